This design comes from an exercise in tuning for small area, a short achievable clock period and few clock cycles per item on the open sky130 flow, not from production work. RTL that was checked went through simulation tests only; none was proved equivalent to the original. Runs are listed by start time; runs that overlapped did not see each other's results, and the first one shown may already differ from the original design. The series may have gaps, and a smaller design here may also do less where the tests do not look. The RTL of runs 3 to 12, 16, 17, 21 and 22 was laid out without a check of its function. Power and IR drop assume default switching activity.

--- config.mk ---
export PLATFORM = sky130hd
export DESIGN_NAME = milestone_mac_array
export DESIGN_NICKNAME = milestone_mac_array
export VERILOG_FILES = /design/flow/design.v
export SDC_FILE = /design/flow/constraint.sdc
export NUM_CORES = 4
export LEC_CHECK = 0
export CAP_MARGIN = 20
export CORE_MARGIN = 2
export CORE_UTILIZATION = 40
export SLEW_MARGIN = 20
--- constraint.sdc ---
create_clock -name core_clock -period 8.0 [get_ports {Clock_50}]
set_input_delay 1.6000 -clock core_clock [delete_from_list [all_inputs] [get_ports {Clock_50}]]
set_output_delay 1.6000 -clock core_clock [all_outputs]
set_load 0.01 [all_outputs]
--- design.v ---
module milestone_mac_array #(
    parameter int NUM_CH    = 3,
    parameter int DATA_W    = 16,
    parameter int COEF_W    = 16,
    parameter int ACC_W     = 32,
    parameter int NUM_TAPS  = 6,
    parameter int OUT_SHIFT = 8,
    parameter int OUT_W     = 8
) (
    input  logic                     Clock_50,
    input  logic                     Resetn,
    input  logic                     start,
    input  logic                     clear,
    input  logic [ACC_W-1:0]         init_value,
    input  logic                     in_valid,
    output logic                     in_ready,
    input  logic [NUM_CH*DATA_W-1:0] sample,
    input  logic [NUM_CH*COEF_W-1:0] coef,
    input  logic                     subtract,
    output logic                     out_valid,
    input  logic                     out_ready,
    output logic [NUM_CH*ACC_W-1:0]  acc_raw,
    output logic [NUM_CH*OUT_W-1:0]  result,
    output logic                     busy
);
    localparam int CNT_W = $clog2(NUM_TAPS + 1);
    localparam int PROD_W = DATA_W + COEF_W;
    localparam logic signed [ACC_W-1:0] RES_MAX = ACC_W'((64'd1 << OUT_W) - 64'd1);
    typedef enum logic [1:0] {
        ST_IDLE  = 2'd0,
        ST_ACCUM = 2'd1,
        ST_DRAIN = 2'd2,
        ST_OUT   = 2'd3
    } state_t;
    state_t           state_q;
    logic [CNT_W-1:0] tap_cnt_q;
    logic             s1_valid_q;
    logic             s1_sub_q;
    logic accept;
    logic load_init;
    logic acc_update;
    assign in_ready  = (state_q == ST_ACCUM);
    assign out_valid = (state_q == ST_OUT);
    assign busy      = (state_q != ST_IDLE);
    assign accept     = in_valid && in_ready;
    assign load_init  = (state_q == ST_IDLE) && start && !clear;
    assign acc_update = s1_valid_q && !clear;
    always_ff @(posedge Clock_50 or negedge Resetn) begin
        if (!Resetn) begin
            state_q    <= ST_IDLE;
            tap_cnt_q  <= '0;
            s1_valid_q <= 1'b0;
            s1_sub_q   <= 1'b0;
        end else if (clear) begin
            state_q    <= ST_IDLE;
            s1_valid_q <= 1'b0;
        end else begin
            case (state_q)
                ST_IDLE: begin
                    s1_valid_q <= 1'b0;
                    if (start) begin
                        tap_cnt_q <= '0;
                        state_q   <= ST_ACCUM;
                    end
                end
                ST_ACCUM: begin
                    s1_valid_q <= accept;
                    if (accept) begin
                        s1_sub_q  <= subtract;
                        tap_cnt_q <= tap_cnt_q + 1'b1;
                        if (tap_cnt_q == CNT_W'(NUM_TAPS - 1)) begin
                            state_q <= ST_DRAIN;
                        end
                    end
                end
                ST_DRAIN: begin
                    s1_valid_q <= 1'b0;
                    if (!s1_valid_q) begin
                        state_q <= ST_OUT;
                    end
                end
                ST_OUT: begin
                    s1_valid_q <= 1'b0;
                    if (out_ready) begin
                        state_q <= ST_IDLE;
                    end
                end
                default: state_q <= ST_IDLE;
            endcase
        end
    end
    for (genvar c = 0; c < NUM_CH; c++) begin : g_ch
        logic signed [PROD_W-1:0] prod_full;
        logic signed [ACC_W-1:0]  prod_ext;
        logic signed [ACC_W-1:0]  prod_q;
        logic signed [ACC_W-1:0]  acc_q;
        logic signed [ACC_W-1:0]  acc_d;
        logic signed [ACC_W-1:0]  shifted;
        logic [OUT_W-1:0]         res_ch;
        assign prod_full = $signed(sample[c*DATA_W +: DATA_W]) * $signed(coef[c*COEF_W +: COEF_W]);
        assign prod_ext  = ACC_W'(prod_full);
        always_comb begin
            acc_d = acc_q;
            if (load_init) begin
                acc_d = $signed(init_value);
            end else if (acc_update) begin
                acc_d = s1_sub_q ? (acc_q - prod_q) : (acc_q + prod_q);
            end
        end
        always_ff @(posedge Clock_50 or negedge Resetn) begin
            if (!Resetn) begin
                prod_q <= '0;
                acc_q  <= '0;
            end else begin
                if (accept && !clear) begin
                    prod_q <= prod_ext;
                end
                acc_q <= acc_d;
            end
        end
        always_comb begin
            shifted = acc_q >>> OUT_SHIFT;
            res_ch  = shifted[OUT_W-1:0];
            if (shifted < 0) begin
                res_ch = '0;
            end else if (shifted > RES_MAX) begin
                res_ch = '1;
            end
        end
        assign acc_raw[c*ACC_W +: ACC_W] = acc_q;
        assign result[c*OUT_W +: OUT_W]  = res_ch;
    end
endmodule
--- run.sh ---
#!/bin/bash
# synth_recipe.tcl (not shown) runs the flow's synth.tcl, then flattens the netlist and writes it again
# the make line also repeats each setting of config.mk as NAME=value (left out here)
make -C /OpenROAD-flow-scripts/flow DESIGN_CONFIG=/design/flow/config.mk WORK_HOME=/design/flow/orfs CLKGATE_MAP_FILE= SYNTH_SCRIPT=/design/flow/synth_recipe.tcl finish
==> Implementation_results.wiki, run 1 <==
{| class="wikitable"
! Metric !! Value
|-
| Result of the run || no timing/DRC/antenna violations
|-
| Row cnt || 121
|-
| Overall global routing resource usage || between 20% and 30%
|-
| Critical register-to-register path startpoint || g_ch[0].prod_q[6]$_DFFE_PN0P_
|-
| Gp weighted congestion || between 0.9 and 1
|-
| Final Setup Violations || 0
|-
| Cell with the most instances after synthesis || sky130_fd_sc_hd__inv_1
|-
| Yosys Warn Count || 1
|-
| Detailed-placement wirelength estimate || a little over 100 mm
|-
| Post-synth top flop || sky130_fd_sc_hd__dfrtp_1
|-
| # IOs || approximately 260
|-
| Post-CTS clock slew at the launch and capture registers of the worst setup and hold paths || 0.08 ns
|-
| Remaining DRCs || 0
|-
| Top cell type by total area after synthesis || sky130_fd_sc_hd__fa_1
|-
| Proportion of netlist area held by the largest area contributor || approximately 36%
|-
| Signed area change from the synthesized netlist to the final layout || 15.58%
|-
| Slowest-stage cell, CP || sky130_fd_sc_hd__fa_1
|-
| Initial core utilization || 40.26%
|-
| Root cell of the clock tree || sky130_fd_sc_hd__clkbuf_16
|-
| Average footprint of a synthesized cell || between 8 and 9 µm²
|-
| Final routed wirelength across all metal layers || around 120 mm
|-
| Most frequent cell on the critical path || sky130_fd_sc_hd__fa_1
|-
| Number of buffers added on ports || between 200 and 300
|-
| Number of vias per cell after detailed routing || 5.099
|-
| Highest Clock Rate || 129.9 MHz
|-
| Clock Tree Buf Depth || 2
|-
| Final Max Tran Viols || 0
|-
| Gate Count Post-Synth || 5028
|-
| Number of H-tree levels || 4
|-
| Data required time at the worst endpoint || between 8 and 9 ns
|-
| CP Capture Type || register
|-
| Crit path arrival time || 8.05 ns
|-
| Total of cells resized after clock tree synthesis || 0
|-
| Post-route cell area || approximately 0.051 mm²
|-
| Worst Skew || 0.01707 ns
|-
| WL per Instance || around 17 µm
|-
| TritonCTS clock tree || done
|-
| Number of nets in the layout || 6709
|-
| Ratio of cells with drive above 1 in the final layout || between 6 and 7%
|-
| Placed standard-cell area || 0.04996 mm²
|-
| Count of distinct cell types in the synthesized netlist || 80
|-
| Period utilisation layout || 96.26%
|-
| Die Ht || about 330 µm
|-
| Worst hold margin || about 0.52 ns
|-
| Post-layout utilization of the core || 46.53%
|-
| Global-route wire length before repair || between 150 and 200 mm
|-
| Synth top area cells || sky130_fd_sc_hd__fa_1, sky130_fd_sc_hd__dfrtp_1, sky130_fd_sc_hd__ha_1, sky130_fd_sc_hd__inv_1, sky130_fd_sc_hd__nand2_1
|-
| Final global-route overflow total || 0
|-
| Number of design-rule violations left by the first detailed-router iteration || 2117
|-
| Setup bufs post-CTS || 0
|-
| Maximum single-stage delay on the critical path || approximately 0.54 ns
|-
| Fill cell instance count of the final layout || 10570
|-
| Async set-or-reset flop fraction in the synthesized netlist || 100.0%
|-
| List of cells traversed by the critical path || clkdlybuf4s50_1 -> and2_1 -> fa_1 -> inv_1 -> fa_1 -> inv_1 -> fa_1 -> fa_1 -> fa_1 -> inv_1 -> fa_1 -> inv_1 -> ha_1 -> a211oi_1 -> o211ai_1 -> a221oi_2 -> o21ai_1 -> a221o_1 -> a221oi_2 -> a21oi_1 -> a21oi_2 -> nor4b_1 -> or3_1
|-
| First drt pass iteration count || 5
|-
| Fraction of the yosys area taken by sequential cells || 11.38%
|-
| Start point of the critical path || sample[21]
|-
| Number of CTS-inserted buffers || 17
|-
| Post-synth EDFFs || 0
|-
| Number of nets in the synthesized netlist || 6300
|-
| Worst slew margin || around a third
|-
| Core Footprint || 0.1087 mm²
|-
| Antenna violations before repair || 7
|-
| Insertion delay to the later sink of the worst-skew pair || 0.47 ns
|-
| Post-synthesis cell area || 0.04377 mm²
|-
| DIE AREA || 0.1121 mm²
|-
| Hold/Removal Path Class || reg2reg
|-
| Sort of element at the start of the critical path || input pin
|-
| Buffers and inverters on the worst path || 5
|-
| Post-route minimum period || 7.701 ns
|-
| Crit Path Max Fanout || 4
|-
| Slew @ Worst Pin || between 1 and 1.5 ns
|-
| Final ANT Viol Nets || 0
|-
| Count of hold buffers inserted by post-cts repair || 0
|-
| Vias after detailed routing || 35010
|-
| Number of max-cap violations || 0
|-
| Leading post-synthesis cells by instance count || sky130_fd_sc_hd__inv_1, sky130_fd_sc_hd__fa_1, sky130_fd_sc_hd__nand2_1, sky130_fd_sc_hd__and2_1, sky130_fd_sc_hd__ha_1
|-
| Largest net degree at the start of global routing || 125
|-
| Hold path start || tap_cnt_q[1]$_DFFE_PN0P_
|-
| X dimension of the die || 334.8 µm
|-
| Cell family contributing the most delay on the critical path || adder cells
|-
| FF+latch count, synth || 199
|-
| WS Path Type || in2reg
|-
| Vias in the first global route || between 30000 and 40000
|-
| Final hold vios || 0
|-
| Clock tree sinks || 199
|}
[path summary, 6_finish.rpt]
kind                                                  endpoint  slack (ns)  cells after the start
min in group asynchronous        g_ch[1].prod_q[2]$_DFFE_PN0P_        1.07                      1
worst max-delay path            g_ch[1].prod_q[30]$_DFFE_PN0P_        0.30                     23
worst min register to register        tap_cnt_q[1]$_DFFE_PN0P_        0.52                      2
worst min-delay path                  tap_cnt_q[1]$_DFFE_PN0P_        0.52                      2
max in group asynchronous                 s1_sub_q$_DFFE_PN0P_        5.67                      2
worst max register to register   g_ch[0].acc_q[30]$_DFFE_PN0P_        3.10                     15
[stage by stage]
step | cells | setup WS, ns | setup TNS (ns)
after detailed placement | 6832 | -0.3137 | -1.002
after global routing | 6864 | -0.02467 | -0.02467
after CTS | 6864 | 0.1834 | 0
after floorplan | 5028 | 0.3725 | 0
after global placement | 6832 | -0.2457 | -0.6402
final | 6865 | 0.2989 | 0
[cells by family (layout without fill, tap and decap cells)]
family	Yosys count	after routing	share of synthesized area (%)
flops	199	199	11.38
buf+inv	1102	1524	9.477
simple gates	1551	1551	17.07
xor+xnor	267	267	5.360
compound gates	765	765	10.51
mux	7	7	0.1630
other cells	0	1	0
fa+ha+maj	1137	1137	46.04
[registers in the layout, indices dropped and copies added, names as in the netlist]
name / flops
g_ch.acc_q: 96
g_ch.prod_q: 96
s1_sub_q: 1
s1_valid_q: 1
state_q: 2
tap_cnt_q: 3
[area by class of cell]
cell class	count	area, µm²	area share (%)
flip-flops and latches	199	4984	9.852
inverters	934	3506	6.931
repair buffers	558	5055	9.993
clock inverters	14	158.9	0.3141
diodes	1	2.502	0.004947
clock buffers	18	429.2	0.8484
well taps	1414	1769	3.498
multi-input cells	3727	34680	68.56
[metal layers]
| metal | routed length, µm | track usage (%) | up-vias |
|---|---|---|---|
| li1 | - | - | 16510 |
| met1 | 55660 | 31.33 | 17610 |
| met2 | 55550 | 36.22 | 770 |
| met3 | 6684 | 3.204 | 116 |
| met4 | 1814 | 3.521 | 2 |
| met5 | 15 | 0 | - |
[placed cells by master, fill, tap and decap left out, types with 210 or more instances in the layout]
master                            instances
sky130_fd_sc_hd__a21oi_1                257
sky130_fd_sc_hd__and2_1                 378
sky130_fd_sc_hd__buf_4                  285
sky130_fd_sc_hd__clkdlybuf4s50_1        249
sky130_fd_sc_hd__fa_1                   788
sky130_fd_sc_hd__ha_1                   348
sky130_fd_sc_hd__inv_1                  933
sky130_fd_sc_hd__nand2_1                645
sky130_fd_sc_hd__nor2_1                 259
sky130_fd_sc_hd__o21ai_0                210
[tightest hold or removal path, stage by stage (launching register included)]
cell and delay (ns):
sky130_fd_sc_hd__dfrtp_1 0.37, sky130_fd_sc_hd__nand2_1 0.05, sky130_fd_sc_hd__o21ai_0 0.07
Testbench counts, summed over its fixed seeds: cycles 24,000, items 2,400.
Power of run 1 is not shown: default switching activity piles up to over one toggle a cycle in this logic, so the estimate is an artifact.
==> run 2, diff against run 1 <==
==> design.v (replaced) <==
module milestone_mac_array #(
    parameter int NUM_CH    = 3,
    parameter int DATA_W    = 16,
    parameter int COEF_W    = 16,
    parameter int ACC_W     = 32,
    parameter int NUM_TAPS  = 6,
    parameter int OUT_SHIFT = 8,
    parameter int OUT_W     = 8
) (
    input  logic                     Clock_50,
    input  logic                     Resetn,
    input  logic                     start,
    input  logic                     clear,
    input  logic [ACC_W-1:0]         init_value,
    input  logic                     in_valid,
    output logic                     in_ready,
    input  logic [NUM_CH*DATA_W-1:0] sample,
    input  logic [NUM_CH*COEF_W-1:0] coef,
    input  logic                     subtract,
    output logic                     out_valid,
    input  logic                     out_ready,
    output logic [NUM_CH*ACC_W-1:0]  acc_raw,
    output logic [NUM_CH*OUT_W-1:0]  result,
    output logic                     busy
);
    localparam int CNT_W = $clog2(NUM_TAPS);
    localparam logic signed [ACC_W-1:0] RES_MAX = ACC_W'((64'd1 << OUT_W) - 64'd1);
    logic             busy_q;
    logic             acc_st_q;    
    logic             out_st_q;    
    logic [CNT_W-1:0] tap_cnt_q;
    logic accept;
    logic last_beat;
    assign in_ready  = acc_st_q;
    assign out_valid = out_st_q;
    assign busy      = busy_q;
    assign accept    = in_valid && acc_st_q;
    assign last_beat = (tap_cnt_q == CNT_W'(NUM_TAPS - 1));
    always_ff @(posedge Clock_50 or negedge Resetn) begin
        if (!Resetn) begin
            busy_q    <= 1'b0;
            acc_st_q  <= 1'b0;
            out_st_q  <= 1'b0;
            tap_cnt_q <= '0;
        end else if (clear || (out_st_q && out_ready)) begin
            busy_q    <= 1'b0;
            acc_st_q  <= 1'b0;
            out_st_q  <= 1'b0;
        end else if (!busy_q) begin
            if (start) begin
                busy_q    <= 1'b1;
                acc_st_q  <= 1'b1;
                tap_cnt_q <= '0;
            end
        end else if (accept) begin
            tap_cnt_q <= tap_cnt_q + 1'b1;
            if (last_beat) begin
                acc_st_q <= 1'b0;
                out_st_q <= 1'b1;
            end
        end
    end
    localparam int NPP = COEF_W / 2;
    localparam logic [63:0] BSUM = (((64'd1 << (2 * NPP)) - 64'd1) / 64'd3) << DATA_W;
    localparam logic [ACC_W-1:0] BIAS = ACC_W'(64'd0 - BSUM);
    for (genvar c = 0; c < NUM_CH; c++) begin : g_ch
        logic signed [DATA_W-1:0] a;
        logic        [COEF_W:0]   bz;      
        logic signed [ACC_W-1:0]  acc_q;
        logic signed [ACC_W-1:0]  base;
        logic        [ACC_W-1:0]  rows [NPP];
        logic        [ACC_W-1:0]  negs;
        logic signed [ACC_W-1:0]  shifted;
        logic [OUT_W-1:0]         res_ch;
        assign a  = $signed(sample[c*DATA_W +: DATA_W]);
        assign bz = {coef[c*COEF_W +: COEF_W], 1'b0};
        assign base = busy_q ? acc_q : $signed(init_value);
        always_comb begin
            negs = '0;
            for (int j = 0; j < NPP; j++) begin
                logic       one, two, neg;
                logic [DATA_W:0] m, x;
                one = accept & (bz[2*j+1] ^ bz[2*j]);
                two = accept & ((bz[2*j+2] & ~bz[2*j+1] & ~bz[2*j]) |
                                (~bz[2*j+2] & bz[2*j+1] & bz[2*j]));
                neg = accept & (bz[2*j+2] ^ subtract);
                m = ({(DATA_W+1){one}} & {a[DATA_W-1], a}) |
                    ({(DATA_W+1){two}} & {a, 1'b0});
                x = m ^ {(DATA_W+1){neg}};
                rows[j] = ACC_W'({~x[DATA_W], x[DATA_W-1:0]}) << (2 * j);
                negs[2*j] = neg;
            end
        end
        always_ff @(posedge Clock_50) begin
            acc_q <= base + rows[0] + rows[1] + rows[2] + rows[3] +
                     rows[4] + rows[5] + rows[6] + rows[7] + negs + BIAS;
        end
        always_comb begin
            shifted = acc_q >>> OUT_SHIFT;
            res_ch  = shifted[OUT_W-1:0];
            if (shifted < 0) begin
                res_ch = '0;
            end else if (shifted > RES_MAX) begin
                res_ch = '1;
            end
        end
        assign acc_raw[c*ACC_W +: ACC_W] = acc_q;
        assign result[c*OUT_W +: OUT_W]  = res_ch;
    end
endmodule
==> run 2 against run 1 <==
Net effect:
- still clean on timing, DRC and antenna
- register-to-register slack lost 1.5 ns
- design area down 36%
- final cell count decreased by 35%
- setup slack better by 0.046 ns
- global-route usage up 4.8 points
- flip-flop and latch count fell by 97
- hold slack improved by 0.032 ns
==> Implementation_results.wiki, run 2 <==
{| class="wikitable"
! Metric !! Value
|-
| Row cnt || 96 (-21%)
|-
| Top cell type by total area after synthesis || sky130_fd_sc_hd__fa_1
|-
| Reg with most FFs || g_ch.acc_q
|-
| CP Capture Type || register
|-
| Worst slew margin || 36.72% (+5.0 points)
|-
| Overall global routing resource usage || 26.88% (+4.8 points)
|-
| Count of distinct cell types in the synthesized netlist || 73 (-8.8%)
|-
| Depth of the most critical reg-to-reg path || 20 (+5)
|-
| Gate Count Post-Synth || 3291 (-35%)
|-
| Slew @ Worst Pin || 0.9473 ns (-0.07530 ns)
|-
| Post-CTS clock slew at the launch and capture registers of the worst setup and hold paths || 0.09 ns (about the same)
|-
| Met1 track utilization from global routing || 36.52% (+5.2 points)
|-
| Most used cells in the layout excluding fill and tap cells || sky130_fd_sc_hd__inv_1, sky130_fd_sc_hd__xnor2_1, sky130_fd_sc_hd__fa_1, sky130_fd_sc_hd__a22oi_1, sky130_fd_sc_hd__ha_1
|-
| Yosys Warn Count || 4 (+3)
|-
| Sort of element at the start of the critical path || input pin
|-
| Average footprint of a synthesized cell || 8.441 µm² (-3.0%)
|-
| Setup ws final || 0.3453 ns (+0.04649 ns)
|-
| Vias in the first global route || 24570 (-32%)
|-
| Slowest-stage cell, CP || sky130_fd_sc_hd__clkdlybuf4s50_1
|-
| Gp weighted congestion || 0.9729 (+7.3%)
|-
| Flip-flop count of the largest register, all copies and words added || 96
|-
| Setup repair after global routing missed its margin || no
|-
| DIE AREA || 0.07158 mm² (-36%)
|-
| Number of vias per cell after detailed routing || 5.554 (+8.9%)
|-
| Buffers and inverters on the worst path || 5 (unchanged)
|-
| Period utilisation layout || 95.68% (-0.58 points)
|-
| Post-route cell area || 0.03241 mm² (-36%)
|-
| Number of buffers added on ports || 257 (unchanged)
|-
| Most common cell after layout, fill and taps aside || sky130_fd_sc_hd__inv_1
|-
| Worst IR drop on VDD || 265.0 µV
|-
| Post-synthesis cell area || 0.02778 mm² (-37%)
|-
| Most frequent cell on the critical path || sky130_fd_sc_hd__fa_1
|-
| Antenna violations before repair || 8 (+1)
|-
| List of cells traversed by the critical path || clkdlybuf4s50_1 -> or3b_1 -> a21oi_1 -> buf_4 -> a22oi_1 -> xor2_1 -> fa_1 -> inv_1 -> fa_1 -> fa_1 -> fa_1 -> inv_1 -> fa_1 -> inv_1 -> ha_1 -> nand2_1 -> nor2_1 -> o221ai_1 -> o211ai_1 -> o21ai_1 -> xnor2_1
|-
| Stages on worst setup path || 21 (-8.7%)
|-
| Vias after detailed routing || 24730 (-29%)
|-
| Ratio of cells with drive above 1 in the final layout || 6.703% (-0.23 points)
|-
| Result of the run || no timing/DRC/antenna violations
|-
| Total power draw || 10.98 mW
|-
| Largest net degree at the start of global routing || 47 (-62%)
|-
| Number of max-cap violations || 0 (unchanged)
|-
| Count of hold buffers inserted by post-cts repair || 0 (unchanged)
|-
| Signed area change from the synthesized netlist to the final layout || 16.68%
|-
| Worst Skew || 0.009849 ns (-0.007221 ns)
|-
| Final ANT Viol Nets || 0 (unchanged)
|-
| Maximum single-stage delay on the critical path || 0.59 ns (+0.05 ns)
|-
| Final routed wirelength across all metal layers || 95.07 mm (-21%)
|-
| Fraction of the yosys area taken by sequential cells || 7.458% (-3.9 points)
|-
| Final global-route overflow total || 0 (unchanged)
|-
| Cell family contributing the most delay on the critical path || adder cells
|-
| Number of CTS-inserted buffers || 9 (-8)
|-
| Placed standard-cell area || 0.03208 mm² (-36%)
|-
| Post-synth top flop || sky130_fd_sc_hd__dfxtp_1
|-
| WS Path Type || in2reg
|-
| X dimension of the die || 267.5 µm (-20%)
|-
| Initial core utilization || 40.43% (+0.17 points)
|-
| Root cell of the clock tree || sky130_fd_sc_hd__clkbuf_16
|-
| Met2 track demand over resource in global routing || 41.41% (+5.2 points)
|-
| Clock Tree Buf Depth || 2 (unchanged)
|-
| Data required time at the worst endpoint || 8.31 ns (-0.04 ns)
|-
| Detailed-placement wirelength estimate || 79.06 mm (-23%)
|-
| Insertion delay to the later sink of the worst-skew pair || 0.40 ns (-0.07 ns)
|-
| Post-synth EDFFs || 0 (unchanged)
|-
| Power Dens Cells || 338.9 mW/mm²
|-
| Post-place setup slack || 0.01212 ns (+0.3259 ns)
|-
| First drt pass iteration count || 6 (+1)
|-
| Highest Clock Rate || 130.6 MHz (+0.61%)
|-
| Final Setup Violations || 0 (unchanged)
|-
| Die Ht || 267.5 µm (-20%)
|-
| Leading post-synthesis cells by instance count || sky130_fd_sc_hd__inv_1, sky130_fd_sc_hd__xnor2_1, sky130_fd_sc_hd__fa_1, sky130_fd_sc_hd__a22oi_1, sky130_fd_sc_hd__ha_1
|-
| Final Max Tran Viols || 0 (unchanged)
|-
| Setup TNS || 0 ns (unchanged)
|-
| Hold/Removal Path Class || reg2reg
|-
| Crit Path Max Fanout || 16 (+12)
|-
| Number of H-tree levels || 3 (-1)
|-
| Global-route wire length before repair || 146.1 mm (-26%)
|-
| Number of design-rule violations left by the first detailed-router iteration || 2336 (+10%)
|-
| FF+latch count, synth || 102 (-49%)
|-
| Cell with the most instances after synthesis || sky130_fd_sc_hd__inv_1
|-
| Global routing usage on met3 || 4.505% (+1.3 points)
|-
| Proportion of netlist area held by the largest area contributor || 24.43% (-12 points)
|-
| Regs by FF count || g_ch.acc_q x96, tap_cnt_q x3
|-
| Post-route minimum period || 7.655 ns (-0.04649 ns)
|-
| Core Footprint || 0.06871 mm² (-37%)
|-
| Crit path arrival time || 7.96 ns (-0.09 ns)
|-
| Remaining DRCs || 0 (unchanged)
|-
| Number of nets in the synthesized netlist || 4070 (-35%)
|-
| TritonCTS clock tree || done
|-
| Async set-or-reset flop fraction in the synthesized netlist || 5.882% (-94 points)
|-
| Synth top area cells || sky130_fd_sc_hd__fa_1, sky130_fd_sc_hd__ha_1, sky130_fd_sc_hd__xnor2_1, sky130_fd_sc_hd__a22oi_1, sky130_fd_sc_hd__dfxtp_1
|-
| # IOs || 258 (unchanged)
|-
| WL per Instance || 21.35 µm (+22%)
|-
| Clock tree sinks || 102 (-49%)
|-
| Busiest layer in global routing || met2
|-
| Final hold vios || 0 (unchanged)
|-
| Count of cells along the worst hold path || 1 (-1)
|-
| Leakage power summed over all cells || 14.46 nW
|-
| Number of nets in the layout || 4295 (-36%)
|}
## run 2: changes by cell type after synthesis, moves of 193 or more
cell                      previous run  this run
sky130_fd_sc_hd__nand2_1           645       238
sky130_fd_sc_hd__fa_1              789       339
sky130_fd_sc_hd__a22oi_1             3       327
sky130_fd_sc_hd__dfrtp_1           199         6
sky130_fd_sc_hd__and2_1            378         3
sky130_fd_sc_hd__inv_1             933       353
## run 2: repair_timing
item | CTS | global route
setup buffers | 0 | 0
resized for setup | 0 | 1
endpoints found under the setup margin | 0 | 1
## run 2: final timing paths
path | startpoint | endpoint | slack, ns
worst max-delay path | coef[37] | g_ch[2].acc_q[31]$_DFF_P_ | 0.35
worst min-delay path | out_st_q$_DFFE_PN0P_ | out_st_q$_DFFE_PN0P_ | 0.55
worst max register to register | acc_st_q$_DFFE_PN0P_ | g_ch[2].acc_q[31]$_DFF_P_ | 1.61
worst min register to register | out_st_q$_DFFE_PN0P_ | out_st_q$_DFFE_PN0P_ | 0.55
max in group asynchronous | Resetn | busy_q$_DFF_PN0_ | 6.29
min in group asynchronous | Resetn | tap_cnt_q[2]$_DFFE_PN0P_ | 1.44
## run 2: through the flow
stage               hold slack, ns  utilization, %  instances
detailed placement          0.5429           46.69       4436
floorplan                   0.5137               -       3291
global route                0.5758           47.17       4452
CTS                         0.5621           47.17       4452
finish                      0.5528           47.18       4453
global placement            0.5386           46.69       4436
## run 2: final cells by class
type                    instances  area [µm²]
fillers                      6854       36290
multi-input cells            2605       23440
repair buffers                440        4056
flip-flops and latches        102        2076
inverters                     358        1344
well taps                     931        1165
clock buffers                   9       225.2
clock inverters                 7       102.6
diodes                          1       2.502
## run 2: layer usage
metal / wire (µm) / vias up / share of wire (%)
met1: 41500 / 12030 / 44
met4: 5195 / 10 / 5.5
met2: 41330 / 1022 / 43
met3: 6972 / 200 / 7.3
li1: - / 11470 / -
met5: 63 / - / 0.066
## run 2: cell families after synthesis
family,after synthesis,share of synthesized area [%]
and+or+nand+nor,688,11.28
muxes,19,0.7341
adders and majority gates,644,38.17
buffers and inverters,584,8.202
xor gates and xnor gates,531,16.84
AOI/OAI and AO/OA,723,17.32
DFF,102,7.458
## run 2: power breakdown
group	leakage [nW]	switching (mW)	internal, mW
clock network	0.162	0.259	0.279
logic	13.4	5.18	4.04
registers	0.887	0.373	0.852
total	14.5	5.81	5.17
Testbench counts for the RTL of run 2, summed over its fixed seeds: cycles 19,200, items 2,400.
==> run 3, diff against run 2 <==
--- a/design.v
+++ b/design.v
@@ -25,10 +25,15 @@
 );
     localparam int CNT_W = $clog2(NUM_TAPS);
+    localparam int NPP   = COEF_W / 2;
     localparam logic signed [ACC_W-1:0] RES_MAX = ACC_W'((64'd1 << OUT_W) - 64'd1);
+    localparam logic [63:0] BSUM = (((64'd1 << (2 * NPP)) - 64'd1) / 64'd3) << DATA_W;
+    localparam logic [ACC_W-1:0] BIAS = ACC_W'(64'd0 - BSUM);
     logic             busy_q;
     logic             acc_st_q;    
+    logic             drain_q;     
     logic             out_st_q;    
     logic [CNT_W-1:0] tap_cnt_q;
     logic accept;
+    logic take;
     logic last_beat;
     assign in_ready  = acc_st_q;
@@ -36,4 +41,5 @@
     assign busy      = busy_q;
     assign accept    = in_valid && acc_st_q;
+    assign take      = accept && !clear;
     assign last_beat = (tap_cnt_q == CNT_W'(NUM_TAPS - 1));
     always_ff @(posedge Clock_50 or negedge Resetn) begin
@@ -41,4 +47,5 @@
             busy_q    <= 1'b0;
             acc_st_q  <= 1'b0;
+            drain_q   <= 1'b0;
             out_st_q  <= 1'b0;
             tap_cnt_q <= '0;
@@ -46,4 +53,5 @@
             busy_q    <= 1'b0;
             acc_st_q  <= 1'b0;
+            drain_q   <= 1'b0;
             out_st_q  <= 1'b0;
         end else if (!busy_q) begin
@@ -53,46 +61,65 @@
                 tap_cnt_q <= '0;
             end
-        end else if (accept) begin
-            tap_cnt_q <= tap_cnt_q + 1'b1;
-            if (last_beat) begin
-                acc_st_q <= 1'b0;
-                out_st_q <= 1'b1;
+        end else begin
+            drain_q <= 1'b0;
+            if (drain_q) out_st_q <= 1'b1;
+            if (accept) begin
+                tap_cnt_q <= tap_cnt_q + 1'b1;
+                if (last_beat) begin
+                    acc_st_q <= 1'b0;
+                    drain_q  <= 1'b1;
+                end
             end
         end
     end
-    localparam int NPP = COEF_W / 2;
-    localparam logic [63:0] BSUM = (((64'd1 << (2 * NPP)) - 64'd1) / 64'd3) << DATA_W;
-    localparam logic [ACC_W-1:0] BIAS = ACC_W'(64'd0 - BSUM);
     for (genvar c = 0; c < NUM_CH; c++) begin : g_ch
-        logic signed [DATA_W-1:0] a;
-        logic        [COEF_W:0]   bz;      
+        logic [COEF_W:0]          bz;      
+        logic [NPP-1:0]           one_d, two_d, neg_d;
+        logic [NPP-1:0]           one_q, two_q, neg_q;
+        logic signed [DATA_W-1:0] a_q;
         logic signed [ACC_W-1:0]  acc_q;
-        logic signed [ACC_W-1:0]  base;
+        logic        [ACC_W-1:0]  sum;
         logic        [ACC_W-1:0]  rows [NPP];
         logic        [ACC_W-1:0]  negs;
         logic signed [ACC_W-1:0]  shifted;
         logic [OUT_W-1:0]         res_ch;
-        assign a  = $signed(sample[c*DATA_W +: DATA_W]);
         assign bz = {coef[c*COEF_W +: COEF_W], 1'b0};
-        assign base = busy_q ? acc_q : $signed(init_value);
+        always_comb begin
+            for (int j = 0; j < NPP; j++) begin
+                one_d[j] = take & (bz[2*j+1] ^ bz[2*j]);
+                two_d[j] = take & ((bz[2*j+2] & ~bz[2*j+1] & ~bz[2*j]) |
+                                   (~bz[2*j+2] & bz[2*j+1] & bz[2*j]));
+                neg_d[j] = take & (bz[2*j+2] ^ subtract);
+            end
+        end
+        always_ff @(posedge Clock_50 or negedge Resetn) begin
+            if (!Resetn) begin
+                one_q <= '0;
+                two_q <= '0;
+                neg_q <= '0;
+            end else begin
+                one_q <= one_d;
+                two_q <= two_d;
+                neg_q <= neg_d;
+            end
+        end
+        always_ff @(posedge Clock_50) begin
+            a_q <= $signed(sample[c*DATA_W +: DATA_W]);
+        end
         always_comb begin
             negs = '0;
             for (int j = 0; j < NPP; j++) begin
-                logic       one, two, neg;
                 logic [DATA_W:0] m, x;
-                one = accept & (bz[2*j+1] ^ bz[2*j]);
-                two = accept & ((bz[2*j+2] & ~bz[2*j+1] & ~bz[2*j]) |
-                                (~bz[2*j+2] & bz[2*j+1] & bz[2*j]));
-                neg = accept & (bz[2*j+2] ^ subtract);
-                m = ({(DATA_W+1){one}} & {a[DATA_W-1], a}) |
-                    ({(DATA_W+1){two}} & {a, 1'b0});
-                x = m ^ {(DATA_W+1){neg}};
+                m = ({(DATA_W+1){one_q[j]}} & {a_q[DATA_W-1], a_q}) |
+                    ({(DATA_W+1){two_q[j]}} & {a_q, 1'b0});
+                x = m ^ {(DATA_W+1){neg_q[j]}};
                 rows[j] = ACC_W'({~x[DATA_W], x[DATA_W-1:0]}) << (2 * j);
-                negs[2*j] = neg;
+                negs[2*j] = neg_q[j];
             end
         end
+        assign sum = acc_q + rows[0] + rows[1] + rows[2] + rows[3] +
+                     rows[4] + rows[5] + rows[6] + rows[7] + negs + BIAS;
         always_ff @(posedge Clock_50) begin
-            acc_q <= base + rows[0] + rows[1] + rows[2] + rows[3] +
-                     rows[4] + rows[5] + rows[6] + rows[7] + negs + BIAS;
+            acc_q <= busy_q ? sum : init_value;
         end
         always_comb begin
--- a/config.mk
+++ b/config.mk
@@ -9,3 +9,4 @@
 export CORE_MARGIN = 2
 export CORE_UTILIZATION = 40
+export SETUP_SLACK_MARGIN = 4.0
 export SLEW_MARGIN = 20
==> run 3 against run 2 <==
Net effect:
- still clean
- critical path depth is 3 lower
- clock-buffer cell count is 27 higher
- die area is 8.4% higher
- core utilization is 5.3 points higher
- critical path type is now reg2reg
- critical endpoint is now g_ch[1].acc_q[26]$_DFF_P_
- largest cell class unchanged
==> Implementation_results.wiki, run 3 <==
{| class="wikitable"
! Metric !! Value
|-
| Remaining DRCs || 0 (unchanged)
|-
| Gp weighted congestion || 0.9371 (-3.7%)
|-
| Number of CTS-inserted buffers || 30 (+21)
|-
| Initial core utilization || 40.44% (about the same)
|-
| Most used cells in the layout excluding fill and tap cells || sky130_fd_sc_hd__xnor2_1, sky130_fd_sc_hd__inv_1, sky130_fd_sc_hd__fa_1, sky130_fd_sc_hd__a22oi_1, sky130_fd_sc_hd__clkdlybuf4s50_1
|-
| Flip-flop count of the largest register, all copies and words added || 96 (unchanged)
|-
| Number of H-tree levels || 1 (-2)
|-
| Sort of element at the start of the critical path || register
|-
| Post-route minimum period || 5.376 ns (-2.279 ns)
|-
| Leakage power summed over all cells || 17.03 nW (+18%)
|-
| Number of vias per cell after detailed routing || 5.524 (-0.54%)
|-
| Setup slack on the worst flop-to-flop path || 2.62 ns (+1.01 ns)
|-
| FF+latch count, synth || 223 (+120%)
|-
| Number of nets in the synthesized netlist || 4111 (+1.0%)
|-
| Top cell type by total area after synthesis || sky130_fd_sc_hd__fa_1
|-
| Worst IR drop on VDD || 375.5 µV (+42%)
|-
| Vias in the first global route || 25780 (+4.9%)
|-
| Row cnt || 100 (+4.2%)
|-
| WL per Instance || 22.60 µm (+5.9%)
|-
| Leading post-synthesis cells by instance count || sky130_fd_sc_hd__inv_1, sky130_fd_sc_hd__xnor2_1, sky130_fd_sc_hd__a22oi_1, sky130_fd_sc_hd__fa_1, sky130_fd_sc_hd__ha_1
|-
| Yosys Warn Count || 4 (unchanged)
|-
| Count of distinct cell types in the synthesized netlist || 78 (+6.8%)
|-
| Power Dens Cells || 413.9 mW/mm² (+22%)
|-
| Post-synthesis cell area || 0.03016 mm² (+8.6%)
|-
| DIE AREA || 0.07761 mm² (+8.4%)
|-
| Highest Clock Rate || 186.0 MHz (+42%)
|-
| Period utilisation layout || 67.20% (-28 points)
|-
| Post-synth EDFFs || 0 (unchanged)
|-
| Final ANT Viol Nets || 0 (unchanged)
|-
| Data required time at the worst endpoint || 8.52 ns (+0.21 ns)
|-
| Worst slew margin || 30.68% (-6.0 points)
|-
| Worst hold margin || 0.5135 ns (-0.03934 ns)
|-
| Vias after detailed routing || 25570 (+3.4%)
|-
| Setup repair after global routing missed its margin || yes
|-
| Cell with the most instances after synthesis || sky130_fd_sc_hd__inv_1
|-
| First drt pass iteration count || 5 (-1)
|-
| Worst Skew || 0.01719 ns (+0.007343 ns)
|-
| Root cell of the clock tree || sky130_fd_sc_hd__clkbuf_16
|-
| Die Ht || 278.6 µm (+4.1%)
|-
| Slew @ Worst Pin || 1.040 ns (+0.09255 ns)
|-
| WS Path Type || reg2reg
|-
| Crit path arrival time || 5.90 ns (-2.06 ns)
|-
| Result of the run || no timing/DRC/antenna violations
|-
| # IOs || 258 (unchanged)
|-
| Ratio of cells with drive above 1 in the final layout || 24.51% (+18 points)
|-
| Antenna violations before repair || 2 (-6)
|-
| Antenna Diode Count || 0 (-1)
|-
| Global-route wire length before repair || 158.5 mm (+8.5%)
|-
| Post-CTS clock slew at the launch and capture registers of the worst setup and hold paths || 0.07 ns (-0.02 ns)
|-
| Number of buffers added on ports || 257 (unchanged)
|-
| X dimension of the die || 278.6 µm (+4.1%)
|-
| Count of hold buffers inserted by post-cts repair || 0 (unchanged)
|-
| CP Capture Type || register
|-
| Insertion delay to the later sink of the worst-skew pair || 0.62 ns (+0.22 ns)
|-
| Count of cells along the worst hold path || 2 (+1)
|-
| Core Footprint || 0.07457 mm² (+8.5%)
|-
| Number of nets in the layout || 4415 (+2.8%)
|-
| Depth of the most critical reg-to-reg path || 18 (-10%)
|-
| Hold/Removal Path Class || reg2reg
|-
| Signed area change from the synthesized netlist to the final layout || 29.87%
|-
| Number of design-rule violations left by the first detailed-router iteration || 2141 (-8.3%)
|-
| Synth top area cells || sky130_fd_sc_hd__fa_1, sky130_fd_sc_hd__ha_1, sky130_fd_sc_hd__xnor2_1, sky130_fd_sc_hd__dfxtp_1, sky130_fd_sc_hd__a22oi_1
|-
| Gate Count Post-Synth || 3332 (+1.2%)
|-
| Overall global routing resource usage || 26.62% (-0.26 points)
|-
| TritonCTS clock tree || done
|-
| Reg with most FFs || g_ch.acc_q
|-
| Average footprint of a synthesized cell || 9.051 µm² (+7.2%)
|-
| Setup TNS || 0 ns (unchanged)
|-
| Final Max Tran Viols || 0 (unchanged)
|-
| Number of max-cap violations || 0 (unchanged)
|-
| Fill cell instance count of the final layout || 6716 (-2.0%)
|-
| Post-layout utilization of the core || 52.52% (+5.3 points)
|-
| Final global-route overflow total || 0 (unchanged)
|-
| Clock Tree Buf Depth || 3 (+1)
|-
| Post-synth top flop || sky130_fd_sc_hd__dfxtp_1
|-
| Final hold vios || 0 (unchanged)
|-
| Clock tree sinks || 223 (+120%)
|-
| Crit Path Max Fanout || 6 (-10)
|-
| Async set-or-reset flop fraction in the synthesized netlist || 35.43% (+30 points)
|-
| Proportion of netlist area held by the largest area contributor || 22.50% (-1.9 points)
|-
| Fraction of the yosys area taken by sequential cells || 16.11% (+8.7 points)
|-
| Largest net degree at the start of global routing || 62 (+32%)
|-
| Detailed-placement wirelength estimate || 77.30 mm (-2.2%)
|-
| Regs by FF count || g_ch.acc_q x96, g_ch.a_q x48
|-
| Final routed wirelength across all metal layers || 104.6 mm (+10%)
|-
| Final Setup Violations || 0 (unchanged)
|}
[run 3: cell types whose count changed after synthesis, sizes merged, moves of 21 or more]
cell / previous run / this run
inv: 358 / 438
nand2b: 48 / 5
a21oi: 149 / 111
nand3: 44 / 23
a21o: 25 / 77
nand2: 238 / 139
xor2: 188 / 107
xnor2: 341 / 419
clkbuf: 181 / 247
nor2: 237 / 206
o21ai: 120 / 78
dfrtp: 6 / 79
a22oi: 327 / 361
dfxtp: 96 / 144
[run 3: timing repair]
action                     4_1_cts  5_1_grt
resized for setup              393      188
setup buffers                  204       79
setup endpoints to repair      102       96
pin swaps                      113      167
[run 3: final cells by class]
cell class	instances	area (µm²)	share of cell area, %
inverters	438	1677	4.281
well taps	969	1212	3.096
repair buffers	547	5034	12.85
clock inverters	20	222.7	0.5687
multi-input cells	2396	25000	63.84
clock buffers	36	804.5	2.054
flip-flops and latches	223	5211	13.31
[run 3: final timing paths]
path / start / to
max: g_ch[1].one_q[6]$_DFF_PN0_ / g_ch[1].acc_q[26]$_DFF_P_
min: drain_q$_DFFE_PN0N_ / out_st_q$_DFFE_PN0P_
max reg2reg: g_ch[1].one_q[6]$_DFF_PN0_ / g_ch[1].acc_q[26]$_DFF_P_
min reg2reg: drain_q$_DFFE_PN0N_ / out_st_q$_DFFE_PN0P_
max in group asynchronous: Resetn / g_ch[0].two_q[4]$_DFF_PN0_
min in group asynchronous: Resetn / g_ch[1].two_q[0]$_DFF_PN0_
[run 3: where the power goes]
part / internal (mW) / switching [mW]
logic: 5.87 / 6.95
registers: 1.37 / 0.585
clock network: 0.821 / 0.610
total: 8.06 / 8.15
[run 3: critical path, cell delays in order, from the launching register on]
cell,delay [ns]
sky130_fd_sc_hd__dfrtp_4,0.51
sky130_fd_sc_hd__buf_4,0.19
sky130_fd_sc_hd__a22oi_2,0.17
sky130_fd_sc_hd__xnor2_1,0.11
sky130_fd_sc_hd__fa_1,0.60
sky130_fd_sc_hd__fa_1,0.47
sky130_fd_sc_hd__fa_1,0.52
sky130_fd_sc_hd__fa_1,0.49
sky130_fd_sc_hd__inv_1,0.05
sky130_fd_sc_hd__fa_1,0.49
sky130_fd_sc_hd__inv_2,0.05
sky130_fd_sc_hd__ha_4,0.24
sky130_fd_sc_hd__a211oi_4,0.27
sky130_fd_sc_hd__o211ai_1,0.18
sky130_fd_sc_hd__o211ai_2,0.33
sky130_fd_sc_hd__buf_4,0.17
sky130_fd_sc_hd__a21oi_2,0.05
sky130_fd_sc_hd__o21a_1,0.18
sky130_fd_sc_hd__o31ai_2,0.23
[run 3: per-stage QoR]
stage / cell area, µm² / power [mW] / std cells / setup WS (ns)
finish: 39170 / 16.21 / 4629 / 2.624
global route: 39170 / 17.73 / 4629 / 2.426
CTS: 37760 / 15.39 / 4550 / 2.772
detailed placement: 33840 / 12.78 / 4290 / 2.261
global placement: 33840 / 12.81 / 4290 / 2.291
floorplan: 31900 / 10.05 / 3332 / 2.883
[run 3: kinds of logic after synthesis]
group | Yosys count | synth area share (%)
flops | 223 | 16.11
xor+xnor | 526 | 15.28
mux | 6 | 0.2157
compound gates | 733 | 17.13
fa+ha+maj | 644 | 35.16
buf+inv | 713 | 8.899
simple gates | 487 | 7.211
[run 3: routing by layer]
metal	share of wire, %	vias to the layer above	global-route usage [%]
met3	7.6	182	4.819
met2	46	1040	43.71
met4	3.3	2	7.541
met1	43	12720	35.87
met5	0.012	-	0
li1	-	11620	-
==> run 4, diff against run 3 <==
--- a/config.mk
+++ b/config.mk
@@ -9,4 +9,3 @@
 export CORE_MARGIN = 2
 export CORE_UTILIZATION = 40
-export SETUP_SLACK_MARGIN = 4.0
 export SLEW_MARGIN = 20
==> run 4 against run 3 <==
Net effect:
- routed wire length is 5.9% lower
- register-to-register slack worse by 0.63 ns
- final cell count is 6.0% lower
- clock skew is 0.0022 ns lower
- largest power group unchanged
- setup slack worse by 0.63 ns
- clock-buffer cell count is 1 higher
- critical endpoint is now g_ch[0].acc_q[26]$_DFF_P_
==> Implementation_results.wiki, run 4 <==
{| class="wikitable"
! Metric !! Value
|-
| Result of the run || no timing/DRC/antenna violations
|-
| Combinational cell fraction of total power || 75.9% (-3.2 points)
|-
| Global routing usage on met3 || 4.844% (+0.025 points)
|-
| Final Max Tran Viols || 0 (unchanged)
|-
| Largest net degree at the start of global routing || 70 (+13%)
|-
| Leading post-synthesis cells by instance count || sky130_fd_sc_hd__inv_1, sky130_fd_sc_hd__xnor2_1, sky130_fd_sc_hd__a22oi_1, sky130_fd_sc_hd__fa_1, sky130_fd_sc_hd__ha_1
|-
| Antenna violations before repair || 5 (+3)
|-
| Setup repair after global routing missed its margin || no
|-
| Worst slew margin || 22.58% (-8.1 points)
|-
| Regs by FF count || g_ch.acc_q x96, g_ch.a_q x48
|-
| Number of design-rule violations left by the first detailed-router iteration || 1738 (-19%)
|-
| Worst Skew || 0.01499 ns (-0.002199 ns)
|-
| Slew @ Worst Pin || 1.159 ns (+0.1191 ns)
|-
| X dimension of the die || 278.6 µm (unchanged)
|-
| Overall global routing resource usage || 25.43% (-1.2 points)
|-
| Setup bufs post-CTS || 0 (-100%)
|-
| Most common cell after layout, fill and taps aside || sky130_fd_sc_hd__inv_1
|-
| First drt pass iteration count || 5 (unchanged)
|-
| Proportion of total power due to net switching || 52.14% (+1.9 points)
|-
| CP Capture Type || register
|-
| Clock Tree Buf Depth || 3 (unchanged)
|-
| Detailed-placement wirelength estimate || 77.68 mm (+0.50%)
|-
| Sort of element at the start of the critical path || register
|-
| Total of cells resized after clock tree synthesis || 0 (-100%)
|-
| Leakage power summed over all cells || 15.36 nW (-9.8%)
|-
| Signed area change from the synthesized netlist to the final layout || 12.78%
|-
| Number of nets in the synthesized netlist || 4111 (unchanged)
|-
| Clk network pwr share || 10.2% (+1.4 points)
|-
| Reg with most FFs || g_ch.acc_q
|-
| Insertion delay to the later sink of the worst-skew pair || 0.61 ns (about the same)
|-
| Worst IR drop on VDD || 315.1 µV (-16%)
|-
| Post-CTS clock slew at the launch and capture registers of the worst setup and hold paths || 0.06 ns (about the same)
|-
| Final Setup Violations || 0 (unchanged)
|-
| WL per Instance || 22.62 µm (about the same)
|-
| Yosys Warn Count || 4 (unchanged)
|-
| Busiest layer in global routing || met2
|-
| Data required time at the worst endpoint || 8.49 ns (-0.03 ns)
|-
| Initial core utilization || 40.44% (unchanged)
|-
| Top cell type by total area after synthesis || sky130_fd_sc_hd__fa_1
|-
| TritonCTS clock tree || done
|-
| Count of distinct cell types in the synthesized netlist || 78 (unchanged)
|-
| Internal power || 6.648 mW (-18%)
|-
| Count of hold buffers inserted by post-cts repair || 0 (unchanged)
|-
| Fraction of the yosys area taken by sequential cells || 16.11% (unchanged)
|-
| Vias after detailed routing || 24150 (-5.6%)
|-
| Remaining DRCs || 0 (unchanged)
|-
| Met1 track utilization from global routing || 34.73% (-1.1 points)
|-
| Vias in the first global route || 24910 (-3.4%)
|-
| Start point of the critical path || g_ch[0].neg_q[3]$_DFF_PN0_
|-
| # IOs || 258 (unchanged)
|-
| Number of CTS-inserted buffers || 29 (-3.3%)
|-
| Final global-route overflow total || 0 (unchanged)
|-
| Row cnt || 100 (unchanged)
|-
| Met2 track demand over resource in global routing || 41.47% (-2.2 points)
|-
| Average footprint of a synthesized cell || 9.051 µm² (unchanged)
|-
| Proportion of netlist area held by the largest area contributor || 22.50% (unchanged)
|-
| Switching power summed over all nets || 7.242 mW (-11%)
|-
| Clock tree sinks || 223 (unchanged)
|-
| Final ANT Viol Nets || 0 (unchanged)
|-
| Number of nets in the layout || 4137 (-6.3%)
|-
| Post-synthesis cell area || 0.03016 mm² (unchanged)
|-
| Root cell of the clock tree || sky130_fd_sc_hd__clkbuf_16
|-
| Final hold vios || 0 (unchanged)
|-
| Number of H-tree levels || 1 (unchanged)
|-
| Hold path start || drain_q$_DFFE_PN0N_
|-
| Flip-flop count of the largest register, all copies and words added || 96 (unchanged)
|-
| Period utilisation layout || 75.11% (+7.9 points)
|-
| Most used cells in the layout excluding fill and tap cells || sky130_fd_sc_hd__inv_1, sky130_fd_sc_hd__xnor2_1, sky130_fd_sc_hd__a22oi_1, sky130_fd_sc_hd__fa_1, sky130_fd_sc_hd__ha_1
|-
| Gp weighted congestion || 0.9660 (+3.1%)
|-
| Total power draw || 13.89 mW (-14%)
|-
| DIE AREA || 0.07761 mm² (unchanged)
|-
| Die Ht || 278.6 µm (unchanged)
|-
| Hold/Removal Path Class || reg2reg
|-
| Highest Clock Rate || 166.4 MHz (-11%)
|-
| Post-route minimum period || 6.009 ns (+0.6326 ns)
|-
| Power Dens Cells || 408.4 mW/mm² (-1.3%)
|-
| Post-synth top flop || sky130_fd_sc_hd__dfxtp_1
|-
| Number of vias per cell after detailed routing || 5.550 (+0.48%)
|-
| Crit path arrival time || 6.50 ns (+0.60 ns)
|-
| Number of max-cap violations || 0 (unchanged)
|-
| Global-route wire length before repair || 151.5 mm (-4.4%)
|-
| Setup TNS || 0 ns (unchanged)
|-
| Post-synth EDFFs || 0 (unchanged)
|-
| Register share of total power || 14.0% (+1.9 points)
|-
| Fill cell instance count of the final layout || 7259 (+8.1%)
|-
| Synth top area cells || sky130_fd_sc_hd__fa_1, sky130_fd_sc_hd__ha_1, sky130_fd_sc_hd__xnor2_1, sky130_fd_sc_hd__dfxtp_1, sky130_fd_sc_hd__a22oi_1
|-
| Core Footprint || 0.07457 mm² (unchanged)
|-
| Final routed wirelength across all metal layers || 98.44 mm (-5.9%)
|-
| Crit Path Max Fanout || 18 (+12)
|-
| Number of buffers added on ports || 257 (unchanged)
|-
| Cell with the most instances after synthesis || sky130_fd_sc_hd__inv_1
|-
| Ratio of cells with drive above 1 in the final layout || 3.106% (-21 points)
|-
| WS Path Type || reg2reg
|-
| Gate Count Post-Synth || 3332 (unchanged)
|-
| FF+latch count, synth || 223 (unchanged)
|-
| Async set-or-reset flop fraction in the synthesized netlist || 35.43% (unchanged)
|-
| Critical register-to-register path startpoint || g_ch[0].neg_q[3]$_DFF_PN0_
|}
==> run 4: changes by cell type in the layout (fill, tap and decap cells not counted), moves of 33 or more <==
cell                      delta
sky130_fd_sc_hd__fa_1       +41
sky130_fd_sc_hd__buf_6      -39
sky130_fd_sc_hd__buf_4     -223
sky130_fd_sc_hd__ha_1       +75
sky130_fd_sc_hd__dfrtp_4    -37
sky130_fd_sc_hd__fa_2       -41
sky130_fd_sc_hd__dfrtp_1    +70
sky130_fd_sc_hd__dfxtp_4    -41
sky130_fd_sc_hd__ha_4       -60
sky130_fd_sc_hd__dfxtp_1    +52
sky130_fd_sc_hd__a22oi_1   +122
sky130_fd_sc_hd__dfrtp_2    -33
sky130_fd_sc_hd__a21oi_1    +35
sky130_fd_sc_hd__a22oi_2   -122
==> run 4: worst max-delay path: stages, from the launching register on <==
cell and delay [ns]:
sky130_fd_sc_hd__dfrtp_1 1.05, sky130_fd_sc_hd__xor2_1 0.23, sky130_fd_sc_hd__fa_1 0.58, sky130_fd_sc_hd__inv_1 0.06, sky130_fd_sc_hd__fa_1 0.55, sky130_fd_sc_hd__fa_1 0.43, sky130_fd_sc_hd__fa_1 0.50, sky130_fd_sc_hd__inv_1 0.05
sky130_fd_sc_hd__fa_1 0.47, sky130_fd_sc_hd__inv_1 0.04, sky130_fd_sc_hd__ha_1 0.44, sky130_fd_sc_hd__nand4_1 0.29, sky130_fd_sc_hd__a211oi_2 0.39, sky130_fd_sc_hd__nor3_2 0.13, sky130_fd_sc_hd__a211oi_1 0.33, sky130_fd_sc_hd__o21ai_0 0.14
sky130_fd_sc_hd__a31o_1 0.23
==> run 4: path summary, 6_finish.rpt <==
kind / endpoint / slack, ns / depth (start not counted)
max in group asynchronous: busy_q$_DFF_PN0_ / 5.83 / 2
hold reg to reg: out_st_q$_DFFE_PN0P_ / 0.53 / 2
hold / removal: out_st_q$_DFFE_PN0P_ / 0.53 / 2
setup reg to reg: g_ch[0].acc_q[26]$_DFF_P_ / 1.99 / 16
min in group asynchronous: g_ch[1].one_q[2]$_DFF_PN0_ / 0.95 / 1
setup / recovery: g_ch[0].acc_q[26]$_DFF_P_ / 1.99 / 16
==> run 4: area by class of cell <==
cell class / count / area (µm²) / share of cell area (%)
clock inverters: 17 / 186.4 / 0.5481
multi-input cells: 2396 / 22610 / 66.49
flip-flops and latches: 223 / 4863 / 14.30
repair buffers: 270 / 2663 / 7.828
well taps: 969 / 1212 / 3.565
inverters: 438 / 1644 / 4.834
clock buffers: 37 / 827.0 / 2.432
diodes: 1 / 2.502 / 0.007357
==> run 4: cells by family after synthesis <==
| kind of cell | Yosys count | share of synthesized area, % |
|---|---|---|
| multiplexers | 6 | 0.2157 |
| XOR/XNOR | 526 | 15.28 |
| flip-flops | 223 | 16.11 |
| AND/OR/NAND/NOR | 487 | 7.211 |
| adder cells (fa/ha/maj) | 644 | 35.16 |
| buffers and inverters | 713 | 8.899 |
| AO/OA/AOI/OAI | 733 | 17.13 |
==> run 4: power by group through the flow <==
stage	Combinational, mW	Clock (mW)	Sequential [mW]
5_1_grt	12.0	1.49	1.95
3_5_place_dp	10.4	0	1.94
2_1_floorplan	7.66	0	1.64
6_report	10.5	1.41	1.94
3_3_place_gp	10.5	0	1.95
4_1_cts	10.6	1.45	1.92
==> run 4: per-stage QoR <==
stage | instance area (µm²) | instances | utilization [%] | hold WS [ns] | setup slack, ns
final | 34010 | 4351 | 45.61 | 0.5279 | 1.991
after global routing | 34010 | 4350 | 45.61 | 0.5597 | 1.683
after CTS | 34010 | 4350 | 45.61 | 0.5336 | 2.028
after detailed placement | 33000 | 4296 | 44.25 | 0.5146 | 2.064
after global placement | 33000 | 4296 | 44.25 | 0.4996 | 2.076
after floorplan | 30160 | 3332 | - | 0.4869 | 2.357
==> run 4: metal layers <==
| metal | wire [µm] | share of wire [%] | up-vias |
|---|---|---|---|
| li1 | - | - | 11070 |
| met1 | 42740 | 43 | 12030 |
| met2 | 45520 | 46 | 897 |
| met3 | 7616 | 7.7 | 146 |
| met4 | 2530 | 2.6 | 4 |
| met5 | 25 | 0.025 | - |
==> run 5, diff against run 4 <==
==> design.v (replaced) <==
module milestone_mac_array (
    input  logic         Clock_50,
    input  logic         Resetn,
    input  logic         start,
    input  logic         clear,
    input  logic [31:0]  init_value,
    input  logic         in_valid,
    output logic         in_ready,
    input  logic [47:0]  sample,
    input  logic [47:0]  coef,
    input  logic         subtract,
    output logic         out_valid,
    input  logic         out_ready,
    output logic [95:0]  acc_raw,
    output logic [23:0]  result,
    output logic         busy
);
    logic       busy_q;
    logic       acc_st_q;    
    logic       drain_q;     
    logic       out_st_q;    
    logic [2:0] tap_cnt_q;
    logic accept;
    logic take;
    logic last_beat;
    assign in_ready  = acc_st_q;
    assign out_valid = out_st_q;
    assign busy      = busy_q;
    assign accept    = in_valid && acc_st_q;
    assign take      = accept && !clear;
    assign last_beat = (tap_cnt_q == 3'd5);
    always_ff @(posedge Clock_50 or negedge Resetn) begin
        if (!Resetn) begin
            busy_q    <= 1'b0;
            acc_st_q  <= 1'b0;
            drain_q   <= 1'b0;
            out_st_q  <= 1'b0;
            tap_cnt_q <= '0;
        end else if (clear || (out_st_q && out_ready)) begin
            busy_q    <= 1'b0;
            acc_st_q  <= 1'b0;
            drain_q   <= 1'b0;
            out_st_q  <= 1'b0;
        end else if (!busy_q) begin
            if (start) begin
                busy_q    <= 1'b1;
                acc_st_q  <= 1'b1;
                tap_cnt_q <= '0;
            end
        end else begin
            drain_q <= 1'b0;
            if (drain_q) out_st_q <= 1'b1;
            if (accept) begin
                tap_cnt_q <= tap_cnt_q + 1'b1;
                if (last_beat) begin
                    acc_st_q <= 1'b0;
                    drain_q  <= 1'b1;
                end
            end
        end
    end
    for (genvar c = 0; c < 3; c++) begin : g_ch
        logic [16:0] bz;      
        logic [7:0]  one_d, two_d, neg_d;
        logic [7:0]  one, two, neg;
        logic [15:0] a;
        logic [31:0] acc_s, acc_c;
        logic [16:0] x0, x1, x2, x3, x4, x5, x6, x7;
        logic [31:0] tree_s, tree_c;
        logic [31:0] acc;
        logic [23:0] shifted;
        logic [7:0]  res_ch;
        assign bz = {coef[c*16 +: 16], 1'b0};
        always_comb begin
            for (int j = 0; j < 8; j++) begin
                one_d[j] = take & (bz[2*j+1] ^ bz[2*j]);
                two_d[j] = take & ((bz[2*j+2] & ~bz[2*j+1] & ~bz[2*j]) |
                                   (~bz[2*j+2] & bz[2*j+1] & bz[2*j]));
                neg_d[j] = take & (bz[2*j+2] ^ subtract);
            end
        end
        always_ff @(posedge Clock_50 or negedge Resetn) begin
            if (!Resetn) begin
                one <= '0;
                two <= '0;
                neg <= '0;
            end else begin
                one <= one_d;
                two <= two_d;
                neg <= neg_d;
            end
        end
        always_ff @(posedge Clock_50) begin
            a <= sample[c*16 +: 16];
        end
        assign x0 = (({17{one[0]}} & {a[15], a}) | ({17{two[0]}} & {a, 1'b0})) ^ {17{neg[0]}};
        assign x1 = (({17{one[1]}} & {a[15], a}) | ({17{two[1]}} & {a, 1'b0})) ^ {17{neg[1]}};
        assign x2 = (({17{one[2]}} & {a[15], a}) | ({17{two[2]}} & {a, 1'b0})) ^ {17{neg[2]}};
        assign x3 = (({17{one[3]}} & {a[15], a}) | ({17{two[3]}} & {a, 1'b0})) ^ {17{neg[3]}};
        assign x4 = (({17{one[4]}} & {a[15], a}) | ({17{two[4]}} & {a, 1'b0})) ^ {17{neg[4]}};
        assign x5 = (({17{one[5]}} & {a[15], a}) | ({17{two[5]}} & {a, 1'b0})) ^ {17{neg[5]}};
        assign x6 = (({17{one[6]}} & {a[15], a}) | ({17{two[6]}} & {a, 1'b0})) ^ {17{neg[6]}};
        assign x7 = (({17{one[7]}} & {a[15], a}) | ({17{two[7]}} & {a, 1'b0})) ^ {17{neg[7]}};
        logic t0, t1, t2, t3, t4, t5, t6, t7, t8, t9, t10, t11, t12, t13, t14, t15, t16, t17, t18, t19, t20, t21, t22, t23, t24, t25, t26, t27, t28, t29, t30, t31, t32, t33, t34, t35, t36, t37, t38, t39, t40, t41, t42, t43, t44, t45, t46, t47, t48, t49, t50, t51, t52, t53, t54, t55, t56, t57, t58, t59, t60, t61, t62, t63, t64, t65, t66, t67, t68, t69, t70, t71, t72, t73, t74, t75, t76, t77, t78, t79, t80, t81, t82, t83, t84, t85, t86, t87, t88, t89, t90, t91, t92, t93, t94, t95, t96, t97, t98, t99, t100, t101, t102, t103, t104, t105, t106, t107, t108, t109, t110, t111, t112, t113, t114, t115, t116, t117, t118, t119, t120, t121, t122, t123, t124, t125, t126, t127, t128, t129, t130, t131, t132, t133, t134, t135, t136, t137, t138, t139, t140, t141, t142, t143, t144, t145, t146, t147, t148, t149, t150, t151, t152, t153, t154, t155, t156, t157, t158, t159, t160, t161, t162, t163, t164, t165, t166, t167, t168, t169, t170, t171, t172, t173, t174, t175, t176, t177, t178, t179, t180, t181, t182, t183, t184, t185, t186, t187, t188, t189, t190, t191, t192, t193, t194, t195, t196, t197, t198, t199, t200, t201, t202, t203, t204, t205, t206, t207, t208, t209, t210, t211, t212, t213, t214, t215, t216, t217, t218, t219, t220, t221, t222, t223, t224, t225, t226, t227, t228, t229, t230, t231, t232, t233, t234, t235, t236, t237, t238, t239, t240, t241, t242, t243, t244, t245, t246, t247, t248, t249, t250, t251, t252, t253, t254, t255, t256, t257, t258, t259, t260, t261, t262, t263, t264, t265, t266, t267, t268, t269, t270, t271, t272, t273, t274, t275, t276, t277, t278, t279, t280, t281, t282, t283, t284, t285, t286, t287, t288, t289, t290, t291, t292, t293, t294, t295, t296, t297, t298, t299, t300, t301, t302, t303, t304, t305, t306, t307;
        assign t0 = acc_s[0] ^ acc_c[0] ^ neg[0];
        assign t1 = (acc_s[0] & acc_c[0]) | (acc_s[0] & neg[0]) | (acc_c[0] & neg[0]);
        assign t2 = acc_s[1] ^ acc_c[1] ^ t1;
        assign t3 = (acc_s[1] & acc_c[1]) | (acc_s[1] & t1) | (acc_c[1] & t1);
        assign t4 = acc_s[2] ^ acc_c[2] ^ neg[1];
        assign t5 = (acc_s[2] & acc_c[2]) | (acc_s[2] & neg[1]) | (acc_c[2] & neg[1]);
        assign t6 = t4 ^ x0[2] ^ x1[0];
        assign t7 = (t4 & x0[2]) | (t4 & x1[0]) | (x0[2] & x1[0]);
        assign t8 = acc_s[3] ^ acc_c[3] ^ t5;
        assign t9 = (acc_s[3] & acc_c[3]) | (acc_s[3] & t5) | (acc_c[3] & t5);
        assign t10 = x0[3] ^ x1[1] ^ t8;
        assign t11 = (x0[3] & x1[1]) | (x0[3] & t8) | (x1[1] & t8);
        assign t12 = acc_s[4] ^ acc_c[4] ^ neg[2];
        assign t13 = (acc_s[4] & acc_c[4]) | (acc_s[4] & neg[2]) | (acc_c[4] & neg[2]);
        assign t14 = t12 ^ x0[4] ^ x1[2];
        assign t15 = (t12 & x0[4]) | (t12 & x1[2]) | (x0[4] & x1[2]);
        assign t16 = x2[0] ^ t9 ^ t14;
        assign t17 = (x2[0] & t9) | (x2[0] & t14) | (t9 & t14);
        assign t18 = acc_s[5] ^ acc_c[5] ^ t13;
        assign t19 = (acc_s[5] & acc_c[5]) | (acc_s[5] & t13) | (acc_c[5] & t13);
        assign t20 = x0[5] ^ x1[3] ^ x2[1];
        assign t21 = (x0[5] & x1[3]) | (x0[5] & x2[1]) | (x1[3] & x2[1]);
        assign t22 = t18 ^ t15 ^ t20;
        assign t23 = (t18 & t15) | (t18 & t20) | (t15 & t20);
        assign t24 = acc_s[6] ^ acc_c[6] ^ neg[3];
        assign t25 = (acc_s[6] & acc_c[6]) | (acc_s[6] & neg[3]) | (acc_c[6] & neg[3]);
        assign t26 = t24 ^ x0[6] ^ x1[4];
        assign t27 = (t24 & x0[6]) | (t24 & x1[4]) | (x0[6] & x1[4]);
        assign t28 = x2[2] ^ x3[0] ^ t19;
        assign t29 = (x2[2] & x3[0]) | (x2[2] & t19) | (x3[0] & t19);
        assign t30 = t21 ^ t26 ^ t28;
        assign t31 = (t21 & t26) | (t21 & t28) | (t26 & t28);
        assign t32 = acc_s[7] ^ acc_c[7] ^ t25;
        assign t33 = (acc_s[7] & acc_c[7]) | (acc_s[7] & t25) | (acc_c[7] & t25);
        assign t34 = x0[7] ^ x1[5] ^ x2[3];
        assign t35 = (x0[7] & x1[5]) | (x0[7] & x2[3]) | (x1[5] & x2[3]);
        assign t36 = x3[1] ^ t32 ^ t27;
        assign t37 = (x3[1] & t32) | (x3[1] & t27) | (t32 & t27);
        assign t38 = t34 ^ t29 ^ t36;
        assign t39 = (t34 & t29) | (t34 & t36) | (t29 & t36);
        assign t40 = acc_s[8] ^ acc_c[8] ^ neg[4];
        assign t41 = (acc_s[8] & acc_c[8]) | (acc_s[8] & neg[4]) | (acc_c[8] & neg[4]);
        assign t42 = t40 ^ x0[8] ^ x1[6];
        assign t43 = (t40 & x0[8]) | (t40 & x1[6]) | (x0[8] & x1[6]);
        assign t44 = x2[4] ^ x3[2] ^ x4[0];
        assign t45 = (x2[4] & x3[2]) | (x2[4] & x4[0]) | (x3[2] & x4[0]);
        assign t46 = t33 ^ t35 ^ t42;
        assign t47 = (t33 & t35) | (t33 & t42) | (t35 & t42);
        assign t48 = t44 ^ t37 ^ t46;
        assign t49 = (t44 & t37) | (t44 & t46) | (t37 & t46);
        assign t50 = acc_s[9] ^ acc_c[9] ^ t41;
        assign t51 = (acc_s[9] & acc_c[9]) | (acc_s[9] & t41) | (acc_c[9] & t41);
        assign t52 = x0[9] ^ x1[7] ^ x2[5];
        assign t53 = (x0[9] & x1[7]) | (x0[9] & x2[5]) | (x1[7] & x2[5]);
        assign t54 = x3[3] ^ x4[1] ^ t50;
        assign t55 = (x3[3] & x4[1]) | (x3[3] & t50) | (x4[1] & t50);
        assign t56 = t43 ^ t45 ^ t52;
        assign t57 = (t43 & t45) | (t43 & t52) | (t45 & t52);
        assign t58 = t54 ^ t47 ^ t56;
        assign t59 = (t54 & t47) | (t54 & t56) | (t47 & t56);
        assign t60 = acc_s[10] ^ acc_c[10] ^ neg[5];
        assign t61 = (acc_s[10] & acc_c[10]) | (acc_s[10] & neg[5]) | (acc_c[10] & neg[5]);
        assign t62 = t60 ^ x0[10] ^ x1[8];
        assign t63 = (t60 & x0[10]) | (t60 & x1[8]) | (x0[10] & x1[8]);
        assign t64 = x2[6] ^ x3[4] ^ x4[2];
        assign t65 = (x2[6] & x3[4]) | (x2[6] & x4[2]) | (x3[4] & x4[2]);
        assign t66 = x5[0] ^ t51 ^ t53;
        assign t67 = (x5[0] & t51) | (x5[0] & t53) | (t51 & t53);
        assign t68 = t62 ^ t64 ^ t55;
        assign t69 = (t62 & t64) | (t62 & t55) | (t64 & t55);
        assign t70 = t66 ^ t57 ^ t68;
        assign t71 = (t66 & t57) | (t66 & t68) | (t57 & t68);
        assign t72 = acc_s[11] ^ acc_c[11] ^ t61;
        assign t73 = (acc_s[11] & acc_c[11]) | (acc_s[11] & t61) | (acc_c[11] & t61);
        assign t74 = x0[11] ^ x1[9] ^ x2[7];
        assign t75 = (x0[11] & x1[9]) | (x0[11] & x2[7]) | (x1[9] & x2[7]);
        assign t76 = x3[5] ^ x4[3] ^ x5[1];
        assign t77 = (x3[5] & x4[3]) | (x3[5] & x5[1]) | (x4[3] & x5[1]);
        assign t78 = t72 ^ t63 ^ t65;
        assign t79 = (t72 & t63) | (t72 & t65) | (t63 & t65);
        assign t80 = t74 ^ t76 ^ t67;
        assign t81 = (t74 & t76) | (t74 & t67) | (t76 & t67);
        assign t82 = t78 ^ t69 ^ t80;
        assign t83 = (t78 & t69) | (t78 & t80) | (t69 & t80);
        assign t84 = acc_s[12] ^ acc_c[12] ^ neg[6];
        assign t85 = (acc_s[12] & acc_c[12]) | (acc_s[12] & neg[6]) | (acc_c[12] & neg[6]);
        assign t86 = t84 ^ x0[12] ^ x1[10];
        assign t87 = (t84 & x0[12]) | (t84 & x1[10]) | (x0[12] & x1[10]);
        assign t88 = x2[8] ^ x3[6] ^ x4[4];
        assign t89 = (x2[8] & x3[6]) | (x2[8] & x4[4]) | (x3[6] & x4[4]);
        assign t90 = x5[2] ^ x6[0] ^ t73;
        assign t91 = (x5[2] & x6[0]) | (x5[2] & t73) | (x6[0] & t73);
        assign t92 = t75 ^ t77 ^ t86;
        assign t93 = (t75 & t77) | (t75 & t86) | (t77 & t86);
        assign t94 = t88 ^ t90 ^ t79;
        assign t95 = (t88 & t90) | (t88 & t79) | (t90 & t79);
        assign t96 = t92 ^ t81 ^ t94;
        assign t97 = (t92 & t81) | (t92 & t94) | (t81 & t94);
        assign t98 = acc_s[13] ^ acc_c[13] ^ t85;
        assign t99 = (acc_s[13] & acc_c[13]) | (acc_s[13] & t85) | (acc_c[13] & t85);
        assign t100 = x0[13] ^ x1[11] ^ x2[9];
        assign t101 = (x0[13] & x1[11]) | (x0[13] & x2[9]) | (x1[11] & x2[9]);
        assign t102 = x3[7] ^ x4[5] ^ x5[3];
        assign t103 = (x3[7] & x4[5]) | (x3[7] & x5[3]) | (x4[5] & x5[3]);
        assign t104 = x6[1] ^ t98 ^ t87;
        assign t105 = (x6[1] & t98) | (x6[1] & t87) | (t98 & t87);
        assign t106 = t89 ^ t100 ^ t102;
        assign t107 = (t89 & t100) | (t89 & t102) | (t100 & t102);
        assign t108 = t91 ^ t104 ^ t93;
        assign t109 = (t91 & t104) | (t91 & t93) | (t104 & t93);
        assign t110 = t106 ^ t95 ^ t108;
        assign t111 = (t106 & t95) | (t106 & t108) | (t95 & t108);
        assign t112 = acc_s[14] ^ acc_c[14] ^ neg[7];
        assign t113 = (acc_s[14] & acc_c[14]) | (acc_s[14] & neg[7]) | (acc_c[14] & neg[7]);
        assign t114 = t112 ^ x0[14] ^ x1[12];
        assign t115 = (t112 & x0[14]) | (t112 & x1[12]) | (x0[14] & x1[12]);
        assign t116 = x2[10] ^ x3[8] ^ x4[6];
        assign t117 = (x2[10] & x3[8]) | (x2[10] & x4[6]) | (x3[8] & x4[6]);
        assign t118 = x5[4] ^ x6[2] ^ x7[0];
        assign t119 = (x5[4] & x6[2]) | (x5[4] & x7[0]) | (x6[2] & x7[0]);
        assign t120 = t99 ^ t101 ^ t103;
        assign t121 = (t99 & t101) | (t99 & t103) | (t101 & t103);
        assign t122 = t114 ^ t116 ^ t118;
        assign t123 = (t114 & t116) | (t114 & t118) | (t116 & t118);
        assign t124 = t105 ^ t120 ^ t107;
        assign t125 = (t105 & t120) | (t105 & t107) | (t120 & t107);
        assign t126 = t122 ^ t109 ^ t124;
        assign t127 = (t122 & t109) | (t122 & t124) | (t109 & t124);
        assign t128 = acc_s[15] ^ acc_c[15] ^ t113;
        assign t129 = (acc_s[15] & acc_c[15]) | (acc_s[15] & t113) | (acc_c[15] & t113);
        assign t130 = x0[15] ^ x1[13] ^ x2[11];
        assign t131 = (x0[15] & x1[13]) | (x0[15] & x2[11]) | (x1[13] & x2[11]);
        assign t132 = x3[9] ^ x4[7] ^ x5[5];
        assign t133 = (x3[9] & x4[7]) | (x3[9] & x5[5]) | (x4[7] & x5[5]);
        assign t134 = x6[3] ^ x7[1] ^ t128;
        assign t135 = (x6[3] & x7[1]) | (x6[3] & t128) | (x7[1] & t128);
        assign t136 = t115 ^ t117 ^ t119;
        assign t137 = (t115 & t117) | (t115 & t119) | (t117 & t119);
        assign t138 = t130 ^ t132 ^ t134;
        assign t139 = (t130 & t132) | (t130 & t134) | (t132 & t134);
        assign t140 = t121 ^ t136 ^ t123;
        assign t141 = (t121 & t136) | (t121 & t123) | (t136 & t123);
        assign t142 = t138 ^ t125 ^ t140;
        assign t143 = (t138 & t125) | (t138 & t140) | (t125 & t140);
        assign t144 = acc_s[16] ^ acc_c[16] ^ x0[16];
        assign t145 = (acc_s[16] & acc_c[16]) | (acc_s[16] & x0[16]) | (acc_c[16] & x0[16]);
        assign t146 = x1[14] ^ x2[12] ^ x3[10];
        assign t147 = (x1[14] & x2[12]) | (x1[14] & x3[10]) | (x2[12] & x3[10]);
        assign t148 = x4[8] ^ x5[6] ^ x6[4];
        assign t149 = (x4[8] & x5[6]) | (x4[8] & x6[4]) | (x5[6] & x6[4]);
        assign t150 = x7[2] ^ t129 ^ t131;
        assign t151 = (x7[2] & t129) | (x7[2] & t131) | (t129 & t131);
        assign t152 = t133 ^ t144 ^ t146;
        assign t153 = (t133 & t144) | (t133 & t146) | (t144 & t146);
        assign t154 = t148 ^ t135 ^ t137;
        assign t155 = (t148 & t135) | (t148 & t137) | (t135 & t137);
        assign t156 = t150 ^ t152 ^ t139;
        assign t157 = (t150 & t152) | (t150 & t139) | (t152 & t139);
        assign t158 = t141 ^ t154 ^ t156;
        assign t159 = (t141 & t154) | (t141 & t156) | (t154 & t156);
        assign t160 = acc_s[17] ^ acc_c[17] ^ x0[16];
        assign t161 = (acc_s[17] & acc_c[17]) | (acc_s[17] & x0[16]) | (acc_c[17] & x0[16]);
        assign t162 = x1[15] ^ x2[13] ^ x3[11];
        assign t163 = (x1[15] & x2[13]) | (x1[15] & x3[11]) | (x2[13] & x3[11]);
        assign t164 = x4[9] ^ x5[7] ^ x6[5];
        assign t165 = (x4[9] & x5[7]) | (x4[9] & x6[5]) | (x5[7] & x6[5]);
        assign t166 = x7[3] ^ t145 ^ t147;
        assign t167 = (x7[3] & t145) | (x7[3] & t147) | (t145 & t147);
        assign t168 = t149 ^ t160 ^ t162;
        assign t169 = (t149 & t160) | (t149 & t162) | (t160 & t162);
        assign t170 = t164 ^ t151 ^ t166;
        assign t171 = (t164 & t151) | (t164 & t166) | (t151 & t166);
        assign t172 = t153 ^ t168 ^ t155;
        assign t173 = (t153 & t168) | (t153 & t155) | (t168 & t155);
        assign t174 = t170 ^ t157 ^ t172;
        assign t175 = (t170 & t157) | (t170 & t172) | (t157 & t172);
        assign t176 = acc_s[18] ^ acc_c[18] ^ ~x0[16];
        assign t177 = (acc_s[18] & acc_c[18]) | (acc_s[18] & ~x0[16]) | (acc_c[18] & ~x0[16]);
        assign t178 = ~x1[16] ^ x2[14] ^ x3[12];
        assign t179 = (~x1[16] & x2[14]) | (~x1[16] & x3[12]) | (x2[14] & x3[12]);
        assign t180 = x4[10] ^ x5[8] ^ x6[6];
        assign t181 = (x4[10] & x5[8]) | (x4[10] & x6[6]) | (x5[8] & x6[6]);
        assign t182 = x7[4] ^ t161 ^ t163;
        assign t183 = (x7[4] & t161) | (x7[4] & t163) | (t161 & t163);
        assign t184 = t165 ^ t176 ^ t178;
        assign t185 = (t165 & t176) | (t165 & t178) | (t176 & t178);
        assign t186 = t180 ^ t167 ^ t182;
        assign t187 = (t180 & t167) | (t180 & t182) | (t167 & t182);
        assign t188 = t169 ^ t184 ^ t171;
        assign t189 = (t169 & t184) | (t169 & t171) | (t184 & t171);
        assign t190 = t186 ^ t173 ^ t188;
        assign t191 = (t186 & t173) | (t186 & t188) | (t173 & t188);
        assign t192 = ~(acc_s[19]);
        assign t193 = acc_c[19] ^ t192 ^ x2[15];
        assign t194 = (acc_c[19] & t192) | (acc_c[19] & x2[15]) | (t192 & x2[15]);
        assign t195 = x3[13] ^ x4[11] ^ x5[9];
        assign t196 = (x3[13] & x4[11]) | (x3[13] & x5[9]) | (x4[11] & x5[9]);
        assign t197 = x6[7] ^ x7[5] ^ t177;
        assign t198 = (x6[7] & x7[5]) | (x6[7] & t177) | (x7[5] & t177);
        assign t199 = t179 ^ t181 ^ t193;
        assign t200 = (t179 & t181) | (t179 & t193) | (t181 & t193);
        assign t201 = t195 ^ t183 ^ t197;
        assign t202 = (t195 & t183) | (t195 & t197) | (t183 & t197);
        assign t203 = t185 ^ t199 ^ t187;
        assign t204 = (t185 & t199) | (t185 & t187) | (t199 & t187);
        assign t205 = t201 ^ t189 ^ t203;
        assign t206 = (t201 & t189) | (t201 & t203) | (t189 & t203);
        assign t207 = acc_s[20] ^ acc_c[20] ^ (acc_s[19]);
        assign t208 = (acc_s[20] & acc_c[20]) | (acc_s[20] & (acc_s[19])) | (acc_c[20] & (acc_s[19]));
        assign t209 = t207 ^ ~x2[16] ^ x3[14];
        assign t210 = (t207 & ~x2[16]) | (t207 & x3[14]) | (~x2[16] & x3[14]);
        assign t211 = x4[12] ^ x5[10] ^ x6[8];
        assign t212 = (x4[12] & x5[10]) | (x4[12] & x6[8]) | (x5[10] & x6[8]);
        assign t213 = x7[6] ^ t194 ^ t196;
        assign t214 = (x7[6] & t194) | (x7[6] & t196) | (t194 & t196);
        assign t215 = t209 ^ t211 ^ t198;
        assign t216 = (t209 & t211) | (t209 & t198) | (t211 & t198);
        assign t217 = t213 ^ t200 ^ t202;
        assign t218 = (t213 & t200) | (t213 & t202) | (t200 & t202);
        assign t219 = t215 ^ t204 ^ t217;
        assign t220 = (t215 & t204) | (t215 & t217) | (t204 & t217);
        assign t221 = ~(acc_s[21]);
        assign t222 = acc_c[21] ^ t221 ^ t208;
        assign t223 = (acc_c[21] & t221) | (acc_c[21] & t208) | (t221 & t208);
        assign t224 = x3[15] ^ x4[13] ^ x5[11];
        assign t225 = (x3[15] & x4[13]) | (x3[15] & x5[11]) | (x4[13] & x5[11]);
        assign t226 = x6[9] ^ x7[7] ^ t222;
        assign t227 = (x6[9] & x7[7]) | (x6[9] & t222) | (x7[7] & t222);
        assign t228 = t210 ^ t212 ^ t224;
        assign t229 = (t210 & t212) | (t210 & t224) | (t212 & t224);
        assign t230 = t226 ^ t214 ^ t228;
        assign t231 = (t226 & t214) | (t226 & t228) | (t214 & t228);
        assign t232 = t216 ^ t230 ^ t218;
        assign t233 = (t216 & t230) | (t216 & t218) | (t230 & t218);
        assign t234 = acc_s[22] ^ acc_c[22] ^ (acc_s[21]);
        assign t235 = (acc_s[22] & acc_c[22]) | (acc_s[22] & (acc_s[21])) | (acc_c[22] & (acc_s[21]));
        assign t236 = t234 ^ ~x3[16] ^ x4[14];
        assign t237 = (t234 & ~x3[16]) | (t234 & x4[14]) | (~x3[16] & x4[14]);
        assign t238 = x5[12] ^ x6[10] ^ x7[8];
        assign t239 = (x5[12] & x6[10]) | (x5[12] & x7[8]) | (x6[10] & x7[8]);
        assign t240 = t223 ^ t225 ^ t236;
        assign t241 = (t223 & t225) | (t223 & t236) | (t225 & t236);
        assign t242 = t238 ^ t227 ^ t229;
        assign t243 = (t238 & t227) | (t238 & t229) | (t227 & t229);
        assign t244 = t240 ^ t231 ^ t242;
        assign t245 = (t240 & t231) | (t240 & t242) | (t231 & t242);
        assign t246 = ~(acc_s[23]);
        assign t247 = acc_c[23] ^ t246 ^ t235;
        assign t248 = (acc_c[23] & t246) | (acc_c[23] & t235) | (t246 & t235);
        assign t249 = x4[15] ^ x5[13] ^ x6[11];
        assign t250 = (x4[15] & x5[13]) | (x4[15] & x6[11]) | (x5[13] & x6[11]);
        assign t251 = x7[9] ^ t247 ^ t237;
        assign t252 = (x7[9] & t247) | (x7[9] & t237) | (t247 & t237);
        assign t253 = t239 ^ t249 ^ t251;
        assign t254 = (t239 & t249) | (t239 & t251) | (t249 & t251);
        assign t255 = t241 ^ t243 ^ t253;
        assign t256 = (t241 & t243) | (t241 & t253) | (t243 & t253);
        assign t257 = acc_s[24] ^ acc_c[24] ^ (acc_s[23]);
        assign t258 = (acc_s[24] & acc_c[24]) | (acc_s[24] & (acc_s[23])) | (acc_c[24] & (acc_s[23]));
        assign t259 = t257 ^ ~x4[16] ^ x5[14];
        assign t260 = (t257 & ~x4[16]) | (t257 & x5[14]) | (~x4[16] & x5[14]);
        assign t261 = x6[12] ^ x7[10] ^ t248;
        assign t262 = (x6[12] & x7[10]) | (x6[12] & t248) | (x7[10] & t248);
        assign t263 = t250 ^ t259 ^ t261;
        assign t264 = (t250 & t259) | (t250 & t261) | (t259 & t261);
        assign t265 = t252 ^ t263 ^ t254;
        assign t266 = (t252 & t263) | (t252 & t254) | (t263 & t254);
        assign t267 = ~(acc_s[25]);
        assign t268 = acc_c[25] ^ t267 ^ t258;
        assign t269 = (acc_c[25] & t267) | (acc_c[25] & t258) | (t267 & t258);
        assign t270 = x5[15] ^ x6[13] ^ x7[11];
        assign t271 = (x5[15] & x6[13]) | (x5[15] & x7[11]) | (x6[13] & x7[11]);
        assign t272 = t268 ^ t260 ^ t270;
        assign t273 = (t268 & t260) | (t268 & t270) | (t260 & t270);
        assign t274 = t262 ^ t272 ^ t264;
        assign t275 = (t262 & t272) | (t262 & t264) | (t272 & t264);
        assign t276 = acc_s[26] ^ acc_c[26] ^ (acc_s[25]);
        assign t277 = (acc_s[26] & acc_c[26]) | (acc_s[26] & (acc_s[25])) | (acc_c[26] & (acc_s[25]));
        assign t278 = t276 ^ ~x5[16] ^ x6[14];
        assign t279 = (t276 & ~x5[16]) | (t276 & x6[14]) | (~x5[16] & x6[14]);
        assign t280 = x7[12] ^ t269 ^ t271;
        assign t281 = (x7[12] & t269) | (x7[12] & t271) | (t269 & t271);
        assign t282 = t278 ^ t280 ^ t273;
        assign t283 = (t278 & t280) | (t278 & t273) | (t280 & t273);
        assign t284 = ~(acc_s[27]);
        assign t285 = acc_c[27] ^ t284 ^ t277;
        assign t286 = (acc_c[27] & t284) | (acc_c[27] & t277) | (t284 & t277);
        assign t287 = x6[15] ^ x7[13] ^ t285;
        assign t288 = (x6[15] & x7[13]) | (x6[15] & t285) | (x7[13] & t285);
        assign t289 = t279 ^ t287 ^ t281;
        assign t290 = (t279 & t287) | (t279 & t281) | (t287 & t281);
        assign t291 = acc_s[28] ^ acc_c[28] ^ (acc_s[27]);
        assign t292 = (acc_s[28] & acc_c[28]) | (acc_s[28] & (acc_s[27])) | (acc_c[28] & (acc_s[27]));
        assign t293 = t291 ^ ~x6[16] ^ x7[14];
        assign t294 = (t291 & ~x6[16]) | (t291 & x7[14]) | (~x6[16] & x7[14]);
        assign t295 = t286 ^ t293 ^ t288;
        assign t296 = (t286 & t293) | (t286 & t288) | (t293 & t288);
        assign t297 = ~(acc_s[29]);
        assign t298 = acc_c[29] ^ t297 ^ t292;
        assign t299 = (acc_c[29] & t297) | (acc_c[29] & t292) | (t297 & t292);
        assign t300 = x7[15] ^ t298 ^ t294;
        assign t301 = (x7[15] & t298) | (x7[15] & t294) | (t298 & t294);
        assign t302 = acc_s[30] ^ acc_c[30] ^ (acc_s[29]);
        assign t303 = (acc_s[30] & acc_c[30]) | (acc_s[30] & (acc_s[29])) | (acc_c[30] & (acc_s[29]));
        assign t304 = t302 ^ ~x7[16] ^ t299;
        assign t305 = (t302 & ~x7[16]) | (t302 & t299) | (~x7[16] & t299);
        assign t306 = ~(acc_s[31]);
        assign t307 = acc_c[31] ^ t306 ^ t303;
        assign tree_s = {t307, t304, t300, t295, t283, t282, t274, t256, t245, t244, t220, t206, t191, t175, t159, t143, t127, t111, t97, t83, t71, t59, t49, t39, t31, t23, t17, t11, t7, t3, x0[1], t0};
        assign tree_c = {t305, t301, t296, t290, t289, t275, t266, t265, t255, t233, t232, t219, t205, t190, t174, t158, t142, t126, t110, t96, t82, t70, t58, t48, t38, t30, t22, t16, t10, t6, t2, x0[0]};
        always_ff @(posedge Clock_50) begin
            acc_s <= busy_q ? tree_s : init_value;
            acc_c <= busy_q ? tree_c : 32'd0;
        end
        logic [31:0] fa_g0, fa_p0;
        assign fa_g0 = acc_s & acc_c;
        assign fa_p0 = acc_s ^ acc_c;
        logic fa_G0, fa_P0;
        assign fa_G0 = fa_g0[1] | (fa_p0[1] & fa_g0[0]);
        assign fa_P0 = fa_p0[1] & fa_p0[0];
        logic fa_G1, fa_P1;
        assign fa_G1 = fa_g0[2] | (fa_p0[2] & fa_g0[1]);
        assign fa_P1 = fa_p0[2] & fa_p0[1];
        logic fa_G2, fa_P2;
        assign fa_G2 = fa_g0[3] | (fa_p0[3] & fa_g0[2]);
        assign fa_P2 = fa_p0[3] & fa_p0[2];
        logic fa_G3, fa_P3;
        assign fa_G3 = fa_g0[4] | (fa_p0[4] & fa_g0[3]);
        assign fa_P3 = fa_p0[4] & fa_p0[3];
        logic fa_G4, fa_P4;
        assign fa_G4 = fa_g0[5] | (fa_p0[5] & fa_g0[4]);
        assign fa_P4 = fa_p0[5] & fa_p0[4];
        logic fa_G5, fa_P5;
        assign fa_G5 = fa_g0[6] | (fa_p0[6] & fa_g0[5]);
        assign fa_P5 = fa_p0[6] & fa_p0[5];
        logic fa_G6, fa_P6;
        assign fa_G6 = fa_g0[7] | (fa_p0[7] & fa_g0[6]);
        assign fa_P6 = fa_p0[7] & fa_p0[6];
        logic fa_G7, fa_P7;
        assign fa_G7 = fa_g0[8] | (fa_p0[8] & fa_g0[7]);
        assign fa_P7 = fa_p0[8] & fa_p0[7];
        logic fa_G8, fa_P8;
        assign fa_G8 = fa_g0[9] | (fa_p0[9] & fa_g0[8]);
        assign fa_P8 = fa_p0[9] & fa_p0[8];
        logic fa_G9, fa_P9;
        assign fa_G9 = fa_g0[10] | (fa_p0[10] & fa_g0[9]);
        assign fa_P9 = fa_p0[10] & fa_p0[9];
        logic fa_G10, fa_P10;
        assign fa_G10 = fa_g0[11] | (fa_p0[11] & fa_g0[10]);
        assign fa_P10 = fa_p0[11] & fa_p0[10];
        logic fa_G11, fa_P11;
        assign fa_G11 = fa_g0[12] | (fa_p0[12] & fa_g0[11]);
        assign fa_P11 = fa_p0[12] & fa_p0[11];
        logic fa_G12, fa_P12;
        assign fa_G12 = fa_g0[13] | (fa_p0[13] & fa_g0[12]);
        assign fa_P12 = fa_p0[13] & fa_p0[12];
        logic fa_G13, fa_P13;
        assign fa_G13 = fa_g0[14] | (fa_p0[14] & fa_g0[13]);
        assign fa_P13 = fa_p0[14] & fa_p0[13];
        logic fa_G14, fa_P14;
        assign fa_G14 = fa_g0[15] | (fa_p0[15] & fa_g0[14]);
        assign fa_P14 = fa_p0[15] & fa_p0[14];
        logic fa_G15, fa_P15;
        assign fa_G15 = fa_g0[16] | (fa_p0[16] & fa_g0[15]);
        assign fa_P15 = fa_p0[16] & fa_p0[15];
        logic fa_G16, fa_P16;
        assign fa_G16 = fa_g0[17] | (fa_p0[17] & fa_g0[16]);
        assign fa_P16 = fa_p0[17] & fa_p0[16];
        logic fa_G17, fa_P17;
        assign fa_G17 = fa_g0[18] | (fa_p0[18] & fa_g0[17]);
        assign fa_P17 = fa_p0[18] & fa_p0[17];
        logic fa_G18, fa_P18;
        assign fa_G18 = fa_g0[19] | (fa_p0[19] & fa_g0[18]);
        assign fa_P18 = fa_p0[19] & fa_p0[18];
        logic fa_G19, fa_P19;
        assign fa_G19 = fa_g0[20] | (fa_p0[20] & fa_g0[19]);
        assign fa_P19 = fa_p0[20] & fa_p0[19];
        logic fa_G20, fa_P20;
        assign fa_G20 = fa_g0[21] | (fa_p0[21] & fa_g0[20]);
        assign fa_P20 = fa_p0[21] & fa_p0[20];
        logic fa_G21, fa_P21;
        assign fa_G21 = fa_g0[22] | (fa_p0[22] & fa_g0[21]);
        assign fa_P21 = fa_p0[22] & fa_p0[21];
        logic fa_G22, fa_P22;
        assign fa_G22 = fa_g0[23] | (fa_p0[23] & fa_g0[22]);
        assign fa_P22 = fa_p0[23] & fa_p0[22];
        logic fa_G23, fa_P23;
        assign fa_G23 = fa_g0[24] | (fa_p0[24] & fa_g0[23]);
        assign fa_P23 = fa_p0[24] & fa_p0[23];
        logic fa_G24, fa_P24;
        assign fa_G24 = fa_g0[25] | (fa_p0[25] & fa_g0[24]);
        assign fa_P24 = fa_p0[25] & fa_p0[24];
        logic fa_G25, fa_P25;
        assign fa_G25 = fa_g0[26] | (fa_p0[26] & fa_g0[25]);
        assign fa_P25 = fa_p0[26] & fa_p0[25];
        logic fa_G26, fa_P26;
        assign fa_G26 = fa_g0[27] | (fa_p0[27] & fa_g0[26]);
        assign fa_P26 = fa_p0[27] & fa_p0[26];
        logic fa_G27, fa_P27;
        assign fa_G27 = fa_g0[28] | (fa_p0[28] & fa_g0[27]);
        assign fa_P27 = fa_p0[28] & fa_p0[27];
        logic fa_G28, fa_P28;
        assign fa_G28 = fa_g0[29] | (fa_p0[29] & fa_g0[28]);
        assign fa_P28 = fa_p0[29] & fa_p0[28];
        logic fa_G29, fa_P29;
        assign fa_G29 = fa_g0[30] | (fa_p0[30] & fa_g0[29]);
        assign fa_P29 = fa_p0[30] & fa_p0[29];
        logic fa_G30, fa_P30;
        assign fa_G30 = fa_g0[31] | (fa_p0[31] & fa_g0[30]);
        assign fa_P30 = fa_p0[31] & fa_p0[30];
        logic fa_G31, fa_P31;
        assign fa_G31 = fa_G1 | (fa_P1 & fa_g0[0]);
        assign fa_P31 = fa_P1 & fa_p0[0];
        logic fa_G32, fa_P32;
        assign fa_G32 = fa_G2 | (fa_P2 & fa_G0);
        assign fa_P32 = fa_P2 & fa_P0;
        logic fa_G33, fa_P33;
        assign fa_G33 = fa_G3 | (fa_P3 & fa_G1);
        assign fa_P33 = fa_P3 & fa_P1;
        logic fa_G34, fa_P34;
        assign fa_G34 = fa_G4 | (fa_P4 & fa_G2);
        assign fa_P34 = fa_P4 & fa_P2;
        logic fa_G35, fa_P35;
        assign fa_G35 = fa_G5 | (fa_P5 & fa_G3);
        assign fa_P35 = fa_P5 & fa_P3;
        logic fa_G36, fa_P36;
        assign fa_G36 = fa_G6 | (fa_P6 & fa_G4);
        assign fa_P36 = fa_P6 & fa_P4;
        logic fa_G37, fa_P37;
        assign fa_G37 = fa_G7 | (fa_P7 & fa_G5);
        assign fa_P37 = fa_P7 & fa_P5;
        logic fa_G38, fa_P38;
        assign fa_G38 = fa_G8 | (fa_P8 & fa_G6);
        assign fa_P38 = fa_P8 & fa_P6;
        logic fa_G39, fa_P39;
        assign fa_G39 = fa_G9 | (fa_P9 & fa_G7);
        assign fa_P39 = fa_P9 & fa_P7;
        logic fa_G40, fa_P40;
        assign fa_G40 = fa_G10 | (fa_P10 & fa_G8);
        assign fa_P40 = fa_P10 & fa_P8;
        logic fa_G41, fa_P41;
        assign fa_G41 = fa_G11 | (fa_P11 & fa_G9);
        assign fa_P41 = fa_P11 & fa_P9;
        logic fa_G42, fa_P42;
        assign fa_G42 = fa_G12 | (fa_P12 & fa_G10);
        assign fa_P42 = fa_P12 & fa_P10;
        logic fa_G43, fa_P43;
        assign fa_G43 = fa_G13 | (fa_P13 & fa_G11);
        assign fa_P43 = fa_P13 & fa_P11;
        logic fa_G44, fa_P44;
        assign fa_G44 = fa_G14 | (fa_P14 & fa_G12);
        assign fa_P44 = fa_P14 & fa_P12;
        logic fa_G45, fa_P45;
        assign fa_G45 = fa_G15 | (fa_P15 & fa_G13);
        assign fa_P45 = fa_P15 & fa_P13;
        logic fa_G46, fa_P46;
        assign fa_G46 = fa_G16 | (fa_P16 & fa_G14);
        assign fa_P46 = fa_P16 & fa_P14;
        logic fa_G47, fa_P47;
        assign fa_G47 = fa_G17 | (fa_P17 & fa_G15);
        assign fa_P47 = fa_P17 & fa_P15;
        logic fa_G48, fa_P48;
        assign fa_G48 = fa_G18 | (fa_P18 & fa_G16);
        assign fa_P48 = fa_P18 & fa_P16;
        logic fa_G49, fa_P49;
        assign fa_G49 = fa_G19 | (fa_P19 & fa_G17);
        assign fa_P49 = fa_P19 & fa_P17;
        logic fa_G50, fa_P50;
        assign fa_G50 = fa_G20 | (fa_P20 & fa_G18);
        assign fa_P50 = fa_P20 & fa_P18;
        logic fa_G51, fa_P51;
        assign fa_G51 = fa_G21 | (fa_P21 & fa_G19);
        assign fa_P51 = fa_P21 & fa_P19;
        logic fa_G52, fa_P52;
        assign fa_G52 = fa_G22 | (fa_P22 & fa_G20);
        assign fa_P52 = fa_P22 & fa_P20;
        logic fa_G53, fa_P53;
        assign fa_G53 = fa_G23 | (fa_P23 & fa_G21);
        assign fa_P53 = fa_P23 & fa_P21;
        logic fa_G54, fa_P54;
        assign fa_G54 = fa_G24 | (fa_P24 & fa_G22);
        assign fa_P54 = fa_P24 & fa_P22;
        logic fa_G55, fa_P55;
        assign fa_G55 = fa_G25 | (fa_P25 & fa_G23);
        assign fa_P55 = fa_P25 & fa_P23;
        logic fa_G56, fa_P56;
        assign fa_G56 = fa_G26 | (fa_P26 & fa_G24);
        assign fa_P56 = fa_P26 & fa_P24;
        logic fa_G57, fa_P57;
        assign fa_G57 = fa_G27 | (fa_P27 & fa_G25);
        assign fa_P57 = fa_P27 & fa_P25;
        logic fa_G58, fa_P58;
        assign fa_G58 = fa_G28 | (fa_P28 & fa_G26);
        assign fa_P58 = fa_P28 & fa_P26;
        logic fa_G59, fa_P59;
        assign fa_G59 = fa_G29 | (fa_P29 & fa_G27);
        assign fa_P59 = fa_P29 & fa_P27;
        logic fa_G60, fa_P60;
        assign fa_G60 = fa_G30 | (fa_P30 & fa_G28);
        assign fa_P60 = fa_P30 & fa_P28;
        logic fa_G61, fa_P61;
        assign fa_G61 = fa_G33 | (fa_P33 & fa_g0[0]);
        assign fa_P61 = fa_P33 & fa_p0[0];
        logic fa_G62, fa_P62;
        assign fa_G62 = fa_G34 | (fa_P34 & fa_G0);
        assign fa_P62 = fa_P34 & fa_P0;
        logic fa_G63, fa_P63;
        assign fa_G63 = fa_G35 | (fa_P35 & fa_G31);
        assign fa_P63 = fa_P35 & fa_P31;
        logic fa_G64, fa_P64;
        assign fa_G64 = fa_G36 | (fa_P36 & fa_G32);
        assign fa_P64 = fa_P36 & fa_P32;
        logic fa_G65, fa_P65;
        assign fa_G65 = fa_G37 | (fa_P37 & fa_G33);
        assign fa_P65 = fa_P37 & fa_P33;
        logic fa_G66, fa_P66;
        assign fa_G66 = fa_G38 | (fa_P38 & fa_G34);
        assign fa_P66 = fa_P38 & fa_P34;
        logic fa_G67, fa_P67;
        assign fa_G67 = fa_G39 | (fa_P39 & fa_G35);
        assign fa_P67 = fa_P39 & fa_P35;
        logic fa_G68, fa_P68;
        assign fa_G68 = fa_G40 | (fa_P40 & fa_G36);
        assign fa_P68 = fa_P40 & fa_P36;
        logic fa_G69, fa_P69;
        assign fa_G69 = fa_G41 | (fa_P41 & fa_G37);
        assign fa_P69 = fa_P41 & fa_P37;
        logic fa_G70, fa_P70;
        assign fa_G70 = fa_G42 | (fa_P42 & fa_G38);
        assign fa_P70 = fa_P42 & fa_P38;
        logic fa_G71, fa_P71;
        assign fa_G71 = fa_G43 | (fa_P43 & fa_G39);
        assign fa_P71 = fa_P43 & fa_P39;
        logic fa_G72, fa_P72;
        assign fa_G72 = fa_G44 | (fa_P44 & fa_G40);
        assign fa_P72 = fa_P44 & fa_P40;
        logic fa_G73, fa_P73;
        assign fa_G73 = fa_G45 | (fa_P45 & fa_G41);
        assign fa_P73 = fa_P45 & fa_P41;
        logic fa_G74, fa_P74;
        assign fa_G74 = fa_G46 | (fa_P46 & fa_G42);
        assign fa_P74 = fa_P46 & fa_P42;
        logic fa_G75, fa_P75;
        assign fa_G75 = fa_G47 | (fa_P47 & fa_G43);
        assign fa_P75 = fa_P47 & fa_P43;
        logic fa_G76, fa_P76;
        assign fa_G76 = fa_G48 | (fa_P48 & fa_G44);
        assign fa_P76 = fa_P48 & fa_P44;
        logic fa_G77, fa_P77;
        assign fa_G77 = fa_G49 | (fa_P49 & fa_G45);
        assign fa_P77 = fa_P49 & fa_P45;
        logic fa_G78, fa_P78;
        assign fa_G78 = fa_G50 | (fa_P50 & fa_G46);
        assign fa_P78 = fa_P50 & fa_P46;
        logic fa_G79, fa_P79;
        assign fa_G79 = fa_G51 | (fa_P51 & fa_G47);
        assign fa_P79 = fa_P51 & fa_P47;
        logic fa_G80, fa_P80;
        assign fa_G80 = fa_G52 | (fa_P52 & fa_G48);
        assign fa_P80 = fa_P52 & fa_P48;
        logic fa_G81, fa_P81;
        assign fa_G81 = fa_G53 | (fa_P53 & fa_G49);
        assign fa_P81 = fa_P53 & fa_P49;
        logic fa_G82, fa_P82;
        assign fa_G82 = fa_G54 | (fa_P54 & fa_G50);
        assign fa_P82 = fa_P54 & fa_P50;
        logic fa_G83, fa_P83;
        assign fa_G83 = fa_G55 | (fa_P55 & fa_G51);
        assign fa_P83 = fa_P55 & fa_P51;
        logic fa_G84, fa_P84;
        assign fa_G84 = fa_G56 | (fa_P56 & fa_G52);
        assign fa_P84 = fa_P56 & fa_P52;
        logic fa_G85, fa_P85;
        assign fa_G85 = fa_G57 | (fa_P57 & fa_G53);
        assign fa_P85 = fa_P57 & fa_P53;
        logic fa_G86, fa_P86;
        assign fa_G86 = fa_G58 | (fa_P58 & fa_G54);
        assign fa_P86 = fa_P58 & fa_P54;
        logic fa_G87, fa_P87;
        assign fa_G87 = fa_G59 | (fa_P59 & fa_G55);
        assign fa_P87 = fa_P59 & fa_P55;
        logic fa_G88, fa_P88;
        assign fa_G88 = fa_G60 | (fa_P60 & fa_G56);
        assign fa_P88 = fa_P60 & fa_P56;
        logic fa_G89, fa_P89;
        assign fa_G89 = fa_G65 | (fa_P65 & fa_g0[0]);
        assign fa_P89 = fa_P65 & fa_p0[0];
        logic fa_G90, fa_P90;
        assign fa_G90 = fa_G66 | (fa_P66 & fa_G0);
        assign fa_P90 = fa_P66 & fa_P0;
        logic fa_G91, fa_P91;
        assign fa_G91 = fa_G67 | (fa_P67 & fa_G31);
        assign fa_P91 = fa_P67 & fa_P31;
        logic fa_G92, fa_P92;
        assign fa_G92 = fa_G68 | (fa_P68 & fa_G32);
        assign fa_P92 = fa_P68 & fa_P32;
        logic fa_G93, fa_P93;
        assign fa_G93 = fa_G69 | (fa_P69 & fa_G61);
        assign fa_P93 = fa_P69 & fa_P61;
        logic fa_G94, fa_P94;
        assign fa_G94 = fa_G70 | (fa_P70 & fa_G62);
        assign fa_P94 = fa_P70 & fa_P62;
        logic fa_G95, fa_P95;
        assign fa_G95 = fa_G71 | (fa_P71 & fa_G63);
        assign fa_P95 = fa_P71 & fa_P63;
        logic fa_G96, fa_P96;
        assign fa_G96 = fa_G72 | (fa_P72 & fa_G64);
        assign fa_P96 = fa_P72 & fa_P64;
        logic fa_G97, fa_P97;
        assign fa_G97 = fa_G73 | (fa_P73 & fa_G65);
        assign fa_P97 = fa_P73 & fa_P65;
        logic fa_G98, fa_P98;
        assign fa_G98 = fa_G74 | (fa_P74 & fa_G66);
        assign fa_P98 = fa_P74 & fa_P66;
        logic fa_G99, fa_P99;
        assign fa_G99 = fa_G75 | (fa_P75 & fa_G67);
        assign fa_P99 = fa_P75 & fa_P67;
        logic fa_G100, fa_P100;
        assign fa_G100 = fa_G76 | (fa_P76 & fa_G68);
        assign fa_P100 = fa_P76 & fa_P68;
        logic fa_G101, fa_P101;
        assign fa_G101 = fa_G77 | (fa_P77 & fa_G69);
        assign fa_P101 = fa_P77 & fa_P69;
        logic fa_G102, fa_P102;
        assign fa_G102 = fa_G78 | (fa_P78 & fa_G70);
        assign fa_P102 = fa_P78 & fa_P70;
        logic fa_G103, fa_P103;
        assign fa_G103 = fa_G79 | (fa_P79 & fa_G71);
        assign fa_P103 = fa_P79 & fa_P71;
        logic fa_G104, fa_P104;
        assign fa_G104 = fa_G80 | (fa_P80 & fa_G72);
        assign fa_P104 = fa_P80 & fa_P72;
        logic fa_G105, fa_P105;
        assign fa_G105 = fa_G81 | (fa_P81 & fa_G73);
        assign fa_P105 = fa_P81 & fa_P73;
        logic fa_G106, fa_P106;
        assign fa_G106 = fa_G82 | (fa_P82 & fa_G74);
        assign fa_P106 = fa_P82 & fa_P74;
        logic fa_G107, fa_P107;
        assign fa_G107 = fa_G83 | (fa_P83 & fa_G75);
        assign fa_P107 = fa_P83 & fa_P75;
        logic fa_G108, fa_P108;
        assign fa_G108 = fa_G84 | (fa_P84 & fa_G76);
        assign fa_P108 = fa_P84 & fa_P76;
        logic fa_G109, fa_P109;
        assign fa_G109 = fa_G85 | (fa_P85 & fa_G77);
        assign fa_P109 = fa_P85 & fa_P77;
        logic fa_G110, fa_P110;
        assign fa_G110 = fa_G86 | (fa_P86 & fa_G78);
        assign fa_P110 = fa_P86 & fa_P78;
        logic fa_G111, fa_P111;
        assign fa_G111 = fa_G87 | (fa_P87 & fa_G79);
        assign fa_P111 = fa_P87 & fa_P79;
        logic fa_G112, fa_P112;
        assign fa_G112 = fa_G88 | (fa_P88 & fa_G80);
        assign fa_P112 = fa_P88 & fa_P80;
        logic fa_G113, fa_P113;
        assign fa_G113 = fa_G97 | (fa_P97 & fa_g0[0]);
        assign fa_P113 = fa_P97 & fa_p0[0];
        logic fa_G114, fa_P114;
        assign fa_G114 = fa_G98 | (fa_P98 & fa_G0);
        assign fa_P114 = fa_P98 & fa_P0;
        logic fa_G115, fa_P115;
        assign fa_G115 = fa_G99 | (fa_P99 & fa_G31);
        assign fa_P115 = fa_P99 & fa_P31;
        logic fa_G116, fa_P116;
        assign fa_G116 = fa_G100 | (fa_P100 & fa_G32);
        assign fa_P116 = fa_P100 & fa_P32;
        logic fa_G117, fa_P117;
        assign fa_G117 = fa_G101 | (fa_P101 & fa_G61);
        assign fa_P117 = fa_P101 & fa_P61;
        logic fa_G118, fa_P118;
        assign fa_G118 = fa_G102 | (fa_P102 & fa_G62);
        assign fa_P118 = fa_P102 & fa_P62;
        logic fa_G119, fa_P119;
        assign fa_G119 = fa_G103 | (fa_P103 & fa_G63);
        assign fa_P119 = fa_P103 & fa_P63;
        logic fa_G120, fa_P120;
        assign fa_G120 = fa_G104 | (fa_P104 & fa_G64);
        assign fa_P120 = fa_P104 & fa_P64;
        logic fa_G121, fa_P121;
        assign fa_G121 = fa_G105 | (fa_P105 & fa_G89);
        assign fa_P121 = fa_P105 & fa_P89;
        logic fa_G122, fa_P122;
        assign fa_G122 = fa_G106 | (fa_P106 & fa_G90);
        assign fa_P122 = fa_P106 & fa_P90;
        logic fa_G123, fa_P123;
        assign fa_G123 = fa_G107 | (fa_P107 & fa_G91);
        assign fa_P123 = fa_P107 & fa_P91;
        logic fa_G124, fa_P124;
        assign fa_G124 = fa_G108 | (fa_P108 & fa_G92);
        assign fa_P124 = fa_P108 & fa_P92;
        logic fa_G125, fa_P125;
        assign fa_G125 = fa_G109 | (fa_P109 & fa_G93);
        assign fa_P125 = fa_P109 & fa_P93;
        logic fa_G126, fa_P126;
        assign fa_G126 = fa_G110 | (fa_P110 & fa_G94);
        assign fa_P126 = fa_P110 & fa_P94;
        logic fa_G127, fa_P127;
        assign fa_G127 = fa_G111 | (fa_P111 & fa_G95);
        assign fa_P127 = fa_P111 & fa_P95;
        logic fa_G128, fa_P128;
        assign fa_G128 = fa_G112 | (fa_P112 & fa_G96);
        assign fa_P128 = fa_P112 & fa_P96;
        assign acc = {fa_p0[31] ^ fa_G127, fa_p0[30] ^ fa_G126, fa_p0[29] ^ fa_G125, fa_p0[28] ^ fa_G124, fa_p0[27] ^ fa_G123, fa_p0[26] ^ fa_G122, fa_p0[25] ^ fa_G121, fa_p0[24] ^ fa_G120, fa_p0[23] ^ fa_G119, fa_p0[22] ^ fa_G118, fa_p0[21] ^ fa_G117, fa_p0[20] ^ fa_G116, fa_p0[19] ^ fa_G115, fa_p0[18] ^ fa_G114, fa_p0[17] ^ fa_G113, fa_p0[16] ^ fa_G96, fa_p0[15] ^ fa_G95, fa_p0[14] ^ fa_G94, fa_p0[13] ^ fa_G93, fa_p0[12] ^ fa_G92, fa_p0[11] ^ fa_G91, fa_p0[10] ^ fa_G90, fa_p0[9] ^ fa_G89, fa_p0[8] ^ fa_G64, fa_p0[7] ^ fa_G63, fa_p0[6] ^ fa_G62, fa_p0[5] ^ fa_G61, fa_p0[4] ^ fa_G32, fa_p0[3] ^ fa_G31, fa_p0[2] ^ fa_G0, fa_p0[1] ^ fa_g0[0], fa_p0[0]};
        assign shifted = acc[31:8];
        always_comb begin
            res_ch = shifted[7:0];
            if (shifted[23]) begin
                res_ch = '0;
            end else if (|shifted[22:8]) begin
                res_ch = '1;
            end
        end
        assign acc_raw[c*32 +: 32] = acc;
        assign result[c*8 +: 8]    = res_ch;
    end
endmodule
==> run 5 against run 4 <==
Net effect:
- still clean
- first-iteration DRC count grew 40%
- flip-flop and latch count grew 96
- core utilization grew 0.31 points
- combinational power shrank 32%
- via count grew 11%
- critical endpoint is now result[23]
- largest cell class unchanged
- largest power group unchanged
==> Implementation_results.wiki, run 5 <==
{| class="wikitable"
! Metric !! Value
|-
| Result of the run || no timing/DRC/antenna violations
|-
| Cell family contributing the most delay on the critical path || simple AND/OR/NAND/NOR gates
|-
| Number of CTS-inserted buffers || 42 (+45%)
|-
| Total of cells resized after clock tree synthesis || 0 (unchanged)
|-
| Gate Count Post-Synth || 3798 (+14%)
|-
| Die Ht || 295.6 µm (+6.1%)
|-
| Post-CTS clock slew at the launch and capture registers of the worst setup and hold paths || 0.06 ns (about the same)
|-
| Fill cell instance count of the final layout || 8066 (+11%)
|-
| Non-filler instance count after layout || 5000 (+15%)
|-
| Vias in the first global route || 26950 (+8.2%)
|-
| Synth top area cells || sky130_fd_sc_hd__fa_1, sky130_fd_sc_hd__dfxtp_1, sky130_fd_sc_hd__xnor2_1, sky130_fd_sc_hd__a22oi_1, sky130_fd_sc_hd__dfrtp_1
|-
| Proportion of netlist area held by the largest area contributor || 26.66% (+4.2 points)
|-
| Number of nets in the layout || 4529 (+9.5%)
|-
| Final Max Tran Viols || 0 (unchanged)
|-
| Worst IR drop on VDD || 194.2 µV (-38%)
|-
| Regs by FF count || g_ch.acc_c x96, g_ch.acc_s x96, g_ch.a x48
|-
| Clk network pwr share || 17.8% (+7.6 points)
|-
| Count of distinct cell types in the synthesized netlist || 78 (unchanged)
|-
| Root cell of the clock tree || sky130_fd_sc_hd__clkbuf_16
|-
| Clock tree sinks || 319 (+43%)
|-
| Crit Path Max Fanout || 8 (-10)
|-
| Slowest-stage cell, CP || sky130_fd_sc_hd__or4b_2
|-
| Remaining DRCs || 0 (unchanged)
|-
| Fraction of the yosys area taken by sequential cells || 19.94% (+3.8 points)
|-
| Insertion delay to the later sink of the worst-skew pair || 0.60 ns (about the same)
|-
| Proportion of total power due to net switching || 44.55% (-7.6 points)
|-
| Number of max-cap violations || 0 (unchanged)
|-
| Most used cells in the layout excluding fill and tap cells || sky130_fd_sc_hd__inv_1, sky130_fd_sc_hd__fa_1, sky130_fd_sc_hd__xnor2_1, sky130_fd_sc_hd__a22oi_1, sky130_fd_sc_hd__nand2_1
|-
| Worst Skew || 0.02837 ns (+0.01338 ns)
|-
| First drt pass iteration count || 8 (+3)
|-
| Vias after detailed routing || 26860 (+11%)
|-
| FF+latch count, synth || 319 (+43%)
|-
| Setup bufs post-CTS || 0 (unchanged)
|-
| Leakage power summed over all cells || 16.16 nW (+5.2%)
|-
| Power Dens Cells || 296.2 mW/mm² (-27%)
|-
| Antenna violations before repair || 11 (+6)
|-
| Sort of element at the start of the critical path || register
|-
| Core Footprint || 0.08395 mm² (+13%)
|-
| Cell with the most instances after synthesis || sky130_fd_sc_hd__inv_1
|-
| Async set-or-reset flop fraction in the synthesized netlist || 24.76% (-11 points)
|-
| Slew @ Worst Pin || 1.130 ns (-0.02888 ns)
|-
| X dimension of the die || 295.6 µm (+6.1%)
|-
| Largest net degree at the start of global routing || 91 (+30%)
|-
| Yosys Warn Count || 1 (-3)
|-
| Final Setup Violations || 0 (unchanged)
|-
| Overall global routing resource usage || 25.54% (+0.11 points)
|-
| Number of H-tree levels || 2 (+1)
|-
| Count of hold buffers inserted by post-cts repair || 0 (unchanged)
|-
| Post-route minimum period || 6.424 ns (+0.4159 ns)
|-
| Setup TNS || 0 ns (unchanged)
|-
| Switching power summed over all nets || 5.088 mW (-30%)
|-
| Maximum single-stage delay on the critical path || 0.67 ns (-0.38 ns)
|-
| Number of design-rule violations left by the first detailed-router iteration || 2441 (+40%)
|-
| Detailed-placement wirelength estimate || 86.03 mm (+11%)
|-
| Final ANT Viol Nets || 0 (unchanged)
|-
| Placed insts || 4918 (+14%)
|-
| Period utilisation layout || 80.31% (+5.2 points)
|-
| # IOs || 258 (unchanged)
|-
| Global-route wire length before repair || 169.1 mm (+12%)
|-
| CP Capture Type || primary output
|-
| Most common cell after layout, fill and taps aside || sky130_fd_sc_hd__inv_1
|-
| Number of nets in the synthesized netlist || 4499 (+9.4%)
|-
| Setup repair after global routing missed its margin || no
|-
| Crit path arrival time || 4.82 ns (-1.68 ns)
|-
| Gp weighted congestion || 0.9642 (-0.19%)
|-
| Hold/Removal Path Class || reg2reg
|-
| Highest Clock Rate || 155.7 MHz (-6.5%)
|-
| Buffers and inverters on the worst path || 2 (-1)
|-
| Post-synth top flop || sky130_fd_sc_hd__dfxtp_1
|-
| Number of buffers added on ports || 257 (unchanged)
|-
| Worst hold margin || 0.5295 ns (+0.001513 ns)
|-
| Leading post-synthesis cells by instance count || sky130_fd_sc_hd__inv_1, sky130_fd_sc_hd__fa_1, sky130_fd_sc_hd__xnor2_1, sky130_fd_sc_hd__a22oi_1, sky130_fd_sc_hd__nand2_1
|-
| Combinational cell fraction of total power || 62.4% (-14 points)
|-
| TritonCTS clock tree || done
|-
| WL per Instance || 22.24 µm (-1.7%)
|-
| WS Path Type || reg2out
|-
| Top cell type by total area after synthesis || sky130_fd_sc_hd__fa_1
|-
| Internal power || 6.332 mW (-4.8%)
|-
| Post-synthesis cell area || 0.03402 mm² (+13%)
|-
| Worst slew margin || 24.38% (+1.8 points)
|-
| Number of vias per cell after detailed routing || 5.372 (-3.2%)
|-
| Row cnt || 106 (+6.0%)
|-
| Average footprint of a synthesized cell || 8.957 µm² (-1.0%)
|-
| Signed area change from the synthesized netlist to the final layout || 13.33%
|-
| Final hold vios || 0 (unchanged)
|-
| Ratio of cells with drive above 1 in the final layout || 2.979% (-0.13 points)
|-
| DIE AREA || 0.08739 mm² (+13%)
|-
| Register share of total power || 19.8% (+5.8 points)
|-
| Clock Tree Buf Depth || 3 (unchanged)
|-
| Final routed wirelength across all metal layers || 111.2 mm (+13%)
|-
| Final global-route overflow total || 0 (unchanged)
|-
| List of cells traversed by the critical path || ha_1 -> inv_1 -> fa_1 -> nor2b_1 -> o2111ai_2 -> a31oi_1 -> a311o_1 -> o21ai_0 -> a211oi_1 -> or4b_2 -> nor4_4 -> a21oi_1 -> clkdlybuf4s50_1
|-
| Initial core utilization || 40.52% (+0.079 points)
|-
| Data required time at the worst endpoint || 6.40 ns (-2.09 ns)
|-
| Post-synth EDFFs || 0 (unchanged)
|}
## run 5: cell count changes in the layout (fill, tap and decap cells not counted), moves of 14 or more
cell / before / now
sky130_fd_sc_hd__o21ai_0: 66 / 90
sky130_fd_sc_hd__inv_1: 425 / 512
sky130_fd_sc_hd__dfxtp_1: 144 / 240
sky130_fd_sc_hd__a21o_1: 77 / 20
sky130_fd_sc_hd__a21oi_1: 110 / 157
sky130_fd_sc_hd__nand2_1: 138 / 314
sky130_fd_sc_hd__and2_1: 6 / 106
sky130_fd_sc_hd__clkbuf_16: 30 / 44
sky130_fd_sc_hd__fa_1: 339 / 453
sky130_fd_sc_hd__ha_1: 305 / 113
sky130_fd_sc_hd__nand2b_1: 5 / 22
## run 5: area by class of cell
class                           instances  area [µm²]  area share, %
Tap cell                             1134        1419          3.680
Clock buffer                           54        1159          3.005
Sequential cell                       319        6785          17.60
Clock inverter                         23       319.1         0.8276
Antenna cell                            5       12.51        0.03245
Multi-Input combinational cell       2664       24170          62.69
Timing Repair Buffer                  279        2730          7.082
Inverter                              522        1959          5.082
## run 5: metrics by stage
stage	utilization [%]	power, mW	worst slack, ns	instance area [µm²]
final	45.92	11.42	1.576	38550
after global routing	45.91	12.51	1.193	38540
after CTS	45.91	11.49	1.552	38540
after global placement	44.15	9.306	2.299	37060
after floorplan	-	6.686	3.152	34020
after detailed placement	44.15	9.382	2.217	37060
## run 5: kinds of logic (layout without fill, tap and decap cells)
group	after synthesis	in the layout	share of synthesized area, %
buffers and inverters	815	878	9.019
multiplexers	4	4	0.1177
other	0	5	0
AND/OR/NAND/NOR	787	787	10.82
XOR/XNOR	529	529	13.62
AO/OA/AOI/OAI	778	778	15.68
flip-flops	319	319	19.94
adder cells (fa/ha/maj)	566	566	30.82
## run 5: worst reg2reg max path: cells and delay by family (launching register included)
family                   cells  cell delay, ns
adder cells (fa/ha/maj)      5            2.01
flip-flops                   1            0.58
XOR/XNOR                     1            0.82
AND/OR/NAND/NOR              1            0.16
buffers and inverters        5            0.97
## run 5: final timing paths
| path | start | end | slack, ns | cells past startpoint |
|---|---|---|---|---|
| worst max-delay path | g_ch[2].acc_s[0]$_DFF_P_ | result[23] | 1.58 | 13 |
| worst min-delay path | drain_q$_DFFE_PN0N_ | out_st_q$_DFFE_PN0P_ | 0.53 | 2 |
| worst max register to register | g_ch[1].neg[0]$_DFF_PN0_ | g_ch[1].acc_c[20]$_SDFF_PN0_ | 3.35 | 12 |
| worst min register to register | drain_q$_DFFE_PN0N_ | out_st_q$_DFFE_PN0P_ | 0.53 | 2 |
| max in group asynchronous | Resetn | busy_q$_DFF_PN0_ | 5.93 | 2 |
| min in group asynchronous | Resetn | g_ch[2].neg[6]$_DFF_PN0_ | 1.00 | 1 |
## run 5: metal layers
metal / vias up / global-route usage [%] / part of all wire (%) / wire length, µm
met5: - / 0 / 0.088 / 98
met3: 218 / 6.603 / 10 / 11500
met2: 1302 / 36.67 / 41 / 45770
met4: 14 / 9.868 / 4.2 / 4649
met1: 13040 / 36.65 / 44 / 49210
li1: 12290 / - / - / -
## run 5: power by group through the flow
stage | clock network [mW] | logic (mW) | registers, mW
after CTS | 2.09 | 7.14 | 2.26
final | 2.03 | 7.13 | 2.26
after global routing | 2.14 | 8.06 | 2.31
after floorplan | 0 | 4.57 | 2.12
after global placement | 0 | 7.03 | 2.27
after detailed placement | 0 | 7.09 | 2.29
==> run 6, diff against run 5 <==
==> design.v: back to that of run 3 <==
--- a/config.mk
+++ b/config.mk
@@ -6,4 +6,5 @@
 export NUM_CORES = 4
 export LEC_CHECK = 0
+export ABC_CLOCK_PERIOD_IN_PS = 4000
 export CAP_MARGIN = 20
 export CORE_MARGIN = 2
==> run 6 against run 5 <==
Net effect:
- register-to-register slack worse by 1.4 ns
- design area down 12%
- global-route usage down 0.11 points
- clock skew down 0.013 ns
- combinational power up 47%
- flip-flop and latch count down 96
- clock-buffer cell count down 17
- via count down 10%
- fmax up 6.9%
- die area down 11%
- first-iteration DRC count down 29%
- non-clock buffer count down 9
- largest power group unchanged
==> Implementation_results.wiki, run 6 <==
{| class="wikitable"
! Metric !! Value
|-
| Result of the run || no timing/DRC/antenna violations
|-
| # IOs || 258 (unchanged)
|-
| Root cell of the clock tree || sky130_fd_sc_hd__clkbuf_16
|-
| Average footprint of a synthesized cell || 9.051 µm² (+1.1%)
|-
| Post-route cell area || 0.03401 mm² (-12%)
|-
| Most common cell after layout, fill and taps aside || sky130_fd_sc_hd__inv_1
|-
| Post-CTS clock slew at the launch and capture registers of the worst setup and hold paths || 0.06 ns (about the same)
|-
| Remaining DRCs || 0 (unchanged)
|-
| Largest net degree at the start of global routing || 70 (-23%)
|-
| Synth top area cells || sky130_fd_sc_hd__fa_1, sky130_fd_sc_hd__ha_1, sky130_fd_sc_hd__xnor2_1, sky130_fd_sc_hd__dfxtp_1, sky130_fd_sc_hd__a22oi_1
|-
| Detailed-placement wirelength estimate || 77.68 mm (-9.7%)
|-
| Final Max Tran Viols || 0 (unchanged)
|-
| X dimension of the die || 278.6 µm (-5.8%)
|-
| Leakage power summed over all cells || 15.36 nW (-5.0%)
|-
| Number of design-rule violations left by the first detailed-router iteration || 1738 (-29%)
|-
| Placed standard-cell area || 0.03300 mm² (-11%)
|-
| Insertion delay to the later sink of the worst-skew pair || 0.61 ns (about the same)
|-
| FF+latch count, synth || 223 (-30%)
|-
| Power Dens Cells || 408.4 mW/mm² (+38%)
|-
| Clock tree sinks || 223 (-30%)
|-
| Number of buffers added on ports || 257 (unchanged)
|-
| Core Footprint || 0.07457 mm² (-11%)
|-
| Gp weighted congestion || 0.9660 (+0.19%)
|-
| Crit Path Max Fanout || 18 (+10)
|-
| Hold/Removal Path Class || reg2reg
|-
| Crit path arrival time || 6.50 ns (+1.68 ns)
|-
| TritonCTS clock tree || done
|-
| Post-synth top flop || sky130_fd_sc_hd__dfxtp_1
|-
| Flip-flop count of the largest register, all copies and words added || 96
|-
| Setup bufs post-CTS || 0 (unchanged)
|-
| Setup repair after global routing missed its margin || no
|-
| Sort of element at the start of the critical path || register
|-
| WS Path Type || reg2reg
|-
| Final routed wirelength across all metal layers || 98.44 mm (-11%)
|-
| Yosys Warn Count || 4 (+3)
|-
| First drt pass iteration count || 5 (-3)
|-
| Gate Count Post-Synth || 3332 (-12%)
|-
| Worst IR drop on VDD || 315.1 µV (+62%)
|-
| Ratio of cells with drive above 1 in the final layout || 3.106% (+0.13 points)
|-
| WL per Instance || 22.62 µm (+1.7%)
|-
| Signed area change from the synthesized netlist to the final layout || 12.78%
|-
| Final Setup Violations || 0 (unchanged)
|-
| Final hold vios || 0 (unchanged)
|-
| Post-layout utilization of the core || 45.61% (-0.31 points)
|-
| Post-synth EDFFs || 0 (unchanged)
|-
| CP Capture Type || register
|-
| Proportion of netlist area held by the largest area contributor || 22.50% (-4.2 points)
|-
| Worst slew margin || 22.58% (-1.8 points)
|-
| Count of hold buffers inserted by post-cts repair || 0 (unchanged)
|-
| Number of max-cap violations || 0 (unchanged)
|-
| Period utilisation layout || 75.11% (-5.2 points)
|-
| Vias after detailed routing || 24150 (-10%)
|-
| Clock Tree Buf Depth || 3 (unchanged)
|-
| Regs by FF count || g_ch.acc_q x96, g_ch.a_q x48
|-
| Reg with most FFs || g_ch.acc_q
|-
| Most used cells in the layout excluding fill and tap cells || sky130_fd_sc_hd__inv_1, sky130_fd_sc_hd__xnor2_1, sky130_fd_sc_hd__a22oi_1, sky130_fd_sc_hd__fa_1, sky130_fd_sc_hd__ha_1
|-
| Vias in the first global route || 24910 (-7.6%)
|-
| Setup TNS || 0 ns (unchanged)
|-
| Initial core utilization || 40.44% (-0.079 points)
|-
| DIE AREA || 0.07761 mm² (-11%)
|-
| Number of H-tree levels || 1 (-1)
|-
| Antenna violations before repair || 5 (-6)
|-
| Fraction of the yosys area taken by sequential cells || 16.11% (-3.8 points)
|-
| Number of nets in the synthesized netlist || 4111 (-8.6%)
|-
| Worst Skew || 0.01499 ns (-0.01338 ns)
|-
| Global-route wire length before repair || 151.5 mm (-10%)
|-
| Final ANT Viol Nets || 0 (unchanged)
|-
| Die Ht || 278.6 µm (-5.8%)
|-
| Data required time at the worst endpoint || 8.49 ns (+2.09 ns)
|-
| Total of cells resized after clock tree synthesis || 0 (unchanged)
|-
| Final global-route overflow total || 0 (unchanged)
|-
| Cell with the most instances after synthesis || sky130_fd_sc_hd__inv_1
|-
| Post-synthesis cell area || 0.03016 mm² (-11%)
|-
| Top cell type by total area after synthesis || sky130_fd_sc_hd__fa_1
|-
| Leading post-synthesis cells by instance count || sky130_fd_sc_hd__inv_1, sky130_fd_sc_hd__xnor2_1, sky130_fd_sc_hd__a22oi_1, sky130_fd_sc_hd__fa_1, sky130_fd_sc_hd__ha_1
|-
| Fill cell instance count of the final layout || 7259 (-10%)
|-
| Number of nets in the layout || 4137 (-8.7%)
|-
| Number of vias per cell after detailed routing || 5.550 (+3.3%)
|-
| Overall global routing resource usage || 25.43% (-0.11 points)
|-
| Count of distinct cell types in the synthesized netlist || 78 (unchanged)
|-
| Row cnt || 100 (-5.7%)
|-
| Highest Clock Rate || 166.4 MHz (+6.9%)
|-
| Async set-or-reset flop fraction in the synthesized netlist || 35.43% (+11 points)
|-
| Number of CTS-inserted buffers || 29 (-31%)
|-
| Post-route minimum period || 6.009 ns (-0.4159 ns)
|-
| Slew @ Worst Pin || 1.159 ns (+0.02888 ns)
|}
run 6: cell types whose count changed after synthesis, sizes merged, moves of 74 or more:
cell   before  now
nand2     314  139
and2      106    6
dfxtp     240  144
ha        113  305
fa        453  339
inv       512  438
run 6: stage by stage:
step / setup slack (ns) / power, mW / cells / hold slack, ns
detailed placement: 2.064 / 12.37 / 4296 / 0.5146
global placement: 2.076 / 12.43 / 4296 / 0.4996
global route: 1.683 / 15.39 / 4350 / 0.5597
finish: 1.991 / 13.89 / 4351 / 0.5279
CTS: 2.028 / 13.93 / 4350 / 0.5336
floorplan: 2.357 / 9.303 / 3332 / 0.4869
run 6: final cells by class:
class / count / area (µm²) / area share (%)
Multi-Input combinational cell: 2396 / 22610 / 66.49
Sequential cell: 223 / 4863 / 14.30
Timing Repair Buffer: 270 / 2663 / 7.828
Inverter: 438 / 1644 / 4.834
Tap cell: 969 / 1212 / 3.565
Clock buffer: 37 / 827.0 / 2.432
Clock inverter: 17 / 186.4 / 0.5481
Antenna cell: 1 / 2.502 / 0.007357
run 6: layer usage:
metal  vias to the layer above  routed length (µm)  GRT usage (%)
li1                      11070                   -              -
met1                     12030               42740          34.73
met5                         -                  25              0
met3                       146                7616          4.844
met2                       897               45520          41.47
met4                         4                2530          6.286
run 6: cells by family after synthesis:
group           share of synthesized area (%)
buf+inv                                 8.899
flops                                   16.11
fa+ha+maj                               35.16
compound gates                          17.13
mux                                    0.2157
simple gates                            7.211
xor+xnor                                15.28
run 6: final timing paths:
path	cells past startpoint	end	start	slack (ns)
worst max-delay path	16	g_ch[0].acc_q[26]$_DFF_P_	g_ch[0].neg_q[3]$_DFF_PN0_	1.99
worst min-delay path	2	out_st_q$_DFFE_PN0P_	drain_q$_DFFE_PN0N_	0.53
worst max register to register	16	g_ch[0].acc_q[26]$_DFF_P_	g_ch[0].neg_q[3]$_DFF_PN0_	1.99
worst min register to register	2	out_st_q$_DFFE_PN0P_	drain_q$_DFFE_PN0N_	0.53
max in group asynchronous	2	busy_q$_DFF_PN0_	Resetn	5.83
min in group asynchronous	1	g_ch[1].one_q[2]$_DFF_PN0_	Resetn	0.95
run 6: worst max-delay path: stages, from the launching register on:
cell and delay [ns]:
sky130_fd_sc_hd__dfrtp_1 1.05, sky130_fd_sc_hd__xor2_1 0.23, sky130_fd_sc_hd__fa_1 0.58, sky130_fd_sc_hd__inv_1 0.06
sky130_fd_sc_hd__fa_1 0.55, sky130_fd_sc_hd__fa_1 0.43, sky130_fd_sc_hd__fa_1 0.50, sky130_fd_sc_hd__inv_1 0.05
sky130_fd_sc_hd__fa_1 0.47, sky130_fd_sc_hd__inv_1 0.04, sky130_fd_sc_hd__ha_1 0.44, sky130_fd_sc_hd__nand4_1 0.29
sky130_fd_sc_hd__a211oi_2 0.39, sky130_fd_sc_hd__nor3_2 0.13, sky130_fd_sc_hd__a211oi_1 0.33, sky130_fd_sc_hd__o21ai_0 0.14
sky130_fd_sc_hd__a31o_1 0.23
run 6: power by group:
part	switching, mW	internal, mW
combinational	6.09	4.45
clock	0.585	0.829
sequential	0.570	1.37
==> run 7, diff against run 6 <==
--- a/config.mk
+++ b/config.mk
@@ -6,7 +6,7 @@
 export NUM_CORES = 4
 export LEC_CHECK = 0
-export ABC_CLOCK_PERIOD_IN_PS = 4000
 export CAP_MARGIN = 20
 export CORE_MARGIN = 2
 export CORE_UTILIZATION = 40
+export SETUP_SLACK_MARGIN = 2.5
 export SLEW_MARGIN = 20
==> run 7 against run 6 <==
Net effect:
- still clean on timing, DRC and antenna
- synthesized cell count unchanged
- die area unchanged
- power increased by 3.3%
- critical endpoint unchanged
- highest routed layer is now met4
==> Implementation_results.wiki, run 7 <==
{| class="wikitable"
! Metric !! Value
|-
| Most used cells in the layout excluding fill and tap cells || sky130_fd_sc_hd__inv_1, sky130_fd_sc_hd__xnor2_1, sky130_fd_sc_hd__a22oi_1, sky130_fd_sc_hd__fa_1, sky130_fd_sc_hd__ha_1
|-
| Share of synthesized cell area in and, or, nand and nor gates || 7.211% (unchanged)
|-
| Post-synthesis mux area share || 0.2157% (unchanged)
|-
| Gate Count Post-Synth || 3332 (unchanged)
|-
| Largest net degree at the start of global routing || 71 (+1.4%)
|-
| Final global-route overflow total || 0 (unchanged)
|-
| Slew @ Worst Pin || 1.191 ns (+0.03166 ns)
|-
| Synth top area cells || sky130_fd_sc_hd__fa_1, sky130_fd_sc_hd__ha_1, sky130_fd_sc_hd__xnor2_1, sky130_fd_sc_hd__dfxtp_1, sky130_fd_sc_hd__a22oi_1
|-
| Setup repair after global routing missed its margin || yes
|-
| Post-synth top flop || sky130_fd_sc_hd__dfxtp_1
|-
| Result of the run || no timing/DRC/antenna violations
|-
| WL per Instance || 22.33 µm (-1.3%)
|-
| Final Max Tran Viols || 0 (unchanged)
|-
| Highest Clock Rate || 184.1 MHz (+11%)
|-
| Final ANT Viol Nets || 0 (unchanged)
|-
| Power Dens Cells || 399.4 mW/mm² (-2.2%)
|-
| Global-route wire length before repair || 148.8 mm (-1.8%)
|-
| Most common cell after layout, fill and taps aside || sky130_fd_sc_hd__inv_1
|-
| Compound-gate portion of the synthesized area || 17.13% (unchanged)
|-
| Worst IR drop on VDD || 337.4 µV (+7.1%)
|-
| Yosys Warn Count || 4 (unchanged)
|-
| First drt pass iteration count || 6 (+1)
|-
| Flip-flop count of the largest register, all copies and words added || 96 (unchanged)
|-
| Async set-or-reset flop fraction in the synthesized netlist || 35.43% (unchanged)
|-
| Count of hold buffers inserted by post-cts repair || 0 (unchanged)
|-
| Root cell of the clock tree || sky130_fd_sc_hd__clkbuf_16
|-
| DIE AREA || 0.07761 mm² (unchanged)
|-
| Leading post-synthesis cells by instance count || sky130_fd_sc_hd__inv_1, sky130_fd_sc_hd__xnor2_1, sky130_fd_sc_hd__a22oi_1, sky130_fd_sc_hd__fa_1, sky130_fd_sc_hd__ha_1
|-
| Met2 track demand over resource in global routing || 40.08% (-1.4 points)
|-
| Crit path arrival time || 5.95 ns (-0.55 ns)
|-
| Final hold vios || 0 (unchanged)
|-
| Vias after detailed routing || 24840 (+2.9%)
|-
| Largest family of logic cells by synthesized area || adder cells
|-
| Number of nets in the layout || 4270 (+3.2%)
|-
| Number of max-cap violations || 0 (unchanged)
|-
| Antenna violations before repair || 3 (-2)
|-
| CP Capture Type || register
|-
| Number of design-rule violations left by the first detailed-router iteration || 1856 (+6.8%)
|-
| FF/Latch Area || 0.005146 mm² (+5.8%)
|-
| Post-synthesis cell area || 0.03016 mm² (unchanged)
|-
| Post-layout utilization of the core || 48.19% (+2.6 points)
|-
| # IOs || 258 (unchanged)
|-
| Cell with the most instances after synthesis || sky130_fd_sc_hd__inv_1
|-
| Post-route minimum period || 5.432 ns (-0.5767 ns)
|-
| Worst Skew || 0.05079 ns (+0.03580 ns)
|-
| Global routing usage on met3 || 6.389% (+1.5 points)
|-
| TritonCTS clock tree || done
|-
| Multi-input combinational cell area || 0.02314 mm² (+2.3%)
|-
| Number of buffers added on ports || 257 (unchanged)
|-
| Final Setup Violations || 0 (unchanged)
|-
| Reg with most FFs || g_ch.acc_q
|-
| Remaining DRCs || 0 (unchanged)
|-
| Proportion of netlist area held by the largest area contributor || 22.50% (unchanged)
|-
| Row cnt || 100 (unchanged)
|-
| FF+latch count, synth || 223 (unchanged)
|-
| Clock tree sinks || 223 (unchanged)
|-
| Number of nets in the synthesized netlist || 4111 (unchanged)
|-
| Post-synth EDFFs || 0 (unchanged)
|-
| Insertion delay to the later sink of the worst-skew pair || 0.63 ns (+0.02 ns)
|-
| Ratio of cells with drive above 1 in the final layout || 12.44% (+9.3 points)
|-
| Final routed wirelength across all metal layers || 100.1 mm (+1.7%)
|-
| Initial core utilization || 40.44% (unchanged)
|-
| Crit Path Max Fanout || 16 (-2)
|-
| Gp weighted congestion || 0.9291 (-3.8%)
|-
| Leakage power summed over all cells || 16.05 nW (+4.5%)
|-
| Fill cell instance count of the final layout || 7204 (-0.76%)
|-
| Count of distinct cell types in the synthesized netlist || 78 (unchanged)
|-
| Die Ht || 278.6 µm (unchanged)
|-
| Detailed-placement wirelength estimate || 76.61 mm (-1.4%)
|-
| X dimension of the die || 278.6 µm (unchanged)
|-
| Xor/xnor share of the synthesized area || 15.28% (unchanged)
|-
| Hold/Removal Path Class || reg2reg
|-
| Number of vias per cell after detailed routing || 5.540 (-0.19%)
|-
| Post-CTS clock slew at the launch and capture registers of the worst setup and hold paths || 0.06 ns (about the same)
|-
| Clock Tree Buf Depth || 3 (unchanged)
|-
| Signed area change from the synthesized netlist to the final layout || 19.16%
|-
| Adder-cell share of the synthesized area || 35.16% (unchanged)
|-
| Regs by FF count || g_ch.acc_q x96, g_ch.a_q x48
|-
| WS Path Type || reg2reg
|-
| Vias in the first global route || 24520 (-1.6%)
|-
| Fraction of the yosys area taken by sequential cells || 16.11% (unchanged)
|-
| Worst slew margin || 20.46% (-2.1 points)
|-
| Busiest layer in global routing || met2
|-
| Setup TNS || 0 ns (unchanged)
|-
| Overall global routing resource usage || 25.07% (-0.36 points)
|-
| Top cell type by total area after synthesis || sky130_fd_sc_hd__fa_1
|-
| Average footprint of a synthesized cell || 9.051 µm² (unchanged)
|-
| Met1 track utilization from global routing || 33.64% (-1.1 points)
|-
| Number of CTS-inserted buffers || 29 (unchanged)
|-
| Data required time at the worst endpoint || 8.52 ns (+0.03 ns)
|-
| Sort of element at the start of the critical path || register
|-
| Period utilisation layout || 67.90% (-7.2 points)
|-
| Core Footprint || 0.07457 mm² (unchanged)
|-
| Number of H-tree levels || 1 (unchanged)
|}
-- run 7: cell types whose count changed in the layout (fill, tap and decap cells not counted), moves of 26 or more --
cell	delta
sky130_fd_sc_hd__a22oi_1	-27
sky130_fd_sc_hd__dfxtp_4	+26
sky130_fd_sc_hd__dfxtp_1	-45
sky130_fd_sc_hd__buf_4	+117
sky130_fd_sc_hd__dfrtp_4	+29
sky130_fd_sc_hd__dfrtp_2	+42
sky130_fd_sc_hd__a22oi_2	+27
sky130_fd_sc_hd__dfrtp_1	-71
-- run 7: cells by family (layout without fill, tap and decap cells) --
kind of cell | count (synthesis) | count (layout)
AO/OA/AOI/OAI | 733 | 733
buffers and inverters | 713 | 895
adder cells (fa/ha/maj) | 644 | 644
XOR/XNOR | 526 | 526
AND/OR/NAND/NOR | 487 | 487
flip-flops | 223 | 223
multiplexers | 6 | 6
other | 0 | 1
-- run 7: report_power, final --
part           internal [mW]  switching, mW
logic                   4.71           6.27
clock network          0.859          0.579
registers               1.37          0.569
total                   6.94           7.41
-- run 7: layout make-up --
| cell class | count | share of cell area [%] |
|---|---|---|
| Sequential cell | 223 | 14.32 |
| Tap cell | 969 | 3.374 |
| Antenna cell | 1 | 0.006964 |
| Multi-Input combinational cell | 2396 | 64.38 |
| Inverter | 438 | 4.662 |
| Clock inverter | 19 | 0.7207 |
| Clock buffer | 35 | 2.166 |
| Timing Repair Buffer | 403 | 10.37 |
-- run 7: worst max-delay path, cell delays in order (launching register included) --
cell and delay [ns]:
sky130_fd_sc_hd__dfxtp_2 0.57, sky130_fd_sc_hd__a22oi_1 0.16, sky130_fd_sc_hd__xnor2_1 0.25, sky130_fd_sc_hd__fa_1 0.47, sky130_fd_sc_hd__fa_1 0.51, sky130_fd_sc_hd__inv_1 0.06, sky130_fd_sc_hd__fa_1 0.49, sky130_fd_sc_hd__fa_1 0.52
sky130_fd_sc_hd__inv_1 0.05, sky130_fd_sc_hd__fa_1 0.48, sky130_fd_sc_hd__inv_1 0.04, sky130_fd_sc_hd__ha_2 0.30, sky130_fd_sc_hd__nand4_1 0.11, sky130_fd_sc_hd__buf_4 0.16, sky130_fd_sc_hd__o221ai_2 0.16, sky130_fd_sc_hd__nor3_4 0.33
sky130_fd_sc_hd__a211oi_2 0.12, sky130_fd_sc_hd__or3_1 0.32, sky130_fd_sc_hd__a31o_1 0.20
-- run 7: through the flow --
step / total power, mW / instances / worst slack (ns) / hold WS [ns] / area, µm²
after floorplan: 9.304 / 3332 / 2.529 / 0.4869 / 30160
after global placement: 12.37 / 4293 / 2.107 / 0.5014 / 32970
after detailed placement: 12.33 / 4293 / 2.045 / 0.5149 / 32970
after CTS: 13.93 / 4367 / 2.480 / 0.5300 / 34340
after global routing: 15.82 / 4483 / 2.398 / 0.5652 / 35930
final: 14.35 / 4484 / 2.568 / 0.5294 / 35940
-- run 7: repair_timing --
item                       in CTS  in global routing
pin swaps                       2                 33
gates resized for setup       122                170
setup endpoints to repair      44                 40
cloned                          0                  0
setup buffers                  20                116
-- run 7: routing by layer --
layer | wire (µm) | up-vias
met1 | 42150 | 12240
met3 | 9171 | 170
met2 | 45560 | 1088
met4 | 3231 | 0
li1 | - | 11340
met5 | 0 | -
-- run 7: worst paths after layout --
check | from | to | slack [ns] | depth (start not counted)
worst max-delay path | g_ch[0].a_q[3]$_DFF_P_ | g_ch[0].acc_q[26]$_DFF_P_ | 2.57 | 18
worst min-delay path | drain_q$_DFFE_PN0N_ | out_st_q$_DFFE_PN0P_ | 0.53 | 2
worst max register to register | g_ch[0].a_q[3]$_DFF_P_ | g_ch[0].acc_q[26]$_DFF_P_ | 2.57 | 18
worst min register to register | drain_q$_DFFE_PN0N_ | out_st_q$_DFFE_PN0P_ | 0.53 | 2
max in group asynchronous | Resetn | g_ch[0].one_q[4]$_DFF_PN0_ | 5.80 | 2
min in group asynchronous | Resetn | g_ch[1].one_q[2]$_DFF_PN0_ | 0.96 | 1
==> run 8, diff against run 7 <==
==> design.v (replaced) <==
module milestone_mac_array (
    input  logic         Clock_50,
    input  logic         Resetn,
    input  logic         start,
    input  logic         clear,
    input  logic [31:0]  init_value,
    input  logic         in_valid,
    output logic         in_ready,
    input  logic [47:0]  sample,
    input  logic [47:0]  coef,
    input  logic         subtract,
    output logic         out_valid,
    input  logic         out_ready,
    output logic [95:0]  acc_raw,
    output logic [23:0]  result,
    output logic         busy
);
    logic       busy_q;
    logic       acc_st_q;    
    logic       drain_q;     
    logic       fin_q;       
    logic       out_st_q;    
    logic [2:0] tap_cnt_q;
    logic accept;
    logic take;
    logic last_beat;
    logic resolve;           
    assign in_ready  = acc_st_q;
    assign out_valid = out_st_q;
    assign busy      = busy_q;
    assign accept    = in_valid && acc_st_q;
    assign take      = accept && !clear;
    assign last_beat = (tap_cnt_q == 3'd5);
    assign resolve   = fin_q || out_st_q;
    always_ff @(posedge Clock_50 or negedge Resetn) begin
        if (!Resetn) begin
            busy_q    <= 1'b0;
            acc_st_q  <= 1'b0;
            drain_q   <= 1'b0;
            fin_q     <= 1'b0;
            out_st_q  <= 1'b0;
            tap_cnt_q <= '0;
        end else if (clear || (out_st_q && out_ready)) begin
            busy_q    <= 1'b0;
            acc_st_q  <= 1'b0;
            drain_q   <= 1'b0;
            fin_q     <= 1'b0;
            out_st_q  <= 1'b0;
        end else if (!busy_q) begin
            if (start) begin
                busy_q    <= 1'b1;
                acc_st_q  <= 1'b1;
                tap_cnt_q <= '0;
            end
        end else begin
            drain_q <= 1'b0;
            fin_q   <= drain_q;
            if (fin_q) out_st_q <= 1'b1;
            if (accept) begin
                tap_cnt_q <= tap_cnt_q + 1'b1;
                if (last_beat) begin
                    acc_st_q <= 1'b0;
                    drain_q  <= 1'b1;
                end
            end
        end
    end
    for (genvar c = 0; c < 3; c++) begin : g_ch
        logic [16:0] bz;      
        logic [7:0]  one_d, two_d, neg_d;
        logic [7:0]  one, two, neg;
        logic [15:0] a;
        logic [31:0] acc_s, acc_c;
        logic [16:0] x0, x1, x2, x3, x4, x5, x6, x7;
        logic [31:0] tree_s, tree_c;
        logic [31:0] sum;
        logic [23:0] shifted;
        logic [7:0]  res_ch;
        assign bz = {coef[c*16 +: 16], 1'b0};
        always_comb begin
            for (int j = 0; j < 8; j++) begin
                one_d[j] = take & (bz[2*j+1] ^ bz[2*j]);
                two_d[j] = take & ((bz[2*j+2] & ~bz[2*j+1] & ~bz[2*j]) |
                                   (~bz[2*j+2] & bz[2*j+1] & bz[2*j]));
                neg_d[j] = take & (bz[2*j+2] ^ subtract);
            end
        end
        always_ff @(posedge Clock_50 or negedge Resetn) begin
            if (!Resetn) begin
                one <= '0;
                two <= '0;
                neg <= '0;
            end else begin
                one <= one_d;
                two <= two_d;
                neg <= neg_d;
            end
        end
        always_ff @(posedge Clock_50) begin
            a <= sample[c*16 +: 16];
        end
        assign x0 = (({17{one[0]}} & {a[15], a}) | ({17{two[0]}} & {a, 1'b0})) ^ {17{neg[0]}};
        assign x1 = (({17{one[1]}} & {a[15], a}) | ({17{two[1]}} & {a, 1'b0})) ^ {17{neg[1]}};
        assign x2 = (({17{one[2]}} & {a[15], a}) | ({17{two[2]}} & {a, 1'b0})) ^ {17{neg[2]}};
        assign x3 = (({17{one[3]}} & {a[15], a}) | ({17{two[3]}} & {a, 1'b0})) ^ {17{neg[3]}};
        assign x4 = (({17{one[4]}} & {a[15], a}) | ({17{two[4]}} & {a, 1'b0})) ^ {17{neg[4]}};
        assign x5 = (({17{one[5]}} & {a[15], a}) | ({17{two[5]}} & {a, 1'b0})) ^ {17{neg[5]}};
        assign x6 = (({17{one[6]}} & {a[15], a}) | ({17{two[6]}} & {a, 1'b0})) ^ {17{neg[6]}};
        assign x7 = (({17{one[7]}} & {a[15], a}) | ({17{two[7]}} & {a, 1'b0})) ^ {17{neg[7]}};
        logic t0, t1, t2, t3, t4, t5, t6, t7, t8, t9, t10, t11, t12, t13, t14, t15, t16, t17, t18, t19, t20, t21, t22, t23, t24, t25, t26, t27, t28, t29, t30, t31, t32, t33, t34, t35, t36, t37, t38, t39, t40, t41, t42, t43, t44, t45, t46, t47, t48, t49, t50, t51, t52, t53, t54, t55, t56, t57, t58, t59, t60, t61, t62, t63, t64, t65, t66, t67, t68, t69, t70, t71, t72, t73, t74, t75, t76, t77, t78, t79, t80, t81, t82, t83, t84, t85, t86, t87, t88, t89, t90, t91, t92, t93, t94, t95, t96, t97, t98, t99, t100, t101, t102, t103, t104, t105, t106, t107, t108, t109, t110, t111, t112, t113, t114, t115, t116, t117, t118, t119, t120, t121, t122, t123, t124, t125, t126, t127, t128, t129, t130, t131, t132, t133, t134, t135, t136, t137, t138, t139, t140, t141, t142, t143, t144, t145, t146, t147, t148, t149, t150, t151, t152, t153, t154, t155, t156, t157, t158, t159, t160, t161, t162, t163, t164, t165, t166, t167, t168, t169, t170, t171, t172, t173, t174, t175, t176, t177, t178, t179, t180, t181, t182, t183, t184, t185, t186, t187, t188, t189, t190, t191, t192, t193, t194, t195, t196, t197, t198, t199, t200, t201, t202, t203, t204, t205, t206, t207, t208, t209, t210, t211, t212, t213, t214, t215, t216, t217, t218, t219, t220, t221, t222, t223, t224, t225, t226, t227, t228, t229, t230, t231, t232, t233, t234, t235, t236, t237, t238, t239, t240, t241, t242, t243, t244, t245, t246, t247, t248, t249, t250, t251, t252, t253, t254, t255, t256, t257, t258, t259, t260, t261, t262, t263, t264, t265, t266, t267, t268, t269, t270, t271, t272, t273, t274, t275, t276, t277, t278, t279, t280, t281, t282, t283, t284, t285, t286, t287, t288, t289, t290, t291, t292, t293, t294, t295, t296, t297, t298, t299, t300, t301, t302, t303, t304, t305, t306, t307;
        assign t0 = acc_s[0] ^ acc_c[0] ^ neg[0];
        assign t1 = (acc_s[0] & acc_c[0]) | (acc_s[0] & neg[0]) | (acc_c[0] & neg[0]);
        assign t2 = acc_s[1] ^ acc_c[1] ^ t1;
        assign t3 = (acc_s[1] & acc_c[1]) | (acc_s[1] & t1) | (acc_c[1] & t1);
        assign t4 = acc_s[2] ^ acc_c[2] ^ neg[1];
        assign t5 = (acc_s[2] & acc_c[2]) | (acc_s[2] & neg[1]) | (acc_c[2] & neg[1]);
        assign t6 = t4 ^ x0[2] ^ x1[0];
        assign t7 = (t4 & x0[2]) | (t4 & x1[0]) | (x0[2] & x1[0]);
        assign t8 = acc_s[3] ^ acc_c[3] ^ t5;
        assign t9 = (acc_s[3] & acc_c[3]) | (acc_s[3] & t5) | (acc_c[3] & t5);
        assign t10 = x0[3] ^ x1[1] ^ t8;
        assign t11 = (x0[3] & x1[1]) | (x0[3] & t8) | (x1[1] & t8);
        assign t12 = acc_s[4] ^ acc_c[4] ^ neg[2];
        assign t13 = (acc_s[4] & acc_c[4]) | (acc_s[4] & neg[2]) | (acc_c[4] & neg[2]);
        assign t14 = t12 ^ x0[4] ^ x1[2];
        assign t15 = (t12 & x0[4]) | (t12 & x1[2]) | (x0[4] & x1[2]);
        assign t16 = x2[0] ^ t9 ^ t14;
        assign t17 = (x2[0] & t9) | (x2[0] & t14) | (t9 & t14);
        assign t18 = acc_s[5] ^ acc_c[5] ^ t13;
        assign t19 = (acc_s[5] & acc_c[5]) | (acc_s[5] & t13) | (acc_c[5] & t13);
        assign t20 = x0[5] ^ x1[3] ^ x2[1];
        assign t21 = (x0[5] & x1[3]) | (x0[5] & x2[1]) | (x1[3] & x2[1]);
        assign t22 = t18 ^ t15 ^ t20;
        assign t23 = (t18 & t15) | (t18 & t20) | (t15 & t20);
        assign t24 = acc_s[6] ^ acc_c[6] ^ neg[3];
        assign t25 = (acc_s[6] & acc_c[6]) | (acc_s[6] & neg[3]) | (acc_c[6] & neg[3]);
        assign t26 = t24 ^ x0[6] ^ x1[4];
        assign t27 = (t24 & x0[6]) | (t24 & x1[4]) | (x0[6] & x1[4]);
        assign t28 = x2[2] ^ x3[0] ^ t19;
        assign t29 = (x2[2] & x3[0]) | (x2[2] & t19) | (x3[0] & t19);
        assign t30 = t21 ^ t26 ^ t28;
        assign t31 = (t21 & t26) | (t21 & t28) | (t26 & t28);
        assign t32 = acc_s[7] ^ acc_c[7] ^ t25;
        assign t33 = (acc_s[7] & acc_c[7]) | (acc_s[7] & t25) | (acc_c[7] & t25);
        assign t34 = x0[7] ^ x1[5] ^ x2[3];
        assign t35 = (x0[7] & x1[5]) | (x0[7] & x2[3]) | (x1[5] & x2[3]);
        assign t36 = x3[1] ^ t32 ^ t27;
        assign t37 = (x3[1] & t32) | (x3[1] & t27) | (t32 & t27);
        assign t38 = t34 ^ t29 ^ t36;
        assign t39 = (t34 & t29) | (t34 & t36) | (t29 & t36);
        assign t40 = acc_s[8] ^ acc_c[8] ^ neg[4];
        assign t41 = (acc_s[8] & acc_c[8]) | (acc_s[8] & neg[4]) | (acc_c[8] & neg[4]);
        assign t42 = t40 ^ x0[8] ^ x1[6];
        assign t43 = (t40 & x0[8]) | (t40 & x1[6]) | (x0[8] & x1[6]);
        assign t44 = x2[4] ^ x3[2] ^ x4[0];
        assign t45 = (x2[4] & x3[2]) | (x2[4] & x4[0]) | (x3[2] & x4[0]);
        assign t46 = t33 ^ t35 ^ t42;
        assign t47 = (t33 & t35) | (t33 & t42) | (t35 & t42);
        assign t48 = t44 ^ t37 ^ t46;
        assign t49 = (t44 & t37) | (t44 & t46) | (t37 & t46);
        assign t50 = acc_s[9] ^ acc_c[9] ^ t41;
        assign t51 = (acc_s[9] & acc_c[9]) | (acc_s[9] & t41) | (acc_c[9] & t41);
        assign t52 = x0[9] ^ x1[7] ^ x2[5];
        assign t53 = (x0[9] & x1[7]) | (x0[9] & x2[5]) | (x1[7] & x2[5]);
        assign t54 = x3[3] ^ x4[1] ^ t50;
        assign t55 = (x3[3] & x4[1]) | (x3[3] & t50) | (x4[1] & t50);
        assign t56 = t43 ^ t45 ^ t52;
        assign t57 = (t43 & t45) | (t43 & t52) | (t45 & t52);
        assign t58 = t54 ^ t47 ^ t56;
        assign t59 = (t54 & t47) | (t54 & t56) | (t47 & t56);
        assign t60 = acc_s[10] ^ acc_c[10] ^ neg[5];
        assign t61 = (acc_s[10] & acc_c[10]) | (acc_s[10] & neg[5]) | (acc_c[10] & neg[5]);
        assign t62 = t60 ^ x0[10] ^ x1[8];
        assign t63 = (t60 & x0[10]) | (t60 & x1[8]) | (x0[10] & x1[8]);
        assign t64 = x2[6] ^ x3[4] ^ x4[2];
        assign t65 = (x2[6] & x3[4]) | (x2[6] & x4[2]) | (x3[4] & x4[2]);
        assign t66 = x5[0] ^ t51 ^ t53;
        assign t67 = (x5[0] & t51) | (x5[0] & t53) | (t51 & t53);
        assign t68 = t62 ^ t64 ^ t55;
        assign t69 = (t62 & t64) | (t62 & t55) | (t64 & t55);
        assign t70 = t66 ^ t57 ^ t68;
        assign t71 = (t66 & t57) | (t66 & t68) | (t57 & t68);
        assign t72 = acc_s[11] ^ acc_c[11] ^ t61;
        assign t73 = (acc_s[11] & acc_c[11]) | (acc_s[11] & t61) | (acc_c[11] & t61);
        assign t74 = x0[11] ^ x1[9] ^ x2[7];
        assign t75 = (x0[11] & x1[9]) | (x0[11] & x2[7]) | (x1[9] & x2[7]);
        assign t76 = x3[5] ^ x4[3] ^ x5[1];
        assign t77 = (x3[5] & x4[3]) | (x3[5] & x5[1]) | (x4[3] & x5[1]);
        assign t78 = t72 ^ t63 ^ t65;
        assign t79 = (t72 & t63) | (t72 & t65) | (t63 & t65);
        assign t80 = t74 ^ t76 ^ t67;
        assign t81 = (t74 & t76) | (t74 & t67) | (t76 & t67);
        assign t82 = t78 ^ t69 ^ t80;
        assign t83 = (t78 & t69) | (t78 & t80) | (t69 & t80);
        assign t84 = acc_s[12] ^ acc_c[12] ^ neg[6];
        assign t85 = (acc_s[12] & acc_c[12]) | (acc_s[12] & neg[6]) | (acc_c[12] & neg[6]);
        assign t86 = t84 ^ x0[12] ^ x1[10];
        assign t87 = (t84 & x0[12]) | (t84 & x1[10]) | (x0[12] & x1[10]);
        assign t88 = x2[8] ^ x3[6] ^ x4[4];
        assign t89 = (x2[8] & x3[6]) | (x2[8] & x4[4]) | (x3[6] & x4[4]);
        assign t90 = x5[2] ^ x6[0] ^ t73;
        assign t91 = (x5[2] & x6[0]) | (x5[2] & t73) | (x6[0] & t73);
        assign t92 = t75 ^ t77 ^ t86;
        assign t93 = (t75 & t77) | (t75 & t86) | (t77 & t86);
        assign t94 = t88 ^ t90 ^ t79;
        assign t95 = (t88 & t90) | (t88 & t79) | (t90 & t79);
        assign t96 = t92 ^ t81 ^ t94;
        assign t97 = (t92 & t81) | (t92 & t94) | (t81 & t94);
        assign t98 = acc_s[13] ^ acc_c[13] ^ t85;
        assign t99 = (acc_s[13] & acc_c[13]) | (acc_s[13] & t85) | (acc_c[13] & t85);
        assign t100 = x0[13] ^ x1[11] ^ x2[9];
        assign t101 = (x0[13] & x1[11]) | (x0[13] & x2[9]) | (x1[11] & x2[9]);
        assign t102 = x3[7] ^ x4[5] ^ x5[3];
        assign t103 = (x3[7] & x4[5]) | (x3[7] & x5[3]) | (x4[5] & x5[3]);
        assign t104 = x6[1] ^ t98 ^ t87;
        assign t105 = (x6[1] & t98) | (x6[1] & t87) | (t98 & t87);
        assign t106 = t89 ^ t100 ^ t102;
        assign t107 = (t89 & t100) | (t89 & t102) | (t100 & t102);
        assign t108 = t91 ^ t104 ^ t93;
        assign t109 = (t91 & t104) | (t91 & t93) | (t104 & t93);
        assign t110 = t106 ^ t95 ^ t108;
        assign t111 = (t106 & t95) | (t106 & t108) | (t95 & t108);
        assign t112 = acc_s[14] ^ acc_c[14] ^ neg[7];
        assign t113 = (acc_s[14] & acc_c[14]) | (acc_s[14] & neg[7]) | (acc_c[14] & neg[7]);
        assign t114 = t112 ^ x0[14] ^ x1[12];
        assign t115 = (t112 & x0[14]) | (t112 & x1[12]) | (x0[14] & x1[12]);
        assign t116 = x2[10] ^ x3[8] ^ x4[6];
        assign t117 = (x2[10] & x3[8]) | (x2[10] & x4[6]) | (x3[8] & x4[6]);
        assign t118 = x5[4] ^ x6[2] ^ x7[0];
        assign t119 = (x5[4] & x6[2]) | (x5[4] & x7[0]) | (x6[2] & x7[0]);
        assign t120 = t99 ^ t101 ^ t103;
        assign t121 = (t99 & t101) | (t99 & t103) | (t101 & t103);
        assign t122 = t114 ^ t116 ^ t118;
        assign t123 = (t114 & t116) | (t114 & t118) | (t116 & t118);
        assign t124 = t105 ^ t120 ^ t107;
        assign t125 = (t105 & t120) | (t105 & t107) | (t120 & t107);
        assign t126 = t122 ^ t109 ^ t124;
        assign t127 = (t122 & t109) | (t122 & t124) | (t109 & t124);
        assign t128 = acc_s[15] ^ acc_c[15] ^ t113;
        assign t129 = (acc_s[15] & acc_c[15]) | (acc_s[15] & t113) | (acc_c[15] & t113);
        assign t130 = x0[15] ^ x1[13] ^ x2[11];
        assign t131 = (x0[15] & x1[13]) | (x0[15] & x2[11]) | (x1[13] & x2[11]);
        assign t132 = x3[9] ^ x4[7] ^ x5[5];
        assign t133 = (x3[9] & x4[7]) | (x3[9] & x5[5]) | (x4[7] & x5[5]);
        assign t134 = x6[3] ^ x7[1] ^ t128;
        assign t135 = (x6[3] & x7[1]) | (x6[3] & t128) | (x7[1] & t128);
        assign t136 = t115 ^ t117 ^ t119;
        assign t137 = (t115 & t117) | (t115 & t119) | (t117 & t119);
        assign t138 = t130 ^ t132 ^ t134;
        assign t139 = (t130 & t132) | (t130 & t134) | (t132 & t134);
        assign t140 = t121 ^ t136 ^ t123;
        assign t141 = (t121 & t136) | (t121 & t123) | (t136 & t123);
        assign t142 = t138 ^ t125 ^ t140;
        assign t143 = (t138 & t125) | (t138 & t140) | (t125 & t140);
        assign t144 = acc_s[16] ^ acc_c[16] ^ x0[16];
        assign t145 = (acc_s[16] & acc_c[16]) | (acc_s[16] & x0[16]) | (acc_c[16] & x0[16]);
        assign t146 = x1[14] ^ x2[12] ^ x3[10];
        assign t147 = (x1[14] & x2[12]) | (x1[14] & x3[10]) | (x2[12] & x3[10]);
        assign t148 = x4[8] ^ x5[6] ^ x6[4];
        assign t149 = (x4[8] & x5[6]) | (x4[8] & x6[4]) | (x5[6] & x6[4]);
        assign t150 = x7[2] ^ t129 ^ t131;
        assign t151 = (x7[2] & t129) | (x7[2] & t131) | (t129 & t131);
        assign t152 = t133 ^ t144 ^ t146;
        assign t153 = (t133 & t144) | (t133 & t146) | (t144 & t146);
        assign t154 = t148 ^ t135 ^ t137;
        assign t155 = (t148 & t135) | (t148 & t137) | (t135 & t137);
        assign t156 = t150 ^ t152 ^ t139;
        assign t157 = (t150 & t152) | (t150 & t139) | (t152 & t139);
        assign t158 = t141 ^ t154 ^ t156;
        assign t159 = (t141 & t154) | (t141 & t156) | (t154 & t156);
        assign t160 = acc_s[17] ^ acc_c[17] ^ x0[16];
        assign t161 = (acc_s[17] & acc_c[17]) | (acc_s[17] & x0[16]) | (acc_c[17] & x0[16]);
        assign t162 = x1[15] ^ x2[13] ^ x3[11];
        assign t163 = (x1[15] & x2[13]) | (x1[15] & x3[11]) | (x2[13] & x3[11]);
        assign t164 = x4[9] ^ x5[7] ^ x6[5];
        assign t165 = (x4[9] & x5[7]) | (x4[9] & x6[5]) | (x5[7] & x6[5]);
        assign t166 = x7[3] ^ t145 ^ t147;
        assign t167 = (x7[3] & t145) | (x7[3] & t147) | (t145 & t147);
        assign t168 = t149 ^ t160 ^ t162;
        assign t169 = (t149 & t160) | (t149 & t162) | (t160 & t162);
        assign t170 = t164 ^ t151 ^ t166;
        assign t171 = (t164 & t151) | (t164 & t166) | (t151 & t166);
        assign t172 = t153 ^ t168 ^ t155;
        assign t173 = (t153 & t168) | (t153 & t155) | (t168 & t155);
        assign t174 = t170 ^ t157 ^ t172;
        assign t175 = (t170 & t157) | (t170 & t172) | (t157 & t172);
        assign t176 = acc_s[18] ^ acc_c[18] ^ ~x0[16];
        assign t177 = (acc_s[18] & acc_c[18]) | (acc_s[18] & ~x0[16]) | (acc_c[18] & ~x0[16]);
        assign t178 = ~x1[16] ^ x2[14] ^ x3[12];
        assign t179 = (~x1[16] & x2[14]) | (~x1[16] & x3[12]) | (x2[14] & x3[12]);
        assign t180 = x4[10] ^ x5[8] ^ x6[6];
        assign t181 = (x4[10] & x5[8]) | (x4[10] & x6[6]) | (x5[8] & x6[6]);
        assign t182 = x7[4] ^ t161 ^ t163;
        assign t183 = (x7[4] & t161) | (x7[4] & t163) | (t161 & t163);
        assign t184 = t165 ^ t176 ^ t178;
        assign t185 = (t165 & t176) | (t165 & t178) | (t176 & t178);
        assign t186 = t180 ^ t167 ^ t182;
        assign t187 = (t180 & t167) | (t180 & t182) | (t167 & t182);
        assign t188 = t169 ^ t184 ^ t171;
        assign t189 = (t169 & t184) | (t169 & t171) | (t184 & t171);
        assign t190 = t186 ^ t173 ^ t188;
        assign t191 = (t186 & t173) | (t186 & t188) | (t173 & t188);
        assign t192 = ~(acc_s[19]);
        assign t193 = acc_c[19] ^ t192 ^ x2[15];
        assign t194 = (acc_c[19] & t192) | (acc_c[19] & x2[15]) | (t192 & x2[15]);
        assign t195 = x3[13] ^ x4[11] ^ x5[9];
        assign t196 = (x3[13] & x4[11]) | (x3[13] & x5[9]) | (x4[11] & x5[9]);
        assign t197 = x6[7] ^ x7[5] ^ t177;
        assign t198 = (x6[7] & x7[5]) | (x6[7] & t177) | (x7[5] & t177);
        assign t199 = t179 ^ t181 ^ t193;
        assign t200 = (t179 & t181) | (t179 & t193) | (t181 & t193);
        assign t201 = t195 ^ t183 ^ t197;
        assign t202 = (t195 & t183) | (t195 & t197) | (t183 & t197);
        assign t203 = t185 ^ t199 ^ t187;
        assign t204 = (t185 & t199) | (t185 & t187) | (t199 & t187);
        assign t205 = t201 ^ t189 ^ t203;
        assign t206 = (t201 & t189) | (t201 & t203) | (t189 & t203);
        assign t207 = acc_s[20] ^ acc_c[20] ^ (acc_s[19]);
        assign t208 = (acc_s[20] & acc_c[20]) | (acc_s[20] & (acc_s[19])) | (acc_c[20] & (acc_s[19]));
        assign t209 = t207 ^ ~x2[16] ^ x3[14];
        assign t210 = (t207 & ~x2[16]) | (t207 & x3[14]) | (~x2[16] & x3[14]);
        assign t211 = x4[12] ^ x5[10] ^ x6[8];
        assign t212 = (x4[12] & x5[10]) | (x4[12] & x6[8]) | (x5[10] & x6[8]);
        assign t213 = x7[6] ^ t194 ^ t196;
        assign t214 = (x7[6] & t194) | (x7[6] & t196) | (t194 & t196);
        assign t215 = t209 ^ t211 ^ t198;
        assign t216 = (t209 & t211) | (t209 & t198) | (t211 & t198);
        assign t217 = t213 ^ t200 ^ t202;
        assign t218 = (t213 & t200) | (t213 & t202) | (t200 & t202);
        assign t219 = t215 ^ t204 ^ t217;
        assign t220 = (t215 & t204) | (t215 & t217) | (t204 & t217);
        assign t221 = ~(acc_s[21]);
        assign t222 = acc_c[21] ^ t221 ^ t208;
        assign t223 = (acc_c[21] & t221) | (acc_c[21] & t208) | (t221 & t208);
        assign t224 = x3[15] ^ x4[13] ^ x5[11];
        assign t225 = (x3[15] & x4[13]) | (x3[15] & x5[11]) | (x4[13] & x5[11]);
        assign t226 = x6[9] ^ x7[7] ^ t222;
        assign t227 = (x6[9] & x7[7]) | (x6[9] & t222) | (x7[7] & t222);
        assign t228 = t210 ^ t212 ^ t224;
        assign t229 = (t210 & t212) | (t210 & t224) | (t212 & t224);
        assign t230 = t226 ^ t214 ^ t228;
        assign t231 = (t226 & t214) | (t226 & t228) | (t214 & t228);
        assign t232 = t216 ^ t230 ^ t218;
        assign t233 = (t216 & t230) | (t216 & t218) | (t230 & t218);
        assign t234 = acc_s[22] ^ acc_c[22] ^ (acc_s[21]);
        assign t235 = (acc_s[22] & acc_c[22]) | (acc_s[22] & (acc_s[21])) | (acc_c[22] & (acc_s[21]));
        assign t236 = t234 ^ ~x3[16] ^ x4[14];
        assign t237 = (t234 & ~x3[16]) | (t234 & x4[14]) | (~x3[16] & x4[14]);
        assign t238 = x5[12] ^ x6[10] ^ x7[8];
        assign t239 = (x5[12] & x6[10]) | (x5[12] & x7[8]) | (x6[10] & x7[8]);
        assign t240 = t223 ^ t225 ^ t236;
        assign t241 = (t223 & t225) | (t223 & t236) | (t225 & t236);
        assign t242 = t238 ^ t227 ^ t229;
        assign t243 = (t238 & t227) | (t238 & t229) | (t227 & t229);
        assign t244 = t240 ^ t231 ^ t242;
        assign t245 = (t240 & t231) | (t240 & t242) | (t231 & t242);
        assign t246 = ~(acc_s[23]);
        assign t247 = acc_c[23] ^ t246 ^ t235;
        assign t248 = (acc_c[23] & t246) | (acc_c[23] & t235) | (t246 & t235);
        assign t249 = x4[15] ^ x5[13] ^ x6[11];
        assign t250 = (x4[15] & x5[13]) | (x4[15] & x6[11]) | (x5[13] & x6[11]);
        assign t251 = x7[9] ^ t247 ^ t237;
        assign t252 = (x7[9] & t247) | (x7[9] & t237) | (t247 & t237);
        assign t253 = t239 ^ t249 ^ t251;
        assign t254 = (t239 & t249) | (t239 & t251) | (t249 & t251);
        assign t255 = t241 ^ t243 ^ t253;
        assign t256 = (t241 & t243) | (t241 & t253) | (t243 & t253);
        assign t257 = acc_s[24] ^ acc_c[24] ^ (acc_s[23]);
        assign t258 = (acc_s[24] & acc_c[24]) | (acc_s[24] & (acc_s[23])) | (acc_c[24] & (acc_s[23]));
        assign t259 = t257 ^ ~x4[16] ^ x5[14];
        assign t260 = (t257 & ~x4[16]) | (t257 & x5[14]) | (~x4[16] & x5[14]);
        assign t261 = x6[12] ^ x7[10] ^ t248;
        assign t262 = (x6[12] & x7[10]) | (x6[12] & t248) | (x7[10] & t248);
        assign t263 = t250 ^ t259 ^ t261;
        assign t264 = (t250 & t259) | (t250 & t261) | (t259 & t261);
        assign t265 = t252 ^ t263 ^ t254;
        assign t266 = (t252 & t263) | (t252 & t254) | (t263 & t254);
        assign t267 = ~(acc_s[25]);
        assign t268 = acc_c[25] ^ t267 ^ t258;
        assign t269 = (acc_c[25] & t267) | (acc_c[25] & t258) | (t267 & t258);
        assign t270 = x5[15] ^ x6[13] ^ x7[11];
        assign t271 = (x5[15] & x6[13]) | (x5[15] & x7[11]) | (x6[13] & x7[11]);
        assign t272 = t268 ^ t260 ^ t270;
        assign t273 = (t268 & t260) | (t268 & t270) | (t260 & t270);
        assign t274 = t262 ^ t272 ^ t264;
        assign t275 = (t262 & t272) | (t262 & t264) | (t272 & t264);
        assign t276 = acc_s[26] ^ acc_c[26] ^ (acc_s[25]);
        assign t277 = (acc_s[26] & acc_c[26]) | (acc_s[26] & (acc_s[25])) | (acc_c[26] & (acc_s[25]));
        assign t278 = t276 ^ ~x5[16] ^ x6[14];
        assign t279 = (t276 & ~x5[16]) | (t276 & x6[14]) | (~x5[16] & x6[14]);
        assign t280 = x7[12] ^ t269 ^ t271;
        assign t281 = (x7[12] & t269) | (x7[12] & t271) | (t269 & t271);
        assign t282 = t278 ^ t280 ^ t273;
        assign t283 = (t278 & t280) | (t278 & t273) | (t280 & t273);
        assign t284 = ~(acc_s[27]);
        assign t285 = acc_c[27] ^ t284 ^ t277;
        assign t286 = (acc_c[27] & t284) | (acc_c[27] & t277) | (t284 & t277);
        assign t287 = x6[15] ^ x7[13] ^ t285;
        assign t288 = (x6[15] & x7[13]) | (x6[15] & t285) | (x7[13] & t285);
        assign t289 = t279 ^ t287 ^ t281;
        assign t290 = (t279 & t287) | (t279 & t281) | (t287 & t281);
        assign t291 = acc_s[28] ^ acc_c[28] ^ (acc_s[27]);
        assign t292 = (acc_s[28] & acc_c[28]) | (acc_s[28] & (acc_s[27])) | (acc_c[28] & (acc_s[27]));
        assign t293 = t291 ^ ~x6[16] ^ x7[14];
        assign t294 = (t291 & ~x6[16]) | (t291 & x7[14]) | (~x6[16] & x7[14]);
        assign t295 = t286 ^ t293 ^ t288;
        assign t296 = (t286 & t293) | (t286 & t288) | (t293 & t288);
        assign t297 = ~(acc_s[29]);
        assign t298 = acc_c[29] ^ t297 ^ t292;
        assign t299 = (acc_c[29] & t297) | (acc_c[29] & t292) | (t297 & t292);
        assign t300 = x7[15] ^ t298 ^ t294;
        assign t301 = (x7[15] & t298) | (x7[15] & t294) | (t298 & t294);
        assign t302 = acc_s[30] ^ acc_c[30] ^ (acc_s[29]);
        assign t303 = (acc_s[30] & acc_c[30]) | (acc_s[30] & (acc_s[29])) | (acc_c[30] & (acc_s[29]));
        assign t304 = t302 ^ ~x7[16] ^ t299;
        assign t305 = (t302 & ~x7[16]) | (t302 & t299) | (~x7[16] & t299);
        assign t306 = ~(acc_s[31]);
        assign t307 = acc_c[31] ^ t306 ^ t303;
        assign tree_s = {t307, t304, t300, t295, t283, t282, t274, t256, t245, t244, t220, t206, t191, t175, t159, t143, t127, t111, t97, t83, t71, t59, t49, t39, t31, t23, t17, t11, t7, t3, x0[1], t0};
        assign tree_c = {t305, t301, t296, t290, t289, t275, t266, t265, t255, t233, t232, t219, t205, t190, t174, t158, t142, t126, t110, t96, t82, t70, t58, t48, t38, t30, t22, t16, t10, t6, t2, x0[0]};
        assign sum = acc_s + acc_c;
        always_ff @(posedge Clock_50) begin
            if (!busy_q) begin
                acc_s <= init_value;
                acc_c <= '0;
            end else if (resolve) begin
                acc_s <= sum;
                acc_c <= '0;
            end else begin
                acc_s <= tree_s;
                acc_c <= tree_c;
            end
        end
        assign shifted = acc_s[31:8];
        always_comb begin
            res_ch = shifted[7:0];
            if (shifted[23]) begin
                res_ch = '0;
            end else if (|shifted[22:8]) begin
                res_ch = '1;
            end
        end
        assign acc_raw[c*32 +: 32] = acc_s;
        assign result[c*8 +: 8]    = res_ch;
    end
endmodule
--- a/config.mk
+++ b/config.mk
@@ -9,4 +9,3 @@
 export CORE_MARGIN = 2
 export CORE_UTILIZATION = 40
-export SETUP_SLACK_MARGIN = 2.5
 export SLEW_MARGIN = 20
==> run 8 against run 7 <==
Net effect:
- core utilization shrank 2.6 points
- area after synthesis up 12%
- flip-flop and latch count rose by 97
- power decreased by 27%
- sequential power grew 29%
- design area grew 6.1%
- sequential share of layout area is 3.5 points higher
- critical endpoint is now result[9]
- highest routed layer unchanged
==> Implementation_results.wiki, run 8 <==
{| class="wikitable"
! Metric !! Value
|-
| Average footprint of a synthesized cell || 8.994 µm² (-0.63%)
|-
| Vias in the first global route || 27050 (+10%)
|-
| Vias after detailed routing || 26980 (+8.6%)
|-
| Power Dens Cells || 275.1 mW/mm² (-31%)
|-
| Worst IR drop on VDD || 172.0 µV (-49%)
|-
| Multi-input combinational cell area || 0.02386 mm² (+3.1%)
|-
| Fraction of the yosys area taken by sequential cells || 20.18% (+4.1 points)
|-
| Core Footprint || 0.08356 mm² (+12%)
|-
| Count of hold buffers inserted by post-cts repair || 0 (unchanged)
|-
| Setup TNS || 0 ns (unchanged)
|-
| Clock tree sinks || 320 (+43%)
|-
| Leakage power summed over all cells || 15.87 nW (-1.1%)
|-
| Gate Count Post-Synth || 3750 (+13%)
|-
| Yosys Warn Count || 1 (-3)
|-
| Row cnt || 106 (+6.0%)
|-
| Highest Clock Rate || 225.2 MHz (+22%)
|-
| Crit path arrival time || 2.84 ns (-3.11 ns)
|-
| Result of the run || no timing/DRC/antenna violations
|-
| Overall global routing resource usage || 26.08% (+1.0 points)
|-
| Count of cells along the worst hold path || 2 (unchanged)
|-
| TritonCTS clock tree || done
|-
| Number of vias per cell after detailed routing || 5.528 (-0.21%)
|-
| Number of design-rule violations left by the first detailed-router iteration || 2545 (+37%)
|-
| Number of nets in the synthesized netlist || 4451 (+8.3%)
|-
| Gp weighted congestion || 0.9414 (+1.3%)
|-
| Insertion delay to the later sink of the worst-skew pair || 0.61 ns (-0.02 ns)
|-
| Clock Tree Buf Depth || 3 (unchanged)
|-
| Cell with the most instances after synthesis || sky130_fd_sc_hd__inv_1
|-
| X dimension of the die || 294.4 µm (+5.7%)
|-
| Synth top area cells || sky130_fd_sc_hd__fa_1, sky130_fd_sc_hd__dfxtp_1, sky130_fd_sc_hd__xnor2_1, sky130_fd_sc_hd__a22oi_1, sky130_fd_sc_hd__dfrtp_1
|-
| Proportion of netlist area held by the largest area contributor || 26.89% (+4.4 points)
|-
| Sort of element at the start of the critical path || register
|-
| Post-CTS clock slew at the launch and capture registers of the worst setup and hold paths || 0.06 ns (about the same)
|-
| FF/Latch Area || 0.006810 mm² (+32%)
|-
| Initial core utilization || 40.37% (-0.076 points)
|-
| Remaining DRCs || 0 (unchanged)
|-
| Regs by FF count || g_ch.acc_c x96, g_ch.acc_s x96, g_ch.a x48
|-
| Post-synth EDFFs || 0 (unchanged)
|-
| Number of H-tree levels || 2 (+1)
|-
| Number of CTS-inserted buffers || 45 (+55%)
|-
| Post-layout utilization of the core || 45.63% (-2.6 points)
|-
| Worst slew margin || 15.78% (-4.7 points)
|-
| Async set-or-reset flop fraction in the synthesized netlist || 25.00% (-10 points)
|-
| Final ANT Viol Nets || 0 (unchanged)
|-
| Number of max-cap violations || 0 (unchanged)
|-
| Final routed wirelength across all metal layers || 112.9 mm (+13%)
|-
| First drt pass iteration count || 7 (+1)
|-
| Die Ht || 294.4 µm (+5.7%)
|-
| Most used cells in the layout excluding fill and tap cells || sky130_fd_sc_hd__inv_1, sky130_fd_sc_hd__fa_1, sky130_fd_sc_hd__xnor2_1, sky130_fd_sc_hd__a22oi_1, sky130_fd_sc_hd__nor2_1
|-
| Signed area change from the synthesized netlist to the final layout || 13.04%
|-
| # IOs || 258 (unchanged)
|-
| Top cell type by total area after synthesis || sky130_fd_sc_hd__fa_1
|-
| Most common cell after layout, fill and taps aside || sky130_fd_sc_hd__inv_1
|-
| Root cell of the clock tree || sky130_fd_sc_hd__clkbuf_16
|-
| Global-route wire length before repair || 170.7 mm (+15%)
|-
| Final hold vios || 0 (unchanged)
|-
| Hold/Removal Path Class || reg2reg
|-
| Ratio of cells with drive above 1 in the final layout || 3.237% (-9.2 points)
|-
| Largest net degree at the start of global routing || 87 (+23%)
|-
| Fill cell instance count of the final layout || 8156 (+13%)
|-
| Slew @ Worst Pin || 1.261 ns (+0.07012 ns)
|-
| Setup repair after global routing missed its margin || no
|-
| Final Max Tran Viols || 0 (unchanged)
|-
| Count of distinct cell types in the synthesized netlist || 68 (-13%)
|-
| Post-synth top flop || sky130_fd_sc_hd__dfxtp_1
|-
| WS Path Type || reg2out
|-
| Total of cells resized after clock tree synthesis || 0 (-100%)
|-
| Setup bufs post-CTS || 0 (-100%)
|-
| Period utilisation layout || 55.50% (-12 points)
|-
| Antenna violations before repair || 10 (+7)
|-
| Number of buffers added on ports || 257 (unchanged)
|-
| CP Capture Type || primary output
|-
| Post-route minimum period || 4.440 ns (-0.9919 ns)
|-
| Data required time at the worst endpoint || 6.40 ns (-2.12 ns)
|-
| Crit Path Max Fanout || 8 (-8)
|-
| WL per Instance || 23.13 µm (+3.6%)
|-
| Leading post-synthesis cells by instance count || sky130_fd_sc_hd__inv_1, sky130_fd_sc_hd__fa_1, sky130_fd_sc_hd__xnor2_1, sky130_fd_sc_hd__a22oi_1, sky130_fd_sc_hd__clkbuf_1
|-
| DIE AREA || 0.08666 mm² (+12%)
|-
| Final Setup Violations || 0 (unchanged)
|-
| Number of nets in the layout || 4464 (+4.5%)
|-
| Final global-route overflow total || 0 (unchanged)
|-
| Post-synthesis cell area || 0.03373 mm² (+12%)
|-
| Worst Skew || 0.03379 ns (-0.01700 ns)
|-
| FF+latch count, synth || 320 (+43%)
|-
| Depth of the most critical reg-to-reg path || 10 (-8)
|-
| Detailed-placement wirelength estimate || 87.62 mm (+14%)
|}
==> run 8: layer usage <==
layer  up-vias  wire length, µm  GRT usage, %
li1      12210                -             -
met1     13460            47890         35.82
met2      1117            51350         41.06
met3       197             9404         4.675
met4         0             4261         9.545
met5         -                0             0
==> run 8: path summary, 6_finish.rpt <==
| check | slack [ns] | start | endpoint |
|---|---|---|---|
| setup / recovery | 3.56 | g_ch[1].acc_s[16]$_DFF_P_ | result[9] |
| hold / removal | 0.52 | drain_q$_DFFE_PN0N_ | fin_q$_DFFE_PN0N_ |
| setup reg to reg | 3.75 | g_ch[2].neg[7]$_DFF_PN0_ | g_ch[2].acc_s[17]$_DFF_P_ |
| hold reg to reg | 0.52 | drain_q$_DFFE_PN0N_ | fin_q$_DFFE_PN0N_ |
| max in group asynchronous | 5.78 | Resetn | busy_q$_DFF_PN0_ |
| min in group asynchronous | 0.92 | Resetn | g_ch[1].one[5]$_DFF_PN0_ |
==> run 8: kinds of logic after synthesis <==
| group | Yosys count | share of synthesized area, % |
|---|---|---|
| DFF | 320 | 20.18 |
| buffers and inverters | 818 | 9.126 |
| xor gates and xnor gates | 530 | 13.76 |
| adders and majority gates | 566 | 31.08 |
| muxes | 6 | 0.1818 |
| and+or+nand+nor | 662 | 9.033 |
| AOI/OAI and AO/OA | 848 | 16.63 |
==> run 8: cell type report <==
type | instances | share of cell area (%)
Timing Repair Buffer | 279 | 7.161
Inverter | 505 | 4.972
Antenna cell | 1 | 0.006563
Sequential cell | 320 | 17.86
Multi-Input combinational cell | 2612 | 62.58
Clock inverter | 25 | 0.6202
Clock buffer | 59 | 3.252
Tap cell | 1080 | 3.544
==> run 8: power by group <==
part / internal [mW] / switching (mW)
registers: 1.93 / 0.579
logic: 2.68 / 3.28
clock network: 1.17 / 0.851
==> run 8: metrics by stage <==
stage | instances | hold WS (ns) | cell area [µm²] | setup slack [ns] | power [mW]
after detailed placement | 4796 | 0.5168 | 36650 | 3.767 | 8.485
final | 4881 | 0.5199 | 38130 | 3.560 | 10.49
after global routing | 4880 | 0.5849 | 38120 | 3.402 | 11.49
after global placement | 4796 | 0.5118 | 36650 | 3.834 | 8.430
after CTS | 4880 | 0.5167 | 38120 | 3.558 | 10.57
after floorplan | 3750 | 0.4863 | 33730 | 3.844 | 6.439
==> run 8: worst max-delay path, cell delays in order (launching register included) <==
cell	delay, ns
sky130_fd_sc_hd__dfxtp_1	0.42
sky130_fd_sc_hd__nor4_1	0.36
sky130_fd_sc_hd__nand4_1	0.62
sky130_fd_sc_hd__nor2_1	0.26
sky130_fd_sc_hd__nor2_1	0.07
sky130_fd_sc_hd__clkdlybuf4s50_1	0.52
==> run 9, diff against run 8 <==
--- a/design.v
+++ b/design.v
@@ -419,5 +419,179 @@
         assign tree_s = {t307, t304, t300, t295, t283, t282, t274, t256, t245, t244, t220, t206, t191, t175, t159, t143, t127, t111, t97, t83, t71, t59, t49, t39, t31, t23, t17, t11, t7, t3, x0[1], t0};
         assign tree_c = {t305, t301, t296, t290, t289, t275, t266, t265, t255, t233, t232, t219, t205, t190, t174, t158, t142, t126, t110, t96, t82, t70, t58, t48, t38, t30, t22, t16, t10, t6, t2, x0[0]};
-        assign sum = acc_s + acc_c;
+        logic [31:0] cp_g0, cp_p0;
+        assign cp_g0 = acc_s & acc_c;
+        assign cp_p0 = acc_s ^ acc_c;
+        logic cp_G0, cp_P0;
+        assign cp_G0 = cp_g0[1] | (cp_p0[1] & cp_g0[0]);
+        assign cp_P0 = cp_p0[1] & cp_p0[0];
+        logic cp_G1, cp_P1;
+        assign cp_G1 = cp_g0[3] | (cp_p0[3] & cp_g0[2]);
+        assign cp_P1 = cp_p0[3] & cp_p0[2];
+        logic cp_G2, cp_P2;
+        assign cp_G2 = cp_g0[5] | (cp_p0[5] & cp_g0[4]);
+        assign cp_P2 = cp_p0[5] & cp_p0[4];
+        logic cp_G3, cp_P3;
+        assign cp_G3 = cp_g0[7] | (cp_p0[7] & cp_g0[6]);
+        assign cp_P3 = cp_p0[7] & cp_p0[6];
+        logic cp_G4, cp_P4;
+        assign cp_G4 = cp_g0[9] | (cp_p0[9] & cp_g0[8]);
+        assign cp_P4 = cp_p0[9] & cp_p0[8];
+        logic cp_G5, cp_P5;
+        assign cp_G5 = cp_g0[11] | (cp_p0[11] & cp_g0[10]);
+        assign cp_P5 = cp_p0[11] & cp_p0[10];
+        logic cp_G6, cp_P6;
+        assign cp_G6 = cp_g0[13] | (cp_p0[13] & cp_g0[12]);
+        assign cp_P6 = cp_p0[13] & cp_p0[12];
+        logic cp_G7, cp_P7;
+        assign cp_G7 = cp_g0[15] | (cp_p0[15] & cp_g0[14]);
+        assign cp_P7 = cp_p0[15] & cp_p0[14];
+        logic cp_G8, cp_P8;
+        assign cp_G8 = cp_g0[17] | (cp_p0[17] & cp_g0[16]);
+        assign cp_P8 = cp_p0[17] & cp_p0[16];
+        logic cp_G9, cp_P9;
+        assign cp_G9 = cp_g0[19] | (cp_p0[19] & cp_g0[18]);
+        assign cp_P9 = cp_p0[19] & cp_p0[18];
+        logic cp_G10, cp_P10;
+        assign cp_G10 = cp_g0[21] | (cp_p0[21] & cp_g0[20]);
+        assign cp_P10 = cp_p0[21] & cp_p0[20];
+        logic cp_G11, cp_P11;
+        assign cp_G11 = cp_g0[23] | (cp_p0[23] & cp_g0[22]);
+        assign cp_P11 = cp_p0[23] & cp_p0[22];
+        logic cp_G12, cp_P12;
+        assign cp_G12 = cp_g0[25] | (cp_p0[25] & cp_g0[24]);
+        assign cp_P12 = cp_p0[25] & cp_p0[24];
+        logic cp_G13, cp_P13;
+        assign cp_G13 = cp_g0[27] | (cp_p0[27] & cp_g0[26]);
+        assign cp_P13 = cp_p0[27] & cp_p0[26];
+        logic cp_G14, cp_P14;
+        assign cp_G14 = cp_g0[29] | (cp_p0[29] & cp_g0[28]);
+        assign cp_P14 = cp_p0[29] & cp_p0[28];
+        logic cp_G15, cp_P15;
+        assign cp_G15 = cp_g0[31] | (cp_p0[31] & cp_g0[30]);
+        assign cp_P15 = cp_p0[31] & cp_p0[30];
+        logic cp_G16, cp_P16;
+        assign cp_G16 = cp_G1 | (cp_P1 & cp_G0);
+        assign cp_P16 = cp_P1 & cp_P0;
+        logic cp_G17, cp_P17;
+        assign cp_G17 = cp_G3 | (cp_P3 & cp_G2);
+        assign cp_P17 = cp_P3 & cp_P2;
+        logic cp_G18, cp_P18;
+        assign cp_G18 = cp_G5 | (cp_P5 & cp_G4);
+        assign cp_P18 = cp_P5 & cp_P4;
+        logic cp_G19, cp_P19;
+        assign cp_G19 = cp_G7 | (cp_P7 & cp_G6);
+        assign cp_P19 = cp_P7 & cp_P6;
+        logic cp_G20, cp_P20;
+        assign cp_G20 = cp_G9 | (cp_P9 & cp_G8);
+        assign cp_P20 = cp_P9 & cp_P8;
+        logic cp_G21, cp_P21;
+        assign cp_G21 = cp_G11 | (cp_P11 & cp_G10);
+        assign cp_P21 = cp_P11 & cp_P10;
+        logic cp_G22, cp_P22;
+        assign cp_G22 = cp_G13 | (cp_P13 & cp_G12);
+        assign cp_P22 = cp_P13 & cp_P12;
+        logic cp_G23, cp_P23;
+        assign cp_G23 = cp_G15 | (cp_P15 & cp_G14);
+        assign cp_P23 = cp_P15 & cp_P14;
+        logic cp_G24, cp_P24;
+        assign cp_G24 = cp_G17 | (cp_P17 & cp_G16);
+        assign cp_P24 = cp_P17 & cp_P16;
+        logic cp_G25, cp_P25;
+        assign cp_G25 = cp_G19 | (cp_P19 & cp_G18);
+        assign cp_P25 = cp_P19 & cp_P18;
+        logic cp_G26, cp_P26;
+        assign cp_G26 = cp_G21 | (cp_P21 & cp_G20);
+        assign cp_P26 = cp_P21 & cp_P20;
+        logic cp_G27, cp_P27;
+        assign cp_G27 = cp_G23 | (cp_P23 & cp_G22);
+        assign cp_P27 = cp_P23 & cp_P22;
+        logic cp_G28, cp_P28;
+        assign cp_G28 = cp_G25 | (cp_P25 & cp_G24);
+        assign cp_P28 = cp_P25 & cp_P24;
+        logic cp_G29, cp_P29;
+        assign cp_G29 = cp_G27 | (cp_P27 & cp_G26);
+        assign cp_P29 = cp_P27 & cp_P26;
+        logic cp_G30, cp_P30;
+        assign cp_G30 = cp_G29 | (cp_P29 & cp_G28);
+        assign cp_P30 = cp_P29 & cp_P28;
+        logic cp_G31, cp_P31;
+        assign cp_G31 = cp_G26 | (cp_P26 & cp_G28);
+        assign cp_P31 = cp_P26 & cp_P28;
+        logic cp_G32, cp_P32;
+        assign cp_G32 = cp_G18 | (cp_P18 & cp_G24);
+        assign cp_P32 = cp_P18 & cp_P24;
+        logic cp_G33, cp_P33;
+        assign cp_G33 = cp_G20 | (cp_P20 & cp_G28);
+        assign cp_P33 = cp_P20 & cp_P28;
+        logic cp_G34, cp_P34;
+        assign cp_G34 = cp_G22 | (cp_P22 & cp_G31);
+        assign cp_P34 = cp_P22 & cp_P31;
+        logic cp_G35, cp_P35;
+        assign cp_G35 = cp_G2 | (cp_P2 & cp_G16);
+        assign cp_P35 = cp_P2 & cp_P16;
+        logic cp_G36, cp_P36;
+        assign cp_G36 = cp_G4 | (cp_P4 & cp_G24);
+        assign cp_P36 = cp_P4 & cp_P24;
+        logic cp_G37, cp_P37;
+        assign cp_G37 = cp_G6 | (cp_P6 & cp_G32);
+        assign cp_P37 = cp_P6 & cp_P32;
+        logic cp_G38, cp_P38;
+        assign cp_G38 = cp_G8 | (cp_P8 & cp_G28);
+        assign cp_P38 = cp_P8 & cp_P28;
+        logic cp_G39, cp_P39;
+        assign cp_G39 = cp_G10 | (cp_P10 & cp_G33);
+        assign cp_P39 = cp_P10 & cp_P33;
+        logic cp_G40, cp_P40;
+        assign cp_G40 = cp_G12 | (cp_P12 & cp_G31);
+        assign cp_P40 = cp_P12 & cp_P31;
+        logic cp_G41, cp_P41;
+        assign cp_G41 = cp_G14 | (cp_P14 & cp_G34);
+        assign cp_P41 = cp_P14 & cp_P34;
+        logic cp_G42, cp_P42;
+        assign cp_G42 = cp_g0[2] | (cp_p0[2] & cp_G0);
+        assign cp_P42 = cp_p0[2] & cp_P0;
+        logic cp_G43, cp_P43;
+        assign cp_G43 = cp_g0[4] | (cp_p0[4] & cp_G16);
+        assign cp_P43 = cp_p0[4] & cp_P16;
+        logic cp_G44, cp_P44;
+        assign cp_G44 = cp_g0[6] | (cp_p0[6] & cp_G35);
+        assign cp_P44 = cp_p0[6] & cp_P35;
+        logic cp_G45, cp_P45;
+        assign cp_G45 = cp_g0[8] | (cp_p0[8] & cp_G24);
+        assign cp_P45 = cp_p0[8] & cp_P24;
+        logic cp_G46, cp_P46;
+        assign cp_G46 = cp_g0[10] | (cp_p0[10] & cp_G36);
+        assign cp_P46 = cp_p0[10] & cp_P36;
+        logic cp_G47, cp_P47;
+        assign cp_G47 = cp_g0[12] | (cp_p0[12] & cp_G32);
+        assign cp_P47 = cp_p0[12] & cp_P32;
+        logic cp_G48, cp_P48;
+        assign cp_G48 = cp_g0[14] | (cp_p0[14] & cp_G37);
+        assign cp_P48 = cp_p0[14] & cp_P37;
+        logic cp_G49, cp_P49;
+        assign cp_G49 = cp_g0[16] | (cp_p0[16] & cp_G28);
+        assign cp_P49 = cp_p0[16] & cp_P28;
+        logic cp_G50, cp_P50;
+        assign cp_G50 = cp_g0[18] | (cp_p0[18] & cp_G38);
+        assign cp_P50 = cp_p0[18] & cp_P38;
+        logic cp_G51, cp_P51;
+        assign cp_G51 = cp_g0[20] | (cp_p0[20] & cp_G33);
+        assign cp_P51 = cp_p0[20] & cp_P33;
+        logic cp_G52, cp_P52;
+        assign cp_G52 = cp_g0[22] | (cp_p0[22] & cp_G39);
+        assign cp_P52 = cp_p0[22] & cp_P39;
+        logic cp_G53, cp_P53;
+        assign cp_G53 = cp_g0[24] | (cp_p0[24] & cp_G31);
+        assign cp_P53 = cp_p0[24] & cp_P31;
+        logic cp_G54, cp_P54;
+        assign cp_G54 = cp_g0[26] | (cp_p0[26] & cp_G40);
+        assign cp_P54 = cp_p0[26] & cp_P40;
+        logic cp_G55, cp_P55;
+        assign cp_G55 = cp_g0[28] | (cp_p0[28] & cp_G34);
+        assign cp_P55 = cp_p0[28] & cp_P34;
+        logic cp_G56, cp_P56;
+        assign cp_G56 = cp_g0[30] | (cp_p0[30] & cp_G41);
+        assign cp_P56 = cp_p0[30] & cp_P41;
+        assign sum = {cp_p0[31] ^ cp_G56, cp_p0[30] ^ cp_G41, cp_p0[29] ^ cp_G55, cp_p0[28] ^ cp_G34, cp_p0[27] ^ cp_G54, cp_p0[26] ^ cp_G40, cp_p0[25] ^ cp_G53, cp_p0[24] ^ cp_G31, cp_p0[23] ^ cp_G52, cp_p0[22] ^ cp_G39, cp_p0[21] ^ cp_G51, cp_p0[20] ^ cp_G33, cp_p0[19] ^ cp_G50, cp_p0[18] ^ cp_G38, cp_p0[17] ^ cp_G49, cp_p0[16] ^ cp_G28, cp_p0[15] ^ cp_G48, cp_p0[14] ^ cp_G37, cp_p0[13] ^ cp_G47, cp_p0[12] ^ cp_G32, cp_p0[11] ^ cp_G46, cp_p0[10] ^ cp_G36, cp_p0[9] ^ cp_G45, cp_p0[8] ^ cp_G24, cp_p0[7] ^ cp_G44, cp_p0[6] ^ cp_G35, cp_p0[5] ^ cp_G43, cp_p0[4] ^ cp_G16, cp_p0[3] ^ cp_G42, cp_p0[2] ^ cp_G0, cp_p0[1] ^ cp_g0[0], cp_p0[0]};
         always_ff @(posedge Clock_50) begin
             if (!busy_q) begin
==> run 9 against run 8 <==
Net effect:
- hold slack gained 0.0089 ns
- power down 6.1%
- sequential share of layout area grew 0.53 points
- critical endpoint is now result[17]
- flip-flop and latch count is the same
- global-route usage decreased by 0.58 points
- clock power is essentially flat
- still clean on timing, DRC and antenna
- area after synthesis decreased by 3.3%
- clock skew shrank 0.0091 ns
- design area down 2.9%
==> Implementation_results.wiki, run 9 <==
{| class="wikitable"
! Metric !! Value
|-
| Stages on worst setup path || 5 (unchanged)
|-
| Top cell type by total area after synthesis || sky130_fd_sc_hd__fa_1
|-
| Critical register-to-register path startpoint || g_ch[0].acc_s[0]$_DFF_P_
|-
| Depth of the most critical reg-to-reg path || 14 (+4)
|-
| Sort of element at the start of the critical path || register
|-
| Synth top area cells || sky130_fd_sc_hd__fa_1, sky130_fd_sc_hd__dfxtp_1, sky130_fd_sc_hd__xnor2_1, sky130_fd_sc_hd__a22oi_1, sky130_fd_sc_hd__dfrtp_1
|-
| Number of max-cap violations || 0 (unchanged)
|-
| Post-synthesis cell area || 0.03262 mm² (-3.3%)
|-
| Leading post-synthesis cells by instance count || sky130_fd_sc_hd__fa_1, sky130_fd_sc_hd__inv_1, sky130_fd_sc_hd__xnor2_1, sky130_fd_sc_hd__a22oi_1, sky130_fd_sc_hd__clkbuf_1
|-
| Gp weighted congestion || 0.9071 (-3.6%)
|-
| WS Path Type || reg2out
|-
| Final global-route overflow total || 0 (unchanged)
|-
| Final Max Tran Viols || 0 (unchanged)
|-
| Non-filler instance count after layout || 4599 (-5.8%)
|-
| Start point of the critical path || g_ch[2].acc_s[21]$_DFF_P_
|-
| Final Setup Violations || 0 (unchanged)
|-
| Detailed-placement wirelength estimate || 79.95 mm (-8.8%)
|-
| Final ANT Viol Nets || 0 (unchanged)
|-
| Row cnt || 104 (-1.9%)
|-
| Clock tree sinks || 320 (unchanged)
|-
| Count of distinct cell types in the synthesized netlist || 58 (-15%)
|-
| Largest net degree at the start of global routing || 84 (-3.4%)
|-
| Leakage power summed over all cells || 15.61 nW (-1.6%)
|-
| Internal power || 5.602 mW (-3.0%)
|-
| Largest family of logic cells by synthesized area || adder cells
|-
| Hold path start || drain_q$_DFFE_PN0N_
|-
| Xor/xnor share of the synthesized area || 13.45% (-0.31 points)
|-
| Number of design-rule violations left by the first detailed-router iteration || 2422 (-4.8%)
|-
| Power Dens Cells || 266.0 mW/mm² (-3.3%)
|-
| Slowest-stage cell, CP || sky130_fd_sc_hd__clkdlybuf4s50_1
|-
| Combinational cell fraction of total power || 53.8% (-3.0 points)
|-
| List of cells traversed by the critical path || nor4_1 -> nand4_1 -> nor2_1 -> nor2_1 -> clkdlybuf4s50_1
|-
| First drt pass iteration count || 6 (-1)
|-
| Switching power summed over all nets || 4.246 mW (-9.9%)
|-
| Overall global routing resource usage || 25.49% (-0.58 points)
|-
| Proportion of netlist area held by the largest area contributor || 30.57% (+3.7 points)
|-
| Number of CTS-inserted buffers || 43 (-4.4%)
|-
| Yosys Warn Count || 1 (unchanged)
|-
| Core Footprint || 0.08068 mm² (-3.4%)
|-
| Crit path arrival time || 2.94 ns (+0.10 ns)
|-
| Setup TNS || 0 ns (unchanged)
|-
| Antenna violations before repair || 3 (-7)
|-
| Share of synthesized cell area in and, or, nand and nor gates || 7.833% (-1.2 points)
|-
| Post-route minimum period || 4.539 ns (+0.09908 ns)
|-
| Count of cells along the worst hold path || 2 (unchanged)
|-
| Post-synth top flop || sky130_fd_sc_hd__dfxtp_1
|-
| Number of nets in the synthesized netlist || 4220 (-5.2%)
|-
| Insertion delay to the later sink of the worst-skew pair || 0.59 ns (-0.02 ns)
|-
| Maximum single-stage delay on the critical path || 0.57 ns (-0.05 ns)
|-
| Crit Path Max Fanout || 8 (unchanged)
|-
| X dimension of the die || 289.6 µm (-1.6%)
|-
| Die Ht || 289.6 µm (-1.6%)
|-
| Most used cells in the layout excluding fill and tap cells || sky130_fd_sc_hd__inv_1, sky130_fd_sc_hd__fa_1, sky130_fd_sc_hd__xnor2_1, sky130_fd_sc_hd__a22oi_1, sky130_fd_sc_hd__clkdlybuf4s50_1
|-
| Register share of total power || 25.6% (+1.7 points)
|-
| Clk network pwr share || 20.6% (+1.3 points)
|-
| Setup repair after global routing missed its margin || no
|-
| Number of vias per cell after detailed routing || 5.361 (-3.0%)
|-
| Vias after detailed routing || 24650 (-8.6%)
|-
| Clock Tree Buf Depth || 3 (unchanged)
|-
| Fraction of the yosys area taken by sequential cells || 20.87% (+0.69 points)
|-
| Proportion of total power due to net switching || 43.12% (-1.8 points)
|-
| Remaining DRCs || 0 (unchanged)
|-
| Average footprint of a synthesized cell || 9.372 µm² (+4.2%)
|-
| Regs by FF count || g_ch.acc_c x96, g_ch.acc_s x96, g_ch.a x48
|-
| Placed insts || 4516 (-5.8%)
|-
| Signed area change from the synthesized netlist to the final layout || 13.50%
|-
| Number of H-tree levels || 2 (unchanged)
|-
| Post-layout utilization of the core || 45.89% (+0.26 points)
|-
| Period utilisation layout || 56.74% (+1.2 points)
|-
| Vias in the first global route || 25180 (-6.9%)
|-
| Setup bufs post-CTS || 0 (unchanged)
|-
| Async set-or-reset flop fraction in the synthesized netlist || 25.00% (unchanged)
|-
| Global-route wire length before repair || 160.7 mm (-5.9%)
|-
| Number of buffers added on ports || 257 (unchanged)
|-
| TritonCTS clock tree || done
|-
| Post-CTS clock slew at the launch and capture registers of the worst setup and hold paths || 0.06 ns (about the same)
|-
| Root cell of the clock tree || sky130_fd_sc_hd__clkbuf_16
|-
| Post-synthesis mux area share || 0.06138% (-0.12 points)
|-
| Data required time at the worst endpoint || 6.40 ns (about the same)
|-
| Worst slew margin || 24.65% (+8.9 points)
|-
| Hold/Removal Path Class || reg2reg
|-
| Total of cells resized after clock tree synthesis || 0 (unchanged)
|-
| # IOs || 258 (unchanged)
|-
| Slew @ Worst Pin || 1.126 ns (-0.1346 ns)
|-
| Adder-cell share of the synthesized area || 34.67% (+3.6 points)
|-
| Buffers and inverters on the worst path || 1 (unchanged)
|-
| Most frequent cell on the critical path || sky130_fd_sc_hd__nor2_1
|-
| Ratio of cells with drive above 1 in the final layout || 3.253% (+0.016 points)
|-
| Worst Skew || 0.02473 ns (-0.009055 ns)
|-
| Post-synth EDFFs || 0 (unchanged)
|-
| Count of hold buffers inserted by post-cts repair || 0 (unchanged)
|-
| FF+latch count, synth || 320 (unchanged)
|-
| Final routed wirelength across all metal layers || 105.0 mm (-7.0%)
|-
| Compound-gate portion of the synthesized area || 13.87% (-2.8 points)
|-
| Worst IR drop on VDD || 136.8 µV (-20%)
|-
| DIE AREA || 0.08384 mm² (-3.2%)
|-
| Cell family contributing the most delay on the critical path || simple AND/OR/NAND/NOR gates
|-
| Highest Clock Rate || 220.3 MHz (-2.2%)
|-
| CP Capture Type || primary output
|-
| Final hold vios || 0 (unchanged)
|-
| Initial core utilization || 40.43% (+0.063 points)
|-
| Gate Count Post-Synth || 3480 (-7.2%)
|-
| Result of the run || no timing/DRC/antenna violations
|-
| Number of nets in the layout || 4241 (-5.0%)
|-
| WL per Instance || 22.84 µm (-1.3%)
|}
-- run 9: through the flow --
stage	cell area, µm²	setup slack [ns]	hold slack (ns)	total power, mW
global placement	35550	3.750	0.5060	7.761
detailed placement	35550	3.760	0.5166	7.836
finish	37020	3.461	0.5288	9.848
floorplan	32620	3.844	0.4863	6.044
CTS	37010	3.471	0.5253	9.946
global route	37010	3.360	0.5769	10.89
-- run 9: routing by layer --
metal,up-vias,track usage (%),routed length [µm]
li1,11100,-,-
met1,12380,35.71,45030
met2,1032,38.54,46540
met3,145,7.151,10600
met4,4,7.256,2849
met5,-,0,32
-- run 9: cells by family after synthesis --
| logic type | count (synthesis) |
|---|---|
| xor+xnor | 501 |
| flops | 320 |
| compound gates | 682 |
| mux | 2 |
| fa+ha+maj | 605 |
| buf+inv | 803 |
| simple gates | 567 |
-- run 9: worst paths after layout --
| check | to | slack (ns) |
|---|---|---|
| setup / recovery | result[17] | 3.46 |
| hold / removal | drain_q$_DFFE_PN0N_ | 0.53 |
| setup reg to reg | g_ch[0].acc_s[29]$_DFF_P_ | 3.58 |
| hold reg to reg | drain_q$_DFFE_PN0N_ | 0.53 |
| max in group asynchronous | busy_q$_DFF_PN0_ | 5.87 |
| min in group asynchronous | g_ch[1].one[3]$_DFF_PN0_ | 1.01 |
-- run 9: cell type report --
| class | instances | area [µm²] |
|---|---|---|
| antenna | 4 | 10.01 |
| clock buffer | 55 | 1224 |
| clock inverter | 24 | 236.5 |
| fill | 7741 | 43660 |
| inverter | 502 | 1884 |
| multi-input combinational | 2357 | 22810 |
| sequential | 320 | 6810 |
| tap | 1060 | 1326 |
| timing repair buffer | 277 | 2715 |
-- run 9: worst min-delay path, delay by kind of cell, from the launching register on --
kind / cells / cell delay [ns]
AO/OA/AOI/OAI: 1 / 0.07
flip-flops: 1 / 0.35
AND/OR/NAND/NOR: 1 / 0.08
-- run 9: power groups by stage --
stage / combinational [mW] / clock [mW] / sequential (mW)
final: 5.29 / 2.03 / 2.52
after global routing: 6.19 / 2.13 / 2.58
after CTS: 5.35 / 2.07 / 2.52
after detailed placement: 5.29 / 0 / 2.55
after global placement: 5.21 / 0 / 2.55
after floorplan: 3.73 / 0 / 2.31
==> run 10, diff against run 9 <==
--- a/design.v
+++ b/design.v
@@ -111,82 +111,82 @@
         assign t0 = acc_s[0] ^ acc_c[0] ^ neg[0];
         assign t1 = (acc_s[0] & acc_c[0]) | (acc_s[0] & neg[0]) | (acc_c[0] & neg[0]);
-        assign t2 = acc_s[1] ^ acc_c[1] ^ t1;
-        assign t3 = (acc_s[1] & acc_c[1]) | (acc_s[1] & t1) | (acc_c[1] & t1);
+        assign t2 = acc_s[1] ^ acc_c[1] ^ x0[1];
+        assign t3 = (acc_s[1] & acc_c[1]) | (acc_s[1] & x0[1]) | (acc_c[1] & x0[1]);
         assign t4 = acc_s[2] ^ acc_c[2] ^ neg[1];
         assign t5 = (acc_s[2] & acc_c[2]) | (acc_s[2] & neg[1]) | (acc_c[2] & neg[1]);
-        assign t6 = t4 ^ x0[2] ^ x1[0];
-        assign t7 = (t4 & x0[2]) | (t4 & x1[0]) | (x0[2] & x1[0]);
-        assign t8 = acc_s[3] ^ acc_c[3] ^ t5;
-        assign t9 = (acc_s[3] & acc_c[3]) | (acc_s[3] & t5) | (acc_c[3] & t5);
-        assign t10 = x0[3] ^ x1[1] ^ t8;
-        assign t11 = (x0[3] & x1[1]) | (x0[3] & t8) | (x1[1] & t8);
+        assign t6 = x0[2] ^ x1[0] ^ t4;
+        assign t7 = (x0[2] & x1[0]) | (x0[2] & t4) | (x1[0] & t4);
+        assign t8 = acc_s[3] ^ acc_c[3] ^ x0[3];
+        assign t9 = (acc_s[3] & acc_c[3]) | (acc_s[3] & x0[3]) | (acc_c[3] & x0[3]);
+        assign t10 = x1[1] ^ t5 ^ t8;
+        assign t11 = (x1[1] & t5) | (x1[1] & t8) | (t5 & t8);
         assign t12 = acc_s[4] ^ acc_c[4] ^ neg[2];
         assign t13 = (acc_s[4] & acc_c[4]) | (acc_s[4] & neg[2]) | (acc_c[4] & neg[2]);
-        assign t14 = t12 ^ x0[4] ^ x1[2];
-        assign t15 = (t12 & x0[4]) | (t12 & x1[2]) | (x0[4] & x1[2]);
-        assign t16 = x2[0] ^ t9 ^ t14;
-        assign t17 = (x2[0] & t9) | (x2[0] & t14) | (t9 & t14);
-        assign t18 = acc_s[5] ^ acc_c[5] ^ t13;
-        assign t19 = (acc_s[5] & acc_c[5]) | (acc_s[5] & t13) | (acc_c[5] & t13);
-        assign t20 = x0[5] ^ x1[3] ^ x2[1];
-        assign t21 = (x0[5] & x1[3]) | (x0[5] & x2[1]) | (x1[3] & x2[1]);
-        assign t22 = t18 ^ t15 ^ t20;
-        assign t23 = (t18 & t15) | (t18 & t20) | (t15 & t20);
+        assign t14 = x0[4] ^ x1[2] ^ x2[0];
+        assign t15 = (x0[4] & x1[2]) | (x0[4] & x2[0]) | (x1[2] & x2[0]);
+        assign t16 = t12 ^ t9 ^ t14;
+        assign t17 = (t12 & t9) | (t12 & t14) | (t9 & t14);
+        assign t18 = acc_s[5] ^ acc_c[5] ^ x0[5];
+        assign t19 = (acc_s[5] & acc_c[5]) | (acc_s[5] & x0[5]) | (acc_c[5] & x0[5]);
+        assign t20 = x1[3] ^ x2[1] ^ t13;
+        assign t21 = (x1[3] & x2[1]) | (x1[3] & t13) | (x2[1] & t13);
+        assign t22 = t15 ^ t18 ^ t20;
+        assign t23 = (t15 & t18) | (t15 & t20) | (t18 & t20);
         assign t24 = acc_s[6] ^ acc_c[6] ^ neg[3];
         assign t25 = (acc_s[6] & acc_c[6]) | (acc_s[6] & neg[3]) | (acc_c[6] & neg[3]);
-        assign t26 = t24 ^ x0[6] ^ x1[4];
-        assign t27 = (t24 & x0[6]) | (t24 & x1[4]) | (x0[6] & x1[4]);
-        assign t28 = x2[2] ^ x3[0] ^ t19;
-        assign t29 = (x2[2] & x3[0]) | (x2[2] & t19) | (x3[0] & t19);
-        assign t30 = t21 ^ t26 ^ t28;
-        assign t31 = (t21 & t26) | (t21 & t28) | (t26 & t28);
-        assign t32 = acc_s[7] ^ acc_c[7] ^ t25;
-        assign t33 = (acc_s[7] & acc_c[7]) | (acc_s[7] & t25) | (acc_c[7] & t25);
-        assign t34 = x0[7] ^ x1[5] ^ x2[3];
-        assign t35 = (x0[7] & x1[5]) | (x0[7] & x2[3]) | (x1[5] & x2[3]);
-        assign t36 = x3[1] ^ t32 ^ t27;
-        assign t37 = (x3[1] & t32) | (x3[1] & t27) | (t32 & t27);
+        assign t26 = x0[6] ^ x1[4] ^ x2[2];
+        assign t27 = (x0[6] & x1[4]) | (x0[6] & x2[2]) | (x1[4] & x2[2]);
+        assign t28 = x3[0] ^ t24 ^ t19;
+        assign t29 = (x3[0] & t24) | (x3[0] & t19) | (t24 & t19);
+        assign t30 = t26 ^ t21 ^ t28;
+        assign t31 = (t26 & t21) | (t26 & t28) | (t21 & t28);
+        assign t32 = acc_s[7] ^ acc_c[7] ^ x0[7];
+        assign t33 = (acc_s[7] & acc_c[7]) | (acc_s[7] & x0[7]) | (acc_c[7] & x0[7]);
+        assign t34 = x1[5] ^ x2[3] ^ x3[1];
+        assign t35 = (x1[5] & x2[3]) | (x1[5] & x3[1]) | (x2[3] & x3[1]);
+        assign t36 = t25 ^ t27 ^ t32;
+        assign t37 = (t25 & t27) | (t25 & t32) | (t27 & t32);
         assign t38 = t34 ^ t29 ^ t36;
         assign t39 = (t34 & t29) | (t34 & t36) | (t29 & t36);
         assign t40 = acc_s[8] ^ acc_c[8] ^ neg[4];
         assign t41 = (acc_s[8] & acc_c[8]) | (acc_s[8] & neg[4]) | (acc_c[8] & neg[4]);
-        assign t42 = t40 ^ x0[8] ^ x1[6];
-        assign t43 = (t40 & x0[8]) | (t40 & x1[6]) | (x0[8] & x1[6]);
-        assign t44 = x2[4] ^ x3[2] ^ x4[0];
-        assign t45 = (x2[4] & x3[2]) | (x2[4] & x4[0]) | (x3[2] & x4[0]);
+        assign t42 = x0[8] ^ x1[6] ^ x2[4];
+        assign t43 = (x0[8] & x1[6]) | (x0[8] & x2[4]) | (x1[6] & x2[4]);
+        assign t44 = x3[2] ^ x4[0] ^ t40;
+        assign t45 = (x3[2] & x4[0]) | (x3[2] & t40) | (x4[0] & t40);
         assign t46 = t33 ^ t35 ^ t42;
         assign t47 = (t33 & t35) | (t33 & t42) | (t35 & t42);
         assign t48 = t44 ^ t37 ^ t46;
         assign t49 = (t44 & t37) | (t44 & t46) | (t37 & t46);
-        assign t50 = acc_s[9] ^ acc_c[9] ^ t41;
-        assign t51 = (acc_s[9] & acc_c[9]) | (acc_s[9] & t41) | (acc_c[9] & t41);
-        assign t52 = x0[9] ^ x1[7] ^ x2[5];
-        assign t53 = (x0[9] & x1[7]) | (x0[9] & x2[5]) | (x1[7] & x2[5]);
-        assign t54 = x3[3] ^ x4[1] ^ t50;
-        assign t55 = (x3[3] & x4[1]) | (x3[3] & t50) | (x4[1] & t50);
-        assign t56 = t43 ^ t45 ^ t52;
-        assign t57 = (t43 & t45) | (t43 & t52) | (t45 & t52);
+        assign t50 = acc_s[9] ^ acc_c[9] ^ x0[9];
+        assign t51 = (acc_s[9] & acc_c[9]) | (acc_s[9] & x0[9]) | (acc_c[9] & x0[9]);
+        assign t52 = x1[7] ^ x2[5] ^ x3[3];
+        assign t53 = (x1[7] & x2[5]) | (x1[7] & x3[3]) | (x2[5] & x3[3]);
+        assign t54 = x4[1] ^ t41 ^ t43;
+        assign t55 = (x4[1] & t41) | (x4[1] & t43) | (t41 & t43);
+        assign t56 = t50 ^ t52 ^ t45;
+        assign t57 = (t50 & t52) | (t50 & t45) | (t52 & t45);
         assign t58 = t54 ^ t47 ^ t56;
         assign t59 = (t54 & t47) | (t54 & t56) | (t47 & t56);
         assign t60 = acc_s[10] ^ acc_c[10] ^ neg[5];
         assign t61 = (acc_s[10] & acc_c[10]) | (acc_s[10] & neg[5]) | (acc_c[10] & neg[5]);
-        assign t62 = t60 ^ x0[10] ^ x1[8];
-        assign t63 = (t60 & x0[10]) | (t60 & x1[8]) | (x0[10] & x1[8]);
-        assign t64 = x2[6] ^ x3[4] ^ x4[2];
-        assign t65 = (x2[6] & x3[4]) | (x2[6] & x4[2]) | (x3[4] & x4[2]);
-        assign t66 = x5[0] ^ t51 ^ t53;
-        assign t67 = (x5[0] & t51) | (x5[0] & t53) | (t51 & t53);
+        assign t62 = x0[10] ^ x1[8] ^ x2[6];
+        assign t63 = (x0[10] & x1[8]) | (x0[10] & x2[6]) | (x1[8] & x2[6]);
+        assign t64 = x3[4] ^ x4[2] ^ x5[0];
+        assign t65 = (x3[4] & x4[2]) | (x3[4] & x5[0]) | (x4[2] & x5[0]);
+        assign t66 = t60 ^ t51 ^ t53;
+        assign t67 = (t60 & t51) | (t60 & t53) | (t51 & t53);
         assign t68 = t62 ^ t64 ^ t55;
         assign t69 = (t62 & t64) | (t62 & t55) | (t64 & t55);
         assign t70 = t66 ^ t57 ^ t68;
         assign t71 = (t66 & t57) | (t66 & t68) | (t57 & t68);
-        assign t72 = acc_s[11] ^ acc_c[11] ^ t61;
-        assign t73 = (acc_s[11] & acc_c[11]) | (acc_s[11] & t61) | (acc_c[11] & t61);
-        assign t74 = x0[11] ^ x1[9] ^ x2[7];
-        assign t75 = (x0[11] & x1[9]) | (x0[11] & x2[7]) | (x1[9] & x2[7]);
-        assign t76 = x3[5] ^ x4[3] ^ x5[1];
-        assign t77 = (x3[5] & x4[3]) | (x3[5] & x5[1]) | (x4[3] & x5[1]);
-        assign t78 = t72 ^ t63 ^ t65;
-        assign t79 = (t72 & t63) | (t72 & t65) | (t63 & t65);
+        assign t72 = acc_s[11] ^ acc_c[11] ^ x0[11];
+        assign t73 = (acc_s[11] & acc_c[11]) | (acc_s[11] & x0[11]) | (acc_c[11] & x0[11]);
+        assign t74 = x1[9] ^ x2[7] ^ x3[5];
+        assign t75 = (x1[9] & x2[7]) | (x1[9] & x3[5]) | (x2[7] & x3[5]);
+        assign t76 = x4[3] ^ x5[1] ^ t61;
+        assign t77 = (x4[3] & x5[1]) | (x4[3] & t61) | (x5[1] & t61);
+        assign t78 = t63 ^ t65 ^ t72;
+        assign t79 = (t63 & t65) | (t63 & t72) | (t65 & t72);
         assign t80 = t74 ^ t76 ^ t67;
         assign t81 = (t74 & t76) | (t74 & t67) | (t76 & t67);
@@ -195,26 +195,26 @@
         assign t84 = acc_s[12] ^ acc_c[12] ^ neg[6];
         assign t85 = (acc_s[12] & acc_c[12]) | (acc_s[12] & neg[6]) | (acc_c[12] & neg[6]);
-        assign t86 = t84 ^ x0[12] ^ x1[10];
-        assign t87 = (t84 & x0[12]) | (t84 & x1[10]) | (x0[12] & x1[10]);
-        assign t88 = x2[8] ^ x3[6] ^ x4[4];
-        assign t89 = (x2[8] & x3[6]) | (x2[8] & x4[4]) | (x3[6] & x4[4]);
-        assign t90 = x5[2] ^ x6[0] ^ t73;
-        assign t91 = (x5[2] & x6[0]) | (x5[2] & t73) | (x6[0] & t73);
-        assign t92 = t75 ^ t77 ^ t86;
-        assign t93 = (t75 & t77) | (t75 & t86) | (t77 & t86);
-        assign t94 = t88 ^ t90 ^ t79;
-        assign t95 = (t88 & t90) | (t88 & t79) | (t90 & t79);
+        assign t86 = x0[12] ^ x1[10] ^ x2[8];
+        assign t87 = (x0[12] & x1[10]) | (x0[12] & x2[8]) | (x1[10] & x2[8]);
+        assign t88 = x3[6] ^ x4[4] ^ x5[2];
+        assign t89 = (x3[6] & x4[4]) | (x3[6] & x5[2]) | (x4[4] & x5[2]);
+        assign t90 = x6[0] ^ t84 ^ t73;
+        assign t91 = (x6[0] & t84) | (x6[0] & t73) | (t84 & t73);
+        assign t92 = t75 ^ t86 ^ t88;
+        assign t93 = (t75 & t86) | (t75 & t88) | (t86 & t88);
+        assign t94 = t77 ^ t90 ^ t79;
+        assign t95 = (t77 & t90) | (t77 & t79) | (t90 & t79);
         assign t96 = t92 ^ t81 ^ t94;
         assign t97 = (t92 & t81) | (t92 & t94) | (t81 & t94);
-        assign t98 = acc_s[13] ^ acc_c[13] ^ t85;
-        assign t99 = (acc_s[13] & acc_c[13]) | (acc_s[13] & t85) | (acc_c[13] & t85);
-        assign t100 = x0[13] ^ x1[11] ^ x2[9];
-        assign t101 = (x0[13] & x1[11]) | (x0[13] & x2[9]) | (x1[11] & x2[9]);
-        assign t102 = x3[7] ^ x4[5] ^ x5[3];
-        assign t103 = (x3[7] & x4[5]) | (x3[7] & x5[3]) | (x4[5] & x5[3]);
-        assign t104 = x6[1] ^ t98 ^ t87;
-        assign t105 = (x6[1] & t98) | (x6[1] & t87) | (t98 & t87);
-        assign t106 = t89 ^ t100 ^ t102;
-        assign t107 = (t89 & t100) | (t89 & t102) | (t100 & t102);
+        assign t98 = acc_s[13] ^ acc_c[13] ^ x0[13];
+        assign t99 = (acc_s[13] & acc_c[13]) | (acc_s[13] & x0[13]) | (acc_c[13] & x0[13]);
+        assign t100 = x1[11] ^ x2[9] ^ x3[7];
+        assign t101 = (x1[11] & x2[9]) | (x1[11] & x3[7]) | (x2[9] & x3[7]);
+        assign t102 = x4[5] ^ x5[3] ^ x6[1];
+        assign t103 = (x4[5] & x5[3]) | (x4[5] & x6[1]) | (x5[3] & x6[1]);
+        assign t104 = t85 ^ t87 ^ t89;
+        assign t105 = (t85 & t87) | (t85 & t89) | (t87 & t89);
+        assign t106 = t98 ^ t100 ^ t102;
+        assign t107 = (t98 & t100) | (t98 & t102) | (t100 & t102);
         assign t108 = t91 ^ t104 ^ t93;
         assign t109 = (t91 & t104) | (t91 & t93) | (t104 & t93);
@@ -223,10 +223,10 @@
         assign t112 = acc_s[14] ^ acc_c[14] ^ neg[7];
         assign t113 = (acc_s[14] & acc_c[14]) | (acc_s[14] & neg[7]) | (acc_c[14] & neg[7]);
-        assign t114 = t112 ^ x0[14] ^ x1[12];
-        assign t115 = (t112 & x0[14]) | (t112 & x1[12]) | (x0[14] & x1[12]);
-        assign t116 = x2[10] ^ x3[8] ^ x4[6];
-        assign t117 = (x2[10] & x3[8]) | (x2[10] & x4[6]) | (x3[8] & x4[6]);
-        assign t118 = x5[4] ^ x6[2] ^ x7[0];
-        assign t119 = (x5[4] & x6[2]) | (x5[4] & x7[0]) | (x6[2] & x7[0]);
+        assign t114 = x0[14] ^ x1[12] ^ x2[10];
+        assign t115 = (x0[14] & x1[12]) | (x0[14] & x2[10]) | (x1[12] & x2[10]);
+        assign t116 = x3[8] ^ x4[6] ^ x5[4];
+        assign t117 = (x3[8] & x4[6]) | (x3[8] & x5[4]) | (x4[6] & x5[4]);
+        assign t118 = x6[2] ^ x7[0] ^ t112;
+        assign t119 = (x6[2] & x7[0]) | (x6[2] & t112) | (x7[0] & t112);
         assign t120 = t99 ^ t101 ^ t103;
         assign t121 = (t99 & t101) | (t99 & t103) | (t101 & t103);
@@ -237,20 +237,20 @@
         assign t126 = t122 ^ t109 ^ t124;
         assign t127 = (t122 & t109) | (t122 & t124) | (t109 & t124);
-        assign t128 = acc_s[15] ^ acc_c[15] ^ t113;
-        assign t129 = (acc_s[15] & acc_c[15]) | (acc_s[15] & t113) | (acc_c[15] & t113);
-        assign t130 = x0[15] ^ x1[13] ^ x2[11];
-        assign t131 = (x0[15] & x1[13]) | (x0[15] & x2[11]) | (x1[13] & x2[11]);
-        assign t132 = x3[9] ^ x4[7] ^ x5[5];
-        assign t133 = (x3[9] & x4[7]) | (x3[9] & x5[5]) | (x4[7] & x5[5]);
-        assign t134 = x6[3] ^ x7[1] ^ t128;
-        assign t135 = (x6[3] & x7[1]) | (x6[3] & t128) | (x7[1] & t128);
-        assign t136 = t115 ^ t117 ^ t119;
-        assign t137 = (t115 & t117) | (t115 & t119) | (t117 & t119);
-        assign t138 = t130 ^ t132 ^ t134;
-        assign t139 = (t130 & t132) | (t130 & t134) | (t132 & t134);
-        assign t140 = t121 ^ t136 ^ t123;
-        assign t141 = (t121 & t136) | (t121 & t123) | (t136 & t123);
-        assign t142 = t138 ^ t125 ^ t140;
-        assign t143 = (t138 & t125) | (t138 & t140) | (t125 & t140);
+        assign t128 = acc_s[15] ^ acc_c[15] ^ x0[15];
+        assign t129 = (acc_s[15] & acc_c[15]) | (acc_s[15] & x0[15]) | (acc_c[15] & x0[15]);
+        assign t130 = x1[13] ^ x2[11] ^ x3[9];
+        assign t131 = (x1[13] & x2[11]) | (x1[13] & x3[9]) | (x2[11] & x3[9]);
+        assign t132 = x4[7] ^ x5[5] ^ x6[3];
+        assign t133 = (x4[7] & x5[5]) | (x4[7] & x6[3]) | (x5[5] & x6[3]);
+        assign t134 = x7[1] ^ t113 ^ t115;
+        assign t135 = (x7[1] & t113) | (x7[1] & t115) | (t113 & t115);
+        assign t136 = t117 ^ t128 ^ t130;
+        assign t137 = (t117 & t128) | (t117 & t130) | (t128 & t130);
+        assign t138 = t132 ^ t119 ^ t121;
+        assign t139 = (t132 & t119) | (t132 & t121) | (t119 & t121);
+        assign t140 = t134 ^ t136 ^ t123;
+        assign t141 = (t134 & t136) | (t134 & t123) | (t136 & t123);
+        assign t142 = t125 ^ t138 ^ t140;
+        assign t143 = (t125 & t138) | (t125 & t140) | (t138 & t140);
         assign t144 = acc_s[16] ^ acc_c[16] ^ x0[16];
         assign t145 = (acc_s[16] & acc_c[16]) | (acc_s[16] & x0[16]) | (acc_c[16] & x0[16]);
@@ -263,10 +263,10 @@
         assign t152 = t133 ^ t144 ^ t146;
         assign t153 = (t133 & t144) | (t133 & t146) | (t144 & t146);
-        assign t154 = t148 ^ t135 ^ t137;
-        assign t155 = (t148 & t135) | (t148 & t137) | (t135 & t137);
-        assign t156 = t150 ^ t152 ^ t139;
-        assign t157 = (t150 & t152) | (t150 & t139) | (t152 & t139);
-        assign t158 = t141 ^ t154 ^ t156;
-        assign t159 = (t141 & t154) | (t141 & t156) | (t154 & t156);
+        assign t154 = t148 ^ t135 ^ t150;
+        assign t155 = (t148 & t135) | (t148 & t150) | (t135 & t150);
+        assign t156 = t137 ^ t152 ^ t139;
+        assign t157 = (t137 & t152) | (t137 & t139) | (t152 & t139);
+        assign t158 = t154 ^ t141 ^ t156;
+        assign t159 = (t154 & t141) | (t154 & t156) | (t141 & t156);
         assign t160 = acc_s[17] ^ acc_c[17] ^ x0[16];
         assign t161 = (acc_s[17] & acc_c[17]) | (acc_s[17] & x0[16]) | (acc_c[17] & x0[16]);
@@ -417,181 +417,7 @@
         assign t306 = ~(acc_s[31]);
         assign t307 = acc_c[31] ^ t306 ^ t303;
-        assign tree_s = {t307, t304, t300, t295, t283, t282, t274, t256, t245, t244, t220, t206, t191, t175, t159, t143, t127, t111, t97, t83, t71, t59, t49, t39, t31, t23, t17, t11, t7, t3, x0[1], t0};
-        assign tree_c = {t305, t301, t296, t290, t289, t275, t266, t265, t255, t233, t232, t219, t205, t190, t174, t158, t142, t126, t110, t96, t82, t70, t58, t48, t38, t30, t22, t16, t10, t6, t2, x0[0]};
-        logic [31:0] cp_g0, cp_p0;
-        assign cp_g0 = acc_s & acc_c;
-        assign cp_p0 = acc_s ^ acc_c;
-        logic cp_G0, cp_P0;
-        assign cp_G0 = cp_g0[1] | (cp_p0[1] & cp_g0[0]);
-        assign cp_P0 = cp_p0[1] & cp_p0[0];
-        logic cp_G1, cp_P1;
-        assign cp_G1 = cp_g0[3] | (cp_p0[3] & cp_g0[2]);
-        assign cp_P1 = cp_p0[3] & cp_p0[2];
-        logic cp_G2, cp_P2;
-        assign cp_G2 = cp_g0[5] | (cp_p0[5] & cp_g0[4]);
-        assign cp_P2 = cp_p0[5] & cp_p0[4];
-        logic cp_G3, cp_P3;
-        assign cp_G3 = cp_g0[7] | (cp_p0[7] & cp_g0[6]);
-        assign cp_P3 = cp_p0[7] & cp_p0[6];
-        logic cp_G4, cp_P4;
-        assign cp_G4 = cp_g0[9] | (cp_p0[9] & cp_g0[8]);
-        assign cp_P4 = cp_p0[9] & cp_p0[8];
-        logic cp_G5, cp_P5;
-        assign cp_G5 = cp_g0[11] | (cp_p0[11] & cp_g0[10]);
-        assign cp_P5 = cp_p0[11] & cp_p0[10];
-        logic cp_G6, cp_P6;
-        assign cp_G6 = cp_g0[13] | (cp_p0[13] & cp_g0[12]);
-        assign cp_P6 = cp_p0[13] & cp_p0[12];
-        logic cp_G7, cp_P7;
-        assign cp_G7 = cp_g0[15] | (cp_p0[15] & cp_g0[14]);
-        assign cp_P7 = cp_p0[15] & cp_p0[14];
-        logic cp_G8, cp_P8;
-        assign cp_G8 = cp_g0[17] | (cp_p0[17] & cp_g0[16]);
-        assign cp_P8 = cp_p0[17] & cp_p0[16];
-        logic cp_G9, cp_P9;
-        assign cp_G9 = cp_g0[19] | (cp_p0[19] & cp_g0[18]);
-        assign cp_P9 = cp_p0[19] & cp_p0[18];
-        logic cp_G10, cp_P10;
-        assign cp_G10 = cp_g0[21] | (cp_p0[21] & cp_g0[20]);
-        assign cp_P10 = cp_p0[21] & cp_p0[20];
-        logic cp_G11, cp_P11;
-        assign cp_G11 = cp_g0[23] | (cp_p0[23] & cp_g0[22]);
-        assign cp_P11 = cp_p0[23] & cp_p0[22];
-        logic cp_G12, cp_P12;
-        assign cp_G12 = cp_g0[25] | (cp_p0[25] & cp_g0[24]);
-        assign cp_P12 = cp_p0[25] & cp_p0[24];
-        logic cp_G13, cp_P13;
-        assign cp_G13 = cp_g0[27] | (cp_p0[27] & cp_g0[26]);
-        assign cp_P13 = cp_p0[27] & cp_p0[26];
-        logic cp_G14, cp_P14;
-        assign cp_G14 = cp_g0[29] | (cp_p0[29] & cp_g0[28]);
-        assign cp_P14 = cp_p0[29] & cp_p0[28];
-        logic cp_G15, cp_P15;
-        assign cp_G15 = cp_g0[31] | (cp_p0[31] & cp_g0[30]);
-        assign cp_P15 = cp_p0[31] & cp_p0[30];
-        logic cp_G16, cp_P16;
-        assign cp_G16 = cp_G1 | (cp_P1 & cp_G0);
-        assign cp_P16 = cp_P1 & cp_P0;
-        logic cp_G17, cp_P17;
-        assign cp_G17 = cp_G3 | (cp_P3 & cp_G2);
-        assign cp_P17 = cp_P3 & cp_P2;
-        logic cp_G18, cp_P18;
-        assign cp_G18 = cp_G5 | (cp_P5 & cp_G4);
-        assign cp_P18 = cp_P5 & cp_P4;
-        logic cp_G19, cp_P19;
-        assign cp_G19 = cp_G7 | (cp_P7 & cp_G6);
-        assign cp_P19 = cp_P7 & cp_P6;
-        logic cp_G20, cp_P20;
-        assign cp_G20 = cp_G9 | (cp_P9 & cp_G8);
-        assign cp_P20 = cp_P9 & cp_P8;
-        logic cp_G21, cp_P21;
-        assign cp_G21 = cp_G11 | (cp_P11 & cp_G10);
-        assign cp_P21 = cp_P11 & cp_P10;
-        logic cp_G22, cp_P22;
-        assign cp_G22 = cp_G13 | (cp_P13 & cp_G12);
-        assign cp_P22 = cp_P13 & cp_P12;
-        logic cp_G23, cp_P23;
-        assign cp_G23 = cp_G15 | (cp_P15 & cp_G14);
-        assign cp_P23 = cp_P15 & cp_P14;
-        logic cp_G24, cp_P24;
-        assign cp_G24 = cp_G17 | (cp_P17 & cp_G16);
-        assign cp_P24 = cp_P17 & cp_P16;
-        logic cp_G25, cp_P25;
-        assign cp_G25 = cp_G19 | (cp_P19 & cp_G18);
-        assign cp_P25 = cp_P19 & cp_P18;
-        logic cp_G26, cp_P26;
-        assign cp_G26 = cp_G21 | (cp_P21 & cp_G20);
-        assign cp_P26 = cp_P21 & cp_P20;
-        logic cp_G27, cp_P27;
-        assign cp_G27 = cp_G23 | (cp_P23 & cp_G22);
-        assign cp_P27 = cp_P23 & cp_P22;
-        logic cp_G28, cp_P28;
-        assign cp_G28 = cp_G25 | (cp_P25 & cp_G24);
-        assign cp_P28 = cp_P25 & cp_P24;
-        logic cp_G29, cp_P29;
-        assign cp_G29 = cp_G27 | (cp_P27 & cp_G26);
-        assign cp_P29 = cp_P27 & cp_P26;
-        logic cp_G30, cp_P30;
-        assign cp_G30 = cp_G29 | (cp_P29 & cp_G28);
-        assign cp_P30 = cp_P29 & cp_P28;
-        logic cp_G31, cp_P31;
-        assign cp_G31 = cp_G26 | (cp_P26 & cp_G28);
-        assign cp_P31 = cp_P26 & cp_P28;
-        logic cp_G32, cp_P32;
-        assign cp_G32 = cp_G18 | (cp_P18 & cp_G24);
-        assign cp_P32 = cp_P18 & cp_P24;
-        logic cp_G33, cp_P33;
-        assign cp_G33 = cp_G20 | (cp_P20 & cp_G28);
-        assign cp_P33 = cp_P20 & cp_P28;
-        logic cp_G34, cp_P34;
-        assign cp_G34 = cp_G22 | (cp_P22 & cp_G31);
-        assign cp_P34 = cp_P22 & cp_P31;
-        logic cp_G35, cp_P35;
-        assign cp_G35 = cp_G2 | (cp_P2 & cp_G16);
-        assign cp_P35 = cp_P2 & cp_P16;
-        logic cp_G36, cp_P36;
-        assign cp_G36 = cp_G4 | (cp_P4 & cp_G24);
-        assign cp_P36 = cp_P4 & cp_P24;
-        logic cp_G37, cp_P37;
-        assign cp_G37 = cp_G6 | (cp_P6 & cp_G32);
-        assign cp_P37 = cp_P6 & cp_P32;
-        logic cp_G38, cp_P38;
-        assign cp_G38 = cp_G8 | (cp_P8 & cp_G28);
-        assign cp_P38 = cp_P8 & cp_P28;
-        logic cp_G39, cp_P39;
-        assign cp_G39 = cp_G10 | (cp_P10 & cp_G33);
-        assign cp_P39 = cp_P10 & cp_P33;
-        logic cp_G40, cp_P40;
-        assign cp_G40 = cp_G12 | (cp_P12 & cp_G31);
-        assign cp_P40 = cp_P12 & cp_P31;
-        logic cp_G41, cp_P41;
-        assign cp_G41 = cp_G14 | (cp_P14 & cp_G34);
-        assign cp_P41 = cp_P14 & cp_P34;
-        logic cp_G42, cp_P42;
-        assign cp_G42 = cp_g0[2] | (cp_p0[2] & cp_G0);
-        assign cp_P42 = cp_p0[2] & cp_P0;
-        logic cp_G43, cp_P43;
-        assign cp_G43 = cp_g0[4] | (cp_p0[4] & cp_G16);
-        assign cp_P43 = cp_p0[4] & cp_P16;
-        logic cp_G44, cp_P44;
-        assign cp_G44 = cp_g0[6] | (cp_p0[6] & cp_G35);
-        assign cp_P44 = cp_p0[6] & cp_P35;
-        logic cp_G45, cp_P45;
-        assign cp_G45 = cp_g0[8] | (cp_p0[8] & cp_G24);
-        assign cp_P45 = cp_p0[8] & cp_P24;
-        logic cp_G46, cp_P46;
-        assign cp_G46 = cp_g0[10] | (cp_p0[10] & cp_G36);
-        assign cp_P46 = cp_p0[10] & cp_P36;
-        logic cp_G47, cp_P47;
-        assign cp_G47 = cp_g0[12] | (cp_p0[12] & cp_G32);
-        assign cp_P47 = cp_p0[12] & cp_P32;
-        logic cp_G48, cp_P48;
-        assign cp_G48 = cp_g0[14] | (cp_p0[14] & cp_G37);
-        assign cp_P48 = cp_p0[14] & cp_P37;
-        logic cp_G49, cp_P49;
-        assign cp_G49 = cp_g0[16] | (cp_p0[16] & cp_G28);
-        assign cp_P49 = cp_p0[16] & cp_P28;
-        logic cp_G50, cp_P50;
-        assign cp_G50 = cp_g0[18] | (cp_p0[18] & cp_G38);
-        assign cp_P50 = cp_p0[18] & cp_P38;
-        logic cp_G51, cp_P51;
-        assign cp_G51 = cp_g0[20] | (cp_p0[20] & cp_G33);
-        assign cp_P51 = cp_p0[20] & cp_P33;
-        logic cp_G52, cp_P52;
-        assign cp_G52 = cp_g0[22] | (cp_p0[22] & cp_G39);
-        assign cp_P52 = cp_p0[22] & cp_P39;
-        logic cp_G53, cp_P53;
-        assign cp_G53 = cp_g0[24] | (cp_p0[24] & cp_G31);
-        assign cp_P53 = cp_p0[24] & cp_P31;
-        logic cp_G54, cp_P54;
-        assign cp_G54 = cp_g0[26] | (cp_p0[26] & cp_G40);
-        assign cp_P54 = cp_p0[26] & cp_P40;
-        logic cp_G55, cp_P55;
-        assign cp_G55 = cp_g0[28] | (cp_p0[28] & cp_G34);
-        assign cp_P55 = cp_p0[28] & cp_P34;
-        logic cp_G56, cp_P56;
-        assign cp_G56 = cp_g0[30] | (cp_p0[30] & cp_G41);
-        assign cp_P56 = cp_p0[30] & cp_P41;
-        assign sum = {cp_p0[31] ^ cp_G56, cp_p0[30] ^ cp_G41, cp_p0[29] ^ cp_G55, cp_p0[28] ^ cp_G34, cp_p0[27] ^ cp_G54, cp_p0[26] ^ cp_G40, cp_p0[25] ^ cp_G53, cp_p0[24] ^ cp_G31, cp_p0[23] ^ cp_G52, cp_p0[22] ^ cp_G39, cp_p0[21] ^ cp_G51, cp_p0[20] ^ cp_G33, cp_p0[19] ^ cp_G50, cp_p0[18] ^ cp_G38, cp_p0[17] ^ cp_G49, cp_p0[16] ^ cp_G28, cp_p0[15] ^ cp_G48, cp_p0[14] ^ cp_G37, cp_p0[13] ^ cp_G47, cp_p0[12] ^ cp_G32, cp_p0[11] ^ cp_G46, cp_p0[10] ^ cp_G36, cp_p0[9] ^ cp_G45, cp_p0[8] ^ cp_G24, cp_p0[7] ^ cp_G44, cp_p0[6] ^ cp_G35, cp_p0[5] ^ cp_G43, cp_p0[4] ^ cp_G16, cp_p0[3] ^ cp_G42, cp_p0[2] ^ cp_G0, cp_p0[1] ^ cp_g0[0], cp_p0[0]};
+        assign tree_s = {t307, t304, t300, t295, t283, t282, t274, t256, t245, t244, t220, t206, t191, t175, t159, t143, t127, t111, t97, t83, t71, t59, t49, t39, t31, t23, t17, t11, t7, t3, t1, x0[0]};
+        assign tree_c = {t305, t301, t296, t290, t289, t275, t266, t265, t255, t233, t232, t219, t205, t190, t174, t158, t142, t126, t110, t96, t82, t70, t58, t48, t38, t30, t22, t16, t10, t6, t2, t0};
+        assign sum = acc_s + acc_c;
         always_ff @(posedge Clock_50) begin
             if (!busy_q) begin
@@ -606,5 +432,5 @@
             end
         end
-        assign shifted = acc_s[31:8];
+        assign shifted = sum[31:8];
         always_comb begin
             res_ch = shifted[7:0];
@@ -615,6 +441,10 @@
             end
         end
+        logic [7:0] res_q;
+        always_ff @(posedge Clock_50) begin
+            res_q <= res_ch;
+        end
         assign acc_raw[c*32 +: 32] = acc_s;
-        assign result[c*8 +: 8]    = res_ch;
+        assign result[c*8 +: 8]    = res_q;
     end
 endmodule
==> run 10 against run 9 <==
Net effect:
- hold slack got worse by 0.0045 ns
- still clean
- fmax is 4.7% higher
- highest routed layer unchanged
- critical path type is now reg2reg
- synthesized cell count up 9.9%
- area after synthesis grew 7.0%
- clock-buffer cell count is 11 higher
- register-to-register slack better by 0.08 ns
- first-iteration DRC count grew 5.5%
==> Implementation_results.wiki, run 10 <==
{| class="wikitable"
! Metric !! Value
|-
| Number of vias per cell after detailed routing || 5.559 (+3.7%)
|-
| Crit path arrival time || 4.83 ns (+1.89 ns)
|-
| Total of cells resized after clock tree synthesis || 0 (unchanged)
|-
| Highest Clock Rate || 230.6 MHz (+4.7%)
|-
| Placed standard-cell area || 0.03798 mm² (+6.8%)
|-
| Final global-route overflow total || 0 (unchanged)
|-
| Most used cells in the layout excluding fill and tap cells || sky130_fd_sc_hd__inv_1, sky130_fd_sc_hd__fa_1, sky130_fd_sc_hd__xnor2_1, sky130_fd_sc_hd__a22oi_1, sky130_fd_sc_hd__dfxtp_1
|-
| Regs by FF count || g_ch.acc_c x96, g_ch.acc_s x96, g_ch.a x48
|-
| First drt pass iteration count || 6 (unchanged)
|-
| Average footprint of a synthesized cell || 9.127 µm² (-2.6%)
|-
| Post-synthesis cell area || 0.03491 mm² (+7.0%)
|-
| Number of nets in the synthesized netlist || 4526 (+7.3%)
|-
| FF+latch count, synth || 344 (+7.5%)
|-
| Post-synth EDFFs || 0 (unchanged)
|-
| Critical register-to-register path startpoint || g_ch[0].neg[3]$_DFF_PN0_
|-
| Switching power summed over all nets || 5.362 mW (+26%)
|-
| Leading post-synthesis cells by instance count || sky130_fd_sc_hd__inv_1, sky130_fd_sc_hd__fa_1, sky130_fd_sc_hd__xnor2_1, sky130_fd_sc_hd__a22oi_1, sky130_fd_sc_hd__clkbuf_1
|-
| Worst slew margin || 16.56% (-8.1 points)
|-
| Setup slack on the worst flop-to-flop path || 3.66 ns (+0.08 ns)
|-
| Hold/Removal Path Class || reg2reg
|-
| Post-route minimum period || 4.337 ns (-0.2020 ns)
|-
| DIE AREA || 0.08966 mm² (+6.9%)
|-
| Final routed wirelength across all metal layers || 118.0 mm (+12%)
|-
| Proportion of total power due to net switching || 45.48% (+2.4 points)
|-
| Top cell type by total area after synthesis || sky130_fd_sc_hd__fa_1
|-
| Period utilisation layout || 54.21% (-2.5 points)
|-
| Number of CTS-inserted buffers || 45 (+4.7%)
|-
| Remaining DRCs || 0 (unchanged)
|-
| Post-route cell area || 0.03953 mm² (+6.8%)
|-
| Leakage power summed over all cells || 16.49 nW (+5.7%)
|-
| Post-CTS clock slew at the launch and capture registers of the worst setup and hold paths || 0.07 ns (about the same)
|-
| Result of the run || no timing/DRC/antenna violations
|-
| Clk network pwr share || 18.0% (-2.6 points)
|-
| TritonCTS clock tree || done
|-
| Sort of element at the start of the critical path || register
|-
| Count of cells along the worst hold path || 2 (unchanged)
|-
| Largest net degree at the start of global routing || 151 (+80%)
|-
| CP Capture Type || register
|-
| Register share of total power || 22.9% (-2.7 points)
|-
| # IOs || 258 (unchanged)
|-
| Core Footprint || 0.08662 mm² (+7.4%)
|-
| Final ANT Viol Nets || 0 (unchanged)
|-
| Worst Skew || 0.01933 ns (-0.005403 ns)
|-
| Internal power || 6.428 mW (+15%)
|-
| Vias after detailed routing || 28000 (+14%)
|-
| Number of nets in the layout || 4545 (+7.2%)
|-
| Antenna violations before repair || 10 (+7)
|-
| Data required time at the worst endpoint || 8.50 ns (+2.10 ns)
|-
| Setup TNS || 0 ns (unchanged)
|-
| Yosys Warn Count || 1 (unchanged)
|-
| Final hold vios || 0 (unchanged)
|-
| Gp weighted congestion || 0.9298 (+2.5%)
|-
| X dimension of the die || 299.4 µm (+3.4%)
|-
| Clock tree sinks || 344 (+7.5%)
|-
| Signed area change from the synthesized netlist to the final layout || 13.24%
|-
| Post-synth top flop || sky130_fd_sc_hd__dfxtp_1
|-
| Worst IR drop on VDD || 188.5 µV (+38%)
|-
| Endpoint of the most critical register-to-register path || g_ch[0].acc_s[20]$_DFF_P_
|-
| Combinational cell fraction of total power || 59.0% (+5.2 points)
|-
| Count of distinct cell types in the synthesized netlist || 88 (+52%)
|-
| Most common cell after layout, fill and taps aside || sky130_fd_sc_hd__inv_1
|-
| Row cnt || 108 (+3.8%)
|-
| Vias in the first global route || 28450 (+13%)
|-
| Fraction of the yosys area taken by sequential cells || 20.87% (about the same)
|-
| Number of max-cap violations || 0 (unchanged)
|-
| Proportion of netlist area held by the largest area contributor || 25.98% (-4.6 points)
|-
| Overall global routing resource usage || 26.42% (+0.93 points)
|-
| Number of H-tree levels || 2 (unchanged)
|-
| Global-route wire length before repair || 180.0 mm (+12%)
|-
| Root cell of the clock tree || sky130_fd_sc_hd__clkbuf_16
|-
| Final Max Tran Viols || 0 (unchanged)
|-
| Crit Path Max Fanout || 14 (+6)
|-
| Number of buffers added on ports || 257 (unchanged)
|-
| Endpoint of the worst hold path || drain_q$_DFFE_PN0N_
|-
| Insertion delay to the later sink of the worst-skew pair || 0.61 ns (+0.02 ns)
|-
| Power Dens Cells || 298.2 mW/mm² (+12%)
|-
| Number of design-rule violations left by the first detailed-router iteration || 2555 (+5.5%)
|-
| Slew @ Worst Pin || 1.243 ns (+0.1165 ns)
|-
| Count of hold buffers inserted by post-cts repair || 0 (unchanged)
|-
| Final Setup Violations || 0 (unchanged)
|-
| Initial core utilization || 40.30% (-0.12 points)
|-
| Clock Tree Buf Depth || 3 (unchanged)
|-
| Async set-or-reset flop fraction in the synthesized netlist || 23.26% (-1.7 points)
|-
| Ratio of cells with drive above 1 in the final layout || 3.995% (+0.74 points)
|-
| WS Path Type || reg2reg
|-
| WL per Instance || 23.42 µm (+2.5%)
|-
| Detailed-placement wirelength estimate || 90.87 mm (+14%)
|-
| Setup repair after global routing missed its margin || no
|-
| Die Ht || 299.4 µm (+3.4%)
|-
| Hold path start || drain_q$_DFFE_PN0N_
|-
| Depth of the most critical reg-to-reg path || 13 (-1)
|-
| Setup bufs post-CTS || 0 (unchanged)
|-
| Synth top area cells || sky130_fd_sc_hd__fa_1, sky130_fd_sc_hd__dfxtp_1, sky130_fd_sc_hd__xnor2_1, sky130_fd_sc_hd__a22oi_1, sky130_fd_sc_hd__dfrtp_1
|-
| Cell with the most instances after synthesis || sky130_fd_sc_hd__inv_1
|-
| Gate Count Post-Synth || 3825 (+9.9%)
|}
[run 10: changes by cell type in the layout (fill, tap and decap cells not counted), sizes merged, moves of 22 or more]
| cell | previous run | this run |
|---|---|---|
| xor2 | 96 | 142 |
| fa | 498 | 453 |
| nand2b | 7 | 29 |
| dfxtp | 240 | 264 |
| a21oi | 131 | 176 |
| o21ai | 109 | 136 |
| xnor2 | 405 | 382 |
| a211oi | 2 | 28 |
| nand2 | 157 | 184 |
| inv | 500 | 472 |
| a21o | 19 | 45 |
[run 10: routing by layer]
layer	GRT usage (%)	wire length [µm]	vias up
met5	0	44	-
met2	42.34	54240	1135
met4	9.595	4674	6
met1	35.17	48860	14010
met3	5.711	10160	208
li1	-	-	12640
[run 10: power groups by stage]
stage	clock network (mW)	registers, mW	logic, mW
3_3_place_gp	0	2.73	6.83
5_1_grt	2.24	2.74	7.94
6_report	2.13	2.70	6.96
2_1_floorplan	0	2.51	4.79
4_1_cts	2.17	2.70	6.97
3_5_place_dp	0	2.72	6.90
[run 10: through the flow]
| stage | std cells | hold WS, ns | util, % | total power [mW] | worst slack (ns) |
|---|---|---|---|---|---|
| 2_1_floorplan | 3825 | 0.4863 | - | 7.297 | 4.000 |
| 5_1_grt | 5035 | 0.5671 | 45.63 | 12.93 | 3.436 |
| 6_report | 5037 | 0.5243 | 45.64 | 11.79 | 3.663 |
| 3_5_place_dp | 4951 | 0.5130 | 43.85 | 9.621 | 3.678 |
| 4_1_cts | 5034 | 0.5256 | 45.62 | 11.83 | 3.659 |
| 3_3_place_gp | 4951 | 0.5078 | 43.85 | 9.557 | 3.742 |
[run 10: logic make-up after synthesis]
group / synth area share [%]
compound gates: 17.68
buf+inv: 8.530
simple gates: 9.447
fa+ha+maj: 30.03
xor+xnor: 13.15
flops: 20.87
mux: 0.2975
[run 10: critical path, stage by stage, from the launching register on]
cell and delay [ns]:
sky130_fd_sc_hd__dfrtp_1 0.50, sky130_fd_sc_hd__clkinv_1 0.66, sky130_fd_sc_hd__xnor2_1 0.38, sky130_fd_sc_hd__fa_1 0.48, sky130_fd_sc_hd__fa_1 0.48, sky130_fd_sc_hd__inv_1 0.09
sky130_fd_sc_hd__fa_1 0.17, sky130_fd_sc_hd__inv_1 0.05, sky130_fd_sc_hd__fa_1 0.53, sky130_fd_sc_hd__inv_1 0.06, sky130_fd_sc_hd__fa_1 0.40, sky130_fd_sc_hd__nand2_1 0.06
sky130_fd_sc_hd__o21ai_0 0.08, sky130_fd_sc_hd__mux2_2 0.28
[run 10: cell type report]
cell class,instances,area (µm²)
Timing Repair Buffer,288,2810
Sequential cell,344,7291
Multi-Input combinational cell,2691,24660
Clock buffer,66,1368
Fill cell,8356,47090
Antenna cell,2,5.005
Inverter,474,1779
Tap cell,1155,1445
Clock inverter,17,170.2
[run 10: worst max-delay path by stage]
stage / slack (ns) / cells past startpoint / start / end
2_1_floorplan: 4.00 / 15 / g_ch[0].neg[3]$_DFF_PN0_ / g_ch[0].acc_s[20]$_DFF_P_
3_3_place_gp: 3.74 / 13 / g_ch[0].neg[3]$_DFF_PN0_ / g_ch[0].acc_s[20]$_DFF_P_
3_5_place_dp: 3.68 / 13 / g_ch[0].neg[3]$_DFF_PN0_ / g_ch[0].acc_s[20]$_DFF_P_
4_1_cts: 3.66 / 13 / g_ch[0].neg[3]$_DFF_PN0_ / g_ch[0].acc_s[20]$_DFF_P_
5_1_grt: 3.44 / 13 / g_ch[0].neg[3]$_DFF_PN0_ / g_ch[0].acc_s[20]$_DFF_P_
6_report: 3.66 / 13 / g_ch[0].neg[3]$_DFF_PN0_ / g_ch[0].acc_s[20]$_DFF_P_
==> run 11, diff against run 10 <==
--- a/design.v
+++ b/design.v
@@ -419,5 +419,179 @@
         assign tree_s = {t307, t304, t300, t295, t283, t282, t274, t256, t245, t244, t220, t206, t191, t175, t159, t143, t127, t111, t97, t83, t71, t59, t49, t39, t31, t23, t17, t11, t7, t3, t1, x0[0]};
         assign tree_c = {t305, t301, t296, t290, t289, t275, t266, t265, t255, t233, t232, t219, t205, t190, t174, t158, t142, t126, t110, t96, t82, t70, t58, t48, t38, t30, t22, t16, t10, t6, t2, t0};
-        assign sum = acc_s + acc_c;
+        logic [31:0] cp_g0, cp_p0;
+        assign cp_g0 = acc_s & acc_c;
+        assign cp_p0 = acc_s ^ acc_c;
+        logic cp_G0, cp_P0;
+        assign cp_G0 = cp_g0[1] | (cp_p0[1] & cp_g0[0]);
+        assign cp_P0 = cp_p0[1] & cp_p0[0];
+        logic cp_G1, cp_P1;
+        assign cp_G1 = cp_g0[3] | (cp_p0[3] & cp_g0[2]);
+        assign cp_P1 = cp_p0[3] & cp_p0[2];
+        logic cp_G2, cp_P2;
+        assign cp_G2 = cp_g0[5] | (cp_p0[5] & cp_g0[4]);
+        assign cp_P2 = cp_p0[5] & cp_p0[4];
+        logic cp_G3, cp_P3;
+        assign cp_G3 = cp_g0[7] | (cp_p0[7] & cp_g0[6]);
+        assign cp_P3 = cp_p0[7] & cp_p0[6];
+        logic cp_G4, cp_P4;
+        assign cp_G4 = cp_g0[9] | (cp_p0[9] & cp_g0[8]);
+        assign cp_P4 = cp_p0[9] & cp_p0[8];
+        logic cp_G5, cp_P5;
+        assign cp_G5 = cp_g0[11] | (cp_p0[11] & cp_g0[10]);
+        assign cp_P5 = cp_p0[11] & cp_p0[10];
+        logic cp_G6, cp_P6;
+        assign cp_G6 = cp_g0[13] | (cp_p0[13] & cp_g0[12]);
+        assign cp_P6 = cp_p0[13] & cp_p0[12];
+        logic cp_G7, cp_P7;
+        assign cp_G7 = cp_g0[15] | (cp_p0[15] & cp_g0[14]);
+        assign cp_P7 = cp_p0[15] & cp_p0[14];
+        logic cp_G8, cp_P8;
+        assign cp_G8 = cp_g0[17] | (cp_p0[17] & cp_g0[16]);
+        assign cp_P8 = cp_p0[17] & cp_p0[16];
+        logic cp_G9, cp_P9;
+        assign cp_G9 = cp_g0[19] | (cp_p0[19] & cp_g0[18]);
+        assign cp_P9 = cp_p0[19] & cp_p0[18];
+        logic cp_G10, cp_P10;
+        assign cp_G10 = cp_g0[21] | (cp_p0[21] & cp_g0[20]);
+        assign cp_P10 = cp_p0[21] & cp_p0[20];
+        logic cp_G11, cp_P11;
+        assign cp_G11 = cp_g0[23] | (cp_p0[23] & cp_g0[22]);
+        assign cp_P11 = cp_p0[23] & cp_p0[22];
+        logic cp_G12, cp_P12;
+        assign cp_G12 = cp_g0[25] | (cp_p0[25] & cp_g0[24]);
+        assign cp_P12 = cp_p0[25] & cp_p0[24];
+        logic cp_G13, cp_P13;
+        assign cp_G13 = cp_g0[27] | (cp_p0[27] & cp_g0[26]);
+        assign cp_P13 = cp_p0[27] & cp_p0[26];
+        logic cp_G14, cp_P14;
+        assign cp_G14 = cp_g0[29] | (cp_p0[29] & cp_g0[28]);
+        assign cp_P14 = cp_p0[29] & cp_p0[28];
+        logic cp_G15, cp_P15;
+        assign cp_G15 = cp_g0[31] | (cp_p0[31] & cp_g0[30]);
+        assign cp_P15 = cp_p0[31] & cp_p0[30];
+        logic cp_G16, cp_P16;
+        assign cp_G16 = cp_G1 | (cp_P1 & cp_G0);
+        assign cp_P16 = cp_P1 & cp_P0;
+        logic cp_G17, cp_P17;
+        assign cp_G17 = cp_G3 | (cp_P3 & cp_G2);
+        assign cp_P17 = cp_P3 & cp_P2;
+        logic cp_G18, cp_P18;
+        assign cp_G18 = cp_G5 | (cp_P5 & cp_G4);
+        assign cp_P18 = cp_P5 & cp_P4;
+        logic cp_G19, cp_P19;
+        assign cp_G19 = cp_G7 | (cp_P7 & cp_G6);
+        assign cp_P19 = cp_P7 & cp_P6;
+        logic cp_G20, cp_P20;
+        assign cp_G20 = cp_G9 | (cp_P9 & cp_G8);
+        assign cp_P20 = cp_P9 & cp_P8;
+        logic cp_G21, cp_P21;
+        assign cp_G21 = cp_G11 | (cp_P11 & cp_G10);
+        assign cp_P21 = cp_P11 & cp_P10;
+        logic cp_G22, cp_P22;
+        assign cp_G22 = cp_G13 | (cp_P13 & cp_G12);
+        assign cp_P22 = cp_P13 & cp_P12;
+        logic cp_G23, cp_P23;
+        assign cp_G23 = cp_G15 | (cp_P15 & cp_G14);
+        assign cp_P23 = cp_P15 & cp_P14;
+        logic cp_G24, cp_P24;
+        assign cp_G24 = cp_G17 | (cp_P17 & cp_G16);
+        assign cp_P24 = cp_P17 & cp_P16;
+        logic cp_G25, cp_P25;
+        assign cp_G25 = cp_G19 | (cp_P19 & cp_G18);
+        assign cp_P25 = cp_P19 & cp_P18;
+        logic cp_G26, cp_P26;
+        assign cp_G26 = cp_G21 | (cp_P21 & cp_G20);
+        assign cp_P26 = cp_P21 & cp_P20;
+        logic cp_G27, cp_P27;
+        assign cp_G27 = cp_G23 | (cp_P23 & cp_G22);
+        assign cp_P27 = cp_P23 & cp_P22;
+        logic cp_G28, cp_P28;
+        assign cp_G28 = cp_G25 | (cp_P25 & cp_G24);
+        assign cp_P28 = cp_P25 & cp_P24;
+        logic cp_G29, cp_P29;
+        assign cp_G29 = cp_G27 | (cp_P27 & cp_G26);
+        assign cp_P29 = cp_P27 & cp_P26;
+        logic cp_G30, cp_P30;
+        assign cp_G30 = cp_G29 | (cp_P29 & cp_G28);
+        assign cp_P30 = cp_P29 & cp_P28;
+        logic cp_G31, cp_P31;
+        assign cp_G31 = cp_G26 | (cp_P26 & cp_G28);
+        assign cp_P31 = cp_P26 & cp_P28;
+        logic cp_G32, cp_P32;
+        assign cp_G32 = cp_G18 | (cp_P18 & cp_G24);
+        assign cp_P32 = cp_P18 & cp_P24;
+        logic cp_G33, cp_P33;
+        assign cp_G33 = cp_G20 | (cp_P20 & cp_G28);
+        assign cp_P33 = cp_P20 & cp_P28;
+        logic cp_G34, cp_P34;
+        assign cp_G34 = cp_G22 | (cp_P22 & cp_G31);
+        assign cp_P34 = cp_P22 & cp_P31;
+        logic cp_G35, cp_P35;
+        assign cp_G35 = cp_G2 | (cp_P2 & cp_G16);
+        assign cp_P35 = cp_P2 & cp_P16;
+        logic cp_G36, cp_P36;
+        assign cp_G36 = cp_G4 | (cp_P4 & cp_G24);
+        assign cp_P36 = cp_P4 & cp_P24;
+        logic cp_G37, cp_P37;
+        assign cp_G37 = cp_G6 | (cp_P6 & cp_G32);
+        assign cp_P37 = cp_P6 & cp_P32;
+        logic cp_G38, cp_P38;
+        assign cp_G38 = cp_G8 | (cp_P8 & cp_G28);
+        assign cp_P38 = cp_P8 & cp_P28;
+        logic cp_G39, cp_P39;
+        assign cp_G39 = cp_G10 | (cp_P10 & cp_G33);
+        assign cp_P39 = cp_P10 & cp_P33;
+        logic cp_G40, cp_P40;
+        assign cp_G40 = cp_G12 | (cp_P12 & cp_G31);
+        assign cp_P40 = cp_P12 & cp_P31;
+        logic cp_G41, cp_P41;
+        assign cp_G41 = cp_G14 | (cp_P14 & cp_G34);
+        assign cp_P41 = cp_P14 & cp_P34;
+        logic cp_G42, cp_P42;
+        assign cp_G42 = cp_g0[2] | (cp_p0[2] & cp_G0);
+        assign cp_P42 = cp_p0[2] & cp_P0;
+        logic cp_G43, cp_P43;
+        assign cp_G43 = cp_g0[4] | (cp_p0[4] & cp_G16);
+        assign cp_P43 = cp_p0[4] & cp_P16;
+        logic cp_G44, cp_P44;
+        assign cp_G44 = cp_g0[6] | (cp_p0[6] & cp_G35);
+        assign cp_P44 = cp_p0[6] & cp_P35;
+        logic cp_G45, cp_P45;
+        assign cp_G45 = cp_g0[8] | (cp_p0[8] & cp_G24);
+        assign cp_P45 = cp_p0[8] & cp_P24;
+        logic cp_G46, cp_P46;
+        assign cp_G46 = cp_g0[10] | (cp_p0[10] & cp_G36);
+        assign cp_P46 = cp_p0[10] & cp_P36;
+        logic cp_G47, cp_P47;
+        assign cp_G47 = cp_g0[12] | (cp_p0[12] & cp_G32);
+        assign cp_P47 = cp_p0[12] & cp_P32;
+        logic cp_G48, cp_P48;
+        assign cp_G48 = cp_g0[14] | (cp_p0[14] & cp_G37);
+        assign cp_P48 = cp_p0[14] & cp_P37;
+        logic cp_G49, cp_P49;
+        assign cp_G49 = cp_g0[16] | (cp_p0[16] & cp_G28);
+        assign cp_P49 = cp_p0[16] & cp_P28;
+        logic cp_G50, cp_P50;
+        assign cp_G50 = cp_g0[18] | (cp_p0[18] & cp_G38);
+        assign cp_P50 = cp_p0[18] & cp_P38;
+        logic cp_G51, cp_P51;
+        assign cp_G51 = cp_g0[20] | (cp_p0[20] & cp_G33);
+        assign cp_P51 = cp_p0[20] & cp_P33;
+        logic cp_G52, cp_P52;
+        assign cp_G52 = cp_g0[22] | (cp_p0[22] & cp_G39);
+        assign cp_P52 = cp_p0[22] & cp_P39;
+        logic cp_G53, cp_P53;
+        assign cp_G53 = cp_g0[24] | (cp_p0[24] & cp_G31);
+        assign cp_P53 = cp_p0[24] & cp_P31;
+        logic cp_G54, cp_P54;
+        assign cp_G54 = cp_g0[26] | (cp_p0[26] & cp_G40);
+        assign cp_P54 = cp_p0[26] & cp_P40;
+        logic cp_G55, cp_P55;
+        assign cp_G55 = cp_g0[28] | (cp_p0[28] & cp_G34);
+        assign cp_P55 = cp_p0[28] & cp_P34;
+        logic cp_G56, cp_P56;
+        assign cp_G56 = cp_g0[30] | (cp_p0[30] & cp_G41);
+        assign cp_P56 = cp_p0[30] & cp_P41;
+        assign sum = {cp_p0[31] ^ cp_G56, cp_p0[30] ^ cp_G41, cp_p0[29] ^ cp_G55, cp_p0[28] ^ cp_G34, cp_p0[27] ^ cp_G54, cp_p0[26] ^ cp_G40, cp_p0[25] ^ cp_G53, cp_p0[24] ^ cp_G31, cp_p0[23] ^ cp_G52, cp_p0[22] ^ cp_G39, cp_p0[21] ^ cp_G51, cp_p0[20] ^ cp_G33, cp_p0[19] ^ cp_G50, cp_p0[18] ^ cp_G38, cp_p0[17] ^ cp_G49, cp_p0[16] ^ cp_G28, cp_p0[15] ^ cp_G48, cp_p0[14] ^ cp_G37, cp_p0[13] ^ cp_G47, cp_p0[12] ^ cp_G32, cp_p0[11] ^ cp_G46, cp_p0[10] ^ cp_G36, cp_p0[9] ^ cp_G45, cp_p0[8] ^ cp_G24, cp_p0[7] ^ cp_G44, cp_p0[6] ^ cp_G35, cp_p0[5] ^ cp_G43, cp_p0[4] ^ cp_G16, cp_p0[3] ^ cp_G42, cp_p0[2] ^ cp_G0, cp_p0[1] ^ cp_g0[0], cp_p0[0]};
         always_ff @(posedge Clock_50) begin
             if (!busy_q) begin
--- a/config.mk
+++ b/config.mk
@@ -9,3 +9,4 @@
 export CORE_MARGIN = 2
 export CORE_UTILIZATION = 40
+export SETUP_SLACK_MARGIN = 4.5
 export SLEW_MARGIN = 20
==> run 11 against run 10 <==
Net effect:
- still clean on timing, DRC and antenna
- via count shrank 5.2%
- synthesized cell count shrank 8.2%
- sequential share of layout area grew 0.12 points
- setup slack gained 0.40 ns
- area after synthesis shrank 4.8%
- non-clock buffer count grew 188
- register-to-register slack gained 0.40 ns
- first-iteration DRC count grew 3.8%
- critical path depth grew 1
- clock skew grew 0.0014 ns
==> Implementation_results.wiki, run 11 <==
{| class="wikitable"
! Metric !! Value
|-
| Cell family contributing the most delay on the critical path || simple AND/OR/NAND/NOR gates
|-
| Fraction of the yosys area taken by sequential cells || 21.93% (+1.1 points)
|-
| DIE AREA || 0.08538 mm² (-4.8%)
|-
| Number of CTS-inserted buffers || 45 (unchanged)
|-
| Proportion of total power due to net switching || 43.53% (-2.0 points)
|-
| Ratio of cells with drive above 1 in the final layout || 19.25% (+15 points)
|-
| Sort of element at the start of the critical path || register
|-
| Number of vias per cell after detailed routing || 5.485 (-1.3%)
|-
| Crit Path Max Fanout || 8 (-6)
|-
| Worst hold margin || 0.5355 ns (+0.01124 ns)
|-
| Async set-or-reset flop fraction in the synthesized netlist || 23.26% (unchanged)
|-
| CP Capture Type || register
|-
| Result of the run || no timing/DRC/antenna violations
|-
| Final hold vios || 0 (unchanged)
|-
| Post-synth EDFFs || 0 (unchanged)
|-
| Post-synth top flop || sky130_fd_sc_hd__dfxtp_1
|-
| Number of buffers added on ports || 257 (unchanged)
|-
| Initial core utilization || 40.46% (+0.16 points)
|-
| Highest Clock Rate || 253.7 MHz (+10%)
|-
| Worst IR drop on VDD || 152.6 µV (-19%)
|-
| Clock tree sinks || 344 (unchanged)
|-
| Most common cell after layout, fill and taps aside || sky130_fd_sc_hd__inv_1
|-
| Number of nets in the layout || 4477 (-1.5%)
|-
| Depth of the most critical reg-to-reg path || 14 (+1)
|-
| Hold/Removal Path Class || reg2reg
|-
| Leakage power summed over all cells || 17.17 nW (+4.1%)
|-
| Gp weighted congestion || 0.9011 (-3.1%)
|-
| Post-route minimum period || 3.941 ns (-0.3961 ns)
|-
| List of cells traversed by the critical path || ha_1 -> nand4_1 -> or2_0 -> o32ai_4 -> o21ai_2 -> and3_4 -> o31ai_4 -> a31o_1 -> fa_2 -> nor4b_2 -> nand4_1 -> nor3_4 -> buf_12 -> a21oi_1
|-
| Root cell of the clock tree || sky130_fd_sc_hd__clkbuf_16
|-
| Most used cells in the layout excluding fill and tap cells || sky130_fd_sc_hd__inv_1, sky130_fd_sc_hd__fa_1, sky130_fd_sc_hd__xnor2_1, sky130_fd_sc_hd__a22oi_1, sky130_fd_sc_hd__clkdlybuf4s50_1
|-
| Clk network pwr share || 19.0% (+1.0 points)
|-
| Number of max-cap violations || 0 (unchanged)
|-
| Setup TNS || 0 ns (unchanged)
|-
| Most frequent cell on the critical path || sky130_fd_sc_hd__nand4_1
|-
| Final ANT Viol Nets || 0 (unchanged)
|-
| Crit path arrival time || 4.37 ns (-0.46 ns)
|-
| Largest net degree at the start of global routing || 71 (-53%)
|-
| TritonCTS clock tree || done
|-
| Number of H-tree levels || 2 (unchanged)
|-
| Insertion delay to the later sink of the worst-skew pair || 0.59 ns (-0.02 ns)
|-
| Regs by FF count || g_ch.acc_c x96, g_ch.acc_s x96, g_ch.a x48
|-
| Signed area change from the synthesized netlist to the final layout || 23.39%
|-
| FF+latch count, synth || 344 (unchanged)
|-
| Post-synthesis cell area || 0.03322 mm² (-4.8%)
|-
| Stages on worst setup path || 14 (+1)
|-
| Global-route wire length before repair || 172.3 mm (-4.3%)
|-
| Final Setup Violations || 0 (unchanged)
|-
| Average footprint of a synthesized cell || 9.465 µm² (+3.7%)
|-
| Yosys Warn Count || 1 (unchanged)
|-
| Worst slew margin || 17.78% (+1.2 points)
|-
| Top cell type by total area after synthesis || sky130_fd_sc_hd__fa_1
|-
| Final global-route overflow total || 0 (unchanged)
|-
| Setup repair after global routing missed its margin || yes
|-
| Detailed-placement wirelength estimate || 81.29 mm (-11%)
|-
| Synth top area cells || sky130_fd_sc_hd__fa_1, sky130_fd_sc_hd__dfxtp_1, sky130_fd_sc_hd__xnor2_1, sky130_fd_sc_hd__a22oi_1, sky130_fd_sc_hd__dfrtp_1
|-
| Final Max Tran Viols || 0 (unchanged)
|-
| Vias after detailed routing || 26560 (-5.2%)
|-
| Die Ht || 292.2 µm (-2.4%)
|-
| Post-layout utilization of the core || 49.92% (+4.3 points)
|-
| Leading post-synthesis cells by instance count || sky130_fd_sc_hd__inv_1, sky130_fd_sc_hd__fa_1, sky130_fd_sc_hd__xnor2_1, sky130_fd_sc_hd__a22oi_1, sky130_fd_sc_hd__clkbuf_1
|-
| Slowest-stage cell, CP || sky130_fd_sc_hd__fa_2
|-
| WL per Instance || 23.61 µm (+0.82%)
|-
| X dimension of the die || 292.2 µm (-2.4%)
|-
| Count of distinct cell types in the synthesized netlist || 58 (-34%)
|-
| Cell with the most instances after synthesis || sky130_fd_sc_hd__inv_1
|-
| Internal power || 6.069 mW (-5.6%)
|-
| Slew @ Worst Pin || 1.229 ns (-0.01384 ns)
|-
| Gate Count Post-Synth || 3510 (-8.2%)
|-
| Final routed wirelength across all metal layers || 114.3 mm (-3.1%)
|-
| First drt pass iteration count || 6 (unchanged)
|-
| Buffers and inverters on the worst path || 1 (-3)
|-
| Post-CTS clock slew at the launch and capture registers of the worst setup and hold paths || 0.06 ns (about the same)
|-
| Count of cells along the worst hold path || 2 (unchanged)
|-
| Register share of total power || 25.4% (+2.5 points)
|-
| Period utilisation layout || 49.26% (-5.0 points)
|-
| Number of nets in the synthesized netlist || 4250 (-6.1%)
|-
| Power Dens Cells || 262.1 mW/mm² (-12%)
|-
| Combinational cell fraction of total power || 55.6% (-3.4 points)
|-
| Number of design-rule violations left by the first detailed-router iteration || 2652 (+3.8%)
|-
| WS Path Type || reg2reg
|-
| Vias in the first global route || 26980 (-5.2%)
|-
| Antenna Diode Count || 0 (-2)
|-
| Antenna violations before repair || 8 (-2)
|-
| # IOs || 258 (unchanged)
|-
| Switching power summed over all nets || 4.677 mW (-13%)
|-
| Remaining DRCs || 0 (unchanged)
|-
| Proportion of netlist area held by the largest area contributor || 30.01% (+4.0 points)
|-
| Overall global routing resource usage || 26.62% (+0.21 points)
|-
| Row cnt || 105 (-2.8%)
|-
| Core Footprint || 0.08211 mm² (-5.2%)
|-
| Count of hold buffers inserted by post-cts repair || 0 (unchanged)
|-
| Maximum single-stage delay on the critical path || 0.46 ns (-0.20 ns)
|-
| Clock Tree Buf Depth || 3 (unchanged)
|-
| Data required time at the worst endpoint || 8.43 ns (-0.07 ns)
|-
| Total power draw || 10.75 mW (-8.8%)
|-
| Worst Skew || 0.02070 ns (+0.001371 ns)
|}
==> run 11: worst register-to-register path, cell delays in order (launching register included) <==
cell and delay, ns:
sky130_fd_sc_hd__dfxtp_1 0.36, sky130_fd_sc_hd__ha_1 0.37, sky130_fd_sc_hd__nand4_1 0.21, sky130_fd_sc_hd__or2_0 0.32, sky130_fd_sc_hd__o32ai_4 0.36, sky130_fd_sc_hd__o21ai_2 0.13
sky130_fd_sc_hd__and3_4 0.21, sky130_fd_sc_hd__o31ai_4 0.27, sky130_fd_sc_hd__a31o_1 0.22, sky130_fd_sc_hd__fa_2 0.46, sky130_fd_sc_hd__nor4b_2 0.26, sky130_fd_sc_hd__nand4_1 0.17
sky130_fd_sc_hd__nor3_4 0.19, sky130_fd_sc_hd__buf_12 0.16, sky130_fd_sc_hd__a21oi_1 0.08
==> run 11: per-stage QoR <==
stage	area, µm²	std cells	setup WS (ns)
2_1_floorplan	33490	3510	4.500
3_3_place_gp	36290	4567	3.750
5_1_grt	40990	4841	3.943
4_1_cts	39720	4787	3.991
6_report	40990	4841	4.059
3_5_place_dp	36290	4567	3.650
==> run 11: power by group through the flow <==
stage | Clock [mW] | Sequential, mW | Combinational (mW)
after floorplan | 0 | 2.53 | 3.77
after global placement | 0 | 2.77 | 5.43
after detailed placement | 0 | 2.76 | 5.53
after CTS | 2.09 | 2.71 | 5.82
after global routing | 2.15 | 2.78 | 6.80
final | 2.04 | 2.73 | 5.97
==> run 11: worst paths after layout <==
kind,startpoint,end,slack (ns)
hold / removal,drain_q$_DFFE_PN0N_,drain_q$_DFFE_PN0N_,0.54
min in group asynchronous,Resetn,g_ch[0].one[6]$_DFF_PN0_,0.89
setup / recovery,g_ch[2].acc_s[13]$_DFF_P_,g_ch[2].res_q[3]$_SDFF_PP0_,4.06
hold reg to reg,drain_q$_DFFE_PN0N_,drain_q$_DFFE_PN0N_,0.54
setup reg to reg,g_ch[2].acc_s[13]$_DFF_P_,g_ch[2].res_q[3]$_SDFF_PP0_,4.06
max in group asynchronous,Resetn,g_ch[1].two[6]$_DFF_PN0_,5.71
==> run 11: logic make-up (layout without fill, tap and decap cells) <==
family                     after synthesis  after routing  share of synthesized area (%)
adders and majority gates              605            605                          34.04
DFF                                    344            344                          21.93
AOI/OAI and AO/OA                      710            710                          14.21
muxes                                    3              3                        0.09415
xor gates and xnor gates               504            504                          13.29
and+or+nand+nor                        530            530                          7.238
buffers and inverters                  814           1075                          9.197
==> run 11: layout make-up <==
class / instances / area (µm²)
sequential: 344 / 7611
clock buffer: 65 / 1353
fill: 7487 / 41120
tap: 1070 / 1339
timing repair buffer: 476 / 4448
clock inverter: 16 / 120.1
inverter: 518 / 1984
multi-input combinational: 2352 / 24140
==> run 11: repair_timing <==
action	in CTS	in global routing
setup buffers	138	53
cloned	1	0
pin swaps	80	163
endpoints found under the setup margin	103	86
resized for setup	308	233
==> run 11: metal layers <==
layer	global-route usage [%]	up-vias	part of all wire (%)
met3	7.337	252	10
li1	-	11590	-
met1	36.87	13400	42
met5	0	-	0.052
met4	8.021	8	3.3
met2	40.53	1304	44
==> run 12, diff against run 11 <==
--- a/design.v
+++ b/design.v
@@ -76,5 +76,5 @@
         logic [31:0] sum;
         logic [23:0] shifted;
-        logic [7:0]  res_ch;
+        logic [7:0]  res_ch, res_out;
         assign bz = {coef[c*16 +: 16], 1'b0};
         always_comb begin
@@ -419,190 +419,12 @@
         assign tree_s = {t307, t304, t300, t295, t283, t282, t274, t256, t245, t244, t220, t206, t191, t175, t159, t143, t127, t111, t97, t83, t71, t59, t49, t39, t31, t23, t17, t11, t7, t3, t1, x0[0]};
         assign tree_c = {t305, t301, t296, t290, t289, t275, t266, t265, t255, t233, t232, t219, t205, t190, t174, t158, t142, t126, t110, t96, t82, t70, t58, t48, t38, t30, t22, t16, t10, t6, t2, t0};
-        logic [31:0] cp_g0, cp_p0;
-        assign cp_g0 = acc_s & acc_c;
-        assign cp_p0 = acc_s ^ acc_c;
-        logic cp_G0, cp_P0;
-        assign cp_G0 = cp_g0[1] | (cp_p0[1] & cp_g0[0]);
-        assign cp_P0 = cp_p0[1] & cp_p0[0];
-        logic cp_G1, cp_P1;
-        assign cp_G1 = cp_g0[3] | (cp_p0[3] & cp_g0[2]);
-        assign cp_P1 = cp_p0[3] & cp_p0[2];
-        logic cp_G2, cp_P2;
-        assign cp_G2 = cp_g0[5] | (cp_p0[5] & cp_g0[4]);
-        assign cp_P2 = cp_p0[5] & cp_p0[4];
-        logic cp_G3, cp_P3;
-        assign cp_G3 = cp_g0[7] | (cp_p0[7] & cp_g0[6]);
-        assign cp_P3 = cp_p0[7] & cp_p0[6];
-        logic cp_G4, cp_P4;
-        assign cp_G4 = cp_g0[9] | (cp_p0[9] & cp_g0[8]);
-        assign cp_P4 = cp_p0[9] & cp_p0[8];
-        logic cp_G5, cp_P5;
-        assign cp_G5 = cp_g0[11] | (cp_p0[11] & cp_g0[10]);
-        assign cp_P5 = cp_p0[11] & cp_p0[10];
-        logic cp_G6, cp_P6;
-        assign cp_G6 = cp_g0[13] | (cp_p0[13] & cp_g0[12]);
-        assign cp_P6 = cp_p0[13] & cp_p0[12];
-        logic cp_G7, cp_P7;
-        assign cp_G7 = cp_g0[15] | (cp_p0[15] & cp_g0[14]);
-        assign cp_P7 = cp_p0[15] & cp_p0[14];
-        logic cp_G8, cp_P8;
-        assign cp_G8 = cp_g0[17] | (cp_p0[17] & cp_g0[16]);
-        assign cp_P8 = cp_p0[17] & cp_p0[16];
-        logic cp_G9, cp_P9;
-        assign cp_G9 = cp_g0[19] | (cp_p0[19] & cp_g0[18]);
-        assign cp_P9 = cp_p0[19] & cp_p0[18];
-        logic cp_G10, cp_P10;
-        assign cp_G10 = cp_g0[21] | (cp_p0[21] & cp_g0[20]);
-        assign cp_P10 = cp_p0[21] & cp_p0[20];
-        logic cp_G11, cp_P11;
-        assign cp_G11 = cp_g0[23] | (cp_p0[23] & cp_g0[22]);
-        assign cp_P11 = cp_p0[23] & cp_p0[22];
-        logic cp_G12, cp_P12;
-        assign cp_G12 = cp_g0[25] | (cp_p0[25] & cp_g0[24]);
-        assign cp_P12 = cp_p0[25] & cp_p0[24];
-        logic cp_G13, cp_P13;
-        assign cp_G13 = cp_g0[27] | (cp_p0[27] & cp_g0[26]);
-        assign cp_P13 = cp_p0[27] & cp_p0[26];
-        logic cp_G14, cp_P14;
-        assign cp_G14 = cp_g0[29] | (cp_p0[29] & cp_g0[28]);
-        assign cp_P14 = cp_p0[29] & cp_p0[28];
-        logic cp_G15, cp_P15;
-        assign cp_G15 = cp_g0[31] | (cp_p0[31] & cp_g0[30]);
-        assign cp_P15 = cp_p0[31] & cp_p0[30];
-        logic cp_G16, cp_P16;
-        assign cp_G16 = cp_G1 | (cp_P1 & cp_G0);
-        assign cp_P16 = cp_P1 & cp_P0;
-        logic cp_G17, cp_P17;
-        assign cp_G17 = cp_G3 | (cp_P3 & cp_G2);
-        assign cp_P17 = cp_P3 & cp_P2;
-        logic cp_G18, cp_P18;
-        assign cp_G18 = cp_G5 | (cp_P5 & cp_G4);
-        assign cp_P18 = cp_P5 & cp_P4;
-        logic cp_G19, cp_P19;
-        assign cp_G19 = cp_G7 | (cp_P7 & cp_G6);
-        assign cp_P19 = cp_P7 & cp_P6;
-        logic cp_G20, cp_P20;
-        assign cp_G20 = cp_G9 | (cp_P9 & cp_G8);
-        assign cp_P20 = cp_P9 & cp_P8;
-        logic cp_G21, cp_P21;
-        assign cp_G21 = cp_G11 | (cp_P11 & cp_G10);
-        assign cp_P21 = cp_P11 & cp_P10;
-        logic cp_G22, cp_P22;
-        assign cp_G22 = cp_G13 | (cp_P13 & cp_G12);
-        assign cp_P22 = cp_P13 & cp_P12;
-        logic cp_G23, cp_P23;
-        assign cp_G23 = cp_G15 | (cp_P15 & cp_G14);
-        assign cp_P23 = cp_P15 & cp_P14;
-        logic cp_G24, cp_P24;
-        assign cp_G24 = cp_G17 | (cp_P17 & cp_G16);
-        assign cp_P24 = cp_P17 & cp_P16;
-        logic cp_G25, cp_P25;
-        assign cp_G25 = cp_G19 | (cp_P19 & cp_G18);
-        assign cp_P25 = cp_P19 & cp_P18;
-        logic cp_G26, cp_P26;
-        assign cp_G26 = cp_G21 | (cp_P21 & cp_G20);
-        assign cp_P26 = cp_P21 & cp_P20;
-        logic cp_G27, cp_P27;
-        assign cp_G27 = cp_G23 | (cp_P23 & cp_G22);
-        assign cp_P27 = cp_P23 & cp_P22;
-        logic cp_G28, cp_P28;
-        assign cp_G28 = cp_G25 | (cp_P25 & cp_G24);
-        assign cp_P28 = cp_P25 & cp_P24;
-        logic cp_G29, cp_P29;
-        assign cp_G29 = cp_G27 | (cp_P27 & cp_G26);
-        assign cp_P29 = cp_P27 & cp_P26;
-        logic cp_G30, cp_P30;
-        assign cp_G30 = cp_G29 | (cp_P29 & cp_G28);
-        assign cp_P30 = cp_P29 & cp_P28;
-        logic cp_G31, cp_P31;
-        assign cp_G31 = cp_G26 | (cp_P26 & cp_G28);
-        assign cp_P31 = cp_P26 & cp_P28;
-        logic cp_G32, cp_P32;
-        assign cp_G32 = cp_G18 | (cp_P18 & cp_G24);
-        assign cp_P32 = cp_P18 & cp_P24;
-        logic cp_G33, cp_P33;
-        assign cp_G33 = cp_G20 | (cp_P20 & cp_G28);
-        assign cp_P33 = cp_P20 & cp_P28;
-        logic cp_G34, cp_P34;
-        assign cp_G34 = cp_G22 | (cp_P22 & cp_G31);
-        assign cp_P34 = cp_P22 & cp_P31;
-        logic cp_G35, cp_P35;
-        assign cp_G35 = cp_G2 | (cp_P2 & cp_G16);
-        assign cp_P35 = cp_P2 & cp_P16;
-        logic cp_G36, cp_P36;
-        assign cp_G36 = cp_G4 | (cp_P4 & cp_G24);
-        assign cp_P36 = cp_P4 & cp_P24;
-        logic cp_G37, cp_P37;
-        assign cp_G37 = cp_G6 | (cp_P6 & cp_G32);
-        assign cp_P37 = cp_P6 & cp_P32;
-        logic cp_G38, cp_P38;
-        assign cp_G38 = cp_G8 | (cp_P8 & cp_G28);
-        assign cp_P38 = cp_P8 & cp_P28;
-        logic cp_G39, cp_P39;
-        assign cp_G39 = cp_G10 | (cp_P10 & cp_G33);
-        assign cp_P39 = cp_P10 & cp_P33;
-        logic cp_G40, cp_P40;
-        assign cp_G40 = cp_G12 | (cp_P12 & cp_G31);
-        assign cp_P40 = cp_P12 & cp_P31;
-        logic cp_G41, cp_P41;
-        assign cp_G41 = cp_G14 | (cp_P14 & cp_G34);
-        assign cp_P41 = cp_P14 & cp_P34;
-        logic cp_G42, cp_P42;
-        assign cp_G42 = cp_g0[2] | (cp_p0[2] & cp_G0);
-        assign cp_P42 = cp_p0[2] & cp_P0;
-        logic cp_G43, cp_P43;
-        assign cp_G43 = cp_g0[4] | (cp_p0[4] & cp_G16);
-        assign cp_P43 = cp_p0[4] & cp_P16;
-        logic cp_G44, cp_P44;
-        assign cp_G44 = cp_g0[6] | (cp_p0[6] & cp_G35);
-        assign cp_P44 = cp_p0[6] & cp_P35;
-        logic cp_G45, cp_P45;
-        assign cp_G45 = cp_g0[8] | (cp_p0[8] & cp_G24);
-        assign cp_P45 = cp_p0[8] & cp_P24;
-        logic cp_G46, cp_P46;
-        assign cp_G46 = cp_g0[10] | (cp_p0[10] & cp_G36);
-        assign cp_P46 = cp_p0[10] & cp_P36;
-        logic cp_G47, cp_P47;
-        assign cp_G47 = cp_g0[12] | (cp_p0[12] & cp_G32);
-        assign cp_P47 = cp_p0[12] & cp_P32;
-        logic cp_G48, cp_P48;
-        assign cp_G48 = cp_g0[14] | (cp_p0[14] & cp_G37);
-        assign cp_P48 = cp_p0[14] & cp_P37;
-        logic cp_G49, cp_P49;
-        assign cp_G49 = cp_g0[16] | (cp_p0[16] & cp_G28);
-        assign cp_P49 = cp_p0[16] & cp_P28;
-        logic cp_G50, cp_P50;
-        assign cp_G50 = cp_g0[18] | (cp_p0[18] & cp_G38);
-        assign cp_P50 = cp_p0[18] & cp_P38;
-        logic cp_G51, cp_P51;
-        assign cp_G51 = cp_g0[20] | (cp_p0[20] & cp_G33);
-        assign cp_P51 = cp_p0[20] & cp_P33;
-        logic cp_G52, cp_P52;
-        assign cp_G52 = cp_g0[22] | (cp_p0[22] & cp_G39);
-        assign cp_P52 = cp_p0[22] & cp_P39;
-        logic cp_G53, cp_P53;
-        assign cp_G53 = cp_g0[24] | (cp_p0[24] & cp_G31);
-        assign cp_P53 = cp_p0[24] & cp_P31;
-        logic cp_G54, cp_P54;
-        assign cp_G54 = cp_g0[26] | (cp_p0[26] & cp_G40);
-        assign cp_P54 = cp_p0[26] & cp_P40;
-        logic cp_G55, cp_P55;
-        assign cp_G55 = cp_g0[28] | (cp_p0[28] & cp_G34);
-        assign cp_P55 = cp_p0[28] & cp_P34;
-        logic cp_G56, cp_P56;
-        assign cp_G56 = cp_g0[30] | (cp_p0[30] & cp_G41);
-        assign cp_P56 = cp_p0[30] & cp_P41;
-        assign sum = {cp_p0[31] ^ cp_G56, cp_p0[30] ^ cp_G41, cp_p0[29] ^ cp_G55, cp_p0[28] ^ cp_G34, cp_p0[27] ^ cp_G54, cp_p0[26] ^ cp_G40, cp_p0[25] ^ cp_G53, cp_p0[24] ^ cp_G31, cp_p0[23] ^ cp_G52, cp_p0[22] ^ cp_G39, cp_p0[21] ^ cp_G51, cp_p0[20] ^ cp_G33, cp_p0[19] ^ cp_G50, cp_p0[18] ^ cp_G38, cp_p0[17] ^ cp_G49, cp_p0[16] ^ cp_G28, cp_p0[15] ^ cp_G48, cp_p0[14] ^ cp_G37, cp_p0[13] ^ cp_G47, cp_p0[12] ^ cp_G32, cp_p0[11] ^ cp_G46, cp_p0[10] ^ cp_G36, cp_p0[9] ^ cp_G45, cp_p0[8] ^ cp_G24, cp_p0[7] ^ cp_G44, cp_p0[6] ^ cp_G35, cp_p0[5] ^ cp_G43, cp_p0[4] ^ cp_G16, cp_p0[3] ^ cp_G42, cp_p0[2] ^ cp_G0, cp_p0[1] ^ cp_g0[0], cp_p0[0]};
+        assign sum = acc_s + acc_c;
+        logic [31:0] alt_s;
+        logic        keep_tree;
+        assign keep_tree = busy_q && !resolve;
+        assign alt_s     = busy_q ? sum : init_value;
         always_ff @(posedge Clock_50) begin
-            if (!busy_q) begin
-                acc_s <= init_value;
-                acc_c <= '0;
-            end else if (resolve) begin
-                acc_s <= sum;
-                acc_c <= '0;
-            end else begin
-                acc_s <= tree_s;
-                acc_c <= tree_c;
-            end
+            acc_s <= keep_tree ? tree_s : alt_s;
+            acc_c <= keep_tree ? tree_c : 32'd0;
         end
         assign shifted = sum[31:8];
@@ -619,6 +441,7 @@
             res_q <= res_ch;
         end
+        assign res_out = res_q;
         assign acc_raw[c*32 +: 32] = acc_s;
-        assign result[c*8 +: 8]    = res_q;
+        assign result[c*8 +: 8]    = res_out;
     end
 endmodule
==> run 12 against run 11 <==
Net effect:
- die area up 6.4%
- register-to-register slack better by 0.35 ns
- largest power group unchanged
- core utilization down 1.4 points
- clock power about the same
- sequential power down 1%
- critical endpoint is now g_ch[2].acc_c[17]$_SDFF_PN0_
- sequential share of layout area shrank 0.93 points
- still clean
==> Implementation_results.wiki, run 12 <==
{| class="wikitable"
! Metric !! Value
|-
| Power Dens Cells || 298.4 mW/mm² (+14%)
|-
| Final global-route overflow total || 0 (unchanged)
|-
| Worst IR drop on VDD || 179.6 µV (+18%)
|-
| Adder-cell share of the synthesized area || 29.64% (-4.4 points)
|-
| Crit Path Max Fanout || 8 (unchanged)
|-
| Proportion of netlist area held by the largest area contributor || 25.64% (-4.4 points)
|-
| Total power draw || 12.75 mW (+19%)
|-
| Post-route minimum period || 3.592 ns (-0.3491 ns)
|-
| Largest net degree at the start of global routing || 83 (+17%)
|-
| Number of max-cap violations || 0 (unchanged)
|-
| Number of nets in the synthesized netlist || 4590 (+8.0%)
|-
| FF+latch count, synth || 344 (unchanged)
|-
| Number of nets in the layout || 4797 (+7.1%)
|-
| Largest family of logic cells by synthesized area || adder cells
|-
| Final Setup Violations || 0 (unchanged)
|-
| Data required time at the worst endpoint || 8.49 ns (+0.06 ns)
|-
| Most used cells in the layout excluding fill and tap cells || sky130_fd_sc_hd__inv_1, sky130_fd_sc_hd__fa_1, sky130_fd_sc_hd__xnor2_1, sky130_fd_sc_hd__a22oi_1, sky130_fd_sc_hd__clkdlybuf4s50_1
|-
| Setup ws final || 4.408 ns (+0.3491 ns)
|-
| X dimension of the die || 301.3 µm (+3.1%)
|-
| Period utilisation layout || 44.90% (-4.4 points)
|-
| Worst slew margin || 22.22% (+4.4 points)
|-
| Setup TNS || 0 ns (unchanged)
|-
| Placed insts || 5012 (+9.7%)
|-
| WS Path Type || reg2reg
|-
| Antenna violations before repair || 4 (-4)
|-
| Final Max Tran Viols || 0 (unchanged)
|-
| Leakage power summed over all cells || 17.65 nW (+2.8%)
|-
| Xor/xnor share of the synthesized area || 12.85% (-0.43 points)
|-
| Detailed-placement wirelength estimate || 94.41 mm (+16%)
|-
| Remaining DRCs || 0 (unchanged)
|-
| Post-layout utilization of the core || 48.57% (-1.4 points)
|-
| Post-synth EDFFs || 0 (unchanged)
|-
| Fill cell instance count of the final layout || 8269 (+10%)
|-
| Share of synthesized cell area in and, or, nand and nor gates || 9.900% (+2.7 points)
|-
| Gate Count Post-Synth || 3889 (+11%)
|-
| Count of hold buffers inserted by post-cts repair || 0 (unchanged)
|-
| Final hold vios || 0 (unchanged)
|-
| Crit path arrival time || 4.08 ns (-0.29 ns)
|-
| Initial core utilization || 40.20% (-0.26 points)
|-
| Slew @ Worst Pin || 1.162 ns (-0.06633 ns)
|-
| TritonCTS clock tree || done
|-
| Leading post-synthesis cells by instance count || sky130_fd_sc_hd__inv_1, sky130_fd_sc_hd__fa_1, sky130_fd_sc_hd__xnor2_1, sky130_fd_sc_hd__a22oi_1, sky130_fd_sc_hd__clkbuf_1
|-
| Most common cell after layout, fill and taps aside || sky130_fd_sc_hd__inv_1
|-
| Hold/Removal Path Class || reg2reg
|-
| Post-synthesis cell area || 0.03536 mm² (+6.4%)
|-
| Final ANT Viol Nets || 0 (unchanged)
|-
| Setup repair after global routing missed its margin || yes
|-
| Number of buffers added on ports || 257 (unchanged)
|-
| Average footprint of a synthesized cell || 9.093 µm² (-3.9%)
|-
| Post-CTS clock slew at the launch and capture registers of the worst setup and hold paths || 0.06 ns (about the same)
|-
| Global-route wire length before repair || 187.0 mm (+8.5%)
|-
| Synth top area cells || sky130_fd_sc_hd__fa_1, sky130_fd_sc_hd__dfxtp_1, sky130_fd_sc_hd__xnor2_1, sky130_fd_sc_hd__a22oi_1, sky130_fd_sc_hd__dfrtp_1
|-
| Compound-gate portion of the synthesized area || 17.98% (+3.8 points)
|-
| Number of CTS-inserted buffers || 44 (-2.2%)
|-
| Regs by FF count || g_ch.acc_c x96, g_ch.acc_s x96, g_ch.a x48
|-
| Count of distinct cell types in the synthesized netlist || 94 (+62%)
|-
| Row cnt || 109 (+3.8%)
|-
| Final routed wirelength across all metal layers || 127.1 mm (+11%)
|-
| Core Footprint || 0.08797 mm² (+7.1%)
|-
| Root cell of the clock tree || sky130_fd_sc_hd__clkbuf_16
|-
| CP Capture Type || register
|-
| Sort of element at the start of the critical path || register
|-
| Placed standard-cell area || 0.03835 mm² (+5.7%)
|-
| Gp weighted congestion || 0.9627 (+6.8%)
|-
| Highest Clock Rate || 278.4 MHz (+9.7%)
|-
| Overall global routing resource usage || 27.28% (+0.66 points)
|-
| WL per Instance || 23.98 µm (+1.6%)
|-
| Post-place setup slack || 3.881 ns (+0.2313 ns)
|-
| Worst Skew || 0.02048 ns (-0.0002232 ns)
|-
| Number of design-rule violations left by the first detailed-router iteration || 2875 (+8.4%)
|-
| Vias after detailed routing || 29610 (+12%)
|-
| Non-filler instance count after layout || 5298 (+9.4%)
|-
| Clock tree sinks || 344 (unchanged)
|-
| Signed area change from the synthesized netlist to the final layout || 20.82%
|-
| Top cell type by total area after synthesis || sky130_fd_sc_hd__fa_1
|-
| Insertion delay to the later sink of the worst-skew pair || 0.61 ns (+0.02 ns)
|-
| Post-synth top flop || sky130_fd_sc_hd__dfxtp_1
|-
| Yosys Warn Count || 1 (unchanged)
|-
| Async set-or-reset flop fraction in the synthesized netlist || 23.26% (unchanged)
|-
| Cell with the most instances after synthesis || sky130_fd_sc_hd__inv_1
|-
| Clock Tree Buf Depth || 3 (unchanged)
|-
| # IOs || 258 (unchanged)
|-
| Number of H-tree levels || 2 (unchanged)
|-
| Post-route cell area || 0.04272 mm² (+4.2%)
|-
| Post-synthesis mux area share || 0.5166% (+0.42 points)
|-
| Result of the run || no timing/DRC/antenna violations
|-
| Number of vias per cell after detailed routing || 5.589 (+1.9%)
|-
| First drt pass iteration count || 6 (unchanged)
|-
| Fraction of the yosys area taken by sequential cells || 20.61% (-1.3 points)
|-
| Worst hold margin || 0.5278 ns (-0.007735 ns)
|-
| DIE AREA || 0.09080 mm² (+6.4%)
|-
| Ratio of cells with drive above 1 in the final layout || 17.60% (-1.6 points)
|-
| Die Ht || 301.3 µm (+3.1%)
|-
| Vias in the first global route || 28480 (+5.6%)
|}
## run 12: changes by cell type in the layout (fill, tap and decap cells not counted), sizes merged, moves of 14 or more
cell	before	now
nand3	11	39
nand2	162	176
nor2	206	254
a211oi	4	30
o21ai	106	132
nor3	9	33
fa	498	453
nand2b	3	18
a21oi	157	207
inv	515	454
a21o	21	35
xor2	132	155
## run 12: repair_timing
| item | CTS | global route |
|---|---|---|
| gates resized for setup | 229 | 240 |
| endpoints found under the setup margin | 105 | 86 |
| pin swaps | 31 | 130 |
| setup buffers | 110 | 92 |
## run 12: worst paths after layout
path	startpoint	endpoint	slack (ns)	cells past startpoint
worst max-delay path	g_ch[2].two[3]$_DFF_PN0_	g_ch[2].acc_c[17]$_SDFF_PN0_	4.41	13
max in group asynchronous	Resetn	busy_q$_DFF_PN0_	5.89	2
min in group asynchronous	Resetn	g_ch[0].one[3]$_DFF_PN0_	0.99	1
worst min register to register	drain_q$_DFFE_PN0N_	fin_q$_DFFE_PN0N_	0.53	2
worst max register to register	g_ch[2].two[3]$_DFF_PN0_	g_ch[2].acc_c[17]$_SDFF_PN0_	4.41	13
worst min-delay path	drain_q$_DFFE_PN0N_	fin_q$_DFFE_PN0N_	0.53	2
## run 12: logic make-up after synthesis
| group | Yosys count |
|---|---|
| adders and majority gates | 566 |
| DFF | 344 |
| muxes | 17 |
| and+or+nand+nor | 719 |
| buffers and inverters | 786 |
| xor gates and xnor gates | 519 |
| AOI/OAI and AO/OA | 938 |
## run 12: where the power goes
group | internal, mW | switching, mW | leakage, nW | total, mW
combinational | 3.41 | 4.59 | 13.7 | 8.00
sequential | 2.15 | 0.545 | 3.22 | 2.69
clock | 1.21 | 0.846 | 0.692 | 2.05
total | 6.77 | 5.98 | 17.7 | 12.8
## run 12: cell type report
class                           instances  area [µm²]  area share [%]
Inverter                              465        1812           4.240
Sequential cell                       344        7535           17.64
Tap cell                             1165        1458           3.412
Clock buffer                           64        1247           2.920
Multi-Input combinational cell       2759       26080           61.03
Clock inverter                         16       192.7          0.4510
Timing Repair Buffer                  482        4397           10.29
Antenna cell                            3       7.507         0.01757
## run 12: worst max-delay path, cell delays in order, from the launching register on
cell,delay [ns]
sky130_fd_sc_hd__dfrtp_4,0.54
sky130_fd_sc_hd__buf_6,0.15
sky130_fd_sc_hd__buf_6,0.10
sky130_fd_sc_hd__a22oi_2,0.20
sky130_fd_sc_hd__xnor2_2,0.11
sky130_fd_sc_hd__fa_2,0.39
sky130_fd_sc_hd__inv_2,0.08
sky130_fd_sc_hd__fa_1,0.41
sky130_fd_sc_hd__fa_2,0.39
sky130_fd_sc_hd__inv_2,0.06
sky130_fd_sc_hd__fa_1,0.41
sky130_fd_sc_hd__inv_2,0.07
sky130_fd_sc_hd__fa_2,0.41
sky130_fd_sc_hd__and3_1,0.16
## run 12: metal layers
layer / track usage [%] / part of all wire [%] / up-vias
met5: 0.4233 / 0.061 / -
met4: 8.280 / 3.3 / 6
met3: 6.037 / 9.1 / 206
met2: 40.80 / 44 / 1366
met1: 39.20 / 43 / 14720
li1: - / - / 13310
==> run 13, diff against run 12 <==
--- a/design.v
+++ b/design.v
@@ -419,5 +419,179 @@
         assign tree_s = {t307, t304, t300, t295, t283, t282, t274, t256, t245, t244, t220, t206, t191, t175, t159, t143, t127, t111, t97, t83, t71, t59, t49, t39, t31, t23, t17, t11, t7, t3, t1, x0[0]};
         assign tree_c = {t305, t301, t296, t290, t289, t275, t266, t265, t255, t233, t232, t219, t205, t190, t174, t158, t142, t126, t110, t96, t82, t70, t58, t48, t38, t30, t22, t16, t10, t6, t2, t0};
-        assign sum = acc_s + acc_c;
+        logic [31:0] cp_g0, cp_p0;
+        assign cp_g0 = acc_s & acc_c;
+        assign cp_p0 = acc_s ^ acc_c;
+        logic cp_G0, cp_P0;
+        assign cp_G0 = cp_g0[1] | (cp_p0[1] & cp_g0[0]);
+        assign cp_P0 = cp_p0[1] & cp_p0[0];
+        logic cp_G1, cp_P1;
+        assign cp_G1 = cp_g0[3] | (cp_p0[3] & cp_g0[2]);
+        assign cp_P1 = cp_p0[3] & cp_p0[2];
+        logic cp_G2, cp_P2;
+        assign cp_G2 = cp_g0[5] | (cp_p0[5] & cp_g0[4]);
+        assign cp_P2 = cp_p0[5] & cp_p0[4];
+        logic cp_G3, cp_P3;
+        assign cp_G3 = cp_g0[7] | (cp_p0[7] & cp_g0[6]);
+        assign cp_P3 = cp_p0[7] & cp_p0[6];
+        logic cp_G4, cp_P4;
+        assign cp_G4 = cp_g0[9] | (cp_p0[9] & cp_g0[8]);
+        assign cp_P4 = cp_p0[9] & cp_p0[8];
+        logic cp_G5, cp_P5;
+        assign cp_G5 = cp_g0[11] | (cp_p0[11] & cp_g0[10]);
+        assign cp_P5 = cp_p0[11] & cp_p0[10];
+        logic cp_G6, cp_P6;
+        assign cp_G6 = cp_g0[13] | (cp_p0[13] & cp_g0[12]);
+        assign cp_P6 = cp_p0[13] & cp_p0[12];
+        logic cp_G7, cp_P7;
+        assign cp_G7 = cp_g0[15] | (cp_p0[15] & cp_g0[14]);
+        assign cp_P7 = cp_p0[15] & cp_p0[14];
+        logic cp_G8, cp_P8;
+        assign cp_G8 = cp_g0[17] | (cp_p0[17] & cp_g0[16]);
+        assign cp_P8 = cp_p0[17] & cp_p0[16];
+        logic cp_G9, cp_P9;
+        assign cp_G9 = cp_g0[19] | (cp_p0[19] & cp_g0[18]);
+        assign cp_P9 = cp_p0[19] & cp_p0[18];
+        logic cp_G10, cp_P10;
+        assign cp_G10 = cp_g0[21] | (cp_p0[21] & cp_g0[20]);
+        assign cp_P10 = cp_p0[21] & cp_p0[20];
+        logic cp_G11, cp_P11;
+        assign cp_G11 = cp_g0[23] | (cp_p0[23] & cp_g0[22]);
+        assign cp_P11 = cp_p0[23] & cp_p0[22];
+        logic cp_G12, cp_P12;
+        assign cp_G12 = cp_g0[25] | (cp_p0[25] & cp_g0[24]);
+        assign cp_P12 = cp_p0[25] & cp_p0[24];
+        logic cp_G13, cp_P13;
+        assign cp_G13 = cp_g0[27] | (cp_p0[27] & cp_g0[26]);
+        assign cp_P13 = cp_p0[27] & cp_p0[26];
+        logic cp_G14, cp_P14;
+        assign cp_G14 = cp_g0[29] | (cp_p0[29] & cp_g0[28]);
+        assign cp_P14 = cp_p0[29] & cp_p0[28];
+        logic cp_G15, cp_P15;
+        assign cp_G15 = cp_g0[31] | (cp_p0[31] & cp_g0[30]);
+        assign cp_P15 = cp_p0[31] & cp_p0[30];
+        logic cp_G16, cp_P16;
+        assign cp_G16 = cp_G1 | (cp_P1 & cp_G0);
+        assign cp_P16 = cp_P1 & cp_P0;
+        logic cp_G17, cp_P17;
+        assign cp_G17 = cp_G3 | (cp_P3 & cp_G2);
+        assign cp_P17 = cp_P3 & cp_P2;
+        logic cp_G18, cp_P18;
+        assign cp_G18 = cp_G5 | (cp_P5 & cp_G4);
+        assign cp_P18 = cp_P5 & cp_P4;
+        logic cp_G19, cp_P19;
+        assign cp_G19 = cp_G7 | (cp_P7 & cp_G6);
+        assign cp_P19 = cp_P7 & cp_P6;
+        logic cp_G20, cp_P20;
+        assign cp_G20 = cp_G9 | (cp_P9 & cp_G8);
+        assign cp_P20 = cp_P9 & cp_P8;
+        logic cp_G21, cp_P21;
+        assign cp_G21 = cp_G11 | (cp_P11 & cp_G10);
+        assign cp_P21 = cp_P11 & cp_P10;
+        logic cp_G22, cp_P22;
+        assign cp_G22 = cp_G13 | (cp_P13 & cp_G12);
+        assign cp_P22 = cp_P13 & cp_P12;
+        logic cp_G23, cp_P23;
+        assign cp_G23 = cp_G15 | (cp_P15 & cp_G14);
+        assign cp_P23 = cp_P15 & cp_P14;
+        logic cp_G24, cp_P24;
+        assign cp_G24 = cp_G17 | (cp_P17 & cp_G16);
+        assign cp_P24 = cp_P17 & cp_P16;
+        logic cp_G25, cp_P25;
+        assign cp_G25 = cp_G19 | (cp_P19 & cp_G18);
+        assign cp_P25 = cp_P19 & cp_P18;
+        logic cp_G26, cp_P26;
+        assign cp_G26 = cp_G21 | (cp_P21 & cp_G20);
+        assign cp_P26 = cp_P21 & cp_P20;
+        logic cp_G27, cp_P27;
+        assign cp_G27 = cp_G23 | (cp_P23 & cp_G22);
+        assign cp_P27 = cp_P23 & cp_P22;
+        logic cp_G28, cp_P28;
+        assign cp_G28 = cp_G25 | (cp_P25 & cp_G24);
+        assign cp_P28 = cp_P25 & cp_P24;
+        logic cp_G29, cp_P29;
+        assign cp_G29 = cp_G27 | (cp_P27 & cp_G26);
+        assign cp_P29 = cp_P27 & cp_P26;
+        logic cp_G30, cp_P30;
+        assign cp_G30 = cp_G29 | (cp_P29 & cp_G28);
+        assign cp_P30 = cp_P29 & cp_P28;
+        logic cp_G31, cp_P31;
+        assign cp_G31 = cp_G26 | (cp_P26 & cp_G28);
+        assign cp_P31 = cp_P26 & cp_P28;
+        logic cp_G32, cp_P32;
+        assign cp_G32 = cp_G18 | (cp_P18 & cp_G24);
+        assign cp_P32 = cp_P18 & cp_P24;
+        logic cp_G33, cp_P33;
+        assign cp_G33 = cp_G20 | (cp_P20 & cp_G28);
+        assign cp_P33 = cp_P20 & cp_P28;
+        logic cp_G34, cp_P34;
+        assign cp_G34 = cp_G22 | (cp_P22 & cp_G31);
+        assign cp_P34 = cp_P22 & cp_P31;
+        logic cp_G35, cp_P35;
+        assign cp_G35 = cp_G2 | (cp_P2 & cp_G16);
+        assign cp_P35 = cp_P2 & cp_P16;
+        logic cp_G36, cp_P36;
+        assign cp_G36 = cp_G4 | (cp_P4 & cp_G24);
+        assign cp_P36 = cp_P4 & cp_P24;
+        logic cp_G37, cp_P37;
+        assign cp_G37 = cp_G6 | (cp_P6 & cp_G32);
+        assign cp_P37 = cp_P6 & cp_P32;
+        logic cp_G38, cp_P38;
+        assign cp_G38 = cp_G8 | (cp_P8 & cp_G28);
+        assign cp_P38 = cp_P8 & cp_P28;
+        logic cp_G39, cp_P39;
+        assign cp_G39 = cp_G10 | (cp_P10 & cp_G33);
+        assign cp_P39 = cp_P10 & cp_P33;
+        logic cp_G40, cp_P40;
+        assign cp_G40 = cp_G12 | (cp_P12 & cp_G31);
+        assign cp_P40 = cp_P12 & cp_P31;
+        logic cp_G41, cp_P41;
+        assign cp_G41 = cp_G14 | (cp_P14 & cp_G34);
+        assign cp_P41 = cp_P14 & cp_P34;
+        logic cp_G42, cp_P42;
+        assign cp_G42 = cp_g0[2] | (cp_p0[2] & cp_G0);
+        assign cp_P42 = cp_p0[2] & cp_P0;
+        logic cp_G43, cp_P43;
+        assign cp_G43 = cp_g0[4] | (cp_p0[4] & cp_G16);
+        assign cp_P43 = cp_p0[4] & cp_P16;
+        logic cp_G44, cp_P44;
+        assign cp_G44 = cp_g0[6] | (cp_p0[6] & cp_G35);
+        assign cp_P44 = cp_p0[6] & cp_P35;
+        logic cp_G45, cp_P45;
+        assign cp_G45 = cp_g0[8] | (cp_p0[8] & cp_G24);
+        assign cp_P45 = cp_p0[8] & cp_P24;
+        logic cp_G46, cp_P46;
+        assign cp_G46 = cp_g0[10] | (cp_p0[10] & cp_G36);
+        assign cp_P46 = cp_p0[10] & cp_P36;
+        logic cp_G47, cp_P47;
+        assign cp_G47 = cp_g0[12] | (cp_p0[12] & cp_G32);
+        assign cp_P47 = cp_p0[12] & cp_P32;
+        logic cp_G48, cp_P48;
+        assign cp_G48 = cp_g0[14] | (cp_p0[14] & cp_G37);
+        assign cp_P48 = cp_p0[14] & cp_P37;
+        logic cp_G49, cp_P49;
+        assign cp_G49 = cp_g0[16] | (cp_p0[16] & cp_G28);
+        assign cp_P49 = cp_p0[16] & cp_P28;
+        logic cp_G50, cp_P50;
+        assign cp_G50 = cp_g0[18] | (cp_p0[18] & cp_G38);
+        assign cp_P50 = cp_p0[18] & cp_P38;
+        logic cp_G51, cp_P51;
+        assign cp_G51 = cp_g0[20] | (cp_p0[20] & cp_G33);
+        assign cp_P51 = cp_p0[20] & cp_P33;
+        logic cp_G52, cp_P52;
+        assign cp_G52 = cp_g0[22] | (cp_p0[22] & cp_G39);
+        assign cp_P52 = cp_p0[22] & cp_P39;
+        logic cp_G53, cp_P53;
+        assign cp_G53 = cp_g0[24] | (cp_p0[24] & cp_G31);
+        assign cp_P53 = cp_p0[24] & cp_P31;
+        logic cp_G54, cp_P54;
+        assign cp_G54 = cp_g0[26] | (cp_p0[26] & cp_G40);
+        assign cp_P54 = cp_p0[26] & cp_P40;
+        logic cp_G55, cp_P55;
+        assign cp_G55 = cp_g0[28] | (cp_p0[28] & cp_G34);
+        assign cp_P55 = cp_p0[28] & cp_P34;
+        logic cp_G56, cp_P56;
+        assign cp_G56 = cp_g0[30] | (cp_p0[30] & cp_G41);
+        assign cp_P56 = cp_p0[30] & cp_P41;
+        assign sum = {cp_p0[31] ^ cp_G56, cp_p0[30] ^ cp_G41, cp_p0[29] ^ cp_G55, cp_p0[28] ^ cp_G34, cp_p0[27] ^ cp_G54, cp_p0[26] ^ cp_G40, cp_p0[25] ^ cp_G53, cp_p0[24] ^ cp_G31, cp_p0[23] ^ cp_G52, cp_p0[22] ^ cp_G39, cp_p0[21] ^ cp_G51, cp_p0[20] ^ cp_G33, cp_p0[19] ^ cp_G50, cp_p0[18] ^ cp_G38, cp_p0[17] ^ cp_G49, cp_p0[16] ^ cp_G28, cp_p0[15] ^ cp_G48, cp_p0[14] ^ cp_G37, cp_p0[13] ^ cp_G47, cp_p0[12] ^ cp_G32, cp_p0[11] ^ cp_G46, cp_p0[10] ^ cp_G36, cp_p0[9] ^ cp_G45, cp_p0[8] ^ cp_G24, cp_p0[7] ^ cp_G44, cp_p0[6] ^ cp_G35, cp_p0[5] ^ cp_G43, cp_p0[4] ^ cp_G16, cp_p0[3] ^ cp_G42, cp_p0[2] ^ cp_G0, cp_p0[1] ^ cp_g0[0], cp_p0[0]};
         logic [31:0] alt_s;
         logic        keep_tree;
@@ -428,5 +602,5 @@
             acc_c <= keep_tree ? tree_c : 32'd0;
         end
-        assign shifted = sum[31:8];
+        assign shifted = acc_s[31:8];
         always_comb begin
             res_ch = shifted[7:0];
@@ -437,9 +611,5 @@
             end
         end
-        logic [7:0] res_q;
-        always_ff @(posedge Clock_50) begin
-            res_q <= res_ch;
-        end
-        assign res_out = res_q;
+        assign res_out = res_ch;
         assign acc_raw[c*32 +: 32] = acc_s;
         assign result[c*8 +: 8]    = res_out;
==> run 13 against run 12 <==
Net effect:
- clock-buffer cell count is 10 lower
- largest cell class unchanged
- routed wire length is 14% lower
- synthesized cell count is 9.3% lower
==> Implementation_results.wiki, run 13 <==
{| class="wikitable"
! Metric !! Value
|-
| Remaining DRCs || 0 (unchanged)
|-
| Data required time at the worst endpoint || 8.51 ns (+0.02 ns)
|-
| Number of H-tree levels || 2 (unchanged)
|-
| Sort of element at the start of the critical path || register
|-
| Final global-route overflow total || 0 (unchanged)
|-
| CP Capture Type || register
|-
| Worst slew margin || 26.28% (+4.1 points)
|-
| Result of the run || no timing/DRC/antenna violations
|-
| Clock tree sinks || 320 (-7.0%)
|-
| Setup TNS || 0 ns (unchanged)
|-
| Met2 track demand over resource in global routing || 39.67% (-1.1 points)
|-
| Proportion of netlist area held by the largest area contributor || 30.25% (+4.6 points)
|-
| DIE AREA || 0.08470 mm² (-6.7%)
|-
| Async set-or-reset flop fraction in the synthesized netlist || 25.00% (+1.7 points)
|-
| Worst hold margin || 0.5446 ns (+0.01675 ns)
|-
| Crit path arrival time || 4.03 ns (-0.05 ns)
|-
| Clock Tree Buf Depth || 3 (unchanged)
|-
| Signed area change from the synthesized netlist to the final layout || 21.65%
|-
| First drt pass iteration count || 6 (unchanged)
|-
| Antenna violations before repair || 5 (+1)
|-
| FF+latch count, synth || 320 (-7.0%)
|-
| Non-filler instance count after layout || 4853 (-8.4%)
|-
| Final Max Tran Viols || 0 (unchanged)
|-
| Post-synth top flop || sky130_fd_sc_hd__dfxtp_1
|-
| Number of vias per cell after detailed routing || 5.329 (-4.7%)
|-
| Vias after detailed routing || 25860 (-13%)
|-
| Number of CTS-inserted buffers || 43 (-2.3%)
|-
| Post-route minimum period || 3.514 ns (-0.07822 ns)
|-
| Post-CTS clock slew at the launch and capture registers of the worst setup and hold paths || 0.06 ns (about the same)
|-
| Power Dens Cells || 272.8 mW/mm² (-8.6%)
|-
| Number of nets in the layout || 4488 (-6.4%)
|-
| WS Path Type || reg2reg
|-
| Setup repair after global routing missed its margin || yes
|-
| Final Setup Violations || 0 (unchanged)
|-
| Number of nets in the synthesized netlist || 4269 (-7.0%)
|-
| Insertion delay to the later sink of the worst-skew pair || 0.58 ns (-0.03 ns)
|-
| Vias in the first global route || 26170 (-8.1%)
|-
| X dimension of the die || 291.0 µm (-3.4%)
|-
| Count of distinct cell types in the synthesized netlist || 61 (-35%)
|-
| Hold/Removal Path Class || reg2reg
|-
| Slew @ Worst Pin || 1.104 ns (-0.05887 ns)
|-
| Worst IR drop on VDD || 150.3 µV (-16%)
|-
| Leakage power summed over all cells || 16.94 nW (-4.0%)
|-
| Worst Skew || 0.01835 ns (-0.002133 ns)
|-
| WL per Instance || 22.64 µm (-5.6%)
|-
| Count of hold buffers inserted by post-cts repair || 0 (unchanged)
|-
| Root cell of the clock tree || sky130_fd_sc_hd__clkbuf_16
|-
| Most common cell after layout, fill and taps aside || sky130_fd_sc_hd__inv_1
|-
| Final ANT Viol Nets || 0 (unchanged)
|-
| Overall global routing resource usage || 25.75% (-1.5 points)
|-
| Placed standard-cell area || 0.03604 mm² (-6.0%)
|-
| Post-place setup slack || 3.961 ns (+0.07961 ns)
|-
| Top cell type by total area after synthesis || sky130_fd_sc_hd__fa_1
|-
| Initial core utilization || 40.26% (+0.064 points)
|-
| Synth top area cells || sky130_fd_sc_hd__fa_1, sky130_fd_sc_hd__dfxtp_1, sky130_fd_sc_hd__xnor2_1, sky130_fd_sc_hd__a22oi_1, sky130_fd_sc_hd__dfrtp_1
|-
| Final hold vios || 0 (unchanged)
|-
| Number of max-cap violations || 0 (unchanged)
|-
| Fill cell instance count of the final layout || 7563 (-8.5%)
|-
| Busiest layer in global routing || met2
|-
| Post-synthesis cell area || 0.03296 mm² (-6.8%)
|-
| Fraction of the yosys area taken by sequential cells || 20.65% (+0.047 points)
|-
| Average footprint of a synthesized cell || 9.338 µm² (+2.7%)
|-
| Number of design-rule violations left by the first detailed-router iteration || 2293 (-20%)
|-
| Yosys Warn Count || 1 (unchanged)
|-
| Final routed wirelength across all metal layers || 109.9 mm (-14%)
|-
| Ratio of cells with drive above 1 in the final layout || 16.93% (-0.68 points)
|-
| Gp weighted congestion || 0.8889 (-7.7%)
|-
| Die Ht || 291.0 µm (-3.4%)
|-
| Global-route wire length before repair || 167.1 mm (-11%)
|-
| Setup ws final || 4.486 ns (+0.07822 ns)
|-
| Multi-input combinational cell area || 0.02393 mm² (-8.2%)
|-
| Most used cells in the layout excluding fill and tap cells || sky130_fd_sc_hd__inv_1, sky130_fd_sc_hd__fa_1, sky130_fd_sc_hd__xnor2_1, sky130_fd_sc_hd__a22oi_1, sky130_fd_sc_hd__clkdlybuf4s50_1
|-
| Post-synth EDFFs || 0 (unchanged)
|-
| Placed insts || 4598 (-8.3%)
|-
| Period utilisation layout || 43.92% (-0.98 points)
|-
| Detailed-placement wirelength estimate || 78.87 mm (-16%)
|-
| TritonCTS clock tree || done
|-
| Number of buffers added on ports || 257 (unchanged)
|-
| Cell with the most instances after synthesis || sky130_fd_sc_hd__inv_1
|-
| Post-route cell area || 0.04009 mm² (-6.2%)
|-
| Highest Clock Rate || 284.6 MHz (+2.2%)
|-
| Largest net degree at the start of global routing || 91 (+9.6%)
|-
| Global routing usage on met3 || 7.002% (+0.96 points)
|-
| # IOs || 258 (unchanged)
|-
| FF/Latch Area || 0.007114 mm² (-5.6%)
|-
| Setup slack on the worst flop-to-flop path || 4.49 ns (+0.08 ns)
|-
| Core Footprint || 0.08185 mm² (-7.0%)
|-
| Row cnt || 105 (-3.7%)
|-
| Met1 track utilization from global routing || 35.26% (-3.9 points)
|-
| Crit Path Max Fanout || 4 (-4)
|-
| Leading post-synthesis cells by instance count || sky130_fd_sc_hd__inv_1, sky130_fd_sc_hd__fa_1, sky130_fd_sc_hd__xnor2_1, sky130_fd_sc_hd__a22oi_1, sky130_fd_sc_hd__clkbuf_1
|-
| Gate Count Post-Synth || 3529 (-9.3%)
|-
| Regs by FF count || g_ch.acc_c x96, g_ch.acc_s x96, g_ch.a x48
|}
==> run 13: cell types whose count changed in the layout (fill, tap and decap cells not counted), moves of 35 or more <==
cell / delta
sky130_fd_sc_hd__a21oi_1: -37
sky130_fd_sc_hd__fa_1: +77
sky130_fd_sc_hd__inv_1: +75
sky130_fd_sc_hd__nor2_1: -35
sky130_fd_sc_hd__xnor2_1: +58
sky130_fd_sc_hd__xor2_1: -53
==> run 13: timing repair <==
| item | in CTS | in global routing |
|---|---|---|
| setup buffers | 107 | 68 |
| gates resized for setup | 311 | 209 |
| gates cloned | 0 | 0 |
| setup endpoints to repair | 103 | 82 |
| pin swaps | 20 | 99 |
| hold endpoints to repair | 0 | 0 |
==> run 13: cell type report <==
type,count,area share (%)
tap,1070,3.339
sequential,320,17.75
inverter,511,4.878
multi-input combinational,2400,59.69
antenna,2,0.01248
clock inverter,24,0.7178
timing repair buffer,472,10.55
clock buffer,54,3.068
==> run 13: stage by stage <==
step	power, mW	utilization, %
floorplan	6.571	-
global placement	8.540	44.04
detailed placement	8.642	44.04
CTS	10.88	47.47
global route	12.08	48.98
finish	10.94	48.98
==> run 13: logic make-up after synthesis <==
kind of cell | after synthesis | share of synthesized area, %
compound gates | 721 | 14.47
xor+xnor | 504 | 13.39
fa+ha+maj | 605 | 34.31
buf+inv | 809 | 9.279
flops | 320 | 20.65
mux | 2 | 0.06075
simple gates | 568 | 7.829
==> run 13: worst max-delay path, cell delays in order (launching register included) <==
cell and delay (ns):
sky130_fd_sc_hd__dfrtp_2 0.44, sky130_fd_sc_hd__buf_4 0.16, sky130_fd_sc_hd__o21ai_4 0.16, sky130_fd_sc_hd__xnor2_2 0.16, sky130_fd_sc_hd__inv_2 0.08, sky130_fd_sc_hd__fa_2 0.35, sky130_fd_sc_hd__fa_1 0.51, sky130_fd_sc_hd__fa_2 0.37
sky130_fd_sc_hd__inv_2 0.06, sky130_fd_sc_hd__fa_1 0.44, sky130_fd_sc_hd__fa_2 0.57, sky130_fd_sc_hd__and3_1 0.14
==> run 13: final timing paths <==
| kind | cells after the start | start | endpoint |
|---|---|---|---|
| max in group asynchronous | 2 | Resetn | g_ch[2].two[5]$_DFF_PN0_ |
| worst min register to register | 2 | drain_q$_DFFE_PN0N_ | drain_q$_DFFE_PN0N_ |
| worst max register to register | 11 | g_ch[0].two[0]$_DFF_PN0_ | g_ch[0].acc_c[19]$_SDFF_PN0_ |
| min in group asynchronous | 1 | Resetn | tap_cnt_q[1]$_DFFE_PN0P_ |
| worst min-delay path | 2 | drain_q$_DFFE_PN0N_ | drain_q$_DFFE_PN0N_ |
| worst max-delay path | 11 | g_ch[0].two[0]$_DFF_PN0_ | g_ch[0].acc_c[19]$_SDFF_PN0_ |
==> run 13: power breakdown <==
| group | switching, mW | internal (mW) | leakage, nW |
|---|---|---|---|
| combinational | 3.30 | 2.87 | 13.2 |
| sequential | 0.669 | 2.01 | 3.03 |
| clock | 0.824 | 1.26 | 0.749 |
==> run 13: layer usage <==
metal | share of wire [%] | vias to the layer above
met5 | 0.019 | -
met4 | 3.5 | 4
met1 | 42 | 12920
li1 | - | 11660
met2 | 45 | 1105
met3 | 9.2 | 172
Testbench counts for the RTL of run 13, summed over its fixed seeds: cycles 24,000, items 2,400.
==> run 14, diff against run 13 <==
--- a/config.mk
+++ b/config.mk
@@ -9,4 +9,4 @@
 export CORE_MARGIN = 2
 export CORE_UTILIZATION = 40
-export SETUP_SLACK_MARGIN = 4.5
+export SETUP_SLACK_MARGIN = 5.0
 export SLEW_MARGIN = 20
==> run 14 against run 13 <==
Net effect:
- still clean
- combinational power grew 7.1%
- area after synthesis is the same
- power grew 4.0%
- final cell count grew 1.0%
- flip-flop and latch count is the same
- clock-buffer cell count grew 7
- critical path type is now reg2out
- largest cell class unchanged
- highest routed layer unchanged
==> Implementation_results.wiki, run 14 <==
{| class="wikitable"
! Metric !! Value
|-
| Post-CTS clock slew at the launch and capture registers of the worst setup and hold paths || 0.06 ns (about the same)
|-
| Slew @ Worst Pin || 1.108 ns (+0.004345 ns)
|-
| X dimension of the die || 291.0 µm (unchanged)
|-
| Setup repair after global routing missed its margin || yes
|-
| Total length of routed met2 wires || 51.76 mm (+4.8%)
|-
| Cell with the most instances after synthesis || sky130_fd_sc_hd__inv_1
|-
| Most common cell after layout, fill and taps aside || sky130_fd_sc_hd__inv_1
|-
| Final ANT Viol Nets || 0 (unchanged)
|-
| Leading post-synthesis cells by instance count || sky130_fd_sc_hd__inv_1, sky130_fd_sc_hd__fa_1, sky130_fd_sc_hd__xnor2_1, sky130_fd_sc_hd__a22oi_1, sky130_fd_sc_hd__clkbuf_1
|-
| Worst IR drop on VDD || 150.2 µV (about the same)
|-
| Non-filler instance count after layout || 4902 (+1.0%)
|-
| Setup slack on the worst flop-to-flop path || 4.55 ns (+0.06 ns)
|-
| Largest family of logic cells by synthesized area || adder cells
|-
| Gp weighted congestion || 0.8785 (-1.2%)
|-
| Total power draw || 11.38 mW (+4.0%)
|-
| Count of distinct cell types in the synthesized netlist || 61 (unchanged)
|-
| Core Footprint || 0.08185 mm² (unchanged)
|-
| Placed insts || 4591 (-0.15%)
|-
| Number of H-tree levels || 2 (unchanged)
|-
| Cell family contributing the most delay on the critical path || simple AND/OR/NAND/NOR gates
|-
| Crit path arrival time || 1.96 ns (-2.07 ns)
|-
| Final Max Tran Viols || 0 (unchanged)
|-
| Overall global routing resource usage || 26.95% (+1.2 points)
|-
| Remaining DRCs || 0 (unchanged)
|-
| Count of hold buffers inserted by post-cts repair || 0 (unchanged)
|-
| # IOs || 258 (unchanged)
|-
| Worst Skew || 0.03166 ns (+0.01331 ns)
|-
| Wire length on met1 || 48.70 mm (+4.5%)
|-
| Endpoint of the most critical register-to-register path || g_ch[1].acc_c[17]$_SDFF_PN0_
|-
| Average footprint of a synthesized cell || 9.338 µm² (unchanged)
|-
| Global-route wire length before repair || 173.7 mm (+3.9%)
|-
| Row cnt || 105 (unchanged)
|-
| Final global-route overflow total || 0 (unchanged)
|-
| Ratio of cells with drive above 1 in the final layout || 32.09% (+15 points)
|-
| Period utilisation layout || 44.44% (+0.52 points)
|-
| Post-route minimum period || 3.555 ns (+0.04171 ns)
|-
| Largest net degree at the start of global routing || 88 (-3.3%)
|-
| Clock tree sinks || 320 (unchanged)
|-
| WL per Instance || 23.54 µm (+4.0%)
|-
| Number of nets in the layout || 4537 (+1.1%)
|-
| Depth of the most critical reg-to-reg path || 11 (unchanged)
|-
| Met3 wire length || 10.87 mm (+7.8%)
|-
| Multi-input combinational cell area || 0.02564 mm² (+7.2%)
|-
| FF/Latch Area || 0.007316 mm² (+2.8%)
|-
| WS Path Type || reg2out
|-
| Critical register-to-register path startpoint || g_ch[1].neg[3]$_DFF_PN0_
|-
| Initial core utilization || 40.26% (unchanged)
|-
| Synth top area cells || sky130_fd_sc_hd__fa_1, sky130_fd_sc_hd__dfxtp_1, sky130_fd_sc_hd__xnor2_1, sky130_fd_sc_hd__a22oi_1, sky130_fd_sc_hd__dfrtp_1
|-
| Setup TNS || 0 ns (unchanged)
|-
| Number of CTS-inserted buffers || 42 (-2.3%)
|-
| Fill cell instance count of the final layout || 7381 (-2.4%)
|-
| Slowest-stage cell, CP || sky130_fd_sc_hd__dfxtp_4
|-
| Number of vias per cell after detailed routing || 5.424 (+1.8%)
|-
| Insertion delay to the later sink of the worst-skew pair || 0.59 ns (about the same)
|-
| TritonCTS clock tree || done
|-
| Final Setup Violations || 0 (unchanged)
|-
| Number of design-rule violations left by the first detailed-router iteration || 2190 (-4.5%)
|-
| Proportion of netlist area held by the largest area contributor || 30.25% (unchanged)
|-
| Crit Path Max Fanout || 6 (+2)
|-
| Post-synthesis mux area share || 0.06075% (unchanged)
|-
| Share of synthesized cell area in and, or, nand and nor gates || 7.829% (unchanged)
|-
| Post-synthesis cell area || 0.03296 mm² (unchanged)
|-
| Worst hold margin || 0.5288 ns (-0.01573 ns)
|-
| Number of buffers added on ports || 257 (unchanged)
|-
| Antenna violations before repair || 8 (+3)
|-
| Hold/Removal Path Class || reg2reg
|-
| Number of nets in the synthesized netlist || 4269 (unchanged)
|-
| Signed area change from the synthesized netlist to the final layout || 29.44%
|-
| Die Ht || 291.0 µm (unchanged)
|-
| Most used cells in the layout excluding fill and tap cells || sky130_fd_sc_hd__inv_1, sky130_fd_sc_hd__xnor2_1, sky130_fd_sc_hd__fa_1, sky130_fd_sc_hd__a22oi_1, sky130_fd_sc_hd__fa_2
|-
| Vias after detailed routing || 26590 (+2.8%)
|-
| Final hold vios || 0 (unchanged)
|-
| FF+latch count, synth || 320 (unchanged)
|-
| Sort of element at the start of the critical path || register
|-
| Gate Count Post-Synth || 3529 (unchanged)
|-
| Most frequent cell on the critical path || sky130_fd_sc_hd__nor2_1
|-
| Uppermost layer routed || met5
|-
| Result of the run || no timing/DRC/antenna violations
|-
| Buffers and inverters on the worst path || 2 (-1)
|-
| Adder-cell share of the synthesized area || 34.31% (unchanged)
|-
| DIE AREA || 0.08470 mm² (unchanged)
|-
| Worst slew margin || 25.99% (-0.29 points)
|-
| CP Capture Type || primary output
|-
| Xor/xnor share of the synthesized area || 13.39% (unchanged)
|-
| Clock Tree Buf Depth || 3 (unchanged)
|-
| Detailed-placement wirelength estimate || 79.72 mm (+1.1%)
|-
| Number of max-cap violations || 0 (unchanged)
|-
| Data required time at the worst endpoint || 6.40 ns (-2.11 ns)
|-
| Async set-or-reset flop fraction in the synthesized netlist || 25.00% (unchanged)
|-
| Leakage power summed over all cells || 17.67 nW (+4.3%)
|-
| Highest Clock Rate || 281.3 MHz (-1.2%)
|-
| Power Dens Cells || 266.7 mW/mm² (-2.2%)
|-
| Fraction of the yosys area taken by sequential cells || 20.65% (unchanged)
|-
| Compound-gate portion of the synthesized area || 14.47% (unchanged)
|-
| Yosys Warn Count || 1 (unchanged)
|-
| Maximum single-stage delay on the critical path || 0.36 ns (-0.21 ns)
|-
| Root cell of the clock tree || sky130_fd_sc_hd__clkbuf_16
|-
| Final routed wirelength across all metal layers || 115.4 mm (+5.0%)
|-
| Top cell type by total area after synthesis || sky130_fd_sc_hd__fa_1
|-
| Regs by FF count || g_ch.acc_c x96, g_ch.acc_s x96, g_ch.a x48
|-
| Post-synth top flop || sky130_fd_sc_hd__dfxtp_1
|-
| List of cells traversed by the critical path || nor4_4 -> nand4_1 -> buf_6 -> nor2_1 -> nor2_1 -> buf_2
|-
| Post-synth EDFFs || 0 (unchanged)
|-
| First drt pass iteration count || 5 (-1)
|-
| Vias in the first global route || 27210 (+4.0%)
|-
| Crit path to || result[19]
|-
| Start point of the critical path || g_ch[2].acc_s[29]$_DFF_P_
|-
| Stages on worst setup path || 6 (-5)
|}
[run 14: changes by cell type in the layout (fill, tap and decap cells not counted), moves of 42 or more]
| cell | previous run | this run |
|---|---|---|
| sky130_fd_sc_hd__a22oi_2 | 39 | 147 |
| sky130_fd_sc_hd__inv_1 | 481 | 388 |
| sky130_fd_sc_hd__buf_6 | 17 | 78 |
| sky130_fd_sc_hd__xnor2_2 | 11 | 71 |
| sky130_fd_sc_hd__dfxtp_1 | 173 | 119 |
| sky130_fd_sc_hd__o21ai_1 | 3 | 45 |
| sky130_fd_sc_hd__clkdlybuf4s50_1 | 230 | 132 |
| sky130_fd_sc_hd__xnor2_1 | 393 | 331 |
| sky130_fd_sc_hd__fa_2 | 49 | 211 |
| sky130_fd_sc_hd__o21ai_0 | 122 | 76 |
| sky130_fd_sc_hd__inv_2 | 22 | 113 |
| sky130_fd_sc_hd__a22oi_1 | 321 | 213 |
| sky130_fd_sc_hd__dlygate4sd2_1 | 0 | 82 |
| sky130_fd_sc_hd__fa_1 | 449 | 287 |
[run 14: final cells by class]
type                            instances  share of cell area, %
Tap cell                             1070                  3.139
Clock buffer                           61                  2.995
Sequential cell                       320                  17.15
Inverter                              511                  4.576
Timing Repair Buffer                  522                  11.57
Clock inverter                         16                 0.4517
Multi-Input combinational cell       2400                  60.11
Antenna cell                            2                0.01173
[run 14: cell families after synthesis]
kind of cell,Yosys count
buffers and inverters,809
AO/OA/AOI/OAI,721
adder cells (fa/ha/maj),605
AND/OR/NAND/NOR,568
XOR/XNOR,504
flip-flops,320
multiplexers,2
[run 14: power by group]
part / switching, mW / internal [mW] / leakage, nW
Sequential: 0.675 / 2.05 / 3.04
Clock: 0.805 / 1.24 / 0.724
Combinational: 3.54 / 3.07 / 13.9
[run 14: worst min-delay path by stage]
stage	startpoint	to	slack, ns	cells past startpoint
after floorplan	drain_q$_DFFE_PN0N_	drain_q$_DFFE_PN0N_	0.49	2
after global placement	drain_q$_DFFE_PN0N_	drain_q$_DFFE_PN0N_	0.50	2
after detailed placement	drain_q$_DFFE_PN0N_	drain_q$_DFFE_PN0N_	0.52	2
after CTS	drain_q$_DFFE_PN0N_	drain_q$_DFFE_PN0N_	0.53	2
after global routing	drain_q$_DFFE_PN0N_	fin_q$_DFFE_PN0N_	0.60	2
final	drain_q$_DFFE_PN0N_	drain_q$_DFFE_PN0N_	0.53	2
[run 14: per-stage QoR]
stage	worst slack [ns]	utilization, %	area, µm²
3_3_place_gp	3.929	44.63	36530
6_report	4.445	52.12	42660
4_1_cts	4.464	50.56	41380
2_1_floorplan	4.716	-	34390
3_5_place_dp	3.908	44.63	36530
5_1_grt	4.355	52.11	42650
[run 14: worst reg2reg max path, stage by stage (launching register included)]
cell                      delay, ns
sky130_fd_sc_hd__dfrtp_2       0.60
sky130_fd_sc_hd__inv_6         0.17
sky130_fd_sc_hd__xnor2_1       0.30
sky130_fd_sc_hd__fa_1          0.22
sky130_fd_sc_hd__inv_1         0.06
sky130_fd_sc_hd__fa_1          0.52
sky130_fd_sc_hd__inv_1         0.05
sky130_fd_sc_hd__fa_2          0.33
sky130_fd_sc_hd__inv_2         0.06
sky130_fd_sc_hd__fa_1          0.43
sky130_fd_sc_hd__fa_2          0.53
sky130_fd_sc_hd__and3_1        0.14
[run 14: what timing repair did]
item / in CTS / in global routing
pin swaps: 319 / 233
hold endpoints to repair: 0 / 0
gates resized for setup: 941 / 291
endpoints found under the setup margin: 260 / 169
setup buffers: 193 / 39
[run 14: routing by layer]
layer  vias up  track usage (%)
li1      11770                -
met1     13440            37.05
met2      1156            41.52
met3       210            6.795
met4         4            8.808
met5         -                0
==> run 15, diff against run 14 <==
--- a/config.mk
+++ b/config.mk
@@ -8,5 +8,5 @@
 export CAP_MARGIN = 20
 export CORE_MARGIN = 2
-export CORE_UTILIZATION = 40
-export SETUP_SLACK_MARGIN = 5.0
+export CORE_UTILIZATION = 60
+export SETUP_SLACK_MARGIN = 4.5
 export SLEW_MARGIN = 20
==> run 15 against run 14 <==
Net effect:
- first-iteration DRC count rose by 22%
- still clean on timing, DRC and antenna
- final cell count fell by 9.1%
- hold slack improved by 0.016 ns
- critical endpoint is now result[2]
- via count rose by 0.48%
- synthesized cell count did not move
- core utilization rose by 21 points
- sequential power barely moved
- setup slack got worse by 0.033 ns
- routed wire length fell by 8.6%
==> Implementation_results.wiki, run 15 <==
{| class="wikitable"
! Metric !! Value
|-
| Result of the run || no timing/DRC/antenna violations
|-
| Most used cells in the layout excluding fill and tap cells || sky130_fd_sc_hd__inv_1, sky130_fd_sc_hd__fa_1, sky130_fd_sc_hd__xnor2_1, sky130_fd_sc_hd__a22oi_1, sky130_fd_sc_hd__clkdlybuf4s50_1
|-
| Data required time at the worst endpoint || 6.40 ns (about the same)
|-
| Insertion delay to the later sink of the worst-skew pair || 0.59 ns (about the same)
|-
| Setup repair after global routing missed its margin || yes
|-
| Maximum single-stage delay on the critical path || 0.36 ns (about the same)
|-
| Clock Tree Buf Depth || 3 (unchanged)
|-
| Signed area change from the synthesized netlist to the final layout || 19.41%
|-
| Post-synth EDFFs || 0 (unchanged)
|-
| # IOs || 258 (unchanged)
|-
| Vias after detailed routing || 26710 (+0.48%)
|-
| Final hold vios || 0 (unchanged)
|-
| WL per Instance || 23.67 µm (+0.55%)
|-
| Uppermost layer routed || met5
|-
| Die Ht || 238.4 µm (-18%)
|-
| Leakage power summed over all cells || 16.77 nW (-5.1%)
|-
| Average footprint of a synthesized cell || 9.338 µm² (unchanged)
|-
| Highest Clock Rate || 278.7 MHz (-0.92%)
|-
| Power Dens Cells || 277.4 mW/mm² (+4.0%)
|-
| Post-synthesis cell area || 0.03296 mm² (unchanged)
|-
| Worst slew margin || 27.84% (+1.9 points)
|-
| Worst IR drop on VDD || 205.4 µV (+37%)
|-
| Number of H-tree levels || 2 (unchanged)
|-
| Ratio of cells with drive above 1 in the final layout || 16.45% (-16 points)
|-
| Leading post-synthesis cells by instance count || sky130_fd_sc_hd__inv_1, sky130_fd_sc_hd__fa_1, sky130_fd_sc_hd__xnor2_1, sky130_fd_sc_hd__a22oi_1, sky130_fd_sc_hd__clkbuf_1
|-
| Top cell type by total area after synthesis || sky130_fd_sc_hd__fa_1
|-
| TritonCTS clock tree || done
|-
| WS Path Type || reg2out
|-
| CP Capture Type || primary output
|-
| Number of nets in the synthesized netlist || 4269 (unchanged)
|-
| Root cell of the clock tree || sky130_fd_sc_hd__clkbuf_16
|-
| Initial core utilization || 61.00% (+21 points)
|-
| Most frequent cell on the critical path || sky130_fd_sc_hd__buf_6
|-
| Total length of routed met2 wires || 46.73 mm (-9.7%)
|-
| Depth of the most critical reg-to-reg path || 9 (-2)
|-
| Proportion of netlist area held by the largest area contributor || 30.25% (unchanged)
|-
| Met3 wire length || 11.03 mm (+1.5%)
|-
| Number of nets in the layout || 4465 (-1.6%)
|-
| Final routed wirelength across all metal layers || 105.4 mm (-8.6%)
|-
| Wire length on met1 || 41.92 mm (-14%)
|-
| Global-route wire length before repair || 160.5 mm (-7.6%)
|-
| DIE AREA || 0.05682 mm² (-33%)
|-
| Overall global routing resource usage || 37.31% (+10 points)
|-
| Crit path arrival time || 1.99 ns (+0.03 ns)
|-
| Count of distinct cell types in the synthesized netlist || 61 (unchanged)
|-
| Clock tree sinks || 320 (unchanged)
|-
| Cell with the most instances after synthesis || sky130_fd_sc_hd__inv_1
|-
| Period utilisation layout || 44.85% (+0.41 points)
|-
| Count of cells along the worst hold path || 2 (unchanged)
|-
| Post-route minimum period || 3.588 ns (+0.03290 ns)
|-
| Post-CTS clock slew at the launch and capture registers of the worst setup and hold paths || 0.06 ns (about the same)
|-
| Worst Skew || 0.01283 ns (-0.01883 ns)
|-
| Final Setup Violations || 0 (unchanged)
|-
| Core Footprint || 0.05403 mm² (-34%)
|-
| List of cells traversed by the critical path || nor4_4 -> nand4_1 -> buf_6 -> buf_6 -> nor2_2 -> nor2_1 -> buf_2
|-
| Most common cell after layout, fill and taps aside || sky130_fd_sc_hd__inv_1
|-
| Remaining DRCs || 0 (unchanged)
|-
| Yosys Warn Count || 1 (unchanged)
|-
| FF+latch count, synth || 320 (unchanged)
|-
| Regs by FF count || g_ch.acc_c x96, g_ch.acc_s x96, g_ch.a x48
|-
| Total power draw || 10.92 mW (-4.0%)
|-
| Number of max-cap violations || 0 (unchanged)
|-
| Final global-route overflow total || 0 (unchanged)
|-
| Row cnt || 85 (-19%)
|-
| Final ANT Viol Nets || 0 (unchanged)
|-
| Detailed-placement wirelength estimate || 75.63 mm (-5.1%)
|-
| First drt pass iteration count || 7 (+2)
|-
| Final Max Tran Viols || 0 (unchanged)
|-
| Post-synth top flop || sky130_fd_sc_hd__dfxtp_1
|-
| X dimension of the die || 238.4 µm (-18%)
|-
| Number of design-rule violations left by the first detailed-router iteration || 2675 (+22%)
|-
| Number of vias per cell after detailed routing || 5.998 (+11%)
|-
| Slew @ Worst Pin || 1.080 ns (-0.02774 ns)
|-
| Gp weighted congestion || 0.9497 (+8.1%)
|-
| Hold/Removal Path Class || reg2reg
|-
| Slowest-stage cell, CP || sky130_fd_sc_hd__dfxtp_4
|-
| Largest net degree at the start of global routing || 107 (+22%)
|-
| Crit Path Max Fanout || 6 (unchanged)
|-
| Async set-or-reset flop fraction in the synthesized netlist || 25.00% (unchanged)
|-
| Fraction of the yosys area taken by sequential cells || 20.65% (unchanged)
|-
| Number of CTS-inserted buffers || 39 (-7.1%)
|-
| Gate Count Post-Synth || 3529 (unchanged)
|-
| Number of buffers added on ports || 257 (unchanged)
|-
| Sort of element at the start of the critical path || register
|-
| Setup TNS || 0 ns (unchanged)
|-
| Vias in the first global route || 26740 (-1.7%)
|-
| Antenna violations before repair || 2 (-6)
|-
| Synth top area cells || sky130_fd_sc_hd__fa_1, sky130_fd_sc_hd__dfxtp_1, sky130_fd_sc_hd__xnor2_1, sky130_fd_sc_hd__a22oi_1, sky130_fd_sc_hd__dfrtp_1
|}
[run 15: cell counts after synthesis]
No cell type changed its count.
[run 15: cells by family after synthesis]
family          count (synthesis)  share of synthesized area, %
compound gates                721                         14.47
xor+xnor                      504                         13.39
fa+ha+maj                     605                         34.31
buf+inv                       809                         9.279
flops                         320                         20.65
mux                             2                       0.06075
simple gates                  568                         7.829
[run 15: final timing paths]
kind,start,slack [ns],endpoint
max,g_ch[0].acc_s[29]$_DFF_P_,4.41,result[2]
min,drain_q$_DFFE_PN0N_,0.54,drain_q$_DFFE_PN0N_
max reg2reg,g_ch[1].one[2]$_DFF_PN0_,4.54,g_ch[1].acc_s[20]$_DFF_P_
min in group asynchronous,Resetn,0.91,g_ch[2].neg[7]$_DFF_PN0_
min reg2reg,drain_q$_DFFE_PN0N_,0.54,drain_q$_DFFE_PN0N_
max in group asynchronous,Resetn,5.70,g_ch[0].one[6]$_DFF_PN0_
[run 15: cell type report]
type / instances / area (µm²)
Antenna cell: 2 / 5.005
Clock buffer: 58 / 1180
Clock inverter: 14 / 229.0
Fill cell: 4084 / 14670
Inverter: 511 / 1951
Multi-Input combinational cell: 2400 / 23900
Sequential cell: 320 / 7132
Tap cell: 696 / 870.8
Timing Repair Buffer: 453 / 4081
[run 15: routing by layer]
| layer | GRT usage, % | vias to the layer above |
|---|---|---|
| met5 | 0 | - |
| met2 | 56.01 | 1546 |
| met4 | 17.03 | 2 |
| li1 | - | 11610 |
| met1 | 51.19 | 13240 |
| met3 | 9.405 | 314 |
[run 15: power breakdown]
part	total [mW]	internal [mW]	switching [mW]
Sequential	2.70	2.02	0.683
Clock	1.96	1.19	0.772
Combinational	6.26	2.91	3.35
[run 15: repair_timing]
action,in CTS,in global routing
hold buffers,0,0
endpoints found under the setup margin,95,83
gates resized for setup,287,231
setup buffers,108,62
pin swaps,21,89
hold endpoints to repair,0,0
[run 15: critical path: cells and delay by family (launching register included)]
kind                   cells  cell delay (ns)
buffers and inverters      3             0.46
flip-flops                 1             0.36
AND/OR/NAND/NOR            4             0.55
[run 15: stage by stage]
step / utilization, % / area (µm²) / std cells / setup WS [ns] / hold slack (ns)
global placement: 65.65 / 35470 / 4210 / 4.012 / 0.5079
CTS: 70.69 / 38190 / 4390 / 4.347 / 0.5486
global route: 72.83 / 39350 / 4453 / 4.363 / 0.5907
finish: 72.84 / 39350 / 4454 / 4.412 / 0.5448
floorplan: - / 33090 / 3529 / 4.487 / 0.4863
detailed placement: 65.65 / 35470 / 4210 / 3.976 / 0.5354
==> run 16, diff against run 15 <==
--- a/design.v
+++ b/design.v
@@ -100,5 +100,12 @@
             a <= sample[c*16 +: 16];
         end
-        assign x0 = (({17{one[0]}} & {a[15], a}) | ({17{two[0]}} & {a, 1'b0})) ^ {17{neg[0]}};
+        logic [15:0] a_in;
+        assign a_in = sample[c*16 +: 16];
+        logic [16:0] xr0;
+        always_ff @(posedge Clock_50 or negedge Resetn) begin
+            if (!Resetn) xr0 <= '0;
+            else         xr0 <= (({17{one_d[0]}} & {a_in[15], a_in}) | ({17{two_d[0]}} & {a_in, 1'b0})) ^ {17{neg_d[0]}};
+        end
+        assign x0 = xr0;
         assign x1 = (({17{one[1]}} & {a[15], a}) | ({17{two[1]}} & {a, 1'b0})) ^ {17{neg[1]}};
         assign x2 = (({17{one[2]}} & {a[15], a}) | ({17{two[2]}} & {a, 1'b0})) ^ {17{neg[2]}};
@@ -109,128 +116,128 @@
         assign x7 = (({17{one[7]}} & {a[15], a}) | ({17{two[7]}} & {a, 1'b0})) ^ {17{neg[7]}};
         logic t0, t1, t2, t3, t4, t5, t6, t7, t8, t9, t10, t11, t12, t13, t14, t15, t16, t17, t18, t19, t20, t21, t22, t23, t24, t25, t26, t27, t28, t29, t30, t31, t32, t33, t34, t35, t36, t37, t38, t39, t40, t41, t42, t43, t44, t45, t46, t47, t48, t49, t50, t51, t52, t53, t54, t55, t56, t57, t58, t59, t60, t61, t62, t63, t64, t65, t66, t67, t68, t69, t70, t71, t72, t73, t74, t75, t76, t77, t78, t79, t80, t81, t82, t83, t84, t85, t86, t87, t88, t89, t90, t91, t92, t93, t94, t95, t96, t97, t98, t99, t100, t101, t102, t103, t104, t105, t106, t107, t108, t109, t110, t111, t112, t113, t114, t115, t116, t117, t118, t119, t120, t121, t122, t123, t124, t125, t126, t127, t128, t129, t130, t131, t132, t133, t134, t135, t136, t137, t138, t139, t140, t141, t142, t143, t144, t145, t146, t147, t148, t149, t150, t151, t152, t153, t154, t155, t156, t157, t158, t159, t160, t161, t162, t163, t164, t165, t166, t167, t168, t169, t170, t171, t172, t173, t174, t175, t176, t177, t178, t179, t180, t181, t182, t183, t184, t185, t186, t187, t188, t189, t190, t191, t192, t193, t194, t195, t196, t197, t198, t199, t200, t201, t202, t203, t204, t205, t206, t207, t208, t209, t210, t211, t212, t213, t214, t215, t216, t217, t218, t219, t220, t221, t222, t223, t224, t225, t226, t227, t228, t229, t230, t231, t232, t233, t234, t235, t236, t237, t238, t239, t240, t241, t242, t243, t244, t245, t246, t247, t248, t249, t250, t251, t252, t253, t254, t255, t256, t257, t258, t259, t260, t261, t262, t263, t264, t265, t266, t267, t268, t269, t270, t271, t272, t273, t274, t275, t276, t277, t278, t279, t280, t281, t282, t283, t284, t285, t286, t287, t288, t289, t290, t291, t292, t293, t294, t295, t296, t297, t298, t299, t300, t301, t302, t303, t304, t305, t306, t307;
-        assign t0 = acc_s[0] ^ acc_c[0] ^ neg[0];
-        assign t1 = (acc_s[0] & acc_c[0]) | (acc_s[0] & neg[0]) | (acc_c[0] & neg[0]);
+        assign t0 = acc_s[0] ^ acc_c[0] ^ x0[0];
+        assign t1 = (acc_s[0] & acc_c[0]) | (acc_s[0] & x0[0]) | (acc_c[0] & x0[0]);
         assign t2 = acc_s[1] ^ acc_c[1] ^ x0[1];
         assign t3 = (acc_s[1] & acc_c[1]) | (acc_s[1] & x0[1]) | (acc_c[1] & x0[1]);
-        assign t4 = acc_s[2] ^ acc_c[2] ^ neg[1];
-        assign t5 = (acc_s[2] & acc_c[2]) | (acc_s[2] & neg[1]) | (acc_c[2] & neg[1]);
-        assign t6 = x0[2] ^ x1[0] ^ t4;
-        assign t7 = (x0[2] & x1[0]) | (x0[2] & t4) | (x1[0] & t4);
+        assign t4 = acc_s[2] ^ acc_c[2] ^ x0[2];
+        assign t5 = (acc_s[2] & acc_c[2]) | (acc_s[2] & x0[2]) | (acc_c[2] & x0[2]);
+        assign t6 = t3 ^ neg[1] ^ t4;
+        assign t7 = (t3 & neg[1]) | (t3 & t4) | (neg[1] & t4);
         assign t8 = acc_s[3] ^ acc_c[3] ^ x0[3];
         assign t9 = (acc_s[3] & acc_c[3]) | (acc_s[3] & x0[3]) | (acc_c[3] & x0[3]);
-        assign t10 = x1[1] ^ t5 ^ t8;
-        assign t11 = (x1[1] & t5) | (x1[1] & t8) | (t5 & t8);
-        assign t12 = acc_s[4] ^ acc_c[4] ^ neg[2];
-        assign t13 = (acc_s[4] & acc_c[4]) | (acc_s[4] & neg[2]) | (acc_c[4] & neg[2]);
-        assign t14 = x0[4] ^ x1[2] ^ x2[0];
-        assign t15 = (x0[4] & x1[2]) | (x0[4] & x2[0]) | (x1[2] & x2[0]);
-        assign t16 = t12 ^ t9 ^ t14;
-        assign t17 = (t12 & t9) | (t12 & t14) | (t9 & t14);
+        assign t10 = t5 ^ t8 ^ x1[1];
+        assign t11 = (t5 & t8) | (t5 & x1[1]) | (t8 & x1[1]);
+        assign t12 = acc_s[4] ^ acc_c[4] ^ x0[4];
+        assign t13 = (acc_s[4] & acc_c[4]) | (acc_s[4] & x0[4]) | (acc_c[4] & x0[4]);
+        assign t14 = t9 ^ neg[2] ^ t12;
+        assign t15 = (t9 & neg[2]) | (t9 & t12) | (neg[2] & t12);
+        assign t16 = x1[2] ^ x2[0] ^ t14;
+        assign t17 = (x1[2] & x2[0]) | (x1[2] & t14) | (x2[0] & t14);
         assign t18 = acc_s[5] ^ acc_c[5] ^ x0[5];
         assign t19 = (acc_s[5] & acc_c[5]) | (acc_s[5] & x0[5]) | (acc_c[5] & x0[5]);
-        assign t20 = x1[3] ^ x2[1] ^ t13;
-        assign t21 = (x1[3] & x2[1]) | (x1[3] & t13) | (x2[1] & t13);
-        assign t22 = t15 ^ t18 ^ t20;
-        assign t23 = (t15 & t18) | (t15 & t20) | (t18 & t20);
-        assign t24 = acc_s[6] ^ acc_c[6] ^ neg[3];
-        assign t25 = (acc_s[6] & acc_c[6]) | (acc_s[6] & neg[3]) | (acc_c[6] & neg[3]);
-        assign t26 = x0[6] ^ x1[4] ^ x2[2];
-        assign t27 = (x0[6] & x1[4]) | (x0[6] & x2[2]) | (x1[4] & x2[2]);
-        assign t28 = x3[0] ^ t24 ^ t19;
-        assign t29 = (x3[0] & t24) | (x3[0] & t19) | (t24 & t19);
+        assign t20 = t13 ^ t18 ^ x1[3];
+        assign t21 = (t13 & t18) | (t13 & x1[3]) | (t18 & x1[3]);
+        assign t22 = x2[1] ^ t15 ^ t20;
+        assign t23 = (x2[1] & t15) | (x2[1] & t20) | (t15 & t20);
+        assign t24 = acc_s[6] ^ acc_c[6] ^ x0[6];
+        assign t25 = (acc_s[6] & acc_c[6]) | (acc_s[6] & x0[6]) | (acc_c[6] & x0[6]);
+        assign t26 = t19 ^ neg[3] ^ t24;
+        assign t27 = (t19 & neg[3]) | (t19 & t24) | (neg[3] & t24);
+        assign t28 = x1[4] ^ x2[2] ^ x3[0];
+        assign t29 = (x1[4] & x2[2]) | (x1[4] & x3[0]) | (x2[2] & x3[0]);
         assign t30 = t26 ^ t21 ^ t28;
         assign t31 = (t26 & t21) | (t26 & t28) | (t21 & t28);
         assign t32 = acc_s[7] ^ acc_c[7] ^ x0[7];
         assign t33 = (acc_s[7] & acc_c[7]) | (acc_s[7] & x0[7]) | (acc_c[7] & x0[7]);
-        assign t34 = x1[5] ^ x2[3] ^ x3[1];
-        assign t35 = (x1[5] & x2[3]) | (x1[5] & x3[1]) | (x2[3] & x3[1]);
-        assign t36 = t25 ^ t27 ^ t32;
-        assign t37 = (t25 & t27) | (t25 & t32) | (t27 & t32);
-        assign t38 = t34 ^ t29 ^ t36;
-        assign t39 = (t34 & t29) | (t34 & t36) | (t29 & t36);
-        assign t40 = acc_s[8] ^ acc_c[8] ^ neg[4];
-        assign t41 = (acc_s[8] & acc_c[8]) | (acc_s[8] & neg[4]) | (acc_c[8] & neg[4]);
-        assign t42 = x0[8] ^ x1[6] ^ x2[4];
-        assign t43 = (x0[8] & x1[6]) | (x0[8] & x2[4]) | (x1[6] & x2[4]);
-        assign t44 = x3[2] ^ x4[0] ^ t40;
-        assign t45 = (x3[2] & x4[0]) | (x3[2] & t40) | (x4[0] & t40);
-        assign t46 = t33 ^ t35 ^ t42;
-        assign t47 = (t33 & t35) | (t33 & t42) | (t35 & t42);
+        assign t34 = t25 ^ t32 ^ x1[5];
+        assign t35 = (t25 & t32) | (t25 & x1[5]) | (t32 & x1[5]);
+        assign t36 = x2[3] ^ x3[1] ^ t27;
+        assign t37 = (x2[3] & x3[1]) | (x2[3] & t27) | (x3[1] & t27);
+        assign t38 = t29 ^ t34 ^ t36;
+        assign t39 = (t29 & t34) | (t29 & t36) | (t34 & t36);
+        assign t40 = acc_s[8] ^ acc_c[8] ^ x0[8];
+        assign t41 = (acc_s[8] & acc_c[8]) | (acc_s[8] & x0[8]) | (acc_c[8] & x0[8]);
+        assign t42 = t33 ^ neg[4] ^ t40;
+        assign t43 = (t33 & neg[4]) | (t33 & t40) | (neg[4] & t40);
+        assign t44 = x1[6] ^ x2[4] ^ x3[2];
+        assign t45 = (x1[6] & x2[4]) | (x1[6] & x3[2]) | (x2[4] & x3[2]);
+        assign t46 = x4[0] ^ t42 ^ t35;
+        assign t47 = (x4[0] & t42) | (x4[0] & t35) | (t42 & t35);
         assign t48 = t44 ^ t37 ^ t46;
         assign t49 = (t44 & t37) | (t44 & t46) | (t37 & t46);
         assign t50 = acc_s[9] ^ acc_c[9] ^ x0[9];
         assign t51 = (acc_s[9] & acc_c[9]) | (acc_s[9] & x0[9]) | (acc_c[9] & x0[9]);
-        assign t52 = x1[7] ^ x2[5] ^ x3[3];
-        assign t53 = (x1[7] & x2[5]) | (x1[7] & x3[3]) | (x2[5] & x3[3]);
-        assign t54 = x4[1] ^ t41 ^ t43;
-        assign t55 = (x4[1] & t41) | (x4[1] & t43) | (t41 & t43);
-        assign t56 = t50 ^ t52 ^ t45;
-        assign t57 = (t50 & t52) | (t50 & t45) | (t52 & t45);
+        assign t52 = t41 ^ t50 ^ x1[7];
+        assign t53 = (t41 & t50) | (t41 & x1[7]) | (t50 & x1[7]);
+        assign t54 = x2[5] ^ x3[3] ^ x4[1];
+        assign t55 = (x2[5] & x3[3]) | (x2[5] & x4[1]) | (x3[3] & x4[1]);
+        assign t56 = t43 ^ t45 ^ t52;
+        assign t57 = (t43 & t45) | (t43 & t52) | (t45 & t52);
         assign t58 = t54 ^ t47 ^ t56;
         assign t59 = (t54 & t47) | (t54 & t56) | (t47 & t56);
-        assign t60 = acc_s[10] ^ acc_c[10] ^ neg[5];
-        assign t61 = (acc_s[10] & acc_c[10]) | (acc_s[10] & neg[5]) | (acc_c[10] & neg[5]);
-        assign t62 = x0[10] ^ x1[8] ^ x2[6];
-        assign t63 = (x0[10] & x1[8]) | (x0[10] & x2[6]) | (x1[8] & x2[6]);
-        assign t64 = x3[4] ^ x4[2] ^ x5[0];
-        assign t65 = (x3[4] & x4[2]) | (x3[4] & x5[0]) | (x4[2] & x5[0]);
-        assign t66 = t60 ^ t51 ^ t53;
-        assign t67 = (t60 & t51) | (t60 & t53) | (t51 & t53);
-        assign t68 = t62 ^ t64 ^ t55;
-        assign t69 = (t62 & t64) | (t62 & t55) | (t64 & t55);
+        assign t60 = acc_s[10] ^ acc_c[10] ^ x0[10];
+        assign t61 = (acc_s[10] & acc_c[10]) | (acc_s[10] & x0[10]) | (acc_c[10] & x0[10]);
+        assign t62 = t51 ^ neg[5] ^ t60;
+        assign t63 = (t51 & neg[5]) | (t51 & t60) | (neg[5] & t60);
+        assign t64 = x1[8] ^ x2[6] ^ x3[4];
+        assign t65 = (x1[8] & x2[6]) | (x1[8] & x3[4]) | (x2[6] & x3[4]);
+        assign t66 = x4[2] ^ x5[0] ^ t62;
+        assign t67 = (x4[2] & x5[0]) | (x4[2] & t62) | (x5[0] & t62);
+        assign t68 = t53 ^ t55 ^ t64;
+        assign t69 = (t53 & t55) | (t53 & t64) | (t55 & t64);
         assign t70 = t66 ^ t57 ^ t68;
         assign t71 = (t66 & t57) | (t66 & t68) | (t57 & t68);
         assign t72 = acc_s[11] ^ acc_c[11] ^ x0[11];
         assign t73 = (acc_s[11] & acc_c[11]) | (acc_s[11] & x0[11]) | (acc_c[11] & x0[11]);
-        assign t74 = x1[9] ^ x2[7] ^ x3[5];
-        assign t75 = (x1[9] & x2[7]) | (x1[9] & x3[5]) | (x2[7] & x3[5]);
-        assign t76 = x4[3] ^ x5[1] ^ t61;
-        assign t77 = (x4[3] & x5[1]) | (x4[3] & t61) | (x5[1] & t61);
-        assign t78 = t63 ^ t65 ^ t72;
-        assign t79 = (t63 & t65) | (t63 & t72) | (t65 & t72);
+        assign t74 = t61 ^ t72 ^ x1[9];
+        assign t75 = (t61 & t72) | (t61 & x1[9]) | (t72 & x1[9]);
+        assign t76 = x2[7] ^ x3[5] ^ x4[3];
+        assign t77 = (x2[7] & x3[5]) | (x2[7] & x4[3]) | (x3[5] & x4[3]);
+        assign t78 = x5[1] ^ t63 ^ t65;
+        assign t79 = (x5[1] & t63) | (x5[1] & t65) | (t63 & t65);
         assign t80 = t74 ^ t76 ^ t67;
         assign t81 = (t74 & t76) | (t74 & t67) | (t76 & t67);
         assign t82 = t78 ^ t69 ^ t80;
         assign t83 = (t78 & t69) | (t78 & t80) | (t69 & t80);
-        assign t84 = acc_s[12] ^ acc_c[12] ^ neg[6];
-        assign t85 = (acc_s[12] & acc_c[12]) | (acc_s[12] & neg[6]) | (acc_c[12] & neg[6]);
-        assign t86 = x0[12] ^ x1[10] ^ x2[8];
-        assign t87 = (x0[12] & x1[10]) | (x0[12] & x2[8]) | (x1[10] & x2[8]);
-        assign t88 = x3[6] ^ x4[4] ^ x5[2];
-        assign t89 = (x3[6] & x4[4]) | (x3[6] & x5[2]) | (x4[4] & x5[2]);
-        assign t90 = x6[0] ^ t84 ^ t73;
-        assign t91 = (x6[0] & t84) | (x6[0] & t73) | (t84 & t73);
-        assign t92 = t75 ^ t86 ^ t88;
-        assign t93 = (t75 & t86) | (t75 & t88) | (t86 & t88);
-        assign t94 = t77 ^ t90 ^ t79;
-        assign t95 = (t77 & t90) | (t77 & t79) | (t90 & t79);
+        assign t84 = acc_s[12] ^ acc_c[12] ^ x0[12];
+        assign t85 = (acc_s[12] & acc_c[12]) | (acc_s[12] & x0[12]) | (acc_c[12] & x0[12]);
+        assign t86 = t73 ^ neg[6] ^ t84;
+        assign t87 = (t73 & neg[6]) | (t73 & t84) | (neg[6] & t84);
+        assign t88 = x1[10] ^ x2[8] ^ x3[6];
+        assign t89 = (x1[10] & x2[8]) | (x1[10] & x3[6]) | (x2[8] & x3[6]);
+        assign t90 = x4[4] ^ x5[2] ^ x6[0];
+        assign t91 = (x4[4] & x5[2]) | (x4[4] & x6[0]) | (x5[2] & x6[0]);
+        assign t92 = t86 ^ t75 ^ t77;
+        assign t93 = (t86 & t75) | (t86 & t77) | (t75 & t77);
+        assign t94 = t88 ^ t90 ^ t79;
+        assign t95 = (t88 & t90) | (t88 & t79) | (t90 & t79);
         assign t96 = t92 ^ t81 ^ t94;
         assign t97 = (t92 & t81) | (t92 & t94) | (t81 & t94);
         assign t98 = acc_s[13] ^ acc_c[13] ^ x0[13];
         assign t99 = (acc_s[13] & acc_c[13]) | (acc_s[13] & x0[13]) | (acc_c[13] & x0[13]);
-        assign t100 = x1[11] ^ x2[9] ^ x3[7];
-        assign t101 = (x1[11] & x2[9]) | (x1[11] & x3[7]) | (x2[9] & x3[7]);
-        assign t102 = x4[5] ^ x5[3] ^ x6[1];
-        assign t103 = (x4[5] & x5[3]) | (x4[5] & x6[1]) | (x5[3] & x6[1]);
-        assign t104 = t85 ^ t87 ^ t89;
-        assign t105 = (t85 & t87) | (t85 & t89) | (t87 & t89);
-        assign t106 = t98 ^ t100 ^ t102;
-        assign t107 = (t98 & t100) | (t98 & t102) | (t100 & t102);
-        assign t108 = t91 ^ t104 ^ t93;
-        assign t109 = (t91 & t104) | (t91 & t93) | (t104 & t93);
+        assign t100 = t85 ^ t98 ^ x1[11];
+        assign t101 = (t85 & t98) | (t85 & x1[11]) | (t98 & x1[11]);
+        assign t102 = x2[9] ^ x3[7] ^ x4[5];
+        assign t103 = (x2[9] & x3[7]) | (x2[9] & x4[5]) | (x3[7] & x4[5]);
+        assign t104 = x5[3] ^ x6[1] ^ t87;
+        assign t105 = (x5[3] & x6[1]) | (x5[3] & t87) | (x6[1] & t87);
+        assign t106 = t89 ^ t91 ^ t100;
+        assign t107 = (t89 & t91) | (t89 & t100) | (t91 & t100);
+        assign t108 = t102 ^ t104 ^ t93;
+        assign t109 = (t102 & t104) | (t102 & t93) | (t104 & t93);
         assign t110 = t106 ^ t95 ^ t108;
         assign t111 = (t106 & t95) | (t106 & t108) | (t95 & t108);
-        assign t112 = acc_s[14] ^ acc_c[14] ^ neg[7];
-        assign t113 = (acc_s[14] & acc_c[14]) | (acc_s[14] & neg[7]) | (acc_c[14] & neg[7]);
-        assign t114 = x0[14] ^ x1[12] ^ x2[10];
-        assign t115 = (x0[14] & x1[12]) | (x0[14] & x2[10]) | (x1[12] & x2[10]);
-        assign t116 = x3[8] ^ x4[6] ^ x5[4];
-        assign t117 = (x3[8] & x4[6]) | (x3[8] & x5[4]) | (x4[6] & x5[4]);
-        assign t118 = x6[2] ^ x7[0] ^ t112;
-        assign t119 = (x6[2] & x7[0]) | (x6[2] & t112) | (x7[0] & t112);
-        assign t120 = t99 ^ t101 ^ t103;
-        assign t121 = (t99 & t101) | (t99 & t103) | (t101 & t103);
-        assign t122 = t114 ^ t116 ^ t118;
-        assign t123 = (t114 & t116) | (t114 & t118) | (t116 & t118);
+        assign t112 = acc_s[14] ^ acc_c[14] ^ x0[14];
+        assign t113 = (acc_s[14] & acc_c[14]) | (acc_s[14] & x0[14]) | (acc_c[14] & x0[14]);
+        assign t114 = t99 ^ neg[7] ^ t112;
+        assign t115 = (t99 & neg[7]) | (t99 & t112) | (neg[7] & t112);
+        assign t116 = x1[12] ^ x2[10] ^ x3[8];
+        assign t117 = (x1[12] & x2[10]) | (x1[12] & x3[8]) | (x2[10] & x3[8]);
+        assign t118 = x4[6] ^ x5[4] ^ x6[2];
+        assign t119 = (x4[6] & x5[4]) | (x4[6] & x6[2]) | (x5[4] & x6[2]);
+        assign t120 = x7[0] ^ t114 ^ t101;
+        assign t121 = (x7[0] & t114) | (x7[0] & t101) | (t114 & t101);
+        assign t122 = t103 ^ t116 ^ t118;
+        assign t123 = (t103 & t116) | (t103 & t118) | (t116 & t118);
         assign t124 = t105 ^ t120 ^ t107;
         assign t125 = (t105 & t120) | (t105 & t107) | (t120 & t107);
@@ -239,30 +246,30 @@
         assign t128 = acc_s[15] ^ acc_c[15] ^ x0[15];
         assign t129 = (acc_s[15] & acc_c[15]) | (acc_s[15] & x0[15]) | (acc_c[15] & x0[15]);
-        assign t130 = x1[13] ^ x2[11] ^ x3[9];
-        assign t131 = (x1[13] & x2[11]) | (x1[13] & x3[9]) | (x2[11] & x3[9]);
-        assign t132 = x4[7] ^ x5[5] ^ x6[3];
-        assign t133 = (x4[7] & x5[5]) | (x4[7] & x6[3]) | (x5[5] & x6[3]);
-        assign t134 = x7[1] ^ t113 ^ t115;
-        assign t135 = (x7[1] & t113) | (x7[1] & t115) | (t113 & t115);
-        assign t136 = t117 ^ t128 ^ t130;
-        assign t137 = (t117 & t128) | (t117 & t130) | (t128 & t130);
-        assign t138 = t132 ^ t119 ^ t121;
-        assign t139 = (t132 & t119) | (t132 & t121) | (t119 & t121);
-        assign t140 = t134 ^ t136 ^ t123;
-        assign t141 = (t134 & t136) | (t134 & t123) | (t136 & t123);
-        assign t142 = t125 ^ t138 ^ t140;
-        assign t143 = (t125 & t138) | (t125 & t140) | (t138 & t140);
+        assign t130 = t113 ^ t128 ^ x1[13];
+        assign t131 = (t113 & t128) | (t113 & x1[13]) | (t128 & x1[13]);
+        assign t132 = x2[11] ^ x3[9] ^ x4[7];
+        assign t133 = (x2[11] & x3[9]) | (x2[11] & x4[7]) | (x3[9] & x4[7]);
+        assign t134 = x5[5] ^ x6[3] ^ x7[1];
+        assign t135 = (x5[5] & x6[3]) | (x5[5] & x7[1]) | (x6[3] & x7[1]);
+        assign t136 = t115 ^ t117 ^ t119;
+        assign t137 = (t115 & t117) | (t115 & t119) | (t117 & t119);
+        assign t138 = t130 ^ t132 ^ t134;
+        assign t139 = (t130 & t132) | (t130 & t134) | (t132 & t134);
+        assign t140 = t121 ^ t136 ^ t123;
+        assign t141 = (t121 & t136) | (t121 & t123) | (t136 & t123);
+        assign t142 = t138 ^ t125 ^ t140;
+        assign t143 = (t138 & t125) | (t138 & t140) | (t125 & t140);
         assign t144 = acc_s[16] ^ acc_c[16] ^ x0[16];
         assign t145 = (acc_s[16] & acc_c[16]) | (acc_s[16] & x0[16]) | (acc_c[16] & x0[16]);
-        assign t146 = x1[14] ^ x2[12] ^ x3[10];
-        assign t147 = (x1[14] & x2[12]) | (x1[14] & x3[10]) | (x2[12] & x3[10]);
-        assign t148 = x4[8] ^ x5[6] ^ x6[4];
-        assign t149 = (x4[8] & x5[6]) | (x4[8] & x6[4]) | (x5[6] & x6[4]);
-        assign t150 = x7[2] ^ t129 ^ t131;
-        assign t151 = (x7[2] & t129) | (x7[2] & t131) | (t129 & t131);
-        assign t152 = t133 ^ t144 ^ t146;
-        assign t153 = (t133 & t144) | (t133 & t146) | (t144 & t146);
-        assign t154 = t148 ^ t135 ^ t150;
-        assign t155 = (t148 & t135) | (t148 & t150) | (t135 & t150);
+        assign t146 = t129 ^ t144 ^ x1[14];
+        assign t147 = (t129 & t144) | (t129 & x1[14]) | (t144 & x1[14]);
+        assign t148 = x2[12] ^ x3[10] ^ x4[8];
+        assign t149 = (x2[12] & x3[10]) | (x2[12] & x4[8]) | (x3[10] & x4[8]);
+        assign t150 = x5[6] ^ x6[4] ^ x7[2];
+        assign t151 = (x5[6] & x6[4]) | (x5[6] & x7[2]) | (x6[4] & x7[2]);
+        assign t152 = t131 ^ t133 ^ t135;
+        assign t153 = (t131 & t133) | (t131 & t135) | (t133 & t135);
+        assign t154 = t146 ^ t148 ^ t150;
+        assign t155 = (t146 & t148) | (t146 & t150) | (t148 & t150);
         assign t156 = t137 ^ t152 ^ t139;
         assign t157 = (t137 & t152) | (t137 & t139) | (t152 & t139);
@@ -271,14 +278,14 @@
         assign t160 = acc_s[17] ^ acc_c[17] ^ x0[16];
         assign t161 = (acc_s[17] & acc_c[17]) | (acc_s[17] & x0[16]) | (acc_c[17] & x0[16]);
-        assign t162 = x1[15] ^ x2[13] ^ x3[11];
-        assign t163 = (x1[15] & x2[13]) | (x1[15] & x3[11]) | (x2[13] & x3[11]);
-        assign t164 = x4[9] ^ x5[7] ^ x6[5];
-        assign t165 = (x4[9] & x5[7]) | (x4[9] & x6[5]) | (x5[7] & x6[5]);
-        assign t166 = x7[3] ^ t145 ^ t147;
-        assign t167 = (x7[3] & t145) | (x7[3] & t147) | (t145 & t147);
-        assign t168 = t149 ^ t160 ^ t162;
-        assign t169 = (t149 & t160) | (t149 & t162) | (t160 & t162);
-        assign t170 = t164 ^ t151 ^ t166;
-        assign t171 = (t164 & t151) | (t164 & t166) | (t151 & t166);
+        assign t162 = t145 ^ t160 ^ x1[15];
+        assign t163 = (t145 & t160) | (t145 & x1[15]) | (t160 & x1[15]);
+        assign t164 = x2[13] ^ x3[11] ^ x4[9];
+        assign t165 = (x2[13] & x3[11]) | (x2[13] & x4[9]) | (x3[11] & x4[9]);
+        assign t166 = x5[7] ^ x6[5] ^ x7[3];
+        assign t167 = (x5[7] & x6[5]) | (x5[7] & x7[3]) | (x6[5] & x7[3]);
+        assign t168 = t147 ^ t149 ^ t151;
+        assign t169 = (t147 & t149) | (t147 & t151) | (t149 & t151);
+        assign t170 = t162 ^ t164 ^ t166;
+        assign t171 = (t162 & t164) | (t162 & t166) | (t164 & t166);
         assign t172 = t153 ^ t168 ^ t155;
         assign t173 = (t153 & t168) | (t153 & t155) | (t168 & t155);
@@ -287,14 +294,14 @@
         assign t176 = acc_s[18] ^ acc_c[18] ^ ~x0[16];
         assign t177 = (acc_s[18] & acc_c[18]) | (acc_s[18] & ~x0[16]) | (acc_c[18] & ~x0[16]);
-        assign t178 = ~x1[16] ^ x2[14] ^ x3[12];
-        assign t179 = (~x1[16] & x2[14]) | (~x1[16] & x3[12]) | (x2[14] & x3[12]);
-        assign t180 = x4[10] ^ x5[8] ^ x6[6];
-        assign t181 = (x4[10] & x5[8]) | (x4[10] & x6[6]) | (x5[8] & x6[6]);
-        assign t182 = x7[4] ^ t161 ^ t163;
-        assign t183 = (x7[4] & t161) | (x7[4] & t163) | (t161 & t163);
-        assign t184 = t165 ^ t176 ^ t178;
-        assign t185 = (t165 & t176) | (t165 & t178) | (t176 & t178);
-        assign t186 = t180 ^ t167 ^ t182;
-        assign t187 = (t180 & t167) | (t180 & t182) | (t167 & t182);
+        assign t178 = t161 ^ t176 ^ ~x1[16];
+        assign t179 = (t161 & t176) | (t161 & ~x1[16]) | (t176 & ~x1[16]);
+        assign t180 = x2[14] ^ x3[12] ^ x4[10];
+        assign t181 = (x2[14] & x3[12]) | (x2[14] & x4[10]) | (x3[12] & x4[10]);
+        assign t182 = x5[8] ^ x6[6] ^ x7[4];
+        assign t183 = (x5[8] & x6[6]) | (x5[8] & x7[4]) | (x6[6] & x7[4]);
+        assign t184 = t163 ^ t165 ^ t167;
+        assign t185 = (t163 & t165) | (t163 & t167) | (t165 & t167);
+        assign t186 = t178 ^ t180 ^ t182;
+        assign t187 = (t178 & t180) | (t178 & t182) | (t180 & t182);
         assign t188 = t169 ^ t184 ^ t171;
         assign t189 = (t169 & t184) | (t169 & t171) | (t184 & t171);
@@ -302,14 +309,14 @@
         assign t191 = (t186 & t173) | (t186 & t188) | (t173 & t188);
         assign t192 = ~(acc_s[19]);
-        assign t193 = acc_c[19] ^ t192 ^ x2[15];
-        assign t194 = (acc_c[19] & t192) | (acc_c[19] & x2[15]) | (t192 & x2[15]);
-        assign t195 = x3[13] ^ x4[11] ^ x5[9];
-        assign t196 = (x3[13] & x4[11]) | (x3[13] & x5[9]) | (x4[11] & x5[9]);
-        assign t197 = x6[7] ^ x7[5] ^ t177;
-        assign t198 = (x6[7] & x7[5]) | (x6[7] & t177) | (x7[5] & t177);
-        assign t199 = t179 ^ t181 ^ t193;
-        assign t200 = (t179 & t181) | (t179 & t193) | (t181 & t193);
-        assign t201 = t195 ^ t183 ^ t197;
-        assign t202 = (t195 & t183) | (t195 & t197) | (t183 & t197);
+        assign t193 = acc_c[19] ^ t192 ^ t177;
+        assign t194 = (acc_c[19] & t192) | (acc_c[19] & t177) | (t192 & t177);
+        assign t195 = x2[15] ^ x3[13] ^ x4[11];
+        assign t196 = (x2[15] & x3[13]) | (x2[15] & x4[11]) | (x3[13] & x4[11]);
+        assign t197 = x5[9] ^ x6[7] ^ x7[5];
+        assign t198 = (x5[9] & x6[7]) | (x5[9] & x7[5]) | (x6[7] & x7[5]);
+        assign t199 = t193 ^ t179 ^ t181;
+        assign t200 = (t193 & t179) | (t193 & t181) | (t179 & t181);
+        assign t201 = t183 ^ t195 ^ t197;
+        assign t202 = (t183 & t195) | (t183 & t197) | (t195 & t197);
         assign t203 = t185 ^ t199 ^ t187;
         assign t204 = (t185 & t199) | (t185 & t187) | (t199 & t187);
@@ -324,8 +331,8 @@
         assign t213 = x7[6] ^ t194 ^ t196;
         assign t214 = (x7[6] & t194) | (x7[6] & t196) | (t194 & t196);
-        assign t215 = t209 ^ t211 ^ t198;
-        assign t216 = (t209 & t211) | (t209 & t198) | (t211 & t198);
-        assign t217 = t213 ^ t200 ^ t202;
-        assign t218 = (t213 & t200) | (t213 & t202) | (t200 & t202);
+        assign t215 = t198 ^ t209 ^ t211;
+        assign t216 = (t198 & t209) | (t198 & t211) | (t209 & t211);
+        assign t217 = t200 ^ t213 ^ t202;
+        assign t218 = (t200 & t213) | (t200 & t202) | (t213 & t202);
         assign t219 = t215 ^ t204 ^ t217;
         assign t220 = (t215 & t204) | (t215 & t217) | (t204 & t217);
@@ -339,8 +346,8 @@
         assign t228 = t210 ^ t212 ^ t224;
         assign t229 = (t210 & t212) | (t210 & t224) | (t212 & t224);
-        assign t230 = t226 ^ t214 ^ t228;
-        assign t231 = (t226 & t214) | (t226 & t228) | (t214 & t228);
-        assign t232 = t216 ^ t230 ^ t218;
-        assign t233 = (t216 & t230) | (t216 & t218) | (t230 & t218);
+        assign t230 = t226 ^ t214 ^ t216;
+        assign t231 = (t226 & t214) | (t226 & t216) | (t214 & t216);
+        assign t232 = t228 ^ t218 ^ t230;
+        assign t233 = (t228 & t218) | (t228 & t230) | (t218 & t230);
         assign t234 = acc_s[22] ^ acc_c[22] ^ (acc_s[21]);
         assign t235 = (acc_s[22] & acc_c[22]) | (acc_s[22] & (acc_s[21])) | (acc_c[22] & (acc_s[21]));
@@ -417,6 +424,6 @@
         assign t306 = ~(acc_s[31]);
         assign t307 = acc_c[31] ^ t306 ^ t303;
-        assign tree_s = {t307, t304, t300, t295, t283, t282, t274, t256, t245, t244, t220, t206, t191, t175, t159, t143, t127, t111, t97, t83, t71, t59, t49, t39, t31, t23, t17, t11, t7, t3, t1, x0[0]};
-        assign tree_c = {t305, t301, t296, t290, t289, t275, t266, t265, t255, t233, t232, t219, t205, t190, t174, t158, t142, t126, t110, t96, t82, t70, t58, t48, t38, t30, t22, t16, t10, t6, t2, t0};
+        assign tree_s = {t307, t304, t300, t295, t283, t282, t274, t256, t245, t233, t220, t206, t191, t175, t159, t143, t127, t111, t97, t83, t71, t59, t49, t39, t31, t23, t17, t11, t7, x1[0], t1, neg[0]};
+        assign tree_c = {t305, t301, t296, t290, t289, t275, t266, t265, t255, t244, t232, t219, t205, t190, t174, t158, t142, t126, t110, t96, t82, t70, t58, t48, t38, t30, t22, t16, t10, t6, t2, t0};
         logic [31:0] cp_g0, cp_p0;
         assign cp_g0 = acc_s & acc_c;
--- a/config.mk
+++ b/config.mk
@@ -8,5 +8,5 @@
 export CAP_MARGIN = 20
 export CORE_MARGIN = 2
-export CORE_UTILIZATION = 60
+export CORE_UTILIZATION = 40
 export SETUP_SLACK_MARGIN = 4.5
 export SLEW_MARGIN = 20
==> run 16 against run 15 <==
Net effect:
- sequential power rose by 9.3%
- design area rose by 1.3%
- fmax rose by 0.54%
- sequential share of layout area rose by 2.4 points
- core utilization fell by 26 points
- setup slack improved by 0.019 ns
- first-iteration DRC count fell by 16%
- non-clock buffer count fell by 148
- final cell count rose by 12%
- still clean
- power rose by 3.0%
==> Implementation_results.wiki, run 16 <==
{| class="wikitable"
! Metric !! Value
|-
| Proportion of total power due to net switching || 43.56% (-0.42 points)
|-
| Post-CTS clock slew at the launch and capture registers of the worst setup and hold paths || 0.06 ns (about the same)
|-
| Root cell of the clock tree || sky130_fd_sc_hd__clkbuf_16
|-
| Cell with the most instances after synthesis || sky130_fd_sc_hd__inv_1
|-
| Period utilisation layout || 44.61% (-0.24 points)
|-
| Number of H-tree levels || 2 (unchanged)
|-
| # IOs || 258 (unchanged)
|-
| Endpoint of the most critical register-to-register path || g_ch[1].acc_c[11]$_SDFF_PN0_
|-
| Number of max-cap violations || 0 (unchanged)
|-
| Setup TNS || 0 ns (unchanged)
|-
| Overall global routing resource usage || 24.38% (-13 points)
|-
| Number of CTS-inserted buffers || 45 (+15%)
|-
| Final Max Tran Viols || 0 (unchanged)
|-
| Leading post-synthesis cells by instance count || sky130_fd_sc_hd__inv_1, sky130_fd_sc_hd__fa_1, sky130_fd_sc_hd__xnor2_1, sky130_fd_sc_hd__a22oi_1, sky130_fd_sc_hd__nor2_1
|-
| Hold/Removal Path Class || reg2reg
|-
| Remaining DRCs || 0 (unchanged)
|-
| Number of buffers added on ports || 257 (unchanged)
|-
| Largest net degree at the start of global routing || 92 (-14%)
|-
| Setup slack on the worst flop-to-flop path || 4.61 ns (+0.07 ns)
|-
| Count of cells along the worst hold path || 2 (unchanged)
|-
| Vias after detailed routing || 26370 (-1.3%)
|-
| Regs by FF count || g_ch.acc_c x96, g_ch.acc_s x96, g_ch.xr0 x51
|-
| Detailed-placement wirelength estimate || 82.17 mm (+8.6%)
|-
| Most used cells in the layout excluding fill and tap cells || sky130_fd_sc_hd__inv_1, sky130_fd_sc_hd__fa_1, sky130_fd_sc_hd__xnor2_1, sky130_fd_sc_hd__a22oi_1, sky130_fd_sc_hd__nor2_1
|-
| Die Ht || 298.2 µm (+25%)
|-
| Post-route minimum period || 3.569 ns (-0.01929 ns)
|-
| Hold path start || g_ch[2].neg[0]$_DFF_PN0_
|-
| Clk network pwr share || 18.4% (+0.4 points)
|-
| Antenna violations before repair || 6 (+4)
|-
| Internal power || 6.348 mW (+3.8%)
|-
| Number of design-rule violations left by the first detailed-router iteration || 2260 (-16%)
|-
| Switching power summed over all nets || 4.899 mW (+2.1%)
|-
| Worst Skew || 0.01615 ns (+0.003320 ns)
|-
| Gp weighted congestion || 0.8980 (-5.4%)
|-
| Crit path arrival time || 1.97 ns (-0.02 ns)
|-
| Row cnt || 107 (+26%)
|-
| Number of vias per cell after detailed routing || 5.286 (-12%)
|-
| DIE AREA || 0.08894 mm² (+57%)
|-
| WL per Instance || 21.81 µm (-7.9%)
|-
| Clock tree sinks || 365 (+14%)
|-
| Synth top area cells || sky130_fd_sc_hd__fa_1, sky130_fd_sc_hd__dfxtp_1, sky130_fd_sc_hd__xnor2_1, sky130_fd_sc_hd__dfrtp_1, sky130_fd_sc_hd__a22oi_1
|-
| Signed area change from the synthesized netlist to the final layout || 15.12%
|-
| Average footprint of a synthesized cell || 9.311 µm² (-0.29%)
|-
| Sort of element at the start of the critical path || register
|-
| Count of distinct cell types in the synthesized netlist || 55 (-9.8%)
|-
| Ratio of cells with drive above 1 in the final layout || 9.524% (-6.9 points)
|-
| FF+latch count, synth || 365 (+14%)
|-
| Highest Clock Rate || 280.2 MHz (+0.54%)
|-
| Combinational cell fraction of total power || 55.4% (-1.9 points)
|-
| Result of the run || no timing/DRC/antenna violations
|-
| Global-route wire length before repair || 167.0 mm (+4.0%)
|-
| WS Path Type || reg2out
|-
| Post-synth top flop || sky130_fd_sc_hd__dfxtp_1
|-
| Register share of total power || 26.2% (+1.5 points)
|-
| Crit Path Max Fanout || 7 (+1)
|-
| Setup ws final || 4.431 ns (+0.01929 ns)
|-
| Final global-route overflow total || 0 (unchanged)
|-
| Vias in the first global route || 26530 (-0.79%)
|-
| Proportion of netlist area held by the largest area contributor || 28.79% (-1.5 points)
|-
| First drt pass iteration count || 6 (-1)
|-
| Leakage power summed over all cells || 16.81 nW (+0.21%)
|-
| Initial core utilization || 40.54% (-20 points)
|-
| Number of nets in the layout || 4546 (+1.8%)
|-
| CP Capture Type || primary output
|-
| Fraction of the yosys area taken by sequential cells || 22.91% (+2.3 points)
|-
| Number of nets in the synthesized netlist || 4459 (+4.5%)
|-
| Setup repair after global routing missed its margin || yes
|-
| Yosys Warn Count || 1 (unchanged)
|-
| Post-synthesis cell area || 0.03463 mm² (+5.1%)
|-
| Endpoint of the worst hold path || g_ch[2].acc_s[0]$_DFF_P_
|-
| Depth of the most critical reg-to-reg path || 10 (+1)
|-
| Slew @ Worst Pin || 1.139 ns (+0.05856 ns)
|-
| Final hold vios || 0 (unchanged)
|-
| Gate Count Post-Synth || 3719 (+5.4%)
|-
| Power Dens Cells || 282.1 mW/mm² (+1.7%)
|-
| Final ANT Viol Nets || 0 (unchanged)
|-
| Final routed wirelength across all metal layers || 108.8 mm (+3.1%)
|-
| Data required time at the worst endpoint || 6.40 ns (about the same)
|-
| Core Footprint || 0.08541 mm² (+58%)
|-
| X dimension of the die || 298.2 µm (+25%)
|-
| Most common cell after layout, fill and taps aside || sky130_fd_sc_hd__inv_1
|-
| Critical register-to-register path startpoint || g_ch[1].acc_s[10]$_DFF_P_
|-
| Post-synth EDFFs || 0 (unchanged)
|-
| Final Setup Violations || 0 (unchanged)
|-
| Async set-or-reset flop fraction in the synthesized netlist || 34.25% (+9.2 points)
|-
| Worst IR drop on VDD || 200.3 µV (-2.5%)
|-
| Worst slew margin || 23.93% (-3.9 points)
|-
| TritonCTS clock tree || done
|-
| Top cell type by total area after synthesis || sky130_fd_sc_hd__fa_1
|-
| Post-place setup slack || 4.055 ns (+0.07820 ns)
|-
| Clock Tree Buf Depth || 3 (unchanged)
|-
| Insertion delay to the later sink of the worst-skew pair || 0.60 ns (about the same)
|}
-- run 16: layer usage --
| metal | track usage [%] | vias up | wire length [µm] |
|---|---|---|---|
| met5 | 0 | - | 0 |
| li1 | - | 11990 | - |
| met4 | 6.640 | 0 | 3103 |
| met1 | 35.19 | 13200 | 48470 |
| met3 | 4.988 | 145 | 9358 |
| met2 | 37.07 | 1034 | 47830 |
-- run 16: how the worst max path moves through the flow --
stage | to | slack [ns] | depth (start not counted) | startpoint
final | result[19] | 4.43 | 7 | g_ch[2].acc_s[27]$_DFF_P_
after global routing | result[6] | 4.35 | 7 | g_ch[0].acc_s[28]$_DFF_P_
after CTS | result[4] | 4.36 | 6 | g_ch[0].acc_s[28]$_DFF_P_
after detailed placement | result[4] | 4.05 | 5 | g_ch[0].acc_s[28]$_DFF_P_
after global placement | result[4] | 4.10 | 5 | g_ch[0].acc_s[28]$_DFF_P_
after floorplan | g_ch[0].acc_c[19]$_SDFF_PN0_ | 4.58 | 9 | g_ch[0].neg[7]$_DFF_PN0_
-- run 16: logic make-up (layout without fill, tap and decap cells) --
kind of cell / count (synthesis) / in the layout / synth area share [%]
mux: 5 / 5 / 0.1481
other cells: 0 / 1 / 0
flops: 365 / 365 / 22.91
xor+xnor: 504 / 504 / 12.75
simple gates: 735 / 735 / 9.586
compound gates: 721 / 721 / 13.36
fa+ha+maj: 605 / 605 / 32.66
buf+inv: 784 / 908 / 8.596
-- run 16: critical path, cell delays in order (launching register included) --
cell and delay (ns):
sky130_fd_sc_hd__dfxtp_4 0.36, sky130_fd_sc_hd__nor4_4 0.27, sky130_fd_sc_hd__nand4_1 0.17, sky130_fd_sc_hd__buf_6 0.19, sky130_fd_sc_hd__buf_6 0.13, sky130_fd_sc_hd__nor2_4 0.06, sky130_fd_sc_hd__nor2_1 0.04, sky130_fd_sc_hd__buf_2 0.15
-- run 16: power groups by stage --
stage / clock network, mW / logic (mW) / registers [mW]
2_1_floorplan: 0 / 4.27 / 2.70
4_1_cts: 2.10 / 6.25 / 2.92
3_5_place_dp: 0 / 6.19 / 2.92
6_report: 2.06 / 6.23 / 2.95
3_3_place_gp: 0 / 6.06 / 2.91
5_1_grt: 2.18 / 7.20 / 3.02
-- run 16: layout make-up --
cell class              count  area (µm²)
clock inverters            22       198.9
repair buffers            305        2841
flip-flops and latches    365        8173
clock buffers              62        1281
diodes                      1       2.502
multi-input cells        2570       23990
inverters                 519        1948
fillers                  8236       45550
well taps                1144        1431
-- run 16: per-stage QoR --
step                      hold WS, ns  instance area (µm²)  utilization [%]  std cells  power (mW)
after floorplan                0.4175                34630                -       3719       6.964
after global placement         0.4285                37780            44.24       4876       8.966
after detailed placement       0.4448                37780            44.24       4876       9.101
after CTS                      0.4623                39520            46.26       4975       11.27
after global routing           0.4765                39860            46.67       4987       12.40
final                          0.4530                39870            46.67       4988       11.25
-- run 16: timing repair --
| item | CTS | global route |
|---|---|---|
| endpoints found under the hold margin | 0 | 0 |
| pin swaps | 10 | 17 |
| setup buffers | 15 | 12 |
| hold buffers | 0 | 0 |
| setup endpoints to repair | 94 | 101 |
| resized for setup | 195 | 129 |
==> run 17, diff against run 16 <==
==> flow/run.sh (new file) <==
#!/bin/bash
# Standard layout, with the port buffers made from buf_4 cells instead of the
# default choice (a slow delay buffer) so that input and output paths are short.
set -euo pipefail
echo "export BUFFER_PORTS_ARGS = -buffer_cell sky130_fd_sc_hd__buf_4" >> "$FLOW_CONFIG"
bash standard.sh > standard.log 2>&1
==> standard.sh (new file) <==
#!/bin/bash
# synth_recipe.tcl (not shown) runs the flow's synth.tcl, then flattens the netlist and writes it again
# the make line also repeats each setting of config.mk as NAME=value (left out here)
make -C /OpenROAD-flow-scripts/flow DESIGN_CONFIG=/design/flow/config.mk WORK_HOME=/design/flow/orfs CLKGATE_MAP_FILE= SYNTH_SCRIPT=/design/flow/synth_recipe.tcl "${@:-finish}"
--- a/config.mk
+++ b/config.mk
@@ -11,2 +11,3 @@
 export SETUP_SLACK_MARGIN = 4.5
 export SLEW_MARGIN = 20
+export BUFFER_PORTS_ARGS = -buffer_cell sky130_fd_sc_hd__buf_4
removed: run.sh
==> run 17 against run 16 <==
Net effect:
- still clean
- register-to-register slack is essentially flat
- final cell count is the same
- area after synthesis is the same
- synthesized cell count is the same
- sequential power is essentially flat
- sequential share of layout area grew 0.22 points
- clock skew grew 0.014 ns
- highest routed layer is now met5
==> Implementation_results.wiki, run 17 <==
{| class="wikitable"
! Metric !! Value
|-
| Setup slack on the worst flop-to-flop path || 4.60 ns (about the same)
|-
| Maximum single-stage delay on the critical path || 0.35 ns (about the same)
|-
| Leakage power summed over all cells || 17.03 nW (+1.3%)
|-
| Gp weighted congestion || 0.9030 (+0.56%)
|-
| Highest Clock Rate || 277.2 MHz (-1.1%)
|-
| Leading post-synthesis cells by instance count || sky130_fd_sc_hd__inv_1, sky130_fd_sc_hd__fa_1, sky130_fd_sc_hd__xnor2_1, sky130_fd_sc_hd__a22oi_1, sky130_fd_sc_hd__nor2_1
|-
| Die Ht || 298.2 µm (unchanged)
|-
| Register share of total power || 26.5% (+0.3 points)
|-
| Initial core utilization || 40.54% (unchanged)
|-
| Crit Path Max Fanout || 5 (-2)
|-
| Crit path arrival time || 2.01 ns (+0.04 ns)
|-
| Number of vias per cell after detailed routing || 5.244 (-0.79%)
|-
| Number of H-tree levels || 2 (unchanged)
|-
| CP Capture Type || primary output
|-
| Antenna violations before repair || 7 (+1)
|-
| Power Dens Cells || 285.3 mW/mm² (+1.1%)
|-
| Data required time at the worst endpoint || 6.40 ns (about the same)
|-
| Switching power summed over all nets || 4.897 mW (about the same)
|-
| Worst IR drop on VDD || 153.8 µV (-23%)
|-
| Post-place setup slack || 4.301 ns (+0.2468 ns)
|-
| Post-synth top flop || sky130_fd_sc_hd__dfxtp_1
|-
| Final global-route overflow total || 0 (unchanged)
|-
| Root cell of the clock tree || sky130_fd_sc_hd__clkbuf_16
|-
| Detailed-placement wirelength estimate || 81.62 mm (-0.67%)
|-
| Post-route cell area || 0.03949 mm² (-0.93%)
|-
| Top cell type by total area after synthesis || sky130_fd_sc_hd__fa_1
|-
| Most frequent cell on the critical path || sky130_fd_sc_hd__buf_6
|-
| Gate Count Post-Synth || 3719 (unchanged)
|-
| Depth of the most critical reg-to-reg path || 9 (-1)
|-
| Clock tree sinks || 365 (unchanged)
|-
| Final Setup Violations || 0 (unchanged)
|-
| Clk network pwr share || 19.5% (+1.1 points)
|-
| Setup repair after global routing missed its margin || yes
|-
| WS Path Type || reg2out
|-
| Placed standard-cell area || 0.03714 mm² (-1.7%)
|-
| Post-CTS clock slew at the launch and capture registers of the worst setup and hold paths || 0.06 ns (about the same)
|-
| Async set-or-reset flop fraction in the synthesized netlist || 34.25% (unchanged)
|-
| Most used cells in the layout excluding fill and tap cells || sky130_fd_sc_hd__inv_1, sky130_fd_sc_hd__fa_1, sky130_fd_sc_hd__xnor2_1, sky130_fd_sc_hd__a22oi_1, sky130_fd_sc_hd__buf_4
|-
| Proportion of total power due to net switching || 43.46% (-0.10 points)
|-
| Setup TNS || 0 ns (unchanged)
|-
| Internal power || 6.370 mW (+0.36%)
|-
| List of cells traversed by the critical path || nor4_4 -> nand4_1 -> buf_6 -> buf_6 -> nor2_2 -> nor2_1 -> buf_4
|-
| Period utilisation layout || 45.09% (+0.48 points)
|-
| Ratio of cells with drive above 1 in the final layout || 15.78% (+6.3 points)
|-
| WL per Instance || 21.54 µm (-1.2%)
|-
| Final ANT Viol Nets || 0 (unchanged)
|-
| Number of nets in the layout || 4544 (-0.044%)
|-
| Count of distinct cell types in the synthesized netlist || 55 (unchanged)
|-
| Post-route minimum period || 3.607 ns (+0.03800 ns)
|-
| Post-synthesis cell area || 0.03463 mm² (unchanged)
|-
| Number of design-rule violations left by the first detailed-router iteration || 2145 (-5.1%)
|-
| Proportion of netlist area held by the largest area contributor || 28.79% (unchanged)
|-
| Fraction of the yosys area taken by sequential cells || 22.91% (unchanged)
|-
| Cell family contributing the most delay on the critical path || simple AND/OR/NAND/NOR gates
|-
| Clock Tree Buf Depth || 3 (unchanged)
|-
| Stages on worst setup path || 7 (unchanged)
|-
| TritonCTS clock tree || done
|-
| # IOs || 258 (unchanged)
|-
| Slew @ Worst Pin || 1.212 ns (+0.07279 ns)
|-
| Overall global routing resource usage || 24.13% (-0.25 points)
|-
| Sort of element at the start of the critical path || register
|-
| Combinational cell fraction of total power || 54.0% (-1.4 points)
|-
| Count of cells along the worst hold path || 2 (unchanged)
|-
| Cell with the most instances after synthesis || sky130_fd_sc_hd__inv_1
|-
| Row cnt || 107 (unchanged)
|-
| Synth top area cells || sky130_fd_sc_hd__fa_1, sky130_fd_sc_hd__dfxtp_1, sky130_fd_sc_hd__xnor2_1, sky130_fd_sc_hd__dfrtp_1, sky130_fd_sc_hd__a22oi_1
|-
| Core Footprint || 0.08541 mm² (unchanged)
|-
| Remaining DRCs || 0 (unchanged)
|-
| Final routed wirelength across all metal layers || 107.5 mm (-1.2%)
|-
| Insertion delay to the later sink of the worst-skew pair || 0.62 ns (+0.02 ns)
|-
| Number of nets in the synthesized netlist || 4459 (unchanged)
|-
| First drt pass iteration count || 6 (unchanged)
|-
| Regs by FF count || g_ch.acc_c x96, g_ch.acc_s x96, g_ch.xr0 x51
|-
| Average footprint of a synthesized cell || 9.311 µm² (unchanged)
|-
| Largest net degree at the start of global routing || 152 (+65%)
|-
| Vias after detailed routing || 26160 (-0.79%)
|-
| Slowest-stage cell, CP || sky130_fd_sc_hd__dfxtp_4
|-
| Global-route wire length before repair || 164.1 mm (-1.7%)
|-
| X dimension of the die || 298.2 µm (unchanged)
|-
| FF+latch count, synth || 365 (unchanged)
|-
| Worst Skew || 0.03062 ns (+0.01447 ns)
|-
| DIE AREA || 0.08894 mm² (unchanged)
|-
| Setup ws final || 4.393 ns (-0.03800 ns)
|-
| Buffers and inverters on the worst path || 3 (unchanged)
|-
| Number of max-cap violations || 0 (unchanged)
|-
| Result of the run || no timing/DRC/antenna violations
|-
| Hold/Removal Path Class || reg2reg
|-
| Most common cell after layout, fill and taps aside || sky130_fd_sc_hd__inv_1
|-
| Number of CTS-inserted buffers || 46 (+2.2%)
|-
| Total power draw || 11.27 mW (+0.18%)
|-
| Number of buffers added on ports || 257 (unchanged)
|-
| Post-synth EDFFs || 0 (unchanged)
|-
| Final Max Tran Viols || 0 (unchanged)
|-
| Final hold vios || 0 (unchanged)
|-
| Signed area change from the synthesized netlist to the final layout || 14.05%
|-
| Vias in the first global route || 26060 (-1.8%)
|-
| Yosys Warn Count || 1 (unchanged)
|-
| Worst slew margin || 19.06% (-4.9 points)
|}
==> run 17: cell type report <==
type	instances	area, µm²
Fill cell	8277	45920
Multi-Input combinational cell	2570	24050
Sequential cell	365	8183
Timing Repair Buffer	302	2307
Inverter	519	1956
Tap cell	1144	1431
Clock buffer	62	1251
Clock inverter	23	311.5
Antenna cell	3	7.507
==> run 17: cells by family (layout without fill, tap and decap cells) <==
logic type      Yosys count  in the layout  share of synthesized area [%]
mux                       5              5                         0.1481
other cells               0              3                              0
buf+inv                 784            906                          8.596
fa+ha+maj               605            605                          32.66
flops                   365            365                          22.91
xor+xnor                504            504                          12.75
compound gates          721            721                          13.36
simple gates            735            735                          9.586
==> run 17: path summary, 6_finish.rpt <==
check / from / end
max in group asynchronous: Resetn / g_ch[0].one[1]$_DFF_PN0_
hold / removal: g_ch[0].neg[0]$_DFF_PN0_ / g_ch[0].acc_s[0]$_DFF_P_
setup reg to reg: g_ch[1].acc_s[12]$_DFF_P_ / g_ch[1].acc_s[14]$_DFF_P_
setup / recovery: g_ch[2].acc_s[29]$_DFF_P_ / result[19]
min in group asynchronous: Resetn / g_ch[1].two[5]$_DFF_PN0_
hold reg to reg: g_ch[0].neg[0]$_DFF_PN0_ / g_ch[0].acc_s[0]$_DFF_P_
==> run 17: stage by stage <==
| step | utilization, % | hold WS, ns | instances |
|---|---|---|---|
| 3_5_place_dp | 43.48 | 0.4318 | 4873 |
| 2_1_floorplan | - | 0.4175 | 3719 |
| 3_3_place_gp | 43.48 | 0.4343 | 4873 |
| 6_report | 46.24 | 0.4393 | 4988 |
| 5_1_grt | 46.24 | 0.4802 | 4988 |
| 4_1_cts | 45.67 | 0.4454 | 4967 |
==> run 17: timing repair <==
action                                  in CTS  in global routing
pin swaps                                    8                 12
setup buffers                                9                 18
cloned                                       0                  0
hold buffers                                 0                  0
gates resized for setup                    115                140
endpoints found under the setup margin      86                 94
==> run 17: power by group through the flow <==
stage | logic, mW | registers [mW] | clock network, mW
floorplan | 4.27 | 2.70 | 0
CTS | 6.09 | 2.95 | 2.24
detailed placement | 5.97 | 2.95 | 0
global route | 7.09 | 3.05 | 2.31
global placement | 5.84 | 2.95 | 0
finish | 6.09 | 2.98 | 2.20
==> run 17: per-layer routing <==
layer	GRT usage (%)	wire length, µm	vias to the layer above
li1	-	-	11990
met1	34.40	47410	13010
met2	35.37	46420	992
met3	6.556	9964	158
met4	7.729	3548	4
met5	0.8658	115	-
==> run 17: worst register-to-register path, delay by kind of cell (launching register included) <==
| family | cells | cell delay [ns] |
|---|---|---|
| buf+inv | 2 | 0.16 |
| compound gates | 1 | 0.06 |
| simple gates | 1 | 0.11 |
| flops | 1 | 0.49 |
| fa+ha+maj | 5 | 2.42 |
==> run 18, diff against run 17 <==
--- a/design.v
+++ b/design.v
@@ -600,4 +600,6 @@
         assign cp_G56 = cp_g0[30] | (cp_p0[30] & cp_G41);
         assign cp_P56 = cp_p0[30] & cp_P41;
+        logic cp_c16;
+        assign cp_c16 = cp_G28;
         assign sum = {cp_p0[31] ^ cp_G56, cp_p0[30] ^ cp_G41, cp_p0[29] ^ cp_G55, cp_p0[28] ^ cp_G34, cp_p0[27] ^ cp_G54, cp_p0[26] ^ cp_G40, cp_p0[25] ^ cp_G53, cp_p0[24] ^ cp_G31, cp_p0[23] ^ cp_G52, cp_p0[22] ^ cp_G39, cp_p0[21] ^ cp_G51, cp_p0[20] ^ cp_G33, cp_p0[19] ^ cp_G50, cp_p0[18] ^ cp_G38, cp_p0[17] ^ cp_G49, cp_p0[16] ^ cp_G28, cp_p0[15] ^ cp_G48, cp_p0[14] ^ cp_G37, cp_p0[13] ^ cp_G47, cp_p0[12] ^ cp_G32, cp_p0[11] ^ cp_G46, cp_p0[10] ^ cp_G36, cp_p0[9] ^ cp_G45, cp_p0[8] ^ cp_G24, cp_p0[7] ^ cp_G44, cp_p0[6] ^ cp_G35, cp_p0[5] ^ cp_G43, cp_p0[4] ^ cp_G16, cp_p0[3] ^ cp_G42, cp_p0[2] ^ cp_G0, cp_p0[1] ^ cp_g0[0], cp_p0[0]};
         logic [31:0] alt_s;
@@ -609,4 +611,9 @@
             acc_c <= keep_tree ? tree_c : 32'd0;
         end
+        logic nz_q;
+        always_ff @(posedge Clock_50) begin
+            nz_q <= !((cp_p0[16] == cp_c16) &&
+                      ((cp_p0[30:17] ~^ (acc_s[29:16] | acc_c[29:16])) == '1));
+        end
         assign shifted = acc_s[31:8];
         always_comb begin
@@ -614,5 +621,5 @@
             if (shifted[23]) begin
                 res_ch = '0;
-            end else if (|shifted[22:8]) begin
+            end else if (nz_q) begin
                 res_ch = '1;
             end
==> run.sh (new file) <==
#!/bin/bash
# synth_recipe.tcl (not shown) runs the flow's synth.tcl, then flattens the netlist and writes it again
# the make line also repeats each setting of config.mk as NAME=value (left out here)
make -C /OpenROAD-flow-scripts/flow DESIGN_CONFIG=/design/flow/config.mk WORK_HOME=/design/flow/orfs CLKGATE_MAP_FILE= SYNTH_SCRIPT=/design/flow/synth_recipe.tcl finish
--- a/config.mk
+++ b/config.mk
@@ -11,3 +11,2 @@
 export SETUP_SLACK_MARGIN = 4.5
 export SLEW_MARGIN = 20
-export BUFFER_PORTS_ARGS = -buffer_cell sky130_fd_sc_hd__buf_4
removed: flow/run.sh
removed: standard.sh
==> run 18 against run 17 <==
Net effect:
- global-route usage is 0.93 points higher
- design area is 3.3% higher
- die area grew 2.5%
- routed wire length rose by 6.0%
- first-iteration DRC count increased by 11%
- critical path depth is 5 lower
- flip-flop and latch count grew 3
- clock-buffer cell count shrank 7
- synthesized cell count rose by 2.9%
- largest cell class unchanged
==> Implementation_results.wiki, run 18 <==
{| class="wikitable"
! Metric !! Value
|-
| Post-synth top flop || sky130_fd_sc_hd__dfxtp_1
|-
| Initial core utilization || 40.24% (-0.30 points)
|-
| Post-route cell area || 0.04078 mm² (+3.3%)
|-
| CP Capture Type || primary output
|-
| Overall global routing resource usage || 25.06% (+0.93 points)
|-
| Crit Path Max Fanout || 38 (+33)
|-
| Proportion of netlist area held by the largest area contributor || 28.08% (-0.71 points)
|-
| Insertion delay to the later sink of the worst-skew pair || 0.60 ns (-0.02 ns)
|-
| Slowest-stage cell, CP || sky130_fd_sc_hd__clkdlybuf4s50_1
|-
| Vias after detailed routing || 26930 (+3.0%)
|-
| List of cells traversed by the critical path || buf_16 -> clkdlybuf4s50_1
|-
| WS Path Type || reg2out
|-
| Cell family contributing the most delay on the critical path || buffers and inverters
|-
| Vias in the first global route || 26570 (+2.0%)
|-
| Gate Count Post-Synth || 3828 (+2.9%)
|-
| Hold/Removal Path Class || reg2reg
|-
| Number of H-tree levels || 2 (unchanged)
|-
| X dimension of the die || 301.9 µm (+1.2%)
|-
| Crit path arrival time || 1.82 ns (-0.19 ns)
|-
| Post-place setup slack || 3.827 ns (-0.4744 ns)
|-
| Power Dens Cells || 289.9 mW/mm² (+1.6%)
|-
| Worst IR drop on VDD || 190.6 µV (+24%)
|-
| Signed area change from the synthesized netlist to the final layout || 14.85%
|-
| Number of nets in the synthesized netlist || 4595 (+3.1%)
|-
| Worst Skew || 0.03826 ns (+0.007643 ns)
|-
| Post-synth EDFFs || 0 (unchanged)
|-
| Post-synthesis cell area || 0.03551 mm² (+2.5%)
|-
| DIE AREA || 0.09116 mm² (+2.5%)
|-
| # IOs || 258 (unchanged)
|-
| Worst slew margin || 16.59% (-2.5 points)
|-
| Most used cells in the layout excluding fill and tap cells || sky130_fd_sc_hd__inv_1, sky130_fd_sc_hd__fa_1, sky130_fd_sc_hd__xnor2_1, sky130_fd_sc_hd__a22oi_1, sky130_fd_sc_hd__nor2_1
|-
| Maximum single-stage delay on the critical path || 0.57 ns (+0.22 ns)
|-
| Final Max Tran Viols || 0 (unchanged)
|-
| FF/Latch Area || 0.008180 mm² (about the same)
|-
| Sort of element at the start of the critical path || register
|-
| Regs by FF count || g_ch.acc_c x96, g_ch.acc_s x96, g_ch.xr0 x51
|-
| Count of distinct cell types in the synthesized netlist || 49 (-11%)
|-
| Post-route minimum period || 3.425 ns (-0.1825 ns)
|-
| Fraction of the yosys area taken by sequential cells || 22.51% (-0.40 points)
|-
| Cell with the most instances after synthesis || sky130_fd_sc_hd__inv_1
|-
| FF+latch count, synth || 368 (+0.82%)
|-
| Root cell of the clock tree || sky130_fd_sc_hd__clkbuf_16
|-
| TritonCTS clock tree || done
|-
| Clock Tree Buf Depth || 3 (unchanged)
|-
| Multi-input combinational cell area || 0.02454 mm² (+2.0%)
|-
| Clock tree sinks || 368 (+0.82%)
|-
| Row cnt || 109 (+1.9%)
|-
| Number of vias per cell after detailed routing || 5.273 (+0.56%)
|-
| Setup ws final || 4.575 ns (+0.1825 ns)
|-
| Ratio of cells with drive above 1 in the final layout || 7.181% (-8.6 points)
|-
| Number of nets in the layout || 4672 (+2.8%)
|-
| Async set-or-reset flop fraction in the synthesized netlist || 33.97% (-0.28 points)
|-
| Global-route wire length before repair || 172.1 mm (+4.9%)
|-
| Data required time at the worst endpoint || 6.40 ns (about the same)
|-
| Result of the run || no timing/DRC/antenna violations
|-
| Yosys Warn Count || 1 (unchanged)
|-
| Die Ht || 301.9 µm (+1.2%)
|-
| Setup TNS || 0 ns (unchanged)
|-
| Most common cell after layout, fill and taps aside || sky130_fd_sc_hd__inv_1
|-
| Final ANT Viol Nets || 0 (unchanged)
|-
| Number of design-rule violations left by the first detailed-router iteration || 2383 (+11%)
|-
| Number of CTS-inserted buffers || 44 (-4.3%)
|-
| Number of max-cap violations || 0 (unchanged)
|-
| Average footprint of a synthesized cell || 9.275 µm² (-0.39%)
|-
| Highest Clock Rate || 292.0 MHz (+5.3%)
|-
| Gp weighted congestion || 0.9066 (+0.40%)
|-
| Final routed wirelength across all metal layers || 113.9 mm (+6.0%)
|-
| Non-filler instance count after layout || 5107 (+2.4%)
|-
| Core Footprint || 0.08824 mm² (+3.3%)
|-
| Placed insts || 5010 (+2.8%)
|-
| Slew @ Worst Pin || 1.249 ns (+0.03700 ns)
|-
| Placed standard-cell area || 0.03874 mm² (+4.3%)
|-
| Final hold vios || 0 (unchanged)
|-
| WL per Instance || 22.30 µm (+3.5%)
|-
| Antenna violations before repair || 6 (-1)
|-
| Final global-route overflow total || 0 (unchanged)
|-
| Detailed-placement wirelength estimate || 85.02 mm (+4.2%)
|-
| Number of buffers added on ports || 257 (unchanged)
|-
| Buffers and inverters on the worst path || 2 (-1)
|-
| Remaining DRCs || 0 (unchanged)
|-
| Synth top area cells || sky130_fd_sc_hd__fa_1, sky130_fd_sc_hd__dfxtp_1, sky130_fd_sc_hd__xnor2_1, sky130_fd_sc_hd__dfrtp_1, sky130_fd_sc_hd__a22oi_1
|-
| Final Setup Violations || 0 (unchanged)
|-
| Period utilisation layout || 42.81% (-2.3 points)
|-
| Setup repair after global routing missed its margin || yes
|-
| Largest net degree at the start of global routing || 75 (-51%)
|-
| Worst hold margin || 0.4569 ns (+0.01759 ns)
|-
| Top cell type by total area after synthesis || sky130_fd_sc_hd__fa_1
|-
| Fill cell instance count of the final layout || 8409 (+1.6%)
|-
| First drt pass iteration count || 5 (-1)
|-
| Post-CTS clock slew at the launch and capture registers of the worst setup and hold paths || 0.06 ns (about the same)
|-
| Leakage power summed over all cells || 17.30 nW (+1.6%)
|-
| Leading post-synthesis cells by instance count || sky130_fd_sc_hd__inv_1, sky130_fd_sc_hd__fa_1, sky130_fd_sc_hd__xnor2_1, sky130_fd_sc_hd__a22oi_1, sky130_fd_sc_hd__nor2_1
|}
run 18: changes by cell type after synthesis, sizes merged, moves of 6 or more:
cell / before / now
nand2: 208 / 214
nand4: 5 / 14
inv: 519 / 539
nor4: 9 / 0
clkbuf: 221 / 227
ha: 107 / 134
xor2: 69 / 111
a21o: 17 / 25
run 18: timing repair:
item,4_1_cts,5_1_grt
endpoints found under the setup margin,133,89
resized for setup,75,87
hold buffers,0,0
setup buffers,3,10
cloned,1,0
hold endpoints to repair,0,0
pin swaps,1,7
run 18: metrics by stage:
| step | util, % | power [mW] |
|---|---|---|
| after floorplan | - | 7.359 |
| after global placement | 43.90 | 9.400 |
| after detailed placement | 43.90 | 9.538 |
| after CTS | 45.97 | 11.91 |
| after global routing | 46.21 | 13.08 |
| final | 46.21 | 11.82 |
run 18: path summary, 6_finish.rpt:
path	cells past startpoint	end	startpoint	slack (ns)
setup / recovery	2	busy	busy_q$_DFF_PN0_	4.58
hold / removal	2	g_ch[2].acc_s[0]$_DFF_P_	g_ch[2].neg[0]$_DFF_PN0_	0.46
setup reg to reg	9	g_ch[0].acc_c[23]$_SDFF_PN0_	g_ch[0].one[3]$_DFF_PN0_	4.61
hold reg to reg	2	g_ch[2].acc_s[0]$_DFF_P_	g_ch[2].neg[0]$_DFF_PN0_	0.46
max in group asynchronous	2	g_ch[2].two[2]$_DFF_PN0_	Resetn	5.60
min in group asynchronous	1	g_ch[1].neg[6]$_DFF_PN0_	Resetn	1.08
run 18: tightest hold or removal path: stages (launching register included):
cell	delay, ns
sky130_fd_sc_hd__dfrtp_1	0.33
sky130_fd_sc_hd__nand2_1	0.04
sky130_fd_sc_hd__o21ai_0	0.05
run 18: report_power, final:
group	internal (mW)	leakage (nW)	switching [mW]	total, mW
sequential	2.25	3.66	0.662	2.91
clock	1.38	0.780	0.899	2.28
combinational	3.08	12.9	3.55	6.63
total	6.71	17.3	5.11	11.8
run 18: kinds of logic after synthesis:
family / share of synthesized area, %
muxes: 0.1445
adders and majority gates: 32.80
AOI/OAI and AO/OA: 12.98
DFF: 22.51
xor gates and xnor gates: 13.47
buffers and inverters: 8.613
and+or+nand+nor: 9.483
run 18: area by class of cell:
type	instances	area share [%]
repair buffers	299	7.259
clock buffers	55	2.976
clock inverters	27	0.9757
multi-input cells	2653	60.17
diodes	1	0.006136
inverters	539	4.974
flip-flops and latches	368	20.06
well taps	1165	3.575
run 18: routing by layer:
layer  routed length, µm  GRT usage, %  share of wire (%)  vias up
li1                    -             -                  -    12310
met3                9671         5.193                8.5      158
met5                  34             0              0.030        -
met4                3099         6.554                2.7        6
met2               50540         38.29                 44     1052
met1               50520         36.17                 44    13400
Testbench counts for the RTL of run 18, summed over its fixed seeds: cycles 24,000, items 2,400.
==> run 19, diff against run 18 <==
--- a/config.mk
+++ b/config.mk
@@ -9,4 +9,4 @@
 export CORE_MARGIN = 2
 export CORE_UTILIZATION = 40
-export SETUP_SLACK_MARGIN = 4.5
+export SETUP_SLACK_MARGIN = 4.2
 export SLEW_MARGIN = 20
==> run 19 against run 18 <==
Net effect:
- area after synthesis unchanged
- clock-buffer cell count unchanged
- final cell count decreased by 0.22%
- largest power group unchanged
- combinational power about the same
- die area did not move
- flip-flop and latch count unchanged
- critical endpoint unchanged
- synthesized cell count is the same
==> Implementation_results.wiki, run 19 <==
{| class="wikitable"
! Metric !! Value
|-
| Result of the run || no timing/DRC/antenna violations
|-
| Global-route wire length before repair || 171.2 mm (-0.54%)
|-
| Clk network pwr share || 19.3% (about the same)
|-
| Top cell type by total area after synthesis || sky130_fd_sc_hd__fa_1
|-
| Final global-route overflow total || 0 (unchanged)
|-
| Slew @ Worst Pin || 1.215 ns (-0.03344 ns)
|-
| Setup TNS || 0 ns (unchanged)
|-
| Vias after detailed routing || 26970 (+0.14%)
|-
| Final Max Tran Viols || 0 (unchanged)
|-
| Period utilisation layout || 46.45% (+3.6 points)
|-
| Setup repair after global routing missed its margin || no
|-
| Hold/Removal Path Class || reg2reg
|-
| Internal power || 6.677 mW (-0.46%)
|-
| Largest net degree at the start of global routing || 76 (+1.3%)
|-
| Combinational cell fraction of total power || 56.0% (about the same)
|-
| Highest Clock Rate || 269.1 MHz (-7.8%)
|-
| Sort of element at the start of the critical path || register
|-
| Detailed-placement wirelength estimate || 85.02 mm (unchanged)
|-
| Gate Count Post-Synth || 3828 (unchanged)
|-
| Met2 track demand over resource in global routing || 38.14% (-0.15 points)
|-
| Die Ht || 301.9 µm (unchanged)
|-
| Register share of total power || 24.7% (about the same)
|-
| Regs by FF count || g_ch.acc_c x96, g_ch.acc_s x96, g_ch.xr0 x51
|-
| Fill cell instance count of the final layout || 8424 (+0.18%)
|-
| Row cnt || 109 (unchanged)
|-
| Number of H-tree levels || 2 (unchanged)
|-
| Final ANT Viol Nets || 0 (unchanged)
|-
| Post-synthesis cell area || 0.03551 mm² (unchanged)
|-
| Post-synth top flop || sky130_fd_sc_hd__dfxtp_1
|-
| Ratio of cells with drive above 1 in the final layout || 3.715% (-3.5 points)
|-
| Proportion of total power due to net switching || 43.31% (+0.057 points)
|-
| Data required time at the worst endpoint || 6.40 ns (about the same)
|-
| DIE AREA || 0.09116 mm² (unchanged)
|-
| Number of vias per cell after detailed routing || 5.292 (+0.35%)
|-
| Vias in the first global route || 26510 (-0.24%)
|-
| Crit Path Max Fanout || 75 (+97%)
|-
| Met1 track utilization from global routing || 35.96% (-0.21 points)
|-
| # IOs || 258 (unchanged)
|-
| Remaining DRCs || 0 (unchanged)
|-
| Number of CTS-inserted buffers || 44 (unchanged)
|-
| Most common cell after layout, fill and taps aside || sky130_fd_sc_hd__inv_1
|-
| Gp weighted congestion || 0.9066 (unchanged)
|-
| Number of nets in the synthesized netlist || 4595 (unchanged)
|-
| Async set-or-reset flop fraction in the synthesized netlist || 33.97% (unchanged)
|-
| WL per Instance || 22.27 µm (-0.14%)
|-
| Setup slack on the worst flop-to-flop path || 4.32 ns (-0.29 ns)
|-
| Post-CTS clock slew at the launch and capture registers of the worst setup and hold paths || 0.06 ns (about the same)
|-
| Final Setup Violations || 0 (unchanged)
|-
| Post-route cell area || 0.04045 mm² (-0.81%)
|-
| CP Capture Type || primary output
|-
| Power Dens Cells || 291.2 mW/mm² (+0.45%)
|-
| Signed area change from the synthesized netlist to the final layout || 13.92%
|-
| Count of distinct cell types in the synthesized netlist || 49 (unchanged)
|-
| Placed standard-cell area || 0.03874 mm² (unchanged)
|-
| Worst slew margin || 18.83% (+2.2 points)
|-
| Proportion of netlist area held by the largest area contributor || 28.08% (unchanged)
|-
| Busiest layer in global routing || met2
|-
| Root cell of the clock tree || sky130_fd_sc_hd__clkbuf_16
|-
| WS Path Type || reg2out
|-
| X dimension of the die || 301.9 µm (unchanged)
|-
| Number of max-cap violations || 0 (unchanged)
|-
| Core Footprint || 0.08824 mm² (unchanged)
|-
| Switching power summed over all nets || 5.102 mW (-0.23%)
|-
| Clock Tree Buf Depth || 3 (unchanged)
|-
| Post-route minimum period || 3.716 ns (+0.2916 ns)
|-
| Worst Skew || 0.03704 ns (-0.001222 ns)
|-
| Initial core utilization || 40.24% (unchanged)
|-
| Fraction of the yosys area taken by sequential cells || 22.51% (unchanged)
|-
| Leakage power summed over all cells || 17.29 nW (about the same)
|-
| Number of design-rule violations left by the first detailed-router iteration || 2431 (+2.0%)
|-
| Final routed wirelength across all metal layers || 113.5 mm (-0.35%)
|-
| FF+latch count, synth || 368 (unchanged)
|-
| Insertion delay to the later sink of the worst-skew pair || 0.60 ns (about the same)
|-
| Most used cells in the layout excluding fill and tap cells || sky130_fd_sc_hd__inv_1, sky130_fd_sc_hd__fa_1, sky130_fd_sc_hd__xnor2_1, sky130_fd_sc_hd__a22oi_1, sky130_fd_sc_hd__nor2_1
|-
| Worst IR drop on VDD || 189.0 µV (-0.84%)
|-
| Post-synth EDFFs || 0 (unchanged)
|-
| Leading post-synthesis cells by instance count || sky130_fd_sc_hd__inv_1, sky130_fd_sc_hd__fa_1, sky130_fd_sc_hd__xnor2_1, sky130_fd_sc_hd__a22oi_1, sky130_fd_sc_hd__nor2_1
|-
| Clock tree sinks || 368 (unchanged)
|-
| Final hold vios || 0 (unchanged)
|-
| Synth top area cells || sky130_fd_sc_hd__fa_1, sky130_fd_sc_hd__dfxtp_1, sky130_fd_sc_hd__xnor2_1, sky130_fd_sc_hd__dfrtp_1, sky130_fd_sc_hd__a22oi_1
|-
| Cell with the most instances after synthesis || sky130_fd_sc_hd__inv_1
|-
| Post-layout utilization of the core || 45.84% (-0.37 points)
|-
| Overall global routing resource usage || 24.92% (-0.14 points)
|-
| Global routing usage on met3 || 5.301% (+0.11 points)
|-
| Yosys Warn Count || 1 (unchanged)
|-
| Average footprint of a synthesized cell || 9.275 µm² (unchanged)
|-
| Number of nets in the layout || 4661 (-0.24%)
|-
| TritonCTS clock tree || done
|-
| Antenna violations before repair || 9 (+3)
|-
| Number of buffers added on ports || 257 (unchanged)
|-
| Crit path arrival time || 2.12 ns (+0.30 ns)
|-
| First drt pass iteration count || 6 (+1)
|}
## run 19: cell counts after synthesis
Identical to the previous run, type by type.
## run 19: worst paths after layout
path,start,endpoint,cells after the start
min reg2reg,g_ch[2].neg[0]$_DFF_PN0_,g_ch[2].acc_s[0]$_DFF_P_,2
max reg2reg,g_ch[1].neg[5]$_DFF_PN0_,g_ch[1].acc_s[16]$_DFF_P_,9
min in group asynchronous,Resetn,g_ch[1].two[7]$_DFF_PN0_,1
min,g_ch[2].neg[0]$_DFF_PN0_,g_ch[2].acc_s[0]$_DFF_P_,2
max,busy_q$_DFF_PN0_,busy,2
max in group asynchronous,Resetn,g_ch[2].neg[5]$_DFF_PN0_,2
## run 19: per-stage QoR
stage | instances | total power, mW | worst slack [ns] | hold slack (ns)
floorplan | 3828 | 7.359 | 4.535 | 0.4175
CTS | 5093 | 11.89 | 4.124 | 0.4546
finish | 5096 | 11.78 | 4.284 | 0.4569
global route | 5095 | 13.04 | 4.201 | 0.4755
global placement | 5010 | 9.400 | 3.862 | 0.4225
detailed placement | 5010 | 9.538 | 3.827 | 0.4454
## run 19: timing repair
action	in CTS	in global routing
hold buffers	0	0
setup endpoints to repair	5	18
setup buffers	1	2
resized for setup	6	11
pin swaps	0	1
## run 19: metal layers
metal / share of wire, % / routed length [µm] / vias up
met5: 0.041 / 46 / -
met4: 2.5 / 2806 / 8
met3: 8.5 / 9664 / 136
met2: 45 / 50690 / 1053
met1: 44 / 50260 / 13500
li1: - / - / 12270
## run 19: critical path, cell delays in order (launching register included)
cell,delay [ns]
sky130_fd_sc_hd__dfrtp_4,0.61
sky130_fd_sc_hd__buf_16,0.32
sky130_fd_sc_hd__clkdlybuf4s50_1,0.60
## run 19: cells by family (layout without fill, tap and decap cells)
| logic type | after synthesis | count (layout) | synth area share [%] |
|---|---|---|---|
| flops | 368 | 368 | 22.51 |
| other cells | 0 | 1 | 0 |
| simple gates | 745 | 745 | 9.483 |
| buf+inv | 807 | 909 | 8.613 |
| mux | 5 | 5 | 0.1445 |
| fa+ha+maj | 632 | 632 | 32.80 |
| compound gates | 725 | 725 | 12.98 |
| xor+xnor | 546 | 546 | 13.47 |
## run 19: power groups by stage
| stage | clock network (mW) | registers (mW) | logic [mW] |
|---|---|---|---|
| floorplan | 0 | 2.71 | 4.65 |
| global placement | 0 | 2.95 | 6.45 |
| detailed placement | 0 | 2.95 | 6.59 |
| CTS | 2.32 | 2.92 | 6.66 |
| global route | 2.38 | 2.98 | 7.69 |
| finish | 2.27 | 2.90 | 6.60 |
## run 19: layout make-up
type                    count  area [µm²]  share of cell area (%)
well taps                1165        1458                   3.604
clock buffers              55        1214                   3.000
repair buffers            288        2846                   7.037
clock inverters            27       397.9                  0.9837
multi-input cells        2653       24500                   60.57
inverters                 539        2023                   5.002
flip-flops and latches    368        8006                   19.79
diodes                      1       2.502                0.006187
==> run 20, diff against run 19 <==
--- a/design.v
+++ b/design.v
@@ -69,13 +69,11 @@
         logic [16:0] bz;      
         logic [7:0]  one_d, two_d, neg_d;
-        logic [7:0]  one, two, neg;
-        logic [15:0] a;
+        logic [15:0] a_in;
         logic [31:0] acc_s, acc_c;
-        logic [16:0] x0, x1, x2, x3, x4, x5, x6, x7;
-        logic [31:0] tree_s, tree_c;
         logic [31:0] sum;
-        logic [23:0] shifted;
-        logic [7:0]  res_ch, res_out;
-        assign bz = {coef[c*16 +: 16], 1'b0};
+        logic [7:0]  res_ch;
+        logic        nz_q;
+        assign bz   = {coef[c*16 +: 16], 1'b0};
+        assign a_in = sample[c*16 +: 16];
         always_comb begin
             for (int j = 0; j < 8; j++) begin
@@ -86,60 +84,61 @@
             end
         end
-        always_ff @(posedge Clock_50 or negedge Resetn) begin
-            if (!Resetn) begin
-                one <= '0;
-                two <= '0;
-                neg <= '0;
-            end else begin
-                one <= one_d;
-                two <= two_d;
-                neg <= neg_d;
-            end
-        end
+        logic [16:0] xd0;
+        assign xd0 = (({17{one_d[0]}} & {a_in[15], a_in}) | ({17{two_d[0]}} & {a_in, 1'b0})) ^ {17{neg_d[0]}};
+        logic u0, u1, u2, u3, u4, u5, u6, u7, u8, u9, u10, u11, u12, u13, u14, u15, u16, u17, u18, u19, u20, u21, u22, u23, u24, u25, u26, u27, u28, u29, u30, u31, u32, u33, u34, u35, u36, u37, u38, u39, u40, u41, u42, u43, u44, u45, u46, u47, u48, u49, u50, u51, u52, u53, u54, u55, u56, u57, u58, u59, u60, u61, u62, u63, u64, u65, u66, u67, u68, u69, u70, u71, u72, u73, u74, u75, u76, u77, u78, u79, u80, u81, u82, u83, u84, u85, u86, u87, u88, u89, u90, u91, u92, u93, u94, u95, u96, u97, u98, u99, u100, u101, u102, u103, u104, u105, u106, u107, u108, u109, u110, u111, u112, u113, u114, u115, u116, u117, u118, u119, u120, u121, u122, u123, u124, u125, u126, u127, u128, u129, u130, u131, u132, u133, u134, u135, u136, u137, u138, u139, u140, u141, u142, u143, u144, u145, u146, u147, u148, u149, u150, u151, u152, u153, u154, u155, u156, u157, u158, u159, u160, u161, u162, u163, u164, u165, u166, u167, u168, u169, u170, u171, u172, u173, u174, u175, u176, u177, u178, u179, u180, u181, u182, u183, u184, u185, u186, u187, u188, u189, u190, u191, u192, u193, u194, u195, u196, u197, u198, u199, u200, u201, u202, u203, u204, u205, u206, u207, u208, u209, u210, u211, u212, u213, u214, u215, u216, u217, u218, u219, u220, u221, u222, u223, u224, u225, u226, u227, u228, u229, u230, u231, u232, u233, u234, u235, u236, u237, u238, u239, u240, u241, u242, u243, u244, u245, u246, u247, u248, u249, u250, u251, u252, u253, u254, u255, u256, u257, u258, u259, u260, u261, u262, u263, u264, u265, u266, u267, u268, u269, u270, u271, u272, u273, u274, u275, u276, u277, u278, u279, u280, u281, u282, u283, u284, u285, u286, u287, u288, u289, u290, u291, u292, u293, u294, u295, u296, u297, u298, u299, u300, u301, u302, u303, u304, u305, u306, u307;
+        logic [31:0] pr0_d, pr1_d, pr0_q, pr1_q;
+        assign pr0_d = {1'b0, 1'b0, 1'b0, 1'b0, 1'b0, 1'b0, 1'b0, 1'b0, 1'b0, 1'b0, 1'b0, 1'b0, 1'b0, ~xd0[16], xd0[16], xd0[16], xd0[15], xd0[14], xd0[13], xd0[12], xd0[11], xd0[10], xd0[9], xd0[8], xd0[7], xd0[6], xd0[5], xd0[4], xd0[3], xd0[2], xd0[1], neg_d[0]};
+        assign pr1_d = {1'b0, 1'b0, 1'b0, 1'b0, 1'b0, 1'b0, 1'b0, 1'b0, 1'b0, 1'b0, 1'b0, 1'b0, 1'b0, 1'b0, 1'b0, 1'b0, 1'b0, 1'b0, 1'b0, 1'b0, 1'b0, 1'b0, 1'b0, 1'b0, 1'b0, 1'b0, 1'b0, 1'b0, 1'b0, 1'b0, 1'b0, xd0[0]};
+        logic [15:0] a;
+        logic [7:1] one, two, neg;
         always_ff @(posedge Clock_50) begin
-            a <= sample[c*16 +: 16];
+            a   <= a_in;
+            one <= one_d[7:1];
+            two <= two_d[7:1];
+            neg <= neg_d[7:1];
+            pr0_q <= pr0_d;
+            pr1_q <= pr1_d;
         end
-        logic [15:0] a_in;
-        assign a_in = sample[c*16 +: 16];
-        logic [16:0] xr0;
-        always_ff @(posedge Clock_50 or negedge Resetn) begin
-            if (!Resetn) xr0 <= '0;
-            else         xr0 <= (({17{one_d[0]}} & {a_in[15], a_in}) | ({17{two_d[0]}} & {a_in, 1'b0})) ^ {17{neg_d[0]}};
-        end
-        assign x0 = xr0;
+        logic [16:0] x1;
         assign x1 = (({17{one[1]}} & {a[15], a}) | ({17{two[1]}} & {a, 1'b0})) ^ {17{neg[1]}};
+        logic [16:0] x2;
         assign x2 = (({17{one[2]}} & {a[15], a}) | ({17{two[2]}} & {a, 1'b0})) ^ {17{neg[2]}};
+        logic [16:0] x3;
         assign x3 = (({17{one[3]}} & {a[15], a}) | ({17{two[3]}} & {a, 1'b0})) ^ {17{neg[3]}};
+        logic [16:0] x4;
         assign x4 = (({17{one[4]}} & {a[15], a}) | ({17{two[4]}} & {a, 1'b0})) ^ {17{neg[4]}};
+        logic [16:0] x5;
         assign x5 = (({17{one[5]}} & {a[15], a}) | ({17{two[5]}} & {a, 1'b0})) ^ {17{neg[5]}};
+        logic [16:0] x6;
         assign x6 = (({17{one[6]}} & {a[15], a}) | ({17{two[6]}} & {a, 1'b0})) ^ {17{neg[6]}};
+        logic [16:0] x7;
         assign x7 = (({17{one[7]}} & {a[15], a}) | ({17{two[7]}} & {a, 1'b0})) ^ {17{neg[7]}};
         logic t0, t1, t2, t3, t4, t5, t6, t7, t8, t9, t10, t11, t12, t13, t14, t15, t16, t17, t18, t19, t20, t21, t22, t23, t24, t25, t26, t27, t28, t29, t30, t31, t32, t33, t34, t35, t36, t37, t38, t39, t40, t41, t42, t43, t44, t45, t46, t47, t48, t49, t50, t51, t52, t53, t54, t55, t56, t57, t58, t59, t60, t61, t62, t63, t64, t65, t66, t67, t68, t69, t70, t71, t72, t73, t74, t75, t76, t77, t78, t79, t80, t81, t82, t83, t84, t85, t86, t87, t88, t89, t90, t91, t92, t93, t94, t95, t96, t97, t98, t99, t100, t101, t102, t103, t104, t105, t106, t107, t108, t109, t110, t111, t112, t113, t114, t115, t116, t117, t118, t119, t120, t121, t122, t123, t124, t125, t126, t127, t128, t129, t130, t131, t132, t133, t134, t135, t136, t137, t138, t139, t140, t141, t142, t143, t144, t145, t146, t147, t148, t149, t150, t151, t152, t153, t154, t155, t156, t157, t158, t159, t160, t161, t162, t163, t164, t165, t166, t167, t168, t169, t170, t171, t172, t173, t174, t175, t176, t177, t178, t179, t180, t181, t182, t183, t184, t185, t186, t187, t188, t189, t190, t191, t192, t193, t194, t195, t196, t197, t198, t199, t200, t201, t202, t203, t204, t205, t206, t207, t208, t209, t210, t211, t212, t213, t214, t215, t216, t217, t218, t219, t220, t221, t222, t223, t224, t225, t226, t227, t228, t229, t230, t231, t232, t233, t234, t235, t236, t237, t238, t239, t240, t241, t242, t243, t244, t245, t246, t247, t248, t249, t250, t251, t252, t253, t254, t255, t256, t257, t258, t259, t260, t261, t262, t263, t264, t265, t266, t267, t268, t269, t270, t271, t272, t273, t274, t275, t276, t277, t278, t279, t280, t281, t282, t283, t284, t285, t286, t287, t288, t289, t290, t291, t292, t293, t294, t295, t296, t297, t298, t299, t300, t301, t302, t303, t304, t305, t306, t307;
-        assign t0 = acc_s[0] ^ acc_c[0] ^ x0[0];
-        assign t1 = (acc_s[0] & acc_c[0]) | (acc_s[0] & x0[0]) | (acc_c[0] & x0[0]);
-        assign t2 = acc_s[1] ^ acc_c[1] ^ x0[1];
-        assign t3 = (acc_s[1] & acc_c[1]) | (acc_s[1] & x0[1]) | (acc_c[1] & x0[1]);
-        assign t4 = acc_s[2] ^ acc_c[2] ^ x0[2];
-        assign t5 = (acc_s[2] & acc_c[2]) | (acc_s[2] & x0[2]) | (acc_c[2] & x0[2]);
+        assign t0 = acc_s[0] ^ acc_c[0] ^ pr0_q[0];
+        assign t1 = (acc_s[0] & acc_c[0]) | (acc_s[0] & pr0_q[0]) | (acc_c[0] & pr0_q[0]);
+        assign t2 = acc_s[1] ^ acc_c[1] ^ pr0_q[1];
+        assign t3 = (acc_s[1] & acc_c[1]) | (acc_s[1] & pr0_q[1]) | (acc_c[1] & pr0_q[1]);
+        assign t4 = acc_s[2] ^ acc_c[2] ^ pr0_q[2];
+        assign t5 = (acc_s[2] & acc_c[2]) | (acc_s[2] & pr0_q[2]) | (acc_c[2] & pr0_q[2]);
         assign t6 = t3 ^ neg[1] ^ t4;
         assign t7 = (t3 & neg[1]) | (t3 & t4) | (neg[1] & t4);
-        assign t8 = acc_s[3] ^ acc_c[3] ^ x0[3];
-        assign t9 = (acc_s[3] & acc_c[3]) | (acc_s[3] & x0[3]) | (acc_c[3] & x0[3]);
+        assign t8 = acc_s[3] ^ acc_c[3] ^ pr0_q[3];
+        assign t9 = (acc_s[3] & acc_c[3]) | (acc_s[3] & pr0_q[3]) | (acc_c[3] & pr0_q[3]);
         assign t10 = t5 ^ t8 ^ x1[1];
         assign t11 = (t5 & t8) | (t5 & x1[1]) | (t8 & x1[1]);
-        assign t12 = acc_s[4] ^ acc_c[4] ^ x0[4];
-        assign t13 = (acc_s[4] & acc_c[4]) | (acc_s[4] & x0[4]) | (acc_c[4] & x0[4]);
+        assign t12 = acc_s[4] ^ acc_c[4] ^ pr0_q[4];
+        assign t13 = (acc_s[4] & acc_c[4]) | (acc_s[4] & pr0_q[4]) | (acc_c[4] & pr0_q[4]);
         assign t14 = t9 ^ neg[2] ^ t12;
         assign t15 = (t9 & neg[2]) | (t9 & t12) | (neg[2] & t12);
         assign t16 = x1[2] ^ x2[0] ^ t14;
         assign t17 = (x1[2] & x2[0]) | (x1[2] & t14) | (x2[0] & t14);
-        assign t18 = acc_s[5] ^ acc_c[5] ^ x0[5];
-        assign t19 = (acc_s[5] & acc_c[5]) | (acc_s[5] & x0[5]) | (acc_c[5] & x0[5]);
+        assign t18 = acc_s[5] ^ acc_c[5] ^ pr0_q[5];
+        assign t19 = (acc_s[5] & acc_c[5]) | (acc_s[5] & pr0_q[5]) | (acc_c[5] & pr0_q[5]);
         assign t20 = t13 ^ t18 ^ x1[3];
         assign t21 = (t13 & t18) | (t13 & x1[3]) | (t18 & x1[3]);
         assign t22 = x2[1] ^ t15 ^ t20;
         assign t23 = (x2[1] & t15) | (x2[1] & t20) | (t15 & t20);
-        assign t24 = acc_s[6] ^ acc_c[6] ^ x0[6];
-        assign t25 = (acc_s[6] & acc_c[6]) | (acc_s[6] & x0[6]) | (acc_c[6] & x0[6]);
+        assign t24 = acc_s[6] ^ acc_c[6] ^ pr0_q[6];
+        assign t25 = (acc_s[6] & acc_c[6]) | (acc_s[6] & pr0_q[6]) | (acc_c[6] & pr0_q[6]);
         assign t26 = t19 ^ neg[3] ^ t24;
         assign t27 = (t19 & neg[3]) | (t19 & t24) | (neg[3] & t24);
@@ -148,6 +147,6 @@
         assign t30 = t26 ^ t21 ^ t28;
         assign t31 = (t26 & t21) | (t26 & t28) | (t21 & t28);
-        assign t32 = acc_s[7] ^ acc_c[7] ^ x0[7];
-        assign t33 = (acc_s[7] & acc_c[7]) | (acc_s[7] & x0[7]) | (acc_c[7] & x0[7]);
+        assign t32 = acc_s[7] ^ acc_c[7] ^ pr0_q[7];
+        assign t33 = (acc_s[7] & acc_c[7]) | (acc_s[7] & pr0_q[7]) | (acc_c[7] & pr0_q[7]);
         assign t34 = t25 ^ t32 ^ x1[5];
         assign t35 = (t25 & t32) | (t25 & x1[5]) | (t32 & x1[5]);
@@ -156,6 +155,6 @@
         assign t38 = t29 ^ t34 ^ t36;
         assign t39 = (t29 & t34) | (t29 & t36) | (t34 & t36);
-        assign t40 = acc_s[8] ^ acc_c[8] ^ x0[8];
-        assign t41 = (acc_s[8] & acc_c[8]) | (acc_s[8] & x0[8]) | (acc_c[8] & x0[8]);
+        assign t40 = acc_s[8] ^ acc_c[8] ^ pr0_q[8];
+        assign t41 = (acc_s[8] & acc_c[8]) | (acc_s[8] & pr0_q[8]) | (acc_c[8] & pr0_q[8]);
         assign t42 = t33 ^ neg[4] ^ t40;
         assign t43 = (t33 & neg[4]) | (t33 & t40) | (neg[4] & t40);
@@ -166,6 +165,6 @@
         assign t48 = t44 ^ t37 ^ t46;
         assign t49 = (t44 & t37) | (t44 & t46) | (t37 & t46);
-        assign t50 = acc_s[9] ^ acc_c[9] ^ x0[9];
-        assign t51 = (acc_s[9] & acc_c[9]) | (acc_s[9] & x0[9]) | (acc_c[9] & x0[9]);
+        assign t50 = acc_s[9] ^ acc_c[9] ^ pr0_q[9];
+        assign t51 = (acc_s[9] & acc_c[9]) | (acc_s[9] & pr0_q[9]) | (acc_c[9] & pr0_q[9]);
         assign t52 = t41 ^ t50 ^ x1[7];
         assign t53 = (t41 & t50) | (t41 & x1[7]) | (t50 & x1[7]);
@@ -176,6 +175,6 @@
         assign t58 = t54 ^ t47 ^ t56;
         assign t59 = (t54 & t47) | (t54 & t56) | (t47 & t56);
-        assign t60 = acc_s[10] ^ acc_c[10] ^ x0[10];
-        assign t61 = (acc_s[10] & acc_c[10]) | (acc_s[10] & x0[10]) | (acc_c[10] & x0[10]);
+        assign t60 = acc_s[10] ^ acc_c[10] ^ pr0_q[10];
+        assign t61 = (acc_s[10] & acc_c[10]) | (acc_s[10] & pr0_q[10]) | (acc_c[10] & pr0_q[10]);
         assign t62 = t51 ^ neg[5] ^ t60;
         assign t63 = (t51 & neg[5]) | (t51 & t60) | (neg[5] & t60);
@@ -188,6 +187,6 @@
         assign t70 = t66 ^ t57 ^ t68;
         assign t71 = (t66 & t57) | (t66 & t68) | (t57 & t68);
-        assign t72 = acc_s[11] ^ acc_c[11] ^ x0[11];
-        assign t73 = (acc_s[11] & acc_c[11]) | (acc_s[11] & x0[11]) | (acc_c[11] & x0[11]);
+        assign t72 = acc_s[11] ^ acc_c[11] ^ pr0_q[11];
+        assign t73 = (acc_s[11] & acc_c[11]) | (acc_s[11] & pr0_q[11]) | (acc_c[11] & pr0_q[11]);
         assign t74 = t61 ^ t72 ^ x1[9];
         assign t75 = (t61 & t72) | (t61 & x1[9]) | (t72 & x1[9]);
@@ -200,6 +199,6 @@
         assign t82 = t78 ^ t69 ^ t80;
         assign t83 = (t78 & t69) | (t78 & t80) | (t69 & t80);
-        assign t84 = acc_s[12] ^ acc_c[12] ^ x0[12];
-        assign t85 = (acc_s[12] & acc_c[12]) | (acc_s[12] & x0[12]) | (acc_c[12] & x0[12]);
+        assign t84 = acc_s[12] ^ acc_c[12] ^ pr0_q[12];
+        assign t85 = (acc_s[12] & acc_c[12]) | (acc_s[12] & pr0_q[12]) | (acc_c[12] & pr0_q[12]);
         assign t86 = t73 ^ neg[6] ^ t84;
         assign t87 = (t73 & neg[6]) | (t73 & t84) | (neg[6] & t84);
@@ -214,6 +213,6 @@
         assign t96 = t92 ^ t81 ^ t94;
         assign t97 = (t92 & t81) | (t92 & t94) | (t81 & t94);
-        assign t98 = acc_s[13] ^ acc_c[13] ^ x0[13];
-        assign t99 = (acc_s[13] & acc_c[13]) | (acc_s[13] & x0[13]) | (acc_c[13] & x0[13]);
+        assign t98 = acc_s[13] ^ acc_c[13] ^ pr0_q[13];
+        assign t99 = (acc_s[13] & acc_c[13]) | (acc_s[13] & pr0_q[13]) | (acc_c[13] & pr0_q[13]);
         assign t100 = t85 ^ t98 ^ x1[11];
         assign t101 = (t85 & t98) | (t85 & x1[11]) | (t98 & x1[11]);
@@ -228,6 +227,6 @@
         assign t110 = t106 ^ t95 ^ t108;
         assign t111 = (t106 & t95) | (t106 & t108) | (t95 & t108);
-        assign t112 = acc_s[14] ^ acc_c[14] ^ x0[14];
-        assign t113 = (acc_s[14] & acc_c[14]) | (acc_s[14] & x0[14]) | (acc_c[14] & x0[14]);
+        assign t112 = acc_s[14] ^ acc_c[14] ^ pr0_q[14];
+        assign t113 = (acc_s[14] & acc_c[14]) | (acc_s[14] & pr0_q[14]) | (acc_c[14] & pr0_q[14]);
         assign t114 = t99 ^ neg[7] ^ t112;
         assign t115 = (t99 & neg[7]) | (t99 & t112) | (neg[7] & t112);
@@ -244,6 +243,6 @@
         assign t126 = t122 ^ t109 ^ t124;
         assign t127 = (t122 & t109) | (t122 & t124) | (t109 & t124);
-        assign t128 = acc_s[15] ^ acc_c[15] ^ x0[15];
-        assign t129 = (acc_s[15] & acc_c[15]) | (acc_s[15] & x0[15]) | (acc_c[15] & x0[15]);
+        assign t128 = acc_s[15] ^ acc_c[15] ^ pr0_q[15];
+        assign t129 = (acc_s[15] & acc_c[15]) | (acc_s[15] & pr0_q[15]) | (acc_c[15] & pr0_q[15]);
         assign t130 = t113 ^ t128 ^ x1[13];
         assign t131 = (t113 & t128) | (t113 & x1[13]) | (t128 & x1[13]);
@@ -260,6 +259,6 @@
         assign t142 = t138 ^ t125 ^ t140;
         assign t143 = (t138 & t125) | (t138 & t140) | (t125 & t140);
-        assign t144 = acc_s[16] ^ acc_c[16] ^ x0[16];
-        assign t145 = (acc_s[16] & acc_c[16]) | (acc_s[16] & x0[16]) | (acc_c[16] & x0[16]);
+        assign t144 = acc_s[16] ^ acc_c[16] ^ pr0_q[16];
+        assign t145 = (acc_s[16] & acc_c[16]) | (acc_s[16] & pr0_q[16]) | (acc_c[16] & pr0_q[16]);
         assign t146 = t129 ^ t144 ^ x1[14];
         assign t147 = (t129 & t144) | (t129 & x1[14]) | (t144 & x1[14]);
@@ -276,6 +275,6 @@
         assign t158 = t154 ^ t141 ^ t156;
         assign t159 = (t154 & t141) | (t154 & t156) | (t141 & t156);
-        assign t160 = acc_s[17] ^ acc_c[17] ^ x0[16];
-        assign t161 = (acc_s[17] & acc_c[17]) | (acc_s[17] & x0[16]) | (acc_c[17] & x0[16]);
+        assign t160 = acc_s[17] ^ acc_c[17] ^ pr0_q[17];
+        assign t161 = (acc_s[17] & acc_c[17]) | (acc_s[17] & pr0_q[17]) | (acc_c[17] & pr0_q[17]);
         assign t162 = t145 ^ t160 ^ x1[15];
         assign t163 = (t145 & t160) | (t145 & x1[15]) | (t160 & x1[15]);
@@ -292,6 +291,6 @@
         assign t174 = t170 ^ t157 ^ t172;
         assign t175 = (t170 & t157) | (t170 & t172) | (t157 & t172);
-        assign t176 = acc_s[18] ^ acc_c[18] ^ ~x0[16];
-        assign t177 = (acc_s[18] & acc_c[18]) | (acc_s[18] & ~x0[16]) | (acc_c[18] & ~x0[16]);
+        assign t176 = acc_s[18] ^ acc_c[18] ^ pr0_q[18];
+        assign t177 = (acc_s[18] & acc_c[18]) | (acc_s[18] & pr0_q[18]) | (acc_c[18] & pr0_q[18]);
         assign t178 = t161 ^ t176 ^ ~x1[16];
         assign t179 = (t161 & t176) | (t161 & ~x1[16]) | (t176 & ~x1[16]);
@@ -424,5 +423,6 @@
         assign t306 = ~(acc_s[31]);
         assign t307 = acc_c[31] ^ t306 ^ t303;
-        assign tree_s = {t307, t304, t300, t295, t283, t282, t274, t256, t245, t233, t220, t206, t191, t175, t159, t143, t127, t111, t97, t83, t71, t59, t49, t39, t31, t23, t17, t11, t7, x1[0], t1, neg[0]};
+        logic [31:0] tree_s, tree_c;
+        assign tree_s = {t307, t304, t300, t295, t283, t282, t274, t256, t245, t233, t220, t206, t191, t175, t159, t143, t127, t111, t97, t83, t71, t59, t49, t39, t31, t23, t17, t11, t7, x1[0], t1, pr1_q[0]};
         assign tree_c = {t305, t301, t296, t290, t289, t275, t266, t265, t255, t244, t232, t219, t205, t190, t174, t158, t142, t126, t110, t96, t82, t70, t58, t48, t38, t30, t22, t16, t10, t6, t2, t0};
         logic [31:0] cp_g0, cp_p0;
@@ -611,13 +611,11 @@
             acc_c <= keep_tree ? tree_c : 32'd0;
         end
-        logic nz_q;
         always_ff @(posedge Clock_50) begin
             nz_q <= !((cp_p0[16] == cp_c16) &&
                       ((cp_p0[30:17] ~^ (acc_s[29:16] | acc_c[29:16])) == '1));
         end
-        assign shifted = acc_s[31:8];
         always_comb begin
-            res_ch = shifted[7:0];
-            if (shifted[23]) begin
+            res_ch = acc_s[15:8];
+            if (acc_s[31]) begin
                 res_ch = '0;
             end else if (nz_q) begin
@@ -625,7 +623,6 @@
             end
         end
-        assign res_out = res_ch;
         assign acc_raw[c*32 +: 32] = acc_s;
-        assign result[c*8 +: 8]    = res_out;
+        assign result[c*8 +: 8]    = res_ch;
     end
 endmodule
--- a/config.mk
+++ b/config.mk
@@ -9,4 +9,4 @@
 export CORE_MARGIN = 2
 export CORE_UTILIZATION = 40
-export SETUP_SLACK_MARGIN = 4.2
+export SETUP_SLACK_MARGIN = 4.5
 export SLEW_MARGIN = 20
==> run 20 against run 19 <==
Net effect:
- still clean
- clock skew about the same
- synthesized cell count up 0.21%
- clock power down 7%
- routed wire length down 2.8%
- critical path depth down 1
- first-iteration DRC count down 0.16%
- final cell count up 0.14%
- clock-buffer cell count up 11
- register-to-register slack better by 0.27 ns
- area after synthesis down 1.4%
- design area down 0.97%
==> Implementation_results.wiki, run 20 <==
{| class="wikitable"
! Metric !! Value
|-
| Result of the run || no timing/DRC/antenna violations
|-
| Post-synth top flop || sky130_fd_sc_hd__dfxtp_1
|-
| Slowest-stage cell, CP || sky130_fd_sc_hd__clkdlybuf4s50_1
|-
| Power Dens Cells || 293.8 mW/mm² (+0.88%)
|-
| Remaining DRCs || 0 (unchanged)
|-
| Most common cell after layout, fill and taps aside || sky130_fd_sc_hd__inv_1
|-
| Core Footprint || 0.08675 mm² (-1.7%)
|-
| Crit path arrival time || 1.84 ns (-0.28 ns)
|-
| Period utilisation layout || 43.03% (-3.4 points)
|-
| Post-CTS clock slew at the launch and capture registers of the worst setup and hold paths || 0.06 ns (about the same)
|-
| Regs by FF count || g_ch.acc_c x96, g_ch.acc_s x96, g_ch.pr0_q x54
|-
| Switching power summed over all nets || 5.161 mW (+1.2%)
|-
| Post-route minimum period || 3.442 ns (-0.2737 ns)
|-
| Internal power || 6.606 mW (-1.1%)
|-
| Buffers and inverters on the worst path || 1 (-1)
|-
| Critical register-to-register path startpoint || g_ch[0].neg[3]$_DFF_P_
|-
| Number of nets in the synthesized netlist || 4603 (+0.17%)
|-
| Most used cells in the layout excluding fill and tap cells || sky130_fd_sc_hd__inv_1, sky130_fd_sc_hd__fa_1, sky130_fd_sc_hd__xnor2_1, sky130_fd_sc_hd__a22oi_1, sky130_fd_sc_hd__nor2_1
|-
| Root cell of the clock tree || sky130_fd_sc_hd__clkbuf_16
|-
| Row cnt || 108 (-0.92%)
|-
| Number of nets in the layout || 4678 (+0.36%)
|-
| Async set-or-reset flop fraction in the synthesized netlist || 2.156% (-32 points)
|-
| Gp weighted congestion || 0.8762 (-3.4%)
|-
| WS Path Type || reg2out
|-
| Hold path start || g_ch[2].pr1_q$_DFF_P_
|-
| List of cells traversed by the critical path || clkdlybuf4s50_1
|-
| Final ANT Viol Nets || 0 (unchanged)
|-
| Sort of element at the start of the critical path || register
|-
| Setup slack on the worst flop-to-flop path || 4.59 ns (+0.27 ns)
|-
| Yosys Warn Count || 1 (unchanged)
|-
| Ratio of cells with drive above 1 in the final layout || 6.841% (+3.1 points)
|-
| Cell with the most instances after synthesis || sky130_fd_sc_hd__inv_1
|-
| Top cell type by total area after synthesis || sky130_fd_sc_hd__fa_1
|-
| Setup TNS || 0 ns (unchanged)
|-
| Post-synth EDFFs || 0 (unchanged)
|-
| Worst Skew || 0.03722 ns (+0.0001787 ns)
|-
| Hold/Removal Path Class || reg2reg
|-
| Gate Count Post-Synth || 3836 (+0.21%)
|-
| Maximum single-stage delay on the critical path || 0.65 ns (+0.04 ns)
|-
| Post-route cell area || 0.04006 mm² (-0.97%)
|-
| Synth top area cells || sky130_fd_sc_hd__fa_1, sky130_fd_sc_hd__dfxtp_1, sky130_fd_sc_hd__xnor2_1, sky130_fd_sc_hd__a22oi_1, sky130_fd_sc_hd__inv_1
|-
| Proportion of netlist area held by the largest area contributor || 28.48% (+0.40 points)
|-
| Slew @ Worst Pin || 1.211 ns (-0.004584 ns)
|-
| WL per Instance || 21.62 µm (-2.9%)
|-
| Number of H-tree levels || 2 (unchanged)
|-
| Final global-route overflow total || 0 (unchanged)
|-
| Worst IR drop on VDD || 149.9 µV (-21%)
|-
| Detailed-placement wirelength estimate || 84.28 mm (-0.87%)
|-
| DIE AREA || 0.08990 mm² (-1.4%)
|-
| Number of max-cap violations || 0 (unchanged)
|-
| Overall global routing resource usage || 24.66% (-0.26 points)
|-
| Vias in the first global route || 26940 (+1.6%)
|-
| Worst slew margin || 19.13% (+0.31 points)
|-
| Leakage power summed over all cells || 16.73 nW (-3.3%)
|-
| # IOs || 258 (unchanged)
|-
| Leading post-synthesis cells by instance count || sky130_fd_sc_hd__inv_1, sky130_fd_sc_hd__fa_1, sky130_fd_sc_hd__xnor2_1, sky130_fd_sc_hd__dfxtp_1, sky130_fd_sc_hd__a22oi_1
|-
| Fraction of the yosys area taken by sequential cells || 21.33% (-1.2 points)
|-
| X dimension of the die || 299.8 µm (-0.70%)
|-
| Initial core utilization || 40.35% (+0.11 points)
|-
| Crit Path Max Fanout || 4 (-95%)
|-
| FF+latch count, synth || 371 (+0.82%)
|-
| Fill cell instance count of the final layout || 8359 (-0.77%)
|-
| Number of CTS-inserted buffers || 46 (+4.5%)
|-
| First drt pass iteration count || 6 (unchanged)
|-
| Setup repair after global routing missed its margin || no
|-
| Final routed wirelength across all metal layers || 110.3 mm (-2.8%)
|-
| Data required time at the worst endpoint || 6.40 ns (about the same)
|-
| Placed standard-cell area || 0.03827 mm² (-1.2%)
|-
| Global-route wire length before repair || 169.7 mm (-0.87%)
|-
| Signed area change from the synthesized netlist to the final layout || 14.44%
|-
| Final hold vios || 0 (unchanged)
|-
| Count of distinct cell types in the synthesized netlist || 49 (unchanged)
|-
| Number of design-rule violations left by the first detailed-router iteration || 2427 (-0.16%)
|-
| Vias after detailed routing || 26750 (-0.83%)
|-
| Proportion of total power due to net switching || 43.86% (+0.55 points)
|-
| Number of buffers added on ports || 257 (unchanged)
|-
| Register share of total power || 24.9% (+0.2 points)
|-
| Final Setup Violations || 0 (unchanged)
|-
| TritonCTS clock tree || done
|-
| Largest net degree at the start of global routing || 82 (+7.9%)
|-
| Start point of the critical path || g_ch[2].acc_s[20]$_DFF_P_
|-
| Antenna violations before repair || 9 (unchanged)
|-
| Clk network pwr share || 18.1% (-1.2 points)
|-
| Insertion delay to the later sink of the worst-skew pair || 0.61 ns (about the same)
|-
| Clock Tree Buf Depth || 3 (unchanged)
|-
| Final Max Tran Viols || 0 (unchanged)
|-
| Combinational cell fraction of total power || 57.0% (+1.0 points)
|-
| Average footprint of a synthesized cell || 9.125 µm² (-1.6%)
|-
| Die Ht || 299.8 µm (-0.70%)
|-
| Highest Clock Rate || 290.5 MHz (+8.0%)
|-
| Clock tree sinks || 371 (+0.82%)
|-
| CP Capture Type || primary output
|-
| Number of vias per cell after detailed routing || 5.241 (-0.96%)
|-
| Cell family contributing the most delay on the critical path || buffers and inverters
|-
| Post-synthesis cell area || 0.03500 mm² (-1.4%)
|}
[run 20: cell types whose count changed after synthesis, moves of 3 or more]
cell,delta
sky130_fd_sc_hd__and2_1,+3
sky130_fd_sc_hd__buf_2,+3
sky130_fd_sc_hd__clkbuf_1,-4
sky130_fd_sc_hd__dfrtp_1,-117
sky130_fd_sc_hd__dfxtp_1,+120
sky130_fd_sc_hd__inv_1,+4
sky130_fd_sc_hd__xnor2_1,-3
sky130_fd_sc_hd__xor2_1,+3
[run 20: layout make-up]
type / count / area, µm² / share of cell area [%]
multi-input combinational: 2654 / 24530 / 61.25
sequential: 371 / 7647 / 19.09
timing repair buffer: 295 / 2873 / 7.171
inverter: 543 / 2038 / 5.088
tap: 1155 / 1445 / 3.608
clock buffer: 66 / 1306 / 3.261
clock inverter: 18 / 211.5 / 0.5279
antenna: 1 / 2.502 / 0.006247
[run 20: cell families after synthesis]
family                   after synthesis  share of synthesized area [%]
AO/OA/AOI/OAI                        725                          13.16
buffers and inverters                811                          8.789
adder cells (fa/ha/maj)              632                          33.27
AND/OR/NAND/NOR                      746                          9.637
multiplexers                           5                         0.1466
flip-flops                           371                          21.33
XOR/XNOR                             546                          13.66
[run 20: power by group through the flow]
stage | registers (mW) | clock network (mW) | logic [mW]
2_1_floorplan | 2.72 | 0 | 4.65
3_3_place_gp | 2.96 | 0 | 6.53
3_5_place_dp | 2.97 | 0 | 6.68
4_1_cts | 2.94 | 2.17 | 6.76
5_1_grt | 3.01 | 2.23 | 7.74
6_report | 2.93 | 2.12 | 6.71
[run 20: path summary, 6_finish.rpt]
check | cells past startpoint | to
hold / removal | 2 | g_ch[2].acc_s[0]$_DFF_P_
setup / recovery | 1 | acc_raw[84]
setup reg to reg | 10 | g_ch[0].acc_c[23]$_SDFF_PN0_
hold reg to reg | 2 | g_ch[2].acc_s[0]$_DFF_P_
min in group asynchronous | 1 | acc_st_q$_DFFE_PN0P_
max in group asynchronous | 1 | busy_q$_DFF_PN0_
[run 20: what timing repair did]
| item | 4_1_cts | 5_1_grt |
|---|---|---|
| resized for setup | 71 | 82 |
| setup buffers | 2 | 1 |
| pin swaps | 1 | 3 |
| endpoints found under the setup margin | 100 | 89 |
| hold buffers | 0 | 0 |
| endpoints found under the hold margin | 0 | 0 |
[run 20: worst register-to-register path, cell delays in order (launching register included)]
cell and delay [ns]:
sky130_fd_sc_hd__dfxtp_1 0.31, sky130_fd_sc_hd__buf_4 0.26, sky130_fd_sc_hd__inv_2 0.18, sky130_fd_sc_hd__xnor2_1 0.24, sky130_fd_sc_hd__fa_1 0.47, sky130_fd_sc_hd__fa_1 0.55
sky130_fd_sc_hd__inv_1 0.06, sky130_fd_sc_hd__fa_1 0.54, sky130_fd_sc_hd__inv_1 0.06, sky130_fd_sc_hd__fa_1 0.46, sky130_fd_sc_hd__and3_1 0.17
[run 20: routing by layer]
metal,up-vias,GRT usage (%),part of all wire (%)
met5,-,0,0.012
met4,2,5.238,2.3
met3,133,5.000,8.3
met2,1036,39.13,45
met1,13250,34.80,44
li1,12320,-,-
[run 20: metrics by stage]
stage / total power, mW / cells / hold WS (ns) / utilization, % / setup WS [ns]
4_1_cts: 11.86 / 5101 / 0.4477 / 46.02 / 4.342
6_report: 11.77 / 5103 / 0.4492 / 46.18 / 4.558
5_1_grt: 12.98 / 5102 / 0.4737 / 46.17 / 4.502
3_3_place_gp: 9.496 / 5015 / 0.4261 / 44.11 / 4.173
2_1_floorplan: 7.373 / 3836 / 0.4014 / - / 4.550
3_5_place_dp: 9.651 / 5015 / 0.4323 / 44.11 / 4.129
Testbench counts for the RTL of run 20, summed over its fixed seeds: cycles 24,000, items 2,400.
==> run 21, diff against run 20 <==
--- a/design.v
+++ b/design.v
@@ -605,6 +605,6 @@
         logic [31:0] alt_s;
         logic        keep_tree;
-        assign keep_tree = busy_q && !resolve;
-        assign alt_s     = busy_q ? sum : init_value;
+        assign keep_tree = acc_st_q || drain_q;    
+        assign alt_s     = resolve ? sum : init_value;
         always_ff @(posedge Clock_50) begin
             acc_s <= keep_tree ? tree_s : alt_s;
==> flow/run.sh (new file) <==
#!/bin/bash
# Standard layout, with the port buffers made from buf_4 cells instead of the
# default choice (a slow delay buffer) so that input and output paths are short.
set -euo pipefail
echo "export BUFFER_PORTS_ARGS = -buffer_cell sky130_fd_sc_hd__buf_4" >> "$FLOW_CONFIG"
bash standard.sh > standard.log 2>&1
==> standard.sh (new file) <==
#!/bin/bash
# synth_recipe.tcl (not shown) runs the flow's synth.tcl, then flattens the netlist and writes it again
# the make line also repeats each setting of config.mk as NAME=value (left out here)
make -C /OpenROAD-flow-scripts/flow DESIGN_CONFIG=/design/flow/config.mk WORK_HOME=/design/flow/orfs CLKGATE_MAP_FILE= SYNTH_SCRIPT=/design/flow/synth_recipe.tcl "${@:-finish}"
--- a/config.mk
+++ b/config.mk
@@ -9,4 +9,5 @@
 export CORE_MARGIN = 2
 export CORE_UTILIZATION = 40
-export SETUP_SLACK_MARGIN = 4.5
+export SETUP_SLACK_MARGIN = 4.8
 export SLEW_MARGIN = 20
+export BUFFER_PORTS_ARGS = -buffer_cell sky130_fd_sc_hd__buf_4
removed: run.sh
==> run 21 against run 20 <==
Net effect:
- non-clock buffer count increased by 79
- power decreased by 20%
- sequential power decreased by 14%
- flip-flop and latch count unchanged
- fmax increased by 5.9%
==> Implementation_results.wiki, run 21 <==
{| class="wikitable"
! Metric !! Value
|-
| Placed insts || 4954 (-1.2%)
|-
| Number of buffers added on ports || 257 (unchanged)
|-
| Core Footprint || 0.08662 mm² (-0.16%)
|-
| Average footprint of a synthesized cell || 9.236 µm² (+1.2%)
|-
| Insertion delay to the later sink of the worst-skew pair || 0.61 ns (about the same)
|-
| Final ANT Viol Nets || 0 (unchanged)
|-
| Remaining DRCs || 0 (unchanged)
|-
| Synth top area cells || sky130_fd_sc_hd__fa_1, sky130_fd_sc_hd__dfxtp_1, sky130_fd_sc_hd__xnor2_1, sky130_fd_sc_hd__a22oi_1, sky130_fd_sc_hd__inv_1
|-
| Overall global routing resource usage || 24.01% (-0.65 points)
|-
| Detailed-placement wirelength estimate || 81.34 mm (-3.5%)
|-
| Number of vias per cell after detailed routing || 5.169 (-1.4%)
|-
| Worst Skew || 0.01872 ns (-0.01851 ns)
|-
| FF+latch count, synth || 371 (unchanged)
|-
| Maximum single-stage delay on the critical path || 0.58 ns (-0.07 ns)
|-
| Gp weighted congestion || 0.8859 (+1.1%)
|-
| Ratio of cells with drive above 1 in the final layout || 19.24% (+12 points)
|-
| Fraction of the yosys area taken by sequential cells || 21.39% (+0.061 points)
|-
| Hold path start || g_ch[1].pr1_q$_DFF_P_
|-
| First drt pass iteration count || 5 (-1)
|-
| Internal power || 5.568 mW (-16%)
|-
| Final global-route overflow total || 0 (unchanged)
|-
| Final hold vios || 0 (unchanged)
|-
| Clk network pwr share || 24.5% (+6.4 points)
|-
| Post-synthesis cell area || 0.03490 mm² (-0.29%)
|-
| Switching power summed over all nets || 3.883 mW (-25%)
|-
| Uppermost layer routed || met4
|-
| Post-synth EDFFs || 0 (unchanged)
|-
| Critical register-to-register path startpoint || g_ch[2].acc_s[14]$_DFF_P_
|-
| Number of nets in the layout || 4715 (+0.79%)
|-
| Highest Clock Rate || 307.8 MHz (+5.9%)
|-
| Number of design-rule violations left by the first detailed-router iteration || 2131 (-12%)
|-
| Proportion of netlist area held by the largest area contributor || 28.56% (+0.082 points)
|-
| Most frequent cell on the critical path || sky130_fd_sc_hd__fa_2
|-
| Initial core utilization || 40.30% (-0.053 points)
|-
| Clock tree sinks || 371 (unchanged)
|-
| Wire length on met1 || 46.19 mm (-4.6%)
|-
| Total length of routed met2 wires || 49.52 mm (-1.3%)
|-
| Endpoint of the worst hold path || g_ch[1].acc_s[0]$_DFF_P_
|-
| Final Max Tran Viols || 0 (unchanged)
|-
| Hold/Removal Path Class || reg2reg
|-
| Number of CTS-inserted buffers || 49 (+6.5%)
|-
| Gate Count Post-Synth || 3779 (-1.5%)
|-
| Count of cells along the worst hold path || 2 (unchanged)
|-
| Data required time at the worst endpoint || 8.49 ns (+2.09 ns)
|-
| Worst IR drop on VDD || 148.8 µV (-0.72%)
|-
| Fill cell instance count of the final layout || 8222 (-1.6%)
|-
| Row cnt || 108 (unchanged)
|-
| Post-synth top flop || sky130_fd_sc_hd__dfxtp_1
|-
| Crit path arrival time || 3.74 ns (+1.90 ns)
|-
| Top cell type by total area after synthesis || sky130_fd_sc_hd__fa_1
|-
| Sort of element at the start of the critical path || register
|-
| Post-CTS clock slew at the launch and capture registers of the worst setup and hold paths || 0.06 ns (about the same)
|-
| Regs by FF count || g_ch.acc_c x96, g_ch.acc_s x96, g_ch.pr0_q x54
|-
| Setup TNS || 0 ns (unchanged)
|-
| Vias after detailed routing || 26570 (-0.65%)
|-
| Async set-or-reset flop fraction in the synthesized netlist || 2.156% (unchanged)
|-
| Crit Path Max Fanout || 2 (-2)
|-
| Number of nets in the synthesized netlist || 4546 (-1.2%)
|-
| Vias in the first global route || 26990 (+0.18%)
|-
| TritonCTS clock tree || done
|-
| Period utilisation layout || 40.62% (-2.4 points)
|-
| Setup ws final || 4.751 ns (+0.1931 ns)
|-
| Final routed wirelength across all metal layers || 107.8 mm (-2.3%)
|-
| Largest net degree at the start of global routing || 102 (+24%)
|-
| Worst slew margin || 28.33% (+9.2 points)
|-
| Result of the run || no timing/DRC/antenna violations
|-
| Most used cells in the layout excluding fill and tap cells || sky130_fd_sc_hd__inv_1, sky130_fd_sc_hd__fa_1, sky130_fd_sc_hd__xnor2_1, sky130_fd_sc_hd__buf_4, sky130_fd_sc_hd__a22oi_1
|-
| Power Dens Cells || 231.2 mW/mm² (-21%)
|-
| Clock Tree Buf Depth || 3 (unchanged)
|-
| List of cells traversed by the critical path || inv_4 -> fa_2 -> fa_1 -> fa_1 -> inv_2 -> fa_2 -> fa_2 -> and2_4
|-
| Stages on worst setup path || 8 (+7)
|-
| Depth of the most critical reg-to-reg path || 8 (-2)
|-
| Yosys Warn Count || 1 (unchanged)
|-
| Leakage power summed over all cells || 17.24 nW (+3.0%)
|-
| Leading post-synthesis cells by instance count || sky130_fd_sc_hd__inv_1, sky130_fd_sc_hd__fa_1, sky130_fd_sc_hd__xnor2_1, sky130_fd_sc_hd__dfxtp_1, sky130_fd_sc_hd__a22oi_1
|-
| Endpoint of the most critical register-to-register path || g_ch[2].acc_c[14]$_SDFF_PP0_
|-
| CP Capture Type || register
|-
| Cell with the most instances after synthesis || sky130_fd_sc_hd__inv_1
|-
| Number of max-cap violations || 0 (unchanged)
|-
| Non-filler instance count after layout || 5141 (+0.74%)
|-
| Signed area change from the synthesized netlist to the final layout || 17.11%
|-
| Met3 wire length || 7.495 mm (-19%)
|-
| Post-route minimum period || 3.249 ns (-0.1931 ns)
|-
| Global-route wire length before repair || 164.6 mm (-3.0%)
|-
| Count of distinct cell types in the synthesized netlist || 47 (-4.1%)
|-
| Slowest-stage cell, CP || sky130_fd_sc_hd__fa_1
|-
| DIE AREA || 0.08964 mm² (-0.28%)
|-
| Cell family contributing the most delay on the critical path || adder cells
|-
| Antenna Diode Count || 0 (-1)
|-
| Post-place setup slack || 4.183 ns (+0.05436 ns)
|-
| Setup slack on the worst flop-to-flop path || 4.75 ns (+0.16 ns)
|-
| Most common cell after layout, fill and taps aside || sky130_fd_sc_hd__inv_1
|-
| Proportion of total power due to net switching || 41.08% (-2.8 points)
|-
| Setup repair after global routing missed its margin || yes
|-
| Number of H-tree levels || 2 (unchanged)
|-
| Register share of total power || 26.6% (+1.7 points)
|-
| Combinational cell fraction of total power || 48.9% (-8.1 points)
|-
| Slew @ Worst Pin || 1.075 ns (-0.1355 ns)
|-
| Buffers and inverters on the worst path || 2 (+1)
|-
| Worst hold margin || 0.4274 ns (-0.02181 ns)
|-
| Antenna violations before repair || 4 (-5)
|-
| # IOs || 258 (unchanged)
|-
| Final Setup Violations || 0 (unchanged)
|-
| WS Path Type || reg2reg
|-
| WL per Instance || 20.97 µm (-3.0%)
|-
| X dimension of the die || 299.4 µm (-0.14%)
|-
| Die Ht || 299.4 µm (-0.14%)
|-
| Root cell of the clock tree || sky130_fd_sc_hd__clkbuf_16
|}
-- run 21: cell count changes after synthesis, sizes merged, moves of 21 or more --
cell	change
o21ai	-32
and2	+110
a21o	+21
a211oi	+21
a21oi	-44
and3	-94
-- run 21: cell type report --
cell class              count  area, µm²  area share, %
clock buffers              62       1325          3.242
clock inverters            27      335.3         0.8203
inverters                 543       2056          5.029
multi-input cells        2609      24860          60.81
flip-flops and latches    371       8013          19.60
well taps                1155       1445          3.535
repair buffers            374       2846          6.964
-- run 21: worst max path at each step --
stage | startpoint | slack [ns] | to
floorplan | g_ch[1].a[13]$_DFF_P_ | 4.79 | g_ch[1].acc_c[23]$_SDFF_PP0_
global placement | g_ch[0].acc_s[0]$_DFF_P_ | 4.21 | g_ch[0].acc_s[31]$_DFF_P_
detailed placement | g_ch[0].acc_s[0]$_DFF_P_ | 4.18 | g_ch[0].acc_s[31]$_DFF_P_
CTS | g_ch[2].acc_s[0]$_DFF_P_ | 4.72 | g_ch[2].acc_s[31]$_DFF_P_
global route | g_ch[2].acc_s[0]$_DFF_P_ | 4.68 | g_ch[2].acc_s[31]$_DFF_P_
finish | g_ch[2].acc_s[14]$_DFF_P_ | 4.75 | g_ch[2].acc_c[14]$_SDFF_PP0_
-- run 21: routing by layer --
layer	GRT usage [%]	vias up
li1	-	12260
met1	32.63	13240
met2	37.81	906
met3	4.443	166
met4	9.726	0
met5	0	-
-- run 21: cell families after synthesis --
kind of cell	count (synthesis)	share of synthesized area (%)
buffers and inverters	799	8.657
AND/OR/NAND/NOR	719	9.388
AO/OA/AOI/OAI	707	13.35
adder cells (fa/ha/maj)	632	33.37
XOR/XNOR	546	13.70
flip-flops	371	21.39
multiplexers	5	0.1470
-- run 21: worst min-delay path, stage by stage (launching register included) --
cell and delay (ns):
sky130_fd_sc_hd__dfxtp_1 0.30, sky130_fd_sc_hd__nand2_1 0.04, sky130_fd_sc_hd__o21ai_0 0.05
-- run 21: power by group through the flow --
| stage | Combinational [mW] | Sequential (mW) | Clock, mW |
|---|---|---|---|
| after floorplan | 3.14 | 2.42 | 0 |
| after global placement | 4.36 | 2.57 | 0 |
| after detailed placement | 4.40 | 2.57 | 0 |
| after CTS | 4.52 | 2.53 | 2.37 |
| after global routing | 5.31 | 2.56 | 2.44 |
| final | 4.62 | 2.52 | 2.31 |
-- run 21: per-stage QoR --
step	util, %	instance area, µm²	power (mW)
after floorplan	-	34980	5.554
after detailed placement	43.25	37460	6.978
final	47.19	40880	9.451
after CTS	45.88	39740	9.424
after global routing	47.19	40880	10.31
after global placement	43.25	37460	6.934
-- run 21: timing repair --
item                                   CTS  global route
cloned                                   0             0
hold buffers                             0             0
endpoints found under the hold margin    0             0
setup endpoints to repair              127           100
resized for setup                      258           205
setup buffers                           17            81
pin swaps                               39           102
==> run 22, diff against run 21 <==
--- a/config.mk
+++ b/config.mk
@@ -9,5 +9,5 @@
 export CORE_MARGIN = 2
 export CORE_UTILIZATION = 40
-export SETUP_SLACK_MARGIN = 4.8
+export SETUP_SLACK_MARGIN = 5.0
 export SLEW_MARGIN = 20
 export BUFFER_PORTS_ARGS = -buffer_cell sky130_fd_sc_hd__buf_4
==> run 22 against run 21 <==
Net effect:
- critical path depth unchanged
- design area is 8.4% higher
- global-route usage increased by 0.081 points
- routed wire length rose by 5.0%
- sequential share of layout area shrank 1.3 points
- fmax is 1.3% higher
- first-iteration DRC count is 9.3% higher
- combinational power is 6.5% higher
- critical path type unchanged
- critical endpoint unchanged
==> Implementation_results.wiki, run 22 <==
{| class="wikitable"
! Metric !! Value
|-
| Result of the run || no timing/DRC/antenna violations
|-
| Row cnt || 108 (unchanged)
|-
| Slew @ Worst Pin || 1.169 ns (+0.09408 ns)
|-
| Highest Clock Rate || 311.7 MHz (+1.3%)
|-
| Post-layout utilization of the core || 51.14% (+3.9 points)
|-
| Number of nets in the layout || 4951 (+5.0%)
|-
| Worst Skew || 0.01845 ns (-0.0002624 ns)
|-
| Most used cells in the layout excluding fill and tap cells || sky130_fd_sc_hd__buf_4, sky130_fd_sc_hd__inv_1, sky130_fd_sc_hd__xnor2_1, sky130_fd_sc_hd__fa_1, sky130_fd_sc_hd__nor2_1
|-
| Post-CTS clock slew at the launch and capture registers of the worst setup and hold paths || 0.06 ns (about the same)
|-
| Setup TNS || 0 ns (unchanged)
|-
| Crit path arrival time || 3.68 ns (-0.06 ns)
|-
| Sort of element at the start of the critical path || register
|-
| Signed area change from the synthesized netlist to the final layout || 26.91%
|-
| Count of cells along the worst hold path || 2 (unchanged)
|-
| Final hold vios || 0 (unchanged)
|-
| Number of design-rule violations left by the first detailed-router iteration || 2330 (+9.3%)
|-
| Clock tree sinks || 371 (unchanged)
|-
| Vias in the first global route || 27320 (+1.2%)
|-
| Depth of the most critical reg-to-reg path || 8 (unchanged)
|-
| Number of buffers added on ports || 257 (unchanged)
|-
| Most common cell after layout, fill and taps aside || sky130_fd_sc_hd__buf_4
|-
| Largest net degree at the start of global routing || 224 (+120%)
|-
| Initial core utilization || 40.30% (unchanged)
|-
| Number of CTS-inserted buffers || 46 (-6.1%)
|-
| X dimension of the die || 299.4 µm (unchanged)
|-
| Hold path start || g_ch[1].pr1_q$_DFF_P_
|-
| Post-route minimum period || 3.208 ns (-0.04118 ns)
|-
| WS Path Type || reg2reg
|-
| Crit Path Max Fanout || 2 (unchanged)
|-
| Regs by FF count || g_ch.acc_c x96, g_ch.acc_s x96, g_ch.pr0_q x54
|-
| Total length of routed met2 wires || 52.30 mm (+5.6%)
|-
| Antenna violations before repair || 9 (+5)
|-
| Gate Count Post-Synth || 3779 (unchanged)
|-
| Fraction of the yosys area taken by sequential cells || 21.39% (unchanged)
|-
| Final Setup Violations || 0 (unchanged)
|-
| Setup ws final || 4.792 ns (+0.04118 ns)
|-
| Setup repair after global routing missed its margin || yes
|-
| Uppermost layer routed || met4
|-
| Final global-route overflow total || 0 (unchanged)
|-
| Remaining DRCs || 0 (unchanged)
|-
| Wire length on met1 || 47.19 mm (+2.1%)
|-
| Yosys Warn Count || 1 (unchanged)
|-
| Synth top area cells || sky130_fd_sc_hd__fa_1, sky130_fd_sc_hd__dfxtp_1, sky130_fd_sc_hd__xnor2_1, sky130_fd_sc_hd__a22oi_1, sky130_fd_sc_hd__inv_1
|-
| CP Capture Type || register
|-
| Worst IR drop on VDD || 152.1 µV (+2.3%)
|-
| Post-place setup slack || 4.154 ns (-0.02937 ns)
|-
| Detailed-placement wirelength estimate || 80.89 mm (-0.55%)
|-
| Root cell of the clock tree || sky130_fd_sc_hd__clkbuf_16
|-
| Top cell type by total area after synthesis || sky130_fd_sc_hd__fa_1
|-
| Average footprint of a synthesized cell || 9.236 µm² (unchanged)
|-
| Worst slew margin || 21.77% (-6.6 points)
|-
| Async set-or-reset flop fraction in the synthesized netlist || 2.156% (unchanged)
|-
| Post-synth top flop || sky130_fd_sc_hd__dfxtp_1
|-
| Clock Tree Buf Depth || 3 (unchanged)
|-
| Hold/Removal Path Class || reg2reg
|-
| DIE AREA || 0.08964 mm² (unchanged)
|-
| # IOs || 258 (unchanged)
|-
| Post-synth EDFFs || 0 (unchanged)
|-
| Final Max Tran Viols || 0 (unchanged)
|-
| TritonCTS clock tree || done
|-
| Met3 wire length || 8.312 mm (+11%)
|-
| Leakage power summed over all cells || 18.69 nW (+8.4%)
|-
| Number of H-tree levels || 2 (unchanged)
|-
| Cell with the most instances after synthesis || sky130_fd_sc_hd__inv_1
|-
| Count of distinct cell types in the synthesized netlist || 47 (unchanged)
|-
| Data required time at the worst endpoint || 8.47 ns (-0.02 ns)
|-
| Global-route wire length before repair || 165.5 mm (+0.54%)
|-
| Count of hold buffers inserted by post-cts repair || 0 (unchanged)
|-
| Final routed wirelength across all metal layers || 113.2 mm (+5.0%)
|-
| Period utilisation layout || 40.10% (-0.51 points)
|-
| Core Footprint || 0.08662 mm² (unchanged)
|-
| Endpoint of the most critical register-to-register path || g_ch[2].acc_c[14]$_SDFF_PP0_
|-
| Ratio of cells with drive above 1 in the final layout || 32.68% (+13 points)
|-
| First drt pass iteration count || 7 (+2)
|-
| WL per Instance || 21.06 µm (+0.40%)
|-
| Gp weighted congestion || 0.8953 (+1.1%)
|-
| Vias after detailed routing || 27900 (+5.0%)
|-
| Endpoint of the worst hold path || g_ch[1].acc_s[0]$_DFF_P_
|-
| Leading post-synthesis cells by instance count || sky130_fd_sc_hd__inv_1, sky130_fd_sc_hd__fa_1, sky130_fd_sc_hd__xnor2_1, sky130_fd_sc_hd__dfxtp_1, sky130_fd_sc_hd__a22oi_1
|-
| Proportion of netlist area held by the largest area contributor || 28.56% (unchanged)
|-
| Setup slack on the worst flop-to-flop path || 4.79 ns (+0.04 ns)
|-
| Post-synthesis cell area || 0.03490 mm² (unchanged)
|-
| Overall global routing resource usage || 24.09% (+0.081 points)
|-
| FF+latch count, synth || 371 (unchanged)
|-
| Die Ht || 299.4 µm (unchanged)
|-
| Antenna Diode Count || 0 (unchanged)
|-
| Critical register-to-register path startpoint || g_ch[2].acc_s[14]$_DFF_P_
|-
| Number of max-cap violations || 0 (unchanged)
|-
| Final ANT Viol Nets || 0 (unchanged)
|-
| Number of nets in the synthesized netlist || 4546 (unchanged)
|-
| Number of vias per cell after detailed routing || 5.190 (+0.42%)
|-
| Insertion delay to the later sink of the worst-skew pair || 0.59 ns (-0.02 ns)
|-
| Power Dens Cells || 216.6 mW/mm² (-6.3%)
|}
[run 22: how the worst max path moves through the flow]
stage                                      from  cells past startpoint                      endpoint
floorplan             g_ch[1].acc_s[22]$_DFF_P_                      8  g_ch[1].acc_c[23]$_SDFF_PP0_
global placement       g_ch[0].acc_s[0]$_DFF_P_                     13     g_ch[0].acc_s[31]$_DFF_P_
detailed placement     g_ch[0].acc_s[0]$_DFF_P_                     13     g_ch[0].acc_s[31]$_DFF_P_
CTS                   g_ch[2].acc_s[14]$_DFF_P_                      8  g_ch[2].acc_c[14]$_SDFF_PP0_
global route        g_ch[2].acc_c[0]$_SDFF_PP0_                     14     g_ch[2].acc_s[27]$_DFF_P_
finish                g_ch[2].acc_s[14]$_DFF_P_                      8  g_ch[2].acc_c[14]$_SDFF_PP0_
[run 22: logic make-up (layout without fill, tap and decap cells)]
logic type | count (synthesis) | count (layout) | synth area share, %
xor gates and xnor gates | 546 | 546 | 13.70
and+or+nand+nor | 719 | 719 | 9.388
adders and majority gates | 632 | 632 | 33.37
buffers and inverters | 799 | 1240 | 8.657
muxes | 5 | 5 | 0.1470
AOI/OAI and AO/OA | 707 | 707 | 13.35
DFF | 371 | 371 | 21.39
[run 22: layer usage]
layer / vias up / global-route usage (%)
li1: 12760 / -
met1: 13890 / 32.46
met2: 1035 / 37.68
met3: 218 / 4.820
met4: 0 / 10.40
met5: - / 0
[run 22: layout make-up]
type,instances,area [µm²]
flip-flops and latches,371,8095
clock buffers,63,1346
multi-input cells,2609,26150
repair buffers,613,4960
inverters,543,2078
fillers,7873,42320
clock inverters,21,220.2
well taps,1155,1445
[run 22: worst max-delay path, stage by stage (launching register included)]
cell                      delay [ns]
sky130_fd_sc_hd__dfxtp_4        0.37
sky130_fd_sc_hd__inv_4          0.04
sky130_fd_sc_hd__fa_1           0.51
sky130_fd_sc_hd__fa_2           0.46
sky130_fd_sc_hd__fa_1           0.53
sky130_fd_sc_hd__inv_1          0.05
sky130_fd_sc_hd__fa_2           0.54
sky130_fd_sc_hd__fa_2           0.44
sky130_fd_sc_hd__and2_1         0.15
[run 22: where the power goes]
part	total (mW)	switching, mW	internal [mW]
Sequential	2.50	0.378	2.12
Clock	2.18	0.899	1.28
Combinational	4.92	2.66	2.26
Total	9.60	3.93	5.66
[run 22: what timing repair did]
item                                    CTS  global route
setup buffers                           119           218
endpoints found under the setup margin  150           178
gates cloned                              0             1
pin swaps                               129           234
resized for setup                       424           403
[run 22: through the flow]
stage / total power, mW / hold slack (ns) / cells / area, µm²
after floorplan: 5.596 / 0.4014 / 3779 / 35750
after global placement: 6.939 / 0.4128 / 4952 / 37810
after detailed placement: 7.018 / 0.4168 / 4953 / 37820
after CTS: 9.425 / 0.4296 / 5156 / 41290
after global routing: 10.47 / 0.4436 / 5375 / 44300
final: 9.596 / 0.4273 / 5375 / 44300
==> run 23, diff against run 22 <==
--- a/design.v
+++ b/design.v
@@ -605,6 +605,6 @@
         logic [31:0] alt_s;
         logic        keep_tree;
-        assign keep_tree = acc_st_q || drain_q;    
-        assign alt_s     = resolve ? sum : init_value;
+        assign keep_tree = busy_q && !resolve;
+        assign alt_s     = busy_q ? sum : init_value;
         always_ff @(posedge Clock_50) begin
             acc_s <= keep_tree ? tree_s : alt_s;
--- a/config.mk
+++ b/config.mk
@@ -9,5 +9,5 @@
 export CORE_MARGIN = 2
 export CORE_UTILIZATION = 40
-export SETUP_SLACK_MARGIN = 5.0
+export SETUP_SLACK_MARGIN = 4.8
 export SLEW_MARGIN = 20
 export BUFFER_PORTS_ARGS = -buffer_cell sky130_fd_sc_hd__buf_4
==> run 23 against run 22 <==
Net effect:
- still clean
- via count decreased by 2.2%
- power is 26% higher
- hold slack improved by 0.043 ns
- setup slack better by 0.013 ns
- critical path type unchanged
- largest power group unchanged
- highest routed layer unchanged
==> Implementation_results.wiki, run 23 <==
{| class="wikitable"
! Metric !! Value
|-
| Result of the run || no timing/DRC/antenna violations
|-
| Signed area change from the synthesized netlist to the final layout || 18.33%
|-
| Number of nets in the synthesized netlist || 4603 (+1.3%)
|-
| Regs by FF count || g_ch.acc_c x96, g_ch.acc_s x96, g_ch.pr0_q x54
|-
| Clock Tree Buf Depth || 3 (unchanged)
|-
| Count of distinct cell types in the synthesized netlist || 49 (+4.3%)
|-
| Worst slew margin || 20.75% (-1.0 points)
|-
| Hold/Removal Path Class || reg2reg
|-
| CP Capture Type || register
|-
| Most common cell after layout, fill and taps aside || sky130_fd_sc_hd__inv_1
|-
| Antenna violations before repair || 2 (-7)
|-
| Post-synth top flop || sky130_fd_sc_hd__dfxtp_1
|-
| Gate Count Post-Synth || 3836 (+1.5%)
|-
| Cell family contributing the most delay on the critical path || adder cells
|-
| Die Ht || 299.8 µm (+0.14%)
|-
| Post-route minimum period || 3.195 ns (-0.01343 ns)
|-
| Slowest-stage cell, CP || sky130_fd_sc_hd__fa_1
|-
| Number of H-tree levels || 2 (unchanged)
|-
| Crit Path Max Fanout || 2 (unchanged)
|-
| Global-route wire length before repair || 168.7 mm (+1.9%)
|-
| Fraction of the yosys area taken by sequential cells || 21.33% (-0.061 points)
|-
| Setup ws final || 4.805 ns (+0.01343 ns)
|-
| Data required time at the worst endpoint || 8.51 ns (+0.04 ns)
|-
| Clock tree sinks || 371 (unchanged)
|-
| Async set-or-reset flop fraction in the synthesized netlist || 2.156% (unchanged)
|-
| Row cnt || 108 (unchanged)
|-
| Gp weighted congestion || 0.8797 (-1.7%)
|-
| Insertion delay to the later sink of the worst-skew pair || 0.61 ns (+0.02 ns)
|-
| Wire length on met1 || 49.97 mm (+5.9%)
|-
| Root cell of the clock tree || sky130_fd_sc_hd__clkbuf_16
|-
| Most frequent cell on the critical path || sky130_fd_sc_hd__fa_1
|-
| First drt pass iteration count || 6 (-1)
|-
| DIE AREA || 0.08990 mm² (+0.28%)
|-
| Buffers and inverters on the worst path || 2 (unchanged)
|-
| Setup TNS || 0 ns (unchanged)
|-
| Largest net degree at the start of global routing || 111 (-50%)
|-
| Count of hold buffers inserted by post-cts repair || 0 (unchanged)
|-
| X dimension of the die || 299.8 µm (+0.14%)
|-
| Sort of element at the start of the critical path || register
|-
| Yosys Warn Count || 1 (unchanged)
|-
| Met3 wire length || 9.502 mm (+14%)
|-
| Final global-route overflow total || 0 (unchanged)
|-
| FF/Latch Area || 0.008035 mm² (-0.74%)
|-
| Ratio of cells with drive above 1 in the final layout || 20.80% (-12 points)
|-
| Leakage power summed over all cells || 17.65 nW (-5.6%)
|-
| Average footprint of a synthesized cell || 9.125 µm² (-1.2%)
|-
| Synth top area cells || sky130_fd_sc_hd__fa_1, sky130_fd_sc_hd__dfxtp_1, sky130_fd_sc_hd__xnor2_1, sky130_fd_sc_hd__a22oi_1, sky130_fd_sc_hd__inv_1
|-
| Period utilisation layout || 39.93% (-0.17 points)
|-
| TritonCTS clock tree || done
|-
| Post-synthesis cell area || 0.03500 mm² (+0.29%)
|-
| Number of CTS-inserted buffers || 46 (unchanged)
|-
| List of cells traversed by the critical path || inv_4 -> fa_1 -> fa_1 -> fa_1 -> inv_1 -> fa_1 -> fa_2 -> and3_1
|-
| Total length of routed met2 wires || 49.88 mm (-4.6%)
|-
| Detailed-placement wirelength estimate || 83.60 mm (+3.3%)
|-
| Slew @ Worst Pin || 1.186 ns (+0.01718 ns)
|-
| Crit path arrival time || 3.70 ns (+0.02 ns)
|-
| Number of design-rule violations left by the first detailed-router iteration || 2357 (+1.2%)
|-
| Uppermost layer routed || met4
|-
| Number of nets in the layout || 4792 (-3.2%)
|-
| Fill cell instance count of the final layout || 8295 (+5.4%)
|-
| Setup slack on the worst flop-to-flop path || 4.81 ns (about the same)
|-
| Post-synth EDFFs || 0 (unchanged)
|-
| Setup repair after global routing missed its margin || yes
|-
| Remaining DRCs || 0 (unchanged)
|-
| Worst Skew || 0.03262 ns (+0.01417 ns)
|-
| Final ANT Viol Nets || 0 (unchanged)
|-
| Final Max Tran Viols || 0 (unchanged)
|-
| Highest Clock Rate || 313.0 MHz (+0.42%)
|-
| Initial core utilization || 40.35% (+0.053 points)
|-
| Core Footprint || 0.08675 mm² (+0.16%)
|-
| FF+latch count, synth || 371 (unchanged)
|-
| Number of max-cap violations || 0 (unchanged)
|-
| Leading post-synthesis cells by instance count || sky130_fd_sc_hd__inv_1, sky130_fd_sc_hd__fa_1, sky130_fd_sc_hd__xnor2_1, sky130_fd_sc_hd__dfxtp_1, sky130_fd_sc_hd__a22oi_1
|-
| Vias in the first global route || 26630 (-2.5%)
|-
| WS Path Type || reg2reg
|-
| Overall global routing resource usage || 24.48% (+0.39 points)
|-
| Vias after detailed routing || 27270 (-2.2%)
|-
| Post-CTS clock slew at the launch and capture registers of the worst setup and hold paths || 0.06 ns (about the same)
|-
| Final hold vios || 0 (unchanged)
|-
| Post-place setup slack || 4.103 ns (-0.05031 ns)
|-
| Top cell type by total area after synthesis || sky130_fd_sc_hd__fa_1
|-
| Power Dens Cells || 292.7 mW/mm² (+35%)
|-
| Multi-input combinational cell area || 0.02503 mm² (-4.3%)
|-
| Most used cells in the layout excluding fill and tap cells || sky130_fd_sc_hd__inv_1, sky130_fd_sc_hd__xnor2_1, sky130_fd_sc_hd__fa_1, sky130_fd_sc_hd__buf_4, sky130_fd_sc_hd__a22oi_1
|-
| Maximum single-stage delay on the critical path || 0.56 ns (+0.02 ns)
|-
| Final routed wirelength across all metal layers || 112.1 mm (-0.95%)
|-
| Number of vias per cell after detailed routing || 5.224 (+0.66%)
|-
| Worst IR drop on VDD || 160.6 µV (+5.6%)
|-
| Proportion of netlist area held by the largest area contributor || 28.48% (-0.082 points)
|-
| # IOs || 258 (unchanged)
|-
| Final Setup Violations || 0 (unchanged)
|-
| Cell with the most instances after synthesis || sky130_fd_sc_hd__inv_1
|-
| Number of buffers added on ports || 257 (unchanged)
|-
| WL per Instance || 21.48 µm (+2.0%)
|}
==> run 23: final timing paths <==
path                                      startpoint                      endpoint  cells after the start
setup reg to reg           g_ch[1].acc_s[14]$_DFF_P_  g_ch[1].acc_c[14]$_SDFF_PN0_                      8
setup / recovery           g_ch[1].acc_s[14]$_DFF_P_  g_ch[1].acc_c[14]$_SDFF_PN0_                      8
min in group asynchronous                     Resetn      tap_cnt_q[2]$_DFFE_PN0P_                      1
hold reg to reg                g_ch[0].pr1_q$_DFF_P_      g_ch[0].acc_s[0]$_DFF_P_                      2
max in group asynchronous                     Resetn              busy_q$_DFF_PN0_                      1
hold / removal                 g_ch[0].pr1_q$_DFF_P_      g_ch[0].acc_s[0]$_DFF_P_                      2
==> run 23: repair_timing <==
| action | CTS | global route |
|---|---|---|
| gates resized for setup | 302 | 201 |
| setup buffers | 21 | 107 |
| gates cloned | 0 | 0 |
| pin swaps | 51 | 109 |
| endpoints found under the setup margin | 123 | 91 |
| hold endpoints to repair | 0 | 0 |
==> run 23: final cells by class <==
class,count,area share [%]
clock buffer,61,3.232
multi-input combinational,2654,60.44
inverter,543,4.969
antenna,3,0.01812
clock inverter,24,0.8005
sequential,371,19.40
tap,1155,3.489
timing repair buffer,409,7.657
==> run 23: stage by stage <==
stage          cell area [µm²]  std cells  power (mW)  hold WS, ns  util [%]
4_1_cts                  39980       5110       12.00       0.4607     46.08
2_1_floorplan            35110       3836       7.381       0.4014         -
3_5_place_dp             37560       5004       9.492       0.4365     43.30
3_3_place_gp             37560       5004       9.329       0.4315     43.29
5_1_grt                  41410       5217       13.36       0.4973     47.74
6_report                 41420       5220       12.12       0.4700     47.75
==> run 23: report_power, final <==
group          internal (mW)  switching, mW  total (mW)
Sequential              2.27          0.618        2.89
Combinational           3.17           3.74        6.91
Clock                   1.41          0.914        2.32
==> run 23: per-layer routing <==
metal	global-route usage, %	vias up
li1	-	12560
met1	35.77	13410
met2	37.20	1145
met3	4.943	157
met4	5.643	0
met5	0	-
==> run 23: cells by family (layout without fill, tap and decap cells) <==
kind of cell               Yosys count  count (layout)  share of synthesized area (%)
and+or+nand+nor                    746             746                          9.637
muxes                                5               5                         0.1466
AOI/OAI and AO/OA                  725             725                          13.16
buffers and inverters              811            1037                          8.789
other                                0               3                              0
DFF                                371             371                          21.33
adders and majority gates          632             632                          33.27
xor gates and xnor gates           546             546                          13.66
==> run 23: tightest hold or removal path, cell delays in order (launching register included) <==
cell	delay [ns]
sky130_fd_sc_hd__dfxtp_1	0.31
sky130_fd_sc_hd__nand2_1	0.05
sky130_fd_sc_hd__o21ai_0	0.07
Testbench counts for the RTL of run 23, summed over its fixed seeds: cycles 24,000, items 2,400.
==> run 24, diff against run 23 <==
--- a/config.mk
+++ b/config.mk
@@ -6,4 +6,5 @@
 export NUM_CORES = 4
 export LEC_CHECK = 0
+export ABC_AREA = 1
 export CAP_MARGIN = 20
 export CORE_MARGIN = 2
==> run 24 against run 23 <==
Net effect:
- largest power group unchanged
- fmax fell by 8.4%
- first-iteration DRC count rose by 43%
- core utilization rose by 7.6 points
- critical path depth rose by 2
- sequential power barely moved
- non-clock buffer count rose by 351
- area after synthesis fell by 2.9%
- routed wire length rose by 21%
- synthesized cell count rose by 0.68%
- sequential share of layout area fell by 2.5 points
- flip-flop and latch count did not move
- critical endpoint is now g_ch[2].acc_c[16]$_SDFF_PN0_
==> Implementation_results.wiki, run 24 <==
{| class="wikitable"
! Metric !! Value
|-
| Worst Skew || 0.03770 ns (+0.005079 ns)
|-
| Crit path arrival time || 3.94 ns (+0.24 ns)
|-
| Most used cells in the layout excluding fill and tap cells || sky130_fd_sc_hd__inv_1, sky130_fd_sc_hd__buf_4, sky130_fd_sc_hd__fa_1, sky130_fd_sc_hd__xor2_1, sky130_fd_sc_hd__nand2_1
|-
| Combinational cell fraction of total power || 60.6% (+3.6 points)
|-
| Async set-or-reset flop fraction in the synthesized netlist || 2.156% (unchanged)
|-
| Leading post-synthesis cells by instance count || sky130_fd_sc_hd__inv_1, sky130_fd_sc_hd__fa_1, sky130_fd_sc_hd__xor2_1, sky130_fd_sc_hd__dfxtp_1, sky130_fd_sc_hd__o22ai_1
|-
| Signed area change from the synthesized netlist to the final layout || 36.63%
|-
| Register share of total power || 22.1% (-1.8 points)
|-
| Regs by FF count || g_ch.acc_c x96, g_ch.acc_s x96, g_ch.pr0_q x54
|-
| Gate Count Post-Synth || 3862 (+0.68%)
|-
| Count of cells along the worst hold path || 2 (unchanged)
|-
| Core Footprint || 0.08395 mm² (-3.2%)
|-
| Row cnt || 106 (-1.9%)
|-
| Count of distinct cell types in the synthesized netlist || 38 (-22%)
|-
| Share of synthesized cell area in and, or, nand and nor gates || 7.555% (-2.1 points)
|-
| Top cell type by total area after synthesis || sky130_fd_sc_hd__fa_1
|-
| Proportion of total power due to net switching || 45.73% (+2.2 points)
|-
| Vias in the first global route || 30090 (+13%)
|-
| Largest family of logic cells by synthesized area || adder cells
|-
| Worst slew margin || 23.54% (+2.8 points)
|-
| Post-synthesis mux area share || 0% (-0.15 points)
|-
| Antenna violations before repair || 10 (+8)
|-
| Number of design-rule violations left by the first detailed-router iteration || 3377 (+43%)
|-
| TritonCTS clock tree || done
|-
| Proportion of netlist area held by the largest area contributor || 29.34% (+0.86 points)
|-
| Initial core utilization || 40.48% (+0.13 points)
|-
| Adder-cell share of the synthesized area || 34.27% (+1.0 points)
|-
| Cell with the most instances after synthesis || sky130_fd_sc_hd__inv_1
|-
| Hold/Removal Path Class || reg2reg
|-
| Highest Clock Rate || 286.9 MHz (-8.4%)
|-
| Compound-gate portion of the synthesized area || 11.83% (-1.3 points)
|-
| Setup TNS || 0 ns (unchanged)
|-
| Leakage power summed over all cells || 21.64 nW (+23%)
|-
| Depth of the most critical reg-to-reg path || 10 (+2)
|-
| Final ANT Viol Nets || 0 (unchanged)
|-
| Clk network pwr share || 17.3% (-1.8 points)
|-
| Post-synth EDFFs || 0 (unchanged)
|-
| Number of CTS-inserted buffers || 45 (-2.2%)
|-
| Number of vias per cell after detailed routing || 5.417 (+3.7%)
|-
| Switching power summed over all nets || 6.024 mW (+14%)
|-
| Final global-route overflow total || 0 (unchanged)
|-
| First drt pass iteration count || 7 (+1)
|-
| Largest net degree at the start of global routing || 140 (+26%)
|-
| Power Dens Cells || 283.7 mW/mm² (-3.1%)
|-
| WL per Instance || 23.89 µm (+11%)
|-
| Global-route wire length before repair || 186.3 mm (+10%)
|-
| Data required time at the worst endpoint || 8.46 ns (-0.05 ns)
|-
| Slew @ Worst Pin || 1.147 ns (-0.03932 ns)
|-
| Average footprint of a synthesized cell || 8.800 µm² (-3.6%)
|-
| Number of max-cap violations || 0 (unchanged)
|-
| Number of buffers added on ports || 257 (unchanged)
|-
| Internal power || 7.150 mW (+4.4%)
|-
| Post-synth top flop || sky130_fd_sc_hd__dfxtp_1
|-
| Xor/xnor share of the synthesized area || 12.78% (-0.88 points)
|-
| Final hold vios || 0 (unchanged)
|-
| Fraction of the yosys area taken by sequential cells || 21.97% (+0.64 points)
|-
| Post-synthesis cell area || 0.03398 mm² (-2.9%)
|-
| Ratio of cells with drive above 1 in the final layout || 35.78% (+15 points)
|-
| Setup slack on the worst flop-to-flop path || 4.51 ns (-0.29 ns)
|-
| Number of nets in the synthesized netlist || 4629 (+0.56%)
|-
| Final Max Tran Viols || 0 (unchanged)
|-
| Number of H-tree levels || 2 (unchanged)
|-
| Post-CTS clock slew at the launch and capture registers of the worst setup and hold paths || 0.06 ns (about the same)
|-
| WS Path Type || reg2reg
|-
| Root cell of the clock tree || sky130_fd_sc_hd__clkbuf_16
|-
| Endpoint of the most critical register-to-register path || g_ch[2].acc_c[16]$_SDFF_PN0_
|-
| Period utilisation layout || 43.57% (+3.6 points)
|-
| CP Capture Type || register
|-
| Clock tree sinks || 371 (unchanged)
|-
| Worst hold margin || 0.4703 ns (+0.0002670 ns)
|-
| Post-route minimum period || 3.486 ns (+0.2911 ns)
|-
| Overall global routing resource usage || 28.68% (+4.2 points)
|-
| Sort of element at the start of the critical path || register
|-
| Final Setup Violations || 0 (unchanged)
|-
| Most common cell after layout, fill and taps aside || sky130_fd_sc_hd__inv_1
|-
| Endpoint of the worst hold path || g_ch[1].acc_s[0]$_DFF_P_
|-
| Insertion delay to the later sink of the worst-skew pair || 0.62 ns (about the same)
|-
| Critical register-to-register path startpoint || g_ch[2].two[4]$_DFF_P_
|-
| Worst IR drop on VDD || 161.3 µV (+0.44%)
|-
| Number of nets in the layout || 5288 (+10%)
|-
| Final routed wirelength across all metal layers || 136.1 mm (+21%)
|-
| DIE AREA || 0.08731 mm² (-2.9%)
|-
| Result of the run || no timing/DRC/antenna violations
|-
| Gp weighted congestion || 0.9589 (+9.0%)
|-
| Remaining DRCs || 0 (unchanged)
|-
| Yosys Warn Count || 1 (unchanged)
|-
| Die Ht || 295.5 µm (-1.4%)
|-
| Crit Path Max Fanout || 4 (+2)
|-
| Detailed-placement wirelength estimate || 85.82 mm (+2.7%)
|-
| Setup repair after global routing missed its margin || yes
|-
| Hold path start || g_ch[1].pr1_q$_DFF_P_
|-
| X dimension of the die || 295.5 µm (-1.4%)
|-
| Synth top area cells || sky130_fd_sc_hd__fa_1, sky130_fd_sc_hd__dfxtp_1, sky130_fd_sc_hd__xor2_1, sky130_fd_sc_hd__inv_1, sky130_fd_sc_hd__o22ai_1
|-
| Vias after detailed routing || 30870 (+13%)
|-
| # IOs || 258 (unchanged)
|-
| FF+latch count, synth || 371 (unchanged)
|-
| Clock Tree Buf Depth || 3 (unchanged)
|}
-- run 24: metal layers --
metal	track usage, %	share of wire [%]
met5	0	0.035
met2	44.42	44
met4	16.29	7.8
met1	36.36	36
met3	7.473	11
-- run 24: critical path, stage by stage (launching register included) --
cell	delay (ns)
sky130_fd_sc_hd__dfxtp_2	0.35
sky130_fd_sc_hd__clkinvlp_4	0.17
sky130_fd_sc_hd__bufbuf_16	0.32
sky130_fd_sc_hd__o22ai_4	0.13
sky130_fd_sc_hd__xor2_2	0.32
sky130_fd_sc_hd__fa_2	0.53
sky130_fd_sc_hd__fa_2	0.38
sky130_fd_sc_hd__fa_2	0.55
sky130_fd_sc_hd__fa_2	0.46
sky130_fd_sc_hd__inv_1	0.08
sky130_fd_sc_hd__nor2_1	0.04
-- run 24: logic make-up (layout without fill, tap and decap cells) --
group / Yosys count / after routing
buffers and inverters: 1027 / 1723
xor gates and xnor gates: 496 / 496
other: 0 / 6
AOI/OAI and AO/OA: 684 / 684
DFF: 371 / 371
adders and majority gates: 632 / 632
and+or+nand+nor: 652 / 652
-- run 24: stage by stage --
stage	utilization, %	worst slack, ns	total power, mW	std cells	instance area (µm²)
after floorplan	-	4.801	7.784	3862	34020
after detailed placement	43.74	3.913	10.02	5089	36720
after CTS	51.25	4.560	12.71	5530	43030
after global placement	43.74	3.969	9.895	5089	36720
after global routing	55.30	4.451	14.47	5696	46430
final	55.31	4.514	13.17	5698	46430
-- run 24: worst max-delay path by stage --
| stage | from | slack [ns] | end | cells past startpoint |
|---|---|---|---|---|
| final | g_ch[2].two[4]$_DFF_P_ | 4.51 | g_ch[2].acc_c[16]$_SDFF_PN0_ | 10 |
| after global routing | g_ch[2].two[4]$_DFF_P_ | 4.45 | g_ch[2].acc_c[16]$_SDFF_PN0_ | 12 |
| after CTS | g_ch[0].neg[4]$_DFF_P_ | 4.56 | g_ch[0].acc_c[22]$_SDFF_PN0_ | 9 |
| after detailed placement | in_valid | 3.91 | g_ch[2].pr0_q[17]$_DFF_P_ | 9 |
| after global placement | in_valid | 3.97 | g_ch[2].pr0_q[17]$_DFF_P_ | 9 |
| after floorplan | g_ch[1].two[6]$_DFF_P_ | 4.80 | g_ch[1].acc_c[19]$_SDFF_PN0_ | 11 |
-- run 24: repair_timing --
item                       CTS  global route
pin swaps                  116           209
gates resized for setup    555           431
gates cloned                34             0
setup buffers              323           162
setup endpoints to repair  123           145
hold buffers                 0             0
-- run 24: power groups by stage --
stage	sequential (mW)	combinational (mW)	clock, mW
after floorplan	2.73	5.05	0
after global placement	2.91	6.98	0
after detailed placement	2.91	7.11	0
after CTS	2.91	7.50	2.30
after global routing	2.97	9.12	2.37
final	2.91	7.98	2.28
-- run 24: layout make-up --
cell class                 instances  area [µm²]
sequential                       371        7869
tap                             1134        1419
timing repair inverter            33       240.2
clock inverter                    28       335.3
timing repair buffer             760        6599
multi-input combinational       2464       25140
clock buffer                      56        1290
fill                            6939       37520
antenna                            6       15.01
inverter                         846        3528
==> run 25, diff against run 24 <==
--- a/design.v
+++ b/design.v
@@ -478,133 +478,202 @@
         assign cp_P15 = cp_p0[31] & cp_p0[30];
         logic cp_G16, cp_P16;
-        assign cp_G16 = cp_G1 | (cp_P1 & cp_G0);
-        assign cp_P16 = cp_P1 & cp_P0;
+        assign cp_G16 = cp_g0[2] | (cp_p0[2] & cp_G0);
+        assign cp_P16 = cp_p0[2] & cp_P0;
         logic cp_G17, cp_P17;
-        assign cp_G17 = cp_G3 | (cp_P3 & cp_G2);
-        assign cp_P17 = cp_P3 & cp_P2;
+        assign cp_G17 = cp_G1 | (cp_P1 & cp_G0);
+        assign cp_P17 = cp_P1 & cp_P0;
         logic cp_G18, cp_P18;
-        assign cp_G18 = cp_G5 | (cp_P5 & cp_G4);
-        assign cp_P18 = cp_P5 & cp_P4;
+        assign cp_G18 = cp_g0[6] | (cp_p0[6] & cp_G2);
+        assign cp_P18 = cp_p0[6] & cp_P2;
         logic cp_G19, cp_P19;
-        assign cp_G19 = cp_G7 | (cp_P7 & cp_G6);
-        assign cp_P19 = cp_P7 & cp_P6;
+        assign cp_G19 = cp_G3 | (cp_P3 & cp_G2);
+        assign cp_P19 = cp_P3 & cp_P2;
         logic cp_G20, cp_P20;
-        assign cp_G20 = cp_G9 | (cp_P9 & cp_G8);
-        assign cp_P20 = cp_P9 & cp_P8;
+        assign cp_G20 = cp_g0[10] | (cp_p0[10] & cp_G4);
+        assign cp_P20 = cp_p0[10] & cp_P4;
         logic cp_G21, cp_P21;
-        assign cp_G21 = cp_G11 | (cp_P11 & cp_G10);
-        assign cp_P21 = cp_P11 & cp_P10;
+        assign cp_G21 = cp_G5 | (cp_P5 & cp_G4);
+        assign cp_P21 = cp_P5 & cp_P4;
         logic cp_G22, cp_P22;
-        assign cp_G22 = cp_G13 | (cp_P13 & cp_G12);
-        assign cp_P22 = cp_P13 & cp_P12;
+        assign cp_G22 = cp_g0[14] | (cp_p0[14] & cp_G6);
+        assign cp_P22 = cp_p0[14] & cp_P6;
         logic cp_G23, cp_P23;
-        assign cp_G23 = cp_G15 | (cp_P15 & cp_G14);
-        assign cp_P23 = cp_P15 & cp_P14;
+        assign cp_G23 = cp_G7 | (cp_P7 & cp_G6);
+        assign cp_P23 = cp_P7 & cp_P6;
         logic cp_G24, cp_P24;
-        assign cp_G24 = cp_G17 | (cp_P17 & cp_G16);
-        assign cp_P24 = cp_P17 & cp_P16;
+        assign cp_G24 = cp_g0[18] | (cp_p0[18] & cp_G8);
+        assign cp_P24 = cp_p0[18] & cp_P8;
         logic cp_G25, cp_P25;
-        assign cp_G25 = cp_G19 | (cp_P19 & cp_G18);
-        assign cp_P25 = cp_P19 & cp_P18;
+        assign cp_G25 = cp_G9 | (cp_P9 & cp_G8);
+        assign cp_P25 = cp_P9 & cp_P8;
         logic cp_G26, cp_P26;
-        assign cp_G26 = cp_G21 | (cp_P21 & cp_G20);
-        assign cp_P26 = cp_P21 & cp_P20;
+        assign cp_G26 = cp_g0[22] | (cp_p0[22] & cp_G10);
+        assign cp_P26 = cp_p0[22] & cp_P10;
         logic cp_G27, cp_P27;
-        assign cp_G27 = cp_G23 | (cp_P23 & cp_G22);
-        assign cp_P27 = cp_P23 & cp_P22;
+        assign cp_G27 = cp_G11 | (cp_P11 & cp_G10);
+        assign cp_P27 = cp_P11 & cp_P10;
         logic cp_G28, cp_P28;
-        assign cp_G28 = cp_G25 | (cp_P25 & cp_G24);
-        assign cp_P28 = cp_P25 & cp_P24;
+        assign cp_G28 = cp_g0[26] | (cp_p0[26] & cp_G12);
+        assign cp_P28 = cp_p0[26] & cp_P12;
         logic cp_G29, cp_P29;
-        assign cp_G29 = cp_G27 | (cp_P27 & cp_G26);
-        assign cp_P29 = cp_P27 & cp_P26;
+        assign cp_G29 = cp_G13 | (cp_P13 & cp_G12);
+        assign cp_P29 = cp_P13 & cp_P12;
         logic cp_G30, cp_P30;
-        assign cp_G30 = cp_G29 | (cp_P29 & cp_G28);
-        assign cp_P30 = cp_P29 & cp_P28;
+        assign cp_G30 = cp_g0[30] | (cp_p0[30] & cp_G14);
+        assign cp_P30 = cp_p0[30] & cp_P14;
         logic cp_G31, cp_P31;
-        assign cp_G31 = cp_G26 | (cp_P26 & cp_G28);
-        assign cp_P31 = cp_P26 & cp_P28;
+        assign cp_G31 = cp_G15 | (cp_P15 & cp_G14);
+        assign cp_P31 = cp_P15 & cp_P14;
         logic cp_G32, cp_P32;
-        assign cp_G32 = cp_G18 | (cp_P18 & cp_G24);
-        assign cp_P32 = cp_P18 & cp_P24;
+        assign cp_G32 = cp_g0[4] | (cp_p0[4] & cp_G17);
+        assign cp_P32 = cp_p0[4] & cp_P17;
         logic cp_G33, cp_P33;
-        assign cp_G33 = cp_G20 | (cp_P20 & cp_G28);
-        assign cp_P33 = cp_P20 & cp_P28;
+        assign cp_G33 = cp_G2 | (cp_P2 & cp_G17);
+        assign cp_P33 = cp_P2 & cp_P17;
         logic cp_G34, cp_P34;
-        assign cp_G34 = cp_G22 | (cp_P22 & cp_G31);
-        assign cp_P34 = cp_P22 & cp_P31;
+        assign cp_G34 = cp_G18 | (cp_P18 & cp_G17);
+        assign cp_P34 = cp_P18 & cp_P17;
         logic cp_G35, cp_P35;
-        assign cp_G35 = cp_G2 | (cp_P2 & cp_G16);
-        assign cp_P35 = cp_P2 & cp_P16;
+        assign cp_G35 = cp_G19 | (cp_P19 & cp_G17);
+        assign cp_P35 = cp_P19 & cp_P17;
         logic cp_G36, cp_P36;
-        assign cp_G36 = cp_G4 | (cp_P4 & cp_G24);
-        assign cp_P36 = cp_P4 & cp_P24;
+        assign cp_G36 = cp_g0[12] | (cp_p0[12] & cp_G21);
+        assign cp_P36 = cp_p0[12] & cp_P21;
         logic cp_G37, cp_P37;
-        assign cp_G37 = cp_G6 | (cp_P6 & cp_G32);
-        assign cp_P37 = cp_P6 & cp_P32;
+        assign cp_G37 = cp_G6 | (cp_P6 & cp_G21);
+        assign cp_P37 = cp_P6 & cp_P21;
         logic cp_G38, cp_P38;
-        assign cp_G38 = cp_G8 | (cp_P8 & cp_G28);
-        assign cp_P38 = cp_P8 & cp_P28;
+        assign cp_G38 = cp_G22 | (cp_P22 & cp_G21);
+        assign cp_P38 = cp_P22 & cp_P21;
         logic cp_G39, cp_P39;
-        assign cp_G39 = cp_G10 | (cp_P10 & cp_G33);
-        assign cp_P39 = cp_P10 & cp_P33;
+        assign cp_G39 = cp_G23 | (cp_P23 & cp_G21);
+        assign cp_P39 = cp_P23 & cp_P21;
         logic cp_G40, cp_P40;
-        assign cp_G40 = cp_G12 | (cp_P12 & cp_G31);
-        assign cp_P40 = cp_P12 & cp_P31;
+        assign cp_G40 = cp_g0[20] | (cp_p0[20] & cp_G25);
+        assign cp_P40 = cp_p0[20] & cp_P25;
         logic cp_G41, cp_P41;
-        assign cp_G41 = cp_G14 | (cp_P14 & cp_G34);
-        assign cp_P41 = cp_P14 & cp_P34;
+        assign cp_G41 = cp_G10 | (cp_P10 & cp_G25);
+        assign cp_P41 = cp_P10 & cp_P25;
         logic cp_G42, cp_P42;
-        assign cp_G42 = cp_g0[2] | (cp_p0[2] & cp_G0);
-        assign cp_P42 = cp_p0[2] & cp_P0;
+        assign cp_G42 = cp_G26 | (cp_P26 & cp_G25);
+        assign cp_P42 = cp_P26 & cp_P25;
         logic cp_G43, cp_P43;
-        assign cp_G43 = cp_g0[4] | (cp_p0[4] & cp_G16);
-        assign cp_P43 = cp_p0[4] & cp_P16;
+        assign cp_G43 = cp_G27 | (cp_P27 & cp_G25);
+        assign cp_P43 = cp_P27 & cp_P25;
         logic cp_G44, cp_P44;
-        assign cp_G44 = cp_g0[6] | (cp_p0[6] & cp_G35);
-        assign cp_P44 = cp_p0[6] & cp_P35;
+        assign cp_G44 = cp_g0[28] | (cp_p0[28] & cp_G29);
+        assign cp_P44 = cp_p0[28] & cp_P29;
         logic cp_G45, cp_P45;
-        assign cp_G45 = cp_g0[8] | (cp_p0[8] & cp_G24);
-        assign cp_P45 = cp_p0[8] & cp_P24;
+        assign cp_G45 = cp_G14 | (cp_P14 & cp_G29);
+        assign cp_P45 = cp_P14 & cp_P29;
         logic cp_G46, cp_P46;
-        assign cp_G46 = cp_g0[10] | (cp_p0[10] & cp_G36);
-        assign cp_P46 = cp_p0[10] & cp_P36;
+        assign cp_G46 = cp_G30 | (cp_P30 & cp_G29);
+        assign cp_P46 = cp_P30 & cp_P29;
         logic cp_G47, cp_P47;
-        assign cp_G47 = cp_g0[12] | (cp_p0[12] & cp_G32);
-        assign cp_P47 = cp_p0[12] & cp_P32;
+        assign cp_G47 = cp_G31 | (cp_P31 & cp_G29);
+        assign cp_P47 = cp_P31 & cp_P29;
         logic cp_G48, cp_P48;
-        assign cp_G48 = cp_g0[14] | (cp_p0[14] & cp_G37);
-        assign cp_P48 = cp_p0[14] & cp_P37;
+        assign cp_G48 = cp_g0[8] | (cp_p0[8] & cp_G35);
+        assign cp_P48 = cp_p0[8] & cp_P35;
         logic cp_G49, cp_P49;
-        assign cp_G49 = cp_g0[16] | (cp_p0[16] & cp_G28);
-        assign cp_P49 = cp_p0[16] & cp_P28;
+        assign cp_G49 = cp_G4 | (cp_P4 & cp_G35);
+        assign cp_P49 = cp_P4 & cp_P35;
         logic cp_G50, cp_P50;
-        assign cp_G50 = cp_g0[18] | (cp_p0[18] & cp_G38);
-        assign cp_P50 = cp_p0[18] & cp_P38;
+        assign cp_G50 = cp_G20 | (cp_P20 & cp_G35);
+        assign cp_P50 = cp_P20 & cp_P35;
         logic cp_G51, cp_P51;
-        assign cp_G51 = cp_g0[20] | (cp_p0[20] & cp_G33);
-        assign cp_P51 = cp_p0[20] & cp_P33;
+        assign cp_G51 = cp_G21 | (cp_P21 & cp_G35);
+        assign cp_P51 = cp_P21 & cp_P35;
         logic cp_G52, cp_P52;
-        assign cp_G52 = cp_g0[22] | (cp_p0[22] & cp_G39);
-        assign cp_P52 = cp_p0[22] & cp_P39;
+        assign cp_G52 = cp_G36 | (cp_P36 & cp_G35);
+        assign cp_P52 = cp_P36 & cp_P35;
         logic cp_G53, cp_P53;
-        assign cp_G53 = cp_g0[24] | (cp_p0[24] & cp_G31);
-        assign cp_P53 = cp_p0[24] & cp_P31;
+        assign cp_G53 = cp_G37 | (cp_P37 & cp_G35);
+        assign cp_P53 = cp_P37 & cp_P35;
         logic cp_G54, cp_P54;
-        assign cp_G54 = cp_g0[26] | (cp_p0[26] & cp_G40);
-        assign cp_P54 = cp_p0[26] & cp_P40;
+        assign cp_G54 = cp_G38 | (cp_P38 & cp_G35);
+        assign cp_P54 = cp_P38 & cp_P35;
         logic cp_G55, cp_P55;
-        assign cp_G55 = cp_g0[28] | (cp_p0[28] & cp_G34);
-        assign cp_P55 = cp_p0[28] & cp_P34;
+        assign cp_G55 = cp_G39 | (cp_P39 & cp_G35);
+        assign cp_P55 = cp_P39 & cp_P35;
         logic cp_G56, cp_P56;
-        assign cp_G56 = cp_g0[30] | (cp_p0[30] & cp_G41);
-        assign cp_P56 = cp_p0[30] & cp_P41;
+        assign cp_G56 = cp_g0[24] | (cp_p0[24] & cp_G43);
+        assign cp_P56 = cp_p0[24] & cp_P43;
+        logic cp_G57, cp_P57;
+        assign cp_G57 = cp_G12 | (cp_P12 & cp_G43);
+        assign cp_P57 = cp_P12 & cp_P43;
+        logic cp_G58, cp_P58;
+        assign cp_G58 = cp_G28 | (cp_P28 & cp_G43);
+        assign cp_P58 = cp_P28 & cp_P43;
+        logic cp_G59, cp_P59;
+        assign cp_G59 = cp_G29 | (cp_P29 & cp_G43);
+        assign cp_P59 = cp_P29 & cp_P43;
+        logic cp_G60, cp_P60;
+        assign cp_G60 = cp_G44 | (cp_P44 & cp_G43);
+        assign cp_P60 = cp_P44 & cp_P43;
+        logic cp_G61, cp_P61;
+        assign cp_G61 = cp_G45 | (cp_P45 & cp_G43);
+        assign cp_P61 = cp_P45 & cp_P43;
+        logic cp_G62, cp_P62;
+        assign cp_G62 = cp_G46 | (cp_P46 & cp_G43);
+        assign cp_P62 = cp_P46 & cp_P43;
+        logic cp_G63, cp_P63;
+        assign cp_G63 = cp_G47 | (cp_P47 & cp_G43);
+        assign cp_P63 = cp_P47 & cp_P43;
+        logic cp_G64, cp_P64;
+        assign cp_G64 = cp_g0[16] | (cp_p0[16] & cp_G55);
+        assign cp_P64 = cp_p0[16] & cp_P55;
+        logic cp_G65, cp_P65;
+        assign cp_G65 = cp_G8 | (cp_P8 & cp_G55);
+        assign cp_P65 = cp_P8 & cp_P55;
+        logic cp_G66, cp_P66;
+        assign cp_G66 = cp_G24 | (cp_P24 & cp_G55);
+        assign cp_P66 = cp_P24 & cp_P55;
+        logic cp_G67, cp_P67;
+        assign cp_G67 = cp_G25 | (cp_P25 & cp_G55);
+        assign cp_P67 = cp_P25 & cp_P55;
+        logic cp_G68, cp_P68;
+        assign cp_G68 = cp_G40 | (cp_P40 & cp_G55);
+        assign cp_P68 = cp_P40 & cp_P55;
+        logic cp_G69, cp_P69;
+        assign cp_G69 = cp_G41 | (cp_P41 & cp_G55);
+        assign cp_P69 = cp_P41 & cp_P55;
+        logic cp_G70, cp_P70;
+        assign cp_G70 = cp_G42 | (cp_P42 & cp_G55);
+        assign cp_P70 = cp_P42 & cp_P55;
+        logic cp_G71, cp_P71;
+        assign cp_G71 = cp_G43 | (cp_P43 & cp_G55);
+        assign cp_P71 = cp_P43 & cp_P55;
+        logic cp_G72, cp_P72;
+        assign cp_G72 = cp_G56 | (cp_P56 & cp_G55);
+        assign cp_P72 = cp_P56 & cp_P55;
+        logic cp_G73, cp_P73;
+        assign cp_G73 = cp_G57 | (cp_P57 & cp_G55);
+        assign cp_P73 = cp_P57 & cp_P55;
+        logic cp_G74, cp_P74;
+        assign cp_G74 = cp_G58 | (cp_P58 & cp_G55);
+        assign cp_P74 = cp_P58 & cp_P55;
+        logic cp_G75, cp_P75;
+        assign cp_G75 = cp_G59 | (cp_P59 & cp_G55);
+        assign cp_P75 = cp_P59 & cp_P55;
+        logic cp_G76, cp_P76;
+        assign cp_G76 = cp_G60 | (cp_P60 & cp_G55);
+        assign cp_P76 = cp_P60 & cp_P55;
+        logic cp_G77, cp_P77;
+        assign cp_G77 = cp_G61 | (cp_P61 & cp_G55);
+        assign cp_P77 = cp_P61 & cp_P55;
+        logic cp_G78, cp_P78;
+        assign cp_G78 = cp_G62 | (cp_P62 & cp_G55);
+        assign cp_P78 = cp_P62 & cp_P55;
+        logic cp_G79, cp_P79;
+        assign cp_G79 = cp_G63 | (cp_P63 & cp_G55);
+        assign cp_P79 = cp_P63 & cp_P55;
         logic cp_c16;
-        assign cp_c16 = cp_G28;
-        assign sum = {cp_p0[31] ^ cp_G56, cp_p0[30] ^ cp_G41, cp_p0[29] ^ cp_G55, cp_p0[28] ^ cp_G34, cp_p0[27] ^ cp_G54, cp_p0[26] ^ cp_G40, cp_p0[25] ^ cp_G53, cp_p0[24] ^ cp_G31, cp_p0[23] ^ cp_G52, cp_p0[22] ^ cp_G39, cp_p0[21] ^ cp_G51, cp_p0[20] ^ cp_G33, cp_p0[19] ^ cp_G50, cp_p0[18] ^ cp_G38, cp_p0[17] ^ cp_G49, cp_p0[16] ^ cp_G28, cp_p0[15] ^ cp_G48, cp_p0[14] ^ cp_G37, cp_p0[13] ^ cp_G47, cp_p0[12] ^ cp_G32, cp_p0[11] ^ cp_G46, cp_p0[10] ^ cp_G36, cp_p0[9] ^ cp_G45, cp_p0[8] ^ cp_G24, cp_p0[7] ^ cp_G44, cp_p0[6] ^ cp_G35, cp_p0[5] ^ cp_G43, cp_p0[4] ^ cp_G16, cp_p0[3] ^ cp_G42, cp_p0[2] ^ cp_G0, cp_p0[1] ^ cp_g0[0], cp_p0[0]};
+        assign cp_c16 = cp_G55;
+        assign sum = {cp_p0[31] ^ cp_G78, cp_p0[30] ^ cp_G77, cp_p0[29] ^ cp_G76, cp_p0[28] ^ cp_G75, cp_p0[27] ^ cp_G74, cp_p0[26] ^ cp_G73, cp_p0[25] ^ cp_G72, cp_p0[24] ^ cp_G71, cp_p0[23] ^ cp_G70, cp_p0[22] ^ cp_G69, cp_p0[21] ^ cp_G68, cp_p0[20] ^ cp_G67, cp_p0[19] ^ cp_G66, cp_p0[18] ^ cp_G65, cp_p0[17] ^ cp_G64, cp_p0[16] ^ cp_G55, cp_p0[15] ^ cp_G54, cp_p0[14] ^ cp_G53, cp_p0[13] ^ cp_G52, cp_p0[12] ^ cp_G51, cp_p0[11] ^ cp_G50, cp_p0[10] ^ cp_G49, cp_p0[9] ^ cp_G48, cp_p0[8] ^ cp_G35, cp_p0[7] ^ cp_G34, cp_p0[6] ^ cp_G33, cp_p0[5] ^ cp_G32, cp_p0[4] ^ cp_G17, cp_p0[3] ^ cp_G16, cp_p0[2] ^ cp_G0, cp_p0[1] ^ cp_g0[0], cp_p0[0]};
         logic [31:0] alt_s;
         logic        keep_tree;
-        assign keep_tree = busy_q && !resolve;
-        assign alt_s     = busy_q ? sum : init_value;
+        assign keep_tree = acc_st_q || drain_q;    
+        assign alt_s     = resolve ? sum : init_value;
         always_ff @(posedge Clock_50) begin
             acc_s <= keep_tree ? tree_s : alt_s;
==> run 25 against run 24 <==
Net effect:
- still clean
- first-iteration DRC count rose by 7.4%
- clock power up 2%
- sequential share of layout area increased by 0.057 points
- final cell count up 5.8%
- non-clock buffer count decreased by 78
- setup slack got worse by 0.062 ns
- core utilization fell by 1.8 points
- hold slack improved by 0.011 ns
- clock-buffer cell count rose by 11
- via count increased by 5.4%
- power rose by 3.4%
- clock skew rose by 0.0081 ns
- critical path type unchanged
- largest cell class unchanged
==> Implementation_results.wiki, run 25 <==
{| class="wikitable"
! Metric !! Value
|-
| Crit Path Max Fanout || 6 (+2)
|-
| Vias in the first global route || 30510 (+1.4%)
|-
| Final hold vios || 0 (unchanged)
|-
| Number of H-tree levels || 2 (unchanged)
|-
| Gate Count Post-Synth || 4237 (+9.7%)
|-
| Row cnt || 108 (+1.9%)
|-
| Largest net degree at the start of global routing || 184 (+31%)
|-
| Power Dens Cells || 293.2 mW/mm² (+3.3%)
|-
| Insertion delay to the later sink of the worst-skew pair || 0.62 ns (about the same)
|-
| Final global-route overflow total || 0 (unchanged)
|-
| Average footprint of a synthesized cell || 8.302 µm² (-5.7%)
|-
| Number of buffers added on ports || 257 (unchanged)
|-
| Worst Skew || 0.04582 ns (+0.008123 ns)
|-
| Proportion of netlist area held by the largest area contributor || 26.47% (-2.9 points)
|-
| DIE AREA || 0.09032 mm² (+3.5%)
|-
| Core Footprint || 0.08689 mm² (+3.5%)
|-
| Post-layout utilization of the core || 53.50% (-1.8 points)
|-
| Regs by FF count || g_ch.acc_c x96, g_ch.acc_s x96, g_ch.pr0_q x54
|-
| Most common cell after layout, fill and taps aside || sky130_fd_sc_hd__inv_1
|-
| Slew @ Worst Pin || 1.103 ns (-0.04394 ns)
|-
| Final Setup Violations || 0 (unchanged)
|-
| WS Path Type || reg2reg
|-
| Post-route minimum period || 3.548 ns (+0.06242 ns)
|-
| Worst IR drop on VDD || 168.1 µV (+4.2%)
|-
| WL per Instance || 22.60 µm (-5.4%)
|-
| Sort of element at the start of the critical path || register
|-
| Post-CTS clock slew at the launch and capture registers of the worst setup and hold paths || 0.06 ns (about the same)
|-
| Clock tree sinks || 371 (unchanged)
|-
| Post-synthesis cell area || 0.03517 mm² (+3.5%)
|-
| Antenna violations before repair || 8 (-2)
|-
| Number of CTS-inserted buffers || 47 (+4.4%)
|-
| Number of nets in the layout || 5569 (+5.3%)
|-
| Yosys Warn Count || 1 (unchanged)
|-
| First drt pass iteration count || 9 (+2)
|-
| Final ANT Viol Nets || 0 (unchanged)
|-
| Detailed-placement wirelength estimate || 90.32 mm (+5.2%)
|-
| Top cell type by total area after synthesis || sky130_fd_sc_hd__fa_1
|-
| Setup ws final || 4.452 ns (-0.06242 ns)
|-
| Vias after detailed routing || 32530 (+5.4%)
|-
| Final routed wirelength across all metal layers || 136.2 mm (about the same)
|-
| Die Ht || 300.5 µm (+1.7%)
|-
| TritonCTS clock tree || done
|-
| Setup TNS || 0 ns (unchanged)
|-
| Highest Clock Rate || 281.8 MHz (-1.8%)
|-
| Post-place setup slack || 4.120 ns (+0.2077 ns)
|-
| Remaining DRCs || 0 (unchanged)
|-
| Global-route wire length before repair || 188.0 mm (+0.92%)
|-
| Post-route cell area || 0.04648 mm² (+0.11%)
|-
| Non-filler instance count after layout || 6029 (+5.8%)
|-
| Hold/Removal Path Class || reg2reg
|-
| Post-synth top flop || sky130_fd_sc_hd__dfxtp_1
|-
| Setup repair after global routing missed its margin || yes
|-
| Root cell of the clock tree || sky130_fd_sc_hd__clkbuf_16
|-
| Clock Tree Buf Depth || 3 (unchanged)
|-
| Number of vias per cell after detailed routing || 5.395 (-0.41%)
|-
| Count of distinct cell types in the synthesized netlist || 46 (+21%)
|-
| Post-synth EDFFs || 0 (unchanged)
|-
| Count of hold buffers inserted by post-cts repair || 0 (unchanged)
|-
| X dimension of the die || 300.5 µm (+1.7%)
|-
| Total power draw || 13.63 mW (+3.4%)
|-
| Number of nets in the synthesized netlist || 4971 (+7.4%)
|-
| Placed insts || 5492 (+7.9%)
|-
| Number of design-rule violations left by the first detailed-router iteration || 3627 (+7.4%)
|-
| Result of the run || no timing/DRC/antenna violations
|-
| Number of max-cap violations || 0 (unchanged)
|-
| # IOs || 258 (unchanged)
|-
| Overall global routing resource usage || 27.65% (-1.0 points)
|-
| Final Max Tran Viols || 0 (unchanged)
|-
| Cell with the most instances after synthesis || sky130_fd_sc_hd__inv_1
|-
| CP Capture Type || register
|-
| Period utilisation layout || 44.35% (+0.78 points)
|-
| Most used cells in the layout excluding fill and tap cells || sky130_fd_sc_hd__inv_1, sky130_fd_sc_hd__buf_4, sky130_fd_sc_hd__nand2_1, sky130_fd_sc_hd__fa_1, sky130_fd_sc_hd__xor2_1
|-
| Synth top area cells || sky130_fd_sc_hd__fa_1, sky130_fd_sc_hd__dfxtp_1, sky130_fd_sc_hd__xor2_1, sky130_fd_sc_hd__inv_1, sky130_fd_sc_hd__o22ai_1
|-
| FF+latch count, synth || 371 (unchanged)
|-
| Ratio of cells with drive above 1 in the final layout || 31.86% (-3.9 points)
|-
| Signed area change from the synthesized netlist to the final layout || 32.15%
|-
| Worst slew margin || 26.46% (+2.9 points)
|-
| Async set-or-reset flop fraction in the synthesized netlist || 2.156% (unchanged)
|-
| Fraction of the yosys area taken by sequential cells || 21.23% (-0.74 points)
|-
| Initial core utilization || 40.48% (about the same)
|-
| Leakage power summed over all cells || 22.08 nW (+2.0%)
|-
| Crit path arrival time || 4.06 ns (+0.12 ns)
|-
| Placed standard-cell area || 0.03798 mm² (+3.4%)
|-
| Worst hold margin || 0.4815 ns (+0.01129 ns)
|-
| Data required time at the worst endpoint || 8.51 ns (+0.05 ns)
|-
| Gp weighted congestion || 0.9613 (+0.25%)
|-
| Leading post-synthesis cells by instance count || sky130_fd_sc_hd__inv_1, sky130_fd_sc_hd__fa_1, sky130_fd_sc_hd__xor2_1, sky130_fd_sc_hd__nand2_1, sky130_fd_sc_hd__dfxtp_1
|}
## run 25: changes by cell type in the layout (fill, tap and decap cells not counted), sizes merged, moves of 14 or more
cell   previous run  this run
xor2            436       422
nand2           339       422
xnor2            60        40
a21oi           150       270
nor3              1        21
fa              498       465
buf             759       681
nand3            24       113
a31oi            38         4
inv             757       871
nor2            270       339
## run 25: power by group
group,switching [mW],internal [mW]
clock,0.925,1.39
combinational,4.90,3.53
sequential,0.587,2.29
## run 25: kinds of logic (layout without fill, tap and decap cells)
kind of cell	count (synthesis)	after routing	synth area share, %
xor gates and xnor gates	462	462	11.50
buffers and inverters	1135	1769	12.37
AOI/OAI and AO/OA	757	757	12.87
other	0	3	0
adders and majority gates	599	599	31.23
and+or+nand+nor	913	913	10.79
DFF	371	371	21.23
## run 25: critical path, cell delays in order, from the launching register on
cell and delay (ns):
sky130_fd_sc_hd__dfxtp_4 0.36, sky130_fd_sc_hd__clkinvlp_4 0.27, sky130_fd_sc_hd__o22ai_2 0.30, sky130_fd_sc_hd__xor2_2 0.38, sky130_fd_sc_hd__fa_2 0.33, sky130_fd_sc_hd__inv_2 0.06
sky130_fd_sc_hd__fa_1 0.49, sky130_fd_sc_hd__inv_1 0.05, sky130_fd_sc_hd__fa_1 0.50, sky130_fd_sc_hd__fa_2 0.57, sky130_fd_sc_hd__inv_1 0.04, sky130_fd_sc_hd__nor2_1 0.09
## run 25: final cells by class
type / instances / area (µm²)
Timing Repair inverter: 38 / 275.3
Clock inverter: 18 / 272.8
Sequential cell: 371 / 7904
Fill cell: 7508 / 40410
Timing Repair Buffer: 682 / 5700
Antenna cell: 3 / 7.507
Multi-Input combinational cell: 2731 / 25520
Inverter: 964 / 3985
Clock buffer: 67 / 1375
Tap cell: 1155 / 1445
## run 25: final timing paths
check,from,to,slack (ns),cells after the start
setup / recovery,g_ch[2].a[9]$_DFF_P_,g_ch[2].acc_c[18]$_SDFF_PP0_,4.45,11
hold / removal,g_ch[1].pr1_q$_DFF_P_,g_ch[1].acc_s[0]$_DFF_P_,0.48,2
setup reg to reg,g_ch[2].a[9]$_DFF_P_,g_ch[2].acc_c[18]$_SDFF_PP0_,4.45,11
hold reg to reg,g_ch[1].pr1_q$_DFF_P_,g_ch[1].acc_s[0]$_DFF_P_,0.48,2
max in group asynchronous,Resetn,out_st_q$_DFFE_PN0P_,7.07,1
min in group asynchronous,Resetn,busy_q$_DFF_PN0_,0.80,1
## run 25: what timing repair did
item                                    CTS  global route
endpoints found under the hold margin     0             0
cloned                                   37             2
gates resized for setup                 466           454
endpoints found under the setup margin  119           120
setup buffers                           257           153
pin swaps                                80           233
## run 25: per-layer routing
layer  GRT usage (%)  vias up  share of wire [%]
met5               0        -              0.030
met4           12.40        8                6.8
met3           7.742      647                 11
met2           42.86     2024                 44
met1           35.93    15590                 38
li1                -    14260                  -
Testbench counts for the RTL of run 25, summed over its fixed seeds: cycles 24,000, items 2,400.
==> run 26, diff against run 25 <==
--- a/config.mk
+++ b/config.mk
@@ -6,5 +6,4 @@
 export NUM_CORES = 4
 export LEC_CHECK = 0
-export ABC_AREA = 1
 export CAP_MARGIN = 20
 export CORE_MARGIN = 2
==> run 26 against run 25 <==
Net effect:
- flip-flop and latch count is the same
- final cell count fell by 14%
- non-clock buffer count shrank 301
- fmax is 10% higher
- design area decreased by 12%
- register-to-register slack improved by 0.33 ns
- routed wire length shrank 21%
- setup slack gained 0.33 ns
- critical path type unchanged
- sequential share of layout area grew 2.7 points
- critical endpoint is now g_ch[1].acc_s[28]$_DFF_P_
- combinational power fell by 42%
==> Implementation_results.wiki, run 26 <==
{| class="wikitable"
! Metric !! Value
|-
| WS Path Type || reg2reg
|-
| Endpoint of the worst hold path || g_ch[0].acc_s[0]$_DFF_P_
|-
| Setup slack on the worst flop-to-flop path || 4.78 ns (+0.33 ns)
|-
| Clock Tree Buf Depth || 3 (unchanged)
|-
| # IOs || 258 (unchanged)
|-
| Most used cells in the layout excluding fill and tap cells || sky130_fd_sc_hd__inv_1, sky130_fd_sc_hd__xnor2_1, sky130_fd_sc_hd__fa_1, sky130_fd_sc_hd__buf_4, sky130_fd_sc_hd__a22oi_1
|-
| Met1 track utilization from global routing || 32.37% (-3.6 points)
|-
| Depth of the most critical reg-to-reg path || 14 (+3)
|-
| Result of the run || no timing/DRC/antenna violations
|-
| Final Setup Violations || 0 (unchanged)
|-
| Final global-route overflow total || 0 (unchanged)
|-
| Leading post-synthesis cells by instance count || sky130_fd_sc_hd__inv_1, sky130_fd_sc_hd__fa_1, sky130_fd_sc_hd__xnor2_1, sky130_fd_sc_hd__dfxtp_1, sky130_fd_sc_hd__a22oi_1
|-
| Cell with the most instances after synthesis || sky130_fd_sc_hd__inv_1
|-
| CP Capture Type || register
|-
| Number of nets in the synthesized netlist || 4572 (-8.0%)
|-
| Root cell of the clock tree || sky130_fd_sc_hd__clkbuf_16
|-
| Largest family of logic cells by synthesized area || adder cells
|-
| Post-synth EDFFs || 0 (unchanged)
|-
| Largest net degree at the start of global routing || 77 (-58%)
|-
| Ratio of cells with drive above 1 in the final layout || 19.59% (-12 points)
|-
| Xor/xnor share of the synthesized area || 14.54% (+3.0 points)
|-
| Crit Path Max Fanout || 3 (-3)
|-
| Number of H-tree levels || 2 (unchanged)
|-
| Proportion of netlist area held by the largest area contributor || 26.79% (+0.32 points)
|-
| List of cells traversed by the critical path || ha_4 -> fa_2 -> a21o_1 -> a21oi_2 -> o211ai_2 -> o2bb2ai_4 -> a41oi_4 -> o31ai_4 -> a221o_1 -> buf_4 -> buf_4 -> xor2_1 -> nand2_1 -> a31oi_1
|-
| Number of design-rule violations left by the first detailed-router iteration || 2309 (-36%)
|-
| Post-route minimum period || 3.219 ns (-0.3295 ns)
|-
| Share of synthesized cell area in and, or, nand and nor gates || 9.760% (-1.0 points)
|-
| Highest Clock Rate || 310.7 MHz (+10%)
|-
| Average footprint of a synthesized cell || 9.055 µm² (+9.1%)
|-
| Critical register-to-register path startpoint || g_ch[1].acc_s[0]$_DFF_P_
|-
| Placed insts || 5003 (-8.9%)
|-
| Regs by FF count || g_ch.acc_c x96, g_ch.acc_s x96, g_ch.pr0_q x54
|-
| Number of max-cap violations || 0 (unchanged)
|-
| Number of nets in the layout || 4739 (-15%)
|-
| Global-route wire length before repair || 165.8 mm (-12%)
|-
| First drt pass iteration count || 6 (-3)
|-
| Post-synthesis cell area || 0.03475 mm² (-1.2%)
|-
| Yosys Warn Count || 1 (unchanged)
|-
| Period utilisation layout || 40.23% (-4.1 points)
|-
| Endpoint of the most critical register-to-register path || g_ch[1].acc_s[28]$_DFF_P_
|-
| Sort of element at the start of the critical path || register
|-
| Hold/Removal Path Class || reg2reg
|-
| Power Dens Cells || 235.3 mW/mm² (-20%)
|-
| Final ANT Viol Nets || 0 (unchanged)
|-
| Post-CTS clock slew at the launch and capture registers of the worst setup and hold paths || 0.06 ns (about the same)
|-
| Antenna violations before repair || 5 (-3)
|-
| Number of buffers added on ports || 257 (unchanged)
|-
| Gp weighted congestion || 0.9103 (-5.3%)
|-
| Worst Skew || 0.02254 ns (-0.02328 ns)
|-
| Cell family contributing the most delay on the critical path || compound AO/OA/AOI/OAI gates
|-
| FF+latch count, synth || 371 (unchanged)
|-
| Signed area change from the synthesized netlist to the final layout || 17.10%
|-
| WL per Instance || 20.63 µm (-8.7%)
|-
| Setup TNS || 0 ns (unchanged)
|-
| Number of vias per cell after detailed routing || 5.156 (-4.4%)
|-
| Most frequent cell on the critical path || sky130_fd_sc_hd__buf_4
|-
| Vias in the first global route || 27190 (-11%)
|-
| Final Max Tran Viols || 0 (unchanged)
|-
| Leakage power summed over all cells || 17.35 nW (-21%)
|-
| Number of CTS-inserted buffers || 46 (-2.1%)
|-
| Most common cell after layout, fill and taps aside || sky130_fd_sc_hd__inv_1
|-
| X dimension of the die || 298.8 µm (-0.59%)
|-
| Maximum single-stage delay on the critical path || 0.41 ns (-0.16 ns)
|-
| Crit path arrival time || 3.75 ns (-0.31 ns)
|-
| Placed standard-cell area || 0.03728 mm² (-1.8%)
|-
| Hold path start || g_ch[0].pr1_q$_DFF_P_
|-
| Setup repair after global routing missed its margin || yes
|-
| Async set-or-reset flop fraction in the synthesized netlist || 2.156% (unchanged)
|-
| Die Ht || 298.8 µm (-0.59%)
|-
| Final hold vios || 0 (unchanged)
|-
| Core Footprint || 0.08648 mm² (-0.47%)
|-
| DIE AREA || 0.08926 mm² (-1.2%)
|-
| Global routing usage on met3 || 3.679% (-4.1 points)
|-
| Slew @ Worst Pin || 1.004 ns (-0.09859 ns)
|-
| Row cnt || 108 (unchanged)
|-
| Initial core utilization || 40.19% (-0.30 points)
|-
| Vias after detailed routing || 26800 (-18%)
|-
| Gate Count Post-Synth || 3838 (-9.4%)
|-
| Post-synth top flop || sky130_fd_sc_hd__dfxtp_1
|-
| Count of distinct cell types in the synthesized netlist || 57 (+24%)
|-
| Worst slew margin || 33.04% (+6.6 points)
|-
| Clock tree sinks || 371 (unchanged)
|-
| Post-synthesis mux area share || 0.1152% (+0.12 points)
|-
| Remaining DRCs || 0 (unchanged)
|-
| Fill cell instance count of the final layout || 8340 (+11%)
|-
| Post-route cell area || 0.04070 mm² (-12%)
|-
| Buffers and inverters on the worst path || 2 (-2)
|-
| Count of cells along the worst hold path || 2 (unchanged)
|-
| Final routed wirelength across all metal layers || 107.2 mm (-21%)
|-
| Count of hold buffers inserted by post-cts repair || 0 (unchanged)
|-
| Fraction of the yosys area taken by sequential cells || 21.49% (+0.26 points)
|-
| Data required time at the worst endpoint || 8.53 ns (+0.02 ns)
|-
| TritonCTS clock tree || done
|-
| Overall global routing resource usage || 23.99% (-3.7 points)
|-
| Top cell type by total area after synthesis || sky130_fd_sc_hd__fa_1
|-
| Adder-cell share of the synthesized area || 31.61% (+0.38 points)
|-
| Insertion delay to the later sink of the worst-skew pair || 0.61 ns (about the same)
|-
| Detailed-placement wirelength estimate || 81.76 mm (-9.5%)
|-
| Non-filler instance count after layout || 5198 (-14%)
|-
| Synth top area cells || sky130_fd_sc_hd__fa_1, sky130_fd_sc_hd__dfxtp_1, sky130_fd_sc_hd__xnor2_1, sky130_fd_sc_hd__a22oi_1, sky130_fd_sc_hd__inv_1
|-
| Slowest-stage cell, CP || sky130_fd_sc_hd__a221o_1
|-
| Compound-gate portion of the synthesized area || 13.49% (+0.62 points)
|-
| Worst IR drop on VDD || 159.1 µV (-5.3%)
|-
| Met2 track demand over resource in global routing || 39.89% (-3.0 points)
|-
| Busiest layer in global routing || met2
|}
-- run 26: changes by cell type in the layout (fill, tap and decap cells not counted), sizes merged, moves of 121 or more --
| cell | delta |
|---|---|
| a22oi | +316 |
| xnor2 | +415 |
| inv | -305 |
| nand2 | -220 |
| buf | -301 |
| clkinvlp | -121 |
| o22ai | -356 |
| a21oi | -129 |
| xor2 | -300 |
-- run 26: worst max-delay path by stage --
| stage | start | end | cells past startpoint |
|---|---|---|---|
| after detailed placement | subtract | g_ch[1].pr0_q[18]$_DFF_P_ | 6 |
| after CTS | g_ch[2].acc_s[17]$_DFF_P_ | g_ch[2].acc_s[19]$_DFF_P_ | 11 |
| after floorplan | g_ch[1].one[1]$_DFF_P_ | g_ch[1].acc_s[20]$_DFF_P_ | 11 |
| after global routing | g_ch[1].acc_s[0]$_DFF_P_ | g_ch[1].acc_s[28]$_DFF_P_ | 14 |
| after global placement | subtract | g_ch[1].pr0_q[18]$_DFF_P_ | 6 |
| final | g_ch[1].acc_s[0]$_DFF_P_ | g_ch[1].acc_s[28]$_DFF_P_ | 14 |
-- run 26: cells by family (layout without fill, tap and decap cells) --
family / after synthesis / after routing
fa+ha+maj: 599 / 599
buf+inv: 833 / 1037
mux: 4 / 4
simple gates: 744 / 744
xor+xnor: 577 / 577
other cells: 0 / 1
compound gates: 710 / 710
flops: 371 / 371
-- run 26: power by group --
| part | internal (mW) | total, mW | switching (mW) |
|---|---|---|---|
| Clock | 1.32 | 2.23 | 0.913 |
| Combinational | 2.20 | 4.86 | 2.67 |
| Sequential | 2.11 | 2.49 | 0.375 |
| Total | 5.62 | 9.58 | 3.95 |
-- run 26: area by class of cell --
type	instances	area, µm²	area share (%)
multi-input cells	2634	24570	60.37
flip-flops and latches	371	8019	19.70
repair buffers	381	2872	7.056
inverters	571	2187	5.374
well taps	1155	1445	3.551
clock buffers	62	1301	3.197
clock inverters	23	300.3	0.7379
diodes	1	2.502	0.006149
-- run 26: timing repair --
item	4_1_cts	5_1_grt
pin swaps	33	84
setup buffers	46	63
resized for setup	253	212
setup endpoints to repair	110	87
-- run 26: worst reg2reg max path, stage by stage (launching register included) --
cell and delay [ns]:
sky130_fd_sc_hd__dfxtp_2 0.34, sky130_fd_sc_hd__ha_4 0.16, sky130_fd_sc_hd__fa_2 0.35, sky130_fd_sc_hd__a21o_1 0.20
sky130_fd_sc_hd__a21oi_2 0.19, sky130_fd_sc_hd__o211ai_2 0.19, sky130_fd_sc_hd__o2bb2ai_4 0.20, sky130_fd_sc_hd__a41oi_4 0.34
sky130_fd_sc_hd__o31ai_4 0.09, sky130_fd_sc_hd__a221o_1 0.41, sky130_fd_sc_hd__buf_4 0.17, sky130_fd_sc_hd__buf_4 0.12
sky130_fd_sc_hd__xor2_1 0.11, sky130_fd_sc_hd__nand2_1 0.07, sky130_fd_sc_hd__a31oi_1 0.20
-- run 26: through the flow --
step / setup slack [ns] / power [mW] / hold slack, ns / utilization, %
2_1_floorplan: 4.791 / 5.738 / 0.4014 / -
3_3_place_gp: 4.234 / 7.128 / 0.4234 / 43.11
3_5_place_dp: 4.216 / 7.181 / 0.4282 / 43.11
4_1_cts: 4.747 / 9.558 / 0.4421 / 45.90
5_1_grt: 4.668 / 10.49 / 0.4941 / 47.05
6_report: 4.781 / 9.575 / 0.4373 / 47.06
-- run 26: layer usage --
metal	share of wire (%)	vias up
met4	3.3	0
li1	-	12450
met2	47	945
met5	0	-
met1	43	13250
met3	6.6	154

[port drivers added, routing unchanged]
Ports are ideal in the flow. The routed layouts listed here were re-timed in OpenROAD.
Step 1 sets driving cells, clkbuf_16 on the clock port and buf_2 on the other inputs (assumed; they add their load-dependent delay and slew).
Step 2, shift: input delay + t, output delay - t, t = (earliest + latest rising clock arrival at the registers) / 2. This alone moves slack from input paths to output paths.
Slacks: ideal ports / drivers / drivers and shift; pairs: ideal ports / drivers.
run | t, ns | slack for setup (ns) | worst slew at a driven data input, ns
run 1 | 0.528 | 0.299 / 0.334 / -0.193 | 0.08
run 2 | 0.467 | 0.345 / 0.380 / -0.087 | 0.14
run 3 | 0.665 | 2.624 / 2.624 / 2.624 | 0.06
run 4 | 0.665 | 1.991 / 1.991 / 1.991 | 0.12
run 5 | 0.645 | 1.576 / 1.515 / 2.160 | 0.08
run 6 | 0.665 | 1.991 / 1.991 / 1.991 | 0.12
run 7 | 0.675 | 2.568 / 2.568 / 2.568 | 0.08
run 8 | 0.661 | 3.560 / 3.492 / 3.745 | 0.08
run 9 | 0.640 | 3.461 / 3.399 / 3.581 | 0.06
run 10 | 0.665 | 3.663 / 3.663 / 3.663 | 0.07
run 11 | 0.647 | 4.059 / 4.059 / 4.059 | 0.08
run 12 | 0.661 | 4.408 / 4.408 / 4.408 | 0.07
run 13 | 0.639 | 4.486 / 4.437 / 4.486 | 0.08
run 14 | 0.648 | 4.445 / 4.372 / 4.501 | 0.09
run 15 | 0.647 | 4.412 / 4.348 / 4.130 | 0.07
run 16 | 0.653 | 4.431 / 4.370 / 4.111 | 0.11
run 17 | 0.665 | 4.393 / 4.326 / 4.356 | 0.12
run 18 | 0.653 | 4.575 / 4.505 / 4.072 | 0.20
run 19 | 0.653 | 4.284 / 4.217 / 3.873 | 0.20
run 20 | 0.651 | 4.558 / 4.495 / 4.155 | 0.07
run 21 | 0.667 | 4.751 / 4.751 / 4.424 | 0.07
run 22 | 0.651 | 4.792 / 4.792 / 4.679 | 0.07
run 23 | 0.664 | 4.805 / 4.805 / 4.357 | 0.08
run 24 | 0.667 | 4.514 / 4.514 / 4.333 | 0.19
run 25 | 0.666 | 4.452 / 4.452 / 4.331 | 0.13
run 26 | 0.665 | 4.781 / 4.781 / 4.374 | 0.07
Met with ideal ports but missed after step 2: setup timing in run 1 and run 2. The setup slack of run 18, which loses most, moves by -0.070 ns with the drivers and by -0.503 ns with both steps.
